What follows belongs to an exercise in optimizing a design on an open flow for small area; a production flow would make more cautious choices. At most, simulation tests tie the RTL to the original design; equivalence was not proved. The runs stand in the order in which they began. Some may have run side by side, so a run need not build on the results above it, and the first need not be the original design. The series may have gaps, and a smaller design here may also do less where the tests do not look. The RTL of runs 2 to 6, 9, 10, 16, 18, 24, 25, 28, 32, 37, 39 and 46 was laid out without a check of its function.

==> flow/design.v <==
`timescale 1ns/1ps
module random_map_writer #(
    parameter int CELLS_X = 32,
    parameter int CELLS_Y = 24
) (
    input  logic       clk,
    input  logic       rst,
    input  logic       start,
    input  logic [15:0] seed,
    input  logic [4:0] density,
    input  logic [4:0] rd_x,
    input  logic [4:0] rd_y,
    output logic       rd_occ,
    output logic       busy,
    output logic       done,
    output logic [9:0] occ_count
);
    localparam int          NCELLS       = CELLS_X * CELLS_Y;
    localparam int          IDX_W        = $clog2(NCELLS);
    localparam logic [15:0] LFSR_DEFAULT = 16'hACE1;
    typedef enum logic [1:0] {
        IDLE,
        FILL,
        DONE
    } state_t;
    state_t state;
    state_t state_next;
    logic [NCELLS-1:0] map;
    logic [IDX_W-1:0]  idx;
    logic [15:0]       lfsr;
    logic [15:0]       lfsr_next;
    logic [4:0]        density_q;
    logic              start_accept;
    logic              last_cell;
    logic              cell_bit;
    logic [IDX_W-1:0]  rd_lin;
    logic              rd_valid;
    assign start_accept = (state == IDLE) && start;
    assign last_cell    = (idx == IDX_W'(NCELLS - 1));
    assign lfsr_next = {lfsr[14:0], lfsr[15] ^ lfsr[13] ^ lfsr[12] ^ lfsr[10]};
    assign cell_bit = ({1'b0, lfsr[3:0]} < density_q);
    always_ff @(posedge clk) begin
        if (rst) begin
            state <= IDLE;
        end else begin
            state <= state_next;
        end
    end
    always_comb begin
        state_next = state;
        case (state)
            IDLE: if (start) state_next = FILL;
            FILL: if (last_cell) state_next = DONE;
            DONE: state_next = IDLE;
            default: state_next = IDLE;
        endcase
    end
    always_comb begin
        busy = 1'b0;
        done = 1'b0;
        case (state)
            FILL:    busy = 1'b1;
            DONE:    done = 1'b1;
            default: ;
        endcase
    end
    always_ff @(posedge clk) begin
        if (rst) begin
            map       <= '0;
            idx       <= '0;
            lfsr      <= LFSR_DEFAULT;
            density_q <= '0;
            occ_count <= '0;
        end else if (start_accept) begin
            lfsr      <= (seed == 16'h0000) ? LFSR_DEFAULT : seed;
            density_q <= (density > 5'd16) ? 5'd16 : density;
            idx       <= '0;
            occ_count <= '0;
        end else if (state == FILL) begin
            map[idx]  <= cell_bit;
            occ_count <= occ_count + 10'(cell_bit);
            idx       <= idx + 1'b1;
            lfsr      <= lfsr_next;
        end
    end
    assign rd_valid = (32'(rd_x) < CELLS_X) && (32'(rd_y) < CELLS_Y);
    assign rd_lin   = IDX_W'(rd_y) * IDX_W'(CELLS_X) + IDX_W'(rd_x);
    always_ff @(posedge clk) begin
        if (rst) begin
            rd_occ <= 1'b0;
        end else begin
            rd_occ <= rd_valid ? map[rd_lin] : 1'b0;
        end
    end
endmodule
==> flow/run.sh <==
#!/bin/bash
# synth_recipe.tcl (not shown) runs the flow's synth.tcl, then flattens the netlist and writes it again
# the make line also repeats each setting of config.mk as NAME=value (left out here)
make -C /OpenROAD-flow-scripts/flow DESIGN_CONFIG=/design/flow/config.mk WORK_HOME=/design/flow/orfs CLKGATE_MAP_FILE= SYNTH_SCRIPT=/design/flow/synth_recipe.tcl finish
==> flow/config.mk <==
export PLATFORM = sky130hd
export DESIGN_NAME = random_map_writer
export DESIGN_NICKNAME = random_map_writer
export VERILOG_FILES = /design/flow/design.v
export SDC_FILE = /design/flow/constraint.sdc
export NUM_CORES = 4
export LEC_CHECK = 0
export CAP_MARGIN = 20
export CORE_MARGIN = 2
export CORE_UTILIZATION = 40
export SLEW_MARGIN = 20
==> flow/constraint.sdc <==
create_clock -name core_clock -period 5.0 [get_ports {clk}]
set_input_delay 1.0000 -clock core_clock [delete_from_list [all_inputs] [get_ports {clk}]]
set_output_delay 1.0000 -clock core_clock [all_outputs]
set_load 0.01 [all_outputs]
==> metrics.cfg, run 1 <==
[die]
start_util_pct=40.3
core_area_um2=93300
num_rows=112
die_area_um2=96600
die_h_um=311
io_pins=47
die_w_um=311

[clock_tree]
hold_buffers=0
ctsRootBufferMaster=clkbuf_16
cts_resized=0
cts_sinks=812
cts_tree=built
clock_latency_ns=0.67
cts_buffers=87
cts_buffer_depth=3
cts_setup_buffers=0
htreeDepth=3
path_clk_slew_ns=0.07

[synthesis]
syn_area_um2=37600
synth-seq-cells=812
ys_warn_count=1
synth.area.top_cells=dfxtp_1 43%, mux4_2 11%, a21oi_1 9.7%
synth_enable_flop_cells=0
synthArstFlopShare_pct=0
ys.flop_type=dfxtp_1
synth_top_area_share_pct=43.2
synth_fp_nets=4359
ys_seq_area_share_pct=43.2
synth.most_common_cell=dfxtp_1
yosys-top-cells-count=812 x dfxtp_1, 733 x a21oi_1, 589 x o21ai_0
postSynthAreaPerCell_um2=8.72
syn_inst=4315
synth_top_area_cell=dfxtp_1
ys_types=68

[final_layout]
fin_nets=4175
fill_cells=9035
drive_gt1_share_pct=13.7
syn_to_final_growth_pct=12.6

[drt]
vias_per_cell=6.57
vias=35850
dr.first_iter.drc_count=5459
avgRoutedWirePerCell_um=28.9
routed_wl_mm=158
ant_nets=0
drc=0
first_pass_iters=6

[worst_setup_path]
reg2reg_depth=8
cp.arrival_ns=5.02
endpoint_kind=register
crit_required_ns=5.61
criticalPathCategory=in2reg
rrSetupSlack_ns=0.85
startpoint=rd_y[0]
startpoint_type=input pin
crit_fanout=12
rr_startpoint=idx[0]$_SDFFE_PP0P_
r2r-end=map[30]$_SDFFE_PP0P_

[place]
place_congestion=0.904
dp_hpwl_mm=90.5
portBuffers=46

[global_routing]
grt_pass1_wl_mm=230
grt_pass1_vias=33115
global_route.overflow_total=0
grt_max_degree=208
grt_use_total_pct=31.4
antenna_found_initial=8

[timing]
maxSlewHeadroom_pct=6.78
tns_ns=0
period_share_pct=88.2
finalSetupViolCount=0
min_period_ns=4.41
hold_viol_final=0
rsz0062_at_grt=false
clock.fmax_mhz=227
drv_slew=0
tightestPinTransition_ns=1.40
fin_skew_ns=0.0285

[hold_path]
hold_end=density_q[2]$_SDFFE_PP0P_
worstHoldPathType=reg2reg
holdPathStages=2
hold_path.startpoint=density_q[2]$_SDFFE_PP0P_

[job]
max-cap-violations=0

[outcome]
outcome=timing/DRC/antenna clean

[state kept, by name, indices dropped and copies added (netlist names)]
register and flops:
density_q 5, idx 10, lfsr 16, map 768
occ_count 10, rd_occ 1, state 2
[routing by layer]
metal | vias up | global-route usage [%] | wire [µm]
met1 | 17621 | 42.5 | 61900
li1 | 15386 | - | -
met4 | 0 | 18.2 | 9900
met2 | 2289 | 45.9 | 67000
met3 | 554 | 7.31 | 18800
met5 | - | 0 | 0
[cell families (layout without fill, tap and decap cells)]
| logic type | after synthesis | in the layout | synth area share [%] |
|---|---|---|---|
| compound gates | 1597 | 1597 | 23.8 |
| simple gates | 1074 | 1074 | 12.5 |
| flops | 812 | 812 | 43.2 |
| buf+inv | 509 | 392 | 5.43 |
| mux | 295 | 295 | 14.3 |
| xor+xnor | 18 | 18 | 0.419 |
| fa+ha+maj | 10 | 10 | 0.332 |
| other cells | 0 | 7 | 0 |
[cell type report]
cell class	count	area (µm²)	share of cell area (%)
clock buffers	136	2640	6.22
clock inverters	20	332	0.782
flip-flops and latches	812	16300	38.4
diodes	7	17.5	0.0413
multi-input cells	2994	19600	46.2
inverters	20	75.1	0.177
well taps	1254	1570	3.70
repair buffers	216	1920	4.53
[worst max path at each step]
stage | end | slack, ns | depth (start not counted)
detailed placement | rd_occ$_SDFF_PP0_ | 0.27 | 9
floorplan | rd_occ$_SDFF_PP0_ | 1.28 | 9
global placement | rd_occ$_SDFF_PP0_ | 0.36 | 9
global route | map[426]$_SDFFE_PP0P_ | 0.72 | 9
finish | rd_occ$_SDFF_PP0_ | 0.59 | 9
CTS | rd_occ$_SDFF_PP0_ | 0.97 | 9
[critical path: stages]
cell	delay, ns
clkdlybuf4s50_1	0.96
nor2b_1	0.96
nand2_1	0.17
nor2_1	0.12
a2111oi_0	0.12
buf_4	0.21
a2111oi_0	0.97
and3_1	0.37
a211o_1	0.12
[cell usage in the layout, fill, tap and decap left out, types with 5 or more instances in the layout]
cell type and count:
nor2_2 22, mux2_2 8, o21ai_0 586, clkdlybuf4s50_1 40, a21oi_1 732, clkbuf_1 25, or2_2 6, nor2_1 143
a22oi_1 41, mux4_2 192, nand3_1 230, a221oi_1 6, buf_12 14, xnor2_1 7, clkbuf_8 21, inv_1 18
xor2_1 11, diode_2 7, nand3b_1 5, ha_1 10, dfxtp_1 812, o221ai_1 6, a311oi_1 141, a211oi_1 15
and2_1 8, o22ai_1 5, nor4_1 14, clkbuf_16 90, nor3_1 72, bufinv_16 8, mux2i_1 95, a2111oi_2 17
nor2b_1 17, nand2b_1 12, buf_4 155, a22o_1 7, nand2_1 508, and3_1 7, clkinv_2 8
[metrics by stage]
step	cells	hold slack (ns)	worst slack (ns)	util, %	cell area [µm²]
2_1_floorplan	4315	0.432	1.28	-	37600
3_3_place_gp	5295	0.441	0.362	42.2	39400
3_5_place_dp	5295	0.447	0.273	42.2	39400
4_1_cts	5451	0.455	0.965	45.4	42400
5_1_grt	5454	0.476	0.719	45.4	42400
6_report	5459	0.452	0.588	45.4	42400
Power of run 1 is not shown: the default activity estimate is doubtful for this run.
==> run 2: too many edits to list; what changed since run 1 <==
flow/design.v: 95 -> 214 lines; modules unchanged: 0
  random_map_writer: edited, 94 -> 213 lines, shown in part
==> module random_map_writer, changes in run 2, first 35 of 293 lines <==
@@ -1,94 +1,213 @@
-module random_map_writer #(
-    parameter int CELLS_X = 32,
-    parameter int CELLS_Y = 24
-) (
-    input  logic       clk,
-    input  logic       rst,
-    input  logic       start,
+module random_map_writer (
+    input  logic        clk,
+    input  logic        rst,
+    input  logic        start,
     input  logic [15:0] seed,
-    input  logic [4:0] density,
-    input  logic [4:0] rd_x,
-    input  logic [4:0] rd_y,
-    output logic       rd_occ,
-    output logic       busy,
-    output logic       done,
-    output logic [9:0] occ_count
+    input  logic [4:0]  density,
+    input  logic [4:0]  rd_x,
+    input  logic [4:0]  rd_y,
+    output logic        rd_occ,
+    output logic        busy,
+    output logic        done,
+    output logic [9:0]  occ_count
 );
-    localparam int          NCELLS       = CELLS_X * CELLS_Y;
-    localparam int          IDX_W        = $clog2(NCELLS);
-    localparam logic [15:0] LFSR_DEFAULT = 16'hACE1;
-    typedef enum logic [1:0] {
-        IDLE,
-        FILL,
-        DONE
==> run 2 against run 1 <==
Now fails the layout checks on setup timing; first-iteration DRC count down 85%; sequential share of layout area down 16 points; critical endpoint is now rd_occ; sequential cell count down 676; die area down 68%; routed wire length down 79%; non-clock buffer count up 23; synthesized cell count down 73%; cell count down 68%; fmax down 13%; area after synthesis down 69%; critical path depth up 7; worst hold slack worse by 0.022 ns.
==> metrics.cfg, run 2 <==
[final_layout]
layout_commonest_cell=xnor2_1  ; was dfxtp_1
design_area_um2=15100  ; was 42400 µm²
final_cell_mix=230 x xnor2_1, 175 x buf_4, 87 x nand2_1, 86 x xor2_1, 80 x nor2_1  ; was 812 x dfxtp_1, 732 x a21oi_1, 586 x o21ai_0, 508 x nand2_1, 230 x nand3_1
fin_nets=1415  ; was 4175
drive_gt1_share_pct=28.7  ; was 13.7%
fill_cells=2619  ; was 9035
syn_to_final_growth_pct=27.8  ; was 12.6%
diodes=0  ; was 7

[worst_setup_path]
cp.arrival_ns=4.05  ; was 5.02 ns
criticalPathCategory=reg2out  ; was in2reg
startpoint_type=register  ; was input pin
crit_fanout=4  ; was 12
crit_required_ns=4.00  ; was 5.61 ns
endpoint_kind=primary output  ; was register

[timing]
min_period_ns=5.05  ; was 4.41 ns
tightestPinTransition_ns=1.07  ; was 1.40 ns
fin_ws_ns=-0.0497  ; was 0.588 ns
clock.fmax_mhz=198  ; was 227 MHz
maxSlewHeadroom_pct=28.5  ; was 6.78%
hold_viol_final=0  ; unchanged
period_share_pct=101  ; was 88.2%
finalSetupViolCount=1  ; was 0
rsz0062_at_grt=true  ; was false
drv_slew=0  ; unchanged
fin_skew_ns=0.0115  ; was 0.0285 ns

[clock_tree]
cts_buffer_depth=2  ; was 3
hold_buffers=0  ; unchanged
path_clk_slew_ns=0.07  ; about the same
ctsRootBufferMaster=clkbuf_16  ; unchanged
clock_latency_ns=0.42  ; was 0.67 ns
cts_tree=built  ; unchanged
cts_buffers=17  ; was 87
cts_sinks=136  ; was 812
htreeDepth=4  ; was 3

[die]
die_w_um=176  ; was 311 µm
start_util_pct=40.8  ; was 40.3%
core_area_um2=28900  ; was 93300 µm²
die_area_um2=30800  ; was 96600 µm²
die_h_um=176  ; was 311 µm
num_rows=62  ; was 112
io_pins=47  ; unchanged

[synthesis]
ys.flop_type=dfxtp_1  ; unchanged
synth_simple_gate_area_share_pct=8.27  ; was 12.5%
postSynthAreaPerCell_um2=9.97  ; was 8.72 µm²
syn_inst=1182  ; was 4315
synth_enable_flop_cells=64  ; was 0
synth_adder_area_share_pct=2.02  ; was 0.332%
synth_top_area_share_pct=19.4  ; was 43.2%
synth_comb_area_leader=XOR/XNOR gates  ; was compound AO/OA/AOI/OAI gates
yosys-top-cells-count=261 x xnor2_1, 101 x xor2_1, 87 x nand2_1  ; was 812 x dfxtp_1, 733 x a21oi_1, 589 x o21ai_0
synthArstFlopShare_pct=0  ; unchanged
synth.most_common_cell=xnor2_1  ; was dfxtp_1
synthMuxAreaShare_pct=14.6  ; was 14.3%
ys_types=66  ; was 68
ys_seq_area_share_pct=28.6  ; was 43.2%
synthXorXnorAreaFrac_pct=33.5  ; was 0.419%
synth_fp_nets=1235  ; was 4359
ys_warn_count=1  ; unchanged
syn_area_um2=11800  ; was 37600 µm²
synth-seq-cells=136  ; was 812
synth_compound_area_share_pct=9.04  ; was 23.8%
synth.area.top_cells=xnor2_1 19%, edfxtp_1 16%, dfxtp_1 12%  ; was dfxtp_1 43%, mux4_2 11%, a21oi_1 9.7%
synth_top_area_cell=xnor2_1  ; was dfxtp_1

[place]
place_congestion=0.937  ; was 0.904
portBuffers=46  ; unchanged
pre_cts_ws_ns=-0.168  ; was 0.273 ns
dp_hpwl_mm=25.2  ; was 90.5 mm
dpl_cell_area_um2=13800  ; was 39400 µm²

[global_routing]
grt_use_total_pct=21.7  ; was 31.4%
use_met2_pct=36.8  ; was 45.9%
grt_use_met3_pct=2.49  ; was 7.31%
grt_pass1_vias=9217  ; was 33115
antenna_found_initial=0  ; was 8
busiest_layer=met2  ; unchanged
grt_max_degree=67  ; was 208
global_route.overflow_total=0  ; unchanged
grt_use_met1_pct=29.1  ; was 42.5%
grt_pass1_wl_mm=52.0  ; was 230 mm

[drt]
dr.first_iter.drc_count=829  ; was 5459
avgRoutedWirePerCell_um=19.0  ; was 28.9 µm
routed_wl_mm=33.4  ; was 158 mm
first_pass_iters=5  ; was 6
drc=0  ; unchanged
ant_nets=0  ; unchanged
vias_per_cell=5.28  ; was 6.57
vias=9296  ; was 35850

[outcome]
outcome=failed layout checks  ; was timing/DRC/antenna clean
failed_checks=setup timing

[hold_path]
worstHoldPathType=reg2reg  ; unchanged

[job]
max-cap-violations=0  ; unchanged

-- run 2: metrics by stage --
step / TNS (ns) / instances / hold slack (ns) / utilization (%)
2_1_floorplan: 0 / 1182 / 0.403 / -
3_3_place_gp: -0.259 / 1716 / 0.413 / 47.9
3_5_place_dp: -0.668 / 1716 / 0.415 / 47.9
4_1_cts: 0 / 1755 / 0.432 / 50.9
5_1_grt: -0.195 / 1759 / 0.436 / 52.2
6_report: -0.0497 / 1759 / 0.430 / 52.2
-- run 2: final cells by class --
cell class	instances	area (µm²)	area share, %
Tap cell	384	480	3.19
Inverter	34	128	0.848
Sequential cell	136	3400	22.6
Clock inverter	13	109	0.723
Timing Repair Buffer	239	2030	13.5
Clock buffer	19	454	3.02
Multi-Input combinational cell	934	8450	56.1
-- run 2: worst max-delay path, cell delays in order (launching register included) --
cell,delay [ns]
dfxtp_1,0.33
buf_4,0.17
xnor2_2,0.14
buf_4,0.18
xnor2_1,0.25
xnor2_1,0.16
mux2_2,0.30
mux4_2,0.49
mux4_2,0.54
nor2_2,0.12
a21oi_2,0.04
ha_2,0.34
o22ai_2,0.06
a21oi_2,0.13
o211ai_1,0.10
and3_1,0.14
buf_2,0.13
-- run 2: what timing repair did --
| action | CTS | global route |
|---|---|---|
| setup buffers | 7 | 4 |
| resized for setup | 59 | 57 |
| setup endpoints to repair | 1 | 1 |
| pin swaps | 12 | 29 |
-- run 2: cells by family (layout without fill, tap and decap cells) --
family | Yosys count | in the layout
XOR/XNOR | 400 | 400
multiplexers | 115 | 115
buffers and inverters | 112 | 305
adder cells (fa/ha/maj) | 19 | 19
flip-flops | 136 | 136
AND/OR/NAND/NOR | 225 | 225
AO/OA/AOI/OAI | 175 | 175
-- run 2: path summary, 6_finish.rpt --
check | cells after the start | end | slack, ns | start
setup / recovery | 16 | rd_occ | -0.05 | pv[1]$_DFF_P_
hold / removal | 0 | pend[8]$_DFFE_PP_ | 0.43 | lfsr[8]$_DFF_P_
setup reg to reg | 13 | pv[5]$_DFF_P_ | 0.99 | idx[5]$_SDFFE_PP0P_
hold reg to reg | 0 | pend[8]$_DFFE_PP_ | 0.43 | lfsr[8]$_DFF_P_
-- run 2: layer usage --
metal  wire [µm]  vias up  part of all wire, %
met1       14300     4505                   43
li1            -     4417                    -
met2       16300      322                   49
met5           0        -                    0
met3        1990       52                  6.0
met4         858        0                  2.6
Power of run 2 is not shown: default switching activity piles up to over one toggle a cycle in this logic, so the estimate is an artifact.
## Run 3: large edit since run 2, in outline
flow/design.v: 214 -> 200 lines; modules unchanged: 0
  random_map_writer: edited, 213 -> 199 lines, shown in part
==> module random_map_writer, changes in run 3, first 12 of 147 lines <==
@@ -89,42 +89,60 @@
         endcase
         if (use_pend) base = pend;
     end
+    logic [15:0] v2_j, v2;
+    assign v2_j[0] = base[0] ^ base[1] ^ base[2] ^ base[3] ^ base[4] ^ base[5] ^ base[9] ^ base[10] ^ base[11] ^ base[14];
+    assign v2_j[1] = base[1] ^ base[2] ^ base[3] ^ base[4] ^ base[5] ^ base[6] ^ base[10] ^ base[11] ^ base[12] ^ base[15];
+    assign v2_j[2] = base[0] ^ base[2] ^ base[3] ^ base[4] ^ base[5] ^ base[6] ^ base[7] ^ base[12] ^ base[14];
+    assign v2_j[3] = base[1] ^ base[3] ^ base[4] ^ base[5] ^ base[6] ^ base[7] ^ base[8] ^ base[13] ^ base[15];
+    assign v2_j[4] = base[0] ^ base[2] ^ base[4] ^ base[5] ^ base[6] ^ base[7] ^ base[8] ^ base[9] ^ base[11] ^ base[13];
+    assign v2_j[5] = base[1] ^ base[3] ^ base[5] ^ base[6] ^ base[7] ^ base[8] ^ base[9] ^ base[10] ^ base[12] ^ base[14];
+    assign v2_j[6] = base[2] ^ base[4] ^ base[6] ^ base[7] ^ base[8] ^ base[9] ^ base[10] ^ base[11] ^ base[13] ^ base[15];
==> run 3 against run 2 <==
The layout still fails its checks (setup timing); critical path type is now in2reg; critical endpoint is now pv[2]$_DFF_P_; non-clock buffer count up 60; global-route usage is 1.1 points lower; utilization rose by 4.2 points; sequential share of layout area is 0.39 points lower.
==> metrics.cfg, run 3 <==
[die]
num_rows=60  ; was 62
start_util_pct=40.6  ; was 40.8%
core_area_um2=26800  ; was 28900 µm²
die_area_um2=28500  ; was 30800 µm²
die_w_um=169  ; was 176 µm
io_pins=47  ; unchanged
die_h_um=169  ; was 176 µm

[outcome]
outcome=failed layout checks  ; unchanged
failed_checks=setup timing  ; unchanged

[worst_setup_path]
endpoint_kind=register  ; was primary output
cp.arrival_ns=5.47  ; was 4.05 ns
crit_slowest_cell=mux4_2  ; unchanged
crit_required_ns=5.35  ; was 4.00 ns
cp_cell_sequence=buf_12 > buf_12 > mux2_2 > mux2i_4 > xnor2_4 > xnor3_1 > buf_4 > xnor2_1 > mux4_2 > xor2_2 > xor2_1 > xnor3_2 > nand2b_4 > xor2_4 > xor3_2 > xnor3_1 > nand2_1 > xor2_1  ; was buf_4 > xnor2_2 > buf_4 > xnor2_1 > xnor2_1 > mux2_2 > mux4_2 > mux4_2 > nor2_2 > a21oi_2 > ha_2 > o22ai_2 > a21oi_2 > o211ai_1 > and3_1 > buf_2
startpoint_type=input pin  ; was register
path_delay_family=XOR/XNOR gates  ; was multiplexers
crit_fanout=8  ; was 4
criticalPathCategory=in2reg  ; was reg2out
max_stage_delay_ns=0.57  ; was 0.54 ns
critPathBufInv=3  ; unchanged

[timing]
maxSlewHeadroom_pct=45.2  ; was 28.5%
finalSetupViolCount=7  ; was 1
fin_ws_ns=-0.119  ; was -0.0497 ns
rsz0062_at_grt=true  ; unchanged
period_share_pct=102  ; was 101%
drv_slew=0  ; unchanged
hold_viol_final=0  ; unchanged
tightestPinTransition_ns=0.822  ; was 1.07 ns
min_period_ns=5.12  ; was 5.05 ns
clock.fmax_mhz=195  ; was 198 MHz
fin_skew_ns=0.0169  ; was 0.0115 ns
whs_ns=0.431  ; was 0.430 ns

[drt]
vias=8188  ; was 9296
dr.first_iter.drc_count=391  ; was 829
vias_per_cell=4.97  ; was 5.28
routed_wl_mm=29.3  ; was 33.4 mm
first_pass_iters=5  ; unchanged
ant_nets=0  ; unchanged
avgRoutedWirePerCell_um=17.8  ; was 19.0 µm
drc=0  ; unchanged

[final_layout]
multi_input_area_um2=8040  ; was 8450 µm²
drive_gt1_share_pct=36.1  ; was 28.7%
final_cell_mix=225 x buf_4, 160 x xnor2_1, 88 x xor2_1, 74 x nor2_1  ; was 230 x xnor2_1, 175 x buf_4, 87 x nand2_1, 86 x xor2_1, 80 x nor2_1
syn_to_final_growth_pct=38.9  ; was 27.8%
stdcell_count=1647  ; was 1759
regArea_um2=3350  ; was 3400 µm²
diodes=0  ; unchanged
layout_commonest_cell=buf_4  ; was xnor2_1
fin_nets=1346  ; was 1415
fill_cells=2214  ; was 2619

[synthesis]
synth-seq-cells=135  ; was 136
synth_top_area_share_pct=17.7  ; was 19.4%
yosys-top-cells-count=200 x xnor2_1, 109 x xor2_1, 74 x nor2_1  ; was 261 x xnor2_1, 101 x xor2_1, 87 x nand2_1
synth_top_area_cell=edfxtp_1  ; was xnor2_1
synth.area.top_cells=edfxtp_1 18%, xnor2_1 16%, dfxtp_1 13%  ; was xnor2_1 19%, edfxtp_1 16%, dfxtp_1 12%
synth_fp_nets=1089  ; was 1235
ys.flop_type=dfxtp_1  ; unchanged
synth_enable_flop_cells=64  ; unchanged
synthArstFlopShare_pct=0  ; unchanged
syn_inst=1036  ; was 1182
postSynthAreaPerCell_um2=10.5  ; was 9.97 µm²
synth.most_common_cell=xnor2_1  ; unchanged
ys_types=61  ; was 66
syn_area_um2=10900  ; was 11800 µm²
ys_warn_count=1  ; unchanged
ys_seq_area_share_pct=30.7  ; was 28.6%

[place]
dp_hpwl_mm=21.3  ; was 25.2 mm
portBuffers=46  ; unchanged
placedCellCount=1539  ; was 1716
place_congestion=0.907  ; was 0.937

[clock_tree]
path_clk_slew_ns=0.07  ; about the same
cts_sinks=135  ; was 136
clock_latency_ns=0.44  ; was 0.42 ns
cts_buffers=17  ; unchanged
htreeDepth=4  ; unchanged
cts_buffer_depth=2  ; unchanged
ctsRootBufferMaster=clkbuf_16  ; unchanged
cts_tree=built  ; unchanged

[global_routing]
global_route.overflow_total=0  ; unchanged
grt_pass1_wl_mm=45.5  ; was 52.0 mm
grt_pass1_vias=8436  ; was 9217
antenna_found_initial=0  ; unchanged
grt_use_total_pct=20.6  ; was 21.7%
grt_max_degree=35  ; was 67

[job]
max-cap-violations=0  ; unchanged

[hold_path]
worstHoldPathType=reg2reg  ; unchanged

[run 3: cell types whose count changed after synthesis, sizes merged, moves of 10 or more]
cell	change
mux4	-14
nand2	-17
clkbuf	-15
o21ai	-31
xor2	+10
xnor2	-60
[run 3: logic make-up after synthesis]
family / count (synthesis) / share of synthesized area (%)
fa+ha+maj: 19 / 2.19
xor+xnor: 363 / 35.8
simple gates: 208 / 8.60
flops: 135 / 30.7
mux: 90 / 11.7
buf+inv: 96 / 3.83
compound gates: 125 / 7.17
[run 3: metrics by stage]
stage	setup TNS (ns)	utilization, %	instance area, µm²	worst slack (ns)
after floorplan	-2.69	-	11100	-0.421
after global placement	-13.23	48.9	13100	-0.972
after detailed placement	-14.36	48.9	13100	-1.05
after CTS	-1.44	54.1	14500	-0.211
after global routing	-1.74	56.3	15100	-0.204
final	-0.320	56.3	15100	-0.119
[run 3: worst register-to-register path, delay by kind of cell, from the launching register on]
family          cells  cell delay, ns
compound gates      2            0.38
simple gates        5            0.92
buf+inv             5            0.79
mux                 1            0.19
xor+xnor            8            2.07
flops               1            0.32
[run 3: path summary, 6_finish.rpt]
path / from / end / slack, ns / cells past startpoint
max reg2reg: idx[8]$_SDFFE_PP0P_ / pv[2]$_DFF_P_ / 0.28 / 21
min reg2reg: lfsr[14]$_DFF_P_ / pend[14]$_DFFE_PP_ / 0.43 / 0
max: rd_y[3] / pv[2]$_DFF_P_ / -0.12 / 18
min: lfsr[14]$_DFF_P_ / pend[14]$_DFFE_PP_ / 0.43 / 0
[run 3: per-layer routing]
layer / global-route usage, % / share of wire [%] / wire length, µm / vias up
li1: - / - / - / 4028
met1: 26.8 / 45 / 13200 / 3998
met2: 36.4 / 51 / 14900 / 127
met3: 2.41 / 2.2 / 652 / 35
met4: 5.43 / 2.0 / 572 / 0
met5: 0 / 0 / 0 / -
[run 3: what timing repair did]
action                     CTS  global route
setup buffers               56            25
pin swaps                   62            47
resized for setup           78            87
setup endpoints to repair   17            17
hold buffers                 0             0
gates cloned                 1             0
[run 3: cell type report]
type / instances / share of cell area, %
flip-flops and latches: 135 / 22.2
clock inverters: 14 / 0.944
multi-input cells: 805 / 53.3
inverters: 35 / 0.870
well taps: 341 / 2.83
repair buffers: 299 / 16.9
clock buffers: 18 / 2.98
Power of run 3 is not shown: the default activity estimate is doubtful for this run.
--- run 4: outline of the changes from run 3 ---
flow/design.v: 200 -> 200 lines; modules unchanged: 0
  random_map_writer: edited, 199 -> 199 lines, shown in part
==> module random_map_writer as of run 4, first 23 of 199 lines <==
module random_map_writer (
    input  logic        clk,
    input  logic        rst,
    input  logic        start,
    input  logic [15:0] seed,
    input  logic [4:0]  density,
    input  logic [4:0]  rd_x,
    input  logic [4:0]  rd_y,
    output logic        rd_occ,
    output logic        busy,
    output logic        done,
    output logic [9:0]  occ_count
);
    logic [9:0]  idx;
    logic [15:0] lfsr;
    logic [4:0]  dcur, dprev;
    logic        start_accept, cell_bit, row_start, seed_zero;
    logic [15:0] cp0;
    logic [15:0] cp1;
    logic [15:0] cp2;
    logic [15:0] pend;   
    assign start_accept = !busy && !done && start;
    assign cell_bit     = dcur[4] || (lfsr[3:0] < dcur[3:0]);
--- a/flow/config.mk
+++ b/flow/config.mk
@@ -5,7 +5,8 @@
 export SDC_FILE = /design/flow/constraint.sdc
 export NUM_CORES = 4
 export LEC_CHECK = 0
-export CAP_MARGIN = 20
+export CAP_MARGIN = 0
 export CORE_MARGIN = 2
 export CORE_UTILIZATION = 40
-export SLEW_MARGIN = 20
+export GPL_TIMING_DRIVEN = 0
+export SLEW_MARGIN = 0
==> run 4 against run 3 <==
The layout still fails its checks (setup timing); worst hold slack about the same; critical path depth increased by 4; cell count decreased by 7.3%; area after synthesis increased by 1.9%; utilization decreased by 5.8 points; worst setup slack got worse by 1.2 ns; die area increased by 1.9%; register-to-register slack improved by 0.60 ns; synthesized cell count decreased by 1.4%; first-iteration DRC count increased by 29%; critical path type is now reg2out; highest routed layer unchanged.
==> metrics.cfg, run 4 <==
[synthesis]
synthArstFlopShare_pct=0  ; unchanged
syn_area_um2=11100  ; was 10900 µm²
ys_types=73  ; was 61
postSynthAreaPerCell_um2=10.8  ; was 10.5 µm²
synth-seq-cells=136  ; was 135
ys_seq_area_share_pct=30.4  ; was 30.7%
synth.most_common_cell=xnor2_1  ; unchanged
ys.flop_type=dfxtp_1  ; unchanged
ys_warn_count=1  ; unchanged
syn_inst=1022  ; was 1036
synth.area.top_cells=edfxtp_1 17%, xnor2_1 16%, dfxtp_1 13%  ; was edfxtp_1 18%, xnor2_1 16%, dfxtp_1 13%
yosys-top-cells-count=204 x xnor2_1, 88 x xor2_1, 73 x nand2_1  ; was 200 x xnor2_1, 109 x xor2_1, 74 x nor2_1
synth_top_area_cell=edfxtp_1  ; unchanged
synth_fp_nets=1075  ; was 1089
synth_top_area_share_pct=17.3  ; was 17.7%
synth_enable_flop_cells=64  ; unchanged

[global_routing]
global_route.overflow_total=0  ; unchanged
grt_use_total_pct=19.5  ; was 20.6%
grt_max_degree=17  ; was 35
antenna_found_initial=0  ; unchanged
grt_pass1_vias=7508  ; was 8436
grt_pass1_wl_mm=43.0  ; was 45.5 mm

[final_layout]
diodes=0  ; unchanged
layout_commonest_cell=xnor2_1  ; was buf_4
syn_to_final_growth_pct=23.6  ; was 38.9%
fill_cells=2409  ; was 2214
fin_nets=1195  ; was 1346
drive_gt1_share_pct=22.5  ; was 36.1%
multi_input_area_um2=7920  ; was 8040 µm²
regArea_um2=3370  ; was 3350 µm²
final_cell_mix=178 x xnor2_1, 77 x xor2_1, 68 x nand2_1, 66 x dfxtp_1, 64 x edfxtp_1  ; was 225 x buf_4, 160 x xnor2_1, 88 x xor2_1, 74 x nor2_1

[place]
portBuffers=46  ; unchanged
dp_hpwl_mm=20.5  ; was 21.3 mm
place_congestion=0.914  ; was 0.907

[drt]
routed_wl_mm=27.8  ; was 29.3 mm
vias=7701  ; was 8188
dr.first_iter.drc_count=506  ; was 391
avgRoutedWirePerCell_um=18.2  ; was 17.8 µm
vias_per_cell=5.04  ; was 4.97
ant_nets=0  ; unchanged
drc=0  ; unchanged
first_pass_iters=5  ; unchanged

[timing]
clock.fmax_mhz=158  ; was 195 MHz
fin_skew_ns=0.0201  ; was 0.0169 ns
tns_ns=-1.34  ; was -0.320 ns
hold_viol_final=0  ; unchanged
period_share_pct=127  ; was 102%
min_period_ns=6.34  ; was 5.12 ns
drv_slew=0  ; unchanged
fin_ws_ns=-1.34  ; was -0.119 ns
rsz0062_at_grt=true  ; unchanged
tightestPinTransition_ns=1.23  ; was 0.822 ns
maxSlewHeadroom_pct=17.8  ; was 45.2%
whs_ns=0.432  ; was 0.431 ns
finalSetupViolCount=1  ; was 7

[clock_tree]
cts_tree=built  ; unchanged
path_clk_slew_ns=0.06  ; was 0.07 ns
cts_buffer_depth=2  ; unchanged
clock_latency_ns=0.44  ; about the same
ctsRootBufferMaster=clkbuf_16  ; unchanged
cts_buffers=17  ; unchanged
hold_buffers=0  ; unchanged
htreeDepth=4  ; unchanged
cts_sinks=136  ; was 135

[outcome]
outcome=failed layout checks  ; unchanged
failed_checks=setup timing  ; unchanged

[worst_setup_path]
endpoint_kind=primary output  ; was register
criticalPathCategory=reg2out  ; was in2reg
crit_fanout=3  ; was 8
startpoint_type=register  ; was input pin
cp.arrival_ns=5.34  ; was 5.47 ns
crit_required_ns=4.00  ; was 5.35 ns

[hold_path]
worstHoldPathType=reg2reg  ; unchanged

[job]
max-cap-violations=0  ; unchanged

[die]
start_util_pct=40.9  ; was 40.6%
die_h_um=170  ; was 169 µm
core_area_um2=27100  ; was 26800 µm²
die_area_um2=29000  ; was 28500 µm²
io_pins=47  ; unchanged
die_w_um=170  ; was 169 µm
num_rows=60  ; unchanged

-- run 4: what timing repair did --
item,4_1_cts,5_1_grt
pin swaps,36,19
resized for setup,73,30
setup buffers,39,18
setup endpoints to repair,13,14
-- run 4: per-stage QoR --
step / setup WS (ns) / util, % / std cells / instance area, µm²
finish: -1.34 / 50.5 / 1527 / 13700
global route: -1.54 / 50.5 / 1527 / 13700
CTS: -1.30 / 49.4 / 1509 / 13400
detailed placement: -1.77 / 44.6 / 1440 / 12100
global placement: -1.74 / 44.5 / 1440 / 12100
floorplan: -0.546 / - / 1022 / 11100
-- run 4: cell type report --
type | count | share of cell area, %
Sequential cell | 136 | 24.6
Inverter | 27 | 0.767
Clock buffer | 18 | 3.21
Timing Repair Buffer | 103 | 6.63
Clock inverter | 14 | 0.941
Tap cell | 372 | 3.40
Multi-Input combinational cell | 798 | 57.9
Buffer | 59 | 2.59
-- run 4: worst max-delay path: stages, from the launching register on --
cell and delay, ns:
dfxtp_2 0.34, buf_8 0.09, xor3_1 0.45, xnor2_1 0.17
xnor2_1 0.27, nand2_2 0.13, xor2_4 0.22, xnor3_1 0.38
xnor2_2 0.21, inv_1 0.06, mux4_2 0.49, mux2_4 0.27
mux2_2 0.27, mux2i_1 0.14, ha_1 0.25, o21a_1 0.10
o211ai_1 0.26, inv_1 0.07, nand2_1 0.09, a41oi_1 0.05
a31o_1 0.25, a311oi_2 0.18, buf_2 0.17
-- run 4: worst paths after layout --
kind | startpoint | end | slack [ns] | cells after the start
max reg2reg | idx[8]$_SDFFE_PP0P_ | pv[4]$_DFF_P_ | 0.88 | 14
min reg2reg | lfsr[11]$_DFF_P_ | pend[11]$_DFFE_PP_ | 0.43 | 0
min | lfsr[11]$_DFF_P_ | pend[11]$_DFFE_PP_ | 0.43 | 0
max | pv[1]$_DFF_P_ | rd_occ | -1.34 | 22
-- run 4: logic make-up after synthesis --
kind of cell | after synthesis | share of synthesized area, %
buffers and inverters | 88 | 3.58
flip-flops | 136 | 30.4
multiplexers | 89 | 11.4
XOR/XNOR | 364 | 36.8
AO/OA/AOI/OAI | 120 | 7.35
adder cells (fa/ha/maj) | 19 | 2.15
AND/OR/NAND/NOR | 206 | 8.44
-- run 4: layer usage --
metal | vias to the layer above | share of wire [%] | global-route usage [%]
li1 | 3758 | - | -
met1 | 3737 | 48 | 27.6
met2 | 178 | 47 | 31.3
met3 | 28 | 4.0 | 2.72
met4 | 0 | 1.3 | 5.35
met5 | - | 0 | 0
Power of run 4 is left out: the tool's default activity adds up to more than one toggle a clock period on the data nets, which glitch-free logic cannot reach.
==> run 5: changes to the inputs <==
--- a/flow/config.mk
+++ b/flow/config.mk
@@ -5,8 +5,7 @@
 export SDC_FILE = /design/flow/constraint.sdc
 export NUM_CORES = 4
 export LEC_CHECK = 0
-export CAP_MARGIN = 0
+export CAP_MARGIN = 20
 export CORE_MARGIN = 2
 export CORE_UTILIZATION = 40
-export GPL_TIMING_DRIVEN = 0
-export SLEW_MARGIN = 0
+export SLEW_MARGIN = 20
==> run 5 against run 4 <==
Area after synthesis stayed put; non-clock buffer count is 81 higher; sequential share of layout area is 0.73 points lower; die area stayed put; still fails the layout checks on setup timing; largest cell class unchanged; sequential cell count stayed put; highest routed layer unchanged.
==> metrics.cfg, run 5 <==
[timing]
rsz0062_at_grt=true  ; unchanged
tightestPinTransition_ns=0.916  ; was 1.23 ns
finalSetupViolCount=1  ; unchanged
fin_ws_ns=-1.11  ; was -1.34 ns
clock.fmax_mhz=164  ; was 158 MHz
maxSlewHeadroom_pct=38.8  ; was 17.8%
hold_viol_final=0  ; unchanged
whs_ns=0.433  ; was 0.432 ns
period_share_pct=122  ; was 127%
drv_slew=0  ; unchanged
tns_ns=-1.11  ; was -1.34 ns
fin_skew_ns=0.0135  ; was 0.0201 ns
min_period_ns=6.11  ; was 6.34 ns

[synthesis]
yosys-top-cells-count=204 x xnor2_1, 88 x xor2_1, 73 x nand2_1  ; unchanged
syn_area_um2=11100  ; unchanged
ys_warn_count=1  ; unchanged
ys.flop_type=dfxtp_1  ; unchanged
ys_types=73  ; unchanged
synth-seq-cells=136  ; unchanged
synthXorXnorAreaFrac_pct=36.8  ; unchanged
synth.area.top_cells=edfxtp_1 17%, xnor2_1 16%, dfxtp_1 13%  ; unchanged
synth_adder_area_share_pct=2.15  ; unchanged
ys_seq_area_share_pct=30.4  ; unchanged
postSynthAreaPerCell_um2=10.8  ; unchanged
synth_comb_area_leader=XOR/XNOR gates  ; unchanged
synthMuxAreaShare_pct=11.4  ; unchanged
synthArstFlopShare_pct=0  ; unchanged
synth_top_area_share_pct=17.3  ; unchanged
syn_inst=1022  ; unchanged
synth_enable_flop_cells=64  ; unchanged
synth.most_common_cell=xnor2_1  ; unchanged
synth_fp_nets=1075  ; unchanged
synth_top_area_cell=edfxtp_1  ; unchanged
synth_compound_area_share_pct=7.35  ; unchanged
synth_simple_gate_area_share_pct=8.43  ; unchanged

[drt]
vias=7948  ; was 7701
dr.first_iter.drc_count=449  ; was 506
drc=0  ; unchanged
vias_per_cell=4.94  ; was 5.04
ant_nets=0  ; unchanged
avgRoutedWirePerCell_um=17.1  ; was 18.2 µm
first_pass_iters=5  ; unchanged
routed_wl_mm=27.5  ; was 27.8 mm

[die]
num_rows=60  ; unchanged
start_util_pct=40.9  ; unchanged
die_h_um=170  ; unchanged
io_pins=47  ; unchanged
die_w_um=170  ; unchanged
core_area_um2=27100  ; unchanged
die_area_um2=29000  ; unchanged

[worst_setup_path]
cp.arrival_ns=5.11  ; was 5.34 ns
critPathBufInv=4  ; unchanged
max_stage_delay_ns=0.47  ; was 0.49 ns
criticalPathCategory=reg2out  ; unchanged
path_common_cell=xnor2_2
startpoint_type=register  ; unchanged
cp_cell_sequence=buf_12 > xnor3_1 > nor2_2 > xnor2_2 > xnor2_2 > xnor2_2 > xnor3_2 > xnor2_2 > inv_1 > mux4_2 > mux2_2 > mux2_2 > mux2i_2 > ha_1 > o21a_1 > o211ai_1 > inv_1 > nand2_1 > a41oi_1 > a31o_1 > a311oi_2 > buf_2  ; was buf_8 > xor3_1 > xnor2_1 > xnor2_1 > nand2_2 > xor2_4 > xnor3_1 > xnor2_2 > inv_1 > mux4_2 > mux2_4 > mux2_2 > mux2i_1 > ha_1 > o21a_1 > o211ai_1 > inv_1 > nand2_1 > a41oi_1 > a31o_1 > a311oi_2 > buf_2
crit_required_ns=4.00  ; about the same
endpoint_kind=primary output  ; unchanged
crit_fanout=5  ; was 3
crit_slowest_cell=mux4_2  ; unchanged
path_delay_family=XOR/XNOR gates  ; unchanged

[clock_tree]
cts_sinks=136  ; unchanged
cts_buffers=17  ; unchanged
htreeDepth=4  ; unchanged
cts_buffer_depth=2  ; unchanged
clock_latency_ns=0.43  ; was 0.44 ns
cts_tree=built  ; unchanged
path_clk_slew_ns=0.07  ; was 0.06 ns
ctsRootBufferMaster=clkbuf_16  ; unchanged

[outcome]
outcome=failed layout checks  ; unchanged
failed_checks=setup timing  ; unchanged

[global_routing]
grt_use_total_pct=20.0  ; was 19.5%
grt_max_degree=27  ; was 17
antenna_found_initial=0  ; unchanged
global_route.overflow_total=0  ; unchanged
grt_pass1_vias=8149  ; was 7508
grt_pass1_wl_mm=44.4  ; was 43.0 mm

[final_layout]
drive_gt1_share_pct=29.7  ; was 22.5%
fin_nets=1276  ; was 1195
diodes=0  ; unchanged
layout_commonest_cell=buf_4  ; was xnor2_1
stdcell_count=1608  ; was 1527
final_cell_mix=189 x buf_4, 183 x xnor2_1, 81 x xor2_1, 72 x nand2_1, 64 x edfxtp_1  ; was 178 x xnor2_1, 77 x xor2_1, 68 x nand2_1, 66 x dfxtp_1, 64 x edfxtp_1
syn_to_final_growth_pct=27.8  ; was 23.6%

[job]
max-cap-violations=0  ; unchanged

[place]
pre_cts_ws_ns=-1.22  ; was -1.77 ns
portBuffers=46  ; unchanged
placedCellCount=1570  ; was 1440
dp_hpwl_mm=21.6  ; was 20.5 mm
place_congestion=0.912  ; was 0.914

[hold_path]
worstHoldPathType=reg2reg  ; unchanged

==> run 5: cell families (layout without fill, tap and decap cells) <==
family,count (synthesis),count (layout)
and+or+nand+nor,206,206
muxes,89,89
DFF,136,136
AOI/OAI and AO/OA,120,120
adders and majority gates,19,19
xor gates and xnor gates,364,364
buffers and inverters,88,302
==> run 5: worst register-to-register path: cells and delay by family (launching register included) <==
family | cells | cell delay [ns]
fa+ha+maj | 1 | 0.34
compound gates | 1 | 0.48
simple gates | 4 | 0.52
mux | 1 | 0.19
buf+inv | 3 | 0.53
xor+xnor | 4 | 1.35
flops | 1 | 0.49
==> run 5: worst paths after layout <==
kind / from / endpoint / slack [ns] / depth (start not counted)
worst max register to register: idx[8]$_SDFFE_PP0P_ / pv[9]$_DFF_P_ / 0.99 / 14
worst min-delay path: lfsr[8]$_DFF_P_ / pend[8]$_DFFE_PP_ / 0.43 / 0
worst min register to register: lfsr[8]$_DFF_P_ / pend[8]$_DFFE_PP_ / 0.43 / 0
worst max-delay path: pv[2]$_DFF_P_ / rd_occ / -1.11 / 22
==> run 5: final cells by class <==
class                           count  area [µm²]
Multi-Input combinational cell    798        7600
Inverter                           27         101
Clock inverter                     14         151
Tap cell                          372         465
Clock buffer                       18         450
Fill cell                        2436       12900
Sequential cell                   136        3380
Timing Repair Buffer              243        2010
==> run 5: per-stage QoR <==
step                      util, %  instance area, µm²
after floorplan                 -               11100
after detailed placement     48.9               13300
final                        52.3               14200
after CTS                    52.0               14100
after global routing         52.3               14200
after global placement       48.9               13300
==> run 5: layer usage <==
layer  track usage (%)  up-vias  part of all wire (%)
li1                  -     3905                     -
met1              28.0     3853                    48
met2              32.2      159                    46
met3              2.74       31                   3.7
met4              5.76        0                   1.5
met5                 0        -                     0
==> run 5: what timing repair did <==
item | 4_1_cts | 5_1_grt
hold buffers | 0 | 0
cloned | 0 | 0
pin swaps | 19 | 4
gates resized for setup | 46 | 10
endpoints found under the setup margin | 1 | 1
endpoints found under the hold margin | 0 | 0
setup buffers | 5 | 1
Power of run 5 is left out for the same reason.
--- run 6: outline of the changes from run 5 ---
flow/design.v: 200 -> 244 lines; modules unchanged: 0
  random_map_writer: edited, 199 -> 243 lines, shown in part
==> module random_map_writer as of run 6, first 33 of 243 lines <==
module random_map_writer (
    input  logic        clk,
    input  logic        rst,
    input  logic        start,
    input  logic [15:0] seed,
    input  logic [4:0]  density,
    input  logic [4:0]  rd_x,
    input  logic [4:0]  rd_y,
    output logic        rd_occ,
    output logic        busy,
    output logic        done,
    output logic [9:0]  occ_count
);
    logic [9:0]  idx;
    logic [15:0] lfsr;
    logic [4:0]  dcur, dprev;
    logic        start_accept, cell_bit, row_start, seed_zero;
    logic [15:0] cp0;
    logic [15:0] cp1;
    logic [15:0] cp2;
    logic [15:0] pend;   
    assign start_accept = !busy && !done && start;
    assign cell_bit     = dcur[4] || (lfsr[3:0] < dcur[3:0]);
    assign row_start    = (idx[4:0] == 5'd0) && (idx[7:5] == '0);
    assign seed_zero    = (seed == 16'h0000);
    always_ff @(posedge clk) begin
        if (rst) begin
            busy      <= 1'b0;
            done      <= 1'b0;
            idx       <= '0;
            dcur      <= '0;
            dprev     <= '0;
            occ_count <= '0;
==> run 6 against run 5 <==
The run now finishes clean; clock-buffer cell count fell by 1; register-to-register slack gained 0.35 ns; worst hold slack got worse by 0.0054 ns; utilization shrank 4.7 points; largest cell class unchanged.
==> metrics.cfg, run 6 <==
[synthesis]
syn_inst=1397  ; was 1022
synth_top_area_cell=xnor2_1  ; was edfxtp_1
ys_types=74  ; was 73
synthArstFlopShare_pct=0  ; unchanged
syn_area_um2=13700  ; was 11100 µm²
yosys-top-cells-count=303 x xnor2_1, 121 x mux2i_1, 106 x nor2_1  ; was 204 x xnor2_1, 88 x xor2_1, 73 x nand2_1
ys_seq_area_share_pct=24.6  ; was 30.4%
synth_top_area_share_pct=19.4  ; was 17.3%
postSynthAreaPerCell_um2=9.77  ; was 10.8 µm²
synth-seq-cells=136  ; unchanged
synth.most_common_cell=xnor2_1  ; unchanged

[die]
io_pins=47  ; unchanged
die_h_um=189  ; was 170 µm
core_area_um2=33600  ; was 27100 µm²
die_w_um=189  ; was 170 µm
num_rows=67  ; was 60
start_util_pct=40.6  ; was 40.9%
die_area_um2=35600  ; was 29000 µm²

[worst_setup_path]
r2r-end=pv[14]$_DFF_P_  ; was pv[9]$_DFF_P_
endpoint_kind=primary output  ; unchanged
cp_cell_sequence=buf_4 > xnor2_1 > buf_4 > xor2_1 > xnor2_2 > mux2i_1 > nor2_1 > o311a_1 > o211a_1 > a211o_1 > a2bb2oi_1 > o21ai_1 > clkdlybuf4s50_1  ; was buf_12 > xnor3_1 > nor2_2 > xnor2_2 > xnor2_2 > xnor2_2 > xnor3_2 > xnor2_2 > inv_1 > mux4_2 > mux2_2 > mux2_2 > mux2i_2 > ha_1 > o21a_1 > o211ai_1 > inv_1 > nand2_1 > a41oi_1 > a31o_1 > a311oi_2 > buf_2
startpoint_type=register  ; unchanged
path_common_cell=buf_4  ; was xnor2_2
crit_fanout=4  ; was 5
rrSetupSlack_ns=1.34  ; was 0.99 ns
cp.arrival_ns=3.93  ; was 5.11 ns
reg2reg_depth=12  ; was 14
rr_startpoint=idx[2]$_SDFFE_PP0P_  ; was idx[8]$_SDFFE_PP0P_
criticalPathCategory=reg2out  ; unchanged

[global_routing]
antenna_found_initial=0  ; unchanged
grt_use_total_pct=23.3  ; was 20.0%
grt_max_degree=51  ; was 27
global_route.overflow_total=0  ; unchanged
grt_pass1_vias=10608  ; was 8149
grt_pass1_wl_mm=63.6  ; was 44.4 mm

[clock_tree]
ctsRootBufferMaster=clkbuf_16  ; unchanged
htreeDepth=4  ; unchanged
clock_latency_ns=0.44  ; was 0.43 ns
cts_sinks=136  ; unchanged
cts_tree=built  ; unchanged
path_clk_slew_ns=0.08  ; was 0.07 ns

[drt]
dr.first_iter.drc_count=949  ; was 449
ant_nets=0  ; unchanged
vias=10698  ; was 7948
routed_wl_mm=41.7  ; was 27.5 mm
avgRoutedWirePerCell_um=21.6  ; was 17.1 µm
topRoutingLayerUsed=met4  ; unchanged
vias_per_cell=5.55  ; was 4.94

[timing]
clock.fmax_mhz=203  ; was 164 MHz
finalSetupViolCount=0  ; was 1
fin_skew_ns=0.0284  ; was 0.0135 ns
tns_ns=0  ; was -1.11 ns
tightestPinTransition_ns=0.883  ; was 0.916 ns
drv_slew=0  ; unchanged
hold_viol_final=0  ; unchanged
period_share_pct=98.5  ; was 122%
maxSlewHeadroom_pct=40.7  ; was 38.8%
fin_ws_ns=0.0725  ; was -1.11 ns

[final_layout]
multi_input_area_um2=9990  ; was 7600 µm²
fin_nets=1517  ; was 1276
drive_gt1_share_pct=18.0  ; was 29.7%
regArea_um2=3400  ; was 3380 µm²
syn_to_final_growth_pct=17.2  ; was 27.8%
diodes=0  ; unchanged

[hold_path]
hold_path.startpoint=lfsr[11]$_DFF_P_  ; was lfsr[8]$_DFF_P_
holdPathStages=0  ; unchanged

[place]
dp_hpwl_mm=31.6  ; was 21.6 mm
portBuffers=46  ; unchanged
place_congestion=0.975  ; was 0.912

[outcome]
outcome=timing/DRC/antenna clean  ; was failed layout checks

[job]
max-cap-violations=0  ; unchanged

-- run 6: cell count changes after synthesis, sizes merged, moves of 12 or more --
cell	change
buf	+15
xnor2	+90
nor2	+42
mux2i	+86
a21oi	+19
clkbuf	+21
inv	+28
o21ai	+12
-- run 6: worst max-delay path by stage --
stage / from / cells past startpoint / end / slack [ns]
floorplan: pv[6]$_DFF_P_ / 11 / rd_occ / 1.08
global placement: pv[12]$_DFF_P_ / 12 / rd_occ / 0.16
detailed placement: pv[12]$_DFF_P_ / 12 / rd_occ / 0.19
CTS: pv[10]$_DFF_P_ / 12 / rd_occ / 0.003
global route: pv[6]$_DFF_P_ / 13 / rd_occ / -0.05
finish: pv[15]$_DFF_P_ / 13 / rd_occ / 0.07
-- run 6: area by class of cell --
class / instances / area share (%)
clock buffers: 17 / 2.66
clock inverters: 15 / 0.970
inverters: 55 / 1.29
multi-input cells: 1109 / 62.4
flip-flops and latches: 136 / 21.2
well taps: 448 / 3.50
repair buffers: 148 / 7.94
-- run 6: routing by layer --
metal,global-route usage [%],up-vias
li1,-,4999
met4,8.71,0
met2,37.8,506
met3,3.59,83
met5,0,-
met1,31.4,5110
-- run 6: cells by family (layout without fill, tap and decap cells) --
| group | count (synthesis) | in the layout | synth area share [%] |
|---|---|---|---|
| XOR/XNOR | 462 | 462 | 35.8 |
| AND/OR/NAND/NOR | 259 | 259 | 8.74 |
| AO/OA/AOI/OAI | 198 | 198 | 9.87 |
| multiplexers | 174 | 174 | 14.6 |
| buffers and inverters | 152 | 235 | 4.88 |
| flip-flops | 136 | 136 | 24.6 |
| adder cells (fa/ha/maj) | 16 | 16 | 1.47 |
-- run 6: stage by stage --
| step | std cells | instance area (µm²) | hold slack [ns] | utilization (%) |
|---|---|---|---|---|
| after floorplan | 1397 | 13700 | 0.403 | - |
| after global placement | 1890 | 15000 | 0.416 | 44.5 |
| after detailed placement | 1890 | 15000 | 0.416 | 44.5 |
| after CTS | 1922 | 15700 | 0.433 | 46.6 |
| after global routing | 1928 | 16000 | 0.435 | 47.6 |
| final | 1928 | 16000 | 0.427 | 47.6 |
-- run 6: worst max-delay path: cells and delay by family, from the launching register on --
kind	cells	cell delay, ns
AOI/OAI and AO/OA	5	1.11
and+or+nand+nor	1	0.07
DFF	1	0.36
muxes	1	0.23
buffers and inverters	3	0.94
xor gates and xnor gates	3	0.79
-- run 6: what timing repair did --
item,CTS,global route
gates resized for setup,30,57
setup buffers,0,6
pin swaps,0,9
setup endpoints to repair,1,1
endpoints found under the hold margin,0,0
hold buffers,0,0
Power of run 6 is not shown: the default activity estimate is doubtful for this run.
==> run 7: changes to the inputs <==
--- a/flow/design.v
+++ b/flow/design.v
@@ -151,17 +151,42 @@
             default: v0 = base;
         endcase
     end
+    logic [15:0] v1;
+    logic [15:0] v1_j32;
+    assign v1_j32[0] = v0[0] ^ v0[1] ^ v0[3] ^ v0[4] ^ v0[5] ^ v0[6] ^ v0[8] ^ v0[9] ^ v0[12];
+    assign v1_j32[1] = v0[1] ^ v0[2] ^ v0[4] ^ v0[5] ^ v0[6] ^ v0[7] ^ v0[9] ^ v0[10] ^ v0[13];
+    assign v1_j32[2] = v0[2] ^ v0[3] ^ v0[5] ^ v0[6] ^ v0[7] ^ v0[8] ^ v0[10] ^ v0[11] ^ v0[14];
+    assign v1_j32[3] = v0[3] ^ v0[4] ^ v0[6] ^ v0[7] ^ v0[8] ^ v0[9] ^ v0[11] ^ v0[12] ^ v0[15];
+    assign v1_j32[4] = v0[0] ^ v0[4] ^ v0[5] ^ v0[7] ^ v0[8] ^ v0[9] ^ v0[10] ^ v0[11] ^ v0[12] ^ v0[14];
+    assign v1_j32[5] = v0[1] ^ v0[5] ^ v0[6] ^ v0[8] ^ v0[9] ^ v0[10] ^ v0[11] ^ v0[12] ^ v0[13] ^ v0[15];
+    assign v1_j32[6] = v0[0] ^ v0[2] ^ v0[6] ^ v0[7] ^ v0[9] ^ v0[10] ^ v0[12];
+    assign v1_j32[7] = v0[1] ^ v0[3] ^ v0[7] ^ v0[8] ^ v0[10] ^ v0[11] ^ v0[13];
+    assign v1_j32[8] = v0[2] ^ v0[4] ^ v0[8] ^ v0[9] ^ v0[11] ^ v0[12] ^ v0[14];
+    assign v1_j32[9] = v0[3] ^ v0[5] ^ v0[9] ^ v0[10] ^ v0[12] ^ v0[13] ^ v0[15];
+    assign v1_j32[10] = v0[0] ^ v0[4] ^ v0[6] ^ v0[10];
+    assign v1_j32[11] = v0[1] ^ v0[5] ^ v0[7] ^ v0[11];
+    assign v1_j32[12] = v0[2] ^ v0[6] ^ v0[8] ^ v0[12];
+    assign v1_j32[13] = v0[3] ^ v0[7] ^ v0[9] ^ v0[13];
+    assign v1_j32[14] = v0[4] ^ v0[8] ^ v0[10] ^ v0[14];
+    assign v1_j32[15] = v0[5] ^ v0[9] ^ v0[11] ^ v0[15];
+    always_comb begin
+        case ({ohi[0]})
+            1'd0: v1 = v0;
+            1'd1: v1 = v1_j32;
+            default: v1 = v0;
+        endcase
+    end
     logic [15:0] pv;
     logic [4:0]  pohi, px;
     logic        psel, pen;
     always_ff @(posedge clk) begin
-        pv   <= v0;
+        pv   <= v1;
         pohi <= ohi;
         px   <= rd_x;
         psel <= cur && !start_accept;
         pen  <= valid && !rst;
     end
-    logic [66:0] wv;   
+    logic [34:0] wv;   
     assign wv[0] = pv[3];
     assign wv[1] = pv[2];
     assign wv[2] = pv[1];
@@ -197,40 +222,8 @@
     assign wv[32] = pv[3] ^ pv[4] ^ pv[6] ^ pv[7] ^ pv[8] ^ pv[9] ^ pv[11] ^ pv[12] ^ pv[15];
     assign wv[33] = pv[2] ^ pv[3] ^ pv[5] ^ pv[6] ^ pv[7] ^ pv[8] ^ pv[10] ^ pv[11] ^ pv[14];
     assign wv[34] = pv[1] ^ pv[2] ^ pv[4] ^ pv[5] ^ pv[6] ^ pv[7] ^ pv[9] ^ pv[10] ^ pv[13];
-    assign wv[35] = pv[0] ^ pv[1] ^ pv[3] ^ pv[4] ^ pv[5] ^ pv[6] ^ pv[8] ^ pv[9] ^ pv[12];
-    assign wv[36] = pv[0] ^ pv[2] ^ pv[3] ^ pv[4] ^ pv[5] ^ pv[7] ^ pv[8] ^ pv[10] ^ pv[11] ^ pv[12] ^ pv[13] ^ pv[15];
-    assign wv[37] = pv[1] ^ pv[2] ^ pv[3] ^ pv[4] ^ pv[6] ^ pv[7] ^ pv[9] ^ pv[11] ^ pv[13] ^ pv[14] ^ pv[15];
-    assign wv[38] = pv[0] ^ pv[1] ^ pv[2] ^ pv[3] ^ pv[5] ^ pv[6] ^ pv[8] ^ pv[10] ^ pv[12] ^ pv[13] ^ pv[14];
-    assign wv[39] = pv[0] ^ pv[1] ^ pv[2] ^ pv[4] ^ pv[5] ^ pv[7] ^ pv[9] ^ pv[10] ^ pv[11] ^ pv[15];
-    assign wv[40] = pv[0] ^ pv[1] ^ pv[3] ^ pv[4] ^ pv[6] ^ pv[8] ^ pv[9] ^ pv[12] ^ pv[13] ^ pv[14] ^ pv[15];
-    assign wv[41] = pv[0] ^ pv[2] ^ pv[3] ^ pv[5] ^ pv[7] ^ pv[8] ^ pv[10] ^ pv[11] ^ pv[14] ^ pv[15];
-    assign wv[42] = pv[1] ^ pv[2] ^ pv[4] ^ pv[6] ^ pv[7] ^ pv[9] ^ pv[12] ^ pv[14] ^ pv[15];
-    assign wv[43] = pv[0] ^ pv[1] ^ pv[3] ^ pv[5] ^ pv[6] ^ pv[8] ^ pv[11] ^ pv[13] ^ pv[14];
-    assign wv[44] = pv[0] ^ pv[2] ^ pv[4] ^ pv[5] ^ pv[7] ^ pv[15];
-    assign wv[45] = pv[1] ^ pv[3] ^ pv[4] ^ pv[6] ^ pv[10] ^ pv[12] ^ pv[13] ^ pv[14] ^ pv[15];
-    assign wv[46] = pv[0] ^ pv[2] ^ pv[3] ^ pv[5] ^ pv[9] ^ pv[11] ^ pv[12] ^ pv[13] ^ pv[14];
-    assign wv[47] = pv[1] ^ pv[2] ^ pv[4] ^ pv[8] ^ pv[11] ^ pv[15];
-    assign wv[48] = pv[0] ^ pv[1] ^ pv[3] ^ pv[7] ^ pv[10] ^ pv[14];
-    assign wv[49] = pv[0] ^ pv[2] ^ pv[6] ^ pv[9] ^ pv[10] ^ pv[12] ^ pv[15];
-    assign wv[50] = pv[1] ^ pv[5] ^ pv[8] ^ pv[9] ^ pv[10] ^ pv[11] ^ pv[12] ^ pv[13] ^ pv[14] ^ pv[15];
-    assign wv[51] = pv[0] ^ pv[4] ^ pv[7] ^ pv[8] ^ pv[9] ^ pv[10] ^ pv[11] ^ pv[12] ^ pv[13] ^ pv[14];
-    assign wv[52] = pv[3] ^ pv[6] ^ pv[7] ^ pv[8] ^ pv[9] ^ pv[11] ^ pv[15];
-    assign wv[53] = pv[2] ^ pv[5] ^ pv[6] ^ pv[7] ^ pv[8] ^ pv[10] ^ pv[14];
-    assign wv[54] = pv[1] ^ pv[4] ^ pv[5] ^ pv[6] ^ pv[7] ^ pv[9] ^ pv[13];
-    assign wv[55] = pv[0] ^ pv[3] ^ pv[4] ^ pv[5] ^ pv[6] ^ pv[8] ^ pv[12];
-    assign wv[56] = pv[2] ^ pv[3] ^ pv[4] ^ pv[5] ^ pv[7] ^ pv[10] ^ pv[11] ^ pv[12] ^ pv[13] ^ pv[15];
-    assign wv[57] = pv[1] ^ pv[2] ^ pv[3] ^ pv[4] ^ pv[6] ^ pv[9] ^ pv[10] ^ pv[11] ^ pv[12] ^ pv[14];
-    assign wv[58] = pv[0] ^ pv[1] ^ pv[2] ^ pv[3] ^ pv[5] ^ pv[8] ^ pv[9] ^ pv[10] ^ pv[11] ^ pv[13];
-    assign wv[59] = pv[0] ^ pv[1] ^ pv[2] ^ pv[4] ^ pv[7] ^ pv[8] ^ pv[9] ^ pv[13] ^ pv[15];
-    assign wv[60] = pv[0] ^ pv[1] ^ pv[3] ^ pv[6] ^ pv[7] ^ pv[8] ^ pv[10] ^ pv[13] ^ pv[14] ^ pv[15];
-    assign wv[61] = pv[0] ^ pv[2] ^ pv[5] ^ pv[6] ^ pv[7] ^ pv[9] ^ pv[10] ^ pv[14] ^ pv[15];
-    assign wv[62] = pv[1] ^ pv[4] ^ pv[5] ^ pv[6] ^ pv[8] ^ pv[9] ^ pv[10] ^ pv[12] ^ pv[14] ^ pv[15];
-    assign wv[63] = pv[0] ^ pv[3] ^ pv[4] ^ pv[5] ^ pv[7] ^ pv[8] ^ pv[9] ^ pv[11] ^ pv[13] ^ pv[14];
-    assign wv[64] = pv[2] ^ pv[3] ^ pv[4] ^ pv[6] ^ pv[7] ^ pv[8] ^ pv[15];
-    assign wv[65] = pv[1] ^ pv[2] ^ pv[3] ^ pv[5] ^ pv[6] ^ pv[7] ^ pv[14];
-    assign wv[66] = pv[0] ^ pv[1] ^ pv[2] ^ pv[4] ^ pv[5] ^ pv[6] ^ pv[13];
-    logic [66:0] ws;
-    assign ws = wv >> {pohi[0:0], px};
+    logic [34:0] ws;
+    assign ws = wv >> px;
     logic [3:0] nib;
     assign nib = {ws[0], ws[1], ws[2], ws[3]};
     logic [4:0] pd;
==> run 7 against run 6 <==
Cell area decreased by 4.3%; sequential cell count decreased by 1; global-route usage grew 1.0 points; via count is 7.9% lower; register-to-register slack worse by 0.62 ns; sequential share of layout area up 0.64 points; critical path type is now in2reg; clock-buffer cell count increased by 1; clock skew is 0.0053 ns lower; die area is 11% lower.
==> metrics.cfg, run 7 <==
[synthesis]
synth_top_area_cell=xnor2_1  ; unchanged
syn_area_um2=12100  ; was 13700 µm²
yosys-top-cells-count=336 x xnor2_1, 123 x xor2_1, 77 x nand2_1  ; was 303 x xnor2_1, 121 x mux2i_1, 106 x nor2_1
synth_fp_nets=1302  ; was 1447
postSynthAreaPerCell_um2=9.63  ; was 9.77 µm²
ys_types=72  ; was 74
synth.most_common_cell=xnor2_1  ; unchanged
synth_enable_flop_cells=64  ; unchanged
syn_inst=1252  ; was 1397
ys_warn_count=1  ; unchanged
ys_seq_area_share_pct=27.7  ; was 24.6%
synth_top_area_share_pct=24.4  ; was 19.4%
synth-seq-cells=135  ; was 136
ys.flop_type=dfxtp_1  ; unchanged
synth.area.top_cells=xnor2_1 24%, edfxtp_1 16%, dfxtp_1 12%  ; was xnor2_1 19%, edfxtp_1 14%, dfxtp_1 11%
synthArstFlopShare_pct=0  ; unchanged

[clock_tree]
cts_buffers=17  ; unchanged
cts_buffer_depth=2  ; unchanged
clock_latency_ns=0.43  ; was 0.44 ns
htreeDepth=4  ; unchanged
ctsRootBufferMaster=clkbuf_16  ; unchanged
path_clk_slew_ns=0.08  ; about the same
cts_sinks=135  ; was 136
cts_tree=built  ; unchanged

[die]
num_rows=63  ; was 67
die_w_um=178  ; was 189 µm
io_pins=47  ; unchanged
die_area_um2=31600  ; was 35600 µm²
die_h_um=178  ; was 189 µm
start_util_pct=40.7  ; was 40.6%
core_area_um2=29600  ; was 33600 µm²

[timing]
maxSlewHeadroom_pct=35.8  ; was 40.7%
min_period_ns=4.87  ; was 4.93 ns
period_share_pct=97.4  ; was 98.5%
whs_ns=0.421  ; was 0.427 ns
tightestPinTransition_ns=0.956  ; was 0.883 ns
rsz0062_at_grt=true
fin_skew_ns=0.0231  ; was 0.0284 ns
tns_ns=0  ; unchanged
finalSetupViolCount=0  ; unchanged
clock.fmax_mhz=205  ; was 203 MHz
drv_slew=0  ; unchanged
hold_viol_final=0  ; unchanged

[worst_setup_path]
cp.arrival_ns=5.20  ; was 3.93 ns
startpoint_type=input pin  ; was register
criticalPathCategory=in2reg  ; was reg2out
crit_fanout=23  ; was 4
endpoint_kind=register  ; was primary output
crit_required_ns=5.33  ; was 4.00 ns

[drt]
dr.first_iter.drc_count=844  ; was 949
drc=0  ; unchanged
vias_per_cell=5.25  ; was 5.55
avgRoutedWirePerCell_um=20.0  ; was 21.6 µm
routed_wl_mm=37.5  ; was 41.7 mm
vias=9854  ; was 10698
ant_nets=0  ; unchanged
first_pass_iters=6  ; unchanged

[place]
dp_hpwl_mm=29.4  ; was 31.6 mm
placedCellCount=1840  ; was 1890
place_congestion=1.04  ; was 0.975
portBuffers=46  ; unchanged

[global_routing]
global_route.overflow_total=0  ; unchanged
grt_max_degree=34  ; was 51
grt_pass1_vias=9795  ; was 10608
grt_pass1_wl_mm=57.7  ; was 63.6 mm
antenna_found_initial=0  ; unchanged
grt_use_total_pct=24.4  ; was 23.3%

[final_layout]
layout_commonest_cell=xnor2_1  ; unchanged
stdcell_count=1876  ; was 1928
diodes=0  ; unchanged
final_cell_mix=327 x xnor2_1, 222 x buf_4, 122 x xor2_1, 77 x nand2_1, 71 x nor2_1  ; was 276 x xnor2_1, 119 x mux2i_1, 106 x nor2_1, 96 x buf_4, 95 x xor2_1
final_util_pct=51.7  ; was 47.6%
syn_to_final_growth_pct=27.0  ; was 17.2%
fin_nets=1523  ; was 1517
drive_gt1_share_pct=24.0  ; was 18.0%

[job]
max-cap-violations=0  ; unchanged

[outcome]
outcome=timing/DRC/antenna clean  ; unchanged

[hold_path]
worstHoldPathType=reg2reg  ; unchanged

## run 7: changes by cell type after synthesis, sizes merged, moves of 12 or more
cell and change:
nor2 -34, mux2i -89, xor3 -14, xnor3 -25
xor2 +27, xnor2 +31, o21ai +12, inv -27
buf -14
## run 7: cells by family (layout without fill, tap and decap cells)
logic type | Yosys count | in the layout | synth area share (%)
adder cells (fa/ha/maj) | 18 | 18 | 1.83
AO/OA/AOI/OAI | 196 | 196 | 10.5
multiplexers | 84 | 84 | 10.1
XOR/XNOR | 481 | 481 | 37.3
flip-flops | 135 | 135 | 27.7
buffers and inverters | 107 | 341 | 3.76
AND/OR/NAND/NOR | 231 | 231 | 8.76
## run 7: final cells by class
| class | instances | area (µm²) |
|---|---|---|
| fillers | 2723 | 14300 |
| multi-input cells | 1010 | 8350 |
| flip-flops and latches | 135 | 3350 |
| repair buffers | 282 | 2400 |
| well taps | 390 | 488 |
| clock buffers | 18 | 450 |
| clock inverters | 14 | 174 |
| inverters | 27 | 101 |
## run 7: critical path, stage by stage
cell             delay, ns
clkdlybuf4s50_1       0.52
buf_12                0.18
ha_1                  0.25
and4_1                0.16
nor3b_1               0.16
a2111o_1              0.46
nor2_2                0.22
buf_12                0.21
nor2_1                0.10
a21oi_1               0.34
xor2_1                0.29
xnor2_1               0.10
a21oi_1               0.28
buf_4                 0.17
xnor3_1               0.38
xor2_1                0.13
nand2_1               0.07
xor2_1                0.14
## run 7: per-layer routing
| layer | wire length [µm] | GRT usage [%] |
|---|---|---|
| met5 | 0 | 0 |
| met4 | 1540 | 11.0 |
| met3 | 2520 | 4.11 |
| met2 | 17100 | 38.5 |
| met1 | 16400 | 32.6 |
## run 7: final timing paths
kind                     startpoint                 end  depth (start not counted)  slack (ns)
setup / recovery            rd_y[3]       pv[8]$_DFF_P_                         18        0.13
hold / removal     lfsr[11]$_DFF_P_  pend[11]$_DFFE_PP_                          0        0.42
setup reg to reg  pend[3]$_DFFE_PP_       pv[1]$_DFF_P_                         15        0.72
hold reg to reg    lfsr[11]$_DFF_P_  pend[11]$_DFFE_PP_                          0        0.42
## run 7: per-stage QoR
step	cell area, µm²	worst slack (ns)
2_1_floorplan	12100	0.126
3_5_place_dp	14600	-0.289
3_3_place_gp	14600	-0.286
5_1_grt	15300	-0.0478
4_1_cts	15200	0.0164
6_report	15300	0.128
## run 7: what timing repair did
item / in CTS / in global routing
gates resized for setup: 4 / 19
setup buffers: 2 / 2
pin swaps: 1 / 3
setup endpoints to repair: 1 / 7
hold buffers: 0 / 0
Power of run 7 is not shown: the default activity estimate is doubtful for this run.
==> run 8: changes to the inputs <==
--- a/flow/config.mk
+++ b/flow/config.mk
@@ -8,4 +8,5 @@
 export CAP_MARGIN = 20
 export CORE_MARGIN = 2
 export CORE_UTILIZATION = 40
+export GPL_TIMING_DRIVEN = 0
 export SLEW_MARGIN = 20
==> run 8 against run 7 <==
Still clean on timing, DRC and antenna; clock skew fell by 0.0042 ns; synthesized cell count unchanged; via count shrank 1.4%; utilization decreased by 2.1 points; register-to-register slack worse by 0.28 ns; worst hold slack improved by 0.0070 ns; fmax rose by 0.54%; critical path type unchanged.
==> metrics.cfg, run 8 <==
[clock_tree]
path_clk_slew_ns=0.06  ; was 0.08 ns
cts_tree=built  ; unchanged
clock_latency_ns=0.43  ; about the same
cts_buffer_depth=2  ; unchanged
ctsRootBufferMaster=clkbuf_16  ; unchanged
cts_sinks=135  ; unchanged
htreeDepth=4  ; unchanged
cts_buffers=17  ; unchanged

[die]
die_area_um2=31600  ; unchanged
start_util_pct=40.7  ; unchanged
num_rows=63  ; unchanged
core_area_um2=29600  ; unchanged
io_pins=47  ; unchanged
die_w_um=178  ; unchanged
die_h_um=178  ; unchanged

[global_routing]
antenna_found_initial=0  ; unchanged
global_route.overflow_total=0  ; unchanged
grt_pass1_vias=9526  ; was 9795
grt_pass1_wl_mm=58.0  ; was 57.7 mm
grt_max_degree=18  ; was 34
grt_use_total_pct=24.5  ; was 24.4%

[worst_setup_path]
max_stage_delay_ns=0.52  ; about the same
cp_cell_sequence=clkbuf_2 > buf_6 > buf_8 > mux2_2 > mux2i_4 > buf_12 > xnor3_1 > xnor2_1 > a21oi_1 > a21oi_1 > xnor2_1 > a211oi_2 > xnor2_2 > xor2_2 > xnor3_1 > xor2_1 > nand2_1 > xor2_1  ; was clkdlybuf4s50_1 > buf_12 > ha_1 > and4_1 > nor3b_1 > a2111o_1 > nor2_2 > buf_12 > nor2_1 > a21oi_1 > xor2_1 > xnor2_1 > a21oi_1 > buf_4 > xnor3_1 > xor2_1 > nand2_1 > xor2_1
crit_fanout=10  ; was 23
path_delay_family=XOR/XNOR gates  ; was compound AO/OA/AOI/OAI gates
startpoint_type=input pin  ; unchanged
cp.arrival_ns=5.14  ; was 5.20 ns
endpoint_kind=register  ; unchanged
crit_required_ns=5.29  ; was 5.33 ns
criticalPathCategory=in2reg  ; unchanged
critPathBufInv=4  ; unchanged
crit_slowest_cell=a211oi_2  ; was clkdlybuf4s50_1

[timing]
maxSlewHeadroom_pct=34.1  ; was 35.8%
finalSetupViolCount=0  ; unchanged
min_period_ns=4.85  ; was 4.87 ns
period_share_pct=96.9  ; was 97.4%
fin_skew_ns=0.0189  ; was 0.0231 ns
hold_viol_final=0  ; unchanged
whs_ns=0.428  ; was 0.421 ns
clock.fmax_mhz=206  ; was 205 MHz
drv_slew=0  ; unchanged
tightestPinTransition_ns=0.986  ; was 0.956 ns

[synthesis]
synth_fp_nets=1302  ; unchanged
ys_warn_count=1  ; unchanged
synth.most_common_cell=xnor2_1  ; unchanged
ys.flop_type=dfxtp_1  ; unchanged
synth.area.top_cells=xnor2_1 24%, edfxtp_1 16%, dfxtp_1 12%  ; unchanged
synth_top_area_share_pct=24.4  ; unchanged
postSynthAreaPerCell_um2=9.63  ; unchanged
synth-seq-cells=135  ; unchanged
synth_top_area_cell=xnor2_1  ; unchanged
syn_inst=1252  ; unchanged
ys_seq_area_share_pct=27.7  ; unchanged
synthArstFlopShare_pct=0  ; unchanged
yosys-top-cells-count=336 x xnor2_1, 123 x xor2_1, 77 x nand2_1  ; unchanged
ys_types=72  ; unchanged
syn_area_um2=12100  ; unchanged
synth_enable_flop_cells=64  ; unchanged

[drt]
vias=9719  ; was 9854
first_pass_iters=5  ; was 6
routed_wl_mm=38.0  ; was 37.5 mm
ant_nets=0  ; unchanged
dr.first_iter.drc_count=949  ; was 844
drc=0  ; unchanged
avgRoutedWirePerCell_um=21.4  ; was 20.0 µm
vias_per_cell=5.48  ; was 5.25

[job]
max-cap-violations=0  ; unchanged

[final_layout]
fill_cells=2786  ; was 2723
multi_input_area_um2=8730  ; was 8350 µm²
layout_commonest_cell=xnor2_1  ; unchanged
regArea_um2=3380  ; was 3350 µm²
final_cell_mix=313 x xnor2_1, 111 x xor2_1, 76 x nand2_1, 67 x nor2_1, 66 x a21oi_1  ; was 327 x xnor2_1, 222 x buf_4, 122 x xor2_1, 77 x nand2_1, 71 x nor2_1
drive_gt1_share_pct=18.7  ; was 24.0%
final_util_pct=49.5  ; was 51.7%
diodes=0  ; unchanged
fin_nets=1419  ; was 1523
syn_to_final_growth_pct=21.7  ; was 27.0%

[place]
dp_hpwl_mm=28.1  ; was 29.4 mm
portBuffers=46  ; unchanged
place_congestion=1.03  ; was 1.04

[outcome]
outcome=timing/DRC/antenna clean  ; unchanged

[hold_path]
worstHoldPathType=reg2reg  ; unchanged

-- run 8: what timing repair did --
action / 4_1_cts / 5_1_grt
hold buffers: 0 / 0
setup buffers: 52 / 8
resized for setup: 76 / 54
setup endpoints to repair: 17 / 13
pin swaps: 13 / 14
-- run 8: layout make-up --
class	instances	share of cell area, %
buffer	69	2.46
timing repair buffer	109	7.14
clock inverter	10	0.648
sequential	135	23.0
clock buffer	22	3.24
multi-input combinational	1010	59.5
tap	390	3.32
inverter	27	0.690
-- run 8: final timing paths --
| kind | startpoint | to | slack, ns | depth (start not counted) |
|---|---|---|---|---|
| setup / recovery | rd_y[3] | pv[8]$_DFF_P_ | 0.15 | 18 |
| hold / removal | lfsr[11]$_DFF_P_ | pend[11]$_DFFE_PP_ | 0.43 | 0 |
| setup reg to reg | pend[0]$_DFFE_PP_ | pv[8]$_DFF_P_ | 0.44 | 13 |
| hold reg to reg | lfsr[11]$_DFF_P_ | pend[11]$_DFFE_PP_ | 0.43 | 0 |
-- run 8: worst register-to-register path, cell delays in order, from the launching register on --
cell and delay [ns]:
edfxtp_1 0.42, clkbuf_1 0.55, xor2_1 0.40, xnor2_1 0.73
xnor2_1 0.17, a21oi_1 0.36, xnor2_1 0.14, a211oi_2 0.52
xnor2_2 0.23, xor2_2 0.29, xnor3_1 0.27, xor2_1 0.14
nand2_1 0.08, xor2_1 0.14
-- run 8: cell families (layout without fill, tap and decap cells) --
logic type	after synthesis	in the layout	share of synthesized area, %
compound gates	196	196	10.5
xor+xnor	481	481	37.3
fa+ha+maj	18	18	1.83
buf+inv	107	237	3.76
flops	135	135	27.7
mux	84	84	10.1
simple gates	231	231	8.76
-- run 8: stage by stage --
stage / std cells / TNS, ns / setup WS [ns] / area [µm²]
final: 1772 / 0 / 0.154 / 14700
after global routing: 1772 / -0.0226 / -0.0226 / 14700
after CTS: 1764 / 0 / 0.000690 / 14400
after detailed placement: 1691 / -22.64 / -1.69 / 13000
after global placement: 1688 / -20.68 / -1.68 / 13000
after floorplan: 1252 / 0 / 0.126 / 12100
-- run 8: layer usage --
layer	up-vias	track usage, %	share of wire (%)
met1	4704	32.5	42
met3	93	4.84	7.2
met5	-	0	0
met2	421	38.6	46
met4	0	11.2	4.7
li1	4501	-	-
Power of run 8 is not shown: the default activity estimate is doubtful for this run.
--- run 9: outline of the changes from run 8 ---
flow/design.v: 237 -> 233 lines; modules unchanged: 0
  random_map_writer: edited, 236 -> 232 lines, shown in part
==> module random_map_writer as of run 9, first 33 of 232 lines <==
module random_map_writer (
    input  logic        clk,
    input  logic        rst,
    input  logic        start,
    input  logic [15:0] seed,
    input  logic [4:0]  density,
    input  logic [4:0]  rd_x,
    input  logic [4:0]  rd_y,
    output logic        rd_occ,
    output logic        busy,
    output logic        done,
    output logic [9:0]  occ_count
);
    logic [9:0]  idx;
    logic [15:0] lfsr;
    logic [4:0]  dcur, dprev;
    logic        start_accept, cell_bit, row_start, seed_zero;
    logic [15:0] cp0;
    logic [15:0] cp1;
    logic [15:0] cp2;
    logic [15:0] pend;   
    assign start_accept = !busy && !done && start;
    assign cell_bit     = dcur[4] || (lfsr[3:0] < dcur[3:0]);
    assign row_start    = (idx[4:0] == 5'd0) && (idx[7:5] == '0);
    assign seed_zero    = (seed == 16'h0000);
    always_ff @(posedge clk) begin
        if (rst) begin
            busy      <= 1'b0;
            done      <= 1'b0;
            idx       <= '0;
            dcur      <= '0;
            dprev     <= '0;
            occ_count <= '0;
==> run 9 against run 8 <==
The layout now fails its checks (setup timing); via count down 4.9%; critical path depth shrank 3; sequential cell count grew 1; fmax fell by 3.6%; clock skew down 0.0041 ns; critical endpoint is now rd_occ.
==> metrics.cfg, run 9 <==
[global_routing]
grt_use_total_pct=22.7  ; was 24.5%
grt_pass1_vias=9290  ; was 9526
antenna_found_initial=0  ; unchanged
global_route.overflow_total=0  ; unchanged
grt_pass1_wl_mm=54.1  ; was 58.0 mm
grt_max_degree=18  ; unchanged

[final_layout]
regArea_um2=3380  ; about the same
fill_cells=2533  ; was 2786
multi_input_area_um2=9050  ; was 8730 µm²
stdcell_count=1709  ; was 1772
design_area_um2=15100  ; was 14700 µm²
final_util_pct=51.5  ; was 49.5%
drive_gt1_share_pct=26.8  ; was 18.7%
layout_commonest_cell=xnor2_1  ; unchanged
syn_to_final_growth_pct=27.9  ; was 21.7%
fin_nets=1356  ; was 1419
diodes=0  ; unchanged
final_cell_mix=186 x xnor2_1, 72 x nand2_1, 70 x xor2_1, 68 x a21oi_1, 68 x nor2_1  ; was 313 x xnor2_1, 111 x xor2_1, 76 x nand2_1, 67 x nor2_1, 66 x a21oi_1

[place]
dpl_cell_area_um2=12800  ; was 13000 µm²
portBuffers=46  ; unchanged
place_congestion=0.945  ; was 1.03
placedCellCount=1612  ; was 1691
dp_hpwl_mm=25.7  ; was 28.1 mm
pre_cts_ws_ns=-0.937  ; was -1.69 ns

[synthesis]
ys_types=71  ; was 72
ys_seq_area_share_pct=28.4  ; was 27.7%
synth_fp_nets=1226  ; was 1302
synth-seq-cells=136  ; was 135
syn_area_um2=11800  ; was 12100 µm²
synthArstFlopShare_pct=0  ; unchanged
yosys-top-cells-count=234 x xnor2_1, 91 x xor2_1, 75 x a21oi_1  ; was 336 x xnor2_1, 123 x xor2_1, 77 x nand2_1
synth_top_area_cell=xnor2_1  ; unchanged
synth.most_common_cell=xnor2_1  ; unchanged
synth_enable_flop_cells=64  ; unchanged
synth_top_area_share_pct=17.3  ; was 24.4%
postSynthAreaPerCell_um2=10.1  ; was 9.63 µm²
ys.flop_type=dfxtp_1  ; unchanged
synth.area.top_cells=xnor2_1 17%, edfxtp_1 16%, dfxtp_1 12%  ; was xnor2_1 24%, edfxtp_1 16%, dfxtp_1 12%
ys_warn_count=1  ; unchanged
syn_inst=1176  ; was 1252

[timing]
maxSlewHeadroom_pct=43.4  ; was 34.1%
rsz0062_at_grt=true
hold_viol_final=0  ; unchanged
tns_ns=-0.0266  ; was 0 ns
drv_slew=0  ; unchanged
fin_ws_ns=-0.0266  ; was 0.154 ns
clock.fmax_mhz=199  ; was 206 MHz
min_period_ns=5.03  ; was 4.85 ns
period_share_pct=101  ; was 96.9%
fin_skew_ns=0.0148  ; was 0.0189 ns
whs_ns=0.437  ; was 0.428 ns
tightestPinTransition_ns=0.848  ; was 0.986 ns
finalSetupViolCount=1  ; was 0

[clock_tree]
htreeDepth=4  ; unchanged
cts_sinks=136  ; was 135
cts_tree=built  ; unchanged
cts_buffers=17  ; unchanged
cts_buffer_depth=2  ; unchanged
clock_latency_ns=0.42  ; was 0.43 ns
ctsRootBufferMaster=clkbuf_16  ; unchanged
path_clk_slew_ns=0.06  ; about the same

[drt]
avgRoutedWirePerCell_um=20.7  ; was 21.4 µm
drc=0  ; unchanged
dr.first_iter.drc_count=771  ; was 949
vias_per_cell=5.41  ; was 5.48
vias=9241  ; was 9719
ant_nets=0  ; unchanged
routed_wl_mm=35.5  ; was 38.0 mm
first_pass_iters=5  ; unchanged

[worst_setup_path]
endpoint_kind=primary output  ; was register
crit_fanout=3  ; was 10
crit_required_ns=4.00  ; was 5.29 ns
cp.arrival_ns=4.03  ; was 5.14 ns
criticalPathCategory=reg2out  ; was in2reg
startpoint_type=register  ; was input pin

[job]
max-cap-violations=0  ; unchanged

[die]
die_area_um2=31000  ; was 31600 µm²
io_pins=47  ; unchanged
core_area_um2=29400  ; was 29600 µm²
start_util_pct=40.3  ; was 40.7%
num_rows=63  ; unchanged
die_w_um=176  ; was 178 µm
die_h_um=176  ; was 178 µm

[outcome]
failed_checks=setup timing
outcome=failed layout checks  ; was timing/DRC/antenna clean

[hold_path]
worstHoldPathType=reg2reg  ; unchanged

-- run 9: changes by cell type in the layout (fill, tap and decap cells not counted), sizes merged, moves of 5 or more --
cell,previous run,this run
xnor2,340,242
o211ai,13,23
a211oi,21,16
clkbuf,67,55
o21ai,43,50
o211a,1,8
mux2i,43,66
xor2,123,96
a21oi,70,76
mux4,12,26
buf,88,104
a211o,1,8
inv,30,37
-- run 9: cell type report --
cell class / instances / area share, %
buffer: 72 / 3.24
clock buffer: 17 / 2.81
clock inverter: 15 / 0.884
inverter: 28 / 0.694
multi-input combinational: 935 / 59.7
sequential: 136 / 22.3
tap: 390 / 3.22
timing repair buffer: 116 / 7.10
-- run 9: final timing paths --
check                           end  slack (ns)  cells past startpoint                 from
setup reg to reg      pv[4]$_DFF_P_        0.65                     17  idx[3]$_SDFFE_PP0P_
hold reg to reg   pend[4]$_DFFE_PP_        0.44                      0      lfsr[4]$_DFF_P_
hold / removal    pend[4]$_DFFE_PP_        0.44                      0      lfsr[4]$_DFF_P_
setup / recovery             rd_occ       -0.03                     15        pv[7]$_DFF_P_
-- run 9: kinds of logic (layout without fill, tap and decap cells) --
| logic type | Yosys count | in the layout | synth area share (%) |
|---|---|---|---|
| fa+ha+maj | 18 | 18 | 1.86 |
| flops | 136 | 136 | 28.4 |
| buf+inv | 105 | 248 | 3.98 |
| compound gates | 214 | 214 | 11.7 |
| simple gates | 217 | 217 | 8.65 |
| xor+xnor | 364 | 364 | 31.1 |
| mux | 122 | 122 | 14.3 |
-- run 9: repair_timing --
item                       CTS  global route
cloned                       0             1
setup buffers               24            45
resized for setup          136            79
pin swaps                   20            27
setup endpoints to repair   10            14
hold buffers                 0             0
-- run 9: layer usage --
layer  global-route usage (%)  up-vias  part of all wire [%]
li1                         -     4365                     -
met4                     7.78        0                   3.0
met5                        0        -                     0
met2                     36.8      343                    47
met3                     3.08       74                   5.9
met1                     31.3     4459                    44
-- run 9: critical path, stage by stage, from the launching register on --
cell and delay, ns:
dfxtp_2 0.33, buf_12 0.14, xnor2_4 0.16, xnor3_1 0.46, xor2_2 0.28, xnor2_2 0.15, mux2_4 0.30, mux4_2 0.49
nand2_1 0.09, o211ai_1 0.09, o21ai_1 0.13, a22oi_2 0.11, maj3_2 0.32, maj3_2 0.31, a21oi_2 0.11, buf_2 0.14
Power of run 9 is not shown: default switching activity piles up to over one toggle a cycle in this logic, so the estimate is an artifact.
==> run 10: changes to the inputs <==
--- a/flow/design.v
+++ b/flow/design.v
@@ -140,17 +140,42 @@
             default: v1 = v0;
         endcase
     end
+    logic [15:0] v2;
+    logic [15:0] v2_j32;
+    assign v2_j32[0] = v1[0] ^ v1[1] ^ v1[3] ^ v1[4] ^ v1[5] ^ v1[6] ^ v1[8] ^ v1[9] ^ v1[12];
+    assign v2_j32[1] = v1[1] ^ v1[2] ^ v1[4] ^ v1[5] ^ v1[6] ^ v1[7] ^ v1[9] ^ v1[10] ^ v1[13];
+    assign v2_j32[2] = v1[2] ^ v1[3] ^ v1[5] ^ v1[6] ^ v1[7] ^ v1[8] ^ v1[10] ^ v1[11] ^ v1[14];
+    assign v2_j32[3] = v1[3] ^ v1[4] ^ v1[6] ^ v1[7] ^ v1[8] ^ v1[9] ^ v1[11] ^ v1[12] ^ v1[15];
+    assign v2_j32[4] = v1[0] ^ v1[4] ^ v1[5] ^ v1[7] ^ v1[8] ^ v1[9] ^ v1[10] ^ v1[11] ^ v1[12] ^ v1[14];
+    assign v2_j32[5] = v1[1] ^ v1[5] ^ v1[6] ^ v1[8] ^ v1[9] ^ v1[10] ^ v1[11] ^ v1[12] ^ v1[13] ^ v1[15];
+    assign v2_j32[6] = v1[0] ^ v1[2] ^ v1[6] ^ v1[7] ^ v1[9] ^ v1[10] ^ v1[12];
+    assign v2_j32[7] = v1[1] ^ v1[3] ^ v1[7] ^ v1[8] ^ v1[10] ^ v1[11] ^ v1[13];
+    assign v2_j32[8] = v1[2] ^ v1[4] ^ v1[8] ^ v1[9] ^ v1[11] ^ v1[12] ^ v1[14];
+    assign v2_j32[9] = v1[3] ^ v1[5] ^ v1[9] ^ v1[10] ^ v1[12] ^ v1[13] ^ v1[15];
+    assign v2_j32[10] = v1[0] ^ v1[4] ^ v1[6] ^ v1[10];
+    assign v2_j32[11] = v1[1] ^ v1[5] ^ v1[7] ^ v1[11];
+    assign v2_j32[12] = v1[2] ^ v1[6] ^ v1[8] ^ v1[12];
+    assign v2_j32[13] = v1[3] ^ v1[7] ^ v1[9] ^ v1[13];
+    assign v2_j32[14] = v1[4] ^ v1[8] ^ v1[10] ^ v1[14];
+    assign v2_j32[15] = v1[5] ^ v1[9] ^ v1[11] ^ v1[15];
+    always_comb begin
+        case ({ohi[0]})
+            1'd0: v2 = v1;
+            1'd1: v2 = v2_j32;
+            default: v2 = v1;
+        endcase
+    end
     logic [15:0] pv;
     logic [4:0]  pohi, px;
     logic        psel, pen;
     always_ff @(posedge clk) begin
-        pv   <= v1;
+        pv   <= v2;
         pohi <= ohi;
         px   <= rd_x;
         psel <= cur && !start_accept;
         pen  <= valid && !rst;
     end
-    logic [66:0] wv;   
+    logic [34:0] wv;   
     assign wv[0] = pv[3];
     assign wv[1] = pv[2];
     assign wv[2] = pv[1];
@@ -186,40 +211,8 @@
     assign wv[32] = pv[3] ^ pv[4] ^ pv[6] ^ pv[7] ^ pv[8] ^ pv[9] ^ pv[11] ^ pv[12] ^ pv[15];
     assign wv[33] = pv[2] ^ pv[3] ^ pv[5] ^ pv[6] ^ pv[7] ^ pv[8] ^ pv[10] ^ pv[11] ^ pv[14];
     assign wv[34] = pv[1] ^ pv[2] ^ pv[4] ^ pv[5] ^ pv[6] ^ pv[7] ^ pv[9] ^ pv[10] ^ pv[13];
-    assign wv[35] = pv[0] ^ pv[1] ^ pv[3] ^ pv[4] ^ pv[5] ^ pv[6] ^ pv[8] ^ pv[9] ^ pv[12];
-    assign wv[36] = pv[0] ^ pv[2] ^ pv[3] ^ pv[4] ^ pv[5] ^ pv[7] ^ pv[8] ^ pv[10] ^ pv[11] ^ pv[12] ^ pv[13] ^ pv[15];
-    assign wv[37] = pv[1] ^ pv[2] ^ pv[3] ^ pv[4] ^ pv[6] ^ pv[7] ^ pv[9] ^ pv[11] ^ pv[13] ^ pv[14] ^ pv[15];
-    assign wv[38] = pv[0] ^ pv[1] ^ pv[2] ^ pv[3] ^ pv[5] ^ pv[6] ^ pv[8] ^ pv[10] ^ pv[12] ^ pv[13] ^ pv[14];
-    assign wv[39] = pv[0] ^ pv[1] ^ pv[2] ^ pv[4] ^ pv[5] ^ pv[7] ^ pv[9] ^ pv[10] ^ pv[11] ^ pv[15];
-    assign wv[40] = pv[0] ^ pv[1] ^ pv[3] ^ pv[4] ^ pv[6] ^ pv[8] ^ pv[9] ^ pv[12] ^ pv[13] ^ pv[14] ^ pv[15];
-    assign wv[41] = pv[0] ^ pv[2] ^ pv[3] ^ pv[5] ^ pv[7] ^ pv[8] ^ pv[10] ^ pv[11] ^ pv[14] ^ pv[15];
-    assign wv[42] = pv[1] ^ pv[2] ^ pv[4] ^ pv[6] ^ pv[7] ^ pv[9] ^ pv[12] ^ pv[14] ^ pv[15];
-    assign wv[43] = pv[0] ^ pv[1] ^ pv[3] ^ pv[5] ^ pv[6] ^ pv[8] ^ pv[11] ^ pv[13] ^ pv[14];
-    assign wv[44] = pv[0] ^ pv[2] ^ pv[4] ^ pv[5] ^ pv[7] ^ pv[15];
-    assign wv[45] = pv[1] ^ pv[3] ^ pv[4] ^ pv[6] ^ pv[10] ^ pv[12] ^ pv[13] ^ pv[14] ^ pv[15];
-    assign wv[46] = pv[0] ^ pv[2] ^ pv[3] ^ pv[5] ^ pv[9] ^ pv[11] ^ pv[12] ^ pv[13] ^ pv[14];
-    assign wv[47] = pv[1] ^ pv[2] ^ pv[4] ^ pv[8] ^ pv[11] ^ pv[15];
-    assign wv[48] = pv[0] ^ pv[1] ^ pv[3] ^ pv[7] ^ pv[10] ^ pv[14];
-    assign wv[49] = pv[0] ^ pv[2] ^ pv[6] ^ pv[9] ^ pv[10] ^ pv[12] ^ pv[15];
-    assign wv[50] = pv[1] ^ pv[5] ^ pv[8] ^ pv[9] ^ pv[10] ^ pv[11] ^ pv[12] ^ pv[13] ^ pv[14] ^ pv[15];
-    assign wv[51] = pv[0] ^ pv[4] ^ pv[7] ^ pv[8] ^ pv[9] ^ pv[10] ^ pv[11] ^ pv[12] ^ pv[13] ^ pv[14];
-    assign wv[52] = pv[3] ^ pv[6] ^ pv[7] ^ pv[8] ^ pv[9] ^ pv[11] ^ pv[15];
-    assign wv[53] = pv[2] ^ pv[5] ^ pv[6] ^ pv[7] ^ pv[8] ^ pv[10] ^ pv[14];
-    assign wv[54] = pv[1] ^ pv[4] ^ pv[5] ^ pv[6] ^ pv[7] ^ pv[9] ^ pv[13];
-    assign wv[55] = pv[0] ^ pv[3] ^ pv[4] ^ pv[5] ^ pv[6] ^ pv[8] ^ pv[12];
-    assign wv[56] = pv[2] ^ pv[3] ^ pv[4] ^ pv[5] ^ pv[7] ^ pv[10] ^ pv[11] ^ pv[12] ^ pv[13] ^ pv[15];
-    assign wv[57] = pv[1] ^ pv[2] ^ pv[3] ^ pv[4] ^ pv[6] ^ pv[9] ^ pv[10] ^ pv[11] ^ pv[12] ^ pv[14];
-    assign wv[58] = pv[0] ^ pv[1] ^ pv[2] ^ pv[3] ^ pv[5] ^ pv[8] ^ pv[9] ^ pv[10] ^ pv[11] ^ pv[13];
-    assign wv[59] = pv[0] ^ pv[1] ^ pv[2] ^ pv[4] ^ pv[7] ^ pv[8] ^ pv[9] ^ pv[13] ^ pv[15];
-    assign wv[60] = pv[0] ^ pv[1] ^ pv[3] ^ pv[6] ^ pv[7] ^ pv[8] ^ pv[10] ^ pv[13] ^ pv[14] ^ pv[15];
-    assign wv[61] = pv[0] ^ pv[2] ^ pv[5] ^ pv[6] ^ pv[7] ^ pv[9] ^ pv[10] ^ pv[14] ^ pv[15];
-    assign wv[62] = pv[1] ^ pv[4] ^ pv[5] ^ pv[6] ^ pv[8] ^ pv[9] ^ pv[10] ^ pv[12] ^ pv[14] ^ pv[15];
-    assign wv[63] = pv[0] ^ pv[3] ^ pv[4] ^ pv[5] ^ pv[7] ^ pv[8] ^ pv[9] ^ pv[11] ^ pv[13] ^ pv[14];
-    assign wv[64] = pv[2] ^ pv[3] ^ pv[4] ^ pv[6] ^ pv[7] ^ pv[8] ^ pv[15];
-    assign wv[65] = pv[1] ^ pv[2] ^ pv[3] ^ pv[5] ^ pv[6] ^ pv[7] ^ pv[14];
-    assign wv[66] = pv[0] ^ pv[1] ^ pv[2] ^ pv[4] ^ pv[5] ^ pv[6] ^ pv[13];
-    logic [66:0] ws;
-    assign ws = wv >> {pohi[0:0], px};
+    logic [34:0] ws;
+    assign ws = wv >> px;
     logic [3:0] nib;
     assign nib = {ws[0], ws[1], ws[2], ws[3]};
     logic [4:0] pd;
==> run 10 against run 9 <==
Still fails the layout checks on setup timing; first-iteration DRC count shrank 46%; synthesized cell count fell by 13%; clock-buffer cell count increased by 1; cell area fell by 3.1%; routed wire length is 16% lower; utilization rose by 3.3 points; area after synthesis shrank 8.3%; register-to-register slack worse by 0.75 ns; clock skew grew 0.0039 ns; largest cell class unchanged.
==> metrics.cfg, run 10 <==
[job]
max-cap-violations=0  ; unchanged

[clock_tree]
cts_buffers=17  ; unchanged
cts_buffer_depth=2  ; unchanged
cts_sinks=135  ; was 136
cts_tree=built  ; unchanged
clock_latency_ns=0.43  ; was 0.42 ns
hold_buffers=0  ; unchanged
path_clk_slew_ns=0.06  ; about the same
ctsRootBufferMaster=clkbuf_16  ; unchanged
htreeDepth=4  ; unchanged

[final_layout]
layout_commonest_cell=xnor2_1  ; unchanged
drive_gt1_share_pct=31.5  ; was 26.8%
fin_nets=1265  ; was 1356
multi_input_area_um2=8180  ; was 9050 µm²
stdcell_count=1569  ; was 1709
diodes=0  ; unchanged
final_cell_mix=186 x xnor2_1, 94 x buf_4, 79 x nand2_1, 68 x xor2_1, 64 x edfxtp_1  ; was 186 x xnor2_1, 72 x nand2_1, 70 x xor2_1, 68 x a21oi_1, 68 x nor2_1
final_util_pct=54.8  ; was 51.5%
syn_to_final_growth_pct=35.2  ; was 27.9%
fill_cells=2222  ; was 2533
regArea_um2=3370  ; was 3380 µm²

[worst_setup_path]
cp.arrival_ns=5.68  ; was 4.03 ns
max_stage_delay_ns=0.58  ; was 0.49 ns
startpoint_type=input pin  ; was register
crit_slowest_cell=mux4_2  ; unchanged
crit_required_ns=5.33  ; was 4.00 ns
endpoint_kind=register  ; was primary output
critPathBufInv=5  ; was 2
criticalPathCategory=in2reg  ; was reg2out
path_delay_family=XOR/XNOR gates  ; unchanged
crit_fanout=7  ; was 3
cp_cell_sequence=buf_8 > buf_12 > buf_8 > mux2_4 > mux2i_4 > buf_6 > xnor2_4 > xnor3_1 > xnor2_1 > mux4_2 > buf_6 > xor2_4 > xnor2_2 > xnor3_2 > nand2_4 > xor2_2 > xnor2_2 > xor2_1 > xnor3_1 > nand2_1 > xor2_1  ; was buf_12 > xnor2_4 > xnor3_1 > xor2_2 > xnor2_2 > mux2_4 > mux4_2 > nand2_1 > o211ai_1 > o21ai_1 > a22oi_2 > maj3_2 > maj3_2 > a21oi_2 > buf_2

[synthesis]
synthXorXnorAreaFrac_pct=35.9  ; was 31.1%
synth.most_common_cell=xnor2_1  ; unchanged
synth.area.top_cells=xnor2_1 19%, edfxtp_1 18%, dfxtp_1 13%  ; was xnor2_1 17%, edfxtp_1 16%, dfxtp_1 12%
synth_fp_nets=1078  ; was 1226
synth_compound_area_share_pct=7.01  ; was 11.7%
ys.flop_type=dfxtp_1  ; unchanged
synth_enable_flop_cells=64  ; unchanged
synth-seq-cells=135  ; was 136
synth_top_area_share_pct=18.9  ; was 17.3%
synthMuxAreaShare_pct=12.3  ; was 14.3%
synth_top_area_cell=xnor2_1  ; unchanged
yosys-top-cells-count=234 x xnor2_1, 89 x xor2_1, 85 x nand2_1  ; was 234 x xnor2_1, 91 x xor2_1, 75 x a21oi_1
synth_comb_area_leader=XOR/XNOR gates  ; unchanged
synthArstFlopShare_pct=0  ; unchanged
postSynthAreaPerCell_um2=10.6  ; was 10.1 µm²
ys_types=63  ; was 71
syn_area_um2=10900  ; was 11800 µm²
syn_inst=1028  ; was 1176
ys_warn_count=1  ; unchanged
synth_adder_area_share_pct=2.03  ; was 1.86%
ys_seq_area_share_pct=30.8  ; was 28.4%
synth_simple_gate_area_share_pct=8.27  ; was 8.65%

[global_routing]
grt_pass1_vias=8275  ; was 9290
global_route.overflow_total=0  ; unchanged
antenna_found_initial=0  ; unchanged
grt_use_total_pct=20.8  ; was 22.7%
grt_max_degree=18  ; unchanged
grt_pass1_wl_mm=45.3  ; was 54.1 mm

[drt]
first_pass_iters=4  ; was 5
vias_per_cell=5.15  ; was 5.41
avgRoutedWirePerCell_um=18.9  ; was 20.7 µm
routed_wl_mm=29.7  ; was 35.5 mm
vias=8073  ; was 9241
drc=0  ; unchanged
ant_nets=0  ; unchanged
dr.first_iter.drc_count=420  ; was 771

[die]
num_rows=60  ; was 63
io_pins=47  ; unchanged
die_w_um=169  ; was 176 µm
die_area_um2=28500  ; was 31000 µm²
core_area_um2=26800  ; was 29400 µm²
die_h_um=169  ; was 176 µm
start_util_pct=40.5  ; was 40.3%

[timing]
tightestPinTransition_ns=0.915  ; was 0.848 ns
period_share_pct=107  ; was 101%
fin_skew_ns=0.0187  ; was 0.0148 ns
fin_ws_ns=-0.347  ; was -0.0266 ns
drv_slew=0  ; unchanged
maxSlewHeadroom_pct=38.9  ; was 43.4%
min_period_ns=5.35  ; was 5.03 ns
clock.fmax_mhz=187  ; was 199 MHz
whs_ns=0.433  ; was 0.437 ns
hold_viol_final=0  ; unchanged
finalSetupViolCount=13  ; was 1
rsz0062_at_grt=true  ; unchanged

[outcome]
outcome=failed layout checks  ; unchanged
failed_checks=setup timing  ; unchanged

[place]
place_congestion=0.895  ; was 0.945
dp_hpwl_mm=20.9  ; was 25.7 mm
portBuffers=46  ; unchanged
placedCellCount=1417  ; was 1612

[hold_path]
worstHoldPathType=reg2reg  ; unchanged

[run 10: changes by cell type after synthesis, sizes merged, moves of 8 or more]
| cell | previous run | this run |
|---|---|---|
| o211ai | 23 | 8 |
| a21oi | 76 | 49 |
| nor3 | 16 | 8 |
| o211a | 8 | 0 |
| nand2 | 73 | 85 |
| mux2 | 30 | 22 |
| a211o | 8 | 0 |
| buf | 35 | 18 |
| nor2 | 73 | 61 |
| o21ai | 50 | 29 |
| mux2i | 66 | 47 |
| xnor3 | 21 | 30 |
[run 10: logic make-up (layout without fill, tap and decap cells)]
logic type | Yosys count | after routing
multiplexers | 89 | 89
XOR/XNOR | 374 | 374
buffers and inverters | 92 | 292
AO/OA/AOI/OAI | 121 | 121
AND/OR/NAND/NOR | 199 | 199
adder cells (fa/ha/maj) | 18 | 18
flip-flops | 135 | 135
[run 10: final timing paths]
check                      startpoint                 end  slack (ns)  cells past startpoint
setup / recovery              rd_y[3]       pv[2]$_DFF_P_       -0.35                     21
hold / removal       lfsr[11]$_DFF_P_  pend[11]$_DFFE_PP_        0.43                      0
setup reg to reg  idx[2]$_SDFFE_PP0P_       pv[2]$_DFF_P_       -0.10                     18
hold reg to reg      lfsr[11]$_DFF_P_  pend[11]$_DFFE_PP_        0.43                      0
[run 10: metrics by stage]
stage	TNS [ns]	setup WS (ns)	instance area, µm²
final	-2.27	-0.347	14700
after floorplan	-1.80	-0.281	11000
after CTS	-1.32	-0.216	14000
after global routing	-3.74	-0.428	14700
after global placement	-22.97	-1.61	11900
after detailed placement	-23.02	-1.60	11900
[run 10: timing repair]
item	in CTS	in global routing
endpoints found under the setup margin	17	16
gates resized for setup	128	82
pin swaps	50	39
gates cloned	1	2
setup buffers	99	31
[run 10: final cells by class]
type                    count  share of cell area (%)
flip-flops and latches    135                    22.9
repair buffers            180                    11.9
clock inverters            14                   0.869
multi-input cells         801                    55.7
inverters                  34                   0.869
well taps                 341                    2.91
plain buffers              46                    1.90
clock buffers              18                    2.92
[run 10: metal layers]
layer,share of wire (%),routed length [µm],track usage [%],vias up
met1,42,12600,25.8,3942
met2,52,15500,37.3,209
met3,3.4,1010,2.97,45
met4,2.1,626,6.52,0
li1,-,-,-,3877
met5,0,0,0,-
Power of run 10 is not shown: the default activity estimate is doubtful for this run.
==> run 11: changes to the inputs <==
==> flow/design.v: back to that of run 7 <==
--- a/flow/config.mk
+++ b/flow/config.mk
@@ -7,6 +7,6 @@
 export LEC_CHECK = 0
 export CAP_MARGIN = 20
 export CORE_MARGIN = 2
-export CORE_UTILIZATION = 40
+export CORE_UTILIZATION = 50
 export GPL_TIMING_DRIVEN = 0
 export SLEW_MARGIN = 20
==> run 11 against run 10 <==
Now clean on timing, DRC and antenna; via count grew 21%; worst hold slack better by 0.0035 ns; die area shrank 11%; worst setup slack gained 0.44 ns; clock-buffer cell count unchanged; fmax increased by 8.9%; first-iteration DRC count rose by 130%; clock skew hardly changed; cell count increased by 9.4%; utilization is 8.1 points higher.
==> metrics.cfg, run 11 <==
[outcome]
outcome=timing/DRC/antenna clean  ; was failed layout checks

[die]
io_pins=47  ; unchanged
die_h_um=159  ; was 169 µm
num_rows=56  ; was 60

[worst_setup_path]
criticalPathCategory=in2reg  ; unchanged
path_delay_family=XOR/XNOR gates  ; unchanged
max_stage_delay_ns=0.53  ; was 0.58 ns
crit_fanout=10  ; was 7
endpoint_kind=register  ; unchanged
cp.arrival_ns=5.17  ; was 5.68 ns
rrSetupSlack_ns=0.42  ; was -0.10 ns
critPathBufInv=4  ; was 5

[synthesis]
syn_inst=1252  ; was 1028
ys_seq_area_share_pct=27.7  ; was 30.8%
synth_simple_gate_area_share_pct=8.76  ; was 8.27%
synthArstFlopShare_pct=0  ; unchanged
synthMuxAreaShare_pct=10.1  ; was 12.3%
yosys-top-cells-count=336 x xnor2_1, 123 x xor2_1, 77 x nand2_1  ; was 234 x xnor2_1, 89 x xor2_1, 85 x nand2_1
ys.flop_type=dfxtp_1  ; unchanged
synth_comb_area_leader=XOR/XNOR gates  ; unchanged
synthXorXnorAreaFrac_pct=37.3  ; was 35.9%
synth_enable_flop_cells=64  ; unchanged
synth_top_area_share_pct=24.4  ; was 18.9%
synth-seq-cells=135  ; unchanged
synth.area.top_cells=xnor2_1 24%, edfxtp_1 16%, dfxtp_1 12%  ; was xnor2_1 19%, edfxtp_1 18%, dfxtp_1 13%
syn_area_um2=12100  ; was 10900 µm²
postSynthAreaPerCell_um2=9.63  ; was 10.6 µm²
synth_compound_area_share_pct=10.5  ; was 7.01%

[final_layout]
fill_cells=2062  ; was 2222
multi_input_area_um2=8780  ; was 8180 µm²
stdcell_count=1716  ; was 1569
drive_gt1_share_pct=20.0  ; was 31.5%
fin_nets=1433  ; was 1265
regArea_um2=3370  ; about the same
design_area_um2=14800  ; was 14700 µm²
final_cell_mix=310 x xnor2_1, 110 x xor2_1, 76 x nand2_1, 68 x nor2_1, 66 x a21oi_1  ; was 186 x xnor2_1, 94 x buf_4, 79 x nand2_1, 68 x xor2_1, 64 x edfxtp_1

[job]
max-cap-violations=0  ; unchanged

[place]
placedCellCount=1620  ; was 1417
dpl_cell_area_um2=13000  ; was 11900 µm²
pre_cts_ws_ns=-1.56  ; was -1.60 ns

[timing]
hold_viol_final=0  ; unchanged
maxSlewHeadroom_pct=39.2  ; was 38.9%
clock.fmax_mhz=204  ; was 187 MHz
drv_slew=0  ; unchanged
fin_skew_ns=0.0184  ; was 0.0187 ns
period_share_pct=98.2  ; was 107%
min_period_ns=4.91  ; was 5.35 ns

[drt]
ant_nets=0  ; unchanged
first_pass_iters=5  ; was 4
routed_wl_mm=39.0  ; was 29.7 mm
drc=0  ; unchanged
avgRoutedWirePerCell_um=22.7  ; was 18.9 µm
topRoutingLayerUsed=met4  ; unchanged
vias_per_cell=5.67  ; was 5.15
met3WireLength_mm=3.09  ; was 1.01 mm
dr_wl_met2_mm=17.5  ; was 15.5 mm
wirelength_met1_mm=17.1  ; was 12.6 mm
vias=9734  ; was 8073

[clock_tree]
clock_latency_ns=0.42  ; was 0.43 ns
ctsRootBufferMaster=clkbuf_16  ; unchanged
cts_buffers=17  ; unchanged
htreeDepth=4  ; unchanged
hold_buffers=0  ; unchanged
cts_tree=built  ; unchanged
cts_buffer_depth=2  ; unchanged

[global_routing]
global_route.overflow_total=0  ; unchanged
grt_pass1_vias=9791  ; was 8275
grt_use_total_pct=30.8  ; was 20.8%
antenna_found_initial=1  ; was 0
grt_pass1_wl_mm=59.6  ; was 45.3 mm

[hold_path]
worstHoldPathType=reg2reg  ; unchanged

[run 11: changes by cell type after synthesis, moves of 9 or more]
cell	change
nor2_1	+10
clkbuf_1	+15
a21oi_1	+21
xor2_1	+34
xnor3_1	-12
nor3_1	+11
buf_2	+9
o21ai_0	+14
a211oi_1	+9
xnor2_1	+102
[run 11: layout make-up]
class	instances	area share, %
Clock inverter	14	0.871
Antenna cell	1	0.0169
Inverter	27	0.685
Clock buffer	18	2.97
Tap cell	319	2.70
Timing Repair Buffer	123	8.20
Sequential cell	135	22.8
Buffer	69	2.48
Multi-Input combinational cell	1010	59.3
[run 11: routing by layer]
layer	track usage (%)	vias up
met5	0	-
met4	10.5	0
met3	5.55	68
met2	48.5	429
met1	42.8	4703
li1	-	4534
[run 11: final timing paths]
path                            start                end  cells past startpoint
setup reg to reg  idx[8]$_SDFFE_PP0P_      pv[8]$_DFF_P_                     16
hold / removal        lfsr[7]$_DFF_P_  pend[7]$_DFFE_PP_                      0
setup / recovery              rd_y[3]      pv[8]$_DFF_P_                     17
hold reg to reg       lfsr[7]$_DFF_P_  pend[7]$_DFFE_PP_                      0
[run 11: per-stage QoR]
stage	hold slack, ns	setup TNS, ns	utilization [%]
after floorplan	0.403	0	-
final	0.436	0	62.9
after CTS	0.435	0	61.9
after detailed placement	0.425	-20.69	55.0
after global routing	0.452	-0.0154	62.9
after global placement	0.417	-22.09	54.9
[run 11: timing repair]
item | in CTS | in global routing
gates resized for setup | 91 | 40
setup buffers | 63 | 11
pin swaps | 18 | 7
endpoints found under the setup margin | 17 | 13
[run 11: worst reg2reg max path, cell delays in order (launching register included)]
cell and delay [ns]:
dfxtp_1 0.31, clkbuf_1 0.33, inv_1 0.15, ha_1 0.31, and4_1 0.20, nor3b_2 0.19
a2111o_1 0.45, nor2_4 0.21, buf_4 0.24, mux2i_1 0.39, xnor2_1 0.12, mux4_2 0.57
xor2_2 0.29, xnor3_1 0.27, xor2_1 0.16, nand2_1 0.08, xor2_1 0.15
[run 11: kinds of logic (layout without fill, tap and decap cells)]
kind of cell,count (synthesis),after routing
adders and majority gates,18,18
xor gates and xnor gates,481,481
buffers and inverters,107,251
other,0,1
muxes,84,84
and+or+nand+nor,231,231
DFF,135,135
AOI/OAI and AO/OA,196,196
Power of run 11 is not shown: the default activity estimate is doubtful for this run.
==> run 12: changes to the inputs <==
--- a/flow/design.v
+++ b/flow/design.v
@@ -19,10 +19,13 @@
     logic [15:0] cp0;
     logic [15:0] cp1;
     logic [15:0] cp2;
+    logic [15:0] cp3;
+    logic [15:0] cp4;
+    logic [15:0] cp5;
     logic [15:0] pend;   
     assign start_accept = !busy && !done && start;
     assign cell_bit     = dcur[4] || (lfsr[3:0] < dcur[3:0]);
-    assign row_start    = (idx[4:0] == 5'd0) && (idx[7:5] == '0);
+    assign row_start    = (idx[4:0] == 5'd0) && (idx[6:5] == '0);
     assign seed_zero    = (seed == 16'h0000);
     always_ff @(posedge clk) begin
         if (rst) begin
@@ -58,7 +61,7 @@
     logic [4:0] prow;
     logic [9:0] idxm1;
     assign idxm1 = idx - 1'b1;
-    assign prow  = idxm1[9:5] / 5'd8;
+    assign prow  = idxm1[9:5] / 5'd4;
     always_ff @(posedge clk) begin
         if (busy && row_start)
             pend <= lfsr;
@@ -67,6 +70,9 @@
                 0: cp0 <= pend;
                 1: cp1 <= pend;
                 2: cp2 <= pend;
+                3: cp3 <= pend;
+                4: cp4 <= pend;
+                5: cp5 <= pend;
                 default: ;
             endcase
         end
@@ -78,36 +84,22 @@
     assign k        = {rd_y, rd_x};
     assign valid    = !(rd_y[4] && rd_y[3]);
     assign cur      = k < idx;
-    assign rrow     = rd_y / 5'd8;
-    assign ohi      = rd_y % 5'd8;
+    assign rrow     = rd_y / 5'd4;
+    assign ohi      = rd_y % 5'd4;
     assign use_pend = cur && (rrow == prow);
     always_comb begin
         case (rrow)
             0: base = cp0;
             1: base = cp1;
             2: base = cp2;
-            default: base = cp2;
+            3: base = cp3;
+            4: base = cp4;
+            5: base = cp5;
+            default: base = cp5;
         endcase
         if (use_pend) base = pend;
     end
     logic [15:0] v0;
-    logic [15:0] v0_j128;
-    assign v0_j128[0] = base[0] ^ base[1] ^ base[2] ^ base[3] ^ base[4] ^ base[5] ^ base[9] ^ base[10] ^ base[11] ^ base[14];
-    assign v0_j128[1] = base[1] ^ base[2] ^ base[3] ^ base[4] ^ base[5] ^ base[6] ^ base[10] ^ base[11] ^ base[12] ^ base[15];
-    assign v0_j128[2] = base[0] ^ base[2] ^ base[3] ^ base[4] ^ base[5] ^ base[6] ^ base[7] ^ base[12] ^ base[14];
-    assign v0_j128[3] = base[1] ^ base[3] ^ base[4] ^ base[5] ^ base[6] ^ base[7] ^ base[8] ^ base[13] ^ base[15];
-    assign v0_j128[4] = base[0] ^ base[2] ^ base[4] ^ base[5] ^ base[6] ^ base[7] ^ base[8] ^ base[9] ^ base[11] ^ base[13];
-    assign v0_j128[5] = base[1] ^ base[3] ^ base[5] ^ base[6] ^ base[7] ^ base[8] ^ base[9] ^ base[10] ^ base[12] ^ base[14];
-    assign v0_j128[6] = base[2] ^ base[4] ^ base[6] ^ base[7] ^ base[8] ^ base[9] ^ base[10] ^ base[11] ^ base[13] ^ base[15];
-    assign v0_j128[7] = base[0] ^ base[3] ^ base[5] ^ base[7] ^ base[8] ^ base[9] ^ base[10] ^ base[12] ^ base[13];
-    assign v0_j128[8] = base[1] ^ base[4] ^ base[6] ^ base[8] ^ base[9] ^ base[10] ^ base[11] ^ base[13] ^ base[14];
-    assign v0_j128[9] = base[2] ^ base[5] ^ base[7] ^ base[9] ^ base[10] ^ base[11] ^ base[12] ^ base[14] ^ base[15];
-    assign v0_j128[10] = base[0] ^ base[3] ^ base[6] ^ base[8] ^ base[10] ^ base[12] ^ base[14] ^ base[15];
-    assign v0_j128[11] = base[0] ^ base[1] ^ base[4] ^ base[7] ^ base[9] ^ base[14] ^ base[15];
-    assign v0_j128[12] = base[0] ^ base[1] ^ base[2] ^ base[5] ^ base[8] ^ base[10] ^ base[11] ^ base[13] ^ base[14] ^ base[15];
-    assign v0_j128[13] = base[0] ^ base[1] ^ base[2] ^ base[3] ^ base[6] ^ base[9] ^ base[12] ^ base[13] ^ base[15];
-    assign v0_j128[14] = base[0] ^ base[1] ^ base[2] ^ base[3] ^ base[4] ^ base[7] ^ base[10] ^ base[11];
-    assign v0_j128[15] = base[1] ^ base[2] ^ base[3] ^ base[4] ^ base[5] ^ base[8] ^ base[11] ^ base[12];
     logic [15:0] v0_j64;
     assign v0_j64[0] = base[0] ^ base[1] ^ base[3] ^ base[4] ^ base[5] ^ base[10] ^ base[13] ^ base[15];
     assign v0_j64[1] = base[0] ^ base[1] ^ base[2] ^ base[4] ^ base[5] ^ base[6] ^ base[13];
@@ -125,29 +117,10 @@
     assign v0_j64[13] = base[1] ^ base[4] ^ base[5] ^ base[6] ^ base[7] ^ base[9] ^ base[13];
     assign v0_j64[14] = base[2] ^ base[5] ^ base[6] ^ base[7] ^ base[8] ^ base[10] ^ base[14];
     assign v0_j64[15] = base[3] ^ base[6] ^ base[7] ^ base[8] ^ base[9] ^ base[11] ^ base[15];
-    logic [15:0] v0_j192;
-    assign v0_j192[0] = base[2] ^ base[3] ^ base[4] ^ base[7] ^ base[8] ^ base[12] ^ base[13] ^ base[14];
-    assign v0_j192[1] = base[3] ^ base[4] ^ base[5] ^ base[8] ^ base[9] ^ base[13] ^ base[14] ^ base[15];
-    assign v0_j192[2] = base[0] ^ base[4] ^ base[5] ^ base[6] ^ base[9] ^ base[10] ^ base[11] ^ base[13] ^ base[15];
-    assign v0_j192[3] = base[0] ^ base[1] ^ base[5] ^ base[6] ^ base[7] ^ base[10] ^ base[12] ^ base[13];
-    assign v0_j192[4] = base[1] ^ base[2] ^ base[6] ^ base[7] ^ base[8] ^ base[11] ^ base[13] ^ base[14];
-    assign v0_j192[5] = base[2] ^ base[3] ^ base[7] ^ base[8] ^ base[9] ^ base[12] ^ base[14] ^ base[15];
-    assign v0_j192[6] = base[0] ^ base[3] ^ base[4] ^ base[8] ^ base[9] ^ base[10] ^ base[11] ^ base[14] ^ base[15];
-    assign v0_j192[7] = base[0] ^ base[1] ^ base[4] ^ base[5] ^ base[9] ^ base[10] ^ base[12] ^ base[13] ^ base[14] ^ base[15];
-    assign v0_j192[8] = base[0] ^ base[1] ^ base[2] ^ base[5] ^ base[6] ^ base[10] ^ base[15];
-    assign v0_j192[9] = base[0] ^ base[1] ^ base[2] ^ base[3] ^ base[6] ^ base[7] ^ base[13] ^ base[14];
-    assign v0_j192[10] = base[1] ^ base[2] ^ base[3] ^ base[4] ^ base[7] ^ base[8] ^ base[14] ^ base[15];
-    assign v0_j192[11] = base[0] ^ base[2] ^ base[3] ^ base[4] ^ base[5] ^ base[8] ^ base[9] ^ base[11] ^ base[13] ^ base[14] ^ base[15];
-    assign v0_j192[12] = base[0] ^ base[1] ^ base[3] ^ base[4] ^ base[5] ^ base[6] ^ base[9] ^ base[10] ^ base[11] ^ base[12] ^ base[13] ^ base[15];
-    assign v0_j192[13] = base[0] ^ base[1] ^ base[2] ^ base[4] ^ base[5] ^ base[6] ^ base[7] ^ base[10] ^ base[12];
-    assign v0_j192[14] = base[1] ^ base[2] ^ base[3] ^ base[5] ^ base[6] ^ base[7] ^ base[8] ^ base[11] ^ base[13];
-    assign v0_j192[15] = base[2] ^ base[3] ^ base[4] ^ base[6] ^ base[7] ^ base[8] ^ base[9] ^ base[12] ^ base[14];
     always_comb begin
-        case ({ohi[1], ohi[2]})
-            2'd0: v0 = base;
-            2'd1: v0 = v0_j128;
-            2'd2: v0 = v0_j64;
-            2'd3: v0 = v0_j192;
+        case ({ohi[1]})
+            1'd0: v0 = base;
+            1'd1: v0 = v0_j64;
             default: v0 = base;
         endcase
     end
--- a/flow/config.mk
+++ b/flow/config.mk
@@ -7,6 +7,6 @@
 export LEC_CHECK = 0
 export CAP_MARGIN = 20
 export CORE_MARGIN = 2
-export CORE_UTILIZATION = 50
+export CORE_UTILIZATION = 40
 export GPL_TIMING_DRIVEN = 0
 export SLEW_MARGIN = 20
==> run 12 against run 11 <==
Global-route usage fell by 9.9 points; via count fell by 9.0%; sequential share of layout area rose by 10 points; critical path depth rose by 1; cell count fell by 6.4%; utilization fell by 14 points; cell area fell by 2.0%; still clean on timing, DRC and antenna; critical endpoint is now pv[5]$_DFF_P_.
==> metrics.cfg, run 12 <==
[outcome]
outcome=timing/DRC/antenna clean  ; unchanged

[synthesis]
synthMuxAreaShare_pct=8.44  ; was 10.1%
synth_enable_flop_cells=112  ; was 64
syn_area_um2=12200  ; was 12100 µm²
synth_simple_gate_area_share_pct=10.4  ; was 8.76%
syn_inst=1110  ; was 1252
synth_compound_area_share_pct=11.4  ; was 10.5%
synth.most_common_cell=xnor2_1  ; unchanged
synth_comb_area_leader=XOR/XNOR gates  ; unchanged
ys_warn_count=1  ; unchanged
synth.area.top_cells=edfxtp_1 28%, xnor2_1 12%, dfxtp_1 12%  ; was xnor2_1 24%, edfxtp_1 16%, dfxtp_1 12%
synth_top_area_cell=edfxtp_1  ; was xnor2_1
synth_top_area_share_pct=27.6  ; was 24.4%
ys.flop_type=edfxtp_1  ; was dfxtp_1
postSynthAreaPerCell_um2=11.0  ; was 9.63 µm²
ys_types=85  ; was 72
ys_seq_area_share_pct=39.2  ; was 27.7%
synthXorXnorAreaFrac_pct=24.8  ; was 37.3%
synth-seq-cells=183  ; was 135
synth_fp_nets=1160  ; was 1302
synth_adder_area_share_pct=1.64  ; was 1.83%
synthArstFlopShare_pct=0  ; unchanged
yosys-top-cells-count=172 x xnor2_1, 112 x edfxtp_1, 82 x nor2_1  ; was 336 x xnor2_1, 123 x xor2_1, 77 x nand2_1

[die]
die_area_um2=31900  ; was 25400 µm²
die_h_um=179  ; was 159 µm
start_util_pct=40.9  ; was 51.2%
die_w_um=179  ; was 159 µm
core_area_um2=29800  ; was 23500 µm²
num_rows=63  ; was 56
io_pins=47  ; unchanged

[drt]
dr.first_iter.drc_count=734  ; was 962
ant_nets=0  ; unchanged
first_pass_iters=5  ; unchanged
vias=8861  ; was 9734
avgRoutedWirePerCell_um=20.1  ; was 22.7 µm
routed_wl_mm=32.2  ; was 39.0 mm
vias_per_cell=5.51  ; was 5.67
drc=0  ; unchanged

[hold_path]
worstHoldPathType=reg2reg  ; unchanged

[place]
dp_hpwl_mm=23.7  ; was 28.8 mm
portBuffers=46  ; unchanged
place_congestion=0.864  ; was 1.04
dpl_cell_area_um2=13300  ; was 13000 µm²

[job]
max-cap-violations=0  ; unchanged

[clock_tree]
cts_buffers=17  ; unchanged
path_clk_slew_ns=0.08  ; was 0.07 ns
cts_sinks=183  ; was 135
ctsRootBufferMaster=clkbuf_16  ; unchanged
hold_buffers=0  ; unchanged
clock_latency_ns=0.44  ; was 0.42 ns
cts_tree=built  ; unchanged
cts_buffer_depth=2  ; unchanged
htreeDepth=4  ; unchanged

[global_routing]
grt_use_met3_pct=3.47  ; was 5.55%
grt_max_degree=19  ; was 18
busiest_layer=met2  ; unchanged
grt_pass1_wl_mm=50.3  ; was 59.6 mm
grt_use_total_pct=20.9  ; was 30.8%
grt_use_met1_pct=28.3  ; was 42.8%
global_route.overflow_total=0  ; unchanged
antenna_found_initial=0  ; was 1
use_met2_pct=33.3  ; was 48.5%
grt_pass1_vias=8826  ; was 9791

[worst_setup_path]
crit_required_ns=5.32  ; was 5.27 ns
crit_fanout=10  ; unchanged
criticalPathCategory=in2reg  ; unchanged
rrSetupSlack_ns=0.62  ; was 0.42 ns
endpoint_kind=register  ; unchanged
cp.arrival_ns=5.10  ; was 5.17 ns
startpoint_type=input pin  ; unchanged

[final_layout]
syn_to_final_growth_pct=19.0  ; was 22.7%
design_area_um2=14500  ; was 14800 µm²
diodes=0  ; was 1
final_cell_mix=154 x xnor2_1, 112 x edfxtp_1, 79 x nor2_1, 73 x nand2_1, 65 x xor2_1  ; was 310 x xnor2_1, 110 x xor2_1, 76 x nand2_1, 68 x nor2_1, 66 x a21oi_1
layout_commonest_cell=xnor2_1  ; unchanged
fin_nets=1254  ; was 1433
final_util_pct=48.7  ; was 62.9%
drive_gt1_share_pct=19.8  ; was 20.0%

[timing]
finalSetupViolCount=0  ; unchanged
tightestPinTransition_ns=0.819  ; was 0.913 ns
maxSlewHeadroom_pct=45.0  ; was 39.2%
min_period_ns=4.79  ; was 4.91 ns
clock.fmax_mhz=209  ; was 204 MHz
tns_ns=0  ; unchanged
hold_viol_final=0  ; unchanged
drv_slew=0  ; unchanged
whs_ns=0.426  ; was 0.436 ns
period_share_pct=95.8  ; was 98.2%
fin_skew_ns=0.00970  ; was 0.0184 ns

run 12: changes by cell type in the layout (fill, tap and decap cells not counted), moves of 11 or more:
cell | previous run | this run
buf_4 | 64 | 38
nor2_1 | 68 | 79
edfxtp_1 | 64 | 112
xnor3_1 | 16 | 28
mux2i_4 | 15 | 0
xnor2_1 | 310 | 154
buf_12 | 15 | 3
xor2_1 | 110 | 65
run 12: kinds of logic after synthesis:
group,after synthesis
xor+xnor,285
mux,73
fa+ha+maj,16
buf+inv,106
compound gates,186
flops,183
simple gates,261
run 12: final timing paths:
path                       start                end  depth (start not counted)
max                      rd_y[2]      pv[5]$_DFF_P_                         18
min              lfsr[9]$_DFF_P_  pend[9]$_DFFE_PP_                          0
max reg2reg  idx[2]$_SDFFE_PP0P_      pv[5]$_DFF_P_                         16
min reg2reg      lfsr[9]$_DFF_P_  pend[9]$_DFFE_PP_                          0
run 12: stage by stage:
stage / setup WS (ns) / std cells
after floorplan: 0.418 / 1110
after detailed placement: -1.28 / 1556
after global placement: -1.82 / 1546
after CTS: 0.0115 / 1598
final: 0.212 / 1607
after global routing: -0.0450 / 1607
run 12: cell type report:
cell class | instances | area [µm²]
plain buffers | 60 | 332
clock buffers | 17 | 425
clock inverters | 15 | 208
fillers | 2649 | 15300
inverters | 34 | 129
multi-input cells | 821 | 7300
flip-flops and latches | 183 | 4810
well taps | 390 | 488
repair buffers | 87 | 818
run 12: what timing repair did:
item	in CTS	in global routing
setup endpoints to repair	17	11
setup buffers	22	9
pin swaps	15	7
resized for setup	50	35
cloned	0	0
run 12: layer usage:
layer | wire length (µm) | up-vias
li1 | - | 4160
met1 | 14400 | 4337
met2 | 15100 | 295
met3 | 1760 | 69
met4 | 983 | 0
met5 | 0 | -
run 12: worst max-delay path, cell delays in order:
cell and delay (ns):
dlygate4sd2_1 0.31, buf_4 0.21, buf_6 0.17, buf_4 0.19
buf_4 0.21, a31oi_1 0.24, o32ai_2 0.14, or4_1 0.57
buf_2 0.20, buf_2 0.21, clkbuf_2 0.25, a2111oi_2 0.38
nand4_1 0.14, o2111a_1 0.20, and3b_1 0.24, o21ai_0 0.15
nand3b_1 0.11, xor2_1 0.16
Power of run 12 is not shown: the default activity estimate is doubtful for this run.
==> run 13: changes to the inputs <==
==> flow/design.v: back to that of run 7 <==
==> flow/flow/run.sh (new file) <==
#!/bin/bash
set -euo pipefail
export RECOVER_POWER=100
bash standard.sh > standard.log 2>&1
==> flow/standard.sh (new file) <==
#!/bin/bash
# synth_recipe.tcl (not shown) runs the flow's synth.tcl, then flattens the netlist and writes it again
# the make line also repeats each setting of config.mk as NAME=value (left out here)
make -C /OpenROAD-flow-scripts/flow DESIGN_CONFIG=/design/flow/config.mk WORK_HOME=/design/flow/orfs CLKGATE_MAP_FILE= SYNTH_SCRIPT=/design/flow/synth_recipe.tcl "${@:-finish}"
removed: flow/run.sh
==> run 13 against run 12 <==
Worst hold slack gained 0.0030 ns; still clean; clock-buffer cell count grew 5; synthesized cell count is 13% higher; global-route usage rose by 3.7 points; critical endpoint is now pv[8]$_DFF_P_; utilization grew 0.71 points; die area fell by 1.1%; critical path type unchanged; largest cell class unchanged; cell count increased by 10%; sequential share of layout area shrank 10 points; critical path depth unchanged; via count grew 9.4%.
==> metrics.cfg, run 13 <==
[outcome]
outcome=timing/DRC/antenna clean  ; unchanged

[global_routing]
antenna_found_initial=0  ; unchanged
grt_pass1_wl_mm=58.0  ; was 50.3 mm
grt_max_degree=18  ; was 19
grt_pass1_vias=9526  ; was 8826
global_route.overflow_total=0  ; unchanged
grt_use_total_pct=24.5  ; was 20.9%

[hold_path]
worstHoldPathType=reg2reg  ; unchanged
hold_path.startpoint=lfsr[11]$_DFF_P_  ; was lfsr[9]$_DFF_P_

[clock_tree]
cts_tree=built  ; unchanged
clock_latency_ns=0.43  ; was 0.44 ns
ctsRootBufferMaster=clkbuf_16  ; unchanged
cts_buffer_depth=2  ; unchanged
cts_buffers=17  ; unchanged
path_clk_slew_ns=0.06  ; was 0.08 ns
htreeDepth=4  ; unchanged
cts_sinks=135  ; was 183

[die]
num_rows=63  ; unchanged
die_w_um=178  ; was 179 µm
die_h_um=178  ; was 179 µm
die_area_um2=31600  ; was 31900 µm²
start_util_pct=40.7  ; was 40.9%
core_area_um2=29600  ; was 29800 µm²
io_pins=47  ; unchanged

[final_layout]
syn_to_final_growth_pct=21.4  ; was 19.0%
diodes=0  ; unchanged
fin_nets=1419  ; was 1254
final_util_pct=49.4  ; was 48.7%
fill_cells=2795  ; was 2649
drive_gt1_share_pct=18.3  ; was 19.8%
final_cell_mix=313 x xnor2_1, 111 x xor2_1, 76 x nand2_1, 70 x nor2_1, 66 x a21oi_1  ; was 154 x xnor2_1, 112 x edfxtp_1, 79 x nor2_1, 73 x nand2_1, 65 x xor2_1
stdcell_count=1772  ; was 1607
layout_commonest_cell=xnor2_1  ; unchanged

[place]
pre_cts_ws_ns=-1.69  ; was -1.28 ns
place_congestion=1.03  ; was 0.864
placedCellCount=1691  ; was 1556
dp_hpwl_mm=28.1  ; was 23.7 mm
portBuffers=46  ; unchanged

[drt]
wirelength_met1_mm=16.1  ; was 14.4 mm
met3WireLength_mm=2.92  ; was 1.76 mm
topRoutingLayerUsed=met4  ; unchanged
vias=9696  ; was 8861
vias_per_cell=5.47  ; was 5.51
ant_nets=0  ; unchanged
avgRoutedWirePerCell_um=21.4  ; was 20.1 µm
dr_wl_met2_mm=17.3  ; was 15.1 mm
drc=0  ; unchanged
routed_wl_mm=38.0  ; was 32.2 mm
first_pass_iters=7  ; was 5
dr.first_iter.drc_count=948  ; was 734

[synthesis]
ys_warn_count=1  ; unchanged
ys_seq_area_share_pct=27.7  ; was 39.2%
synth_fp_nets=1302  ; was 1160
ys.flop_type=dfxtp_1  ; was edfxtp_1
synth.most_common_cell=xnor2_1  ; unchanged
synth_top_area_share_pct=24.4  ; was 27.6%
syn_inst=1252  ; was 1110
ys_types=72  ; was 85
synth-seq-cells=135  ; was 183
synthArstFlopShare_pct=0  ; unchanged
yosys-top-cells-count=336 x xnor2_1, 123 x xor2_1, 77 x nand2_1  ; was 172 x xnor2_1, 112 x edfxtp_1, 82 x nor2_1
postSynthAreaPerCell_um2=9.63  ; was 11.0 µm²
synth_enable_flop_cells=64  ; was 112
synth_top_area_cell=xnor2_1  ; was edfxtp_1
syn_area_um2=12100  ; was 12200 µm²
synth.area.top_cells=xnor2_1 24%, edfxtp_1 16%, dfxtp_1 12%  ; was edfxtp_1 28%, xnor2_1 12%, dfxtp_1 12%

[timing]
hold_viol_final=0  ; unchanged
period_share_pct=96.6  ; was 95.8%
fin_skew_ns=0.0221  ; was 0.00970 ns
finalSetupViolCount=0  ; unchanged
fin_ws_ns=0.169  ; was 0.212 ns
drv_slew=0  ; unchanged
clock.fmax_mhz=207  ; was 209 MHz
tightestPinTransition_ns=1.37  ; was 0.819 ns
maxSlewHeadroom_pct=8.11  ; was 45.0%
tns_ns=0  ; unchanged
min_period_ns=4.83  ; was 4.79 ns

[worst_setup_path]
startpoint=rd_y[3]  ; was rd_y[2]
crit_required_ns=5.29  ; was 5.32 ns
cp.arrival_ns=5.12  ; was 5.10 ns
rr_startpoint=idx[8]$_SDFFE_PP0P_  ; was idx[2]$_SDFFE_PP0P_
crit_fanout=10  ; unchanged
endpoint_kind=register  ; unchanged
startpoint_type=input pin  ; unchanged
criticalPathCategory=in2reg  ; unchanged

[job]
max-cap-violations=0  ; unchanged

## run 13: cell types whose count changed in the layout (fill, tap and decap cells not counted), sizes merged, moves of 13 or more
cell	delta
buf	+14
clkbuf	+22
clkdlybuf4s50	-21
dlygate4sd3	+19
edfxtp	-48
xnor2	+166
xnor3	-13
xor2	+46
## run 13: worst paths after layout
kind | to | slack [ns] | cells after the start
max | pv[8]$_DFF_P_ | 0.17 | 18
min | pend[11]$_DFFE_PP_ | 0.43 | 0
max reg2reg | pv[4]$_DFF_P_ | 0.45 | 19
min reg2reg | pend[11]$_DFFE_PP_ | 0.43 | 0
## run 13: kinds of logic after synthesis
logic type / Yosys count / share of synthesized area [%]
AOI/OAI and AO/OA: 196 / 10.5
muxes: 84 / 10.1
DFF: 135 / 27.7
xor gates and xnor gates: 481 / 37.3
buffers and inverters: 107 / 3.76
adders and majority gates: 18 / 1.83
and+or+nand+nor: 231 / 8.76
## run 13: stage by stage
step,hold slack (ns),instance area [µm²]
6_report,0.429,14600
5_1_grt,0.439,14600
4_1_cts,0.428,14400
3_5_place_dp,0.421,13000
3_3_place_gp,0.411,13000
2_1_floorplan,0.403,12100
## run 13: metal layers
layer | GRT usage, % | up-vias
li1 | - | 4501
met2 | 38.6 | 455
met1 | 32.5 | 4655
met3 | 4.84 | 85
met4 | 11.2 | 0
met5 | 0 | -
## run 13: critical path, stage by stage
cell and delay [ns]:
clkbuf_2 0.16, buf_6 0.18, buf_8 0.16, mux2_2 0.36
mux2i_4 0.17, buf_12 0.17, xnor3_1 0.45, xnor2_1 0.27
a21oi_1 0.07, a21oi_1 0.30, xnor2_1 0.14, a211oi_2 0.51
xnor2_2 0.23, xor2_2 0.28, xnor3_1 0.27, xor2_1 0.14
nand2_1 0.08, xor2_1 0.14
## run 13: cell type report
type / count / area [µm²] / area share, %
plain buffers: 69 / 362 / 2.47
clock inverters: 10 / 95.1 / 0.649
flip-flops and latches: 135 / 3380 / 23.1
repair buffers: 109 / 1020 / 6.97
well taps: 390 / 488 / 3.33
inverters: 27 / 101 / 0.692
clock buffers: 22 / 475 / 3.25
multi-input cells: 1010 / 8720 / 59.6
## run 13: timing repair
action | CTS | global route
setup endpoints to repair | 17 | 13
setup buffers | 52 | 8
gates resized for setup | 76 | 54
pin swaps | 13 | 14
hold buffers | 0 | 0
Power of run 13 is not shown: the default activity estimate is doubtful for this run.
==> run 14: changes to the inputs <==
==> flow/design.v: back to that of run 12 <==
==> run 14 against run 13 <==
Worst setup slack gained 0.048 ns; clock-buffer cell count down 5; critical path type unchanged; die area increased by 1.1%; largest cell class unchanged; still clean.
==> metrics.cfg, run 14 <==
[die]
core_area_um2=29800  ; was 29600 µm²
die_w_um=179  ; was 178 µm
start_util_pct=40.9  ; was 40.7%
die_area_um2=31900  ; was 31600 µm²
num_rows=63  ; unchanged
io_pins=47  ; unchanged
die_h_um=179  ; was 178 µm

[final_layout]
diodes=0  ; unchanged
drive_gt1_share_pct=19.6  ; was 18.3%
design_area_um2=14500  ; was 14600 µm²
final_cell_mix=154 x xnor2_1, 112 x edfxtp_1, 79 x nor2_1, 73 x nand2_1, 65 x xor2_1  ; was 313 x xnor2_1, 111 x xor2_1, 76 x nand2_1, 70 x nor2_1, 66 x a21oi_1
fin_nets=1254  ; was 1419
layout_commonest_cell=xnor2_1  ; unchanged
syn_to_final_growth_pct=18.9  ; was 21.4%
final_util_pct=48.7  ; was 49.4%

[drt]
first_pass_iters=6  ; was 7
vias_per_cell=5.50  ; was 5.47
routed_wl_mm=32.3  ; was 38.0 mm
avgRoutedWirePerCell_um=20.1  ; was 21.4 µm
drc=0  ; unchanged
dr.first_iter.drc_count=720  ; was 948
vias=8840  ; was 9696
ant_nets=0  ; unchanged

[worst_setup_path]
criticalPathCategory=in2reg  ; unchanged
crit_slowest_cell=nor4_4  ; was a211oi_2
rr_startpoint=idx[2]$_SDFFE_PP0P_  ; was idx[8]$_SDFFE_PP0P_
max_stage_delay_ns=0.51  ; about the same
critPathBufInv=8  ; was 4
endpoint_kind=register  ; unchanged
reg2reg_depth=17  ; was 19
rrSetupSlack_ns=0.65  ; was 0.45 ns
startpoint=rd_y[2]  ; was rd_y[3]
r2r-end=pv[0]$_DFF_P_  ; was pv[4]$_DFF_P_
startpoint_type=input pin  ; unchanged
path_delay_family=buffers and inverters  ; was XOR/XNOR gates
worst-path-stages=19  ; was 18
crit_fanout=10  ; unchanged
cp.arrival_ns=5.11  ; was 5.12 ns
path_common_cell=buf_4
worstSetupEndpoint=pv[0]$_DFF_P_  ; was pv[8]$_DFF_P_
crit_required_ns=5.32  ; was 5.29 ns
cp_cell_sequence=dlygate4sd2_1 > buf_4 > buf_6 > buf_4 > buf_4 > a32o_1 > a311oi_1 > nor4_4 > buf_6 > buf_2 > clkbuf_4 > nor2_1 > a32oi_1 > o21ai_2 > xor2_1 > xnor3_1 > xnor2_1 > xnor2_1 > a21oi_1  ; was clkbuf_2 > buf_6 > buf_8 > mux2_2 > mux2i_4 > buf_12 > xnor3_1 > xnor2_1 > a21oi_1 > a21oi_1 > xnor2_1 > a211oi_2 > xnor2_2 > xor2_2 > xnor3_1 > xor2_1 > nand2_1 > xor2_1

[place]
dpl_cell_area_um2=13300  ; was 13000 µm²
portBuffers=46  ; unchanged
dp_hpwl_mm=23.7  ; was 28.1 mm
place_congestion=0.864  ; was 1.03

[synthesis]
ys_warn_count=1  ; unchanged
syn_inst=1110  ; was 1252
postSynthAreaPerCell_um2=11.0  ; was 9.63 µm²
ys.flop_type=edfxtp_1  ; was dfxtp_1
ys_seq_area_share_pct=39.2  ; was 27.7%
synthArstFlopShare_pct=0  ; unchanged
synth-seq-cells=183  ; was 135
yosys-top-cells-count=172 x xnor2_1, 112 x edfxtp_1, 82 x nor2_1  ; was 336 x xnor2_1, 123 x xor2_1, 77 x nand2_1
synth_fp_nets=1160  ; was 1302
synth.most_common_cell=xnor2_1  ; unchanged
syn_area_um2=12200  ; was 12100 µm²
synth_enable_flop_cells=112  ; was 64
synth_top_area_share_pct=27.6  ; was 24.4%
synth_top_area_cell=edfxtp_1  ; was xnor2_1
synth.area.top_cells=edfxtp_1 28%, xnor2_1 12%, dfxtp_1 12%  ; was xnor2_1 24%, edfxtp_1 16%, dfxtp_1 12%
ys_types=85  ; was 72

[hold_path]
worstHoldPathType=reg2reg  ; unchanged

[clock_tree]
cts_tree=built  ; unchanged
cts_sinks=183  ; was 135
clock_latency_ns=0.44  ; was 0.43 ns
path_clk_slew_ns=0.08  ; was 0.06 ns
htreeDepth=4  ; unchanged
cts_buffer_depth=2  ; unchanged
ctsRootBufferMaster=clkbuf_16  ; unchanged
cts_buffers=17  ; unchanged

[timing]
hold_viol_final=0  ; unchanged
min_period_ns=4.78  ; was 4.83 ns
tightestPinTransition_ns=0.923  ; was 1.37 ns
finalSetupViolCount=0  ; unchanged
maxSlewHeadroom_pct=38.0  ; was 8.11%
fin_skew_ns=0.0102  ; was 0.0221 ns
drv_slew=0  ; unchanged
period_share_pct=95.7  ; was 96.6%
whs_ns=0.425  ; was 0.429 ns
clock.fmax_mhz=209  ; was 207 MHz

[global_routing]
grt_pass1_wl_mm=50.3  ; was 58.0 mm
grt_pass1_vias=8826  ; was 9526
grt_use_total_pct=20.9  ; was 24.5%
grt_max_degree=19  ; was 18
antenna_found_initial=0  ; unchanged
global_route.overflow_total=0  ; unchanged

[outcome]
outcome=timing/DRC/antenna clean  ; unchanged

[job]
max-cap-violations=0  ; unchanged

-- run 14: worst register-to-register path, stage by stage, from the launching register on --
cell,delay (ns)
dfxtp_1,0.31
clkbuf_1,0.33
inv_1,0.20
ha_1,0.31
a41oi_1,0.25
o311ai_2,0.21
nor4_4,0.50
buf_6,0.22
buf_2,0.21
clkbuf_4,0.23
nor2_1,0.06
a32oi_1,0.20
o21ai_2,0.14
xor2_1,0.34
xnor3_1,0.28
xnor2_1,0.20
xnor2_1,0.14
a21oi_1,0.10
-- run 14: how the worst min path moves through the flow --
| stage | from | slack, ns | depth (start not counted) | endpoint |
|---|---|---|---|---|
| after floorplan | lfsr[11]$_DFF_P_ | 0.40 | 0 | pend[11]$_DFFE_PP_ |
| after global placement | lfsr[8]$_DFF_P_ | 0.41 | 0 | pend[8]$_DFFE_PP_ |
| after detailed placement | lfsr[9]$_DFF_P_ | 0.42 | 0 | pend[9]$_DFFE_PP_ |
| after CTS | lfsr[9]$_DFF_P_ | 0.43 | 0 | pend[9]$_DFFE_PP_ |
| after global routing | lfsr[8]$_DFF_P_ | 0.45 | 0 | pend[8]$_DFFE_PP_ |
| final | lfsr[9]$_DFF_P_ | 0.42 | 0 | pend[9]$_DFFE_PP_ |
-- run 14: through the flow --
stage	setup WS (ns)	TNS [ns]	cells
global placement	-1.82	-56.78	1546
floorplan	0.418	0	1110
CTS	0.0115	0	1598
global route	-0.0450	-0.0692	1607
finish	0.217	0	1607
detailed placement	-1.28	-16.16	1556
-- run 14: area by class of cell --
type | count | area (µm²)
clock inverters | 15 | 208
flip-flops and latches | 183 | 4810
inverters | 34 | 129
fillers | 2653 | 15300
plain buffers | 60 | 332
well taps | 390 | 488
clock buffers | 17 | 425
repair buffers | 87 | 815
multi-input cells | 821 | 7290
-- run 14: cell families after synthesis --
group / synth area share [%]
AOI/OAI and AO/OA: 11.4
xor gates and xnor gates: 24.8
adders and majority gates: 1.64
buffers and inverters: 4.03
DFF: 39.2
muxes: 8.44
and+or+nand+nor: 10.4
-- run 14: per-layer routing --
metal  track usage, %  wire length (µm)  up-vias
met3             3.47              1810       70
met1             28.3             14400     4314
met5                0                 0        -
li1                 -                 -     4160
met2             33.3             15100      296
met4             8.20              1020        0
-- run 14: repair_timing --
action                     in CTS  in global routing
setup buffers                  22                  9
setup endpoints to repair      17                 11
resized for setup              50                 35
hold buffers                    0                  0
pin swaps                      15                  7
Power of run 14 is not shown: the default activity estimate is doubtful for this run.
==> run 15: changes to the inputs <==
==> flow/run.sh (new file) <==
#!/bin/bash
# synth_recipe.tcl (not shown) runs the flow's synth.tcl, then flattens the netlist and writes it again
# the make line also repeats each setting of config.mk as NAME=value (left out here)
make -C /OpenROAD-flow-scripts/flow DESIGN_CONFIG=/design/flow/config.mk WORK_HOME=/design/flow/orfs CLKGATE_MAP_FILE= SYNTH_SCRIPT=/design/flow/synth_recipe.tcl finish
--- a/flow/config.mk
+++ b/flow/config.mk
@@ -8,5 +8,8 @@
 export CAP_MARGIN = 20
 export CORE_MARGIN = 2
 export CORE_UTILIZATION = 40
+export CTS_BUF_LIST = sky130_fd_sc_hd__clkbuf_4 sky130_fd_sc_hd__clkbuf_8
+export CTS_CLUSTER_DIAMETER = 120
+export CTS_CLUSTER_SIZE = 40
 export GPL_TIMING_DRIVEN = 0
 export SLEW_MARGIN = 20
removed: flow/flow/run.sh
removed: flow/standard.sh
==> run 15 against run 14 <==
Routed wire length is 1.5% lower; first-iteration DRC count is 0.28% lower; area after synthesis stayed put; register-to-register slack worse by 0.04 ns; synthesized cell count stayed put.
==> metrics.cfg, run 15 <==
[final_layout]
drive_gt1_share_pct=18.5  ; was 19.6%
diodes=0  ; unchanged
fin_nets=1241  ; was 1254
final_util_pct=47.6  ; was 48.7%
layout_commonest_cell=xnor2_1  ; unchanged
final_cell_mix=157 x xnor2_1, 112 x edfxtp_1, 79 x nor2_1, 73 x nand2_1, 64 x xor2_1  ; was 154 x xnor2_1, 112 x edfxtp_1, 79 x nor2_1, 73 x nand2_1, 65 x xor2_1
syn_to_final_growth_pct=16.3  ; was 18.9%
design_area_um2=14200  ; was 14500 µm²

[die]
die_w_um=179  ; unchanged
start_util_pct=40.9  ; unchanged
num_rows=63  ; unchanged
core_area_um2=29800  ; unchanged
io_pins=47  ; unchanged
die_h_um=179  ; unchanged
die_area_um2=31900  ; unchanged

[drt]
ant_nets=0  ; unchanged
vias=8742  ; was 8840
vias_per_cell=5.48  ; was 5.50
avgRoutedWirePerCell_um=20.0  ; was 20.1 µm
routed_wl_mm=31.8  ; was 32.3 mm
drc=0  ; unchanged
first_pass_iters=5  ; was 6
dr.first_iter.drc_count=718  ; was 720

[clock_tree]
cts_sinks=183  ; unchanged
clock_latency_ns=0.48  ; was 0.44 ns
cts_buffers=17  ; unchanged
ctsRootBufferMaster=clkbuf_8  ; was clkbuf_16
path_clk_slew_ns=0.12  ; was 0.08 ns
cts_tree=built  ; unchanged
cts_buffer_depth=2  ; unchanged
hold_buffers=0  ; unchanged
htreeDepth=4  ; unchanged

[timing]
drv_slew=0  ; unchanged
rsz0062_at_grt=false
min_period_ns=4.76  ; was 4.78 ns
period_share_pct=95.2  ; was 95.7%
hold_viol_final=0  ; unchanged
tns_ns=0  ; unchanged
tightestPinTransition_ns=0.808  ; was 0.923 ns
maxSlewHeadroom_pct=45.7  ; was 38.0%
clock.fmax_mhz=210  ; was 209 MHz
finalSetupViolCount=0  ; unchanged
fin_skew_ns=0.0209  ; was 0.0102 ns
whs_ns=0.428  ; was 0.425 ns

[global_routing]
grt_use_total_pct=20.7  ; was 20.9%
grt_pass1_vias=8731  ; was 8826
grt_pass1_wl_mm=49.9  ; was 50.3 mm
grt_max_degree=19  ; unchanged
antenna_found_initial=0  ; unchanged
global_route.overflow_total=0  ; unchanged

[worst_setup_path]
cp.arrival_ns=5.14  ; was 5.11 ns
startpoint=rd_y[1]  ; was rd_y[2]
criticalPathCategory=in2reg  ; unchanged
startpoint_type=input pin  ; unchanged
critPathBufInv=4  ; was 8
cp_cell_sequence=clkdlybuf4s50_1 > ha_1 > nand4_1 > a211o_1 > o311ai_2 > or4_1 > buf_2 > buf_2 > clkbuf_2 > a31oi_1 > xor2_1 > xnor3_1 > xnor3_1 > nand2_1 > xor2_1  ; was dlygate4sd2_1 > buf_4 > buf_6 > buf_4 > buf_4 > a32o_1 > a311oi_1 > nor4_4 > buf_6 > buf_2 > clkbuf_4 > nor2_1 > a32oi_1 > o21ai_2 > xor2_1 > xnor3_1 > xnor2_1 > xnor2_1 > a21oi_1
max_stage_delay_ns=0.69  ; was 0.51 ns
rr_startpoint=idx[9]$_SDFFE_PP0P_  ; was idx[2]$_SDFFE_PP0P_
crit_fanout=10  ; unchanged
crit_slowest_cell=clkdlybuf4s50_1  ; was nor4_4
path_delay_family=buffers and inverters  ; unchanged
crit_required_ns=5.38  ; was 5.32 ns
endpoint_kind=register  ; unchanged

[synthesis]
synth_fp_nets=1160  ; unchanged
synthArstFlopShare_pct=0  ; unchanged
ys_seq_area_share_pct=39.2  ; unchanged
ys.flop_type=edfxtp_1  ; unchanged
synth.most_common_cell=xnor2_1  ; unchanged
ys_warn_count=1  ; unchanged
synth_top_area_share_pct=27.6  ; unchanged
syn_area_um2=12200  ; unchanged
synth-seq-cells=183  ; unchanged
yosys-top-cells-count=172 x xnor2_1, 112 x edfxtp_1, 82 x nor2_1  ; unchanged
synth.area.top_cells=edfxtp_1 28%, xnor2_1 12%, dfxtp_1 12%  ; unchanged
postSynthAreaPerCell_um2=11.0  ; unchanged
synth_top_area_cell=edfxtp_1  ; unchanged
ys_types=85  ; unchanged
synth_enable_flop_cells=112  ; unchanged
syn_inst=1110  ; unchanged

[place]
portBuffers=46  ; unchanged
place_congestion=0.864  ; unchanged
dp_hpwl_mm=23.7  ; unchanged
dpl_cell_area_um2=13300  ; unchanged

[hold_path]
hold_path.startpoint=lfsr[9]$_DFF_P_  ; unchanged
worstHoldPathType=reg2reg  ; unchanged

[job]
max-cap-violations=0  ; unchanged

[outcome]
outcome=timing/DRC/antenna clean  ; unchanged

[run 15: cell counts after synthesis]
No cell type changed its count.
[run 15: cells by family after synthesis]
kind of cell | after synthesis | synth area share, %
multiplexers | 73 | 8.44
adder cells (fa/ha/maj) | 16 | 1.64
AO/OA/AOI/OAI | 186 | 11.4
AND/OR/NAND/NOR | 261 | 10.4
XOR/XNOR | 285 | 24.8
buffers and inverters | 106 | 4.03
flip-flops | 183 | 39.2
[run 15: area by class of cell]
type,instances,area [µm²]
flip-flops and latches,183,4820
repair buffers,74,708
well taps,390,488
plain buffers,60,329
clock inverters,15,208
clock buffers,17,234
multi-input cells,821,7270
fillers,2709,15600
inverters,34,129
[run 15: worst paths after layout]
kind,end,slack (ns),depth (start not counted)
worst max register to register,pv[4]$_DFF_P_,0.61,16
worst min-delay path,pend[9]$_DFFE_PP_,0.43,0
worst max-delay path,pv[4]$_DFF_P_,0.24,15
worst min register to register,pend[9]$_DFFE_PP_,0.43,0
[run 15: what timing repair did]
action,CTS,global route
setup endpoints to repair,17,11
resized for setup,59,21
pin swaps,14,4
setup buffers,18,0
hold endpoints to repair,0,0
[run 15: layer usage]
layer / up-vias / share of wire [%] / GRT usage [%]
met4: 0 / 3.0 / 7.66
met1: 4272 / 45 / 28.1
li1: 4131 / - / -
met3: 62 / 5.7 / 3.35
met5: - / 0 / 0
met2: 277 / 47 / 33.4
[run 15: through the flow]
| stage | std cells | setup WS (ns) |
|---|---|---|
| 4_1_cts | 1594 | 0.00601 |
| 5_1_grt | 1594 | 0.0211 |
| 2_1_floorplan | 1110 | 0.418 |
| 3_5_place_dp | 1556 | -1.28 |
| 3_3_place_gp | 1546 | -1.82 |
| 6_report | 1594 | 0.239 |
Power of run 15 is not shown: the default activity estimate is doubtful for this run.
## Run 16: large edit since run 15, in outline
flow/design.v: 210 -> 511 lines; modules unchanged: 0
  random_map_writer: edited, 209 -> 503 lines, shown in part
  xor2_cell: new, 7 lines
==> module random_map_writer as of run 16, first 24 of 503 lines <==
module random_map_writer (
    input  logic        clk,
    input  logic        rst,
    input  logic        start,
    input  logic [15:0] seed,
    input  logic [4:0]  density,
    input  logic [4:0]  rd_x,
    input  logic [4:0]  rd_y,
    output logic        rd_occ,
    output logic        busy,
    output logic        done,
    output logic [9:0]  occ_count
);
    logic [9:0]  idx;
    logic [15:0] lfsr;
    logic [4:0]  dcur, dprev;
    logic        start_accept, cell_bit, row_start, seed_zero;
    logic [15:0] cp0;
    logic [15:0] cp1;
    logic [15:0] cp2;
    logic [15:0] cp3;
    logic [15:0] cp4;
    logic [15:0] cp5;
    logic [15:0] pend;   
==> module xor2_cell as of run 16 <==
module xor2_cell (
    input  logic a,
    input  logic b,
    output logic y
);
    assign y = a ^ b;
endmodule
--- a/flow/config.mk
+++ b/flow/config.mk
@@ -13,3 +13,5 @@
 export CTS_CLUSTER_SIZE = 40
 export GPL_TIMING_DRIVEN = 0
 export SLEW_MARGIN = 20
+export SYNTH_HIERARCHICAL = 1
+export SYNTH_MINIMUM_KEEP_SIZE = 0
==> run 16 against run 15 <==
Worst setup slack got worse by 0.27 ns; synthesized cell count shrank 15%; now fails the layout checks on setup timing; highest routed layer unchanged; sequential share of layout area rose by 0.35 points.
==> metrics.cfg, run 16 <==
[outcome]
outcome=failed layout checks  ; was timing/DRC/antenna clean
failed_checks=setup timing

[die]
die_area_um2=28200  ; was 31900 µm²
start_util_pct=41.0  ; was 40.9%
die_w_um=168  ; was 179 µm
core_area_um2=26200  ; was 29800 µm²
die_h_um=168  ; was 179 µm
num_rows=59  ; was 63
io_pins=47  ; unchanged

[drt]
avgRoutedWirePerCell_um=18.0  ; was 20.0 µm
vias=7549  ; was 8742
vias_per_cell=5.22  ; was 5.48
ant_nets=0  ; unchanged
drc=0  ; unchanged
dr.first_iter.drc_count=341  ; was 718
routed_wl_mm=26.0  ; was 31.8 mm
first_pass_iters=4  ; was 5

[clock_tree]
htreeDepth=4  ; unchanged
hold_buffers=0  ; unchanged
cts_sinks=183  ; unchanged
cts_buffers=17  ; unchanged
path_clk_slew_ns=0.10  ; was 0.12 ns
ctsRootBufferMaster=clkbuf_8  ; unchanged
cts_tree=built  ; unchanged
clock_latency_ns=0.47  ; was 0.48 ns
cts_buffer_depth=2  ; unchanged

[worst_setup_path]
critPathBufInv=8  ; was 4
crit_required_ns=5.34  ; was 5.38 ns
path_common_cell=xor2_1
cp_cell_sequence=clkbuf_4 > ha_4 > a211oi_2 > o21ai_2 > a221oi_2 > buf_4 > o211ai_4 > buf_12 > buf_8 > buf_6 > mux2i_4 > inv_4 > xor2_2 > xor2_1 > xor2_1 > xor2_1 > inv_1 > mux2i_4 > xor2_4 > xor2_4 > xor2_2 > xor2_1 > inv_1 > a221oi_2  ; was clkdlybuf4s50_1 > ha_1 > nand4_1 > a211o_1 > o311ai_2 > or4_1 > buf_2 > buf_2 > clkbuf_2 > a31oi_1 > xor2_1 > xnor3_1 > xnor3_1 > nand2_1 > xor2_1
cp.arrival_ns=5.37  ; was 5.14 ns
max_stage_delay_ns=0.31  ; was 0.69 ns
endpoint_kind=register  ; unchanged
crit_fanout=6  ; was 10
rrSetupSlack_ns=0.07  ; was 0.61 ns
startpoint_type=input pin  ; unchanged
path_delay_family=XOR/XNOR gates  ; was buffers and inverters
crit_slowest_cell=a221oi_2  ; was clkdlybuf4s50_1
criticalPathCategory=in2reg  ; unchanged

[global_routing]
grt_pass1_wl_mm=42.3  ; was 49.9 mm
grt_use_total_pct=19.0  ; was 20.7%
global_route.overflow_total=0  ; unchanged
grt_pass1_vias=7812  ; was 8731
grt_max_degree=20  ; was 19
antenna_found_initial=0  ; unchanged

[synthesis]
synth_top_area_cell=edfxtp_1  ; unchanged
ys_seq_area_share_pct=44.6  ; was 39.2%
ys.flop_type=edfxtp_1  ; unchanged
synth_fp_nets=989  ; was 1160
syn_inst=939  ; was 1110
synth.area.top_cells=edfxtp_1 31%, xor2_1 18%, dfxtp_1 13%  ; was edfxtp_1 28%, xnor2_1 12%, dfxtp_1 12%
synth.most_common_cell=xor2_1  ; was xnor2_1
yosys-top-cells-count=215 x xor2_1, 112 x edfxtp_1, 71 x dfxtp_1, 71 x inv_1, 51 x mux2i_1  ; was 172 x xnor2_1, 112 x edfxtp_1, 82 x nor2_1
ys_warn_count=7  ; was 1
synth_top_area_share_pct=31.3  ; was 27.6%
ys_types=50  ; was 85
synth-seq-cells=183  ; unchanged
synth_enable_flop_cells=112  ; unchanged
postSynthAreaPerCell_um2=11.4  ; was 11.0 µm²
syn_area_um2=10700  ; was 12200 µm²
synthArstFlopShare_pct=0  ; unchanged

[timing]
fin_ws_ns=-0.0281  ; was 0.239 ns
finalSetupViolCount=1  ; was 0
tightestPinTransition_ns=0.897  ; was 0.808 ns
tns_ns=-0.0281  ; was 0 ns
fin_skew_ns=0.0255  ; was 0.0209 ns
maxSlewHeadroom_pct=40.2  ; was 45.7%
rsz0062_at_grt=true  ; was false
hold_viol_final=0  ; unchanged
min_period_ns=5.03  ; was 4.76 ns
clock.fmax_mhz=199  ; was 210 MHz
period_share_pct=101  ; was 95.2%
drv_slew=0  ; unchanged

[final_layout]
diodes=0  ; unchanged
fill_cells=2199  ; was 2709
final_cell_mix=163 x xor2_1, 112 x edfxtp_1, 89 x buf_4, 56 x inv_1, 55 x dfxtp_1  ; was 157 x xnor2_1, 112 x edfxtp_1, 79 x nor2_1, 73 x nand2_1, 64 x xor2_1
fin_nets=1147  ; was 1241
syn_to_final_growth_pct=30.9  ; was 16.3%
drive_gt1_share_pct=32.5  ; was 18.5%
layout_commonest_cell=xor2_1  ; was xnor2_1

[hold_path]
worstHoldPathType=reg2reg  ; unchanged

[place]
dp_hpwl_mm=19.0  ; was 23.7 mm
pre_cts_ws_ns=-1.83  ; was -1.28 ns
place_congestion=0.861  ; was 0.864
portBuffers=46  ; unchanged

[job]
max-cap-violations=0  ; unchanged

==> run 16: stage by stage <==
step	utilization, %	hold WS [ns]	instances	instance area [µm²]
after floorplan	-	0.403	939	11100
after global placement	45.6	0.416	1320	12000
after detailed placement	45.9	0.419	1326	12000
after CTS	52.4	0.445	1427	13700
after global routing	53.6	0.451	1445	14000
final	53.6	0.438	1445	14000
==> run 16: modules after synthesis (local to each module, per instance) <==
| module | cell area, µm² | cells | flip-flops and latches | copies in the design |
|---|---|---|---|---|
| xor2_cell | 8.76 | 1 | 0 | 205 |
| random_map_writer | 8940 | 734 | 183 | 1 |
==> run 16: kinds of logic after synthesis <==
group	count (synthesis)	synth area share, %
xor+xnor	230	18.8
flops	183	44.6
simple gates	150	7.33
compound gates	134	9.04
buf+inv	120	4.59
mux	104	13.6
fa+ha+maj	18	2.08
==> run 16: layer usage <==
metal | vias to the layer above | wire length, µm | GRT usage, %
li1 | 3644 | - | -
met1 | 3688 | 11700 | 25.4
met2 | 189 | 12900 | 32.3
met3 | 28 | 1040 | 2.77
met4 | 0 | 426 | 5.82
met5 | - | 0 | 0
==> run 16: cell type report <==
| class | count | area, µm² | share of cell area [%] |
|---|---|---|---|
| Tap cell | 335 | 419 | 2.98 |
| Buffer | 46 | 256 | 1.83 |
| Clock inverter | 13 | 184 | 1.31 |
| Sequential cell | 183 | 4820 | 34.3 |
| Clock buffer | 19 | 255 | 1.82 |
| Timing Repair Buffer | 141 | 1180 | 8.41 |
| Multi-Input combinational cell | 636 | 6640 | 47.3 |
| Inverter | 72 | 292 | 2.08 |
==> run 16: path summary, 6_finish.rpt <==
kind | cells after the start | to | from
worst max-delay path | 24 | pv[4]$_DFF_P_ | rd_y[0]
worst min-delay path | 0 | pend[11]$_DFFE_PP_ | lfsr[11]$_DFF_P_
worst max register to register | 24 | pv[4]$_DFF_P_ | idx[7]$_SDFFE_PP0P_
worst min register to register | 0 | pend[11]$_DFFE_PP_ | lfsr[11]$_DFF_P_
==> run 16: repair_timing <==
| item | in CTS | in global routing |
|---|---|---|
| pin swaps | 51 | 44 |
| setup buffers | 69 | 20 |
| cloned | 1 | 0 |
| gates resized for setup | 166 | 52 |
| setup endpoints to repair | 17 | 17 |
Power of run 16 is not shown: the default activity estimate is doubtful for this run.
==> run 17: changes to the inputs <==
==> flow/design.v: back to that of run 12 <==
==> flow/flow/run.sh (new file) <==
#!/bin/bash
# The standard layout, with one change: every port still gets its own
# buffer, but a plain buf_2 instead of the delay buffer buffer_ports
# picks by default (that cell adds ~0.5 ns on each input and output path).
set -euo pipefail
export BUFFER_PORTS_ARGS="-buffer_cell sky130_fd_sc_hd__buf_2"
bash standard.sh > standard.log 2>&1
==> flow/standard.sh (new file) <==
#!/bin/bash
# synth_recipe.tcl (not shown) runs the flow's synth.tcl, then flattens the netlist and writes it again
# the make line also repeats each setting of config.mk as NAME=value (left out here)
make -C /OpenROAD-flow-scripts/flow DESIGN_CONFIG=/design/flow/config.mk WORK_HOME=/design/flow/orfs CLKGATE_MAP_FILE= SYNTH_SCRIPT=/design/flow/synth_recipe.tcl "${@:-finish}"
--- a/flow/config.mk
+++ b/flow/config.mk
@@ -13,5 +13,3 @@
 export CTS_CLUSTER_SIZE = 40
 export GPL_TIMING_DRIVEN = 0
 export SLEW_MARGIN = 20
-export SYNTH_HIERARCHICAL = 1
-export SYNTH_MINIMUM_KEEP_SIZE = 0
removed: flow/run.sh
==> run 17 against run 16 <==
The run now finishes clean; die area increased by 13%; clock-buffer cell count is 2 lower; sequential cell count unchanged; cell count is 9.7% higher; fmax grew 2.6%; worst hold slack worse by 0.0023 ns; clock skew decreased by 0.011 ns; largest cell class unchanged; synthesized cell count is 18% higher; critical path depth is 10 lower; critical endpoint is now pv[5]$_DFF_P_.
==> metrics.cfg, run 17 <==
[worst_setup_path]
crit_slowest_cell=xnor3_1  ; was a221oi_2
reg2reg_depth=16  ; was 24
startpoint_type=input pin  ; unchanged
startpoint=rd_y[2]  ; was rd_y[0]
cp_cell_sequence=buf_2 > buf_4 > nor2_4 > mux2i_1 > a221oi_4 > xnor3_1 > xnor2_1 > xor3_1 > a31oi_4 > xor3_1 > xnor3_1 > nor3_1 > nand3b_1 > xor2_1  ; was clkbuf_4 > ha_4 > a211oi_2 > o21ai_2 > a221oi_2 > buf_4 > o211ai_4 > buf_12 > buf_8 > buf_6 > mux2i_4 > inv_4 > xor2_2 > xor2_1 > xor2_1 > xor2_1 > inv_1 > mux2i_4 > xor2_4 > xor2_4 > xor2_2 > xor2_1 > inv_1 > a221oi_2
cp.arrival_ns=5.24  ; was 5.37 ns
max_stage_delay_ns=0.56  ; was 0.31 ns
endpoint_kind=register  ; unchanged
rr_startpoint=idx[2]$_SDFFE_PP0P_  ; was idx[7]$_SDFFE_PP0P_
crit_fanout=10  ; was 6
path_delay_family=XOR/XNOR gates  ; unchanged
crit_required_ns=5.34  ; about the same

[synthesis]
syn_inst=1110  ; was 939
synth.area.top_cells=edfxtp_1 28%, xnor2_1 12%, dfxtp_1 12%  ; was edfxtp_1 31%, xor2_1 18%, dfxtp_1 13%
synthArstFlopShare_pct=0  ; unchanged
synth_fp_nets=1160  ; was 989
synth-seq-cells=183  ; unchanged
synth.most_common_cell=xnor2_1  ; was xor2_1
ys_seq_area_share_pct=39.2  ; was 44.6%
syn_area_um2=12200  ; was 10700 µm²
yosys-top-cells-count=172 x xnor2_1, 112 x edfxtp_1, 82 x nor2_1  ; was 215 x xor2_1, 112 x edfxtp_1, 71 x dfxtp_1, 71 x inv_1, 51 x mux2i_1
synth_enable_flop_cells=112  ; unchanged
ys.flop_type=edfxtp_1  ; unchanged

[global_routing]
grt_pass1_wl_mm=49.8  ; was 42.3 mm
grt_use_total_pct=20.7  ; was 19.0%
grt_pass1_vias=8567  ; was 7812
antenna_found_initial=0  ; unchanged

[drt]
drc=0  ; unchanged
topRoutingLayerUsed=met4  ; unchanged
vias=8617  ; was 7549
met3WireLength_mm=1.44  ; was 1.04 mm
dr_wl_met2_mm=15.0  ; was 12.9 mm
vias_per_cell=5.44  ; was 5.22
wirelength_met1_mm=14.5  ; was 11.7 mm
dr.first_iter.drc_count=691  ; was 341
avgRoutedWirePerCell_um=20.0  ; was 18.0 µm

[clock_tree]
cts_tree=built  ; unchanged
ctsRootBufferMaster=clkbuf_8  ; unchanged
cts_sinks=183  ; unchanged
clock_latency_ns=0.47  ; about the same
path_clk_slew_ns=0.09  ; was 0.10 ns
cts_buffer_depth=2  ; unchanged
cts_buffers=17  ; unchanged
htreeDepth=4  ; unchanged

[die]
io_pins=47  ; unchanged
die_area_um2=31900  ; was 28200 µm²
die_w_um=179  ; was 168 µm
die_h_um=179  ; was 168 µm
num_rows=63  ; was 59
core_area_um2=29800  ; was 26200 µm²

[hold_path]
hold_path.startpoint=lfsr[8]$_DFF_P_  ; was lfsr[11]$_DFF_P_
hold_end=pend[8]$_DFFE_PP_  ; was pend[11]$_DFFE_PP_
holdPathStages=0  ; unchanged

[timing]
min_period_ns=4.90  ; was 5.03 ns
drv_slew=0  ; unchanged
period_share_pct=98.0  ; was 101%
maxSlewHeadroom_pct=45.0  ; was 40.2%
clock.fmax_mhz=204  ; was 199 MHz
tns_ns=0  ; was -0.0281 ns
fin_skew_ns=0.0146  ; was 0.0255 ns
tightestPinTransition_ns=0.819  ; was 0.897 ns
rsz0062_at_grt=true  ; unchanged

[place]
place_congestion=0.855  ; was 0.861
portBuffers=46  ; unchanged
dp_hpwl_mm=23.8  ; was 19.0 mm

[final_layout]
syn_to_final_growth_pct=12.2  ; was 30.9%
final_util_pct=45.9  ; was 53.6%
final_cell_mix=163 x xnor2_1, 112 x edfxtp_1, 79 x nor2_1, 73 x nand2_1, 68 x xor2_1  ; was 163 x xor2_1, 112 x edfxtp_1, 89 x buf_4, 56 x inv_1, 55 x dfxtp_1
fin_nets=1232  ; was 1147
diodes=0  ; unchanged

[outcome]
outcome=timing/DRC/antenna clean  ; was failed layout checks

## run 17: cell count changes in the layout (fill, tap and decap cells not counted), moves of 26 or more
cell             delta
a22oi_1            -29
xnor2_1           +148
nand2_1            +46
xor2_1             -95
nor2_1             +37
clkdlybuf4s50_1    -35
a21oi_1            +31
inv_1              -26
xnor3_1            +29
buf_4              -74
buf_2              +42
mux2i_4            -27
## run 17: worst max path at each step
stage	slack [ns]	cells after the start	to
after floorplan	0.42	4	cp4[0]$_DFFE_PP_
after global placement	-1.69	4	cp4[1]$_DFFE_PP_
after detailed placement	-0.84	17	pv[6]$_DFF_P_
after CTS	0.009	13	rd_occ
after global routing	-0.009	14	pv[5]$_DFF_P_
final	0.1	14	pv[5]$_DFF_P_
## run 17: metal layers
metal / up-vias / track usage (%)
met5: - / 0
met4: 0 / 7.01
met3: 36 / 3.11
met2: 257 / 33.5
met1: 4221 / 28.2
li1: 4103 / -
## run 17: worst register-to-register path, cell delays in order (launching register included)
cell and delay (ns):
dfxtp_1 0.32, clkbuf_1 0.35, inv_1 0.21, ha_1 0.32, a41oi_1 0.24, o311ai_2 0.20, or4_1 0.58, buf_2 0.21
buf_2 0.22, clkbuf_1 0.26, a2111oi_0 0.50, nand4_1 0.17, o2111a_1 0.20, a21boi_1 0.25, nor3_1 0.09, nand3b_1 0.18
xor2_1 0.17
## run 17: metrics by stage
stage	setup WS, ns	area, µm²	std cells	hold slack, ns
2_1_floorplan	0.418	12200	1110	0.403
6_report	0.0983	13700	1585	0.435
3_3_place_gp	-1.69	12900	1546	0.415
5_1_grt	-0.00857	13700	1585	0.449
4_1_cts	0.00861	13500	1587	0.438
3_5_place_dp	-0.838	13000	1556	0.416
## run 17: final cells by class
cell class,instances,area [µm²]
plain buffers,64,335
clock buffers,17,234
clock inverters,15,218
fillers,2812,16100
inverters,34,131
multi-input cells,821,7120
flip-flops and latches,183,4790
well taps,390,488
repair buffers,61,359
## run 17: kinds of logic after synthesis
| logic type | count (synthesis) | share of synthesized area (%) |
|---|---|---|
| xor gates and xnor gates | 285 | 24.8 |
| and+or+nand+nor | 261 | 10.4 |
| AOI/OAI and AO/OA | 186 | 11.4 |
| DFF | 183 | 39.2 |
| buffers and inverters | 106 | 4.03 |
| muxes | 73 | 8.44 |
| adders and majority gates | 16 | 1.64 |
## run 17: what timing repair did
| action | 4_1_cts | 5_1_grt |
|---|---|---|
| pin swaps | 0 | 3 |
| setup buffers | 0 | 5 |
| endpoints found under the setup margin | 10 | 11 |
| gates resized for setup | 7 | 23 |
Power of run 17 is not shown: the default activity estimate is doubtful for this run.
--- run 18: outline of the changes from run 17 ---
flow/design.v: 210 -> 520 lines; modules unchanged: 0
  random_map_writer: edited, 209 -> 504 lines, shown in part
  xor2_cell: new, 7 lines
  lt_step: new, 8 lines
==> module random_map_writer as of run 18, first 9 of 504 lines <==
module random_map_writer (
    input  logic        clk,
    input  logic        rst,
    input  logic        start,
    input  logic [15:0] seed,
    input  logic [4:0]  density,
    input  logic [4:0]  rd_x,
    input  logic [4:0]  rd_y,
    output logic        rd_occ,
==> module xor2_cell as of run 18 <==
module xor2_cell (
    input  logic a,
    input  logic b,
    output logic y
);
    assign y = a ^ b;
endmodule
==> module lt_step as of run 18 <==
module lt_step (
    input  logic d,
    input  logic n,
    input  logic l,
    output logic y
);
    assign y = d ? (~n | l) : (~n & l);
endmodule
==> flow/flow/run.sh (replaced) <==
#!/bin/bash
# The standard layout, with one change: every port still gets its own
# buffer, but a plain buf_2 instead of the delay buffer that buffer_ports
# picks by default (that cell adds about 0.5 ns to each input and output path).
set -euo pipefail
export BUFFER_PORTS_ARGS="-buffer_cell sky130_fd_sc_hd__buf_2"
bash standard.sh > standard.log 2>&1
--- a/flow/config.mk
+++ b/flow/config.mk
@@ -13,3 +13,5 @@
 export CTS_CLUSTER_SIZE = 40
 export GPL_TIMING_DRIVEN = 0
 export SLEW_MARGIN = 20
+export SYNTH_HIERARCHICAL = 1
+export SYNTH_MINIMUM_KEEP_SIZE = 0
==> run 18 against run 17 <==
Now fails the layout checks on setup timing; critical path depth is 7 higher; register-to-register slack worse by 0.43 ns; cell area is 0.17% lower; area after synthesis is 13% lower; synthesized cell count is 12% lower; cell count is 6.8% lower; utilization is 6.5 points higher; die area is 13% lower; routed wire length is 14% lower; global-route usage is 1.6 points lower; critical path type unchanged.
==> metrics.cfg, run 18 <==
[worst_setup_path]
reg2reg_depth=22  ; was 16
crit_required_ns=5.39  ; was 5.34 ns
criticalPathCategory=in2reg  ; unchanged
critPathBufInv=4  ; was 2
rr_startpoint=idx[5]$_SDFFE_PP0P_  ; was idx[2]$_SDFFE_PP0P_
max_stage_delay_ns=0.37  ; was 0.56 ns
crit_slowest_cell=a2111oi_4  ; was xnor3_1
cp_cell_sequence=buf_8 > ha_4 > a2111oi_4 > a21oi_2 > a2111oi_4 > buf_6 > buf_12 > mux2i_4 > inv_4 > xor2_4 > xor2_4 > xor2_1 > xor2_1 > nor2_1 > a21oi_4 > xor2_4 > xor2_4 > xor2_1 > xor2_1 > a21oi_1 > a21oi_1  ; was buf_2 > buf_4 > nor2_4 > mux2i_1 > a221oi_4 > xnor3_1 > xnor2_1 > xor3_1 > a31oi_4 > xor3_1 > xnor3_1 > nor3_1 > nand3b_1 > xor2_1
path_delay_family=XOR/XNOR gates  ; unchanged
crit_fanout=5  ; was 10

[timing]
hold_viol_final=0  ; unchanged
drv_slew=0  ; unchanged
min_period_ns=5.05  ; was 4.90 ns
clock.fmax_mhz=198  ; was 204 MHz
fin_skew_ns=0.0158  ; was 0.0146 ns
fin_ws_ns=-0.0547  ; was 0.0983 ns
finalSetupViolCount=4  ; was 0
tightestPinTransition_ns=0.832  ; was 0.819 ns
tns_ns=-0.139  ; was 0 ns
whs_ns=0.439  ; was 0.435 ns

[die]
io_pins=47  ; unchanged
start_util_pct=40.8  ; was 40.9%
die_w_um=167  ; was 179 µm
core_area_um2=26100  ; was 29800 µm²
num_rows=59  ; was 63

[clock_tree]
cts_buffers=17  ; unchanged
ctsRootBufferMaster=clkbuf_8  ; unchanged
clock_latency_ns=0.46  ; was 0.47 ns
cts_buffer_depth=2  ; unchanged
cts_sinks=183  ; unchanged
htreeDepth=4  ; unchanged
path_clk_slew_ns=0.09  ; about the same

[hold_path]
hold_path.startpoint=lfsr[11]$_DFF_P_  ; was lfsr[8]$_DFF_P_
holdPathStages=0  ; unchanged
hold_end=pend[11]$_DFFE_PP_  ; was pend[8]$_DFFE_PP_
worstHoldPathType=reg2reg  ; unchanged

[synthesis]
synth.most_common_cell=xor2_1  ; was xnor2_1
synth-seq-cells=183  ; unchanged
synth_top_area_cell=edfxtp_1  ; unchanged
ys_seq_area_share_pct=45.0  ; was 39.2%
ys.flop_type=edfxtp_1  ; unchanged
synth_enable_flop_cells=112  ; unchanged
yosys-top-cells-count=215 x xor2_1, 112 x edfxtp_1, 90 x a21oi_1  ; was 172 x xnor2_1, 112 x edfxtp_1, 82 x nor2_1
syn_inst=977  ; was 1110
syn_area_um2=10600  ; was 12200 µm²
postSynthAreaPerCell_um2=10.9  ; was 11.0 µm²
synth.area.top_cells=edfxtp_1 32%, xor2_1 18%, dfxtp_1 13%  ; was edfxtp_1 28%, xnor2_1 12%, dfxtp_1 12%
synthArstFlopShare_pct=0  ; unchanged

[place]
dp_hpwl_mm=19.2  ; was 23.8 mm
placedCellCount=1364  ; was 1556
place_congestion=0.874  ; was 0.855
pre_cts_ws_ns=-1.55  ; was -0.838 ns

[final_layout]
final_util_pct=52.4  ; was 45.9%
design_area_um2=13700  ; about the same
diodes=0  ; unchanged
stdcell_count=1478  ; was 1585
final_cell_mix=160 x xor2_1, 112 x edfxtp_1, 78 x nor2_1, 78 x a21oi_1, 76 x buf_4  ; was 163 x xnor2_1, 112 x edfxtp_1, 79 x nor2_1, 73 x nand2_1, 68 x xor2_1
syn_to_final_growth_pct=28.5  ; was 12.2%

[job]
max-cap-violations=0  ; unchanged

[outcome]
outcome=failed layout checks  ; was timing/DRC/antenna clean
failed_checks=setup timing

[drt]
dr.first_iter.drc_count=415  ; was 691
avgRoutedWirePerCell_um=18.4  ; was 20.0 µm
routed_wl_mm=27.2  ; was 31.6 mm
first_pass_iters=4  ; was 5
vias=7724  ; was 8617
vias_per_cell=5.23  ; was 5.44
drc=0  ; unchanged

[global_routing]
antenna_found_initial=0  ; unchanged
grt_use_total_pct=19.1  ; was 20.7%
grt_pass1_wl_mm=41.9  ; was 49.8 mm

==> run 18: cell types whose count changed after synthesis, sizes merged, moves of 9 or more <==
cell,previous run,this run
xnor3,30,0
nor3,15,4
inv,33,47
a22o,3,15
nand2,73,43
mux2i,33,65
o211ai,14,1
xnor2,174,16
xor2,77,215
a21oi,61,90
o21ai,38,29
clkbuf,44,32
buf,28,13
==> run 18: per-module statistics from Yosys (local to each module, per instance) <==
module	area (µm²)	cells inside
lt_step	15.0	2
random_map_writer	8780	766
xor2_cell	8.76	1
==> run 18: how the worst max path moves through the flow <==
stage / startpoint / endpoint / slack, ns
floorplan: rd_x[4] / pv[8]$_DFF_P_ / -0.22
global placement: rd_y[2] / pv[2]$_DFF_P_ / -1.57
detailed placement: rd_y[2] / pv[2]$_DFF_P_ / -1.55
CTS: rd_x[2] / pv[5]$_DFF_P_ / -0.03
global route: rd_y[0] / pv[2]$_DFF_P_ / -0.28
finish: rd_x[4] / pv[3]$_DFF_P_ / -0.05
==> run 18: routing by layer <==
metal	GRT usage, %	wire length, µm	vias up
met5	0	0	-
met4	5.28	471	0
met3	2.54	924	32
met2	31.4	13400	162
met1	26.6	12400	3823
li1	-	-	3707
==> run 18: kinds of logic (layout without fill, tap and decap cells) <==
family          after synthesis  in the layout  share of synthesized area, %
mux                         110            110                          13.3
compound gates              168            168                          9.48
buf+inv                      92            258                          3.35
flops                       183            183                          45.0
xor+xnor                    231            231                          19.0
fa+ha+maj                    19             19                          2.20
simple gates                174            174                          7.55
==> run 18: layout make-up <==
| class | instances | area [µm²] |
|---|---|---|
| Fill cell | 2264 | 12400 |
| Multi-Input combinational cell | 702 | 6650 |
| Sequential cell | 183 | 4820 |
| Timing Repair Buffer | 137 | 1000 |
| Tap cell | 335 | 419 |
| Clock buffer | 19 | 249 |
| Buffer | 43 | 198 |
| Inverter | 47 | 194 |
| Clock inverter | 12 | 118 |
==> run 18: repair_timing <==
item | 4_1_cts | 5_1_grt
gates resized for setup | 94 | 97
pin swaps | 21 | 61
setup endpoints to repair | 17 | 14
gates cloned | 0 | 1
setup buffers | 38 | 46
==> run 18: worst register-to-register path, delay by kind of cell, from the launching register on <==
family	cells	cell delay (ns)
mux	1	0.19
xor+xnor	8	1.93
buf+inv	4	0.66
compound gates	6	1.12
flops	1	0.36
simple gates	3	0.69
Power of run 18 is not shown: the default activity estimate is doubtful for this run.
--- run 19: outline of the changes from run 18 ---
flow/design.v: 520 -> 211 lines; modules unchanged: 0
  random_map_writer: edited, 504 -> 210 lines, shown in part
  removed: xor2_cell, lt_step
==> module random_map_writer as of run 19, first 22 of 210 lines <==
module random_map_writer (
    input  logic        clk,
    input  logic        rst,
    input  logic        start,
    input  logic [15:0] seed,
    input  logic [4:0]  density,
    input  logic [4:0]  rd_x,
    input  logic [4:0]  rd_y,
    output logic        rd_occ,
    output logic        busy,
    output logic        done,
    output logic [9:0]  occ_count
);
    logic [9:0]  idx;
    logic [15:0] lfsr;
    logic [4:0]  dcur, dprev;
    logic        start_accept, cell_bit, row_start, seed_zero;
    logic [15:0] cp0;
    logic [15:0] cp1;
    logic [15:0] cp2;
    logic [15:0] cp3;
    logic [15:0] cp4;
--- a/flow/config.mk
+++ b/flow/config.mk
@@ -9,9 +9,7 @@
 export CORE_MARGIN = 2
 export CORE_UTILIZATION = 40
 export CTS_BUF_LIST = sky130_fd_sc_hd__clkbuf_4 sky130_fd_sc_hd__clkbuf_8
-export CTS_CLUSTER_DIAMETER = 120
-export CTS_CLUSTER_SIZE = 40
+export CTS_CLUSTER_DIAMETER = 100
+export CTS_CLUSTER_SIZE = 30
 export GPL_TIMING_DRIVEN = 0
 export SLEW_MARGIN = 20
-export SYNTH_HIERARCHICAL = 1
-export SYNTH_MINIMUM_KEEP_SIZE = 0
==> run 19 against run 18 <==
Now clean on timing, DRC and antenna; cell count grew 4.0%; cell area shrank 6.0%; die area grew 7.3%; routed wire length grew 4.8%; fmax grew 3.4%; worst hold slack gained 0.00099 ns; largest cell class unchanged.
==> metrics.cfg, run 19 <==
[hold_path]
holdPathStages=0  ; unchanged
hold_path.startpoint=lfsr[7]$_DFF_P_  ; was lfsr[11]$_DFF_P_
worstHoldPathType=reg2reg  ; unchanged
hold_end=pend[7]$_DFFE_PP_  ; was pend[11]$_DFFE_PP_

[synthesis]
synth.most_common_cell=xnor2_1  ; was xor2_1
synth.area.top_cells=edfxtp_1 29%, xnor2_1 15%, dfxtp_1 12%  ; was edfxtp_1 32%, xor2_1 18%, dfxtp_1 13%
ys_seq_area_share_pct=41.9  ; was 45.0%
synthArstFlopShare_pct=0  ; unchanged
synth_top_area_cell=edfxtp_1  ; unchanged
synth-seq-cells=183  ; unchanged
ys_types=77  ; was 51
postSynthAreaPerCell_um2=10.6  ; was 10.9 µm²
synth_enable_flop_cells=112  ; unchanged
synth_fp_nets=1127  ; was 1027
synth_top_area_share_pct=29.5  ; was 31.7%
ys_warn_count=1  ; was 7
ys.flop_type=edfxtp_1  ; unchanged
yosys-top-cells-count=190 x xnor2_1, 112 x edfxtp_1, 90 x nor2_1  ; was 215 x xor2_1, 112 x edfxtp_1, 90 x a21oi_1
syn_inst=1077  ; was 977
syn_area_um2=11400  ; was 10600 µm²

[final_layout]
diodes=0  ; unchanged
design_area_um2=12800  ; was 13700 µm²
fin_nets=1196  ; was 1181
layout_commonest_cell=xnor2_1  ; was xor2_1
fill_cells=2631  ; was 2264
final_util_pct=46.0  ; was 52.4%
regArea_um2=4800  ; was 4820 µm²
multi_input_area_um2=6440  ; was 6650 µm²
syn_to_final_growth_pct=12.5  ; was 28.5%
final_cell_mix=181 x xnor2_1, 112 x edfxtp_1, 89 x nor2_1, 72 x nand2_1, 70 x xor2_1  ; was 160 x xor2_1, 112 x edfxtp_1, 78 x nor2_1, 78 x a21oi_1, 76 x buf_4
drive_gt1_share_pct=16.7  ; was 32.8%

[worst_setup_path]
r2r-end=pv[0]$_DFF_P_  ; was pv[3]$_DFF_P_
crit_fanout=5  ; unchanged
cp.arrival_ns=3.89  ; was 5.44 ns
startpoint_type=register  ; was input pin
criticalPathCategory=reg2out  ; was in2reg
crit_required_ns=4.00  ; was 5.39 ns
endpoint_kind=primary output  ; was register
rrSetupSlack_ns=0.61  ; was -0.04 ns
rr_startpoint=idx[0]$_SDFFE_PP0P_  ; was idx[5]$_SDFFE_PP0P_
reg2reg_depth=16  ; was 22

[global_routing]
global_route.overflow_total=0  ; unchanged
grt_pass1_vias=8112  ; was 7542
grt_use_total_pct=19.4  ; was 19.1%
grt_max_degree=20  ; was 19
grt_pass1_wl_mm=45.7  ; was 41.9 mm
antenna_found_initial=1  ; was 0

[drt]
vias=8131  ; was 7724
vias_per_cell=5.29  ; was 5.23
drc=0  ; unchanged
met3WireLength_mm=1.27  ; was 924 µm
avgRoutedWirePerCell_um=18.6  ; was 18.4 µm
routed_wl_mm=28.5  ; was 27.2 mm
first_pass_iters=5  ; was 4
dr_wl_met2_mm=13.6  ; was 13.4 mm
wirelength_met1_mm=13.4  ; was 12.4 mm
dr.first_iter.drc_count=495  ; was 415
ant_nets=0  ; unchanged
topRoutingLayerUsed=met5  ; was met4

[outcome]
outcome=timing/DRC/antenna clean  ; was failed layout checks

[timing]
drv_slew=0  ; unchanged
hold_viol_final=0  ; unchanged
min_period_ns=4.89  ; was 5.05 ns
period_share_pct=97.8  ; was 101%
rsz0062_at_grt=true  ; unchanged
whs_ns=0.440  ; was 0.439 ns
maxSlewHeadroom_pct=35.1  ; was 44.5%
clock.fmax_mhz=205  ; was 198 MHz
tns_ns=0  ; was -0.139 ns
fin_skew_ns=0.0231  ; was 0.0158 ns
finalSetupViolCount=0  ; was 4
tightestPinTransition_ns=0.974  ; was 0.832 ns

[clock_tree]
clock_latency_ns=0.47  ; was 0.46 ns
ctsRootBufferMaster=clkbuf_8  ; unchanged
hold_buffers=0  ; unchanged
cts_tree=built  ; unchanged
cts_sinks=183  ; unchanged
path_clk_slew_ns=0.10  ; was 0.09 ns
cts_buffers=17  ; unchanged
cts_buffer_depth=2  ; unchanged
htreeDepth=4  ; unchanged

[place]
portBuffers=46  ; unchanged
dp_hpwl_mm=21.5  ; was 19.2 mm
place_congestion=0.927  ; was 0.874
dpl_cell_area_um2=12200  ; was 11600 µm²

[die]
core_area_um2=27900  ; was 26100 µm²
die_w_um=173  ; was 167 µm
start_util_pct=40.9  ; was 40.8%
die_h_um=173  ; was 167 µm
die_area_um2=29900  ; was 27900 µm²
num_rows=61  ; was 59
io_pins=47  ; unchanged

[job]
max-cap-violations=0  ; unchanged

-- run 19: cell count changes in the layout (fill, tap and decap cells not counted), moves of 13 or more --
cell      delta
mux2i_4     -15
xor2_4      -27
xnor2_1    +166
a211oi_1    +19
a21oi_1     -28
xnor3_1     +13
xor2_1      -90
xor2_2      -23
nand2_1     +31
buf_4       -65
-- run 19: layout make-up --
| cell class | count | area share (%) |
|---|---|---|
| buffer | 60 | 2.19 |
| clock buffer | 18 | 1.93 |
| clock inverter | 14 | 1.16 |
| inverter | 31 | 0.907 |
| multi-input combinational | 795 | 50.1 |
| sequential | 183 | 37.4 |
| tap | 378 | 3.68 |
| timing repair buffer | 58 | 2.56 |
-- run 19: repair_timing --
action                                  in CTS  in global routing
setup buffers                                2                  0
pin swaps                                    1                  2
gates resized for setup                     17                 27
endpoints found under the setup margin       5                  9
cloned                                       0                  0
-- run 19: cells by family after synthesis --
logic type               synth area share (%)
flip-flops                               41.9
AND/OR/NAND/NOR                          9.96
XOR/XNOR                                 24.3
AO/OA/AOI/OAI                            10.4
adder cells (fa/ha/maj)                  1.93
buffers and inverters                    3.69
multiplexers                             7.81
-- run 19: worst max path at each step --
stage,from,endpoint
after floorplan,rd_y[4],pv[5]$_DFF_P_
after global placement,idx[2]$_SDFFE_PP0P_,cp4[14]$_DFFE_PP_
after detailed placement,rd_y[4],pv[1]$_DFF_P_
after global routing,pv[4]$_DFF_P_,rd_occ
after CTS,pv[12]$_DFF_P_,rd_occ
final,pv[8]$_DFF_P_,rd_occ
-- run 19: stage by stage --
stage,cells,setup WS [ns]
floorplan,1077,0.569
global placement,1501,-1.14
detailed placement,1511,-0.550
CTS,1539,0.000208
global route,1537,-0.173
finish,1537,0.112
-- run 19: worst max-delay path, stage by stage (launching register included) --
cell,delay (ns)
dfxtp_4,0.40
xor2_4,0.22
xnor2_1,0.34
xnor2_1,0.20
xnor2_1,0.13
mux2_2,0.29
mux4_2,0.46
nand2_1,0.08
nand2_1,0.05
o21a_1,0.21
maj3_1,0.35
maj3_1,0.38
nor2_1,0.11
o21a_1,0.11
buf_2,0.12
-- run 19: routing by layer --
layer	track usage, %	vias up
met5	0	-
met4	4.31	2
met3	2.75	18
met2	31.9	217
met1	27.1	3975
li1	-	3919
Power of run 19 is not shown: the default activity estimate is doubtful for this run.
==> run 20: changes to the inputs <==
--- a/flow/config.mk
+++ b/flow/config.mk
@@ -8,8 +8,5 @@
 export CAP_MARGIN = 20
 export CORE_MARGIN = 2
 export CORE_UTILIZATION = 40
-export CTS_BUF_LIST = sky130_fd_sc_hd__clkbuf_4 sky130_fd_sc_hd__clkbuf_8
-export CTS_CLUSTER_DIAMETER = 100
-export CTS_CLUSTER_SIZE = 30
 export GPL_TIMING_DRIVEN = 0
 export SLEW_MARGIN = 20
==> run 20 against run 19 <==
Utilization increased by 0.98 points; sequential share of layout area down 0.77 points; highest routed layer unchanged; area after synthesis is the same; critical path type unchanged; non-clock buffer count rose by 5.
==> metrics.cfg, run 20 <==
[final_layout]
fill_cells=2623  ; was 2631
syn_to_final_growth_pct=14.9  ; was 12.5%
final_cell_mix=180 x xnor2_1, 112 x edfxtp_1, 89 x nor2_1, 72 x nand2_1, 70 x xor2_1  ; was 181 x xnor2_1, 112 x edfxtp_1, 89 x nor2_1, 72 x nand2_1, 70 x xor2_1
layout_commonest_cell=xnor2_1  ; unchanged
diodes=0  ; unchanged
drive_gt1_share_pct=17.6  ; was 16.7%
design_area_um2=13100  ; was 12800 µm²
fin_nets=1201  ; was 1196

[synthesis]
synth_comb_area_leader=XOR/XNOR gates  ; unchanged
yosys-top-cells-count=190 x xnor2_1, 112 x edfxtp_1, 90 x nor2_1  ; unchanged
postSynthAreaPerCell_um2=10.6  ; unchanged
synth-seq-cells=183  ; unchanged
synth_compound_area_share_pct=10.4  ; unchanged
synthXorXnorAreaFrac_pct=24.3  ; unchanged
ys_warn_count=1  ; unchanged
synth_simple_gate_area_share_pct=9.96  ; unchanged
synthArstFlopShare_pct=0  ; unchanged
synth_top_area_cell=edfxtp_1  ; unchanged
synth_adder_area_share_pct=1.93  ; unchanged
syn_area_um2=11400  ; unchanged
synth.most_common_cell=xnor2_1  ; unchanged
ys_seq_area_share_pct=41.9  ; unchanged
synth_fp_nets=1127  ; unchanged
synth_enable_flop_cells=112  ; unchanged
synthMuxAreaShare_pct=7.81  ; unchanged
synth.area.top_cells=edfxtp_1 29%, xnor2_1 15%, dfxtp_1 12%  ; unchanged
ys.flop_type=edfxtp_1  ; unchanged
syn_inst=1077  ; unchanged
ys_types=77  ; unchanged
synth_top_area_share_pct=29.5  ; unchanged

[die]
num_rows=61  ; unchanged
io_pins=47  ; unchanged
die_w_um=173  ; unchanged
die_area_um2=29900  ; unchanged
core_area_um2=27900  ; unchanged
start_util_pct=40.9  ; unchanged
die_h_um=173  ; unchanged

[global_routing]
grt_use_total_pct=19.5  ; was 19.4%
antenna_found_initial=1  ; unchanged
grt_pass1_wl_mm=46.0  ; was 45.7 mm
grt_max_degree=20  ; unchanged
global_route.overflow_total=0  ; unchanged
grt_pass1_vias=8162  ; was 8112

[timing]
tightestPinTransition_ns=0.994  ; was 0.974 ns
drv_slew=0  ; unchanged
hold_viol_final=0  ; unchanged
min_period_ns=4.82  ; was 4.89 ns
finalSetupViolCount=0  ; unchanged
maxSlewHeadroom_pct=33.7  ; was 35.1%
clock.fmax_mhz=207  ; was 205 MHz
fin_skew_ns=0.0206  ; was 0.0231 ns
period_share_pct=96.4  ; was 97.8%
rsz0062_at_grt=true  ; unchanged

[drt]
first_pass_iters=5  ; unchanged
vias_per_cell=5.31  ; was 5.29
vias=8195  ; was 8131
drc=0  ; unchanged
avgRoutedWirePerCell_um=18.8  ; was 18.6 µm
dr.first_iter.drc_count=497  ; was 495
routed_wl_mm=28.9  ; was 28.5 mm
ant_nets=0  ; unchanged

[outcome]
outcome=timing/DRC/antenna clean  ; unchanged

[place]
dp_hpwl_mm=21.5  ; unchanged
place_congestion=0.927  ; unchanged
portBuffers=46  ; unchanged
dpl_cell_area_um2=12200  ; unchanged

[clock_tree]
clock_latency_ns=0.44  ; was 0.47 ns
path_clk_slew_ns=0.07  ; was 0.10 ns
htreeDepth=4  ; unchanged
cts_tree=built  ; unchanged
ctsRootBufferMaster=clkbuf_16  ; was clkbuf_8
cts_sinks=183  ; unchanged
hold_buffers=0  ; unchanged
cts_buffers=17  ; unchanged
cts_buffer_depth=2  ; unchanged

[job]
max-cap-violations=0  ; unchanged

[hold_path]
worstHoldPathType=reg2reg  ; unchanged

[worst_setup_path]
startpoint_type=register  ; unchanged
crit_fanout=4  ; was 5
endpoint_kind=primary output  ; unchanged
criticalPathCategory=reg2out  ; unchanged
crit_required_ns=4.00  ; about the same
cp.arrival_ns=3.82  ; was 3.89 ns

## run 20: cell count changes in the layout (fill, tap and decap cells not counted), sizes merged
| cell | change |
|---|---|
| clkbuf | -2 |
| buf | +7 |
## run 20: worst paths after layout
check                                    startpoint           endpoint  slack (ns)  cells past startpoint
worst max-delay path                  pv[5]$_DFF_P_             rd_occ        0.18                     14
worst min-delay path                lfsr[7]$_DFF_P_  pend[7]$_DFFE_PP_        0.43                      0
worst max register to register  idx[0]$_SDFFE_PP0P_      pv[0]$_DFF_P_        0.62                     16
worst min register to register      lfsr[7]$_DFF_P_  pend[7]$_DFFE_PP_        0.43                      0
## run 20: area by class of cell
cell class / count / area (µm²) / share of cell area [%]
Buffer: 59 / 287 / 2.19
Clock buffer: 18 / 439 / 3.35
Clock inverter: 14 / 149 / 1.14
Inverter: 31 / 116 / 0.888
Multi-Input combinational cell: 795 / 6470 / 49.3
Sequential cell: 183 / 4800 / 36.7
Tap cell: 378 / 473 / 3.61
Timing Repair Buffer: 64 / 374 / 2.85
## run 20: critical path: stages, from the launching register on
cell,delay [ns]
dfxtp_2,0.49
xor2_4,0.22
xor2_1,0.19
xnor2_1,0.19
mux2i_1,0.13
xnor2_1,0.32
nand2_1,0.10
o211ai_1,0.12
a31oi_1,0.13
or3_1,0.41
maj3_1,0.36
maj3_1,0.38
nor2_1,0.11
o21a_1,0.11
buf_2,0.12
## run 20: cell families (layout without fill, tap and decap cells)
group,Yosys count,count (layout)
DFF,183,183
buffers and inverters,99,186
AOI/OAI and AO/OA,172,172
adders and majority gates,18,18
xor gates and xnor gates,285,285
and+or+nand+nor,247,247
muxes,73,73
## run 20: stage by stage
stage | util, % | hold slack (ns) | worst slack (ns) | std cells | TNS (ns)
floorplan | - | 0.403 | 0.569 | 1077 | 0
global placement | 43.4 | 0.412 | -1.14 | 1501 | -23.08
detailed placement | 43.8 | 0.416 | -0.550 | 1511 | -4.29
CTS | 46.1 | 0.432 | -0.0339 | 1542 | -0.0339
global route | 46.9 | 0.445 | -0.0716 | 1542 | -0.0716
finish | 46.9 | 0.431 | 0.178 | 1542 | 0
## run 20: repair_timing
item | 4_1_cts | 5_1_grt
resized for setup | 13 | 46
setup buffers | 2 | 6
pin swaps | 1 | 6
endpoints found under the setup margin | 6 | 9
## run 20: layer usage
| metal | GRT usage, % | part of all wire [%] |
|---|---|---|
| met5 | 0 | 0.045 |
| met4 | 5.54 | 1.6 |
| met3 | 2.64 | 4.3 |
| met2 | 31.9 | 47 |
| met1 | 27.1 | 47 |
Power of run 20 is not shown: the default activity estimate is doubtful for this run.
==> run 21: changes to the inputs <==
--- a/flow/config.mk
+++ b/flow/config.mk
@@ -8,5 +8,6 @@
 export CAP_MARGIN = 20
 export CORE_MARGIN = 2
 export CORE_UTILIZATION = 40
+export CTS_BUF_LIST = sky130_fd_sc_hd__clkbuf_8 sky130_fd_sc_hd__clkbuf_16
 export GPL_TIMING_DRIVEN = 0
 export SLEW_MARGIN = 20
==> run 21 against run 20 <==
Via count did not move; non-clock buffer count did not move; cell area did not move; largest cell class unchanged; still clean on timing, DRC and antenna; clock skew did not move; fmax did not move; area after synthesis did not move; sequential cell count did not move.
==> metrics.cfg, run 21 <==
[outcome]
outcome=timing/DRC/antenna clean  ; unchanged

[worst_setup_path]
startpoint_type=register  ; unchanged
cp.arrival_ns=3.82  ; about the same
rrSetupSlack_ns=0.62  ; about the same
crit_fanout=4  ; unchanged
rr_startpoint=idx[0]$_SDFFE_PP0P_  ; unchanged
endpoint_kind=primary output  ; unchanged
criticalPathCategory=reg2out  ; unchanged
r2r-end=pv[0]$_DFF_P_  ; unchanged
crit_required_ns=4.00  ; about the same
reg2reg_depth=16  ; unchanged

[synthesis]
synth_enable_flop_cells=112  ; unchanged
ys.flop_type=edfxtp_1  ; unchanged
synth-seq-cells=183  ; unchanged
synth_top_area_share_pct=29.5  ; unchanged
synth.area.top_cells=edfxtp_1 29%, xnor2_1 15%, dfxtp_1 12%  ; unchanged
syn_area_um2=11400  ; unchanged
ys_types=77  ; unchanged
synth_fp_nets=1127  ; unchanged
syn_inst=1077  ; unchanged
ys_seq_area_share_pct=41.9  ; unchanged
ys_warn_count=1  ; unchanged
yosys-top-cells-count=190 x xnor2_1, 112 x edfxtp_1, 90 x nor2_1  ; unchanged
synth_top_area_cell=edfxtp_1  ; unchanged
synthArstFlopShare_pct=0  ; unchanged
postSynthAreaPerCell_um2=10.6  ; unchanged
synth.most_common_cell=xnor2_1  ; unchanged

[hold_path]
hold_end=pend[7]$_DFFE_PP_  ; unchanged
holdPathStages=0  ; unchanged
hold_path.startpoint=lfsr[7]$_DFF_P_  ; unchanged
worstHoldPathType=reg2reg  ; unchanged

[final_layout]
final_cell_mix=180 x xnor2_1, 112 x edfxtp_1, 89 x nor2_1, 72 x nand2_1, 70 x xor2_1  ; unchanged
layout_commonest_cell=xnor2_1  ; unchanged
drive_gt1_share_pct=17.6  ; unchanged
syn_to_final_growth_pct=14.9  ; unchanged
diodes=0  ; unchanged
design_area_um2=13100  ; unchanged
fin_nets=1201  ; unchanged

[job]
max-cap-violations=0  ; unchanged

[clock_tree]
path_clk_slew_ns=0.07  ; about the same
cts_buffer_depth=2  ; unchanged
ctsRootBufferMaster=clkbuf_16  ; unchanged
htreeDepth=4  ; unchanged
cts_sinks=183  ; unchanged
cts_tree=built  ; unchanged
cts_buffers=17  ; unchanged
hold_buffers=0  ; unchanged
clock_latency_ns=0.44  ; about the same

[die]
start_util_pct=40.9  ; unchanged
io_pins=47  ; unchanged
die_w_um=173  ; unchanged
core_area_um2=27900  ; unchanged
die_area_um2=29900  ; unchanged
die_h_um=173  ; unchanged
num_rows=61  ; unchanged

[drt]
avgRoutedWirePerCell_um=18.8  ; unchanged
routed_wl_mm=28.9  ; unchanged
ant_nets=0  ; unchanged
first_pass_iters=5  ; unchanged
drc=0  ; unchanged
dr.first_iter.drc_count=497  ; unchanged
vias_per_cell=5.31  ; unchanged
vias=8195  ; unchanged

[place]
dpl_cell_area_um2=12200  ; unchanged
place_congestion=0.927  ; unchanged
portBuffers=46  ; unchanged
dp_hpwl_mm=21.5  ; unchanged

[timing]
finalSetupViolCount=0  ; unchanged
rsz0062_at_grt=true  ; unchanged
clock.fmax_mhz=207  ; unchanged
min_period_ns=4.82  ; unchanged
period_share_pct=96.4  ; unchanged
fin_skew_ns=0.0206  ; unchanged
drv_slew=0  ; unchanged
tightestPinTransition_ns=0.994  ; unchanged
maxSlewHeadroom_pct=33.7  ; unchanged
hold_viol_final=0  ; unchanged

[global_routing]
antenna_found_initial=1  ; unchanged
grt_max_degree=20  ; unchanged
global_route.overflow_total=0  ; unchanged
grt_use_total_pct=19.5  ; unchanged
grt_pass1_vias=8162  ; unchanged
grt_pass1_wl_mm=46.0  ; unchanged

[run 21: cell type report]
class / instances / area, µm²
fill: 2623 / 14800
multi-input combinational: 795 / 6470
sequential: 183 / 4800
tap: 378 / 473
clock buffer: 18 / 439
timing repair buffer: 64 / 374
buffer: 59 / 287
clock inverter: 14 / 149
inverter: 31 / 116
[run 21: how the worst max path moves through the flow]
stage                         to  slack, ns  cells after the start           startpoint
6_report                  rd_occ       0.18                     14        pv[5]$_DFF_P_
5_1_grt                   rd_occ      -0.07                     14       pv[12]$_DFF_P_
4_1_cts                   rd_occ      -0.03                     14       pv[12]$_DFF_P_
3_5_place_dp       pv[1]$_DFF_P_      -0.55                     14              rd_y[4]
3_3_place_gp   cp4[14]$_DFFE_PP_      -1.14                      7  idx[2]$_SDFFE_PP0P_
2_1_floorplan      pv[5]$_DFF_P_       0.57                     14              rd_y[4]
[run 21: repair_timing]
action,in CTS,in global routing
pin swaps,1,6
resized for setup,13,46
setup buffers,2,6
endpoints found under the setup margin,6,9
[run 21: worst max-delay path: stages (launching register included)]
cell	delay, ns
dfxtp_2	0.49
xor2_4	0.22
xor2_1	0.19
xnor2_1	0.19
mux2i_1	0.13
xnor2_1	0.32
nand2_1	0.10
o211ai_1	0.12
a31oi_1	0.13
or3_1	0.41
maj3_1	0.36
maj3_1	0.38
nor2_1	0.11
o21a_1	0.11
buf_2	0.12
[run 21: logic make-up after synthesis]
logic type	Yosys count	synth area share (%)
AO/OA/AOI/OAI	172	10.4
XOR/XNOR	285	24.3
adder cells (fa/ha/maj)	18	1.93
buffers and inverters	99	3.69
flip-flops	183	41.9
multiplexers	73	7.81
AND/OR/NAND/NOR	247	9.96
[run 21: routing by layer]
metal  up-vias  routed length (µm)  track usage, %
met4         2                 463            5.54
li1       3936                   -               -
met1      4002               13600            27.1
met2       221               13600            31.9
met3        34                1250            2.64
met5         -                  13               0
[run 21: through the flow]
step / worst slack (ns) / util, % / std cells / hold WS (ns) / TNS [ns]
after floorplan: 0.569 / - / 1077 / 0.403 / 0
after global placement: -1.14 / 43.4 / 1501 / 0.412 / -23.08
after detailed placement: -0.550 / 43.8 / 1511 / 0.416 / -4.29
after CTS: -0.0339 / 46.1 / 1542 / 0.432 / -0.0339
after global routing: -0.0716 / 46.9 / 1542 / 0.445 / -0.0716
final: 0.178 / 46.9 / 1542 / 0.431 / 0
Power of run 21 is not shown: the default activity estimate is doubtful for this run.
==> run 22: changes to the inputs <==
--- a/flow/config.mk
+++ b/flow/config.mk
@@ -8,6 +8,8 @@
 export CAP_MARGIN = 20
 export CORE_MARGIN = 2
 export CORE_UTILIZATION = 40
-export CTS_BUF_LIST = sky130_fd_sc_hd__clkbuf_8 sky130_fd_sc_hd__clkbuf_16
+export CTS_BUF_LIST = sky130_fd_sc_hd__clkbuf_8
+export CTS_CLUSTER_DIAMETER = 60
+export CTS_CLUSTER_SIZE = 20
 export GPL_TIMING_DRIVEN = 0
 export SLEW_MARGIN = 20
==> run 22 against run 21 <==
Routed wire length shrank 1.4%; via count is 0.78% lower; critical path type unchanged; sequential share of layout area up 0.77 points; cell count is 0.32% lower; utilization fell by 0.98 points; critical endpoint unchanged.
==> metrics.cfg, run 22 <==
[outcome]
outcome=timing/DRC/antenna clean  ; unchanged

[worst_setup_path]
criticalPathCategory=reg2out  ; unchanged
cp.arrival_ns=3.89  ; was 3.82 ns
rr_startpoint=idx[0]$_SDFFE_PP0P_  ; unchanged
endpoint_kind=primary output  ; unchanged
r2r-end=pv[0]$_DFF_P_  ; unchanged
crit_fanout=5  ; was 4
startpoint_type=register  ; unchanged
rrSetupSlack_ns=0.61  ; was 0.62 ns
crit_required_ns=4.00  ; about the same
reg2reg_depth=16  ; unchanged

[timing]
drv_slew=0  ; unchanged
clock.fmax_mhz=205  ; was 207 MHz
finalSetupViolCount=0  ; unchanged
whs_ns=0.440  ; was 0.431 ns
min_period_ns=4.89  ; was 4.82 ns
maxSlewHeadroom_pct=35.1  ; was 33.7%
rsz0062_at_grt=true  ; unchanged
tightestPinTransition_ns=0.974  ; was 0.994 ns
period_share_pct=97.8  ; was 96.4%
hold_viol_final=0  ; unchanged
fin_skew_ns=0.0231  ; was 0.0206 ns

[drt]
vias_per_cell=5.29  ; was 5.31
routed_wl_mm=28.5  ; was 28.9 mm
drc=0  ; unchanged
dr.first_iter.drc_count=495  ; was 497
ant_nets=0  ; unchanged
vias=8131  ; was 8195
avgRoutedWirePerCell_um=18.6  ; was 18.8 µm
first_pass_iters=5  ; unchanged

[synthesis]
synth_top_area_share_pct=29.5  ; unchanged
synth_top_area_cell=edfxtp_1  ; unchanged
synth_simple_gate_area_share_pct=9.96  ; unchanged
ys.flop_type=edfxtp_1  ; unchanged
synth_compound_area_share_pct=10.4  ; unchanged
syn_area_um2=11400  ; unchanged
synth_enable_flop_cells=112  ; unchanged
synth_adder_area_share_pct=1.93  ; unchanged
synth-seq-cells=183  ; unchanged
postSynthAreaPerCell_um2=10.6  ; unchanged
synth_comb_area_leader=XOR/XNOR gates  ; unchanged
synthArstFlopShare_pct=0  ; unchanged
ys_warn_count=1  ; unchanged
synthMuxAreaShare_pct=7.81  ; unchanged
synthXorXnorAreaFrac_pct=24.3  ; unchanged
ys_seq_area_share_pct=41.9  ; unchanged
ys_types=77  ; unchanged
synth.most_common_cell=xnor2_1  ; unchanged
synth.area.top_cells=edfxtp_1 29%, xnor2_1 15%, dfxtp_1 12%  ; unchanged
yosys-top-cells-count=190 x xnor2_1, 112 x edfxtp_1, 90 x nor2_1  ; unchanged
syn_inst=1077  ; unchanged
synth_fp_nets=1127  ; unchanged

[clock_tree]
ctsRootBufferMaster=clkbuf_8  ; was clkbuf_16
htreeDepth=4  ; unchanged
cts_buffer_depth=2  ; unchanged
cts_sinks=183  ; unchanged
cts_tree=built  ; unchanged
cts_buffers=17  ; unchanged
path_clk_slew_ns=0.10  ; was 0.07 ns
clock_latency_ns=0.47  ; was 0.44 ns

[global_routing]
global_route.overflow_total=0  ; unchanged
antenna_found_initial=1  ; unchanged
grt_max_degree=20  ; unchanged
grt_pass1_wl_mm=45.7  ; was 46.0 mm
grt_pass1_vias=8112  ; was 8162
grt_use_total_pct=19.4  ; was 19.5%

[hold_path]
holdPathStages=0  ; unchanged
hold_path.startpoint=lfsr[7]$_DFF_P_  ; unchanged
worstHoldPathType=reg2reg  ; unchanged
hold_end=pend[7]$_DFFE_PP_  ; unchanged

[die]
die_w_um=173  ; unchanged
num_rows=61  ; unchanged
die_h_um=173  ; unchanged
start_util_pct=40.9  ; unchanged
core_area_um2=27900  ; unchanged
die_area_um2=29900  ; unchanged
io_pins=47  ; unchanged

[final_layout]
diodes=0  ; unchanged
syn_to_final_growth_pct=12.5  ; was 14.9%
fill_cells=2631  ; was 2623
drive_gt1_share_pct=16.7  ; was 17.6%
multi_input_area_um2=6440  ; was 6470 µm²
stdcell_count=1537  ; was 1542
design_area_um2=12800  ; was 13100 µm²
final_cell_mix=181 x xnor2_1, 112 x edfxtp_1, 89 x nor2_1, 72 x nand2_1, 70 x xor2_1  ; was 180 x xnor2_1, 112 x edfxtp_1, 89 x nor2_1, 72 x nand2_1, 70 x xor2_1
layout_commonest_cell=xnor2_1  ; unchanged
regArea_um2=4800  ; about the same
fin_nets=1196  ; was 1201

[place]
portBuffers=46  ; unchanged
dp_hpwl_mm=21.5  ; unchanged
place_congestion=0.927  ; unchanged
dpl_cell_area_um2=12200  ; unchanged
placedCellCount=1511  ; unchanged

[job]
max-cap-violations=0  ; unchanged

run 22: cell count changes in the layout (fill, tap and decap cells not counted), sizes merged:
cell | previous run | this run
buf | 90 | 83
clkbuf | 51 | 53
run 22: how the worst max path moves through the flow:
stage | depth (start not counted) | endpoint | slack [ns] | start
after CTS | 14 | rd_occ | 0.0002 | pv[12]$_DFF_P_
final | 14 | rd_occ | 0.11 | pv[8]$_DFF_P_
after detailed placement | 14 | pv[1]$_DFF_P_ | -0.55 | rd_y[4]
after floorplan | 14 | pv[5]$_DFF_P_ | 0.57 | rd_y[4]
after global placement | 7 | cp4[14]$_DFFE_PP_ | -1.14 | idx[2]$_SDFFE_PP0P_
after global routing | 14 | rd_occ | -0.17 | pv[4]$_DFF_P_
run 22: area by class of cell:
type	instances	share of cell area [%]
buffer	60	2.19
clock buffer	18	1.93
clock inverter	14	1.16
inverter	31	0.907
multi-input combinational	795	50.1
sequential	183	37.4
tap	378	3.68
timing repair buffer	58	2.56
run 22: worst max-delay path: stages, from the launching register on:
cell,delay (ns)
dfxtp_4,0.40
xor2_4,0.22
xnor2_1,0.34
xnor2_1,0.20
xnor2_1,0.13
mux2_2,0.29
mux4_2,0.46
nand2_1,0.08
nand2_1,0.05
o21a_1,0.21
maj3_1,0.35
maj3_1,0.38
nor2_1,0.11
o21a_1,0.11
buf_2,0.12
run 22: timing repair:
| item | 4_1_cts | 5_1_grt |
|---|---|---|
| pin swaps | 1 | 2 |
| setup buffers | 2 | 0 |
| gates resized for setup | 17 | 27 |
| hold buffers | 0 | 0 |
| endpoints found under the setup margin | 5 | 9 |
run 22: cell families after synthesis:
group | count (synthesis)
fa+ha+maj | 18
buf+inv | 99
simple gates | 247
flops | 183
xor+xnor | 285
compound gates | 172
mux | 73
run 22: through the flow:
stage	util [%]	setup TNS, ns	setup WS [ns]
4_1_cts	45.5	0	0.000208
5_1_grt	46.0	-0.173	-0.173
6_report	46.0	0	0.112
3_5_place_dp	43.8	-4.29	-0.550
2_1_floorplan	-	0	0.569
3_3_place_gp	43.4	-23.08	-1.14
run 22: layer usage:
layer	part of all wire [%]	up-vias	GRT usage [%]
met1	47	3975	27.1
met5	0.028	-	0
met2	47	217	31.9
li1	-	3919	-
met3	4.4	18	2.75
met4	1.1	2	4.31
Power of run 22 is not shown: the default activity estimate is doubtful for this run.
==> run 23: changes to the inputs <==
--- a/flow/config.mk
+++ b/flow/config.mk
@@ -8,8 +8,10 @@
 export CAP_MARGIN = 20
 export CORE_MARGIN = 2
 export CORE_UTILIZATION = 40
-export CTS_BUF_LIST = sky130_fd_sc_hd__clkbuf_8
-export CTS_CLUSTER_DIAMETER = 60
-export CTS_CLUSTER_SIZE = 20
+export CTS_BUF_LIST = sky130_fd_sc_hd__clkbuf_4 sky130_fd_sc_hd__clkbuf_8
+export CTS_CLUSTER_DIAMETER = 120
+export CTS_CLUSTER_SIZE = 40
 export GPL_TIMING_DRIVEN = 0
 export SLEW_MARGIN = 20
+export SYNTH_HIERARCHICAL = 1
+export SYNTH_MINIMUM_KEEP_SIZE = 0
==> run 23 against run 22 <==
Largest cell class unchanged; still clean; critical endpoint unchanged; worst setup slack unchanged; worst hold slack unchanged; critical path type unchanged; register-to-register slack about the same.
==> metrics.cfg, run 23 <==
[outcome]
outcome=timing/DRC/antenna clean  ; unchanged

[drt]
ant_nets=0  ; unchanged
vias=8131  ; unchanged
avgRoutedWirePerCell_um=18.6  ; unchanged
vias_per_cell=5.29  ; unchanged
first_pass_iters=5  ; unchanged
dr.first_iter.drc_count=495  ; unchanged
routed_wl_mm=28.5  ; unchanged
drc=0  ; unchanged

[timing]
fin_skew_ns=0.0231  ; unchanged
rsz0062_at_grt=true  ; unchanged
hold_viol_final=0  ; unchanged
tns_ns=0  ; unchanged
finalSetupViolCount=0  ; unchanged
clock.fmax_mhz=205  ; unchanged
tightestPinTransition_ns=0.974  ; unchanged
whs_ns=0.440  ; unchanged
drv_slew=0  ; unchanged
maxSlewHeadroom_pct=35.1  ; unchanged
min_period_ns=4.89  ; unchanged
period_share_pct=97.8  ; unchanged

[job]
max-cap-violations=0  ; unchanged

[place]
place_congestion=0.927  ; unchanged
dp_hpwl_mm=21.5  ; unchanged
dpl_cell_area_um2=12200  ; unchanged
portBuffers=46  ; unchanged

[clock_tree]
cts_buffers=17  ; unchanged
cts_sinks=183  ; unchanged
cts_tree=built  ; unchanged
clock_latency_ns=0.47  ; about the same
cts_buffer_depth=2  ; unchanged
ctsRootBufferMaster=clkbuf_8  ; unchanged
htreeDepth=4  ; unchanged
path_clk_slew_ns=0.10  ; about the same

[synthesis]
synth-seq-cells=183  ; unchanged
ys_warn_count=7  ; was 1
ys.flop_type=edfxtp_1  ; unchanged
syn_inst=1077  ; unchanged
synth_top_area_share_pct=29.5  ; unchanged
syn_area_um2=11400  ; unchanged
synth_enable_flop_cells=112  ; unchanged
synth.most_common_cell=xnor2_1  ; unchanged
postSynthAreaPerCell_um2=10.6  ; unchanged
yosys-top-cells-count=190 x xnor2_1, 112 x edfxtp_1, 90 x nor2_1  ; unchanged
ys_seq_area_share_pct=41.9  ; unchanged
synth.area.top_cells=edfxtp_1 29%, xnor2_1 15%, dfxtp_1 12%  ; unchanged
ys_types=77  ; unchanged
synthArstFlopShare_pct=0  ; unchanged
synth_top_area_cell=edfxtp_1  ; unchanged
synth_fp_nets=1127  ; unchanged

[hold_path]
holdPathStages=0  ; unchanged
worstHoldPathType=reg2reg  ; unchanged

[worst_setup_path]
crit_fanout=5  ; unchanged
crit_required_ns=4.00  ; about the same
endpoint_kind=primary output  ; unchanged
criticalPathCategory=reg2out  ; unchanged
rrSetupSlack_ns=0.61  ; about the same
startpoint_type=register  ; unchanged
cp.arrival_ns=3.89  ; about the same
reg2reg_depth=16  ; unchanged

[die]
num_rows=61  ; unchanged
die_w_um=173  ; unchanged
start_util_pct=40.9  ; unchanged
core_area_um2=27900  ; unchanged
die_h_um=173  ; unchanged
io_pins=47  ; unchanged
die_area_um2=29900  ; unchanged

[global_routing]
grt_pass1_wl_mm=45.7  ; unchanged
antenna_found_initial=1  ; unchanged
grt_max_degree=20  ; unchanged
grt_use_total_pct=19.4  ; unchanged
grt_pass1_vias=8112  ; unchanged
global_route.overflow_total=0  ; unchanged

[final_layout]
final_cell_mix=181 x xnor2_1, 112 x edfxtp_1, 89 x nor2_1, 72 x nand2_1, 70 x xor2_1  ; unchanged
drive_gt1_share_pct=16.7  ; unchanged
syn_to_final_growth_pct=12.5  ; unchanged
diodes=0  ; unchanged
design_area_um2=12800  ; unchanged
layout_commonest_cell=xnor2_1  ; unchanged
fin_nets=1196  ; unchanged
fill_cells=2631  ; unchanged

run 23: cell counts after synthesis:
No cell type changed its count.
run 23: final timing paths:
kind	from	end
setup / recovery	pv[8]$_DFF_P_	rd_occ
hold / removal	lfsr[7]$_DFF_P_	pend[7]$_DFFE_PP_
setup reg to reg	idx[0]$_SDFFE_PP0P_	pv[0]$_DFF_P_
hold reg to reg	lfsr[7]$_DFF_P_	pend[7]$_DFFE_PP_
run 23: what timing repair did:
action,in CTS,in global routing
pin swaps,1,2
hold buffers,0,0
gates resized for setup,17,27
setup endpoints to repair,5,9
setup buffers,2,0
run 23: layer usage:
layer,up-vias,global-route usage (%),wire length [µm]
met5,-,0,8
met2,217,31.9,13600
met4,2,4.31,304
met3,18,2.75,1270
met1,3975,27.1,13400
li1,3919,-,-
run 23: kinds of logic after synthesis:
kind of cell             after synthesis  synth area share (%)
AO/OA/AOI/OAI                        172                  10.4
XOR/XNOR                             285                  24.3
adder cells (fa/ha/maj)               18                  1.93
buffers and inverters                 99                  3.69
flip-flops                           183                  41.9
multiplexers                          73                  7.81
AND/OR/NAND/NOR                      247                  9.96
run 23: metrics by stage:
step / utilization, % / cells / setup slack [ns]
final: 46.0 / 1537 / 0.112
after global routing: 46.0 / 1537 / -0.173
after CTS: 45.5 / 1539 / 0.000208
after detailed placement: 43.8 / 1511 / -0.550
after global placement: 43.4 / 1501 / -1.14
after floorplan: - / 1077 / 0.569
run 23: area by class of cell:
type | count | area [µm²] | area share, %
clock inverters | 14 | 149 | 1.16
repair buffers | 58 | 329 | 2.56
clock buffers | 18 | 248 | 1.93
well taps | 378 | 473 | 3.68
inverters | 31 | 116 | 0.907
plain buffers | 60 | 282 | 2.19
flip-flops and latches | 183 | 4800 | 37.4
multi-input cells | 795 | 6440 | 50.1
run 23: critical path, cell delays in order (launching register included):
cell     delay, ns
dfxtp_4       0.40
xor2_4        0.22
xnor2_1       0.34
xnor2_1       0.20
xnor2_1       0.13
mux2_2        0.29
mux4_2        0.46
nand2_1       0.08
nand2_1       0.05
o21a_1        0.21
maj3_1        0.35
maj3_1        0.38
nor2_1        0.11
o21a_1        0.11
buf_2         0.12
Power of run 23 is not shown: the default activity estimate is doubtful for this run.
==> run 24: changes to the inputs <==
--- a/flow/design.v
+++ b/flow/design.v
@@ -118,43 +118,54 @@
     assign v0_j64[13] = base[1] ^ base[4] ^ base[5] ^ base[6] ^ base[7] ^ base[9] ^ base[13];
     assign v0_j64[14] = base[2] ^ base[5] ^ base[6] ^ base[7] ^ base[8] ^ base[10] ^ base[14];
     assign v0_j64[15] = base[3] ^ base[6] ^ base[7] ^ base[8] ^ base[9] ^ base[11] ^ base[15];
+    logic [15:0] v0_j32;
+    assign v0_j32[0] = base[0] ^ base[1] ^ base[3] ^ base[4] ^ base[5] ^ base[6] ^ base[8] ^ base[9] ^ base[12];
+    assign v0_j32[1] = base[1] ^ base[2] ^ base[4] ^ base[5] ^ base[6] ^ base[7] ^ base[9] ^ base[10] ^ base[13];
+    assign v0_j32[2] = base[2] ^ base[3] ^ base[5] ^ base[6] ^ base[7] ^ base[8] ^ base[10] ^ base[11] ^ base[14];
+    assign v0_j32[3] = base[3] ^ base[4] ^ base[6] ^ base[7] ^ base[8] ^ base[9] ^ base[11] ^ base[12] ^ base[15];
+    assign v0_j32[4] = base[0] ^ base[4] ^ base[5] ^ base[7] ^ base[8] ^ base[9] ^ base[10] ^ base[11] ^ base[12] ^ base[14];
+    assign v0_j32[5] = base[1] ^ base[5] ^ base[6] ^ base[8] ^ base[9] ^ base[10] ^ base[11] ^ base[12] ^ base[13] ^ base[15];
+    assign v0_j32[6] = base[0] ^ base[2] ^ base[6] ^ base[7] ^ base[9] ^ base[10] ^ base[12];
+    assign v0_j32[7] = base[1] ^ base[3] ^ base[7] ^ base[8] ^ base[10] ^ base[11] ^ base[13];
+    assign v0_j32[8] = base[2] ^ base[4] ^ base[8] ^ base[9] ^ base[11] ^ base[12] ^ base[14];
+    assign v0_j32[9] = base[3] ^ base[5] ^ base[9] ^ base[10] ^ base[12] ^ base[13] ^ base[15];
+    assign v0_j32[10] = base[0] ^ base[4] ^ base[6] ^ base[10];
+    assign v0_j32[11] = base[1] ^ base[5] ^ base[7] ^ base[11];
+    assign v0_j32[12] = base[2] ^ base[6] ^ base[8] ^ base[12];
+    assign v0_j32[13] = base[3] ^ base[7] ^ base[9] ^ base[13];
+    assign v0_j32[14] = base[4] ^ base[8] ^ base[10] ^ base[14];
+    assign v0_j32[15] = base[5] ^ base[9] ^ base[11] ^ base[15];
+    logic [15:0] v0_j96;
+    assign v0_j96[0] = base[0] ^ base[1] ^ base[2] ^ base[3] ^ base[4] ^ base[5] ^ base[6] ^ base[9] ^ base[13] ^ base[14] ^ base[15];
+    assign v0_j96[1] = base[0] ^ base[1] ^ base[2] ^ base[3] ^ base[4] ^ base[5] ^ base[6] ^ base[7] ^ base[10] ^ base[11] ^ base[13] ^ base[15];
+    assign v0_j96[2] = base[0] ^ base[1] ^ base[2] ^ base[3] ^ base[4] ^ base[5] ^ base[6] ^ base[7] ^ base[8] ^ base[12] ^ base[13];
+    assign v0_j96[3] = base[1] ^ base[2] ^ base[3] ^ base[4] ^ base[5] ^ base[6] ^ base[7] ^ base[8] ^ base[9] ^ base[13] ^ base[14];
+    assign v0_j96[4] = base[2] ^ base[3] ^ base[4] ^ base[5] ^ base[6] ^ base[7] ^ base[8] ^ base[9] ^ base[10] ^ base[14] ^ base[15];
+    assign v0_j96[5] = base[0] ^ base[3] ^ base[4] ^ base[5] ^ base[6] ^ base[7] ^ base[8] ^ base[9] ^ base[10] ^ base[13] ^ base[14] ^ base[15];
+    assign v0_j96[6] = base[0] ^ base[1] ^ base[4] ^ base[5] ^ base[6] ^ base[7] ^ base[8] ^ base[9] ^ base[10] ^ base[13] ^ base[15];
+    assign v0_j96[7] = base[0] ^ base[1] ^ base[2] ^ base[5] ^ base[6] ^ base[7] ^ base[8] ^ base[9] ^ base[10] ^ base[13];
+    assign v0_j96[8] = base[1] ^ base[2] ^ base[3] ^ base[6] ^ base[7] ^ base[8] ^ base[9] ^ base[10] ^ base[11] ^ base[14];
+    assign v0_j96[9] = base[2] ^ base[3] ^ base[4] ^ base[7] ^ base[8] ^ base[9] ^ base[10] ^ base[11] ^ base[12] ^ base[15];
+    assign v0_j96[10] = base[0] ^ base[3] ^ base[4] ^ base[5] ^ base[8] ^ base[9] ^ base[10] ^ base[12] ^ base[14];
+    assign v0_j96[11] = base[1] ^ base[4] ^ base[5] ^ base[6] ^ base[9] ^ base[10] ^ base[11] ^ base[13] ^ base[15];
+    assign v0_j96[12] = base[0] ^ base[2] ^ base[5] ^ base[6] ^ base[7] ^ base[10] ^ base[12] ^ base[13];
+    assign v0_j96[13] = base[1] ^ base[3] ^ base[6] ^ base[7] ^ base[8] ^ base[11] ^ base[13] ^ base[14];
+    assign v0_j96[14] = base[2] ^ base[4] ^ base[7] ^ base[8] ^ base[9] ^ base[12] ^ base[14] ^ base[15];
+    assign v0_j96[15] = base[0] ^ base[3] ^ base[5] ^ base[8] ^ base[9] ^ base[10] ^ base[11] ^ base[14] ^ base[15];
     always_comb begin
-        case ({ohi[1]})
-            1'd0: v0 = base;
-            1'd1: v0 = v0_j64;
+        case ({ohi[0], ohi[1]})
+            2'd0: v0 = base;
+            2'd1: v0 = v0_j64;
+            2'd2: v0 = v0_j32;
+            2'd3: v0 = v0_j96;
             default: v0 = base;
-        endcase
-    end
-    logic [15:0] v1;
-    logic [15:0] v1_j32;
-    assign v1_j32[0] = v0[0] ^ v0[1] ^ v0[3] ^ v0[4] ^ v0[5] ^ v0[6] ^ v0[8] ^ v0[9] ^ v0[12];
-    assign v1_j32[1] = v0[1] ^ v0[2] ^ v0[4] ^ v0[5] ^ v0[6] ^ v0[7] ^ v0[9] ^ v0[10] ^ v0[13];
-    assign v1_j32[2] = v0[2] ^ v0[3] ^ v0[5] ^ v0[6] ^ v0[7] ^ v0[8] ^ v0[10] ^ v0[11] ^ v0[14];
-    assign v1_j32[3] = v0[3] ^ v0[4] ^ v0[6] ^ v0[7] ^ v0[8] ^ v0[9] ^ v0[11] ^ v0[12] ^ v0[15];
-    assign v1_j32[4] = v0[0] ^ v0[4] ^ v0[5] ^ v0[7] ^ v0[8] ^ v0[9] ^ v0[10] ^ v0[11] ^ v0[12] ^ v0[14];
-    assign v1_j32[5] = v0[1] ^ v0[5] ^ v0[6] ^ v0[8] ^ v0[9] ^ v0[10] ^ v0[11] ^ v0[12] ^ v0[13] ^ v0[15];
-    assign v1_j32[6] = v0[0] ^ v0[2] ^ v0[6] ^ v0[7] ^ v0[9] ^ v0[10] ^ v0[12];
-    assign v1_j32[7] = v0[1] ^ v0[3] ^ v0[7] ^ v0[8] ^ v0[10] ^ v0[11] ^ v0[13];
-    assign v1_j32[8] = v0[2] ^ v0[4] ^ v0[8] ^ v0[9] ^ v0[11] ^ v0[12] ^ v0[14];
-    assign v1_j32[9] = v0[3] ^ v0[5] ^ v0[9] ^ v0[10] ^ v0[12] ^ v0[13] ^ v0[15];
-    assign v1_j32[10] = v0[0] ^ v0[4] ^ v0[6] ^ v0[10];
-    assign v1_j32[11] = v0[1] ^ v0[5] ^ v0[7] ^ v0[11];
-    assign v1_j32[12] = v0[2] ^ v0[6] ^ v0[8] ^ v0[12];
-    assign v1_j32[13] = v0[3] ^ v0[7] ^ v0[9] ^ v0[13];
-    assign v1_j32[14] = v0[4] ^ v0[8] ^ v0[10] ^ v0[14];
-    assign v1_j32[15] = v0[5] ^ v0[9] ^ v0[11] ^ v0[15];
-    always_comb begin
-        case ({ohi[0]})
-            1'd0: v1 = v0;
-            1'd1: v1 = v1_j32;
-            default: v1 = v0;
         endcase
     end
     logic [15:0] pv;
     logic [4:0]  pohi, px;
     logic        psel, pen;
     always_ff @(posedge clk) begin
-        pv   <= v1;
+        pv   <= v0;
         pohi <= ohi;
         px   <= rd_x;
         psel <= cur && !start_accept;
==> flow/config.mk (replaced) <==
export PLATFORM = sky130hd
export DESIGN_NAME = random_map_writer
export DESIGN_NICKNAME = random_map_writer
export VERILOG_FILES = /design/flow/design.v
export SDC_FILE = /design/flow/constraint.sdc
export NUM_CORES = 4
export LEC_CHECK = 0
export CAP_MARGIN = 20
export CORE_MARGIN = 2
export CORE_UTILIZATION = 40
export CTS_BUF_LIST = sky130_fd_sc_hd__clkbuf_8
export GPL_TIMING_DRIVEN = 0
export SLEW_MARGIN = 20
==> run 24 against run 23 <==
Area after synthesis rose by 5.2%; fmax is 3.1% higher; critical path depth decreased by 1; sequential share of layout area decreased by 1.4 points; global-route usage is 0.74 points higher; cell area increased by 3.6%; die area rose by 5.1%; utilization decreased by 1.1 points; worst hold slack about the same; largest cell class unchanged.
==> metrics.cfg, run 24 <==
[worst_setup_path]
crit_fanout=4  ; was 5
criticalPathCategory=reg2out  ; unchanged
startpoint_type=register  ; unchanged
crit_required_ns=4.00  ; about the same
endpoint_kind=primary output  ; unchanged
cp.arrival_ns=3.74  ; was 3.89 ns

[die]
core_area_um2=29600  ; was 27900 µm²
die_area_um2=31400  ; was 29900 µm²
die_w_um=177  ; was 173 µm
start_util_pct=40.5  ; was 40.9%
die_h_um=177  ; was 173 µm
num_rows=63  ; was 61
io_pins=47  ; unchanged

[drt]
dr.first_iter.drc_count=703  ; was 495
drc=0  ; unchanged
avgRoutedWirePerCell_um=19.1  ; was 18.6 µm
ant_nets=0  ; unchanged
routed_wl_mm=31.0  ; was 28.5 mm
first_pass_iters=5  ; unchanged
vias=8602  ; was 8131
vias_per_cell=5.32  ; was 5.29

[clock_tree]
ctsRootBufferMaster=clkbuf_8  ; unchanged
htreeDepth=4  ; unchanged
cts_sinks=183  ; unchanged
cts_resized=0  ; was 17
cts_buffer_depth=2  ; unchanged
cts_buffers=17  ; unchanged
clock_latency_ns=0.47  ; about the same
path_clk_slew_ns=0.11  ; was 0.10 ns
cts_tree=built  ; unchanged
hold_buffers=0  ; unchanged
cts_setup_buffers=0  ; was 2

[synthesis]
synth-seq-cells=183  ; unchanged
synth.most_common_cell=xnor2_1  ; unchanged
synth_enable_flop_cells=112  ; unchanged
synth.area.top_cells=edfxtp_1 28%, xnor2_1 15%, dfxtp_1 12%  ; was edfxtp_1 29%, xnor2_1 15%, dfxtp_1 12%
syn_area_um2=12000  ; was 11400 µm²
ys_seq_area_share_pct=39.8  ; was 41.9%
synthArstFlopShare_pct=0  ; unchanged
yosys-top-cells-count=208 x xnor2_1, 112 x edfxtp_1, 82 x xor2_1  ; was 190 x xnor2_1, 112 x edfxtp_1, 90 x nor2_1
synth_top_area_cell=edfxtp_1  ; unchanged
ys_warn_count=1  ; was 7
ys.flop_type=edfxtp_1  ; unchanged
syn_inst=1147  ; was 1077
synth_top_area_share_pct=28.0  ; was 29.5%
ys_types=82  ; was 77
synth_fp_nets=1197  ; was 1127
postSynthAreaPerCell_um2=10.5  ; was 10.6 µm²

[global_routing]
antenna_found_initial=0  ; was 1
grt_use_total_pct=20.1  ; was 19.4%
grt_pass1_vias=8444  ; was 8112
grt_pass1_wl_mm=48.7  ; was 45.7 mm
grt_max_degree=20  ; unchanged
global_route.overflow_total=0  ; unchanged

[final_layout]
layout_commonest_cell=xnor2_1  ; unchanged
final_util_pct=44.9  ; was 46.0%
diodes=0  ; unchanged
final_cell_mix=197 x xnor2_1, 112 x edfxtp_1, 81 x nand2_1, 81 x xor2_1, 76 x nor2_1  ; was 181 x xnor2_1, 112 x edfxtp_1, 89 x nor2_1, 72 x nand2_1, 70 x xor2_1
syn_to_final_growth_pct=10.8  ; was 12.5%
drive_gt1_share_pct=16.6  ; was 16.7%
fin_nets=1265  ; was 1196

[timing]
maxSlewHeadroom_pct=40.4  ; was 35.1%
min_period_ns=4.74  ; was 4.89 ns
finalSetupViolCount=0  ; unchanged
tightestPinTransition_ns=0.869  ; was 0.974 ns
whs_ns=0.440  ; about the same
hold_viol_final=0  ; unchanged
drv_slew=0  ; unchanged
clock.fmax_mhz=211  ; was 205 MHz
fin_skew_ns=0.0237  ; was 0.0231 ns
period_share_pct=94.8  ; was 97.8%
tns_ns=0  ; unchanged

[place]
portBuffers=46  ; unchanged
place_congestion=0.918  ; was 0.927
dp_hpwl_mm=23.9  ; was 21.5 mm

[hold_path]
worstHoldPathType=reg2reg  ; unchanged

[outcome]
outcome=timing/DRC/antenna clean  ; unchanged

[job]
max-cap-violations=0  ; unchanged

run 24: changes by cell type after synthesis, sizes merged, moves of 7 or more:
cell    change
xor2       +10
a21oi      +12
and2        -7
o21ai      +18
mux2i      +12
xnor2      +15
nor2       -11
xnor3       -8
nand2      +11
a211oi      -7
run 24: kinds of logic (layout without fill, tap and decap cells):
family,after synthesis,in the layout,share of synthesized area (%)
flip-flops,183,183,39.8
XOR/XNOR,302,302,23.2
multiplexers,91,91,9.88
AO/OA/AOI/OAI,202,202,11.7
buffers and inverters,102,183,3.75
adder cells (fa/ha/maj),17,17,1.75
AND/OR/NAND/NOR,250,250,9.85
run 24: worst max-delay path, cell delays in order (launching register included):
cell and delay (ns):
dfxtp_1 0.32, clkbuf_1 0.21, xnor2_2 0.43, xor2_1 0.36
xnor2_1 0.22, mux2i_1 0.16, mux4_2 0.51, nor2_1 0.14
a21oi_1 0.06, a31oi_1 0.20, maj3_1 0.22, a21oi_1 0.05
o31ai_1 0.23, buf_2 0.16
run 24: worst paths after layout:
check,start,end,slack [ns],cells past startpoint
max,pv[12]$_DFF_P_,rd_occ,0.26,13
min,lfsr[4]$_DFF_P_,lfsr[5]$_DFF_P_,0.44,2
max reg2reg,idx[1]$_SDFFE_PP0P_,pv[8]$_DFF_P_,1.01,12
min reg2reg,lfsr[4]$_DFF_P_,lfsr[5]$_DFF_P_,0.44,2
run 24: per-stage QoR:
| step | cells | worst slack (ns) | instance area [µm²] |
|---|---|---|---|
| 3_3_place_gp | 1583 | 0.0197 | 12700 |
| 3_5_place_dp | 1589 | 0.343 | 12800 |
| 2_1_floorplan | 1147 | 1.18 | 12000 |
| 5_1_grt | 1618 | -0.0285 | 13300 |
| 6_report | 1618 | 0.259 | 13300 |
| 4_1_cts | 1621 | 0.0686 | 13200 |
run 24: layer usage:
| layer | GRT usage [%] | up-vias | wire length [µm] |
|---|---|---|---|
| met3 | 2.49 | 31 | 1160 |
| met2 | 32.8 | 196 | 14500 |
| met5 | 0 | - | 0 |
| li1 | - | 4172 | - |
| met4 | 4.95 | 0 | 375 |
| met1 | 28.4 | 4203 | 14900 |
run 24: cell type report:
| type | count | area [µm²] |
|---|---|---|
| inverter | 34 | 128 |
| clock inverter | 15 | 179 |
| fill | 2860 | 16300 |
| multi-input combinational | 862 | 6880 |
| sequential | 183 | 4780 |
| timing repair buffer | 52 | 290 |
| tap | 390 | 488 |
| clock buffer | 17 | 234 |
| buffer | 65 | 313 |
Power of run 24 is not shown: the default activity estimate is doubtful for this run.
--- run 25: outline of the changes from run 24 ---
flow/design.v: 222 -> 238 lines; modules unchanged: 0
  random_map_writer: edited, 221 -> 237 lines, shown in part
==> module random_map_writer, changes in run 25, first 32 of 181 lines <==
@@ -18,13 +18,10 @@
     logic [15:0] cp0;
     logic [15:0] cp1;
     logic [15:0] cp2;
-    logic [15:0] cp3;
-    logic [15:0] cp4;
-    logic [15:0] cp5;
     logic [15:0] pend;   
     assign start_accept = !busy && !done && start;
     assign cell_bit     = dcur[4] || (lfsr[3:0] < dcur[3:0]);
-    assign row_start    = (idx[4:0] == 5'd0) && (idx[6:5] == '0);
+    assign row_start    = (idx[4:0] == 5'd0) && (idx[7:5] == '0);
     assign seed_zero    = (seed == 16'h0000);
     always_ff @(posedge clk) begin
         if (rst) begin
@@ -60,7 +57,7 @@
     logic [4:0] prow;
     logic [9:0] idxm1;
     assign idxm1 = idx - 1'b1;
-    assign prow  = idxm1[9:5] / 5'd4;
+    assign prow  = idxm1[9:5] / 5'd8;
     always_ff @(posedge clk) begin
         if (busy && row_start)
             pend <= lfsr;
@@ -69,9 +66,6 @@
                 0: cp0 <= pend;
                 1: cp1 <= pend;
                 2: cp2 <= pend;
-                3: cp3 <= pend;
-                4: cp4 <= pend;
-                5: cp5 <= pend;
                 default: ;
==> run 25 against run 24 <==
Cell area is 4.6% higher; register-to-register slack worse by 0.70 ns; first-iteration DRC count is 1.6% lower; synthesized cell count is 2.8% higher; clock skew hardly changed; critical endpoint is now pv[5]$_DFF_P_; largest cell class unchanged.
==> metrics.cfg, run 25 <==
[timing]
finalSetupViolCount=0  ; unchanged
tns_ns=0  ; unchanged
drv_slew=0  ; unchanged
maxSlewHeadroom_pct=28.2  ; was 40.4%
rsz0062_at_grt=true
min_period_ns=4.91  ; was 4.74 ns
hold_viol_final=0  ; unchanged
fin_skew_ns=0.0241  ; was 0.0237 ns
fin_ws_ns=0.0908  ; was 0.259 ns
clock.fmax_mhz=204  ; was 211 MHz

[final_layout]
diodes=0  ; unchanged
regArea_um2=3370  ; was 4780 µm²
fin_nets=1331  ; was 1265
layout_commonest_cell=xnor2_1  ; unchanged
final_cell_mix=275 x xnor2_1, 86 x xor2_1, 80 x nand2_1, 67 x nor2_1, 64 x edfxtp_1  ; was 197 x xnor2_1, 112 x edfxtp_1, 81 x nand2_1, 81 x xor2_1, 76 x nor2_1
fill_cells=2810  ; was 2860
design_area_um2=13900  ; was 13300 µm²

[synthesis]
synthArstFlopShare_pct=0  ; unchanged
yosys-top-cells-count=295 x xnor2_1, 95 x xor2_1, 80 x nand2_1  ; was 208 x xnor2_1, 112 x edfxtp_1, 82 x xor2_1
synth_enable_flop_cells=64  ; was 112
synth.most_common_cell=xnor2_1  ; unchanged
syn_inst=1179  ; was 1147
synth_top_area_cell=xnor2_1  ; was edfxtp_1
syn_area_um2=11900  ; was 12000 µm²
synth-seq-cells=135  ; was 183
synth.area.top_cells=xnor2_1 22%, edfxtp_1 16%, dfxtp_1 12%  ; was edfxtp_1 28%, xnor2_1 15%, dfxtp_1 12%
ys_seq_area_share_pct=28.0  ; was 39.8%

[global_routing]
antenna_found_initial=0  ; unchanged
grt_pass1_vias=8820  ; was 8444
grt_pass1_wl_mm=51.5  ; was 48.7 mm
grt_use_total_pct=21.7  ; was 20.1%
grt_max_degree=18  ; was 20

[worst_setup_path]
reg2reg_depth=18  ; was 12
rr_startpoint=idx[2]$_SDFFE_PP0P_  ; was idx[1]$_SDFFE_PP0P_
startpoint=rd_y[3]  ; was pv[12]$_DFF_P_
max_stage_delay_ns=0.54  ; was 0.51 ns
critPathBufInv=3  ; was 2
rrSetupSlack_ns=0.31  ; was 1.01 ns
criticalPathCategory=in2reg  ; was reg2out
cp_cell_sequence=buf_2 > buf_6 > buf_6 > mux2_2 > mux2i_4 > xnor3_1 > xnor2_1 > mux2i_1 > xnor3_1 > nand2_1 > a22o_1 > xnor2_2 > xnor2_2 > xor2_1 > xnor2_1 > nand2_1 > xor2_1  ; was clkbuf_1 > xnor2_2 > xor2_1 > xnor2_1 > mux2i_1 > mux4_2 > nor2_1 > a21oi_1 > a31oi_1 > maj3_1 > a21oi_1 > o31ai_1 > buf_2
cp.arrival_ns=5.22  ; was 3.74 ns
startpoint_type=input pin  ; was register
path_delay_family=XOR/XNOR gates  ; unchanged

[drt]
met3WireLength_mm=1.71  ; was 1.16 mm
drc=0  ; unchanged
routed_wl_mm=33.9  ; was 31.0 mm
vias_per_cell=5.26  ; was 5.32
topRoutingLayerUsed=met4  ; unchanged
ant_nets=0  ; unchanged

[clock_tree]
ctsRootBufferMaster=clkbuf_8  ; unchanged
clock_latency_ns=0.45  ; was 0.47 ns
htreeDepth=4  ; unchanged
cts_buffers=17  ; unchanged
path_clk_slew_ns=0.08  ; was 0.11 ns
cts_buffer_depth=2  ; unchanged

[place]
dpl_cell_area_um2=12700  ; was 12800 µm²
place_congestion=0.967  ; was 0.918
dp_hpwl_mm=25.3  ; was 23.9 mm
portBuffers=46  ; unchanged
pre_cts_ws_ns=-0.774  ; was 0.343 ns

[die]
start_util_pct=40.5  ; about the same
io_pins=47  ; unchanged
die_w_um=177  ; about the same
core_area_um2=29500  ; was 29600 µm²
die_area_um2=31300  ; was 31400 µm²

[hold_path]
worstHoldPathType=reg2reg  ; unchanged
hold_end=pend[9]$_DFFE_PP_  ; was lfsr[5]$_DFF_P_
holdPathStages=0  ; was 2
hold_path.startpoint=lfsr[9]$_DFF_P_  ; was lfsr[4]$_DFF_P_

[outcome]
outcome=timing/DRC/antenna clean  ; unchanged

[job]
max-cap-violations=0  ; unchanged

==> run 25: cell count changes after synthesis, sizes merged, moves of 16 or more <==
cell,change
edfxtp,-48
mux2,+16
mux2i,+36
o21ai,-16
xnor2,+94
xnor3,+27
==> run 25: worst reg2reg max path, stage by stage, from the launching register on <==
cell and delay, ns:
dfxtp_1 0.35, nor4_1 0.51, and3_1 0.36, xnor3_1 0.32, o211ai_4 0.17, buf_6 0.23, buf_4 0.25, buf_4 0.24
buf_4 0.24, nor2_1 0.07, a21oi_1 0.25, xnor2_1 0.18, o211ai_1 0.31, o21ai_4 0.18, xnor2_2 0.28, xor2_1 0.25
xnor2_1 0.15, nand2_1 0.08, xor2_1 0.15
==> run 25: final cells by class <==
type                            instances  share of cell area, %
Buffer                                 60                   2.28
Clock buffer                           18                   1.78
Clock inverter                         14                   1.15
Inverter                               43                   1.19
Multi-Input combinational cell        930                   61.0
Sequential cell                       135                   24.2
Tap cell                              390                   3.51
Timing Repair Buffer                   94                   4.84
==> run 25: logic make-up (layout without fill, tap and decap cells) <==
kind of cell    after synthesis  count (layout)  synth area share, %
xor+xnor                    437             437                 36.9
simple gates                199             199                 7.29
compound gates              140             140                 7.31
mux                         136             136                 14.5
flops                       135             135                 28.0
buf+inv                     114             229                 4.19
fa+ha+maj                    18              18                 1.84
==> run 25: worst max path at each step <==
stage	end	slack (ns)
after floorplan	pv[0]$_DFF_P_	0.34
after global placement	pv[0]$_DFF_P_	-0.78
after detailed placement	pv[0]$_DFF_P_	-0.77
after CTS	rd_occ	-0.007
after global routing	pv[5]$_DFF_P_	-0.06
final	pv[5]$_DFF_P_	0.09
==> run 25: what timing repair did <==
item,CTS,global route
setup endpoints to repair,10,11
cloned,0,0
hold buffers,0,0
hold endpoints to repair,0,0
pin swaps,2,9
setup buffers,11,36
gates resized for setup,24,64
==> run 25: through the flow <==
stage / instances / util [%] / hold WS [ns]
floorplan: 1179 / - / 0.403
global placement: 1615 / 42.9 / 0.421
detailed placement: 1616 / 43.0 / 0.420
CTS: 1652 / 45.1 / 0.441
global route: 1684 / 47.2 / 0.458
finish: 1684 / 47.2 / 0.443
==> run 25: per-layer routing <==
metal	vias to the layer above	GRT usage [%]
li1	4181	-
met1	4299	29.8
met2	302	34.8
met3	69	2.68
met4	0	8.71
met5	-	0
Power of run 25 is not shown: the default activity estimate is doubtful for this run.
==> run 26: changes to the inputs <==
==> flow/design.v: back to that of run 19 <==
--- a/flow/config.mk
+++ b/flow/config.mk
@@ -10,4 +10,5 @@
 export CORE_UTILIZATION = 40
 export CTS_BUF_LIST = sky130_fd_sc_hd__clkbuf_8
 export GPL_TIMING_DRIVEN = 0
+export PLACE_DENSITY = 0.8
 export SLEW_MARGIN = 20
==> run 26 against run 25 <==
Still clean on timing, DRC and antenna; cell area decreased by 7.8%; sequential share of layout area increased by 13 points; first-iteration DRC count increased by 10%; global-route usage decreased by 2.6 points; clock skew increased by 0.0068 ns; fmax increased by 0.95%; non-clock buffer count decreased by 37; utilization decreased by 1.3 points; synthesized cell count decreased by 8.7%; critical path depth decreased by 3; clock-buffer cell count decreased by 1; critical path type is now reg2out; critical endpoint is now rd_occ.
==> metrics.cfg, run 26 <==
[place]
portBuffers=46  ; unchanged
placedCellCount=1511  ; was 1616
dpl_cell_area_um2=12200  ; was 12700 µm²
place_congestion=0.938  ; was 0.967
dp_hpwl_mm=21.1  ; was 25.3 mm

[die]
die_h_um=173  ; was 177 µm
die_area_um2=29900  ; was 31300 µm²
start_util_pct=40.9  ; was 40.5%
io_pins=47  ; unchanged
die_w_um=173  ; was 177 µm
core_area_um2=27900  ; was 29500 µm²
num_rows=61  ; was 63

[hold_path]
hold_path.startpoint=lfsr[8]$_DFF_P_  ; was lfsr[9]$_DFF_P_
worstHoldPathType=reg2reg  ; unchanged

[synthesis]
ys.flop_type=edfxtp_1  ; was dfxtp_1
synth_top_area_share_pct=29.5  ; was 21.6%
ys_seq_area_share_pct=41.9  ; was 28.0%
postSynthAreaPerCell_um2=10.6  ; was 10.1 µm²
synth_top_area_cell=edfxtp_1  ; was xnor2_1
ys_warn_count=1  ; unchanged
syn_area_um2=11400  ; was 11900 µm²
synthArstFlopShare_pct=0  ; unchanged
synth.most_common_cell=xnor2_1  ; unchanged
synth-seq-cells=183  ; was 135
ys_types=77  ; was 63
synth_enable_flop_cells=112  ; was 64
yosys-top-cells-count=190 x xnor2_1, 112 x edfxtp_1, 90 x nor2_1  ; was 295 x xnor2_1, 95 x xor2_1, 80 x nand2_1
synth.area.top_cells=edfxtp_1 29%, xnor2_1 15%, dfxtp_1 12%  ; was xnor2_1 22%, edfxtp_1 16%, dfxtp_1 12%
syn_inst=1077  ; was 1179
synth_fp_nets=1127  ; was 1229

[final_layout]
layout_commonest_cell=xnor2_1  ; unchanged
diodes=0  ; unchanged
drive_gt1_share_pct=16.6  ; was 22.3%
fin_nets=1195  ; was 1331
fill_cells=2602  ; was 2810
final_util_pct=45.9  ; was 47.2%
stdcell_count=1536  ; was 1684
final_cell_mix=180 x xnor2_1, 112 x edfxtp_1, 89 x nor2_1, 72 x xor2_1, 72 x nand2_1  ; was 275 x xnor2_1, 86 x xor2_1, 80 x nand2_1, 67 x nor2_1, 64 x edfxtp_1
design_area_um2=12800  ; was 13900 µm²
syn_to_final_growth_pct=12.3  ; was 16.5%

[drt]
routed_wl_mm=28.4  ; was 33.9 mm
avgRoutedWirePerCell_um=18.5  ; was 20.1 µm
ant_nets=0  ; unchanged
first_pass_iters=5  ; unchanged
vias_per_cell=5.45  ; was 5.26
vias=8375  ; was 8851
drc=0  ; unchanged
dr.first_iter.drc_count=764  ; was 692

[timing]
period_share_pct=97.3  ; was 98.2%
tightestPinTransition_ns=0.967  ; was 1.07 ns
min_period_ns=4.86  ; was 4.91 ns
finalSetupViolCount=0  ; unchanged
fin_skew_ns=0.0309  ; was 0.0241 ns
clock.fmax_mhz=206  ; was 204 MHz
whs_ns=0.439  ; was 0.443 ns
drv_slew=0  ; unchanged
rsz0062_at_grt=true  ; unchanged
maxSlewHeadroom_pct=35.5  ; was 28.2%
hold_viol_final=0  ; unchanged

[worst_setup_path]
crit_fanout=5  ; was 10
path_delay_family=XOR/XNOR gates  ; unchanged
endpoint_kind=primary output  ; was register
startpoint=pv[15]$_DFF_P_  ; was rd_y[3]
critPathBufInv=1  ; was 3
crit_required_ns=4.00  ; was 5.31 ns
rr_startpoint=idx[1]$_SDFFE_PP0P_  ; was idx[2]$_SDFFE_PP0P_
cp.arrival_ns=3.86  ; was 5.22 ns
criticalPathCategory=reg2out  ; was in2reg
cp_cell_sequence=xnor2_4 > xnor2_2 > xnor2_1 > mux2i_1 > a21oi_1 > nor2_1 > o31ai_1 > a31oi_1 > or3_1 > maj3_1 > maj3_1 > nor2_1 > o21a_1 > buf_2  ; was buf_2 > buf_6 > buf_6 > mux2_2 > mux2i_4 > xnor3_1 > xnor2_1 > mux2i_1 > xnor3_1 > nand2_1 > a22o_1 > xnor2_2 > xnor2_2 > xor2_1 > xnor2_1 > nand2_1 > xor2_1
max_stage_delay_ns=0.50  ; was 0.54 ns
crit_slowest_cell=dfxtp_1  ; was xnor3_1
startpoint_type=register  ; was input pin

[clock_tree]
hold_buffers=0  ; unchanged
clock_latency_ns=0.49  ; was 0.45 ns
cts_buffers=17  ; unchanged
path_clk_slew_ns=0.10  ; was 0.08 ns
cts_buffer_depth=2  ; unchanged
cts_tree=built  ; unchanged
htreeDepth=4  ; unchanged
cts_sinks=183  ; was 135
ctsRootBufferMaster=clkbuf_8  ; unchanged

[global_routing]
grt_pass1_vias=8353  ; was 8820
global_route.overflow_total=0  ; unchanged
grt_max_degree=20  ; was 18
grt_pass1_wl_mm=45.4  ; was 51.5 mm
antenna_found_initial=1  ; was 0
grt_use_total_pct=19.1  ; was 21.7%

[outcome]
outcome=timing/DRC/antenna clean  ; unchanged

[job]
max-cap-violations=0  ; unchanged

run 26: changes by cell type after synthesis, moves of 11 or more:
cell and change:
edfxtp_1 +48, mux2_2 -11, mux2i_1 -31, mux2i_4 -14, nor2_1 +22, xnor2_1 -105
xnor3_1 -19, xor2_1 -21
run 26: final cells by class:
class | instances | area [µm²] | area share [%]
plain buffers | 59 | 274 | 2.14
clock buffers | 17 | 234 | 1.82
clock inverters | 15 | 181 | 1.42
inverters | 31 | 116 | 0.908
multi-input cells | 795 | 6410 | 50.0
flip-flops and latches | 183 | 4810 | 37.5
well taps | 378 | 473 | 3.69
repair buffers | 58 | 323 | 2.52
run 26: kinds of logic after synthesis:
family	count (synthesis)	share of synthesized area, %
AOI/OAI and AO/OA	172	10.4
and+or+nand+nor	247	9.96
buffers and inverters	99	3.69
DFF	183	41.9
muxes	73	7.81
adders and majority gates	18	1.93
xor gates and xnor gates	285	24.3
run 26: worst register-to-register path, cell delays in order, from the launching register on:
cell and delay (ns):
dfxtp_1 0.50, inv_1 0.14, ha_1 0.25, and3_1 0.15
clkbuf_1 0.18, o311ai_1 0.64, or2_2 0.22, clkbuf_1 0.26
buf_2 0.27, mux2i_1 0.33, xnor2_1 0.15, nand2_1 0.10
xnor2_2 0.43, xor2_1 0.33, xnor3_1 0.46, nand2_1 0.09
xnor2_1 0.08
run 26: path summary, 6_finish.rpt:
| check | to | slack (ns) | cells after the start |
|---|---|---|---|
| setup / recovery | rd_occ | 0.14 | 14 |
| hold / removal | pend[8]$_DFFE_PP_ | 0.44 | 0 |
| setup reg to reg | pv[0]$_DFF_P_ | 0.26 | 16 |
| hold reg to reg | pend[8]$_DFFE_PP_ | 0.44 | 0 |
run 26: stage by stage:
stage	setup TNS, ns	worst slack (ns)
after detailed placement	-3.51	-0.510
final	0	0.137
after global routing	-0.0744	-0.0499
after CTS	0	0.00409
after global placement	-14.75	-0.762
after floorplan	0	0.569
run 26: per-layer routing:
layer  share of wire, %  up-vias  GRT usage [%]
met5                  0        -              0
met4                2.4        0           7.17
met3                6.2       52           2.86
met2                 49      342           32.9
met1                 42     4064           24.3
li1                   -     3917              -
run 26: what timing repair did:
action                                  CTS  global route
gates resized for setup                  10            34
pin swaps                                 1             2
setup buffers                             2             0
endpoints found under the setup margin    3             8
Power of run 26 is not shown: the default activity estimate is doubtful for this run.
==> run 27: changes to the inputs <==
--- a/flow/config.mk
+++ b/flow/config.mk
@@ -10,5 +10,5 @@
 export CORE_UTILIZATION = 40
 export CTS_BUF_LIST = sky130_fd_sc_hd__clkbuf_8
 export GPL_TIMING_DRIVEN = 0
-export PLACE_DENSITY = 0.8
+export PLACE_DENSITY = 0.9
 export SLEW_MARGIN = 20
==> run 27 against run 26 <==
Still clean on timing, DRC and antenna; worst setup slack lost 0.035 ns; register-to-register slack gained 0.18 ns; non-clock buffer count is the same; first-iteration DRC count grew 29%; clock skew shrank 0.0082 ns; synthesized cell count is the same; clock-buffer cell count is the same.
==> metrics.cfg, run 27 <==
[drt]
dr_wl_met2_mm=14.0  ; about the same
wirelength_met1_mm=11.6  ; was 12.0 mm
routed_wl_mm=28.6  ; was 28.4 mm
met3WireLength_mm=1.92  ; was 1.75 mm
dr.first_iter.drc_count=989  ; was 764
avgRoutedWirePerCell_um=18.6  ; was 18.5 µm
topRoutingLayerUsed=met4  ; unchanged
vias_per_cell=5.63  ; was 5.45
drc=0  ; unchanged
vias=8648  ; was 8375
first_pass_iters=8  ; was 5
ant_nets=0  ; unchanged

[clock_tree]
hold_buffers=0  ; unchanged
htreeDepth=4  ; unchanged
cts_tree=built  ; unchanged
clock_latency_ns=0.48  ; was 0.49 ns
cts_buffers=17  ; unchanged
ctsRootBufferMaster=clkbuf_8  ; unchanged
path_clk_slew_ns=0.10  ; about the same
cts_buffer_depth=2  ; unchanged
cts_sinks=183  ; unchanged

[final_layout]
fill_cells=2516  ; was 2602
drive_gt1_share_pct=16.0  ; was 16.6%
stdcell_count=1536  ; unchanged
syn_to_final_growth_pct=11.8  ; was 12.3%
multi_input_area_um2=6410  ; about the same
diodes=0  ; unchanged
fin_nets=1195  ; unchanged
design_area_um2=12800  ; about the same
regArea_um2=4800  ; was 4810 µm²
final_cell_mix=180 x xnor2_1, 112 x edfxtp_1, 89 x nor2_1, 72 x nand2_1, 71 x xor2_1  ; was 180 x xnor2_1, 112 x edfxtp_1, 89 x nor2_1, 72 x xor2_1, 72 x nand2_1
layout_commonest_cell=xnor2_1  ; unchanged

[die]
die_w_um=173  ; unchanged
io_pins=47  ; unchanged
die_area_um2=29900  ; unchanged
num_rows=61  ; unchanged
core_area_um2=27900  ; unchanged
start_util_pct=40.9  ; unchanged
die_h_um=173  ; unchanged

[global_routing]
antenna_found_initial=0  ; was 1
grt_pass1_wl_mm=45.0  ; was 45.4 mm
grt_max_degree=18  ; was 20
grt_use_total_pct=18.8  ; was 19.1%
grt_pass1_vias=8462  ; was 8353
global_route.overflow_total=0  ; unchanged

[synthesis]
synth_top_area_cell=edfxtp_1  ; unchanged
synth_compound_area_share_pct=10.4  ; unchanged
synth_fp_nets=1127  ; unchanged
ys.flop_type=edfxtp_1  ; unchanged
synth-seq-cells=183  ; unchanged
synthMuxAreaShare_pct=7.81  ; unchanged
syn_area_um2=11400  ; unchanged
synth.most_common_cell=xnor2_1  ; unchanged
synth_comb_area_leader=XOR/XNOR gates  ; unchanged
synth_top_area_share_pct=29.5  ; unchanged
syn_inst=1077  ; unchanged
synth_enable_flop_cells=112  ; unchanged
synthXorXnorAreaFrac_pct=24.3  ; unchanged
ys_types=77  ; unchanged
postSynthAreaPerCell_um2=10.6  ; unchanged
synthArstFlopShare_pct=0  ; unchanged
ys_warn_count=1  ; unchanged
yosys-top-cells-count=190 x xnor2_1, 112 x edfxtp_1, 90 x nor2_1  ; unchanged
synth.area.top_cells=edfxtp_1 29%, xnor2_1 15%, dfxtp_1 12%  ; unchanged
synth_simple_gate_area_share_pct=9.96  ; unchanged
synth_adder_area_share_pct=1.93  ; unchanged
ys_seq_area_share_pct=41.9  ; unchanged

[worst_setup_path]
startpoint_type=register  ; unchanged
criticalPathCategory=reg2out  ; unchanged
endpoint_kind=primary output  ; unchanged
cp.arrival_ns=3.90  ; was 3.86 ns
crit_fanout=7  ; was 5
startpoint=pv[3]$_DFF_P_  ; was pv[15]$_DFF_P_
crit_required_ns=4.00  ; about the same
rr_startpoint=idx[0]$_SDFFE_PP0P_  ; was idx[1]$_SDFFE_PP0P_

[place]
pre_cts_ws_ns=-0.523  ; was -0.510 ns
placedCellCount=1510  ; was 1511
dp_hpwl_mm=21.2  ; was 21.1 mm
portBuffers=46  ; unchanged
dpl_cell_area_um2=12200  ; about the same
place_congestion=0.976  ; was 0.938

[hold_path]
worstHoldPathType=reg2reg  ; unchanged
hold_path.startpoint=lfsr[5]$_DFF_P_  ; was lfsr[8]$_DFF_P_

[timing]
min_period_ns=4.90  ; was 4.86 ns
tightestPinTransition_ns=0.896  ; was 0.967 ns
hold_viol_final=0  ; unchanged
maxSlewHeadroom_pct=40.1  ; was 35.5%
fin_skew_ns=0.0227  ; was 0.0309 ns
clock.fmax_mhz=204  ; was 206 MHz
period_share_pct=98.0  ; was 97.3%
rsz0062_at_grt=true  ; unchanged
fin_ws_ns=0.102  ; was 0.137 ns
finalSetupViolCount=0  ; unchanged
drv_slew=0  ; unchanged

[job]
max-cap-violations=0  ; unchanged

[outcome]
outcome=timing/DRC/antenna clean  ; unchanged

==> run 27: cell counts after synthesis <==
No cell type changed its count.
==> run 27: cell type report <==
cell class / instances / area share [%]
Multi-Input combinational cell: 795 / 50.3
Sequential cell: 183 / 37.6
Tap cell: 378 / 3.71
Timing Repair Buffer: 57 / 2.46
Buffer: 60 / 2.18
Clock buffer: 17 / 1.83
Clock inverter: 15 / 1.02
Inverter: 31 / 0.912
==> run 27: final timing paths <==
check                       to  slack [ns]  cells after the start
min reg2reg  pend[5]$_DFFE_PP_        0.44                      0
max                     rd_occ        0.10                     15
max reg2reg      pv[0]$_DFF_P_        0.44                     16
min          pend[5]$_DFFE_PP_        0.44                      0
==> run 27: repair_timing <==
action | 4_1_cts | 5_1_grt
setup buffers | 2 | 0
pin swaps | 1 | 1
gates resized for setup | 9 | 26
hold endpoints to repair | 0 | 0
endpoints found under the setup margin | 4 | 8
==> run 27: kinds of logic after synthesis <==
kind of cell,after synthesis
and+or+nand+nor,247
DFF,183
adders and majority gates,18
AOI/OAI and AO/OA,172
buffers and inverters,99
xor gates and xnor gates,285
muxes,73
==> run 27: metrics by stage <==
| step | setup TNS [ns] | hold slack [ns] | utilization (%) |
|---|---|---|---|
| 4_1_cts | 0 | 0.440 | 45.2 |
| 6_report | 0 | 0.438 | 45.7 |
| 3_5_place_dp | -4.15 | 0.415 | 43.7 |
| 3_3_place_gp | -13.50 | 0.411 | 43.4 |
| 2_1_floorplan | 0 | 0.403 | - |
| 5_1_grt | -0.0850 | 0.454 | 45.7 |
==> run 27: metal layers <==
layer	global-route usage, %	up-vias
li1	-	3905
met1	23.6	4189
met2	32.3	463
met3	2.55	91
met4	8.47	0
met5	0	-
==> run 27: worst max-delay path: stages, from the launching register on <==
cell and delay (ns):
dfxtp_1 0.31, clkbuf_2 0.21, xnor2_1 0.37, xnor2_1 0.13, xnor2_1 0.26, mux2i_1 0.17
a21oi_1 0.17, nor2_1 0.05, o31ai_1 0.23, a31oi_1 0.10, or3_1 0.41, maj3_1 0.36
maj3_1 0.33, nor2_1 0.09, o21a_1 0.11, buf_2 0.14
Power of run 27 is not shown: the default activity estimate is doubtful for this run.
==> run 28: changes to the inputs <==
==> flow/design.v (replaced) <==
`timescale 1ns/1ps
module random_map_writer (
    input  logic        clk,
    input  logic        rst,
    input  logic        start,
    input  logic [15:0] seed,
    input  logic [4:0]  density,
    input  logic [4:0]  rd_x,
    input  logic [4:0]  rd_y,
    output logic        rd_occ,
    output logic        busy,
    output logic        done,
    output logic [9:0]  occ_count
);
    logic [9:0]  idx;
    logic [15:0] lfsr;
    logic [4:0]  dcur, dprev;
    logic        start_accept, cell_bit, row_start, seed_zero;
    logic [15:0] cp0;
    logic [15:0] cp1;
    logic [15:0] cp2;
    logic [15:0] pend;   
    assign start_accept = !busy && !done && start;
    assign cell_bit     = dcur[4] || (lfsr[3:0] < dcur[3:0]);
    assign row_start    = (idx[7:0] == '0);
    assign seed_zero    = (seed == 16'h0000);
    always_ff @(posedge clk) begin
        if (rst) begin
            busy      <= 1'b0;
            done      <= 1'b0;
            idx       <= '0;
            dcur      <= '0;
            dprev     <= '0;
            occ_count <= '0;
        end else if (start_accept) begin
            busy      <= 1'b1;
            idx       <= '0;
            dprev     <= dcur;
            dcur      <= (density > 5'd16) ? 5'd16 : density;
            occ_count <= '0;
        end else if (busy) begin
            idx       <= idx + 1'b1;
            occ_count <= occ_count + 10'(cell_bit);
            if (idx == 10'd767) begin
                busy <= 1'b0;
                done <= 1'b1;
            end
        end else begin
            done <= 1'b0;
        end
    end
    always_ff @(posedge clk) begin
        if (busy)
            lfsr <= {lfsr[14:0], lfsr[15] ^ lfsr[13] ^ lfsr[12] ^ lfsr[10]};
        else
            lfsr <= seed | (seed_zero ? 16'hACE1 : 16'h0000);
    end
    logic [15:0] dlfsr;
    assign dlfsr[0] = lfsr[3] ^ lfsr[5] ^ lfsr[9] ^ lfsr[10] ^ lfsr[12] ^ lfsr[13] ^ lfsr[15];
    assign dlfsr[1] = lfsr[1] ^ lfsr[7] ^ lfsr[11] ^ lfsr[12] ^ lfsr[13] ^ lfsr[14] ^ lfsr[15];
    assign dlfsr[2] = lfsr[4] ^ lfsr[6] ^ lfsr[7] ^ lfsr[9];
    assign dlfsr[3] = lfsr[1];
    assign dlfsr[4] = lfsr[9];
    assign dlfsr[5] = lfsr[1] ^ lfsr[12] ^ lfsr[14] ^ lfsr[15];
    assign dlfsr[6] = lfsr[2] ^ lfsr[4] ^ lfsr[5] ^ lfsr[6] ^ lfsr[7] ^ lfsr[9] ^ lfsr[13];
    assign dlfsr[7] = lfsr[0] ^ lfsr[2] ^ lfsr[3] ^ lfsr[5] ^ lfsr[10] ^ lfsr[11] ^ lfsr[12] ^ lfsr[13] ^ lfsr[14];
    assign dlfsr[8] = lfsr[3] ^ lfsr[5] ^ lfsr[6] ^ lfsr[8] ^ lfsr[10] ^ lfsr[11] ^ lfsr[13] ^ lfsr[14];
    assign dlfsr[9] = lfsr[1] ^ lfsr[2] ^ lfsr[3] ^ lfsr[4] ^ lfsr[5] ^ lfsr[6] ^ lfsr[11] ^ lfsr[12] ^ lfsr[14] ^ lfsr[15];
    assign dlfsr[10] = lfsr[0] ^ lfsr[1] ^ lfsr[2] ^ lfsr[3] ^ lfsr[4] ^ lfsr[5] ^ lfsr[6] ^ lfsr[7] ^ lfsr[9] ^ lfsr[10] ^ lfsr[13] ^ lfsr[15];
    assign dlfsr[11] = lfsr[0] ^ lfsr[2] ^ lfsr[4] ^ lfsr[7] ^ lfsr[8] ^ lfsr[9] ^ lfsr[10] ^ lfsr[12] ^ lfsr[13] ^ lfsr[15];
    assign dlfsr[12] = lfsr[0] ^ lfsr[1] ^ lfsr[7] ^ lfsr[8] ^ lfsr[10] ^ lfsr[11] ^ lfsr[13];
    assign dlfsr[13] = lfsr[5] ^ lfsr[8] ^ lfsr[9] ^ lfsr[15];
    assign dlfsr[14] = lfsr[1] ^ lfsr[2] ^ lfsr[3] ^ lfsr[4] ^ lfsr[5] ^ lfsr[7] ^ lfsr[12] ^ lfsr[15];
    assign dlfsr[15] = lfsr[1] ^ lfsr[3] ^ lfsr[5] ^ lfsr[7] ^ lfsr[9] ^ lfsr[10] ^ lfsr[11] ^ lfsr[13];
    logic [1:0] prow;
    logic [9:0] idxm1;
    assign idxm1 = idx - 1'b1;
    assign prow  = idxm1[9:8];
    always_ff @(posedge clk) begin
        if (busy && row_start)
            pend <= dlfsr;
        if ((busy && row_start) || done) begin
            case (prow)
                0: cp0 <= pend;
                1: cp1 <= pend;
                2: cp2 <= pend;
                default: ;
            endcase
        end
    end
    logic [9:0]  k;
    logic        valid, cur, use_pend;
    logic [1:0] rrow;
    logic [7:0] roff;
    logic [4:0] grp;
    logic [15:0] base;
    assign k        = {rd_y, rd_x};
    assign valid    = !(rd_y[4] && rd_y[3]);
    assign rrow     = k[9:8];
    assign roff     = k[7:0];
    assign grp      = k[7:3];
    assign use_pend = (rrow == prow) && ((idx[7:0] == '0) || (roff < idx[7:0]));
    assign cur      = (idx != '0) && ((rrow < prow) || use_pend);
    always_comb begin
        case (rrow)
            0: base = cp0;
            1: base = cp1;
            2: base = cp2;
            default: base = cp2;
        endcase
        if (use_pend) base = pend;
    end
    logic [46:0] dq;
    assign dq[0] = base[15];
    assign dq[1] = base[14];
    assign dq[2] = base[13];
    assign dq[3] = base[12];
    assign dq[4] = base[11];
    assign dq[5] = base[10];
    assign dq[6] = base[9];
    assign dq[7] = base[8];
    assign dq[8] = base[7];
    assign dq[9] = base[6];
    assign dq[10] = base[5];
    assign dq[11] = base[4];
    assign dq[12] = base[3];
    assign dq[13] = base[2];
    assign dq[14] = base[1];
    assign dq[15] = base[0];
    assign dq[16] = base[10] ^ base[12] ^ base[13] ^ base[15];
    assign dq[17] = base[9] ^ base[11] ^ base[12] ^ base[14];
    assign dq[18] = base[8] ^ base[10] ^ base[11] ^ base[13];
    assign dq[19] = base[7] ^ base[9] ^ base[10] ^ base[12];
    assign dq[20] = base[6] ^ base[8] ^ base[9] ^ base[11];
    assign dq[21] = base[5] ^ base[7] ^ base[8] ^ base[10];
    assign dq[22] = base[4] ^ base[6] ^ base[7] ^ base[9];
    assign dq[23] = base[3] ^ base[5] ^ base[6] ^ base[8];
    assign dq[24] = base[2] ^ base[4] ^ base[5] ^ base[7];
    assign dq[25] = base[1] ^ base[3] ^ base[4] ^ base[6];
    assign dq[26] = base[0] ^ base[2] ^ base[3] ^ base[5];
    assign dq[27] = base[1] ^ base[2] ^ base[4] ^ base[10] ^ base[12] ^ base[13] ^ base[15];
    assign dq[28] = base[0] ^ base[1] ^ base[3] ^ base[9] ^ base[11] ^ base[12] ^ base[14];
    assign dq[29] = base[0] ^ base[2] ^ base[8] ^ base[11] ^ base[12] ^ base[15];
    assign dq[30] = base[1] ^ base[7] ^ base[11] ^ base[12] ^ base[13] ^ base[14] ^ base[15];
    assign dq[31] = base[0] ^ base[6] ^ base[10] ^ base[11] ^ base[12] ^ base[13] ^ base[14];
    assign dq[32] = base[5] ^ base[9] ^ base[11] ^ base[15];
    assign dq[33] = base[4] ^ base[8] ^ base[10] ^ base[14];
    assign dq[34] = base[3] ^ base[7] ^ base[9] ^ base[13];
    assign dq[35] = base[2] ^ base[6] ^ base[8] ^ base[12];
    assign dq[36] = base[1] ^ base[5] ^ base[7] ^ base[11];
    assign dq[37] = base[0] ^ base[4] ^ base[6] ^ base[10];
    assign dq[38] = base[3] ^ base[5] ^ base[9] ^ base[10] ^ base[12] ^ base[13] ^ base[15];
    assign dq[39] = base[2] ^ base[4] ^ base[8] ^ base[9] ^ base[11] ^ base[12] ^ base[14];
    assign dq[40] = base[1] ^ base[3] ^ base[7] ^ base[8] ^ base[10] ^ base[11] ^ base[13];
    assign dq[41] = base[0] ^ base[2] ^ base[6] ^ base[7] ^ base[9] ^ base[10] ^ base[12];
    assign dq[42] = base[1] ^ base[5] ^ base[6] ^ base[8] ^ base[9] ^ base[10] ^ base[11] ^ base[12] ^ base[13] ^ base[15];
    assign dq[43] = base[0] ^ base[4] ^ base[5] ^ base[7] ^ base[8] ^ base[9] ^ base[10] ^ base[11] ^ base[12] ^ base[14];
    assign dq[44] = base[3] ^ base[4] ^ base[6] ^ base[7] ^ base[8] ^ base[9] ^ base[11] ^ base[12] ^ base[15];
    assign dq[45] = base[2] ^ base[3] ^ base[5] ^ base[6] ^ base[7] ^ base[8] ^ base[10] ^ base[11] ^ base[14];
    assign dq[46] = base[1] ^ base[2] ^ base[4] ^ base[5] ^ base[6] ^ base[7] ^ base[9] ^ base[10] ^ base[13];
    logic [46:0] dsh;
    assign dsh = dq >> grp;
    logic [15:0] jumped;
    assign jumped[0] = dsh[15];
    assign jumped[1] = dsh[14];
    assign jumped[2] = dsh[13];
    assign jumped[3] = dsh[12];
    assign jumped[4] = dsh[11];
    assign jumped[5] = dsh[10];
    assign jumped[6] = dsh[9];
    assign jumped[7] = dsh[8];
    assign jumped[8] = dsh[7];
    assign jumped[9] = dsh[6];
    assign jumped[10] = dsh[5];
    assign jumped[11] = dsh[4];
    assign jumped[12] = dsh[3];
    assign jumped[13] = dsh[2];
    assign jumped[14] = dsh[1];
    assign jumped[15] = dsh[0];
    logic [15:0] pv;
    logic [2:0]  px;
    logic        psel, pen;
    always_ff @(posedge clk) begin
        pv   <= jumped;
        px   <= rd_x[2:0];
        psel <= cur && !start_accept;
        pen  <= valid && !rst;
    end
    logic [10:0] wv;
    assign wv[0] = pv[1] ^ pv[4] ^ pv[6] ^ pv[9];
    assign wv[1] = pv[2] ^ pv[5] ^ pv[9] ^ pv[11] ^ pv[12] ^ pv[14];
    assign wv[2] = pv[3];
    assign wv[3] = pv[1] ^ pv[2] ^ pv[3] ^ pv[4] ^ pv[6] ^ pv[7] ^ pv[8] ^ pv[9] ^ pv[13] ^ pv[14];
    assign wv[4] = pv[0] ^ pv[1] ^ pv[5] ^ pv[6] ^ pv[10] ^ pv[12] ^ pv[13];
    assign wv[5] = pv[4] ^ pv[8] ^ pv[10] ^ pv[12] ^ pv[14] ^ pv[15];
    assign wv[6] = pv[4] ^ pv[8] ^ pv[9] ^ pv[11] ^ pv[12];
    assign wv[7] = pv[0] ^ pv[3] ^ pv[4] ^ pv[5] ^ pv[6] ^ pv[8] ^ pv[13] ^ pv[14] ^ pv[15];
    assign wv[8] = pv[0] ^ pv[3] ^ pv[5] ^ pv[8];
    assign wv[9] = pv[1] ^ pv[4] ^ pv[8] ^ pv[10] ^ pv[11] ^ pv[13];
    assign wv[10] = pv[2];
    logic [10:0] ws;
    assign ws = wv >> px;
    logic [3:0] nib;
    assign nib = {ws[0], ws[1], ws[2], ws[3]};
    logic [4:0] pd;
    assign pd = psel ? dcur : dprev;
    logic [3:0] lt;
    assign lt[0] = pd[0] & ~nib[0];
    assign lt[1] = pd[1] ? (~nib[1] | lt[0]) : (~nib[1] & lt[0]);
    assign lt[2] = pd[2] ? (~nib[2] | lt[1]) : (~nib[2] & lt[1]);
    assign lt[3] = pd[3] ? (~nib[3] | lt[2]) : (~nib[3] & lt[2]);
    assign rd_occ = pen && (pd[4] || lt[3]);
endmodule
--- a/flow/config.mk
+++ b/flow/config.mk
@@ -10,5 +10,4 @@
 export CORE_UTILIZATION = 40
 export CTS_BUF_LIST = sky130_fd_sc_hd__clkbuf_8
 export GPL_TIMING_DRIVEN = 0
-export PLACE_DENSITY = 0.9
 export SLEW_MARGIN = 20
==> run 28 against run 27 <==
Still clean on timing, DRC and antenna; first-iteration DRC count grew 1.1%; routed wire length grew 19%; cell count shrank 0.52%; fmax grew 2.0%; global-route usage grew 5.2 points; non-clock buffer count grew 6; via count grew 2.9%; clock skew grew 0.00086 ns; die area shrank 2.5%; critical path type is now reg2reg.
==> metrics.cfg, run 28 <==
[final_layout]
fin_nets=1187  ; was 1195
syn_to_final_growth_pct=11.1  ; was 11.8%
final_cell_mix=151 x xnor2_1, 72 x nand2_1, 69 x dfxtp_1, 64 x edfxtp_1, 58 x nor2_1  ; was 180 x xnor2_1, 112 x edfxtp_1, 89 x nor2_1, 72 x nand2_1, 71 x xor2_1
fill_cells=2659  ; was 2516
drive_gt1_share_pct=18.3  ; was 16.0%
layout_commonest_cell=xnor2_1  ; unchanged
diodes=0  ; unchanged
regArea_um2=3300  ; was 4800 µm²
multi_input_area_um2=7420  ; was 6410 µm²
stdcell_count=1528  ; was 1536
final_util_pct=44.8  ; was 45.7%

[clock_tree]
path_clk_slew_ns=0.08  ; was 0.10 ns
cts_sinks=133  ; was 183
cts_tree=built  ; unchanged
cts_setup_buffers=0  ; was 2
htreeDepth=4  ; unchanged
hold_buffers=0  ; unchanged
cts_buffers=17  ; unchanged
ctsRootBufferMaster=clkbuf_8  ; unchanged
cts_buffer_depth=2  ; unchanged
clock_latency_ns=0.45  ; was 0.48 ns

[worst_setup_path]
crit_required_ns=5.36  ; was 4.00 ns
r2r-end=pv[2]$_DFF_P_  ; was pv[0]$_DFF_P_
criticalPathCategory=reg2reg  ; was reg2out
cp.arrival_ns=5.17  ; was 3.90 ns
rr_startpoint=idx[2]$_SDFFE_PP0P_  ; was idx[0]$_SDFFE_PP0P_
endpoint_kind=register  ; was primary output
crit_fanout=10  ; was 7
startpoint=idx[2]$_SDFFE_PP0P_  ; was pv[3]$_DFF_P_
cp_cell_sequence=nor4_2 > nand2_1 > nor4_1 > xnor2_1 > ha_1 > nor4bb_1 > o211a_1 > o21a_2 > nor2_2 > clkbuf_4 > buf_4 > buf_2 > clkbuf_4 > a211oi_1 > o221ai_1 > o221ai_1 > o31ai_1 > a22oi_1  ; was clkbuf_2 > xnor2_1 > xnor2_1 > xnor2_1 > mux2i_1 > a21oi_1 > nor2_1 > o31ai_1 > a31oi_1 > or3_1 > maj3_1 > maj3_1 > nor2_1 > o21a_1 > buf_2
crit_slowest_cell=dfxtp_1  ; was or3_1
worstSetupEndpoint=pv[2]$_DFF_P_  ; was rd_occ
reg2reg_depth=18  ; was 16
rrSetupSlack_ns=0.20  ; was 0.44 ns
max_stage_delay_ns=0.37  ; was 0.41 ns
startpoint_type=register  ; unchanged

[drt]
routed_wl_mm=34.0  ; was 28.6 mm
dr.first_iter.drc_count=1000  ; was 989
ant_nets=0  ; unchanged
first_pass_iters=5  ; was 8
avgRoutedWirePerCell_um=22.2  ; was 18.6 µm
vias=8901  ; was 8648
drc=0  ; unchanged
vias_per_cell=5.83  ; was 5.63

[die]
die_w_um=171  ; was 173 µm
die_h_um=171  ; was 173 µm
core_area_um2=27600  ; was 27900 µm²
io_pins=47  ; unchanged
start_util_pct=40.4  ; was 40.9%
num_rows=61  ; unchanged
die_area_um2=29200  ; was 29900 µm²

[synthesis]
synth_fp_nets=1119  ; was 1127
ys_warn_count=1  ; unchanged
syn_area_um2=11100  ; was 11400 µm²
ys_types=77  ; unchanged
ys_seq_area_share_pct=29.7  ; was 41.9%
synth_top_area_cell=edfxtp_1  ; unchanged
synth.most_common_cell=xnor2_1  ; unchanged
synthArstFlopShare_pct=0  ; unchanged
synth_enable_flop_cells=64  ; was 112
ys.flop_type=dfxtp_1  ; was edfxtp_1
synth_top_area_share_pct=17.3  ; was 29.5%
synth-seq-cells=133  ; was 183
yosys-top-cells-count=152 x xnor2_1, 72 x nand2_1, 69 x dfxtp_1  ; was 190 x xnor2_1, 112 x edfxtp_1, 90 x nor2_1
synth.area.top_cells=edfxtp_1 17%, dfxtp_1 12%, xnor2_1 12%  ; was edfxtp_1 29%, xnor2_1 15%, dfxtp_1 12%
postSynthAreaPerCell_um2=10.4  ; was 10.6 µm²
syn_inst=1069  ; was 1077

[timing]
finalSetupViolCount=0  ; unchanged
rsz0062_at_grt=false  ; was true
fin_skew_ns=0.0235  ; was 0.0227 ns
period_share_pct=96.1  ; was 98.0%
tightestPinTransition_ns=1.03  ; was 0.896 ns
hold_viol_final=0  ; unchanged
clock.fmax_mhz=208  ; was 204 MHz
tns_ns=0  ; unchanged
maxSlewHeadroom_pct=31.1  ; was 40.1%
min_period_ns=4.80  ; was 4.90 ns
drv_slew=0  ; unchanged

[global_routing]
grt_pass1_vias=8664  ; was 8462
grt_max_degree=18  ; unchanged
grt_use_total_pct=24.0  ; was 18.8%
antenna_found_initial=0  ; unchanged
global_route.overflow_total=0  ; unchanged
grt_pass1_wl_mm=52.4  ; was 45.0 mm

[place]
portBuffers=45  ; was 46
dp_hpwl_mm=26.5  ; was 21.2 mm
placedCellCount=1496  ; was 1510
place_congestion=1.00  ; was 0.976

[hold_path]
worstHoldPathType=reg2reg  ; unchanged

[job]
max-cap-violations=0  ; unchanged

[outcome]
outcome=timing/DRC/antenna clean  ; unchanged

run 28: critical path: cells and delay by family (launching register included):
family / cells / cell delay (ns)
xor gates and xnor gates: 1 / 0.20
DFF: 1 / 0.37
buffers and inverters: 4 / 0.94
AOI/OAI and AO/OA: 7 / 1.83
adders and majority gates: 1 / 0.35
and+or+nand+nor: 5 / 1.03
run 28: worst min-delay path by stage:
stage | startpoint | cells past startpoint | to | slack, ns
3_3_place_gp | dprev[1]$_SDFFE_PP0P_ | 2 | dprev[1]$_SDFFE_PP0P_ | 0.44
2_1_floorplan | dprev[1]$_SDFFE_PP0P_ | 2 | dprev[1]$_SDFFE_PP0P_ | 0.43
3_5_place_dp | dprev[1]$_SDFFE_PP0P_ | 2 | dprev[1]$_SDFFE_PP0P_ | 0.45
6_report | dprev[1]$_SDFFE_PP0P_ | 2 | dprev[1]$_SDFFE_PP0P_ | 0.45
5_1_grt | dprev[4]$_SDFFE_PP0P_ | 2 | dprev[4]$_SDFFE_PP0P_ | 0.48
4_1_cts | dprev[1]$_SDFFE_PP0P_ | 2 | dprev[1]$_SDFFE_PP0P_ | 0.46
run 28: what timing repair did:
item,4_1_cts,5_1_grt
gates resized for setup,4,9
setup endpoints to repair,11,15
endpoints found under the hold margin,0,0
run 28: cells by family after synthesis:
kind of cell	count (synthesis)	share of synthesized area, %
fa+ha+maj	17	1.89
flops	133	29.7
mux	142	18.7
compound gates	214	13.3
xor+xnor	246	23.8
simple gates	211	8.61
buf+inv	106	4.00
run 28: per-layer routing:
metal | GRT usage (%) | wire [µm]
met1 | 31.5 | 14200
met2 | 37.6 | 15300
met3 | 5.78 | 2920
met4 | 10.4 | 1490
met5 | 0 | 0
run 28: cell type report:
type | instances | share of cell area (%)
Multi-Input combinational cell | 830 | 60.1
Sequential cell | 133 | 26.7
Tap cell | 378 | 3.83
Buffer | 74 | 2.74
Timing Repair Buffer | 49 | 2.10
Clock buffer | 17 | 1.89
Clock inverter | 15 | 1.65
Inverter | 32 | 0.972
run 28: metrics by stage:
stage	hold WS (ns)	setup WS [ns]	instance area [µm²]
finish	0.452	0.196	12400
floorplan	0.428	0.910	11100
CTS	0.458	0.00800	12300
detailed placement	0.446	-0.203	11900
global route	0.482	0.000981	12400
global placement	0.443	-0.722	11800
Power of run 28 is not shown: the default activity estimate is doubtful for this run.
## Run 29: large edit since run 28, in outline
flow/design.v: 213 -> 205 lines; modules unchanged: 0
  random_map_writer: edited, 212 -> 204 lines, shown in part
==> module random_map_writer as of run 29, first 33 of 204 lines <==
module random_map_writer (
    input  logic        clk,
    input  logic        rst,
    input  logic        start,
    input  logic [15:0] seed,
    input  logic [4:0]  density,
    input  logic [4:0]  rd_x,
    input  logic [4:0]  rd_y,
    output logic        rd_occ,
    output logic        busy,
    output logic        done,
    output logic [9:0]  occ_count
);
    logic [9:0]  idx;
    logic [15:0] lfsr;
    logic [4:0]  dcur, dprev;
    logic        start_accept, cell_bit, row_start, seed_zero;
    logic [15:0] cp0;
    logic [15:0] cp1;
    logic [15:0] cp2;
    logic [15:0] pend;   
    assign start_accept = !busy && !done && start;
    assign cell_bit     = dcur[4] || (lfsr[3:0] < dcur[3:0]);
    assign row_start    = (idx[7:0] == '0);
    assign seed_zero    = (seed == 16'h0000);
    always_ff @(posedge clk) begin
        if (rst) begin
            busy      <= 1'b0;
            done      <= 1'b0;
            idx       <= '0;
            dcur      <= '0;
            dprev     <= '0;
            occ_count <= '0;
==> run 29 against run 28 <==
Critical path depth down 7; area after synthesis down 16%; fmax up 4.2%; worst setup slack better by 0.19 ns.
==> metrics.cfg, run 29 <==
[outcome]
outcome=timing/DRC/antenna clean  ; unchanged

[timing]
finalSetupViolCount=0  ; unchanged
period_share_pct=92.2  ; was 96.1%
rsz0062_at_grt=false  ; unchanged
fin_skew_ns=0.0241  ; was 0.0235 ns
min_period_ns=4.61  ; was 4.80 ns
tightestPinTransition_ns=0.827  ; was 1.03 ns
clock.fmax_mhz=217  ; was 208 MHz
hold_viol_final=0  ; unchanged
tns_ns=0  ; unchanged
whs_ns=0.441  ; was 0.452 ns
drv_slew=0  ; unchanged
maxSlewHeadroom_pct=44.8  ; was 31.1%

[clock_tree]
path_clk_slew_ns=0.10  ; was 0.08 ns
cts_buffers=17  ; unchanged
cts_tree=built  ; unchanged
ctsRootBufferMaster=clkbuf_8  ; unchanged
cts_buffer_depth=2  ; unchanged
clock_latency_ns=0.44  ; was 0.45 ns
cts_sinks=134  ; was 133
cts_resized=0  ; was 4
cts_setup_buffers=0  ; unchanged
htreeDepth=4  ; unchanged
hold_buffers=0  ; unchanged

[die]
die_area_um2=24700  ; was 29200 µm²
die_h_um=157  ; was 171 µm
start_util_pct=41.1  ; was 40.4%
io_pins=47  ; unchanged
die_w_um=157  ; was 171 µm
num_rows=55  ; was 61
core_area_um2=22800  ; was 27600 µm²

[place]
portBuffers=45  ; unchanged
dp_hpwl_mm=17.3  ; was 26.5 mm
place_congestion=0.929  ; was 1.00
placedCellCount=1207  ; was 1496

[synthesis]
ys_seq_area_share_pct=35.5  ; was 29.7%
synth_enable_flop_cells=64  ; unchanged
postSynthAreaPerCell_um2=11.1  ; was 10.4 µm²
ys_warn_count=1  ; unchanged
yosys-top-cells-count=131 x xnor2_1, 70 x dfxtp_1, 70 x nand2_1  ; was 152 x xnor2_1, 72 x nand2_1, 69 x dfxtp_1
syn_area_um2=9370  ; was 11100 µm²
ys_types=70  ; was 77
synth_top_area_share_pct=20.5  ; was 17.3%
synth_fp_nets=897  ; was 1119
synth_top_area_cell=edfxtp_1  ; unchanged
ys.flop_type=dfxtp_1  ; unchanged
synth.area.top_cells=edfxtp_1 21%, dfxtp_1 15%, xnor2_1 12%  ; was edfxtp_1 17%, dfxtp_1 12%, xnor2_1 12%
synth-seq-cells=134  ; was 133
synthArstFlopShare_pct=0  ; unchanged
syn_inst=847  ; was 1069
synth.most_common_cell=xnor2_1  ; unchanged

[final_layout]
drive_gt1_share_pct=19.8  ; was 18.3%
fin_nets=963  ; was 1187
stdcell_count=1238  ; was 1528
layout_commonest_cell=xnor2_1  ; unchanged
syn_to_final_growth_pct=11.5  ; was 11.1%
diodes=0  ; unchanged
final_cell_mix=131 x xnor2_1, 70 x nand2_1, 70 x dfxtp_1, 64 x edfxtp_1, 54 x buf_2  ; was 151 x xnor2_1, 72 x nand2_1, 69 x dfxtp_1, 64 x edfxtp_1, 58 x nor2_1
fill_cells=2164  ; was 2659

[worst_setup_path]
critPathBufInv=2  ; was 4
crit_slowest_cell=xnor3_2  ; was dfxtp_1
endpoint_kind=primary output  ; was register
path_common_cell=buf_2
path_delay_family=XOR/XNOR gates  ; was compound AO/OA/AOI/OAI gates
crit_required_ns=4.00  ; was 5.36 ns
crit_fanout=5  ; was 10
cp_cell_sequence=buf_2 > xor2_1 > xnor3_2 > xnor2_1 > mux4_2 > o21ai_1 > o221ai_1 > a31oi_1 > a211oi_1 > nor3_1 > buf_2  ; was nor4_2 > nand2_1 > nor4_1 > xnor2_1 > ha_1 > nor4bb_1 > o211a_1 > o21a_2 > nor2_2 > clkbuf_4 > buf_4 > buf_2 > clkbuf_4 > a211oi_1 > o221ai_1 > o221ai_1 > o31ai_1 > a22oi_1
cp.arrival_ns=3.61  ; was 5.17 ns
criticalPathCategory=reg2out  ; was reg2reg
startpoint_type=register  ; unchanged
max_stage_delay_ns=0.55  ; was 0.37 ns

[drt]
ant_nets=0  ; unchanged
drc=0  ; unchanged
first_pass_iters=5  ; unchanged
routed_wl_mm=22.5  ; was 34.0 mm
dr.first_iter.drc_count=529  ; was 1000
avgRoutedWirePerCell_um=18.2  ; was 22.2 µm
vias=6656  ; was 8901
vias_per_cell=5.38  ; was 5.83

[global_routing]
global_route.overflow_total=0  ; unchanged
grt_pass1_vias=6586  ; was 8664
antenna_found_initial=0  ; unchanged
grt_max_degree=18  ; unchanged
grt_pass1_wl_mm=36.4  ; was 52.4 mm
grt_use_total_pct=19.1  ; was 24.0%

[job]
max-cap-violations=0  ; unchanged

[hold_path]
worstHoldPathType=reg2reg  ; unchanged

run 29: cell count changes in the layout (fill, tap and decap cells not counted), moves of 10 or more:
cell	change
clkbuf_1	-19
mux2_2	-15
mux2i_1	-12
nand3_1	-15
o21ai_0	-34
o31ai_1	-10
xnor2_1	-20
xnor3_1	-12
xor2_1	-17
run 29: final timing paths:
| check | from | to | slack, ns | cells past startpoint |
|---|---|---|---|---|
| setup reg to reg | idx[0]$_SDFFE_PP0P_ | pv[13]$_DFF_P_ | 1.08 | 14 |
| hold reg to reg | lfsr[15]$_DFF_P_ | pend[3]$_DFFE_PP_ | 0.44 | 0 |
| hold / removal | lfsr[15]$_DFF_P_ | pend[3]$_DFFE_PP_ | 0.44 | 0 |
| setup / recovery | pv[1]$_DFF_P_ | rd_occ | 0.39 | 11 |
run 29: worst reg2reg max path, stage by stage (launching register included):
cell and delay, ns:
dfxtp_1 0.39, inv_1 0.11, ha_1 0.15, nand4_1 0.23
xnor2_1 0.45, ha_1 0.31, nand2_1 0.26, a21o_1 0.14
buf_6 0.15, buf_6 0.19, buf_2 0.33, mux4_2 0.41
mux4_2 0.52, nand2_1 0.08, o21ai_1 0.06
run 29: layout make-up:
class / count / area (µm²) / share of cell area (%)
multi-input cells: 632 / 5690 / 54.5
flip-flops and latches: 134 / 3320 / 31.8
well taps: 313 / 392 / 3.75
clock buffers: 18 / 248 / 2.37
plain buffers: 50 / 248 / 2.37
repair buffers: 47 / 240 / 2.30
clock inverters: 13 / 181 / 1.74
inverters: 31 / 116 / 1.11
run 29: logic make-up after synthesis:
group | after synthesis | share of synthesized area (%)
buffers and inverters | 81 | 3.89
XOR/XNOR | 198 | 22.4
AND/OR/NAND/NOR | 184 | 8.91
multiplexers | 108 | 17.3
AO/OA/AOI/OAI | 126 | 9.85
adder cells (fa/ha/maj) | 16 | 2.14
flip-flops | 134 | 35.5
run 29: stage by stage:
stage / cell area (µm²) / utilization (%) / worst slack [ns]
finish: 10400 / 45.8 / 0.390
global route: 10400 / 45.8 / 0.172
detailed placement: 10000 / 44.0 / 0.829
CTS: 10400 / 45.8 / 0.352
global placement: 9980 / 43.8 / 0.465
floorplan: 9370 / - / 1.31
run 29: metal layers:
| layer | share of wire (%) | vias to the layer above | global-route usage (%) |
|---|---|---|---|
| met1 | 47 | 3220 | 27.0 |
| li1 | - | 3208 | - |
| met3 | 4.7 | 25 | 3.14 |
| met2 | 47 | 203 | 30.2 |
| met4 | 1.7 | 0 | 5.58 |
| met5 | 0 | - | 0 |
Power of run 29 is not shown: the default activity estimate is doubtful for this run.
==> run 30: changes to the inputs <==
==> flow/flow/run.sh (replaced) <==
#!/bin/bash
# The standard layout, with one change: every port still gets its own
# buffer, but a plain buf_1 instead of the delay buffer that buffer_ports
# picks by default (that cell adds about 0.5 ns to each input and output path).
set -euo pipefail
export BUFFER_PORTS_ARGS="-buffer_cell sky130_fd_sc_hd__buf_1"
bash standard.sh > standard.log 2>&1
--- a/flow/config.mk
+++ b/flow/config.mk
@@ -7,7 +7,7 @@
 export LEC_CHECK = 0
 export CAP_MARGIN = 20
 export CORE_MARGIN = 2
-export CORE_UTILIZATION = 40
+export CORE_UTILIZATION = 50
 export CTS_BUF_LIST = sky130_fd_sc_hd__clkbuf_8
 export GPL_TIMING_DRIVEN = 0
 export SLEW_MARGIN = 20
==> run 30 against run 29 <==
Highest routed layer unchanged; clock skew shrank 0.0093 ns; global-route usage rose by 5.2 points; worst hold slack lost 0.0029 ns; cell count fell by 6.3%; die area down 20%; area after synthesis unchanged; sequential cell count is the same; register-to-register slack gained 0.04 ns; cell area decreased by 1.7%; fmax hardly changed; clock-buffer cell count fell by 1; routed wire length increased by 3.2%.
==> metrics.cfg, run 30 <==
[synthesis]
synth_top_area_cell=edfxtp_1  ; unchanged
syn_area_um2=9370  ; unchanged
ys_types=70  ; unchanged
synth-seq-cells=134  ; unchanged
synth_enable_flop_cells=64  ; unchanged
ys_seq_area_share_pct=35.5  ; unchanged
synthArstFlopShare_pct=0  ; unchanged
synth.area.top_cells=edfxtp_1 21%, dfxtp_1 15%, xnor2_1 12%  ; unchanged
ys_warn_count=1  ; unchanged
synth.most_common_cell=xnor2_1  ; unchanged
postSynthAreaPerCell_um2=11.1  ; unchanged
yosys-top-cells-count=131 x xnor2_1, 70 x dfxtp_1, 70 x nand2_1  ; unchanged
ys.flop_type=dfxtp_1  ; unchanged
syn_inst=847  ; unchanged
synth_top_area_share_pct=20.5  ; unchanged
synth_fp_nets=897  ; unchanged

[die]
io_pins=47  ; unchanged
die_w_um=141  ; was 157 µm
die_area_um2=19800  ; was 24700 µm²
num_rows=50  ; was 55
core_area_um2=18500  ; was 22800 µm²
start_util_pct=50.6  ; was 41.1%
die_h_um=141  ; was 157 µm

[worst_setup_path]
crit_slowest_cell=mux4_2  ; was xnor3_2
crit_required_ns=4.00  ; about the same
crit_fanout=4  ; was 5
endpoint_kind=primary output  ; unchanged
startpoint_type=register  ; unchanged
cp.arrival_ns=3.61  ; about the same
cp_cell_sequence=xnor3_1 > xor2_1 > xnor2_1 > mux4_2 > o211ai_1 > nand4_1 > a31oi_1 > a211oi_1 > nor3_1 > buf_1  ; was buf_2 > xor2_1 > xnor3_2 > xnor2_1 > mux4_2 > o21ai_1 > o221ai_1 > a31oi_1 > a211oi_1 > nor3_1 > buf_2
max_stage_delay_ns=0.52  ; was 0.55 ns
criticalPathCategory=reg2out  ; unchanged

[drt]
topRoutingLayerUsed=met4  ; unchanged
first_pass_iters=5  ; unchanged
vias_per_cell=5.93  ; was 5.38
dr.first_iter.drc_count=604  ; was 529
wirelength_met1_mm=10.7  ; was 10.6 mm
avgRoutedWirePerCell_um=20.1  ; was 18.2 µm
ant_nets=0  ; unchanged
met3WireLength_mm=1.43  ; was 1.05 mm
routed_wl_mm=23.3  ; was 22.5 mm
dr_wl_met2_mm=10.6  ; was 10.5 mm
drc=0  ; unchanged
vias=6879  ; was 6656

[clock_tree]
cts_buffers=17  ; unchanged
hold_buffers=0  ; unchanged
path_clk_slew_ns=0.09  ; was 0.10 ns
cts_tree=built  ; unchanged
clock_latency_ns=0.45  ; was 0.44 ns
cts_setup_buffers=0  ; unchanged
cts_sinks=134  ; unchanged
cts_resized=0  ; unchanged
htreeDepth=4  ; unchanged
cts_buffer_depth=2  ; unchanged
ctsRootBufferMaster=clkbuf_8  ; unchanged

[final_layout]
design_area_um2=10300  ; was 10400 µm²
fill_cells=1661  ; was 2164
fin_nets=963  ; unchanged
stdcell_count=1160  ; was 1238
syn_to_final_growth_pct=9.62  ; was 11.5%
drive_gt1_share_pct=15.2  ; was 19.8%
diodes=0  ; unchanged
final_util_pct=55.4  ; was 45.8%
final_cell_mix=131 x xnor2_1, 70 x nand2_1, 70 x dfxtp_1, 64 x edfxtp_1, 51 x nor2_1  ; was 131 x xnor2_1, 70 x nand2_1, 70 x dfxtp_1, 64 x edfxtp_1, 54 x buf_2
layout_commonest_cell=xnor2_1  ; unchanged

[global_routing]
grt_use_total_pct=24.2  ; was 19.1%
grt_max_degree=18  ; unchanged
grt_pass1_wl_mm=37.2  ; was 36.4 mm
grt_pass1_vias=6770  ; was 6586
antenna_found_initial=0  ; unchanged
global_route.overflow_total=0  ; unchanged

[timing]
fin_skew_ns=0.0148  ; was 0.0241 ns
drv_slew=0  ; unchanged
tightestPinTransition_ns=0.899  ; was 0.827 ns
hold_viol_final=0  ; unchanged
clock.fmax_mhz=217  ; about the same
finalSetupViolCount=0  ; unchanged
rsz0062_at_grt=false  ; unchanged
maxSlewHeadroom_pct=40.0  ; was 44.8%
min_period_ns=4.61  ; about the same
period_share_pct=92.2  ; about the same
tns_ns=0  ; unchanged

[hold_path]
worstHoldPathType=reg2reg  ; unchanged

[place]
portBuffers=45  ; unchanged
dpl_cell_area_um2=9860  ; was 10000 µm²
dp_hpwl_mm=18.0  ; was 17.3 mm
placedCellCount=1128  ; was 1207
place_congestion=0.974  ; was 0.929

[outcome]
outcome=timing/DRC/antenna clean  ; unchanged

[job]
max-cap-violations=0  ; unchanged

-- run 30: critical path: cells and delay by family (launching register included) --
kind	cells	cell delay [ns]
AOI/OAI and AO/OA	3	0.68
xor gates and xnor gates	3	0.95
buffers and inverters	1	0.18
DFF	1	0.46
muxes	1	0.52
and+or+nand+nor	2	0.37
-- run 30: kinds of logic (layout without fill, tap and decap cells) --
kind of cell | count (synthesis) | count (layout) | synth area share, %
AOI/OAI and AO/OA | 126 | 126 | 9.85
DFF | 134 | 134 | 35.5
and+or+nand+nor | 184 | 184 | 8.91
adders and majority gates | 16 | 16 | 2.14
muxes | 108 | 108 | 17.3
buffers and inverters | 81 | 160 | 3.89
xor gates and xnor gates | 198 | 198 | 22.4
-- run 30: path summary, 6_finish.rpt --
| path | startpoint | to | slack [ns] | depth (start not counted) |
|---|---|---|---|---|
| min reg2reg | lfsr[15]$_DFF_P_ | pend[3]$_DFFE_PP_ | 0.44 | 0 |
| max reg2reg | idx[0]$_SDFFE_PP0P_ | pv[13]$_DFF_P_ | 1.12 | 14 |
| min | lfsr[15]$_DFF_P_ | pend[3]$_DFFE_PP_ | 0.44 | 0 |
| max | pv[4]$_DFF_P_ | rd_occ | 0.39 | 10 |
-- run 30: cell type report --
class                      count  area (µm²)  area share, %
tap                          234         293           2.85
sequential                   134        3320           32.4
inverter                      31         116           1.13
timing repair buffer          47         184           1.79
buffer                        50         248           2.41
clock inverter                15         175           1.71
multi-input combinational    632        5690           55.5
clock buffer                  17         234           2.28
-- run 30: metrics by stage --
step | setup WS [ns] | hold WS, ns
after floorplan | 1.31 | 0.406
after global placement | 0.483 | 0.419
after detailed placement | 0.688 | 0.416
after CTS | 0.416 | 0.434
after global routing | 0.0911 | 0.450
final | 0.392 | 0.438
-- run 30: per-layer routing --
| metal | vias up | GRT usage, % |
|---|---|---|
| li1 | 3209 | - |
| met2 | 277 | 37.6 |
| met4 | 0 | 8.53 |
| met3 | 48 | 4.72 |
| met1 | 3345 | 34.1 |
| met5 | - | 0 |
Power of run 30 is not shown: the default activity estimate is doubtful for this run.
==> run 31: changes to the inputs <==
--- a/flow/config.mk
+++ b/flow/config.mk
@@ -5,9 +5,9 @@
 export SDC_FILE = /design/flow/constraint.sdc
 export NUM_CORES = 4
 export LEC_CHECK = 0
-export CAP_MARGIN = 20
+export CAP_MARGIN = 0
 export CORE_MARGIN = 2
-export CORE_UTILIZATION = 50
+export CORE_UTILIZATION = 40
 export CTS_BUF_LIST = sky130_fd_sc_hd__clkbuf_8
 export GPL_TIMING_DRIVEN = 0
-export SLEW_MARGIN = 20
+export SLEW_MARGIN = 0
==> run 31 against run 30 <==
Synthesized cell count stayed put; sequential cell count stayed put; clock-buffer cell count stayed put; cell area is 0.67% higher; still clean on timing, DRC and antenna; register-to-register slack worse by 0.10 ns; clock skew is 0.0088 ns higher; worst setup slack worse by 0.015 ns.
==> metrics.cfg, run 31 <==
[outcome]
outcome=timing/DRC/antenna clean  ; unchanged

[timing]
rsz0062_at_grt=false  ; unchanged
maxSlewHeadroom_pct=14.2  ; was 40.0%
min_period_ns=4.62  ; was 4.61 ns
tightestPinTransition_ns=1.28  ; was 0.899 ns
fin_ws_ns=0.377  ; was 0.392 ns
hold_viol_final=0  ; unchanged
drv_slew=0  ; unchanged
clock.fmax_mhz=216  ; was 217 MHz
period_share_pct=92.5  ; was 92.2%
tns_ns=0  ; unchanged
fin_skew_ns=0.0235  ; was 0.0148 ns
finalSetupViolCount=0  ; unchanged

[hold_path]
holdPathStages=0  ; unchanged
hold_end=pend[3]$_DFFE_PP_  ; unchanged
worstHoldPathType=reg2reg  ; unchanged
hold_path.startpoint=lfsr[15]$_DFF_P_  ; unchanged

[place]
dp_hpwl_mm=17.3  ; was 18.0 mm
placedCellCount=1207  ; was 1128
pre_cts_ws_ns=0.703  ; was 0.688 ns
portBuffers=45  ; unchanged
place_congestion=0.935  ; was 0.974

[drt]
routed_wl_mm=22.3  ; was 23.3 mm
vias_per_cell=5.36  ; was 5.93
ant_nets=0  ; unchanged
wirelength_met1_mm=10.2  ; was 10.7 mm
dr_wl_met2_mm=10.5  ; was 10.6 mm
drc=0  ; unchanged
dr.first_iter.drc_count=539  ; was 604
topRoutingLayerUsed=met4  ; unchanged
first_pass_iters=5  ; unchanged
vias=6643  ; was 6879
avgRoutedWirePerCell_um=18.0  ; was 20.1 µm
met3WireLength_mm=1.26  ; was 1.43 mm

[die]
die_w_um=157  ; was 141 µm
core_area_um2=22800  ; was 18500 µm²
die_area_um2=24700  ; was 19800 µm²
die_h_um=157  ; was 141 µm
start_util_pct=41.1  ; was 50.6%
num_rows=55  ; was 50
io_pins=47  ; unchanged

[worst_setup_path]
startpoint_type=register  ; unchanged
crit_required_ns=4.00  ; about the same
startpoint=pv[0]$_DFF_P_  ; was pv[4]$_DFF_P_
criticalPathCategory=reg2out  ; unchanged
cp.arrival_ns=3.62  ; was 3.61 ns
reg2reg_depth=14  ; unchanged
rrSetupSlack_ns=1.02  ; was 1.12 ns
endpoint_kind=primary output  ; unchanged
crit_fanout=5  ; was 4
rr_startpoint=idx[0]$_SDFFE_PP0P_  ; unchanged
r2r-end=pv[13]$_DFF_P_  ; unchanged

[final_layout]
layout_commonest_cell=xnor2_1  ; unchanged
syn_to_final_growth_pct=10.4  ; was 9.62%
fill_cells=2169  ; was 1661
diodes=0  ; unchanged
fin_nets=963  ; unchanged
drive_gt1_share_pct=15.1  ; was 15.2%
final_cell_mix=131 x xnor2_1, 70 x nand2_1, 70 x dfxtp_1, 64 x edfxtp_1, 52 x nor2_1  ; was 131 x xnor2_1, 70 x nand2_1, 70 x dfxtp_1, 64 x edfxtp_1, 51 x nor2_1
stdcell_count=1239  ; was 1160

[clock_tree]
clock_latency_ns=0.46  ; was 0.45 ns
cts_buffer_depth=2  ; unchanged
ctsRootBufferMaster=clkbuf_8  ; unchanged
cts_resized=0  ; unchanged
htreeDepth=4  ; unchanged
hold_buffers=0  ; unchanged
cts_tree=built  ; unchanged
path_clk_slew_ns=0.09  ; about the same
cts_setup_buffers=0  ; unchanged
cts_buffers=17  ; unchanged
cts_sinks=134  ; unchanged

[synthesis]
ys_types=70  ; unchanged
synth.area.top_cells=edfxtp_1 21%, dfxtp_1 15%, xnor2_1 12%  ; unchanged
synth-seq-cells=134  ; unchanged
ys_seq_area_share_pct=35.5  ; unchanged
synth_fp_nets=897  ; unchanged
yosys-top-cells-count=131 x xnor2_1, 70 x dfxtp_1, 70 x nand2_1  ; unchanged
ys_warn_count=1  ; unchanged
synth_top_area_cell=edfxtp_1  ; unchanged
postSynthAreaPerCell_um2=11.1  ; unchanged
synth_top_area_share_pct=20.5  ; unchanged
syn_area_um2=9370  ; unchanged
syn_inst=847  ; unchanged
synthArstFlopShare_pct=0  ; unchanged
ys.flop_type=dfxtp_1  ; unchanged
synth_enable_flop_cells=64  ; unchanged
synth.most_common_cell=xnor2_1  ; unchanged

[global_routing]
grt_use_total_pct=18.9  ; was 24.2%
global_route.overflow_total=0  ; unchanged
grt_pass1_vias=6553  ; was 6770
grt_max_degree=18  ; unchanged
antenna_found_initial=0  ; unchanged
grt_pass1_wl_mm=36.1  ; was 37.2 mm

[job]
max-cap-violations=0  ; unchanged

-- run 31: layout make-up --
type	instances	area [µm²]	area share [%]
plain buffers	50	248	2.40
clock buffers	17	234	2.26
clock inverters	15	140	1.36
inverters	31	116	1.13
multi-input cells	632	5690	55.1
flip-flops and latches	134	3320	32.2
well taps	313	392	3.79
repair buffers	47	191	1.85
-- run 31: logic make-up after synthesis --
kind of cell             synth area share (%)
AO/OA/AOI/OAI                            9.85
XOR/XNOR                                 22.4
adder cells (fa/ha/maj)                  2.14
buffers and inverters                    3.89
flip-flops                               35.5
multiplexers                             17.3
AND/OR/NAND/NOR                          8.91
-- run 31: through the flow --
step	util (%)	hold WS, ns	cell area (µm²)
floorplan	-	0.406	9370
global placement	43.6	0.408	9930
detailed placement	43.7	0.421	9960
CTS	45.4	0.452	10300
global route	45.4	0.459	10300
finish	45.4	0.446	10300
-- run 31: metal layers --
metal  GRT usage (%)  vias up
li1                -     3201
met3            3.61       28
met5               0        -
met4            6.28        0
met2            30.2      220
met1            25.9     3194
-- run 31: worst max path at each step --
stage	end	slack, ns
global route	rd_occ	0.007
finish	rd_occ	0.38
floorplan	rd_occ	1.31
CTS	rd_occ	0.34
detailed placement	pv[9]$_DFF_P_	0.70
global placement	cp0[10]$_DFFE_PP_	0.50
-- run 31: critical path: stages (launching register included) --
cell	delay (ns)
dfxtp_1	0.43
xor3_1	0.57
xor2_1	0.21
xnor2_1	0.42
a2111oi_0	0.19
nor4_1	0.46
nand4_1	0.18
a31oi_1	0.20
a211oi_1	0.10
nor3_1	0.22
buf_1	0.17
Power of run 31 is not shown: the default activity estimate is doubtful for this run.
==> run 32: changes to the inputs <==
--- a/flow/design.v
+++ b/flow/design.v
@@ -161,37 +161,39 @@
     assign jumped[13] = dsh[2];
     assign jumped[14] = dsh[1];
     assign jumped[15] = dsh[0];
-    logic [15:0] pv;
-    logic [3:0]  px;
+    logic [18:0] wv;
+    assign wv[0] = jumped[0] ^ jumped[3] ^ jumped[5] ^ jumped[8];
+    assign wv[1] = jumped[1] ^ jumped[2] ^ jumped[3] ^ jumped[9] ^ jumped[11] ^ jumped[13];
+    assign wv[2] = jumped[1] ^ jumped[4] ^ jumped[8] ^ jumped[10] ^ jumped[11] ^ jumped[13];
+    assign wv[3] = jumped[1] ^ jumped[5] ^ jumped[6] ^ jumped[7] ^ jumped[9] ^ jumped[10] ^ jumped[11];
+    assign wv[4] = jumped[2];
+    assign wv[5] = jumped[0] ^ jumped[2] ^ jumped[3] ^ jumped[6] ^ jumped[9] ^ jumped[10] ^ jumped[12] ^ jumped[15];
+    assign wv[6] = jumped[0] ^ jumped[1] ^ jumped[2] ^ jumped[3] ^ jumped[5] ^ jumped[6] ^ jumped[7] ^ jumped[8] ^ jumped[12] ^ jumped[13];
+    assign wv[7] = jumped[1] ^ jumped[4] ^ jumped[6] ^ jumped[7] ^ jumped[8] ^ jumped[10] ^ jumped[11] ^ jumped[13] ^ jumped[15];
+    assign wv[8] = jumped[0] ^ jumped[4] ^ jumped[5] ^ jumped[9] ^ jumped[10] ^ jumped[11] ^ jumped[13] ^ jumped[15];
+    assign wv[9] = jumped[0] ^ jumped[1] ^ jumped[3] ^ jumped[4] ^ jumped[5] ^ jumped[10] ^ jumped[11] ^ jumped[12] ^ jumped[15];
+    assign wv[10] = jumped[3] ^ jumped[7] ^ jumped[9] ^ jumped[11] ^ jumped[13] ^ jumped[14];
+    assign wv[11] = jumped[1] ^ jumped[4] ^ jumped[8] ^ jumped[9] ^ jumped[10] ^ jumped[11] ^ jumped[13] ^ jumped[15];
+    assign wv[12] = jumped[3] ^ jumped[7] ^ jumped[8] ^ jumped[10] ^ jumped[11];
+    assign wv[13] = jumped[0] ^ jumped[1] ^ jumped[4] ^ jumped[5] ^ jumped[7] ^ jumped[11] ^ jumped[15];
+    assign wv[14] = jumped[2] ^ jumped[3] ^ jumped[4] ^ jumped[5] ^ jumped[7] ^ jumped[10] ^ jumped[14] ^ jumped[15];
+    assign wv[15] = jumped[0] ^ jumped[1] ^ jumped[2] ^ jumped[4] ^ jumped[5] ^ jumped[6] ^ jumped[7] ^ jumped[9] ^ jumped[11] ^ jumped[12] ^ jumped[14] ^ jumped[15];
+    assign wv[16] = jumped[2] ^ jumped[4] ^ jumped[7] ^ jumped[10] ^ jumped[12] ^ jumped[13] ^ jumped[15];
+    assign wv[17] = jumped[0] ^ jumped[1] ^ jumped[2] ^ jumped[8] ^ jumped[10] ^ jumped[12];
+    assign wv[18] = jumped[0] ^ jumped[3] ^ jumped[7] ^ jumped[9] ^ jumped[10] ^ jumped[12];
+    logic [10:0] wh;
+    assign wh = rd_x[3] ? wv[18:8] : wv[10:0];
+    logic [10:0] pw;
+    logic [2:0]  px;
     logic        psel, pen;
     always_ff @(posedge clk) begin
-        pv   <= jumped;
-        px   <= rd_x[3:0];
+        pw   <= wh;
+        px   <= rd_x[2:0];
         psel <= cur && !start_accept;
         pen  <= valid && !rst;
     end
-    logic [18:0] wv;
-    assign wv[0] = pv[0] ^ pv[3] ^ pv[5] ^ pv[8];
-    assign wv[1] = pv[1] ^ pv[2] ^ pv[3] ^ pv[9] ^ pv[11] ^ pv[13];
-    assign wv[2] = pv[1] ^ pv[4] ^ pv[8] ^ pv[10] ^ pv[11] ^ pv[13];
-    assign wv[3] = pv[1] ^ pv[5] ^ pv[6] ^ pv[7] ^ pv[9] ^ pv[10] ^ pv[11];
-    assign wv[4] = pv[2];
-    assign wv[5] = pv[0] ^ pv[2] ^ pv[3] ^ pv[6] ^ pv[9] ^ pv[10] ^ pv[12] ^ pv[15];
-    assign wv[6] = pv[0] ^ pv[1] ^ pv[2] ^ pv[3] ^ pv[5] ^ pv[6] ^ pv[7] ^ pv[8] ^ pv[12] ^ pv[13];
-    assign wv[7] = pv[1] ^ pv[4] ^ pv[6] ^ pv[7] ^ pv[8] ^ pv[10] ^ pv[11] ^ pv[13] ^ pv[15];
-    assign wv[8] = pv[0] ^ pv[4] ^ pv[5] ^ pv[9] ^ pv[10] ^ pv[11] ^ pv[13] ^ pv[15];
-    assign wv[9] = pv[0] ^ pv[1] ^ pv[3] ^ pv[4] ^ pv[5] ^ pv[10] ^ pv[11] ^ pv[12] ^ pv[15];
-    assign wv[10] = pv[3] ^ pv[7] ^ pv[9] ^ pv[11] ^ pv[13] ^ pv[14];
-    assign wv[11] = pv[1] ^ pv[4] ^ pv[8] ^ pv[9] ^ pv[10] ^ pv[11] ^ pv[13] ^ pv[15];
-    assign wv[12] = pv[3] ^ pv[7] ^ pv[8] ^ pv[10] ^ pv[11];
-    assign wv[13] = pv[0] ^ pv[1] ^ pv[4] ^ pv[5] ^ pv[7] ^ pv[11] ^ pv[15];
-    assign wv[14] = pv[2] ^ pv[3] ^ pv[4] ^ pv[5] ^ pv[7] ^ pv[10] ^ pv[14] ^ pv[15];
-    assign wv[15] = pv[0] ^ pv[1] ^ pv[2] ^ pv[4] ^ pv[5] ^ pv[6] ^ pv[7] ^ pv[9] ^ pv[11] ^ pv[12] ^ pv[14] ^ pv[15];
-    assign wv[16] = pv[2] ^ pv[4] ^ pv[7] ^ pv[10] ^ pv[12] ^ pv[13] ^ pv[15];
-    assign wv[17] = pv[0] ^ pv[1] ^ pv[2] ^ pv[8] ^ pv[10] ^ pv[12];
-    assign wv[18] = pv[0] ^ pv[3] ^ pv[7] ^ pv[9] ^ pv[10] ^ pv[12];
-    logic [18:0] ws;
-    assign ws = wv >> px;
+    logic [10:0] ws;
+    assign ws = pw >> px;
     logic [3:0] nib;
     assign nib = {ws[0], ws[1], ws[2], ws[3]};
     logic [4:0] pd;
--- a/flow/config.mk
+++ b/flow/config.mk
@@ -5,9 +5,9 @@
 export SDC_FILE = /design/flow/constraint.sdc
 export NUM_CORES = 4
 export LEC_CHECK = 0
-export CAP_MARGIN = 0
+export CAP_MARGIN = 20
 export CORE_MARGIN = 2
 export CORE_UTILIZATION = 40
 export CTS_BUF_LIST = sky130_fd_sc_hd__clkbuf_8
 export GPL_TIMING_DRIVEN = 0
-export SLEW_MARGIN = 0
+export SLEW_MARGIN = 20
==> run 32 against run 31 <==
Still clean on timing, DRC and antenna; die area decreased by 1.8%; utilization increased by 0.63 points; first-iteration DRC count decreased by 2.6%; routed wire length increased by 6.5%; clock-buffer cell count unchanged; largest cell class unchanged.
==> metrics.cfg, run 32 <==
[outcome]
outcome=timing/DRC/antenna clean  ; unchanged

[die]
start_util_pct=40.7  ; was 41.1%
num_rows=55  ; unchanged
io_pins=47  ; unchanged
die_area_um2=24200  ; was 24700 µm²
die_w_um=156  ; was 157 µm
die_h_um=156  ; was 157 µm
core_area_um2=22600  ; was 22800 µm²

[synthesis]
synthArstFlopShare_pct=0  ; unchanged
synth_fp_nets=930  ; was 897
synth_top_area_cell=edfxtp_1  ; unchanged
synth.most_common_cell=xnor2_1  ; unchanged
ys_types=76  ; was 70
yosys-top-cells-count=139 x xnor2_1, 77 x nand2_1, 69 x mux2i_1  ; was 131 x xnor2_1, 70 x dfxtp_1, 70 x nand2_1
ys_seq_area_share_pct=34.8  ; was 35.5%
ys_warn_count=1  ; unchanged
synth.area.top_cells=edfxtp_1 21%, dfxtp_1 14%, xnor2_1 13%  ; was edfxtp_1 21%, dfxtp_1 15%, xnor2_1 12%
ys.flop_type=edfxtp_1  ; was dfxtp_1
postSynthAreaPerCell_um2=10.4  ; was 11.1 µm²
syn_area_um2=9190  ; was 9370 µm²
synth_top_area_share_pct=20.9  ; was 20.5%
syn_inst=880  ; was 847
synth-seq-cells=128  ; was 134
synth_enable_flop_cells=64  ; unchanged

[timing]
maxSlewHeadroom_pct=46.1  ; was 14.2%
min_period_ns=4.84  ; was 4.62 ns
hold_viol_final=0  ; unchanged
clock.fmax_mhz=207  ; was 216 MHz
period_share_pct=96.7  ; was 92.5%
tightestPinTransition_ns=0.808  ; was 1.28 ns
finalSetupViolCount=0  ; unchanged
drv_slew=0  ; unchanged
fin_skew_ns=0.0138  ; was 0.0235 ns

[clock_tree]
cts_tree=built  ; unchanged
hold_buffers=0  ; unchanged
path_clk_slew_ns=0.07  ; was 0.09 ns
htreeDepth=4  ; unchanged
clock_latency_ns=0.43  ; was 0.46 ns
ctsRootBufferMaster=clkbuf_8  ; unchanged
cts_sinks=128  ; was 134
cts_buffer_depth=2  ; unchanged
cts_buffers=17  ; unchanged

[final_layout]
final_cell_mix=136 x xnor2_1, 77 x nand2_1, 64 x dfxtp_1, 64 x edfxtp_1, 61 x mux2i_1  ; was 131 x xnor2_1, 70 x nand2_1, 70 x dfxtp_1, 64 x edfxtp_1, 52 x nor2_1
multi_input_area_um2=5730  ; was 5690 µm²
fin_nets=1005  ; was 963
syn_to_final_growth_pct=13.0  ; was 10.4%
layout_commonest_cell=xnor2_1  ; unchanged
final_util_pct=46.0  ; was 45.4%
drive_gt1_share_pct=15.9  ; was 15.1%
regArea_um2=3200  ; was 3320 µm²
diodes=0  ; unchanged
fill_cells=2177  ; was 2169

[hold_path]
worstHoldPathType=reg2reg  ; unchanged
holdPathStages=2  ; was 0
hold_path.startpoint=dprev[2]$_SDFFE_PP0P_  ; was lfsr[15]$_DFF_P_

[global_routing]
antenna_found_initial=0  ; unchanged
grt_pass1_vias=6862  ; was 6553
grt_use_total_pct=20.2  ; was 18.9%
grt_max_degree=18  ; unchanged
global_route.overflow_total=0  ; unchanged
grt_pass1_wl_mm=37.9  ; was 36.1 mm

[worst_setup_path]
rr_startpoint=idx[1]$_SDFFE_PP0P_  ; was idx[0]$_SDFFE_PP0P_
max_stage_delay_ns=0.60  ; was 0.57 ns
r2r-end=pw[10]$_DFF_P_  ; was pv[13]$_DFF_P_
crit_slowest_cell=a211oi_1  ; was xor3_1
startpoint_type=input pin  ; was register
startpoint=rd_x[3]  ; was pv[0]$_DFF_P_
cp.arrival_ns=5.18  ; was 3.62 ns
crit_required_ns=5.34  ; was 4.00 ns
reg2reg_depth=21  ; was 14
endpoint_kind=register  ; was primary output
criticalPathCategory=in2reg  ; was reg2out
rrSetupSlack_ns=0.25  ; was 1.02 ns
cp_cell_sequence=buf_1 > ha_1 > o21a_1 > nor2_1 > o31ai_2 > o21a_1 > buf_4 > buf_6 > buf_2 > a21oi_1 > a221oi_1 > o32ai_2 > a211oi_1 > xnor2_1 > xnor2_1 > nor2_1 > a221oi_2  ; was xor3_1 > xor2_1 > xnor2_1 > a2111oi_0 > nor4_1 > nand4_1 > a31oi_1 > a211oi_1 > nor3_1 > buf_1
worstSetupEndpoint=pw[6]$_DFF_P_  ; was rd_occ
crit_fanout=10  ; was 5

[drt]
first_pass_iters=5  ; unchanged
vias_per_cell=5.48  ; was 5.36
ant_nets=0  ; unchanged
routed_wl_mm=23.8  ; was 22.3 mm
avgRoutedWirePerCell_um=19.0  ; was 18.0 µm
drc=0  ; unchanged
vias=6862  ; was 6643
dr.first_iter.drc_count=525  ; was 539

[place]
dp_hpwl_mm=18.3  ; was 17.3 mm
portBuffers=45  ; unchanged
place_congestion=0.922  ; was 0.935

[job]
max-cap-violations=0  ; unchanged

-- run 32: per-layer routing --
layer | track usage (%) | vias to the layer above | wire length, µm | part of all wire [%]
met4 | 8.52 | 0 | 757 | 3.2
met3 | 4.22 | 62 | 1380 | 5.8
met2 | 32.0 | 242 | 11000 | 46
met5 | 0 | - | 0 | 0
met1 | 27.0 | 3257 | 10600 | 45
li1 | - | 3301 | - | -
-- run 32: how the worst min path moves through the flow --
stage / slack (ns) / end
2_1_floorplan: 0.43 / dprev[1]$_SDFFE_PP0P_
3_3_place_gp: 0.44 / dprev[4]$_SDFFE_PP0P_
3_5_place_dp: 0.45 / dprev[2]$_SDFFE_PP0P_
4_1_cts: 0.46 / dprev[2]$_SDFFE_PP0P_
5_1_grt: 0.49 / dprev[4]$_SDFFE_PP0P_
6_report: 0.46 / dprev[2]$_SDFFE_PP0P_
-- run 32: area by class of cell --
class,count,area share [%]
inverter,26,0.940
sequential,128,30.8
buffer,52,3.10
timing repair buffer,56,2.42
multi-input combinational,674,55.1
clock buffer,17,2.25
clock inverter,15,1.87
tap,285,3.43
-- run 32: critical path: cells and delay by family --
family,cells,cell delay [ns]
AO/OA/AOI/OAI,8,2.23
buffers and inverters,4,0.89
XOR/XNOR,2,0.56
adder cells (fa/ha/maj),1,0.34
AND/OR/NAND/NOR,2,0.14
-- run 32: per-stage QoR --
step                      area, µm²  setup TNS, ns  hold slack, ns  setup slack [ns]  instances
final                         10400              0           0.459             0.165       1253
after global placement         9720          -4.16           0.441            -0.514       1210
after detailed placement       9750          -4.29           0.448            -0.513       1212
after global routing          10400        -0.0708           0.492           -0.0561       1253
after floorplan                9190              0           0.430             0.429        880
after CTS                     10200              0           0.458           0.00186       1245
-- run 32: what timing repair did --
item | CTS | global route
endpoints found under the setup margin | 10 | 10
setup buffers | 1 | 8
gates resized for setup | 6 | 19
pin swaps | 1 | 2
cloned | 0 | 0
-- run 32: cells by family after synthesis --
group / count (synthesis) / share of synthesized area [%]
mux: 118 / 16.9
buf+inv: 78 / 4.56
flops: 128 / 34.8
xor+xnor: 200 / 20.9
fa+ha+maj: 18 / 2.40
compound gates: 137 / 10.7
simple gates: 201 / 9.73
Power of run 32 is not shown: the default activity estimate is doubtful for this run.
==> run 33: changes to the inputs <==
==> flow/design.v: back to that of run 29 <==
==> run 33 against run 32 <==
Still clean on timing, DRC and antenna; non-clock buffer count shrank 11; area after synthesis is 1.9% higher; via count down 3.6%; worst setup slack improved by 0.25 ns; cell area shrank 0.45%; register-to-register slack improved by 0.81 ns; utilization down 0.62 points; synthesized cell count fell by 3.8%; clock-buffer cell count unchanged; critical path type is now reg2out; critical endpoint is now rd_occ.
==> metrics.cfg, run 33 <==
[outcome]
outcome=timing/DRC/antenna clean  ; unchanged

[final_layout]
drive_gt1_share_pct=15.3  ; was 15.9%
final_cell_mix=130 x xnor2_1, 70 x nand2_1, 70 x dfxtp_1, 64 x edfxtp_1, 51 x nor2_1  ; was 136 x xnor2_1, 77 x nand2_1, 64 x dfxtp_1, 64 x edfxtp_1, 61 x mux2i_1
stdcell_count=1239  ; was 1253
syn_to_final_growth_pct=10.4  ; was 13.0%
diodes=0  ; unchanged
fill_cells=2184  ; was 2177
layout_commonest_cell=xnor2_1  ; unchanged
fin_nets=963  ; was 1005

[clock_tree]
ctsRootBufferMaster=clkbuf_8  ; unchanged
cts_buffers=17  ; unchanged
clock_latency_ns=0.45  ; was 0.43 ns
cts_setup_buffers=0  ; was 1
cts_buffer_depth=2  ; unchanged
cts_tree=built  ; unchanged
htreeDepth=4  ; unchanged
path_clk_slew_ns=0.09  ; was 0.07 ns
cts_sinks=134  ; was 128

[synthesis]
synth_top_area_cell=edfxtp_1  ; unchanged
syn_area_um2=9370  ; was 9190 µm²
ys_seq_area_share_pct=35.5  ; was 34.8%
synth-seq-cells=134  ; was 128
syn_inst=847  ; was 880
synth.area.top_cells=edfxtp_1 21%, dfxtp_1 15%, xnor2_1 12%  ; was edfxtp_1 21%, dfxtp_1 14%, xnor2_1 13%
postSynthAreaPerCell_um2=11.1  ; was 10.4 µm²
synthArstFlopShare_pct=0  ; unchanged
yosys-top-cells-count=131 x xnor2_1, 70 x dfxtp_1, 70 x nand2_1  ; was 139 x xnor2_1, 77 x nand2_1, 69 x mux2i_1
synth_fp_nets=897  ; was 930
ys.flop_type=dfxtp_1  ; was edfxtp_1
ys_types=70  ; was 76
ys_warn_count=1  ; unchanged
synth_enable_flop_cells=64  ; unchanged
synth_top_area_share_pct=20.5  ; was 20.9%
synth.most_common_cell=xnor2_1  ; unchanged

[worst_setup_path]
max_stage_delay_ns=0.55  ; was 0.60 ns
worst-path-stages=11  ; was 17
path_delay_family=XOR/XNOR gates  ; was compound AO/OA/AOI/OAI gates
rrSetupSlack_ns=1.06  ; was 0.25 ns
criticalPathCategory=reg2out  ; was in2reg
cp_cell_sequence=buf_2 > xor2_1 > xnor3_2 > xnor2_1 > mux4_2 > o21ai_1 > o221ai_1 > a31oi_1 > a211oi_1 > nor3_1 > buf_1  ; was buf_1 > ha_1 > o21a_1 > nor2_1 > o31ai_2 > o21a_1 > buf_4 > buf_6 > buf_2 > a21oi_1 > a221oi_1 > o32ai_2 > a211oi_1 > xnor2_1 > xnor2_1 > nor2_1 > a221oi_2
endpoint_kind=primary output  ; was register
crit_fanout=5  ; was 10
cp.arrival_ns=3.59  ; was 5.18 ns
critPathBufInv=2  ; was 4
startpoint_type=register  ; was input pin
crit_required_ns=4.00  ; was 5.34 ns
reg2reg_depth=14  ; was 21
crit_slowest_cell=xnor3_2  ; was a211oi_1

[drt]
first_pass_iters=5  ; unchanged
drc=0  ; unchanged
vias=6615  ; was 6862
avgRoutedWirePerCell_um=18.0  ; was 19.0 µm
routed_wl_mm=22.3  ; was 23.8 mm
vias_per_cell=5.34  ; was 5.48
dr.first_iter.drc_count=579  ; was 525
ant_nets=0  ; unchanged

[hold_path]
holdPathStages=0  ; was 2
worstHoldPathType=reg2reg  ; unchanged

[place]
portBuffers=45  ; unchanged
placedCellCount=1207  ; was 1212
dp_hpwl_mm=17.4  ; was 18.3 mm
place_congestion=0.935  ; was 0.922

[die]
start_util_pct=41.1  ; was 40.7%
die_h_um=157  ; was 156 µm
die_area_um2=24700  ; was 24200 µm²
num_rows=55  ; unchanged
core_area_um2=22800  ; was 22600 µm²
io_pins=47  ; unchanged
die_w_um=157  ; was 156 µm

[global_routing]
antenna_found_initial=0  ; unchanged
global_route.overflow_total=0  ; unchanged
grt_pass1_vias=6547  ; was 6862
grt_max_degree=18  ; unchanged
grt_use_total_pct=19.0  ; was 20.2%
grt_pass1_wl_mm=36.3  ; was 37.9 mm

[timing]
min_period_ns=4.59  ; was 4.84 ns
finalSetupViolCount=0  ; unchanged
rsz0062_at_grt=false
tightestPinTransition_ns=0.837  ; was 0.808 ns
period_share_pct=91.7  ; was 96.7%
whs_ns=0.436  ; was 0.459 ns
tns_ns=0  ; unchanged
fin_skew_ns=0.0220  ; was 0.0138 ns
maxSlewHeadroom_pct=44.1  ; was 46.1%
drv_slew=0  ; unchanged
hold_viol_final=0  ; unchanged
clock.fmax_mhz=218  ; was 207 MHz

[job]
max-cap-violations=0  ; unchanged

-- run 33: cell count changes in the layout (fill, tap and decap cells not counted), sizes merged, moves of 8 or more --
cell	before	now
xor2	50	39
buf	77	67
mux2i	76	46
mux4	22	38
xnor3	6	17
inv	29	37
-- run 33: what timing repair did --
item                       CTS  global route
hold endpoints to repair     0             0
hold buffers                 0             0
resized for setup            0             1
setup endpoints to repair    0             1
-- run 33: cell type report --
type	count	area (µm²)	share of cell area, %
multi-input combinational	632	5700	55.1
sequential	134	3320	32.1
tap	313	392	3.79
buffer	50	248	2.40
clock buffer	17	234	2.26
timing repair buffer	47	184	1.78
clock inverter	15	140	1.36
inverter	31	116	1.13
-- run 33: worst paths after layout --
path | from | to
min reg2reg | lfsr[15]$_DFF_P_ | pend[3]$_DFFE_PP_
min | lfsr[15]$_DFF_P_ | pend[3]$_DFFE_PP_
max reg2reg | idx[0]$_SDFFE_PP0P_ | pv[13]$_DFF_P_
max | pv[1]$_DFF_P_ | rd_occ
-- run 33: worst reg2reg max path: stages, from the launching register on --
cell,delay (ns)
dfxtp_1,0.41
inv_1,0.11
ha_1,0.16
nand4_1,0.24
xnor2_1,0.45
ha_1,0.31
nand2_1,0.26
a21o_1,0.14
buf_6,0.15
buf_6,0.18
buf_2,0.32
mux4_2,0.40
mux4_2,0.52
nand2_1,0.08
o21ai_1,0.07
-- run 33: logic make-up (layout without fill, tap and decap cells) --
family | after synthesis | count (layout) | synth area share [%]
AOI/OAI and AO/OA | 126 | 126 | 9.85
xor gates and xnor gates | 198 | 198 | 22.4
adders and majority gates | 16 | 16 | 2.14
buffers and inverters | 81 | 160 | 3.89
DFF | 134 | 134 | 35.5
muxes | 108 | 108 | 17.3
and+or+nand+nor | 184 | 184 | 8.91
-- run 33: metrics by stage --
step	cell area [µm²]	setup WS, ns	util [%]
after floorplan	9370	1.31	-
after global placement	9930	0.504	43.6
after detailed placement	9960	0.716	43.7
after CTS	10300	0.356	45.4
after global routing	10300	0.0867	45.4
final	10300	0.413	45.4
-- run 33: per-layer routing --
metal	global-route usage (%)	vias to the layer above	share of wire (%)	routed length, µm
met5	0	-	0	0
met4	6.19	0	1.7	381
met3	2.97	36	4.2	938
met2	30.9	173	47	10400
met1	26.1	3200	47	10600
li1	-	3206	-	-
Power of run 33 is not shown: the default activity estimate is doubtful for this run.
==> run 34: changes to the inputs <==
==> flow/flow/run.sh (replaced) <==
#!/bin/bash
# The standard layout with two changes:
#  - every port still gets its own buffer, but a plain buf_1 instead of the
#    delay buffer that buffer_ports picks by default;
#  - synthesis maps the logic with flow/abc_map.script (an area-oriented ABC
#    script) in place of ORFS's abc_speed.script. Everything else in the ORFS
#    scripts is used unchanged, from a copy made here.
set -euo pipefail
export BUFFER_PORTS_ARGS="-buffer_cell sky130_fd_sc_hd__buf_1"
rm -rf scripts_local
cp -r "$FLOW_HOME/scripts" scripts_local
cp flow/abc_map.script scripts_local/abc_speed.script
export SCRIPTS_DIR="$PWD/scripts_local"
bash standard.sh > standard.log 2>&1
==> flow/flow/abc_map.script (new file) <==
strash
&get -n
&syn2
&dch -f
&nf
&put
topo
stime -c
dnsize -c
==> run 34 against run 33 <==
Still clean on timing, DRC and antenna; via count fell by 14%; sequential cell count did not move; fmax fell by 4.8%; critical endpoint unchanged.
==> metrics.cfg, run 34 <==
[outcome]
outcome=timing/DRC/antenna clean  ; unchanged

[clock_tree]
ctsRootBufferMaster=clkbuf_8  ; unchanged
cts_buffers=17  ; unchanged
cts_tree=built  ; unchanged
clock_latency_ns=0.44  ; was 0.45 ns
cts_sinks=134  ; unchanged
htreeDepth=4  ; unchanged
cts_buffer_depth=2  ; unchanged
path_clk_slew_ns=0.09  ; about the same

[final_layout]
fill_cells=1873  ; was 2184
diodes=0  ; unchanged
final_cell_mix=93 x xnor2_1, 73 x nand2_1, 64 x edfxtp_1, 61 x o21ai_0  ; was 130 x xnor2_1, 70 x nand2_1, 70 x dfxtp_1, 64 x edfxtp_1, 51 x nor2_1
drive_gt1_share_pct=9.75  ; was 15.3%
stdcell_count=1106  ; was 1239
final_util_pct=46.2  ; was 45.4%
fin_nets=878  ; was 963
syn_to_final_growth_pct=13.6  ; was 10.4%
layout_commonest_cell=xnor2_1  ; unchanged

[synthesis]
synth.most_common_cell=xnor2_1  ; unchanged
ys_warn_count=1  ; unchanged
synth_top_area_cell=edfxtp_1  ; unchanged
postSynthAreaPerCell_um2=10.5  ; was 11.1 µm²
synth_fp_nets=806  ; was 897
yosys-top-cells-count=95 x xnor2_1, 73 x nand2_1, 70 x dfxtp_1  ; was 131 x xnor2_1, 70 x dfxtp_1, 70 x nand2_1
ys_seq_area_share_pct=42.0  ; was 35.5%
synth-seq-cells=134  ; unchanged
syn_inst=756  ; was 847
ys.flop_type=dfxtp_1  ; unchanged
ys_types=43  ; was 70
synth_top_area_share_pct=24.3  ; was 20.5%
synth.area.top_cells=edfxtp_1 24%, dfxtp_1 18%, xnor2_1 11%  ; was edfxtp_1 21%, dfxtp_1 15%, xnor2_1 12%
syn_area_um2=7920  ; was 9370 µm²
synthArstFlopShare_pct=0  ; unchanged
synth_enable_flop_cells=64  ; unchanged

[timing]
min_period_ns=4.82  ; was 4.59 ns
fin_ws_ns=0.181  ; was 0.413 ns
fin_skew_ns=0.0148  ; was 0.0220 ns
clock.fmax_mhz=207  ; was 218 MHz
period_share_pct=96.4  ; was 91.7%
hold_viol_final=0  ; unchanged
whs_ns=0.489  ; was 0.436 ns
finalSetupViolCount=0  ; unchanged
maxSlewHeadroom_pct=45.0  ; was 44.1%
tightestPinTransition_ns=0.803  ; was 0.837 ns
drv_slew=0  ; unchanged

[die]
die_h_um=145  ; was 157 µm
core_area_um2=19500  ; was 22800 µm²
num_rows=51  ; was 55
start_util_pct=40.7  ; was 41.1%
io_pins=47  ; unchanged
die_w_um=145  ; was 157 µm
die_area_um2=20900  ; was 24700 µm²

[hold_path]
worstHoldPathType=reg2reg  ; unchanged

[place]
placedCellCount=1072  ; was 1207
pre_cts_ws_ns=-1.05  ; was 0.716 ns
place_congestion=0.825  ; was 0.935
dp_hpwl_mm=12.7  ; was 17.4 mm
portBuffers=46  ; was 45

[drt]
met3WireLength_um=530  ; was 938 µm
first_pass_iters=5  ; unchanged
topRoutingLayerUsed=met4  ; unchanged
dr_wl_met2_mm=7.95  ; was 10.4 mm
avgRoutedWirePerCell_um=15.1  ; was 18.0 µm
vias_per_cell=5.14  ; was 5.34
routed_wl_mm=16.7  ; was 22.3 mm
vias=5682  ; was 6615
ant_nets=0  ; unchanged
wirelength_met1_mm=7.96  ; was 10.6 mm
drc=0  ; unchanged
dr.first_iter.drc_count=360  ; was 579

[worst_setup_path]
startpoint_type=register  ; unchanged
crit_fanout=4  ; was 5
criticalPathCategory=reg2out  ; unchanged
crit_required_ns=4.00  ; about the same
endpoint_kind=primary output  ; unchanged
cp.arrival_ns=3.82  ; was 3.59 ns

[global_routing]
global_route.overflow_total=0  ; unchanged
antenna_found_initial=0  ; unchanged
grt_max_degree=35  ; was 18
grt_pass1_vias=5394  ; was 6547
grt_use_total_pct=16.9  ; was 19.0%
grt_pass1_wl_mm=27.6  ; was 36.3 mm

[job]
max-cap-violations=0  ; unchanged

==> run 34: worst max-delay path, stage by stage, from the launching register on <==
cell,delay [ns]
dfxtp_1,0.45
xnor3_2,0.48
xnor2_1,0.23
xor2_1,0.23
nand2_1,0.08
o211ai_1,0.10
o21ai_0,0.15
mux4_2,0.52
maj3_1,0.35
maj3_1,0.35
a21oi_1,0.11
o21a_1,0.14
buf_1,0.19
==> run 34: logic make-up (layout without fill, tap and decap cells) <==
logic type | count (synthesis) | count (layout) | share of synthesized area (%)
xor gates and xnor gates | 161 | 161 | 19.7
muxes | 89 | 89 | 13.4
DFF | 134 | 134 | 42.0
and+or+nand+nor | 176 | 176 | 9.42
AOI/OAI and AO/OA | 154 | 154 | 11.6
buffers and inverters | 24 | 109 | 1.14
adders and majority gates | 18 | 18 | 2.78
==> run 34: worst paths after layout <==
kind	start	endpoint	slack (ns)	depth (start not counted)
min	dprev[1]$_SDFFE_PP0P_	dprev[1]$_SDFFE_PP0P_	0.49	1
max reg2reg	idx[7]$_SDFFE_PP0P_	pv[3]$_DFF_P_	0.31	13
max	pv[4]$_DFF_P_	rd_occ	0.18	12
min reg2reg	dprev[1]$_SDFFE_PP0P_	dprev[1]$_SDFFE_PP0P_	0.49	1
==> run 34: repair_timing <==
| item | CTS | global route |
|---|---|---|
| endpoints found under the setup margin | 15 | 7 |
| pin swaps | 0 | 3 |
| gates resized for setup | 7 | 22 |
| hold buffers | 0 | 0 |
| setup buffers | 0 | 2 |
| endpoints found under the hold margin | 0 | 0 |
==> run 34: final cells by class <==
class	count	area (µm²)	share of cell area (%)
multi-input cells	598	4600	51.2
flip-flops and latches	134	3340	37.1
clock inverters	14	138	1.53
repair buffers	53	249	2.77
clock buffers	18	248	2.75
inverters	24	90.1	1.00
well taps	265	332	3.69
==> run 34: per-stage QoR <==
step | setup TNS (ns) | instance area [µm²]
6_report | 0 | 9000
5_1_grt | -0.00520 | 9000
4_1_cts | 0 | 8900
3_5_place_dp | -11.95 | 8490
3_3_place_gp | -37.45 | 8420
2_1_floorplan | 0 | 7920
==> run 34: per-layer routing <==
metal,up-vias,GRT usage [%]
met4,0,5.52
met2,110,27.6
met5,-,0
met3,18,2.99
met1,2665,22.8
li1,2889,-
Power of run 34 is not shown: the default activity estimate is doubtful for this run.
==> run 35: changes to the inputs <==
==> flow/flow/abc_map.script (replaced) <==
strash
dc2
&get -n
&dch -f
&nf -R 1000
&put
topo
stime -c
dnsize -c
==> run 35 against run 34 <==
Utilization increased by 0.26 points; global-route usage grew 0.35 points; via count is 2.3% higher; worst hold slack worse by 0.0074 ns; critical endpoint unchanged; sequential cell count did not move; area after synthesis decreased by 0.11%; sequential share of layout area is 0.36 points lower; register-to-register slack improved by 0.29 ns; worst setup slack better by 0.18 ns; cell area grew 0.57%; critical path depth up 3.
==> metrics.cfg, run 35 <==
[place]
portBuffers=46  ; unchanged
dp_hpwl_mm=12.9  ; was 12.7 mm
place_congestion=0.840  ; was 0.825

[clock_tree]
cts_sinks=134  ; unchanged
clock_latency_ns=0.44  ; about the same
hold_buffers=0  ; unchanged
cts_buffer_depth=2  ; unchanged
cts_tree=built  ; unchanged
ctsRootBufferMaster=clkbuf_8  ; unchanged
cts_buffers=17  ; unchanged
path_clk_slew_ns=0.08  ; was 0.09 ns
htreeDepth=4  ; unchanged

[synthesis]
synth_top_area_cell=edfxtp_1  ; unchanged
synthArstFlopShare_pct=0  ; unchanged
synth_top_area_share_pct=24.3  ; about the same
synth.area.top_cells=edfxtp_1 24%, dfxtp_1 18%, xnor2_1 14%  ; was edfxtp_1 24%, dfxtp_1 18%, xnor2_1 11%
ys_warn_count=1  ; unchanged
syn_area_um2=7910  ; was 7920 µm²
synth-seq-cells=134  ; unchanged
ys.flop_type=dfxtp_1  ; unchanged
ys_types=39  ; was 43
synth_fp_nets=837  ; was 806
synth.most_common_cell=xnor2_1  ; unchanged
yosys-top-cells-count=126 x xnor2_1, 77 x nor2_1, 70 x dfxtp_1  ; was 95 x xnor2_1, 73 x nand2_1, 70 x dfxtp_1
ys_seq_area_share_pct=42.0  ; about the same
synth_enable_flop_cells=64  ; unchanged
syn_inst=787  ; was 756
postSynthAreaPerCell_um2=10.1  ; was 10.5 µm²

[worst_setup_path]
startpoint_type=register  ; unchanged
crit_slowest_cell=dfxtp_1  ; was mux4_2
cp_cell_sequence=xor2_2 > xnor2_1 > xnor2_1 > xnor2_1 > nor2_1 > a21oi_1 > mux4_2 > nor2_1 > nor2_1 > o21ai_0 > maj3_1 > a21oi_1 > o21ai_0 > a21boi_0 > buf_1  ; was xnor3_2 > xnor2_1 > xor2_1 > nand2_1 > o211ai_1 > o21ai_0 > mux4_2 > maj3_1 > maj3_1 > a21oi_1 > o21a_1 > buf_1
cp.arrival_ns=3.64  ; was 3.82 ns
crit_required_ns=4.00  ; about the same
reg2reg_depth=21  ; was 13
max_stage_delay_ns=0.55  ; was 0.52 ns
rrSetupSlack_ns=0.60  ; was 0.31 ns
rr_startpoint=idx[1]$_SDFFE_PP0P_  ; was idx[7]$_SDFFE_PP0P_
r2r-end=pv[2]$_DFF_P_  ; was pv[3]$_DFF_P_
criticalPathCategory=reg2out  ; unchanged
crit_fanout=5  ; was 4
endpoint_kind=primary output  ; unchanged

[die]
start_util_pct=40.6  ; was 40.7%
num_rows=51  ; unchanged
die_w_um=145  ; about the same
core_area_um2=19500  ; unchanged
io_pins=47  ; unchanged
die_h_um=145  ; about the same
die_area_um2=20900  ; about the same

[timing]
tightestPinTransition_ns=0.902  ; was 0.803 ns
min_period_ns=4.64  ; was 4.82 ns
hold_viol_final=0  ; unchanged
clock.fmax_mhz=215  ; was 207 MHz
drv_slew=0  ; unchanged
whs_ns=0.481  ; was 0.489 ns
maxSlewHeadroom_pct=39.8  ; was 45.0%
rsz0062_at_grt=false
period_share_pct=92.9  ; was 96.4%
fin_skew_ns=0.0103  ; was 0.0148 ns
finalSetupViolCount=0  ; unchanged

[global_routing]
grt_pass1_vias=5659  ; was 5394
grt_use_total_pct=17.2  ; was 16.9%
antenna_found_initial=0  ; unchanged
grt_max_degree=47  ; was 35
grt_pass1_wl_mm=28.1  ; was 27.6 mm
global_route.overflow_total=0  ; unchanged

[drt]
drc=0  ; unchanged
dr_wl_met2_mm=8.16  ; was 7.95 mm
dr.first_iter.drc_count=348  ; was 360
vias=5814  ; was 5682
avgRoutedWirePerCell_um=15.2  ; was 15.1 µm
routed_wl_mm=17.3  ; was 16.7 mm
first_pass_iters=4  ; was 5
ant_nets=0  ; unchanged
met3WireLength_um=587  ; was 530 µm
wirelength_met1_mm=8.39  ; was 7.96 mm
vias_per_cell=5.10  ; was 5.14
topRoutingLayerUsed=met4  ; unchanged

[hold_path]
hold_path.startpoint=dprev[2]$_SDFFE_PP0P_  ; was dprev[1]$_SDFFE_PP0P_
holdPathStages=1  ; unchanged
worstHoldPathType=reg2reg  ; unchanged
hold_end=dprev[2]$_SDFFE_PP0P_  ; was dprev[1]$_SDFFE_PP0P_

[outcome]
outcome=timing/DRC/antenna clean  ; unchanged

[final_layout]
layout_commonest_cell=xnor2_1  ; unchanged
diodes=0  ; unchanged
final_util_pct=46.5  ; was 46.2%
final_cell_mix=126 x xnor2_1, 76 x nor2_1, 69 x dfxtp_1, 67 x xor2_1, 64 x edfxtp_1  ; was 93 x xnor2_1, 73 x nand2_1, 64 x edfxtp_1, 61 x o21ai_0
fin_nets=911  ; was 878
syn_to_final_growth_pct=14.4  ; was 13.6%
drive_gt1_share_pct=7.78  ; was 9.75%

[job]
max-cap-violations=0  ; unchanged

-- run 35: changes by cell type after synthesis, moves of 5 or more --
cell / delta
xnor2_1: +31
o211ai_1: -6
nor3_1: +5
a21oi_1: +9
mux2i_1: -18
xnor3_1: -11
nand2_1: -23
o22ai_1: +14
xor2_1: +13
nor2_1: +16
-- run 35: cell type report --
cell class	instances	area (µm²)
flip-flops and latches	134	3320
clock buffers	18	248
fillers	1893	10400
inverters	24	90.1
well taps	265	332
repair buffers	54	293
multi-input cells	630	4610
clock inverters	14	153
-- run 35: layer usage --
metal	global-route usage, %	vias to the layer above
met3	3.51	14
met5	0	-
li1	-	2979
met4	4.85	0
met1	22.8	2730
met2	28.7	91
-- run 35: logic make-up after synthesis --
| family | share of synthesized area (%) |
|---|---|
| AO/OA/AOI/OAI | 12.3 |
| XOR/XNOR | 21.5 |
| adder cells (fa/ha/maj) | 2.66 |
| buffers and inverters | 1.14 |
| flip-flops | 42.0 |
| multiplexers | 10.7 |
| AND/OR/NAND/NOR | 9.77 |
-- run 35: worst max-delay path by stage --
stage                         from             to  depth (start not counted)
finish              pv[10]$_DFF_P_         rd_occ                         15
global route               rd_x[1]  pv[2]$_DFF_P_                         20
CTS                 pv[10]$_DFF_P_         rd_occ                         15
detailed placement         rd_x[1]  pv[2]$_DFF_P_                         21
global placement           rd_x[4]  pv[2]$_DFF_P_                         17
floorplan                  rd_x[1]  pv[2]$_DFF_P_                         20
-- run 35: per-stage QoR --
| stage | std cells | worst slack, ns | area, µm² | setup TNS [ns] |
|---|---|---|---|---|
| floorplan | 787 | 0.0711 | 7910 | 0 |
| global placement | 1098 | -2.45 | 8420 | -34.72 |
| detailed placement | 1105 | -1.13 | 8530 | -14.24 |
| CTS | 1137 | 0.114 | 8950 | 0 |
| global route | 1139 | 0.0292 | 9050 | 0 |
| finish | 1139 | 0.356 | 9050 | 0 |
-- run 35: worst max-delay path, delay by kind of cell, from the launching register on --
kind | cells | cell delay [ns]
muxes | 1 | 0.28
buffers and inverters | 1 | 0.17
DFF | 1 | 0.55
AOI/OAI and AO/OA | 5 | 0.69
xor gates and xnor gates | 4 | 0.94
and+or+nand+nor | 3 | 0.22
adders and majority gates | 1 | 0.35
-- run 35: timing repair --
item / CTS / global route
gates resized for setup: 10 / 12
pin swaps: 0 / 1
cloned: 0 / 1
setup endpoints to repair: 15 / 16
setup buffers: 0 / 1
Power of run 35 is not shown: the default activity estimate is doubtful for this run.
==> run 36: changes to the inputs <==
==> flow/flow/abc_map.script (replaced) <==
strash
dc2
&get -n
&dch -f
&nf
&put
topo
stime -c
dnsize -c
==> run 36 against run 35 <==
Synthesized cell count is 2.3% lower; global-route usage increased by 0.29 points; non-clock buffer count rose by 2; sequential share of layout area up 0.25 points; first-iteration DRC count is 18% higher.
==> metrics.cfg, run 36 <==
[outcome]
outcome=timing/DRC/antenna clean  ; unchanged

[place]
pre_cts_ws_ns=-0.496  ; was -1.13 ns
place_congestion=0.819  ; was 0.840
dpl_cell_area_um2=8510  ; was 8530 µm²
portBuffers=46  ; unchanged
dp_hpwl_mm=13.1  ; was 12.9 mm

[global_routing]
global_route.overflow_total=0  ; unchanged
grt_pass1_vias=5520  ; was 5659
grt_pass1_wl_mm=28.7  ; was 28.1 mm
grt_use_total_pct=17.5  ; was 17.2%
antenna_found_initial=0  ; unchanged
grt_max_degree=38  ; was 47

[worst_setup_path]
rr_startpoint=idx[1]$_SDFFE_PP0P_  ; unchanged
startpoint_type=input pin  ; was register
path_common_cell=a21o_1
endpoint_kind=register  ; was primary output
criticalPathCategory=in2reg  ; was reg2out
crit_fanout=7  ; was 5
crit_required_ns=5.33  ; was 4.00 ns
cp.arrival_ns=5.05  ; was 3.64 ns
crit_slowest_cell=mux2i_2  ; was dfxtp_1
startpoint=rd_x[1]  ; was pv[10]$_DFF_P_
max_stage_delay_ns=0.47  ; was 0.55 ns
cp_cell_sequence=buf_1 > ha_1 > a21o_1 > a21o_1 > a21o_1 > a21o_1 > a21o_1 > a21o_1 > a21oi_1 > o211ai_1 > buf_4 > mux2i_2 > xor2_1 > xnor2_1 > mux2i_1 > o21ai_0 > mux2i_1 > a22oi_1  ; was xor2_2 > xnor2_1 > xnor2_1 > xnor2_1 > nor2_1 > a21oi_1 > mux4_2 > nor2_1 > nor2_1 > o21ai_0 > maj3_1 > a21oi_1 > o21ai_0 > a21boi_0 > buf_1

[synthesis]
synth.area.top_cells=edfxtp_1 24%, dfxtp_1 18%, xnor2_1 13%  ; was edfxtp_1 24%, dfxtp_1 18%, xnor2_1 14%
synth_fp_nets=819  ; was 837
ys.flop_type=dfxtp_1  ; unchanged
synthArstFlopShare_pct=0  ; unchanged
synth_enable_flop_cells=64  ; unchanged
ys_types=42  ; was 39
synth_top_area_share_pct=24.2  ; was 24.3%
syn_inst=769  ; was 787
yosys-top-cells-count=118 x xnor2_1, 84 x nor2_1, 73 x xor2_1  ; was 126 x xnor2_1, 77 x nor2_1, 70 x dfxtp_1
ys_seq_area_share_pct=41.9  ; was 42.0%
synth.most_common_cell=xnor2_1  ; unchanged
ys_warn_count=1  ; unchanged
synth_top_area_cell=edfxtp_1  ; unchanged
postSynthAreaPerCell_um2=10.3  ; was 10.1 µm²
syn_area_um2=7930  ; was 7910 µm²
synth-seq-cells=134  ; unchanged

[drt]
avgRoutedWirePerCell_um=15.5  ; was 15.2 µm
routed_wl_mm=17.4  ; was 17.3 mm
dr.first_iter.drc_count=409  ; was 348
first_pass_iters=5  ; was 4
vias=5779  ; was 5814
drc=0  ; unchanged
vias_per_cell=5.15  ; was 5.10
ant_nets=0  ; unchanged

[clock_tree]
path_clk_slew_ns=0.09  ; was 0.08 ns
htreeDepth=4  ; unchanged
cts_buffer_depth=2  ; unchanged
clock_latency_ns=0.44  ; about the same
cts_sinks=134  ; unchanged
cts_buffers=17  ; unchanged
ctsRootBufferMaster=clkbuf_8  ; unchanged
cts_tree=built  ; unchanged
hold_buffers=0  ; unchanged

[final_layout]
diodes=0  ; unchanged
design_area_um2=8990  ; was 9050 µm²
final_util_pct=46.2  ; was 46.5%
fin_nets=894  ; was 911
final_cell_mix=118 x xnor2_1, 83 x nor2_1, 72 x xor2_1, 69 x dfxtp_1, 64 x edfxtp_1  ; was 126 x xnor2_1, 76 x nor2_1, 69 x dfxtp_1, 67 x xor2_1, 64 x edfxtp_1
layout_commonest_cell=xnor2_1  ; unchanged
syn_to_final_growth_pct=13.4  ; was 14.4%
drive_gt1_share_pct=6.77  ; was 7.78%

[timing]
period_share_pct=94.4  ; was 92.9%
hold_viol_final=0  ; unchanged
drv_slew=0  ; unchanged
min_period_ns=4.72  ; was 4.64 ns
clock.fmax_mhz=212  ; was 215 MHz
fin_skew_ns=0.0144  ; was 0.0103 ns
maxSlewHeadroom_pct=42.4  ; was 39.8%
tightestPinTransition_ns=0.863  ; was 0.902 ns
fin_ws_ns=0.279  ; was 0.356 ns
finalSetupViolCount=0  ; unchanged

[die]
die_w_um=145  ; about the same
die_h_um=145  ; about the same
num_rows=51  ; unchanged
die_area_um2=21000  ; was 20900 µm²
start_util_pct=40.7  ; was 40.6%
io_pins=47  ; unchanged
core_area_um2=19500  ; unchanged

[hold_path]
worstHoldPathType=reg2reg  ; unchanged
hold_path.startpoint=dprev[1]$_SDFFE_PP0P_  ; was dprev[2]$_SDFFE_PP0P_

[job]
max-cap-violations=0  ; unchanged

[run 36: changes by cell type after synthesis, moves of 3 or more]
cell	before	now
a21o_1	4	9
a21oi_1	55	50
a22oi_1	2	7
a2bb2oi_1	0	3
mux2_1	18	12
mux2i_1	44	65
nand2_1	50	35
nor2_1	77	84
o211ai_1	2	8
o21ai_0	63	34
xnor2_1	126	118
xor2_1	68	73
[run 36: critical path, delay by kind of cell]
| family | cells | cell delay [ns] |
|---|---|---|
| compound gates | 10 | 2.02 |
| mux | 3 | 0.80 |
| buf+inv | 2 | 0.38 |
| xor+xnor | 2 | 0.55 |
| fa+ha+maj | 1 | 0.29 |
[run 36: worst paths after layout]
| kind | endpoint | slack [ns] | cells past startpoint |
|---|---|---|---|
| setup / recovery | pv[0]$_DFF_P_ | 0.28 | 18 |
| hold / removal | dprev[1]$_SDFFE_PP0P_ | 0.49 | 1 |
| setup reg to reg | pv[0]$_DFF_P_ | 0.34 | 18 |
| hold reg to reg | dprev[1]$_SDFFE_PP0P_ | 0.49 | 1 |
[run 36: metal layers]
metal	global-route usage, %	share of wire [%]	up-vias
met5	0	0	-
met4	4.60	0.66	0
met3	3.49	4.0	9
met2	27.7	47	115
met1	24.6	48	2719
li1	-	-	2936
[run 36: logic make-up (layout without fill, tap and decap cells)]
logic type | after synthesis | after routing | synth area share [%]
compound gates | 153 | 153 | 11.9
xor+xnor | 192 | 192 | 21.4
fa+ha+maj | 17 | 17 | 2.65
buf+inv | 22 | 110 | 1.04
flops | 134 | 134 | 41.9
mux | 84 | 84 | 11.9
simple gates | 167 | 167 | 9.14
[run 36: stage by stage]
stage	cells	hold slack, ns	setup TNS [ns]
2_1_floorplan	769	0.449	0
3_3_place_gp	1080	0.461	-31.93
3_5_place_dp	1087	0.466	-4.72
4_1_cts	1119	0.491	0
5_1_grt	1122	0.507	-0.000910
6_report	1122	0.488	0
[run 36: cell type report]
class | instances | area (µm²)
inverter | 22 | 82.6
sequential | 134 | 3320
timing repair buffer | 56 | 268
fill | 1887 | 10500
multi-input combinational | 613 | 4550
clock buffer | 17 | 234
tap | 265 | 332
clock inverter | 15 | 191
[run 36: what timing repair did]
item                                    in CTS  in global routing
resized for setup                            1                  3
setup buffers                                0                  3
endpoints found under the setup margin       1                 16
pin swaps                                    0                  1
cloned                                       0                  0
Power of run 36 is not shown: the default activity estimate is doubtful for this run.
==> run 37: changes to the inputs <==
==> flow/design.v: back to that of run 32 <==
==> run 37 against run 36 <==
Cell count shrank 5.7%; critical endpoint is now pw[7]$_DFF_P_; the layout now fails its checks (setup timing); global-route usage grew 0.41 points; area after synthesis shrank 2.4%; first-iteration DRC count shrank 25%.
==> metrics.cfg, run 37 <==
[synthesis]
yosys-top-cells-count=111 x xnor2_1, 70 x xor2_1, 64 x dfxtp_1, 64 x edfxtp_1, 64 x nor2_1  ; was 118 x xnor2_1, 84 x nor2_1, 73 x xor2_1
postSynthAreaPerCell_um2=11.5  ; was 10.3 µm²
ys_types=39  ; was 42
synth.area.top_cells=edfxtp_1 25%, dfxtp_1 17%, xnor2_1 13%  ; was edfxtp_1 24%, dfxtp_1 18%, xnor2_1 13%
ys_warn_count=1  ; unchanged
syn_area_um2=7740  ; was 7930 µm²
synth_top_area_cell=edfxtp_1  ; unchanged
synthXorXnorAreaFrac_pct=20.8  ; was 21.4%
ys.flop_type=edfxtp_1  ; was dfxtp_1
synth_enable_flop_cells=64  ; unchanged
synth-seq-cells=128  ; was 134
synth.most_common_cell=xnor2_1  ; unchanged
synthArstFlopShare_pct=0  ; unchanged
ys_seq_area_share_pct=41.4  ; was 41.9%
synth_top_area_share_pct=24.8  ; was 24.2%
synth_comb_area_leader=XOR/XNOR gates  ; unchanged
synth_compound_area_share_pct=8.05  ; was 11.9%
synth_adder_area_share_pct=2.59  ; was 2.65%
synth_simple_gate_area_share_pct=8.15  ; was 9.14%
synth_fp_nets=720  ; was 819
syn_inst=670  ; was 769
synthMuxAreaShare_pct=18.2  ; was 11.9%

[global_routing]
grt_pass1_vias=5617  ; was 5520
grt_max_degree=40  ; was 38
grt_use_met3_pct=3.52  ; was 3.49%
antenna_found_initial=0  ; unchanged
busiest_layer=met2  ; unchanged
use_met2_pct=30.0  ; was 27.7%
global_route.overflow_total=0  ; unchanged
grt_pass1_wl_mm=28.8  ; was 28.7 mm
grt_use_total_pct=17.9  ; was 17.5%
grt_use_met1_pct=23.8  ; was 24.6%

[die]
die_w_um=143  ; was 145 µm
io_pins=47  ; unchanged
die_area_um2=20500  ; was 21000 µm²
core_area_um2=18800  ; was 19500 µm²
die_h_um=143  ; was 145 µm
start_util_pct=41.1  ; was 40.7%
num_rows=50  ; was 51

[timing]
fin_skew_ns=0.0128  ; was 0.0144 ns
whs_ns=0.479  ; was 0.488 ns
period_share_pct=112  ; was 94.4%
fin_ws_ns=-0.620  ; was 0.279 ns
hold_viol_final=0  ; unchanged
drv_slew=0  ; unchanged
finalSetupViolCount=11  ; was 0
min_period_ns=5.62  ; was 4.72 ns
maxSlewHeadroom_pct=30.4  ; was 42.4%
clock.fmax_mhz=178  ; was 212 MHz
rsz0062_at_grt=true
tightestPinTransition_ns=1.03  ; was 0.863 ns

[clock_tree]
clock_latency_ns=0.43  ; was 0.44 ns
htreeDepth=4  ; unchanged
cts_buffers=17  ; unchanged
ctsRootBufferMaster=clkbuf_8  ; unchanged
cts_tree=built  ; unchanged
cts_setup_buffers=22  ; was 0
path_clk_slew_ns=0.08  ; was 0.09 ns
cts_sinks=128  ; was 134
cts_resized=79  ; was 1
cts_buffer_depth=2  ; unchanged
hold_buffers=0  ; unchanged

[worst_setup_path]
crit_required_ns=5.31  ; was 5.33 ns
crit_fanout=6  ; was 7
endpoint_kind=register  ; unchanged
startpoint_type=input pin  ; unchanged
startpoint=rd_x[1]  ; unchanged
cp.arrival_ns=5.93  ; was 5.05 ns
criticalPathCategory=in2reg  ; unchanged
rr_startpoint=idx[1]$_SDFFE_PP0P_  ; unchanged

[final_layout]
syn_to_final_growth_pct=26.6  ; was 13.4%
diodes=0  ; unchanged
layout_commonest_cell=xnor2_1  ; unchanged
fill_cells=1603  ; was 1887
fin_nets=835  ; was 894
drive_gt1_share_pct=24.4  ; was 6.77%
final_cell_mix=95 x xnor2_1, 64 x nor2_1, 64 x edfxtp_1, 63 x dfxtp_1  ; was 118 x xnor2_1, 83 x nor2_1, 72 x xor2_1, 69 x dfxtp_1, 64 x edfxtp_1

[drt]
avgRoutedWirePerCell_um=17.0  ; was 15.5 µm
dr_wl_met2_mm=9.05  ; was 8.18 mm
vias_per_cell=5.34  ; was 5.15
dr.first_iter.drc_count=305  ; was 409
topRoutingLayerUsed=met4  ; unchanged
first_pass_iters=4  ; was 5
met3WireLength_um=671  ; was 695 µm
vias=5646  ; was 5779
wirelength_met1_mm=8.01  ; was 8.39 mm
ant_nets=0  ; unchanged
routed_wl_mm=18.0  ; was 17.4 mm
drc=0  ; unchanged

[job]
max-cap-violations=0  ; unchanged

[hold_path]
worstHoldPathType=reg2reg  ; unchanged
hold_path.startpoint=dprev[4]$_SDFFE_PP0P_  ; was dprev[1]$_SDFFE_PP0P_

[place]
place_congestion=0.849  ; was 0.819
dp_hpwl_mm=12.7  ; was 13.1 mm
portBuffers=46  ; unchanged

[outcome]
failed_checks=setup timing
outcome=failed layout checks  ; was timing/DRC/antenna clean

-- run 37: cell types whose count changed in the layout (fill, tap and decap cells not counted), moves of 10 or more --
cell / previous run / this run
mux4_2: 7 / 41
buf_4: 7 / 44
a21oi_1: 50 / 26
nor2_1: 83 / 64
xor2_4: 0 / 10
mux2i_1: 63 / 20
mux2i_4: 0 / 16
xnor2_1: 118 / 95
nand2_1: 35 / 21
xor2_2: 1 / 16
o21ai_0: 34 / 17
xnor2_2: 0 / 12
xor2_1: 72 / 44
-- run 37: stage by stage --
| stage | TNS [ns] | cells | setup WS (ns) | instance area (µm²) | util, % |
|---|---|---|---|---|---|
| detailed placement | -20.42 | 984 | -1.96 | 8440 | 44.8 |
| global route | -6.74 | 1058 | -0.729 | 9790 | 52.0 |
| finish | -4.83 | 1058 | -0.620 | 9790 | 52.0 |
| global placement | -41.66 | 976 | -3.83 | 8340 | 44.3 |
| CTS | -4.24 | 1038 | -0.482 | 9420 | 50.0 |
| floorplan | -12.95 | 670 | -1.28 | 7840 | - |
-- run 37: critical path, cell delays in order --
cell      delay (ns)
buf_8           0.10
ha_4            0.22
a21o_1          0.17
a21o_1          0.15
a21o_1          0.16
a21o_1          0.15
a21o_1          0.15
a21o_1          0.16
a21oi_2         0.15
o211ai_1        0.14
buf_6           0.19
buf_12          0.16
mux2i_4         0.33
xor2_4          0.13
buf_4           0.18
xnor2_4         0.14
mux4_2          0.49
mux4_2          0.57
xor2_4          0.30
buf_4           0.16
xor2_1          0.25
a21oi_2         0.10
o21ai_1         0.11
o21ai_1         0.11
xor2_1          0.16
-- run 37: area by class of cell --
| type | instances | area (µm²) | area share [%] |
|---|---|---|---|
| timing repair buffer | 96 | 641 | 6.54 |
| clock buffer | 17 | 234 | 2.39 |
| clock inverter | 15 | 138 | 1.41 |
| multi-input combinational | 525 | 5190 | 53.0 |
| inverter | 17 | 63.8 | 0.652 |
| sequential | 128 | 3200 | 32.7 |
| tap | 260 | 325 | 3.32 |
-- run 37: path summary, 6_finish.rpt --
check,to,cells past startpoint,slack [ns]
max,pw[7]$_DFF_P_,25,-0.62
min,dprev[4]$_SDFFE_PP0P_,1,0.48
max reg2reg,pw[7]$_DFF_P_,25,-0.53
min reg2reg,dprev[4]$_SDFFE_PP0P_,1,0.48
-- run 37: logic make-up after synthesis --
logic type | Yosys count
XOR/XNOR | 182
AND/OR/NAND/NOR | 139
flip-flops | 128
AO/OA/AOI/OAI | 100
multiplexers | 88
buffers and inverters | 17
adder cells (fa/ha/maj) | 16
Power of run 37 is not shown: the default activity estimate is doubtful for this run.
==> run 38: changes to the inputs <==
==> flow/design.v: back to that of run 29 <==
--- a/flow/config.mk
+++ b/flow/config.mk
@@ -7,7 +7,7 @@
 export LEC_CHECK = 0
 export CAP_MARGIN = 20
 export CORE_MARGIN = 2
-export CORE_UTILIZATION = 40
+export CORE_UTILIZATION = 55
 export CTS_BUF_LIST = sky130_fd_sc_hd__clkbuf_8
 export GPL_TIMING_DRIVEN = 0
 export SLEW_MARGIN = 20
==> run 38 against run 37 <==
Now clean on timing, DRC and antenna; cell count down 2.4%; synthesized cell count up 15%; non-clock buffer count down 44; die area down 25%; clock-buffer cell count unchanged; cell area down 10%; utilization up 11 points; critical path type is now reg2out.
==> metrics.cfg, run 38 <==
[outcome]
outcome=timing/DRC/antenna clean  ; was failed layout checks

[hold_path]
holdPathStages=1  ; unchanged
hold_end=dprev[3]$_SDFFE_PP0P_  ; was dprev[4]$_SDFFE_PP0P_
worstHoldPathType=reg2reg  ; unchanged
hold_path.startpoint=dprev[3]$_SDFFE_PP0P_  ; was dprev[4]$_SDFFE_PP0P_

[synthesis]
ys.flop_type=dfxtp_1  ; was edfxtp_1
ys_types=42  ; was 39
ys_warn_count=1  ; unchanged
syn_area_um2=7930  ; was 7740 µm²
synthArstFlopShare_pct=0  ; unchanged
synth_top_area_cell=edfxtp_1  ; unchanged
synth_enable_flop_cells=64  ; unchanged
synth_top_area_share_pct=24.2  ; was 24.8%
syn_inst=769  ; was 670
synth.most_common_cell=xnor2_1  ; unchanged
synth.area.top_cells=edfxtp_1 24%, dfxtp_1 18%, xnor2_1 13%  ; was edfxtp_1 25%, dfxtp_1 17%, xnor2_1 13%
postSynthAreaPerCell_um2=10.3  ; was 11.5 µm²
synth_fp_nets=819  ; was 720
synth-seq-cells=134  ; was 128
yosys-top-cells-count=118 x xnor2_1, 84 x nor2_1, 73 x xor2_1  ; was 111 x xnor2_1, 70 x xor2_1, 64 x dfxtp_1, 64 x edfxtp_1, 64 x nor2_1
ys_seq_area_share_pct=41.9  ; was 41.4%

[job]
max-cap-violations=0  ; unchanged

[global_routing]
grt_pass1_wl_mm=28.6  ; was 28.8 mm
global_route.overflow_total=0  ; unchanged
grt_pass1_vias=5799  ; was 5617
antenna_found_initial=0  ; unchanged
grt_max_degree=38  ; was 40
grt_use_total_pct=24.1  ; was 17.9%

[worst_setup_path]
crit_fanout=4  ; was 6
startpoint_type=register  ; was input pin
cp_cell_sequence=xor2_1 > xnor2_1 > xnor2_1 > xnor2_1 > mux4_2 > nand2_1 > o31ai_1 > o21a_1 > maj3_1 > a21oi_1 > o21ai_0 > a21boi_0 > buf_1
reg2reg_depth=19  ; was 25
r2r-end=pv[1]$_DFF_P_  ; was pw[7]$_DFF_P_
max_stage_delay_ns=0.49  ; was 0.57 ns
rr_startpoint=idx[1]$_SDFFE_PP0P_  ; unchanged
crit_slowest_cell=mux4_2  ; unchanged
crit_required_ns=4.00  ; was 5.31 ns
rrSetupSlack_ns=0.35  ; was -0.53 ns
path_common_cell=xnor2_1  ; was a21o_1
cp.arrival_ns=3.75  ; was 5.93 ns
criticalPathCategory=reg2out  ; was in2reg
endpoint_kind=primary output  ; was register

[place]
dp_hpwl_mm=12.9  ; was 12.7 mm
portBuffers=46  ; unchanged
place_congestion=0.898  ; was 0.849

[timing]
maxSlewHeadroom_pct=40.4  ; was 30.4%
drv_slew=0  ; unchanged
fin_skew_ns=0.0109  ; was 0.0128 ns
hold_viol_final=0  ; unchanged
min_period_ns=4.75  ; was 5.62 ns
rsz0062_at_grt=false  ; was true
tightestPinTransition_ns=0.893  ; was 1.03 ns
finalSetupViolCount=0  ; was 11
period_share_pct=95.0  ; was 112%
clock.fmax_mhz=211  ; was 178 MHz

[die]
num_rows=43  ; was 50
die_area_um2=15400  ; was 20500 µm²
die_h_um=124  ; was 143 µm
core_area_um2=14000  ; was 18800 µm²
start_util_pct=56.7  ; was 41.1%
die_w_um=124  ; was 143 µm
io_pins=47  ; unchanged

[drt]
ant_nets=0  ; unchanged
vias=5934  ; was 5646
first_pass_iters=5  ; was 4
avgRoutedWirePerCell_um=16.7  ; was 17.0 µm
dr.first_iter.drc_count=410  ; was 305
routed_wl_mm=17.3  ; was 18.0 mm
vias_per_cell=5.74  ; was 5.34
drc=0  ; unchanged

[clock_tree]
cts_setup_buffers=0  ; was 22
cts_resized=0  ; was 79
cts_buffer_depth=2  ; unchanged
path_clk_slew_ns=0.07  ; was 0.08 ns
cts_tree=built  ; unchanged
cts_buffers=17  ; unchanged
clock_latency_ns=0.44  ; was 0.43 ns
htreeDepth=4  ; unchanged
hold_buffers=0  ; unchanged
cts_sinks=134  ; was 128
ctsRootBufferMaster=clkbuf_8  ; unchanged

[final_layout]
fin_nets=890  ; was 835
layout_commonest_cell=xnor2_1  ; unchanged
drive_gt1_share_pct=6.57  ; was 24.4%
final_cell_mix=118 x xnor2_1, 83 x nor2_1, 71 x xor2_1, 69 x dfxtp_1, 64 x edfxtp_1  ; was 95 x xnor2_1, 64 x nor2_1, 64 x edfxtp_1, 63 x dfxtp_1
syn_to_final_growth_pct=11.2  ; was 26.6%
diodes=0  ; unchanged
final_util_pct=63.0  ; was 52.0%
fill_cells=1191  ; was 1603

-- run 38: cell types whose count changed in the layout (fill, tap and decap cells not counted), sizes merged, moves of 6 or more --
cell    change
a21oi      +22
a22oi       +6
buf        -45
clkinv      +7
dfxtp       +6
mux2i      +29
mux4       -34
nand2      +12
nor2       +20
o211ai      +6
o21ai      +10
xnor2       +7
-- run 38: area by class of cell --
| class | instances | area (µm²) | area share, % |
|---|---|---|---|
| clock buffers | 17 | 234 | 2.65 |
| clock inverters | 15 | 151 | 1.72 |
| inverters | 22 | 82.6 | 0.937 |
| multi-input cells | 613 | 4570 | 51.8 |
| flip-flops and latches | 134 | 3320 | 37.7 |
| well taps | 180 | 225 | 2.56 |
| repair buffers | 52 | 228 | 2.58 |
-- run 38: cells by family after synthesis --
group	after synthesis	share of synthesized area, %
buf+inv	22	1.04
fa+ha+maj	17	2.65
xor+xnor	192	21.4
compound gates	153	11.9
simple gates	167	9.14
mux	84	11.9
flops	134	41.9
-- run 38: worst max-delay path by stage --
stage	slack [ns]	startpoint	to
5_1_grt	0.002	pv[5]$_DFF_P_	rd_occ
4_1_cts	0.12	pv[10]$_DFF_P_	rd_occ
2_1_floorplan	0.18	rd_x[1]	pv[1]$_DFF_P_
3_3_place_gp	-2.05	rd_x[4]	pv[1]$_DFF_P_
6_report	0.25	pv[5]$_DFF_P_	rd_occ
3_5_place_dp	-0.25	rd_x[4]	pv[4]$_DFF_P_
-- run 38: metal layers --
layer  track usage [%]  part of all wire [%]
met5                 0                     0
met4              7.65                   1.5
met3              4.67                   4.9
met2              40.0                    47
met1              31.6                    46
-- run 38: critical path: cells and delay by family (launching register included) --
family | cells | cell delay (ns)
buf+inv | 1 | 0.20
xor+xnor | 4 | 0.96
flops | 1 | 0.47
simple gates | 1 | 0.08
mux | 1 | 0.49
fa+ha+maj | 1 | 0.34
compound gates | 5 | 0.75
-- run 38: stage by stage --
step	setup slack [ns]	hold WS [ns]	TNS (ns)	cell area, µm²	std cells
6_report	0.251	0.483	0	8810	1033
5_1_grt	0.00227	0.506	0	8810	1033
4_1_cts	0.124	0.485	0	8770	1033
3_5_place_dp	-0.250	0.466	-2.25	8390	1001
3_3_place_gp	-2.05	0.463	-31.39	8320	995
2_1_floorplan	0.177	0.449	0	7930	769
Power of run 38 is not shown: the default activity estimate is doubtful for this run.
==> run 39: changes to the inputs <==
--- a/flow/design.v
+++ b/flow/design.v
@@ -143,29 +143,35 @@
     assign dq[29] = base[0] ^ base[2] ^ base[8] ^ base[11] ^ base[12] ^ base[15];
     assign dq[30] = base[1] ^ base[7] ^ base[11] ^ base[12] ^ base[13] ^ base[14] ^ base[15];
     logic [30:0] dsh;
-    assign dsh = dq >> grp;
-    logic [15:0] jumped;
-    assign jumped[0] = dsh[15];
-    assign jumped[1] = dsh[14];
-    assign jumped[2] = dsh[13];
-    assign jumped[3] = dsh[12];
-    assign jumped[4] = dsh[11];
-    assign jumped[5] = dsh[10];
-    assign jumped[6] = dsh[9];
-    assign jumped[7] = dsh[8];
-    assign jumped[8] = dsh[7];
-    assign jumped[9] = dsh[6];
-    assign jumped[10] = dsh[5];
-    assign jumped[11] = dsh[4];
-    assign jumped[12] = dsh[3];
-    assign jumped[13] = dsh[2];
-    assign jumped[14] = dsh[1];
-    assign jumped[15] = dsh[0];
+    assign dsh = dq >> {grp[3:1], 1'b0};
+    logic [16:0] pt;
+    logic        pg0;
+    always_ff @(posedge clk) begin
+        pt  <= dsh[16:0];
+        pg0 <= grp[0];
+    end
+    logic [16:0] psh;
+    assign psh = pg0 ? {1'b0, pt[16:1]} : pt;
     logic [15:0] pv;
+    assign pv[0] = psh[15];
+    assign pv[1] = psh[14];
+    assign pv[2] = psh[13];
+    assign pv[3] = psh[12];
+    assign pv[4] = psh[11];
+    assign pv[5] = psh[10];
+    assign pv[6] = psh[9];
+    assign pv[7] = psh[8];
+    assign pv[8] = psh[7];
+    assign pv[9] = psh[6];
+    assign pv[10] = psh[5];
+    assign pv[11] = psh[4];
+    assign pv[12] = psh[3];
+    assign pv[13] = psh[2];
+    assign pv[14] = psh[1];
+    assign pv[15] = psh[0];
     logic [3:0]  px;
     logic        psel, pen;
     always_ff @(posedge clk) begin
-        pv   <= jumped;
         px   <= rd_x[3:0];
         psel <= cur && !start_accept;
         pen  <= valid && !rst;
--- a/flow/config.mk
+++ b/flow/config.mk
@@ -7,7 +7,7 @@
 export LEC_CHECK = 0
 export CAP_MARGIN = 20
 export CORE_MARGIN = 2
-export CORE_UTILIZATION = 55
+export CORE_UTILIZATION = 40
 export CTS_BUF_LIST = sky130_fd_sc_hd__clkbuf_8
 export GPL_TIMING_DRIVEN = 0
 export SLEW_MARGIN = 20
==> run 39 against run 38 <==
Global-route usage down 6.8 points; worst setup slack worse by 0.065 ns; cell area grew 6.7%; sequential share of layout area fell by 1.9 points; worst hold slack better by 0.0032 ns; register-to-register slack improved by 0.09 ns; utilization is 15 points lower; critical path type unchanged; largest cell class unchanged.
==> metrics.cfg, run 39 <==
[outcome]
outcome=timing/DRC/antenna clean  ; unchanged

[synthesis]
synth_fp_nets=827  ; was 819
synthArstFlopShare_pct=0  ; unchanged
synth_enable_flop_cells=64  ; unchanged
ys_types=47  ; was 42
ys_warn_count=1  ; unchanged
synth-seq-cells=136  ; was 134
ys.flop_type=dfxtp_1  ; unchanged
synth.area.top_cells=edfxtp_1 24%, dfxtp_1 18%, xnor2_1 14%  ; was edfxtp_1 24%, dfxtp_1 18%, xnor2_1 13%
syn_area_um2=7900  ; was 7930 µm²
synth_top_area_cell=edfxtp_1  ; unchanged
postSynthAreaPerCell_um2=10.2  ; was 10.3 µm²
ys_seq_area_share_pct=42.6  ; was 41.9%
synth.most_common_cell=xnor2_1  ; unchanged
syn_inst=777  ; was 769
yosys-top-cells-count=126 x xnor2_1, 91 x nor2_1, 72 x dfxtp_1  ; was 118 x xnor2_1, 84 x nor2_1, 73 x xor2_1
synth_top_area_share_pct=24.3  ; was 24.2%

[worst_setup_path]
reg2reg_depth=17  ; was 19
startpoint_type=register  ; unchanged
rrSetupSlack_ns=0.44  ; was 0.35 ns
endpoint_kind=primary output  ; unchanged
cp.arrival_ns=3.81  ; was 3.75 ns
criticalPathCategory=reg2out  ; unchanged
r2r-end=pt[15]$_DFF_P_  ; was pv[1]$_DFF_P_
crit_required_ns=4.00  ; about the same
crit_fanout=8  ; was 4
rr_startpoint=idx[1]$_SDFFE_PP0P_  ; unchanged

[hold_path]
hold_path.startpoint=dprev[3]$_SDFFE_PP0P_  ; unchanged
worstHoldPathType=reg2reg  ; unchanged
holdPathStages=1  ; unchanged
hold_end=dprev[3]$_SDFFE_PP0P_  ; unchanged

[drt]
ant_nets=0  ; unchanged
first_pass_iters=5  ; unchanged
routed_wl_mm=17.7  ; was 17.3 mm
vias_per_cell=5.14  ; was 5.74
vias=5886  ; was 5934
avgRoutedWirePerCell_um=15.4  ; was 16.7 µm
dr.first_iter.drc_count=296  ; was 410
drc=0  ; unchanged

[timing]
fin_skew_ns=0.0143  ; was 0.0109 ns
maxSlewHeadroom_pct=32.8  ; was 40.4%
hold_viol_final=0  ; unchanged
finalSetupViolCount=0  ; unchanged
tightestPinTransition_ns=1.01  ; was 0.893 ns
tns_ns=0  ; unchanged
whs_ns=0.487  ; was 0.483 ns
clock.fmax_mhz=208  ; was 211 MHz
drv_slew=0  ; unchanged
rsz0062_at_grt=true  ; was false
fin_ws_ns=0.186  ; was 0.251 ns
min_period_ns=4.81  ; was 4.75 ns
period_share_pct=96.3  ; was 95.0%

[final_layout]
final_util_pct=48.5  ; was 63.0%
final_cell_mix=121 x xnor2_1, 90 x nor2_1, 70 x dfxtp_1, 64 x edfxtp_1, 58 x xor2_1  ; was 118 x xnor2_1, 83 x nor2_1, 71 x xor2_1, 69 x dfxtp_1, 64 x edfxtp_1
largest_reg_flops=17
fin_nets=918  ; was 890
diodes=0  ; unchanged
fill_cells=1866  ; was 1191
syn_to_final_growth_pct=19.1  ; was 11.2%
layout_commonest_cell=xnor2_1  ; unchanged
drive_gt1_share_pct=11.2  ; was 6.57%
top_register=pt

[clock_tree]
ctsRootBufferMaster=clkbuf_8  ; unchanged
path_clk_slew_ns=0.07  ; about the same
cts_buffer_depth=2  ; unchanged
cts_sinks=136  ; was 134
cts_buffers=17  ; unchanged
hold_buffers=0  ; unchanged
cts_tree=built  ; unchanged
clock_latency_ns=0.45  ; was 0.44 ns
htreeDepth=4  ; unchanged

[global_routing]
grt_max_degree=40  ; was 38
grt_pass1_vias=5486  ; was 5799
antenna_found_initial=0  ; unchanged
global_route.overflow_total=0  ; unchanged
grt_use_total_pct=17.3  ; was 24.1%
grt_pass1_wl_mm=28.1  ; was 28.6 mm

[place]
portBuffers=46  ; unchanged
pre_cts_ws_ns=-0.417  ; was -0.250 ns
place_congestion=0.799  ; was 0.898
dp_hpwl_mm=12.7  ; was 12.9 mm

[job]
max-cap-violations=0  ; unchanged

[die]
num_rows=51  ; was 43
die_w_um=145  ; was 124 µm
io_pins=47  ; unchanged
die_area_um2=20900  ; was 15400 µm²
core_area_um2=19400  ; was 14000 µm²
start_util_pct=40.7  ; was 56.7%
die_h_um=145  ; was 124 µm

run 39: how the worst max path moves through the flow:
stage                            from              to  depth (start not counted)
final                     pg0$_DFF_P_          rd_occ                         13
after global routing      pg0$_DFF_P_          rd_occ                         17
after CTS                 pg0$_DFF_P_          rd_occ                         15
after detailed placement  pg0$_DFF_P_          rd_occ                         13
after global placement        rd_y[0]  pt[13]$_DFF_P_                         12
after floorplan               rd_x[1]  pt[11]$_DFF_P_                         15
run 39: metal layers:
metal / global-route usage [%] / part of all wire, % / vias up / routed length, µm
met1: 22.8 / 46 / 2780 / 8160
li1: - / - / 2977 / -
met4: 5.21 / 1.5 / 0 / 260
met2: 28.8 / 49 / 108 / 8730
met5: 0 / 0 / - / 0
met3: 3.31 / 2.9 / 21 / 518
run 39: timing repair:
| action | 4_1_cts | 5_1_grt |
|---|---|---|
| setup buffers | 4 | 16 |
| hold endpoints to repair | 0 | 0 |
| pin swaps | 0 | 4 |
| gates resized for setup | 29 | 20 |
| setup endpoints to repair | 1 | 8 |
run 39: area by class of cell:
type | count | area (µm²) | area share, %
clock buffers | 17 | 234 | 2.49
flip-flops and latches | 136 | 3370 | 35.8
well taps | 265 | 332 | 3.52
clock inverters | 15 | 256 | 2.73
multi-input cells | 621 | 4730 | 50.2
inverters | 20 | 75.1 | 0.798
repair buffers | 72 | 417 | 4.43
run 39: cells by family (layout without fill, tap and decap cells):
family / after synthesis / in the layout / share of synthesized area (%)
XOR/XNOR: 186 / 186 / 20.8
flip-flops: 136 / 136 / 42.6
adder cells (fa/ha/maj): 17 / 17 / 2.66
AO/OA/AOI/OAI: 153 / 153 / 11.9
buffers and inverters: 20 / 124 / 0.951
AND/OR/NAND/NOR: 195 / 195 / 10.6
multiplexers: 70 / 70 / 10.4
run 39: critical path: stages (launching register included):
cell      delay, ns
dfxtp_4        0.39
buf_12         0.17
mux2i_4        0.41
xnor2_2        0.17
xnor3_2        0.50
xnor2_1        0.23
a21oi_1        0.12
mux4_2         0.51
o21ai_1        0.20
maj3_1         0.19
a21oi_1        0.04
o21ai_1        0.19
a21boi_1       0.09
clkbuf_2       0.14
run 39: metrics by stage:
| step | area (µm²) | instances |
|---|---|---|
| 2_1_floorplan | 7910 | 777 |
| 3_3_place_gp | 8410 | 1088 |
| 3_5_place_dp | 8480 | 1094 |
| 4_1_cts | 9180 | 1130 |
| 5_1_grt | 9410 | 1146 |
| 6_report | 9410 | 1146 |
Power of run 39 is not shown: the default activity estimate is doubtful for this run.
==> run 40: changes to the inputs <==
--- a/flow/design.v
+++ b/flow/design.v
@@ -143,35 +143,29 @@
     assign dq[29] = base[0] ^ base[2] ^ base[8] ^ base[11] ^ base[12] ^ base[15];
     assign dq[30] = base[1] ^ base[7] ^ base[11] ^ base[12] ^ base[13] ^ base[14] ^ base[15];
     logic [30:0] dsh;
-    assign dsh = dq >> {grp[3:1], 1'b0};
-    logic [16:0] pt;
-    logic        pg0;
-    always_ff @(posedge clk) begin
-        pt  <= dsh[16:0];
-        pg0 <= grp[0];
-    end
-    logic [16:0] psh;
-    assign psh = pg0 ? {1'b0, pt[16:1]} : pt;
+    assign dsh = dq >> grp;
+    logic [15:0] jumped;
+    assign jumped[0] = dsh[15];
+    assign jumped[1] = dsh[14];
+    assign jumped[2] = dsh[13];
+    assign jumped[3] = dsh[12];
+    assign jumped[4] = dsh[11];
+    assign jumped[5] = dsh[10];
+    assign jumped[6] = dsh[9];
+    assign jumped[7] = dsh[8];
+    assign jumped[8] = dsh[7];
+    assign jumped[9] = dsh[6];
+    assign jumped[10] = dsh[5];
+    assign jumped[11] = dsh[4];
+    assign jumped[12] = dsh[3];
+    assign jumped[13] = dsh[2];
+    assign jumped[14] = dsh[1];
+    assign jumped[15] = dsh[0];
     logic [15:0] pv;
-    assign pv[0] = psh[15];
-    assign pv[1] = psh[14];
-    assign pv[2] = psh[13];
-    assign pv[3] = psh[12];
-    assign pv[4] = psh[11];
-    assign pv[5] = psh[10];
-    assign pv[6] = psh[9];
-    assign pv[7] = psh[8];
-    assign pv[8] = psh[7];
-    assign pv[9] = psh[6];
-    assign pv[10] = psh[5];
-    assign pv[11] = psh[4];
-    assign pv[12] = psh[3];
-    assign pv[13] = psh[2];
-    assign pv[14] = psh[1];
-    assign pv[15] = psh[0];
     logic [3:0]  px;
     logic        psel, pen;
     always_ff @(posedge clk) begin
+        pv   <= jumped;
         px   <= rd_x[3:0];
         psel <= cur && !start_accept;
         pen  <= valid && !rst;
--- a/flow/config.mk
+++ b/flow/config.mk
@@ -7,7 +7,7 @@
 export LEC_CHECK = 0
 export CAP_MARGIN = 20
 export CORE_MARGIN = 2
-export CORE_UTILIZATION = 40
+export CORE_UTILIZATION = 65
 export CTS_BUF_LIST = sky130_fd_sc_hd__clkbuf_8
 export GPL_TIMING_DRIVEN = 0
 export SLEW_MARGIN = 20
==> run 40 against run 39 <==
Sequential cell count shrank 2; cell count shrank 13%; sequential share of layout area grew 1.6 points; worst hold slack gained 0.0044 ns; clock-buffer cell count grew 5; critical path type is now in2reg; largest cell class unchanged; highest routed layer unchanged.
==> metrics.cfg, run 40 <==
[clock_tree]
cts_setup_buffers=0  ; was 4
cts_buffer_depth=2  ; unchanged
cts_tree=built  ; unchanged
hold_buffers=0  ; unchanged
ctsRootBufferMaster=clkbuf_8  ; unchanged
htreeDepth=4  ; unchanged
cts_sinks=134  ; was 136
clock_latency_ns=0.45  ; about the same
path_clk_slew_ns=0.07  ; about the same
cts_buffers=17  ; unchanged

[drt]
dr.first_iter.drc_count=507  ; was 296
avgRoutedWirePerCell_um=17.7  ; was 15.4 µm
routed_wl_mm=17.7  ; about the same
drc=0  ; unchanged
ant_nets=0  ; unchanged
first_pass_iters=5  ; unchanged
vias=6073  ; was 5886
vias_per_cell=6.08  ; was 5.14

[die]
die_w_um=114  ; was 145 µm
io_pins=47  ; unchanged
die_area_um2=13100  ; was 20900 µm²
die_h_um=114  ; was 145 µm
core_area_um2=12000  ; was 19400 µm²
num_rows=40  ; was 51
start_util_pct=66.3  ; was 40.7%

[synthesis]
synthArstFlopShare_pct=0  ; unchanged
synth.area.top_cells=edfxtp_1 24%, dfxtp_1 18%, xnor2_1 13%  ; was edfxtp_1 24%, dfxtp_1 18%, xnor2_1 14%
synth.most_common_cell=xnor2_1  ; unchanged
synth-seq-cells=134  ; was 136
ys.flop_type=dfxtp_1  ; unchanged
synth_fp_nets=819  ; was 827
postSynthAreaPerCell_um2=10.3  ; was 10.2 µm²
synth_top_area_cell=edfxtp_1  ; unchanged
ys_types=42  ; was 47
synth_enable_flop_cells=64  ; unchanged
yosys-top-cells-count=118 x xnor2_1, 84 x nor2_1, 73 x xor2_1  ; was 126 x xnor2_1, 91 x nor2_1, 72 x dfxtp_1
ys_warn_count=1  ; unchanged
ys_seq_area_share_pct=41.9  ; was 42.6%
syn_area_um2=7930  ; was 7900 µm²
synth_top_area_share_pct=24.2  ; was 24.3%
syn_inst=769  ; was 777

[worst_setup_path]
crit_fanout=6  ; was 8
crit_required_ns=5.30  ; was 4.00 ns
criticalPathCategory=in2reg  ; was reg2out
endpoint_kind=register  ; was primary output
cp.arrival_ns=5.09  ; was 3.81 ns
startpoint_type=input pin  ; was register

[outcome]
outcome=timing/DRC/antenna clean  ; unchanged

[place]
placedCellCount=969  ; was 1094
dp_hpwl_mm=13.0  ; was 12.7 mm
place_congestion=0.933  ; was 0.799
dpl_cell_area_um2=8360  ; was 8480 µm²
portBuffers=46  ; unchanged

[final_layout]
diodes=0  ; unchanged
fin_nets=891  ; was 918
final_cell_mix=115 x xnor2_1, 83 x nor2_1, 71 x xor2_1, 69 x dfxtp_1, 64 x edfxtp_1  ; was 121 x xnor2_1, 90 x nor2_1, 70 x dfxtp_1, 64 x edfxtp_1, 58 x xor2_1
syn_to_final_growth_pct=12.2  ; was 19.1%
drive_gt1_share_pct=7.16  ; was 11.2%
design_area_um2=8890  ; was 9410 µm²
stdcell_count=999  ; was 1146
layout_commonest_cell=xnor2_1  ; unchanged

[timing]
fin_skew_ns=0.0156  ; was 0.0143 ns
tns_ns=0  ; unchanged
maxSlewHeadroom_pct=42.8  ; was 32.8%
hold_viol_final=0  ; unchanged
clock.fmax_mhz=209  ; was 208 MHz
min_period_ns=4.78  ; was 4.81 ns
rsz0062_at_grt=false  ; was true
period_share_pct=95.7  ; was 96.3%
drv_slew=0  ; unchanged
tightestPinTransition_ns=0.857  ; was 1.01 ns
finalSetupViolCount=0  ; unchanged

[global_routing]
grt_use_total_pct=28.5  ; was 17.3%
grt_pass1_wl_mm=29.1  ; was 28.1 mm
global_route.overflow_total=0  ; unchanged
grt_pass1_vias=5981  ; was 5486
grt_max_degree=38  ; was 40
antenna_found_initial=0  ; unchanged

[hold_path]
worstHoldPathType=reg2reg  ; unchanged

[job]
max-cap-violations=0  ; unchanged

## run 40: what timing repair did
| action | CTS | global route |
|---|---|---|
| endpoints found under the hold margin | 0 | 0 |
| setup endpoints to repair | 1 | 16 |
| resized for setup | 1 | 15 |
| pin swaps | 0 | 0 |
## run 40: kinds of logic after synthesis
logic type / share of synthesized area (%)
xor+xnor: 21.4
simple gates: 9.14
compound gates: 11.9
flops: 41.9
mux: 11.9
buf+inv: 1.04
fa+ha+maj: 2.65
## run 40: metrics by stage
step                      setup slack [ns]  hold slack (ns)  util, %
final                                0.216            0.491     74.3
after global routing               0.00724            0.510     74.3
after CTS                           0.0601            0.495     73.5
after detailed placement            -0.497            0.473     69.9
after global placement               -1.96            0.463     69.2
after floorplan                      0.177            0.449        -
## run 40: critical path, stage by stage
cell and delay (ns):
buf_1 0.08, ha_1 0.29, a21o_1 0.16, a21o_1 0.18, a21o_1 0.19, a21o_1 0.18, a21o_1 0.17, a21o_1 0.17
a21oi_1 0.20, o211ai_1 0.13, buf_4 0.19, buf_4 0.18, buf_4 0.21, mux2i_2 0.39, xor2_1 0.33, xnor2_1 0.19
mux4_2 0.51, a21oi_1 0.20, a22oi_1 0.13
## run 40: per-layer routing
metal  up-vias  global-route usage, %  wire (µm)
li1       2917                      -          -
met1      2926                   37.0       7910
met2       187                   47.8       8570
met3        43                   5.82        847
met4         0                   9.59        350
met5         -                      0          0
## run 40: final timing paths
path | startpoint | to | slack (ns) | cells after the start
max | rd_x[1] | pv[4]$_DFF_P_ | 0.22 | 19
min | dprev[0]$_SDFFE_PP0P_ | dprev[0]$_SDFFE_PP0P_ | 0.49 | 1
max reg2reg | idx[1]$_SDFFE_PP0P_ | pv[4]$_DFF_P_ | 0.30 | 19
min reg2reg | dprev[0]$_SDFFE_PP0P_ | dprev[0]$_SDFFE_PP0P_ | 0.49 | 1
## run 40: layout make-up
type                       instances  area [µm²]
multi-input combinational        613        4630
sequential                       134        3320
fill                             849        3070
clock buffer                      22         303
timing repair buffer              53         239
tap                              147         184
clock inverter                     8         124
inverter                          22        82.6
Power of run 40 is not shown: the default activity estimate is doubtful for this run.
==> run 41: changes to the inputs <==
--- a/flow/config.mk
+++ b/flow/config.mk
@@ -7,7 +7,7 @@
 export LEC_CHECK = 0
 export CAP_MARGIN = 20
 export CORE_MARGIN = 2
-export CORE_UTILIZATION = 65
+export CORE_UTILIZATION = 75
 export CTS_BUF_LIST = sky130_fd_sc_hd__clkbuf_8
 export GPL_TIMING_DRIVEN = 0
 export SLEW_MARGIN = 20
==> run 41 against run 40 <==
Worst hold slack worse by 0.0023 ns; fmax down 0.49%; via count up 4.6%; cell count down 1.0%.
==> metrics.cfg, run 41 <==
[worst_setup_path]
criticalPathCategory=in2reg  ; unchanged
endpoint_kind=register  ; unchanged
cp.arrival_ns=5.12  ; was 5.09 ns
crit_required_ns=5.31  ; was 5.30 ns
startpoint_type=input pin  ; unchanged
crit_fanout=6  ; unchanged
rrSetupSlack_ns=0.22  ; was 0.30 ns

[synthesis]
synth_fp_nets=819  ; unchanged
ys_warn_count=1  ; unchanged
ys_seq_area_share_pct=41.9  ; unchanged
synth.most_common_cell=xnor2_1  ; unchanged
synth_top_area_share_pct=24.2  ; unchanged
syn_inst=769  ; unchanged
syn_area_um2=7930  ; unchanged
synth_enable_flop_cells=64  ; unchanged
ys.flop_type=dfxtp_1  ; unchanged
ys_types=42  ; unchanged
synthArstFlopShare_pct=0  ; unchanged
postSynthAreaPerCell_um2=10.3  ; unchanged
synth.area.top_cells=edfxtp_1 24%, dfxtp_1 18%, xnor2_1 13%  ; unchanged
synth-seq-cells=134  ; unchanged
synth_top_area_cell=edfxtp_1  ; unchanged
yosys-top-cells-count=118 x xnor2_1, 84 x nor2_1, 73 x xor2_1  ; unchanged

[clock_tree]
htreeDepth=4  ; unchanged
cts_buffers=17  ; unchanged
cts_sinks=134  ; unchanged
cts_tree=built  ; unchanged
cts_buffer_depth=2  ; unchanged
clock_latency_ns=0.45  ; about the same
path_clk_slew_ns=0.09  ; was 0.07 ns
ctsRootBufferMaster=clkbuf_8  ; unchanged

[global_routing]
busiest_layer=met2  ; unchanged
use_met2_pct=59.4  ; was 47.8%
grt_max_degree=38  ; unchanged
antenna_found_initial=0  ; unchanged
grt_use_met3_pct=8.21  ; was 5.82%
grt_use_met1_pct=45.4  ; was 37.0%
grt_use_total_pct=36.0  ; was 28.5%
grt_pass1_wl_mm=31.9  ; was 29.1 mm
grt_pass1_vias=6323  ; was 5981
global_route.overflow_total=0  ; unchanged

[timing]
fin_skew_ns=0.0130  ; was 0.0156 ns
rsz0062_at_grt=false  ; unchanged
fin_ws_ns=0.192  ; was 0.216 ns
tightestPinTransition_ns=0.914  ; was 0.857 ns
clock.fmax_mhz=208  ; was 209 MHz
maxSlewHeadroom_pct=38.7  ; was 42.8%
finalSetupViolCount=0  ; unchanged
period_share_pct=96.2  ; was 95.7%
hold_viol_final=0  ; unchanged
drv_slew=0  ; unchanged
min_period_ns=4.81  ; was 4.78 ns

[place]
dp_hpwl_mm=13.0  ; about the same
pre_cts_ws_ns=-0.480  ; was -0.497 ns
place_congestion=0.994  ; was 0.933
portBuffers=46  ; unchanged

[drt]
ant_nets=0  ; unchanged
dr.first_iter.drc_count=729  ; was 507
first_pass_iters=5  ; unchanged
avgRoutedWirePerCell_um=19.7  ; was 17.7 µm
vias_per_cell=6.42  ; was 6.08
vias=6351  ; was 6073
drc=0  ; unchanged
routed_wl_mm=19.5  ; was 17.7 mm

[final_layout]
diodes=0  ; unchanged
final_cell_mix=118 x xnor2_1, 83 x nor2_1, 72 x xor2_1, 69 x dfxtp_1, 64 x edfxtp_1  ; was 115 x xnor2_1, 83 x nor2_1, 71 x xor2_1, 69 x dfxtp_1, 64 x edfxtp_1
drive_gt1_share_pct=6.68  ; was 7.16%
layout_commonest_cell=xnor2_1  ; unchanged
fin_nets=890  ; was 891
syn_to_final_growth_pct=11.2  ; was 12.2%

[hold_path]
worstHoldPathType=reg2reg  ; unchanged

[die]
num_rows=37  ; was 40
die_area_um2=11400  ; was 13100 µm²
die_w_um=107  ; was 114 µm
core_area_um2=10300  ; was 12000 µm²
start_util_pct=77.1  ; was 66.3%
io_pins=47  ; unchanged
die_h_um=107  ; was 114 µm

[outcome]
outcome=timing/DRC/antenna clean  ; unchanged

[job]
max-cap-violations=0  ; unchanged

-- run 41: cell counts after synthesis --
No cell type changed its count.
-- run 41: worst paths after layout --
kind | start | end | cells past startpoint
hold / removal | dprev[2]$_SDFFE_PP0P_ | dprev[2]$_SDFFE_PP0P_ | 1
hold reg to reg | dprev[2]$_SDFFE_PP0P_ | dprev[2]$_SDFFE_PP0P_ | 1
setup / recovery | rd_x[1] | pv[1]$_DFF_P_ | 19
setup reg to reg | idx[1]$_SDFFE_PP0P_ | pv[1]$_DFF_P_ | 19
-- run 41: area by class of cell --
type | instances | area [µm²]
flip-flops and latches | 134 | 3320
clock buffers | 18 | 248
inverters | 22 | 82.6
clock inverters | 14 | 188
repair buffers | 52 | 230
fillers | 553 | 1460
multi-input cells | 613 | 4570
well taps | 136 | 170
-- run 41: metrics by stage --
stage | cell area, µm² | utilization, % | cells | hold WS [ns] | setup TNS [ns]
final | 8810 | 85.8 | 989 | 0.489 | 0
after CTS | 8780 | 85.5 | 989 | 0.488 | 0
after floorplan | 7930 | - | 769 | 0.449 | 0
after global routing | 8810 | 85.8 | 989 | 0.503 | 0
after global placement | 8270 | 80.5 | 951 | 0.463 | -26.85
after detailed placement | 8330 | 81.0 | 956 | 0.467 | -5.67
-- run 41: per-layer routing --
layer | part of all wire [%] | routed length, µm | up-vias
met1 | 41 | 7900 | 2998
met5 | 0 | 0 | -
met4 | 3.9 | 754 | 0
li1 | - | - | 2907
met2 | 48 | 9410 | 364
met3 | 7.4 | 1440 | 82
-- run 41: cell families after synthesis --
family / count (synthesis) / synth area share, %
fa+ha+maj: 17 / 2.65
xor+xnor: 192 / 21.4
simple gates: 167 / 9.14
buf+inv: 22 / 1.04
mux: 84 / 11.9
flops: 134 / 41.9
compound gates: 153 / 11.9
-- run 41: worst max-delay path, stage by stage --
cell      delay [ns]
buf_1           0.09
ha_1            0.32
a21o_1          0.18
a21o_1          0.18
a21o_1          0.19
a21o_1          0.18
a21o_1          0.17
a21o_1          0.16
a21oi_1         0.21
o211ai_1        0.19
buf_4           0.22
buf_6           0.16
mux2i_2         0.46
xor2_1          0.34
xnor3_1         0.51
a21oi_1         0.17
o21ai_0         0.12
nand3_1         0.17
a22oi_1         0.10
-- run 41: timing repair --
| action | in CTS | in global routing |
|---|---|---|
| pin swaps | 1 | 0 |
| resized for setup | 3 | 4 |
| setup endpoints to repair | 11 | 11 |
| setup buffers | 1 | 0 |
| hold buffers | 0 | 0 |
| gates cloned | 0 | 0 |
Power of run 41 is not shown: the default activity estimate is doubtful for this run.
==> run 42: changes to the inputs <==
==> flow/flow/abc_map.script (replaced) <==
strash
dc2
dc2
&get -n
&dch -f
&nf -R 1000
&put
topo
stime -c
dnsize -c
--- a/flow/config.mk
+++ b/flow/config.mk
@@ -7,7 +7,7 @@
 export LEC_CHECK = 0
 export CAP_MARGIN = 20
 export CORE_MARGIN = 2
-export CORE_UTILIZATION = 75
+export CORE_UTILIZATION = 55
 export CTS_BUF_LIST = sky130_fd_sc_hd__clkbuf_8
 export GPL_TIMING_DRIVEN = 0
 export SLEW_MARGIN = 20
==> run 42 against run 41 <==
Routed wire length shrank 11%; worst hold slack got worse by 0.0027 ns; cell count rose by 8.3%; critical path depth decreased by 3; sequential share of layout area barely moved; synthesized cell count up 4.8%.
==> metrics.cfg, run 42 <==
[die]
die_area_um2=15200  ; was 11400 µm²
die_h_um=123  ; was 107 µm
die_w_um=123  ; was 107 µm
start_util_pct=56.4  ; was 77.1%
core_area_um2=13900  ; was 10300 µm²
num_rows=43  ; was 37
io_pins=47  ; unchanged

[worst_setup_path]
criticalPathCategory=in2reg  ; unchanged
crit_fanout=53  ; was 6
path_delay_family=compound AO/OA/AOI/OAI gates  ; unchanged
startpoint_type=input pin  ; unchanged
cp.arrival_ns=5.03  ; was 5.12 ns
endpoint_kind=register  ; unchanged
path_common_cell=o21ai_0  ; was a21o_1
cp_cell_sequence=buf_2 > ha_1 > nor2b_1 > o21ai_0 > a21boi_0 > o21ai_0 > nand3_4 > mux2i_2 > xor2_1 > xnor2_1 > xnor2_1 > mux2_1 > o21ai_0 > nand2_1 > o211ai_1 > o21ai_0  ; was buf_1 > ha_1 > a21o_1 > a21o_1 > a21o_1 > a21o_1 > a21o_1 > a21o_1 > a21oi_1 > o211ai_1 > buf_4 > buf_6 > mux2i_2 > xor2_1 > xnor3_1 > a21oi_1 > o21ai_0 > nand3_1 > a22oi_1
max_stage_delay_ns=0.61  ; was 0.51 ns
critPathBufInv=1  ; was 3
crit_slowest_cell=buf_2  ; was xnor3_1
crit_required_ns=5.34  ; was 5.31 ns

[hold_path]
worstHoldPathType=reg2reg  ; unchanged

[clock_tree]
cts_buffers=17  ; unchanged
path_clk_slew_ns=0.08  ; was 0.09 ns
ctsRootBufferMaster=clkbuf_8  ; unchanged
cts_setup_buffers=0  ; was 1
cts_sinks=134  ; unchanged
cts_tree=built  ; unchanged
htreeDepth=4  ; unchanged
hold_buffers=0  ; unchanged
cts_resized=7  ; was 3
clock_latency_ns=0.46  ; was 0.45 ns
cts_buffer_depth=2  ; unchanged

[final_layout]
fin_nets=928  ; was 890
layout_commonest_cell=xnor2_1  ; unchanged
final_cell_mix=131 x xnor2_1, 86 x nor2_1, 71 x o21ai_0, 69 x dfxtp_1, 64 x edfxtp_1  ; was 118 x xnor2_1, 83 x nor2_1, 72 x xor2_1, 69 x dfxtp_1, 64 x edfxtp_1
fill_cells=1185  ; was 553
drive_gt1_share_pct=6.85  ; was 6.68%
diodes=0  ; unchanged
syn_to_final_growth_pct=12.2  ; was 11.2%

[drt]
ant_nets=0  ; unchanged
dr.first_iter.drc_count=414  ; was 729
avgRoutedWirePerCell_um=16.2  ; was 19.7 µm
drc=0  ; unchanged
vias_per_cell=5.62  ; was 6.42
routed_wl_mm=17.3  ; was 19.5 mm
vias=6017  ; was 6351
first_pass_iters=5  ; unchanged

[synthesis]
synth.area.top_cells=edfxtp_1 24%, dfxtp_1 18%, xnor2_1 15%  ; was edfxtp_1 24%, dfxtp_1 18%, xnor2_1 13%
syn_inst=806  ; was 769
postSynthAreaPerCell_um2=9.74  ; was 10.3 µm²
ys_seq_area_share_pct=42.3  ; was 41.9%
synth.most_common_cell=xnor2_1  ; unchanged
synth_enable_flop_cells=64  ; unchanged
syn_area_um2=7850  ; was 7930 µm²
ys.flop_type=dfxtp_1  ; unchanged
synth_fp_nets=856  ; was 819
synthArstFlopShare_pct=0  ; unchanged
synth_top_area_cell=edfxtp_1  ; unchanged
synth_top_area_share_pct=24.5  ; was 24.2%
ys_types=37  ; was 42
synth-seq-cells=134  ; unchanged
yosys-top-cells-count=131 x xnor2_1, 87 x nor2_1, 77 x o21ai_0  ; was 118 x xnor2_1, 84 x nor2_1, 73 x xor2_1
ys_warn_count=1  ; unchanged

[place]
place_congestion=0.877  ; was 0.994
pre_cts_ws_ns=-1.07  ; was -0.480 ns
portBuffers=46  ; unchanged
dp_hpwl_mm=13.0  ; about the same

[outcome]
outcome=timing/DRC/antenna clean  ; unchanged

[timing]
finalSetupViolCount=0  ; unchanged
clock.fmax_mhz=213  ; was 208 MHz
maxSlewHeadroom_pct=46.5  ; was 38.7%
rsz0062_at_grt=true  ; was false
min_period_ns=4.69  ; was 4.81 ns
drv_slew=0  ; unchanged
hold_viol_final=0  ; unchanged
fin_ws_ns=0.309  ; was 0.192 ns
fin_skew_ns=0.0153  ; was 0.0130 ns
period_share_pct=93.8  ; was 96.2%
tightestPinTransition_ns=0.803  ; was 0.914 ns

[global_routing]
global_route.overflow_total=0  ; unchanged
grt_max_degree=54  ; was 38
grt_use_total_pct=24.2  ; was 36.0%
grt_pass1_wl_mm=28.4  ; was 31.9 mm
antenna_found_initial=0  ; unchanged
grt_pass1_vias=5903  ; was 6323

[job]
max-cap-violations=0  ; unchanged

## run 42: cell count changes after synthesis, sizes merged, moves of 12 or more
cell / before / now
o21ai: 34 / 77
a21oi: 50 / 62
nand2: 35 / 51
xor2: 73 / 61
mux2i: 65 / 30
xnor2: 118 / 131
## run 42: final timing paths
| check | from | endpoint | slack [ns] | cells past startpoint |
|---|---|---|---|---|
| worst min register to register | dprev[0]$_SDFFE_PP0P_ | dprev[0]$_SDFFE_PP0P_ | 0.49 | 1 |
| worst min-delay path | dprev[0]$_SDFFE_PP0P_ | dprev[0]$_SDFFE_PP0P_ | 0.49 | 1 |
| worst max register to register | idx[1]$_SDFFE_PP0P_ | pv[1]$_DFF_P_ | 0.47 | 21 |
| worst max-delay path | rd_y[0] | pv[1]$_DFF_P_ | 0.31 | 16 |
## run 42: layout make-up
| cell class | instances | area [µm²] | area share [%] |
|---|---|---|---|
| clock buffer | 18 | 248 | 2.81 |
| timing repair buffer | 53 | 256 | 2.91 |
| tap | 180 | 225 | 2.56 |
| clock inverter | 14 | 148 | 1.68 |
| sequential | 134 | 3320 | 37.7 |
| inverter | 23 | 86.3 | 0.980 |
| multi-input combinational | 649 | 4520 | 51.3 |
## run 42: kinds of logic (layout without fill, tap and decap cells)
kind of cell,count (synthesis),count (layout),synth area share (%)
flip-flops,134,134,42.3
AND/OR/NAND/NOR,195,195,10.9
buffers and inverters,23,108,1.10
adder cells (fa/ha/maj),16,16,2.55
AO/OA/AOI/OAI,191,191,13.8
multiplexers,55,55,7.98
XOR/XNOR,192,192,21.4
## run 42: stage by stage
stage	util (%)	setup TNS (ns)	std cells	area [µm²]	hold slack [ns]
2_1_floorplan	-	0	806	7850	0.441
3_3_place_gp	59.2	-30.46	1032	8250	0.457
3_5_place_dp	59.8	-14.62	1038	8340	0.466
4_1_cts	62.8	0	1070	8740	0.490
5_1_grt	63.2	-0.262	1071	8810	0.511
6_report	63.2	0	1071	8810	0.486
## run 42: layer usage
metal | track usage, % | routed length (µm) | up-vias
met3 | 6.18 | 746 | 21
li1 | - | - | 3022
met5 | 0 | 0 | -
met4 | 6.89 | 250 | 0
met1 | 31.9 | 8190 | 2845
met2 | 39.5 | 8140 | 129
## run 42: worst register-to-register path, delay by kind of cell, from the launching register on
kind | cells | cell delay (ns)
compound gates | 10 | 1.46
mux | 2 | 0.84
simple gates | 4 | 0.65
xor+xnor | 3 | 0.60
flops | 1 | 0.45
fa+ha+maj | 1 | 0.28
buf+inv | 1 | 0.14
Power of run 42 is not shown: the default activity estimate is doubtful for this run.
==> run 43: changes to the inputs <==
==> flow/flow/abc_map.script (replaced) <==
strash
dc2
&get -n
&dch -f
&nf -R 1000
&put
strash
dc2
&get -n
&dch -f
&nf -R 1000
&put
topo
stime -c
dnsize -c
==> run 43 against run 42 <==
Critical path depth is 2 higher; routed wire length hardly changed; area after synthesis is 0.41% lower; clock skew is 0.0055 ns lower; utilization is 0.43 points higher; register-to-register slack worse by 0.02 ns; sequential cell count stayed put.
==> metrics.cfg, run 43 <==
[timing]
whs_ns=0.483  ; was 0.486 ns
fin_ws_ns=0.333  ; was 0.309 ns
fin_skew_ns=0.00975  ; was 0.0153 ns
finalSetupViolCount=0  ; unchanged
period_share_pct=93.3  ; was 93.8%
tns_ns=0  ; unchanged
min_period_ns=4.67  ; was 4.69 ns
tightestPinTransition_ns=0.839  ; was 0.803 ns
rsz0062_at_grt=true  ; unchanged
drv_slew=0  ; unchanged
clock.fmax_mhz=214  ; was 213 MHz
maxSlewHeadroom_pct=44.0  ; was 46.5%
hold_viol_final=0  ; unchanged

[synthesis]
synth-seq-cells=134  ; unchanged
synth.area.top_cells=edfxtp_1 25%, dfxtp_1 18%, xnor2_1 14%  ; was edfxtp_1 24%, dfxtp_1 18%, xnor2_1 15%
synth_enable_flop_cells=64  ; unchanged
postSynthAreaPerCell_um2=9.75  ; was 9.74 µm²
ys.flop_type=dfxtp_1  ; unchanged
yosys-top-cells-count=126 x xnor2_1, 85 x nor2_1, 71 x o21ai_0  ; was 131 x xnor2_1, 87 x nor2_1, 77 x o21ai_0
syn_area_um2=7820  ; was 7850 µm²
synthArstFlopShare_pct=0  ; unchanged
ys_types=40  ; was 37
synth_top_area_cell=edfxtp_1  ; unchanged
synth_fp_nets=852  ; was 856
syn_inst=802  ; was 806
ys_seq_area_share_pct=42.5  ; was 42.3%
synth_top_area_share_pct=24.6  ; was 24.5%
synth.most_common_cell=xnor2_1  ; unchanged
ys_warn_count=1  ; unchanged

[hold_path]
worstHoldPathType=reg2reg  ; unchanged
hold_path.startpoint=dprev[2]$_SDFFE_PP0P_  ; was dprev[0]$_SDFFE_PP0P_

[worst_setup_path]
crit_fanout=29  ; was 53
cp.arrival_ns=5.03  ; about the same
max_stage_delay_ns=0.59  ; was 0.61 ns
cp_cell_sequence=buf_2 > buf_16 > ha_1 > a21oi_1 > nor2b_1 > o21ai_0 > a21boi_0 > o21ai_0 > nand3_4 > mux2i_2 > xor2_1 > xor2_1 > a21oi_1 > a21oi_1 > nor2_1 > nor2_1 > nor2_1 > a31oi_1  ; was buf_2 > ha_1 > nor2b_1 > o21ai_0 > a21boi_0 > o21ai_0 > nand3_4 > mux2i_2 > xor2_1 > xnor2_1 > xnor2_1 > mux2_1 > o21ai_0 > nand2_1 > o211ai_1 > o21ai_0
rr_startpoint=idx[1]$_SDFFE_PP0P_  ; unchanged
endpoint_kind=register  ; unchanged
critPathBufInv=2  ; was 1
crit_required_ns=5.36  ; was 5.34 ns
crit_slowest_cell=mux2i_2  ; was buf_2
criticalPathCategory=in2reg  ; unchanged
startpoint_type=input pin  ; unchanged
startpoint=rd_x[4]  ; was rd_y[0]
path_delay_family=compound AO/OA/AOI/OAI gates  ; unchanged

[drt]
drc=0  ; unchanged
vias=6030  ; was 6017
ant_nets=0  ; unchanged
first_pass_iters=5  ; unchanged
avgRoutedWirePerCell_um=16.2  ; about the same
dr.first_iter.drc_count=392  ; was 414
vias_per_cell=5.65  ; was 5.62
routed_wl_mm=17.3  ; about the same

[place]
placedCellCount=1035  ; was 1038
portBuffers=46  ; unchanged
place_congestion=0.894  ; was 0.877
pre_cts_ws_ns=-0.929  ; was -1.07 ns
dp_hpwl_mm=12.8  ; was 13.0 mm

[final_layout]
final_cell_mix=126 x xnor2_1, 84 x nor2_1, 69 x dfxtp_1, 64 x xor2_1, 64 x edfxtp_1  ; was 131 x xnor2_1, 86 x nor2_1, 71 x o21ai_0, 69 x dfxtp_1, 64 x edfxtp_1
diodes=0  ; unchanged
layout_commonest_cell=xnor2_1  ; unchanged
fin_nets=924  ; was 928
syn_to_final_growth_pct=13.0  ; was 12.2%
fill_cells=1204  ; was 1185
regArea_um2=3320  ; unchanged
drive_gt1_share_pct=6.76  ; was 6.85%
stdcell_count=1067  ; was 1071
multi_input_area_um2=4500  ; was 4520 µm²

[die]
die_w_um=123  ; about the same
num_rows=43  ; unchanged
die_area_um2=15200  ; about the same
io_pins=47  ; unchanged
core_area_um2=13900  ; about the same
die_h_um=123  ; about the same
start_util_pct=56.3  ; was 56.4%

[clock_tree]
cts_buffers=17  ; unchanged
cts_buffer_depth=2  ; unchanged
cts_tree=built  ; unchanged
cts_sinks=134  ; unchanged
clock_latency_ns=0.44  ; was 0.46 ns
ctsRootBufferMaster=clkbuf_8  ; unchanged
htreeDepth=4  ; unchanged
hold_buffers=0  ; unchanged
path_clk_slew_ns=0.08  ; about the same

[global_routing]
grt_pass1_wl_mm=28.4  ; about the same
grt_use_total_pct=24.3  ; was 24.2%
antenna_found_initial=0  ; unchanged
grt_max_degree=52  ; was 54
global_route.overflow_total=0  ; unchanged
grt_pass1_vias=5774  ; was 5903

[job]
max-cap-violations=0  ; unchanged

[outcome]
outcome=timing/DRC/antenna clean  ; unchanged

-- run 43: cell types whose count changed after synthesis, moves of 3 or more --
| cell | change |
|---|---|
| o21ai_0 | -6 |
| nand3_1 | +4 |
| xnor2_1 | -5 |
| o211ai_1 | +5 |
| mux2_1 | -4 |
| a21oi_1 | -3 |
| xor2_1 | +4 |
-- run 43: area by class of cell --
cell class	instances	area share, %
clock buffers	18	2.80
inverters	21	0.892
multi-input cells	647	51.0
flip-flops and latches	134	37.6
clock inverters	14	2.05
well taps	180	2.55
repair buffers	53	3.10
-- run 43: per-layer routing --
layer / global-route usage, % / vias to the layer above / wire, µm
li1: - / 3013 / -
met1: 32.7 / 2856 / 8240
met2: 38.9 / 140 / 8110
met3: 5.63 / 21 / 713
met4: 7.81 / 0 / 242
met5: 0 / - / 0
-- run 43: worst paths after layout --
kind	end	slack, ns	depth (start not counted)
setup reg to reg	pv[2]$_DFF_P_	0.45	21
hold / removal	dprev[2]$_SDFFE_PP0P_	0.48	1
hold reg to reg	dprev[2]$_SDFFE_PP0P_	0.48	1
setup / recovery	pv[2]$_DFF_P_	0.33	18
-- run 43: metrics by stage --
stage / util [%] / instance area, µm²
4_1_cts: 63.2 / 8770
3_5_place_dp: 60.0 / 8330
6_report: 63.6 / 8830
5_1_grt: 63.6 / 8830
3_3_place_gp: 59.2 / 8220
2_1_floorplan: - / 7820
-- run 43: cells by family after synthesis --
kind of cell | count (synthesis) | synth area share [%]
AO/OA/AOI/OAI | 194 | 14.4
multiplexers | 50 | 7.15
buffers and inverters | 21 | 1.01
adder cells (fa/ha/maj) | 16 | 2.56
flip-flops | 134 | 42.5
XOR/XNOR | 191 | 21.4
AND/OR/NAND/NOR | 196 | 10.9
-- run 43: repair_timing --
action,4_1_cts,5_1_grt
pin swaps,0,0
gates cloned,0,0
resized for setup,7,15
setup buffers,0,0
endpoints found under the setup margin,15,15
Power of run 43 is not shown: the default activity estimate is doubtful for this run.
==> run 44: changes to the inputs <==
==> flow/flow/abc_map.script (replaced) <==
strash
dc2
dc2
&get -n
&dch -f
&nf -R 1000
&put
topo
stime -c
dnsize -c
--- a/flow/config.mk
+++ b/flow/config.mk
@@ -10,4 +10,5 @@
 export CORE_UTILIZATION = 55
 export CTS_BUF_LIST = sky130_fd_sc_hd__clkbuf_8
 export GPL_TIMING_DRIVEN = 0
+export PLACE_DENSITY = 0.75
 export SLEW_MARGIN = 20
==> run 44 against run 43 <==
Critical path type is now reg2out; via count decreased by 1.7%; synthesized cell count increased by 0.50%; area after synthesis increased by 0.42%; routed wire length decreased by 3.9%; register-to-register slack improved by 0.10 ns; utilization decreased by 0.50 points; cell area decreased by 0.40%.
==> metrics.cfg, run 44 <==
[timing]
min_period_ns=4.58  ; was 4.67 ns
maxSlewHeadroom_pct=28.9  ; was 44.0%
finalSetupViolCount=0  ; unchanged
rsz0062_at_grt=false  ; was true
period_share_pct=91.6  ; was 93.3%
drv_slew=0  ; unchanged
tightestPinTransition_ns=1.07  ; was 0.839 ns
fin_skew_ns=0.0224  ; was 0.00975 ns
clock.fmax_mhz=218  ; was 214 MHz
hold_viol_final=0  ; unchanged
whs_ns=0.478  ; was 0.483 ns

[die]
start_util_pct=56.4  ; was 56.3%
num_rows=43  ; unchanged
die_w_um=123  ; about the same
core_area_um2=13900  ; about the same
io_pins=47  ; unchanged
die_area_um2=15200  ; about the same
die_h_um=123  ; about the same

[clock_tree]
htreeDepth=4  ; unchanged
cts_sinks=134  ; unchanged
ctsRootBufferMaster=clkbuf_8  ; unchanged
path_clk_slew_ns=0.09  ; was 0.08 ns
cts_buffer_depth=2  ; unchanged
clock_latency_ns=0.45  ; was 0.44 ns
cts_buffers=17  ; unchanged
cts_tree=built  ; unchanged
hold_buffers=0  ; unchanged

[final_layout]
syn_to_final_growth_pct=12.1  ; was 13.0%
final_cell_mix=131 x xnor2_1, 86 x nor2_1, 70 x o21ai_0, 69 x dfxtp_1, 64 x edfxtp_1  ; was 126 x xnor2_1, 84 x nor2_1, 69 x dfxtp_1, 64 x xor2_1, 64 x edfxtp_1
final_util_pct=63.1  ; was 63.6%
fill_cells=1165  ; was 1204
fin_nets=926  ; was 924
drive_gt1_share_pct=6.52  ; was 6.76%
layout_commonest_cell=xnor2_1  ; unchanged
diodes=0  ; unchanged

[global_routing]
grt_max_degree=54  ; was 52
global_route.overflow_total=0  ; unchanged
grt_use_total_pct=22.9  ; was 24.3%
grt_pass1_wl_mm=26.9  ; was 28.4 mm
grt_pass1_vias=5583  ; was 5774
antenna_found_initial=0  ; unchanged

[synthesis]
ys_types=37  ; was 40
synthXorXnorAreaFrac_pct=21.4  ; about the same
synth.most_common_cell=xnor2_1  ; unchanged
synth_top_area_cell=edfxtp_1  ; unchanged
yosys-top-cells-count=131 x xnor2_1, 87 x nor2_1, 77 x o21ai_0  ; was 126 x xnor2_1, 85 x nor2_1, 71 x o21ai_0
synth_top_area_share_pct=24.5  ; was 24.6%
ys.flop_type=dfxtp_1  ; unchanged
synth_fp_nets=856  ; was 852
synth_enable_flop_cells=64  ; unchanged
synth_adder_area_share_pct=2.55  ; was 2.56%
synth_compound_area_share_pct=13.8  ; was 14.4%
syn_area_um2=7850  ; was 7820 µm²
ys_warn_count=1  ; unchanged
ys_seq_area_share_pct=42.3  ; was 42.5%
synth_simple_gate_area_share_pct=10.9  ; about the same
postSynthAreaPerCell_um2=9.74  ; was 9.75 µm²
syn_inst=806  ; was 802
synth_comb_area_leader=XOR/XNOR gates  ; unchanged
synth.area.top_cells=edfxtp_1 24%, dfxtp_1 18%, xnor2_1 15%  ; was edfxtp_1 25%, dfxtp_1 18%, xnor2_1 14%
synthMuxAreaShare_pct=7.98  ; was 7.15%
synth-seq-cells=134  ; unchanged
synthArstFlopShare_pct=0  ; unchanged

[drt]
dr.first_iter.drc_count=311  ; was 392
avgRoutedWirePerCell_um=15.6  ; was 16.2 µm
routed_wl_mm=16.6  ; was 17.3 mm
vias=5930  ; was 6030
drc=0  ; unchanged
ant_nets=0  ; unchanged
vias_per_cell=5.55  ; was 5.65
first_pass_iters=5  ; unchanged

[place]
dp_hpwl_mm=12.0  ; was 12.8 mm
place_congestion=0.896  ; was 0.894
portBuffers=46  ; unchanged

[outcome]
outcome=timing/DRC/antenna clean  ; unchanged

[worst_setup_path]
rr_startpoint=idx[1]$_SDFFE_PP0P_  ; unchanged
max_stage_delay_ns=0.56  ; was 0.59 ns
endpoint_kind=primary output  ; was register
crit_required_ns=4.00  ; was 5.36 ns
cp_cell_sequence=xor2_1 > xnor2_1 > xor2_1 > xnor2_1 > mux4_2 > clkinv_1 > o22ai_1 > o21ai_0 > a21oi_1 > o22ai_1 > o21ai_0 > a21boi_0 > buf_1  ; was buf_2 > buf_16 > ha_1 > a21oi_1 > nor2b_1 > o21ai_0 > a21boi_0 > o21ai_0 > nand3_4 > mux2i_2 > xor2_1 > xor2_1 > a21oi_1 > a21oi_1 > nor2_1 > nor2_1 > nor2_1 > a31oi_1
critPathBufInv=2  ; unchanged
path_delay_family=compound AO/OA/AOI/OAI gates  ; unchanged
cp.arrival_ns=3.58  ; was 5.03 ns
startpoint=pv[15]$_DFF_P_  ; was rd_x[4]
crit_slowest_cell=dfxtp_1  ; was mux2i_2
criticalPathCategory=reg2out  ; was in2reg
startpoint_type=register  ; was input pin
crit_fanout=6  ; was 29

[hold_path]
worstHoldPathType=reg2reg  ; unchanged
hold_path.startpoint=dprev[4]$_SDFFE_PP0P_  ; was dprev[2]$_SDFFE_PP0P_

[job]
max-cap-violations=0  ; unchanged

[run 44: cell types whose count changed in the layout (fill, tap and decap cells not counted), moves of 3 or more]
cell / previous run / this run
o211ai_1: 10 / 5
o21ai_1: 5 / 2
mux2_1: 17 / 21
xnor2_1: 126 / 131
mux2i_1: 23 / 26
inv_1: 3 / 0
o21ai_0: 63 / 70
nand3_1: 6 / 2
a21oi_1: 59 / 62
xor2_1: 64 / 61
[run 44: layer usage]
metal	global-route usage [%]	share of wire (%)	wire, µm	vias to the layer above
met3	4.89	4.6	760	18
met1	30.7	47	7760	2731
met5	0	0	0	-
met4	7.24	1.1	191	0
li1	-	-	-	3027
met2	37.2	48	7910	154
[run 44: kinds of logic (layout without fill, tap and decap cells)]
family          after synthesis  after routing
compound gates              191            191
xor+xnor                    192            192
fa+ha+maj                    16             16
buf+inv                      23            105
flops                       134            134
mux                          55             55
simple gates                195            196
[run 44: timing repair]
item,in CTS,in global routing
pin swaps,0,1
setup endpoints to repair,15,15
setup buffers,0,0
cloned,0,1
resized for setup,8,12
[run 44: final timing paths]
| kind | endpoint | slack [ns] | depth (start not counted) |
|---|---|---|---|
| max | rd_occ | 0.42 | 13 |
| min | dprev[4]$_SDFFE_PP0P_ | 0.48 | 1 |
| max reg2reg | pv[11]$_DFF_P_ | 0.55 | 21 |
| min reg2reg | dprev[4]$_SDFFE_PP0P_ | 0.48 | 1 |
[run 44: through the flow]
| stage | instances | TNS [ns] | setup WS [ns] | area (µm²) |
|---|---|---|---|---|
| after detailed placement | 1036 | -13.42 | -1.06 | 8310 |
| after floorplan | 806 | 0 | 0.270 | 7850 |
| final | 1069 | 0 | 0.422 | 8800 |
| after global placement | 1032 | -29.65 | -2.06 | 8250 |
| after CTS | 1068 | 0 | 0.199 | 8750 |
| after global routing | 1069 | 0 | 0.0832 | 8800 |
[run 44: cell type report]
class,instances,area (µm²),area share (%)
multi-input combinational,650,4520,51.4
sequential,134,3320,37.8
clock buffer,18,248,2.82
timing repair buffer,50,225,2.56
tap,180,225,2.56
clock inverter,14,171,1.95
inverter,23,86.3,0.981
Power of run 44 is not shown: the default activity estimate is doubtful for this run.
==> run 45: changes to the inputs <==
--- a/flow/design.v
+++ b/flow/design.v
@@ -36,12 +36,12 @@
             busy      <= 1'b1;
             idx       <= '0;
             dprev     <= dcur;
-            dcur      <= (density > 5'd16) ? 5'd16 : density;
+            dcur      <= density;   
             occ_count <= '0;
         end else if (busy) begin
             idx       <= idx + 1'b1;
             occ_count <= occ_count + 10'(cell_bit);
-            if (idx == 10'd767) begin
+            if (idx[9] && idx[7:0] == 8'hFF) begin   
                 busy <= 1'b0;
                 done <= 1'b1;
             end
--- a/flow/config.mk
+++ b/flow/config.mk
@@ -10,5 +10,4 @@
 export CORE_UTILIZATION = 55
 export CTS_BUF_LIST = sky130_fd_sc_hd__clkbuf_8
 export GPL_TIMING_DRIVEN = 0
-export PLACE_DENSITY = 0.75
 export SLEW_MARGIN = 20
==> run 45 against run 44 <==
Still clean; register-to-register slack got worse by 0.10 ns; worst hold slack got worse by 0.021 ns; critical path depth rose by 1; sequential share of layout area rose by 0.13 points; die area fell by 0.60%; clock skew fell by 0.0050 ns.
==> metrics.cfg, run 45 <==
[timing]
maxSlewHeadroom_pct=39.7  ; was 28.9%
tns_ns=0  ; unchanged
drv_slew=0  ; unchanged
tightestPinTransition_ns=0.897  ; was 1.07 ns
min_period_ns=4.68  ; was 4.58 ns
finalSetupViolCount=0  ; unchanged
whs_ns=0.457  ; was 0.478 ns
period_share_pct=93.6  ; was 91.6%
fin_skew_ns=0.0174  ; was 0.0224 ns
hold_viol_final=0  ; unchanged
rsz0062_at_grt=false  ; unchanged
clock.fmax_mhz=214  ; was 218 MHz

[worst_setup_path]
cp_cell_sequence=xnor2_2 > xor2_1 > xnor2_1 > xnor2_1 > nand2_1 > o21ai_0 > a211o_1 > a31oi_1 > o21ai_0 > maj3_1 > a21oi_1 > o22ai_1 > a21boi_0 > buf_1  ; was xor2_1 > xnor2_1 > xor2_1 > xnor2_1 > mux4_2 > clkinv_1 > o22ai_1 > o21ai_0 > a21oi_1 > o22ai_1 > o21ai_0 > a21boi_0 > buf_1
max_stage_delay_ns=0.40  ; was 0.56 ns
crit_slowest_cell=dfxtp_1  ; unchanged
endpoint_kind=primary output  ; unchanged
reg2reg_depth=20  ; was 21
cp.arrival_ns=3.68  ; was 3.58 ns
rr_startpoint=idx[1]$_SDFFE_PP0P_  ; unchanged
startpoint_type=register  ; unchanged
rrSetupSlack_ns=0.45  ; was 0.55 ns
criticalPathCategory=reg2out  ; unchanged
r2r-end=pv[4]$_DFF_P_  ; was pv[11]$_DFF_P_
crit_required_ns=4.00  ; about the same
crit_fanout=4  ; was 6

[final_layout]
layout_commonest_cell=xnor2_1  ; unchanged
final_util_pct=63.2  ; was 63.1%
design_area_um2=8770  ; was 8800 µm²
fin_nets=931  ; was 926
final_cell_mix=124 x xnor2_1, 77 x nor2_1, 74 x o21ai_0, 69 x dfxtp_1, 66 x a21oi_1  ; was 131 x xnor2_1, 86 x nor2_1, 70 x o21ai_0, 69 x dfxtp_1, 64 x edfxtp_1
fill_cells=1180  ; was 1165
drive_gt1_share_pct=6.38  ; was 6.52%
diodes=0  ; unchanged
syn_to_final_growth_pct=12.4  ; was 12.1%

[synthesis]
synth.most_common_cell=xnor2_1  ; unchanged
synth-seq-cells=134  ; unchanged
yosys-top-cells-count=125 x xnor2_1, 80 x o21ai_0, 79 x nor2_1  ; was 131 x xnor2_1, 87 x nor2_1, 77 x o21ai_0
ys.flop_type=dfxtp_1  ; unchanged
syn_area_um2=7800  ; was 7850 µm²
synth_fp_nets=861  ; was 856
postSynthAreaPerCell_um2=9.62  ; was 9.74 µm²
syn_inst=811  ; was 806
ys_warn_count=1  ; unchanged
synth_top_area_share_pct=24.6  ; was 24.5%
ys_seq_area_share_pct=42.6  ; was 42.3%
synth_top_area_cell=edfxtp_1  ; unchanged
synth_enable_flop_cells=64  ; unchanged
synth.area.top_cells=edfxtp_1 25%, dfxtp_1 18%, xnor2_1 14%  ; was edfxtp_1 24%, dfxtp_1 18%, xnor2_1 15%
synthArstFlopShare_pct=0  ; unchanged
ys_types=38  ; was 37

[die]
num_rows=43  ; unchanged
io_pins=47  ; unchanged
die_h_um=123  ; about the same
die_area_um2=15200  ; about the same
start_util_pct=56.2  ; was 56.4%
die_w_um=123  ; about the same
core_area_um2=13900  ; about the same

[clock_tree]
htreeDepth=4  ; unchanged
cts_setup_buffers=0  ; unchanged
cts_buffer_depth=2  ; unchanged
cts_sinks=134  ; unchanged
ctsRootBufferMaster=clkbuf_8  ; unchanged
cts_tree=built  ; unchanged
cts_buffers=17  ; unchanged
path_clk_slew_ns=0.08  ; was 0.09 ns
clock_latency_ns=0.45  ; about the same

[hold_path]
worstHoldPathType=reg2reg  ; unchanged
holdPathStages=1  ; unchanged
hold_path.startpoint=occ_count[9]$_SDFFE_PP0P_  ; was dprev[4]$_SDFFE_PP0P_
hold_end=occ_count[9]$_SDFFE_PP0P_  ; was dprev[4]$_SDFFE_PP0P_

[drt]
first_pass_iters=7  ; was 5
vias=5987  ; was 5930
ant_nets=0  ; unchanged
vias_per_cell=5.57  ; was 5.55
drc=0  ; unchanged
avgRoutedWirePerCell_um=16.1  ; was 15.6 µm
dr.first_iter.drc_count=420  ; was 311
dr_wl_met2_mm=8.13  ; was 7.91 mm
topRoutingLayerUsed=met4  ; unchanged
wirelength_met1_mm=8.28  ; was 7.76 mm
routed_wl_mm=17.3  ; was 16.6 mm
met3WireLength_um=664  ; was 760 µm

[outcome]
outcome=timing/DRC/antenna clean  ; unchanged

[place]
dp_hpwl_mm=12.8  ; was 12.0 mm
portBuffers=46  ; unchanged
place_congestion=0.866  ; was 0.896
dpl_cell_area_um2=8280  ; was 8310 µm²

[global_routing]
grt_max_degree=54  ; unchanged
grt_pass1_wl_mm=28.3  ; was 26.9 mm
grt_use_total_pct=24.3  ; was 22.9%
antenna_found_initial=0  ; unchanged
grt_pass1_vias=5665  ; was 5583
global_route.overflow_total=0  ; unchanged

[job]
max-cap-violations=0  ; unchanged

## run 45: timing repair
item / in CTS / in global routing
setup endpoints to repair: 1 / 16
resized for setup: 1 / 18
pin swaps: 0 / 0
hold buffers: 0 / 0
## run 45: area by class of cell
type,count,area (µm²),area share (%)
multi-input combinational,658,4490,51.2
sequential,134,3320,37.9
clock buffer,18,248,2.83
timing repair buffer,51,231,2.64
tap,180,225,2.57
clock inverter,14,183,2.08
inverter,19,71.3,0.813
## run 45: worst max-delay path: cells and delay by family, from the launching register on
kind	cells	cell delay, ns
flip-flops	1	0.40
AND/OR/NAND/NOR	1	0.09
adder cells (fa/ha/maj)	1	0.39
AO/OA/AOI/OAI	7	1.18
buffers and inverters	1	0.18
XOR/XNOR	4	0.99
## run 45: how the worst max path moves through the flow
stage	slack (ns)	cells past startpoint	start	to
after CTS	0.06	21	rd_x[1]	pv[12]$_DFF_P_
after global placement	-2.06	19	rd_x[4]	pv[5]$_DFF_P_
after detailed placement	-0.47	21	rd_x[1]	pv[4]$_DFF_P_
after floorplan	0.36	20	rd_x[1]	pv[12]$_DFF_P_
after global routing	0.01	20	rd_x[1]	pv[4]$_DFF_P_
final	0.32	14	pv[10]$_DFF_P_	rd_occ
## run 45: layer usage
layer,vias up,track usage (%)
met5,-,0
met4,0,7.39
met3,20,4.61
met2,120,39.4
met1,2814,33.0
li1,3033,-
## run 45: cell families after synthesis
kind of cell,after synthesis,synth area share [%]
buf+inv,19,0.914
xor+xnor,185,20.8
flops,134,42.6
compound gates,202,14.6
simple gates,203,11.5
mux,51,6.96
fa+ha+maj,17,2.69
## run 45: per-stage QoR
stage | cells | setup slack [ns]
4_1_cts | 1074 | 0.0591
2_1_floorplan | 811 | 0.358
6_report | 1074 | 0.322
3_5_place_dp | 1042 | -0.472
3_3_place_gp | 1037 | -2.06
5_1_grt | 1074 | 0.0134
Power of run 45 is not shown: the default activity estimate is doubtful for this run.
==> run 46: changes to the inputs <==
--- a/flow/design.v
+++ b/flow/design.v
@@ -36,12 +36,12 @@
             busy      <= 1'b1;
             idx       <= '0;
             dprev     <= dcur;
-            dcur      <= density;   
+            dcur      <= (density > 5'd16) ? 5'd16 : density;
             occ_count <= '0;
         end else if (busy) begin
             idx       <= idx + 1'b1;
             occ_count <= occ_count + 10'(cell_bit);
-            if (idx[9] && idx[7:0] == 8'hFF) begin   
+            if (idx == 10'd767) begin
                 busy <= 1'b0;
                 done <= 1'b1;
             end
@@ -143,29 +143,35 @@
     assign dq[29] = base[0] ^ base[2] ^ base[8] ^ base[11] ^ base[12] ^ base[15];
     assign dq[30] = base[1] ^ base[7] ^ base[11] ^ base[12] ^ base[13] ^ base[14] ^ base[15];
     logic [30:0] dsh;
-    assign dsh = dq >> grp;
-    logic [15:0] jumped;
-    assign jumped[0] = dsh[15];
-    assign jumped[1] = dsh[14];
-    assign jumped[2] = dsh[13];
-    assign jumped[3] = dsh[12];
-    assign jumped[4] = dsh[11];
-    assign jumped[5] = dsh[10];
-    assign jumped[6] = dsh[9];
-    assign jumped[7] = dsh[8];
-    assign jumped[8] = dsh[7];
-    assign jumped[9] = dsh[6];
-    assign jumped[10] = dsh[5];
-    assign jumped[11] = dsh[4];
-    assign jumped[12] = dsh[3];
-    assign jumped[13] = dsh[2];
-    assign jumped[14] = dsh[1];
-    assign jumped[15] = dsh[0];
+    assign dsh = dq >> {grp[3:1], 1'b0};
+    logic [16:0] pt;
+    logic        pg0;
+    always_ff @(posedge clk) begin
+        pt  <= dsh[16:0];
+        pg0 <= grp[0];
+    end
+    logic [16:0] psh;
+    assign psh = pg0 ? {1'b0, pt[16:1]} : pt;
     logic [15:0] pv;
+    assign pv[0] = psh[15];
+    assign pv[1] = psh[14];
+    assign pv[2] = psh[13];
+    assign pv[3] = psh[12];
+    assign pv[4] = psh[11];
+    assign pv[5] = psh[10];
+    assign pv[6] = psh[9];
+    assign pv[7] = psh[8];
+    assign pv[8] = psh[7];
+    assign pv[9] = psh[6];
+    assign pv[10] = psh[5];
+    assign pv[11] = psh[4];
+    assign pv[12] = psh[3];
+    assign pv[13] = psh[2];
+    assign pv[14] = psh[1];
+    assign pv[15] = psh[0];
     logic [3:0]  px;
     logic        psel, pen;
     always_ff @(posedge clk) begin
-        pv   <= jumped;
         px   <= rd_x[3:0];
         psel <= cur && !start_accept;
         pen  <= valid && !rst;
==> run 46 against run 45 <==
Die area down 0.70%; clock-buffer cell count shrank 1; clock skew shrank 0.0036 ns; synthesized cell count is 3.6% lower; highest routed layer unchanged; sequential cell count rose by 2; critical endpoint unchanged; register-to-register slack better by 0.19 ns; non-clock buffer count grew 35; sequential share of layout area decreased by 1.7 points.
==> metrics.cfg, run 46 <==
[place]
place_congestion=0.890  ; was 0.866
portBuffers=46  ; unchanged
dp_hpwl_mm=12.6  ; was 12.8 mm

[final_layout]
fill_cells=1083  ; was 1180
syn_to_final_growth_pct=20.1  ; was 12.4%
fin_nets=937  ; was 931
layout_commonest_cell=xnor2_1  ; unchanged
drive_gt1_share_pct=13.4  ; was 6.38%
diodes=0  ; unchanged
top_register=pt
largest_reg_flops=17
final_cell_mix=105 x xnor2_1, 71 x nor2_1, 70 x dfxtp_1, 64 x edfxtp_1, 61 x xor2_1  ; was 124 x xnor2_1, 77 x nor2_1, 74 x o21ai_0, 69 x dfxtp_1, 66 x a21oi_1

[worst_setup_path]
reg2reg_depth=20  ; unchanged
cp.arrival_ns=3.87  ; was 3.68 ns
crit_slowest_cell=dfxtp_4  ; was dfxtp_1
path_common_cell=a21oi_1
rr_startpoint=idx[1]$_SDFFE_PP0P_  ; unchanged
endpoint_kind=primary output  ; unchanged
criticalPathCategory=reg2out  ; unchanged
cp_cell_sequence=buf_8 > mux2i_4 > buf_4 > xnor2_1 > xnor2_2 > xnor2_2 > xnor3_1 > nand2_1 > o21ai_0 > o21ai_0 > a21oi_1 > o31ai_1 > maj3_2 > a21oi_1 > a21oi_1 > o21a_1 > clkbuf_2  ; was xnor2_2 > xor2_1 > xnor2_1 > xnor2_1 > nand2_1 > o21ai_0 > a211o_1 > a31oi_1 > o21ai_0 > maj3_1 > a21oi_1 > o22ai_1 > a21boi_0 > buf_1
startpoint_type=register  ; unchanged
rrSetupSlack_ns=0.64  ; was 0.45 ns
max_stage_delay_ns=0.40  ; about the same
r2r-end=pt[16]$_DFF_P_  ; was pv[4]$_DFF_P_
crit_fanout=4  ; unchanged
crit_required_ns=4.00  ; about the same

[synthesis]
synth_fp_nets=832  ; was 861
synthMuxAreaShare_pct=7.62  ; was 6.96%
yosys-top-cells-count=109 x xnor2_1, 72 x dfxtp_1, 72 x nor2_1  ; was 125 x xnor2_1, 80 x o21ai_0, 79 x nor2_1
synth_enable_flop_cells=64  ; unchanged
synth_top_area_share_pct=24.8  ; was 24.6%
synthXorXnorAreaFrac_pct=20.5  ; was 20.8%
syn_inst=782  ; was 811
synth.area.top_cells=edfxtp_1 25%, dfxtp_1 19%, xnor2_1 12%  ; was edfxtp_1 25%, dfxtp_1 18%, xnor2_1 14%
synth_compound_area_share_pct=14.2  ; was 14.6%
synth_simple_gate_area_share_pct=10.6  ; was 11.5%
synth_comb_area_leader=XOR/XNOR gates  ; unchanged
synth_adder_area_share_pct=2.71  ; was 2.69%
ys_types=43  ; was 38
ys.flop_type=dfxtp_1  ; unchanged
ys_seq_area_share_pct=43.4  ; was 42.6%
postSynthAreaPerCell_um2=9.91  ; was 9.62 µm²
ys_warn_count=1  ; unchanged
synth-seq-cells=136  ; was 134
synth.most_common_cell=xnor2_1  ; unchanged
syn_area_um2=7750  ; was 7800 µm²
synth_top_area_cell=edfxtp_1  ; unchanged
synthArstFlopShare_pct=0  ; unchanged

[global_routing]
global_route.overflow_total=0  ; unchanged
grt_pass1_wl_mm=28.2  ; was 28.3 mm
grt_max_degree=48  ; was 54
grt_pass1_vias=5573  ; was 5665
grt_use_total_pct=24.3  ; about the same
antenna_found_initial=0  ; unchanged

[drt]
dr.first_iter.drc_count=422  ; was 420
first_pass_iters=7  ; unchanged
avgRoutedWirePerCell_um=16.9  ; was 16.1 µm
vias_per_cell=5.63  ; was 5.57
ant_nets=0  ; unchanged
vias=6085  ; was 5987
routed_wl_mm=18.2  ; was 17.3 mm
drc=0  ; unchanged

[clock_tree]
htreeDepth=4  ; unchanged
cts_sinks=136  ; was 134
cts_buffer_depth=2  ; unchanged
path_clk_slew_ns=0.08  ; about the same
ctsRootBufferMaster=clkbuf_8  ; unchanged
cts_buffers=17  ; unchanged
cts_tree=built  ; unchanged
clock_latency_ns=0.45  ; about the same

[timing]
finalSetupViolCount=0  ; unchanged
drv_slew=0  ; unchanged
tightestPinTransition_ns=1.06  ; was 0.897 ns
fin_skew_ns=0.0138  ; was 0.0174 ns
hold_viol_final=0  ; unchanged
rsz0062_at_grt=true  ; was false
period_share_pct=97.3  ; was 93.6%
maxSlewHeadroom_pct=29.5  ; was 39.7%
min_period_ns=4.87  ; was 4.68 ns
whs_ns=0.481  ; was 0.457 ns
clock.fmax_mhz=205  ; was 214 MHz
tns_ns=0  ; unchanged

[die]
io_pins=47  ; unchanged
start_util_pct=56.0  ; was 56.2%
die_h_um=123  ; about the same
core_area_um2=13800  ; was 13900 µm²
die_area_um2=15100  ; was 15200 µm²
die_w_um=123  ; about the same
num_rows=43  ; unchanged

[job]
max-cap-violations=0  ; unchanged

[hold_path]
worstHoldPathType=reg2reg  ; unchanged
hold_path.startpoint=dprev[4]$_SDFFE_PP0P_  ; was occ_count[9]$_SDFFE_PP0P_
hold_end=dprev[4]$_SDFFE_PP0P_  ; was occ_count[9]$_SDFFE_PP0P_
holdPathStages=1  ; unchanged

[outcome]
outcome=timing/DRC/antenna clean  ; unchanged

[run 46: layout make-up]
cell class,count,area (µm²),area share [%]
tap,180,225,2.42
inverter,20,75.1,0.807
clock buffer,17,234,2.51
sequential,136,3370,36.2
timing repair buffer,86,529,5.69
clock inverter,15,168,1.80
multi-input combinational,626,4710,50.6
[run 46: metal layers]
metal | GRT usage [%] | part of all wire, % | vias up
met1 | 32.5 | 45 | 2874
met3 | 5.07 | 4.1 | 27
met5 | 0 | 0 | -
li1 | - | - | 3024
met4 | 8.84 | 2.4 | 0
met2 | 39.1 | 48 | 160
[run 46: worst max path at each step]
stage                startpoint        endpoint  slack (ns)
floorplan           pg0$_DFF_P_          rd_occ        0.34
global placement        rd_y[1]  pt[15]$_DFF_P_       -1.31
detailed placement      rd_x[1]  pt[15]$_DFF_P_       -0.73
CTS                 pg0$_DFF_P_          rd_occ       -0.11
global route        pg0$_DFF_P_          rd_occ       -0.18
finish              pg0$_DFF_P_          rd_occ        0.13
[run 46: timing repair]
action / in CTS / in global routing
pin swaps: 2 / 12
hold buffers: 0 / 0
gates cloned: 0 / 0
setup buffers: 5 / 30
endpoints found under the setup margin: 16 / 14
gates resized for setup: 42 / 36
[run 46: worst max-delay path, delay by kind of cell, from the launching register on]
| family | cells | cell delay [ns] |
|---|---|---|
| buffers and inverters | 3 | 0.45 |
| muxes | 1 | 0.31 |
| adders and majority gates | 1 | 0.24 |
| xor gates and xnor gates | 4 | 0.91 |
| and+or+nand+nor | 1 | 0.08 |
| DFF | 1 | 0.40 |
| AOI/OAI and AO/OA | 7 | 1.04 |
[run 46: kinds of logic after synthesis]
logic type,count (synthesis)
adder cells (fa/ha/maj),17
AND/OR/NAND/NOR,184
multiplexers,56
flip-flops,136
AO/OA/AOI/OAI,189
buffers and inverters,20
XOR/XNOR,180
[run 46: through the flow]
stage                     setup WS (ns)  util [%]  cell area (µm²)  std cells
after detailed placement         -0.729      59.4             8210       1013
final                             0.133      67.3             9310       1080
after floorplan                   0.341         -             7750        782
after global placement            -1.31      58.9             8150       1008
after global routing             -0.182      67.3             9310       1080
after CTS                        -0.108      64.1             8870       1050
Power of run 46 is not shown: the default activity estimate is doubtful for this run.
==> run 47: changes to the inputs <==
--- a/flow/design.v
+++ b/flow/design.v
@@ -36,12 +36,12 @@
             busy      <= 1'b1;
             idx       <= '0;
             dprev     <= dcur;
-            dcur      <= (density > 5'd16) ? 5'd16 : density;
+            dcur      <= density;   
             occ_count <= '0;
         end else if (busy) begin
             idx       <= idx + 1'b1;
             occ_count <= occ_count + 10'(cell_bit);
-            if (idx == 10'd767) begin
+            if (idx[9] && idx[7:0] == 8'hFF) begin   
                 busy <= 1'b0;
                 done <= 1'b1;
             end
@@ -143,35 +143,29 @@
     assign dq[29] = base[0] ^ base[2] ^ base[8] ^ base[11] ^ base[12] ^ base[15];
     assign dq[30] = base[1] ^ base[7] ^ base[11] ^ base[12] ^ base[13] ^ base[14] ^ base[15];
     logic [30:0] dsh;
-    assign dsh = dq >> {grp[3:1], 1'b0};
-    logic [16:0] pt;
-    logic        pg0;
-    always_ff @(posedge clk) begin
-        pt  <= dsh[16:0];
-        pg0 <= grp[0];
-    end
-    logic [16:0] psh;
-    assign psh = pg0 ? {1'b0, pt[16:1]} : pt;
+    assign dsh = dq >> grp;
+    logic [15:0] jumped;
+    assign jumped[0] = dsh[15];
+    assign jumped[1] = dsh[14];
+    assign jumped[2] = dsh[13];
+    assign jumped[3] = dsh[12];
+    assign jumped[4] = dsh[11];
+    assign jumped[5] = dsh[10];
+    assign jumped[6] = dsh[9];
+    assign jumped[7] = dsh[8];
+    assign jumped[8] = dsh[7];
+    assign jumped[9] = dsh[6];
+    assign jumped[10] = dsh[5];
+    assign jumped[11] = dsh[4];
+    assign jumped[12] = dsh[3];
+    assign jumped[13] = dsh[2];
+    assign jumped[14] = dsh[1];
+    assign jumped[15] = dsh[0];
     logic [15:0] pv;
-    assign pv[0] = psh[15];
-    assign pv[1] = psh[14];
-    assign pv[2] = psh[13];
-    assign pv[3] = psh[12];
-    assign pv[4] = psh[11];
-    assign pv[5] = psh[10];
-    assign pv[6] = psh[9];
-    assign pv[7] = psh[8];
-    assign pv[8] = psh[7];
-    assign pv[9] = psh[6];
-    assign pv[10] = psh[5];
-    assign pv[11] = psh[4];
-    assign pv[12] = psh[3];
-    assign pv[13] = psh[2];
-    assign pv[14] = psh[1];
-    assign pv[15] = psh[0];
     logic [3:0]  px;
     logic        psel, pen;
     always_ff @(posedge clk) begin
+        pv   <= jumped;
         px   <= rd_x[3:0];
         psel <= cur && !start_accept;
         pen  <= valid && !rst;
==> flow/flow/run.sh (replaced) <==
#!/bin/bash
# The standard layout with two changes:
#  - every port still gets its own buffer, but a plain buf_1 instead of the
#    delay buffer that buffer_ports picks by default;
#  - synthesis maps the logic with flow/abc_map.script (an area-oriented ABC
#    script) in place of ORFS's abc_speed.script. Everything else in the ORFS
#    scripts is used unchanged, from a copy made here;
#  - ORFS's power recovery (downsizing gates with slack to spare) runs after
#    global routing.
set -euo pipefail
export BUFFER_PORTS_ARGS="-buffer_cell sky130_fd_sc_hd__buf_1"
rm -rf scripts_local
cp -r "$FLOW_HOME/scripts" scripts_local
cp flow/abc_map.script scripts_local/abc_speed.script
export SCRIPTS_DIR="$PWD/scripts_local"
export RECOVER_POWER=100
bash standard.sh > standard.log 2>&1
==> run 47 against run 46 <==
Cell count shrank 0.56%; global-route usage shrank 0.070 points; non-clock buffer count shrank 35; register-to-register slack lost 0.20 ns; worst setup slack better by 0.20 ns; cell area decreased by 6.0%; via count decreased by 0.87%; routed wire length shrank 4.9%; sequential cell count fell by 2; clock-buffer cell count grew 1; synthesized cell count up 3.7%.
==> metrics.cfg, run 47 <==
[outcome]
outcome=timing/DRC/antenna clean  ; unchanged

[timing]
finalSetupViolCount=0  ; unchanged
maxSlewHeadroom_pct=17.0  ; was 29.5%
rsz0062_at_grt=false  ; was true
min_period_ns=4.66  ; was 4.87 ns
period_share_pct=93.3  ; was 97.3%
tightestPinTransition_ns=1.24  ; was 1.06 ns
hold_viol_final=0  ; unchanged
drv_slew=0  ; unchanged
fin_skew_ns=0.0183  ; was 0.0138 ns

[synthesis]
synth_comb_area_leader=XOR/XNOR gates  ; unchanged
synth_adder_area_share_pct=2.69  ; was 2.71%
synthXorXnorAreaFrac_pct=20.8  ; was 20.5%
syn_inst=811  ; was 782
ys_warn_count=1  ; unchanged
ys_seq_area_share_pct=42.6  ; was 43.4%
synth_simple_gate_area_share_pct=11.5  ; was 10.6%
synth_top_area_cell=edfxtp_1  ; unchanged
synth_top_area_share_pct=24.6  ; was 24.8%
yosys-top-cells-count=125 x xnor2_1, 80 x o21ai_0, 79 x nor2_1  ; was 109 x xnor2_1, 72 x dfxtp_1, 72 x nor2_1
syn_area_um2=7800  ; was 7750 µm²
synth_enable_flop_cells=64  ; unchanged
synth_fp_nets=861  ; was 832

[worst_setup_path]
rrSetupSlack_ns=0.44  ; was 0.64 ns
crit_required_ns=4.00  ; about the same
r2r-end=pv[4]$_DFF_P_  ; was pt[16]$_DFF_P_
criticalPathCategory=reg2out  ; unchanged
crit_fanout=4  ; unchanged
reg2reg_depth=20  ; unchanged
crit_slowest_cell=dfxtp_1  ; was dfxtp_4
critPathBufInv=1  ; was 3
max_stage_delay_ns=0.40  ; about the same
path_delay_family=compound AO/OA/AOI/OAI gates  ; unchanged
endpoint_kind=primary output  ; unchanged
cp_cell_sequence=xnor2_2 > xor2_1 > xnor2_1 > xnor2_1 > nand2_1 > o21ai_0 > a211o_1 > a31oi_1 > o21ai_0 > maj3_1 > a21oi_1 > o22ai_1 > a21boi_0 > buf_1  ; was buf_8 > mux2i_4 > buf_4 > xnor2_1 > xnor2_2 > xnor2_2 > xnor3_1 > nand2_1 > o21ai_0 > o21ai_0 > a21oi_1 > o31ai_1 > maj3_2 > a21oi_1 > a21oi_1 > o21a_1 > clkbuf_2
rr_startpoint=idx[1]$_SDFFE_PP0P_  ; unchanged

[clock_tree]
cts_sinks=134  ; was 136
cts_buffers=17  ; unchanged
hold_buffers=0  ; unchanged
cts_setup_buffers=0  ; was 5
cts_buffer_depth=2  ; unchanged
clock_latency_ns=0.45  ; about the same
cts_resized=1  ; was 42
htreeDepth=4  ; unchanged

[place]
dp_hpwl_mm=12.8  ; was 12.6 mm

[global_routing]
global_route.overflow_total=0  ; unchanged
grt_pass1_wl_mm=28.3  ; was 28.2 mm
antenna_found_initial=0  ; unchanged
grt_use_total_pct=24.3  ; about the same
grt_max_degree=54  ; was 48

[die]
die_h_um=123  ; about the same
start_util_pct=56.2  ; was 56.0%
num_rows=43  ; unchanged

[drt]
avgRoutedWirePerCell_um=16.1  ; was 16.9 µm
ant_nets=0  ; unchanged
dr.first_iter.drc_count=396  ; was 422
drc=0  ; unchanged
first_pass_iters=5  ; was 7
vias_per_cell=5.62  ; was 5.63
routed_wl_mm=17.3  ; was 18.2 mm

[job]
max-cap-violations=0  ; unchanged

[final_layout]
regArea_um2=3320  ; was 3370 µm²
fill_cells=1188  ; was 1083
final_cell_mix=124 x xnor2_1, 79 x nor2_1, 74 x o21ai_0, 70 x dfxtp_1, 66 x a21oi_1  ; was 105 x xnor2_1, 71 x nor2_1, 70 x dfxtp_1, 64 x edfxtp_1, 61 x xor2_1
diodes=0  ; unchanged
syn_to_final_growth_pct=12.1  ; was 20.1%
layout_commonest_cell=xnor2_1  ; unchanged

[hold_path]
worstHoldPathType=reg2reg  ; unchanged
holdPathStages=1  ; unchanged
hold_end=occ_count[9]$_SDFFE_PP0P_  ; was dprev[4]$_SDFFE_PP0P_
hold_path.startpoint=occ_count[9]$_SDFFE_PP0P_  ; was dprev[4]$_SDFFE_PP0P_

-- run 47: cell types whose count changed in the layout (fill, tap and decap cells not counted), sizes merged, moves of 4 or more --
| cell | delta |
|---|---|
| buf | -38 |
| xnor2 | +16 |
| xor2 | -10 |
| nand2 | +9 |
| o21ai | +9 |
| a21oi | +8 |
| mux2i | -7 |
| nor2 | +7 |
| o211ai | +5 |
| a32o | -4 |
| clkbuf | +4 |
| nand3 | +4 |
| nand4 | -4 |
| nor3 | -4 |
-- run 47: per-layer routing --
| layer | wire length (µm) | share of wire (%) | global-route usage, % |
|---|---|---|---|
| met5 | 0 | 0 | 0 |
| met4 | 252 | 1.5 | 7.39 |
| met3 | 676 | 3.9 | 4.61 |
| met2 | 8170 | 47 | 39.4 |
| met1 | 8240 | 48 | 33.0 |
-- run 47: how the worst max path moves through the flow --
stage	slack [ns]	endpoint	start
after floorplan	0.36	pv[12]$_DFF_P_	rd_x[1]
after global placement	-2.06	pv[5]$_DFF_P_	rd_x[4]
after detailed placement	-0.47	pv[4]$_DFF_P_	rd_x[1]
final	0.34	rd_occ	pv[10]$_DFF_P_
after global routing	0.01	pv[4]$_DFF_P_	rd_x[1]
after CTS	0.06	pv[12]$_DFF_P_	rd_x[1]
-- run 47: stage by stage --
step	hold WS, ns	worst slack (ns)	instance area, µm²	setup TNS, ns
finish	0.457	0.335	8750	0
global route	0.515	0.0134	8750	0
CTS	0.461	0.0591	8710	0
detailed placement	0.447	-0.472	8280	-5.88
global placement	0.435	-2.06	8200	-42.15
floorplan	0.449	0.358	7800	0
-- run 47: final cells by class --
cell class | count | share of cell area, %
multi-input combinational | 658 | 51.2
sequential | 134 | 38.0
clock buffer | 18 | 2.83
clock inverter | 14 | 2.09
tap | 180 | 2.58
timing repair buffer | 51 | 2.52
inverter | 19 | 0.815
-- run 47: cell families (layout without fill, tap and decap cells) --
logic type      after synthesis  in the layout
simple gates                203            203
compound gates              202            202
xor+xnor                    185            185
flops                       134            134
mux                          51             51
buf+inv                      19            102
fa+ha+maj                    17             17
Power of run 47 is not shown: the default activity estimate is doubtful for this run.
==> run 48: changes to the inputs <==
==> flow/flow/run.sh (replaced) <==
#!/bin/bash
# The standard layout with three changes:
#  - every port still gets its own buffer, but a plain buf_1 instead of the
#    delay buffer that buffer_ports picks by default;
#  - synthesis maps the logic with flow/abc_map.script (an area-oriented ABC
#    script) in place of ORFS's abc_speed.script. Everything else in the ORFS
#    scripts is used unchanged, from a copy made here;
#  - clock tree synthesis does not add dummy loads (CTS_ARGS repeats ORFS's
#    own arguments, with config.mk's CTS_BUF_LIST, plus -dont_use_dummy_load).
set -euo pipefail
export BUFFER_PORTS_ARGS="-buffer_cell sky130_fd_sc_hd__buf_1"
rm -rf scripts_local
cp -r "$FLOW_HOME/scripts" scripts_local
cp flow/abc_map.script scripts_local/abc_speed.script
export SCRIPTS_DIR="$PWD/scripts_local"
export CTS_ARGS="-sink_clustering_enable -repair_clock_nets -buf_list sky130_fd_sc_hd__clkbuf_8 -dont_use_dummy_load"
bash standard.sh > standard.log 2>&1
==> run 48 against run 47 <==
Critical path type is now in2reg; routed wire length shrank 0.28%; highest routed layer unchanged; sequential share of layout area grew 0.79 points; clock-buffer cell count shrank 1; largest cell class unchanged; global-route usage shrank 0.20 points.
==> metrics.cfg, run 48 <==
[timing]
min_period_ns=4.67  ; was 4.66 ns
finalSetupViolCount=0  ; unchanged
clock.fmax_mhz=214  ; about the same
drv_slew=0  ; unchanged
hold_viol_final=0  ; unchanged
period_share_pct=93.5  ; was 93.3%
fin_skew_ns=0.0351  ; was 0.0183 ns
maxSlewHeadroom_pct=38.1  ; was 17.0%
tightestPinTransition_ns=0.921  ; was 1.24 ns
whs_ns=0.456  ; was 0.457 ns

[synthesis]
ys_warn_count=1  ; unchanged
ys.flop_type=dfxtp_1  ; unchanged
synth-seq-cells=134  ; unchanged
synth_top_area_cell=edfxtp_1  ; unchanged
synth.area.top_cells=edfxtp_1 25%, dfxtp_1 18%, xnor2_1 14%  ; unchanged
synth_enable_flop_cells=64  ; unchanged
yosys-top-cells-count=125 x xnor2_1, 80 x o21ai_0, 79 x nor2_1  ; unchanged
postSynthAreaPerCell_um2=9.62  ; unchanged
ys_types=38  ; unchanged
ys_seq_area_share_pct=42.6  ; unchanged
synth.most_common_cell=xnor2_1  ; unchanged
syn_inst=811  ; unchanged
synth_fp_nets=861  ; unchanged
syn_area_um2=7800  ; unchanged
synth_top_area_share_pct=24.6  ; unchanged
synthArstFlopShare_pct=0  ; unchanged

[drt]
routed_wl_mm=17.3  ; about the same
first_pass_iters=5  ; unchanged
vias=6007  ; was 6032
ant_nets=0  ; unchanged
avgRoutedWirePerCell_um=16.3  ; was 16.1 µm
dr.first_iter.drc_count=407  ; was 396
vias_per_cell=5.67  ; was 5.62
drc=0  ; unchanged

[worst_setup_path]
endpoint_kind=register  ; was primary output
max_stage_delay_ns=0.52  ; was 0.40 ns
cp_cell_sequence=buf_1 > ha_1 > o21ai_0 > nand2b_1 > a21o_1 > a21oi_1 > nor2b_1 > o21ai_0 > nand2b_1 > a21oi_1 > nor2b_1 > o21ai_0 > nand3_4 > mux2i_2 > xor2_1 > xnor2_1 > o21ai_0 > a21oi_1 > mux2_1 > o21ai_0  ; was xnor2_2 > xor2_1 > xnor2_1 > xnor2_1 > nand2_1 > o21ai_0 > a211o_1 > a31oi_1 > o21ai_0 > maj3_1 > a21oi_1 > o22ai_1 > a21boi_0 > buf_1
path_common_cell=o21ai_0
criticalPathCategory=in2reg  ; was reg2out
path_delay_family=compound AO/OA/AOI/OAI gates  ; unchanged
crit_slowest_cell=mux2i_2  ; was dfxtp_1
critPathBufInv=1  ; unchanged
crit_required_ns=5.33  ; was 4.00 ns
crit_fanout=26  ; was 4
startpoint_type=input pin  ; was register
cp.arrival_ns=5.00  ; was 3.66 ns

[final_layout]
fin_nets=931  ; unchanged
syn_to_final_growth_pct=9.84  ; was 12.1%
drive_gt1_share_pct=5.12  ; was 5.93%
final_cell_mix=124 x xnor2_1, 77 x nor2_1, 74 x o21ai_0, 69 x dfxtp_1, 66 x a21oi_1  ; was 124 x xnor2_1, 79 x nor2_1, 74 x o21ai_0, 70 x dfxtp_1, 66 x a21oi_1
diodes=0  ; unchanged
stdcell_count=1059  ; was 1074
layout_commonest_cell=xnor2_1  ; unchanged
final_util_pct=61.8  ; was 63.0%
design_area_um2=8570  ; was 8750 µm²

[clock_tree]
cts_tree=built  ; unchanged
htreeDepth=4  ; unchanged
ctsRootBufferMaster=clkbuf_8  ; unchanged
cts_setup_buffers=0  ; unchanged
cts_resized=1  ; unchanged
clock_latency_ns=0.44  ; was 0.45 ns
cts_buffer_depth=2  ; unchanged
path_clk_slew_ns=0.08  ; about the same
cts_buffers=17  ; unchanged
cts_sinks=134  ; unchanged
hold_buffers=0  ; unchanged

[global_routing]
antenna_found_initial=0  ; unchanged
grt_use_total_pct=24.1  ; was 24.3%
grt_pass1_vias=5671  ; was 5665
grt_max_degree=54  ; unchanged
grt_pass1_wl_mm=28.1  ; was 28.3 mm
global_route.overflow_total=0  ; unchanged

[die]
num_rows=43  ; unchanged
core_area_um2=13900  ; unchanged
start_util_pct=56.2  ; unchanged
die_area_um2=15200  ; unchanged
io_pins=47  ; unchanged
die_w_um=123  ; unchanged
die_h_um=123  ; unchanged

[place]
place_congestion=0.866  ; unchanged
placedCellCount=1042  ; unchanged
dp_hpwl_mm=12.8  ; unchanged
portBuffers=46  ; unchanged
dpl_cell_area_um2=8280  ; unchanged

[job]
max-cap-violations=0  ; unchanged

[hold_path]
worstHoldPathType=reg2reg  ; unchanged

[outcome]
outcome=timing/DRC/antenna clean  ; unchanged

## run 48: cell counts after synthesis
No cell type changed its count.
## run 48: final cells by class
type / count / area [µm²]
fillers: 1207 / 5310
multi-input cells: 658 / 4490
flip-flops and latches: 134 / 3320
clock buffers: 17 / 234
repair buffers: 51 / 231
well taps: 180 / 225
inverters: 19 / 71.3
## run 48: through the flow
stage / setup slack, ns / setup TNS [ns]
after global routing: -0.00846 / -0.00846
after global placement: -2.06 / -42.15
final: 0.325 / 0
after floorplan: 0.358 / 0
after CTS: 0.0415 / 0
after detailed placement: -0.472 / -5.88
## run 48: cell families (layout without fill, tap and decap cells)
kind of cell / after synthesis / after routing / share of synthesized area [%]
xor gates and xnor gates: 185 / 185 / 20.8
buffers and inverters: 19 / 87 / 0.914
and+or+nand+nor: 203 / 203 / 11.5
muxes: 51 / 51 / 6.96
adders and majority gates: 17 / 17 / 2.69
DFF: 134 / 134 / 42.6
AOI/OAI and AO/OA: 202 / 202 / 14.6
## run 48: final timing paths
check	from	slack, ns	cells after the start	to
worst max-delay path	rd_x[1]	0.33	20	pv[4]$_DFF_P_
worst min-delay path	occ_count[9]$_SDFFE_PP0P_	0.46	1	occ_count[9]$_SDFFE_PP0P_
worst max register to register	idx[1]$_SDFFE_PP0P_	0.44	20	pv[4]$_DFF_P_
worst min register to register	occ_count[9]$_SDFFE_PP0P_	0.46	1	occ_count[9]$_SDFFE_PP0P_
## run 48: worst reg2reg max path, stage by stage, from the launching register on
cell,delay [ns]
dfxtp_1,0.42
clkinv_1,0.13
ha_1,0.28
o21ai_0,0.07
nand2b_1,0.08
a21o_1,0.18
a21oi_1,0.17
nor2b_1,0.06
o21ai_0,0.14
nand2b_1,0.08
a21oi_1,0.14
nor2b_1,0.06
o21ai_0,0.30
nand3_4,0.39
mux2i_2,0.54
xor2_1,0.31
xnor2_1,0.18
o21ai_0,0.25
a21oi_1,0.12
mux2_1,0.36
o21ai_0,0.20
## run 48: layer usage
metal	routed length, µm	GRT usage (%)	vias up
met5	0	0	-
met4	200	7.03	0
met3	732	4.70	15
met2	8180	39.1	129
li1	-	-	3023
met1	8180	32.7	2840
Power of run 48 is not shown: the default activity estimate is doubtful for this run.
==> run 49: changes to the inputs <==
==> flow/flow/run.sh (replaced) <==
#!/bin/bash
# The standard layout with four changes:
#  - every port still gets its own buffer, but a plain buf_1 instead of the
#    delay buffer that buffer_ports picks by default;
#  - synthesis maps the logic with flow/abc_map.script (an area-oriented ABC
#    script) in place of ORFS's abc_speed.script. Everything else in the ORFS
#    scripts is used unchanged, from a copy made here;
#  - clock tree synthesis does not add dummy loads (CTS_ARGS repeats ORFS's
#    own arguments, with config.mk's CTS_BUF_LIST, plus -dont_use_dummy_load);
#  - ORFS's power recovery (downsizing gates with slack to spare) runs after
#    global routing (RECOVER_POWER).
set -euo pipefail
export BUFFER_PORTS_ARGS="-buffer_cell sky130_fd_sc_hd__buf_1"
rm -rf scripts_local
cp -r "$FLOW_HOME/scripts" scripts_local
cp flow/abc_map.script scripts_local/abc_speed.script
export SCRIPTS_DIR="$PWD/scripts_local"
export CTS_ARGS="-sink_clustering_enable -repair_clock_nets -buf_list sky130_fd_sc_hd__clkbuf_8 -dont_use_dummy_load"
export RECOVER_POWER=100
bash standard.sh > standard.log 2>&1
==> run 49 against run 48 <==
Via count down 0.32%; sequential cell count unchanged; sequential share of layout area up 0.065 points; routed wire length down 0.19%; largest cell class unchanged.
==> metrics.cfg, run 49 <==
[outcome]
outcome=timing/DRC/antenna clean  ; unchanged

[worst_setup_path]
cp.arrival_ns=5.00  ; about the same
max_stage_delay_ns=0.52  ; about the same
cp_cell_sequence=buf_1 > ha_1 > o21ai_0 > nand2b_1 > a21o_1 > a21oi_1 > nor2b_1 > o21ai_0 > nand2b_1 > a21oi_1 > nor2b_1 > o21ai_0 > nand3_4 > mux2i_2 > xor2_1 > xnor2_1 > o21ai_0 > a21oi_1 > mux2_1 > o21ai_0  ; unchanged
crit_fanout=26  ; unchanged
path_common_cell=o21ai_0  ; unchanged
criticalPathCategory=in2reg  ; unchanged
crit_slowest_cell=mux2i_2  ; unchanged
crit_required_ns=5.33  ; about the same
startpoint_type=input pin  ; unchanged
endpoint_kind=register  ; unchanged
path_delay_family=compound AO/OA/AOI/OAI gates  ; unchanged
critPathBufInv=1  ; unchanged

[synthesis]
ys_types=38  ; unchanged
synth_enable_flop_cells=64  ; unchanged
ys_warn_count=1  ; unchanged
synth-seq-cells=134  ; unchanged
syn_area_um2=7800  ; unchanged
synth.area.top_cells=edfxtp_1 25%, dfxtp_1 18%, xnor2_1 14%  ; unchanged
yosys-top-cells-count=125 x xnor2_1, 80 x o21ai_0, 79 x nor2_1  ; unchanged
synthArstFlopShare_pct=0  ; unchanged
synth_top_area_share_pct=24.6  ; unchanged
postSynthAreaPerCell_um2=9.62  ; unchanged
synth_fp_nets=861  ; unchanged
synth.most_common_cell=xnor2_1  ; unchanged
ys.flop_type=dfxtp_1  ; unchanged
ys_seq_area_share_pct=42.6  ; unchanged
synth_top_area_cell=edfxtp_1  ; unchanged
syn_inst=811  ; unchanged

[global_routing]
global_route.overflow_total=0  ; unchanged
antenna_found_initial=0  ; unchanged
grt_pass1_wl_mm=28.1  ; unchanged
grt_max_degree=54  ; unchanged
grt_use_total_pct=24.1  ; unchanged
grt_pass1_vias=5671  ; unchanged

[timing]
fin_skew_ns=0.0343  ; was 0.0351 ns
tightestPinTransition_ns=1.25  ; was 0.921 ns
whs_ns=0.456  ; about the same
finalSetupViolCount=0  ; unchanged
drv_slew=0  ; unchanged
clock.fmax_mhz=214  ; about the same
min_period_ns=4.67  ; about the same
maxSlewHeadroom_pct=16.2  ; was 38.1%
hold_viol_final=0  ; unchanged
period_share_pct=93.5  ; about the same

[die]
io_pins=47  ; unchanged
core_area_um2=13900  ; unchanged
start_util_pct=56.2  ; unchanged
num_rows=43  ; unchanged
die_area_um2=15200  ; unchanged
die_h_um=123  ; unchanged
die_w_um=123  ; unchanged

[clock_tree]
cts_buffers=17  ; unchanged
clock_latency_ns=0.44  ; about the same
htreeDepth=4  ; unchanged
ctsRootBufferMaster=clkbuf_8  ; unchanged
hold_buffers=0  ; unchanged
cts_sinks=134  ; unchanged
path_clk_slew_ns=0.08  ; about the same
cts_tree=built  ; unchanged
cts_buffer_depth=2  ; unchanged
cts_setup_buffers=0  ; unchanged

[final_layout]
fill_cells=1213  ; was 1207
syn_to_final_growth_pct=9.62  ; was 9.84%
design_area_um2=8550  ; was 8570 µm²
final_cell_mix=124 x xnor2_1, 79 x nor2_1, 74 x o21ai_0, 70 x dfxtp_1, 66 x a21oi_1  ; was 124 x xnor2_1, 77 x nor2_1, 74 x o21ai_0, 69 x dfxtp_1, 66 x a21oi_1
drive_gt1_share_pct=4.66  ; was 5.12%
fin_nets=931  ; unchanged
layout_commonest_cell=xnor2_1  ; unchanged
diodes=0  ; unchanged
stdcell_count=1059  ; unchanged

[drt]
vias_per_cell=5.65  ; was 5.67
avgRoutedWirePerCell_um=16.3  ; about the same
first_pass_iters=5  ; unchanged
drc=0  ; unchanged
dr.first_iter.drc_count=380  ; was 407
ant_nets=0  ; unchanged
routed_wl_mm=17.3  ; about the same
vias=5988  ; was 6007

[place]
placedCellCount=1042  ; unchanged
dp_hpwl_mm=12.8  ; unchanged
place_congestion=0.866  ; unchanged
dpl_cell_area_um2=8280  ; unchanged
portBuffers=46  ; unchanged

[hold_path]
worstHoldPathType=reg2reg  ; unchanged

[job]
max-cap-violations=0  ; unchanged

## run 49: cell counts after synthesis
No cell type changed its count.
## run 49: worst register-to-register path: stages (launching register included)
cell,delay [ns]
dfxtp_1,0.42
clkinv_1,0.13
ha_1,0.28
o21ai_0,0.07
nand2b_1,0.08
a21o_1,0.18
a21oi_1,0.17
nor2b_1,0.06
o21ai_0,0.14
nand2b_1,0.08
a21oi_1,0.14
nor2b_1,0.06
o21ai_0,0.30
nand3_4,0.39
mux2i_2,0.54
xor2_1,0.31
xnor2_1,0.18
o21ai_0,0.25
a21oi_1,0.12
mux2_1,0.36
o21ai_0,0.20
## run 49: final timing paths
kind | endpoint | startpoint | cells after the start | slack [ns]
hold / removal | occ_count[9]$_SDFFE_PP0P_ | occ_count[9]$_SDFFE_PP0P_ | 1 | 0.46
setup reg to reg | pv[4]$_DFF_P_ | idx[1]$_SDFFE_PP0P_ | 20 | 0.44
setup / recovery | pv[4]$_DFF_P_ | rd_x[1] | 20 | 0.33
hold reg to reg | occ_count[9]$_SDFFE_PP0P_ | occ_count[9]$_SDFFE_PP0P_ | 1 | 0.46
## run 49: what timing repair did
item / in CTS / in global routing
pin swaps: 0 / 0
setup endpoints to repair: 4 / 16
gates resized for setup: 1 / 18
cloned: 0 / 0
## run 49: cell type report
class / count / area, µm² / share of cell area (%)
Clock buffer: 17 / 234 / 2.74
Inverter: 19 / 71.3 / 0.834
Multi-Input combinational cell: 658 / 4480 / 52.3
Sequential cell: 134 / 3320 / 38.8
Tap cell: 180 / 225 / 2.63
Timing Repair Buffer: 51 / 225 / 2.63
## run 49: cell families (layout without fill, tap and decap cells)
group                      after synthesis  in the layout  share of synthesized area [%]
AOI/OAI and AO/OA                      202            202                           14.6
xor gates and xnor gates               185            185                           20.8
adders and majority gates               17             17                           2.69
buffers and inverters                   19             87                          0.914
DFF                                    134            134                           42.6
muxes                                   51             51                           6.96
and+or+nand+nor                        203            203                           11.5
## run 49: stage by stage
step	TNS, ns	worst slack (ns)	utilization, %
after floorplan	0	0.358	-
after global placement	-42.15	-2.06	59.1
after detailed placement	-5.88	-0.472	59.6
after CTS	0	0.0415	61.3
after global routing	-0.00846	-0.00846	61.6
final	0	0.327	61.6
## run 49: routing by layer
| metal | wire (µm) | up-vias | GRT usage [%] |
|---|---|---|---|
| li1 | - | 3023 | - |
| met1 | 8200 | 2816 | 32.7 |
| met2 | 8140 | 134 | 39.1 |
| met3 | 710 | 15 | 4.70 |
| met4 | 201 | 0 | 7.03 |
| met5 | 0 | - | 0 |
Power of run 49 is not shown: the default activity estimate is doubtful for this run.
==> run 50: changes to the inputs <==
--- a/flow/flow/run.sh
+++ b/flow/flow/run.sh
@@ -15,6 +15,6 @@
 cp -r "$FLOW_HOME/scripts" scripts_local
 cp flow/abc_map.script scripts_local/abc_speed.script
 export SCRIPTS_DIR="$PWD/scripts_local"
-export CTS_ARGS="-sink_clustering_enable -repair_clock_nets -buf_list sky130_fd_sc_hd__clkbuf_8 -dont_use_dummy_load"
+export CTS_ARGS="-sink_clustering_enable -repair_clock_nets -buf_list sky130_fd_sc_hd__clkbuf_16 -sink_clustering_size 30 -sink_clustering_max_diameter 150 -dont_use_dummy_load"
 export RECOVER_POWER=100
 bash standard.sh > standard.log 2>&1
==> run 50 against run 49 <==
Non-clock buffer count unchanged; die area unchanged; register-to-register slack better by 0.04 ns; critical endpoint is now pv[12]$_DFF_P_; largest cell class unchanged.
==> metrics.cfg, run 50 <==
[global_routing]
grt_use_total_pct=24.0  ; was 24.1%
grt_pass1_wl_mm=28.2  ; was 28.1 mm
grt_max_degree=54  ; unchanged
global_route.overflow_total=0  ; unchanged
grt_pass1_vias=5686  ; was 5671
antenna_found_initial=0  ; unchanged

[worst_setup_path]
cp_cell_sequence=buf_1 > ha_1 > o21ai_0 > nand2b_1 > a21o_1 > a21oi_1 > nor2b_1 > o21ai_0 > nand2b_1 > a21oi_1 > nor2b_1 > o21ai_0 > nand3_4 > mux2i_2 > xor2_1 > xnor2_1 > o21ai_0 > a21oi_1 > mux2_1 > a21oi_1  ; was buf_1 > ha_1 > o21ai_0 > nand2b_1 > a21o_1 > a21oi_1 > nor2b_1 > o21ai_0 > nand2b_1 > a21oi_1 > nor2b_1 > o21ai_0 > nand3_4 > mux2i_2 > xor2_1 > xnor2_1 > o21ai_0 > a21oi_1 > mux2_1 > o21ai_0
crit_slowest_cell=mux2i_2  ; unchanged
endpoint_kind=register  ; unchanged
criticalPathCategory=in2reg  ; unchanged
crit_required_ns=5.32  ; was 5.33 ns
crit_fanout=26  ; unchanged
startpoint_type=input pin  ; unchanged
cp.arrival_ns=4.99  ; was 5.00 ns
max_stage_delay_ns=0.52  ; about the same

[synthesis]
ys_warn_count=1  ; unchanged
synth.area.top_cells=edfxtp_1 25%, dfxtp_1 18%, xnor2_1 14%  ; unchanged
syn_inst=811  ; unchanged
synth_fp_nets=861  ; unchanged
syn_area_um2=7800  ; unchanged
synth-seq-cells=134  ; unchanged
synth_top_area_cell=edfxtp_1  ; unchanged
postSynthAreaPerCell_um2=9.62  ; unchanged
synthArstFlopShare_pct=0  ; unchanged
ys_seq_area_share_pct=42.6  ; unchanged
yosys-top-cells-count=125 x xnor2_1, 80 x o21ai_0, 79 x nor2_1  ; unchanged
synth_enable_flop_cells=64  ; unchanged
ys_types=38  ; unchanged
synth.most_common_cell=xnor2_1  ; unchanged
ys.flop_type=dfxtp_1  ; unchanged
synth_top_area_share_pct=24.6  ; unchanged

[timing]
tns_ns=0  ; unchanged
period_share_pct=93.5  ; about the same
fin_skew_ns=0.0249  ; was 0.0343 ns
maxSlewHeadroom_pct=14.5  ; was 16.2%
hold_viol_final=0  ; unchanged
clock.fmax_mhz=214  ; about the same
tightestPinTransition_ns=1.28  ; was 1.25 ns
min_period_ns=4.67  ; about the same
finalSetupViolCount=0  ; unchanged
drv_slew=0  ; unchanged

[die]
die_h_um=123  ; unchanged
start_util_pct=56.2  ; unchanged
num_rows=43  ; unchanged
core_area_um2=13900  ; unchanged
die_area_um2=15200  ; unchanged
io_pins=47  ; unchanged
die_w_um=123  ; unchanged

[place]
place_congestion=0.866  ; unchanged
portBuffers=46  ; unchanged
dpl_cell_area_um2=8280  ; unchanged
placedCellCount=1042  ; unchanged
dp_hpwl_mm=12.8  ; unchanged

[final_layout]
fill_cells=1183  ; was 1213
stdcell_count=1059  ; unchanged
diodes=0  ; unchanged
syn_to_final_growth_pct=12.0  ; was 9.62%
design_area_um2=8740  ; was 8550 µm²
fin_nets=931  ; unchanged
final_cell_mix=124 x xnor2_1, 79 x nor2_1, 74 x o21ai_0, 70 x dfxtp_1, 66 x a21oi_1  ; unchanged
final_util_pct=63.0  ; was 61.6%
drive_gt1_share_pct=4.66  ; unchanged
layout_commonest_cell=xnor2_1  ; unchanged

[clock_tree]
ctsRootBufferMaster=clkbuf_16  ; was clkbuf_8
cts_setup_buffers=0  ; unchanged
cts_sinks=134  ; unchanged
path_clk_slew_ns=0.06  ; was 0.08 ns
htreeDepth=4  ; unchanged
cts_buffers=17  ; unchanged
cts_buffer_depth=2  ; unchanged
clock_latency_ns=0.42  ; was 0.44 ns
cts_tree=built  ; unchanged
hold_buffers=0  ; unchanged

[drt]
drc=0  ; unchanged
ant_nets=0  ; unchanged
first_pass_iters=5  ; unchanged
avgRoutedWirePerCell_um=16.3  ; about the same
vias_per_cell=5.64  ; was 5.65
dr.first_iter.drc_count=400  ; was 380
vias=5970  ; was 5988
routed_wl_mm=17.3  ; about the same

[hold_path]
worstHoldPathType=reg2reg  ; unchanged

[outcome]
outcome=timing/DRC/antenna clean  ; unchanged

[job]
max-cap-violations=0  ; unchanged

-- run 50: final timing paths --
check / start / endpoint / slack, ns / cells after the start
setup / recovery: rd_x[1] / pv[12]$_DFF_P_ / 0.33 / 20
hold / removal: occ_count[9]$_SDFFE_PP0P_ / occ_count[9]$_SDFFE_PP0P_ / 0.45 / 1
setup reg to reg: idx[1]$_SDFFE_PP0P_ / pv[12]$_DFF_P_ / 0.48 / 20
hold reg to reg: occ_count[9]$_SDFFE_PP0P_ / occ_count[9]$_SDFFE_PP0P_ / 0.45 / 1
-- run 50: stage by stage --
step / setup WS, ns / hold WS, ns
after floorplan: 0.358 / 0.449
after CTS: 0.00836 / 0.458
after global placement: -2.06 / 0.435
after detailed placement: -0.472 / 0.447
after global routing: -0.0392 / 0.509
final: 0.327 / 0.453
-- run 50: repair_timing --
item / 4_1_cts / 5_1_grt
pin swaps: 0 / 0
setup endpoints to repair: 6 / 16
resized for setup: 1 / 18
-- run 50: cell type report --
type	instances	area, µm²	share of cell area, %
repair buffers	51	223	2.55
well taps	180	225	2.58
clock buffers	17	425	4.87
inverters	19	71.3	0.816
flip-flops and latches	134	3320	38.0
multi-input cells	658	4480	51.2
-- run 50: routing by layer --
metal	share of wire, %	routed length [µm]	GRT usage, %	up-vias
met5	0	0	0	-
met4	1.3	232	6.61	0
met3	4.1	707	4.98	20
met2	47	8150	39.1	145
met1	47	8210	32.7	2786
li1	-	-	-	3019
-- run 50: cells by family (layout without fill, tap and decap cells) --
family,count (synthesis),count (layout),share of synthesized area [%]
flops,134,134,42.6
simple gates,203,203,11.5
compound gates,202,202,14.6
fa+ha+maj,17,17,2.69
mux,51,51,6.96
buf+inv,19,87,0.914
xor+xnor,185,185,20.8
-- run 50: critical path: cells and delay by family --
kind                       cells  cell delay (ns)
adders and majority gates      1             0.28
and+or+nand+nor                5             0.67
xor gates and xnor gates       2             0.49
buffers and inverters          1             0.09
muxes                          2             0.88
AOI/OAI and AO/OA              9             1.56
Power of run 50 is not shown: the default activity estimate is doubtful for this run.
==> run 51: changes to the inputs <==
--- a/flow/flow/run.sh
+++ b/flow/flow/run.sh
@@ -15,6 +15,6 @@
 cp -r "$FLOW_HOME/scripts" scripts_local
 cp flow/abc_map.script scripts_local/abc_speed.script
 export SCRIPTS_DIR="$PWD/scripts_local"
-export CTS_ARGS="-sink_clustering_enable -repair_clock_nets -buf_list sky130_fd_sc_hd__clkbuf_16 -sink_clustering_size 30 -sink_clustering_max_diameter 150 -dont_use_dummy_load"
+export CTS_ARGS="-sink_clustering_enable -repair_clock_nets -buf_list sky130_fd_sc_hd__clkbuf_8 -dont_use_dummy_load"
 export RECOVER_POWER=100
 bash standard.sh > standard.log 2>&1
==> flow/flow/abc_map.script (replaced) <==
strash
&get -n
&b
&put
dc2
dc2
&get -n
&dch -f
&nf -R 1000
&put
topo
stime -c
dnsize -c
==> run 51 against run 50 <==
Still clean on timing, DRC and antenna; non-clock buffer count is 12 higher; area after synthesis is 4.0% lower; via count is 4.2% lower; synthesized cell count is 5.7% lower; register-to-register slack worse by 0.11 ns; worst setup slack worse by 0.20 ns; die area is 3.9% lower; fmax is 4.1% lower; clock skew is 0.014 ns higher.
==> metrics.cfg, run 51 <==
[synthesis]
synth_top_area_cell=edfxtp_1  ; unchanged
synth-seq-cells=134  ; unchanged
syn_inst=765  ; was 811
synth.most_common_cell=xnor2_1  ; unchanged
synth.area.top_cells=edfxtp_1 26%, dfxtp_1 19%, xnor2_1 12%  ; was edfxtp_1 25%, dfxtp_1 18%, xnor2_1 14%
ys.flop_type=dfxtp_1  ; unchanged
synth_enable_flop_cells=64  ; unchanged
ys_seq_area_share_pct=44.4  ; was 42.6%
synthArstFlopShare_pct=0  ; unchanged
synth_top_area_share_pct=25.7  ; was 24.6%
ys_types=39  ; was 38
ys_warn_count=1  ; unchanged

[clock_tree]
cts_sinks=134  ; unchanged
cts_buffer_depth=2  ; unchanged
cts_setup_buffers=2  ; was 0
hold_buffers=0  ; unchanged
cts_tree=built  ; unchanged
ctsRootBufferMaster=clkbuf_8  ; was clkbuf_16

[worst_setup_path]
r2r-end=pv[4]$_DFF_P_  ; was pv[12]$_DFF_P_
worst-path-stages=12  ; was 20
endpoint_kind=primary output  ; was register
criticalPathCategory=reg2out  ; was in2reg
cp.arrival_ns=3.87  ; was 4.99 ns
cp_cell_sequence=xor2_4 > xnor2_1 > xnor2_1 > xnor2_1 > o21ai_0 > o21ai_0 > mux4_2 > maj3_1 > maj3_2 > a21oi_1 > o21a_1 > clkbuf_2  ; was buf_1 > ha_1 > o21ai_0 > nand2b_1 > a21o_1 > a21oi_1 > nor2b_1 > o21ai_0 > nand2b_1 > a21oi_1 > nor2b_1 > o21ai_0 > nand3_4 > mux2i_2 > xor2_1 > xnor2_1 > o21ai_0 > a21oi_1 > mux2_1 > a21oi_1
crit_required_ns=4.00  ; was 5.32 ns
critPathBufInv=1  ; unchanged
max_stage_delay_ns=0.60  ; was 0.52 ns
crit_fanout=5  ; was 26
rr_startpoint=idx[1]$_SDFFE_PP0P_  ; unchanged
startpoint_type=register  ; was input pin
rrSetupSlack_ns=0.37  ; was 0.48 ns
path_common_cell=xnor2_1
crit_slowest_cell=dfxtp_1  ; was mux2i_2

[hold_path]
holdPathStages=1  ; unchanged
hold_end=occ_count[9]$_SDFFE_PP0P_  ; unchanged
hold_path.startpoint=occ_count[9]$_SDFFE_PP0P_  ; unchanged

[global_routing]
use_met2_pct=38.7  ; was 39.1%
grt_use_met1_pct=32.0  ; was 32.7%
antenna_found_initial=0  ; unchanged
grt_use_met3_pct=4.39  ; was 4.98%
grt_pass1_vias=5485  ; was 5686

[timing]
fin_skew_ns=0.0387  ; was 0.0249 ns
maxSlewHeadroom_pct=8.87  ; was 14.5%
tns_ns=0  ; unchanged
clock.fmax_mhz=205  ; was 214 MHz
drv_slew=0  ; unchanged
min_period_ns=4.87  ; was 4.67 ns
period_share_pct=97.5  ; was 93.5%
hold_viol_final=0  ; unchanged
finalSetupViolCount=0  ; unchanged
rsz0062_at_grt=false

[drt]
drc=0  ; unchanged
avgRoutedWirePerCell_um=16.3  ; about the same
first_pass_iters=4  ; was 5
vias_per_cell=5.60  ; was 5.64
vias=5717  ; was 5970
routed_wl_mm=16.6  ; was 17.3 mm

[die]
die_h_um=121  ; was 123 µm
die_w_um=121  ; was 123 µm
start_util_pct=56.3  ; was 56.2%

[place]
placedCellCount=997  ; was 1042
portBuffers=46  ; unchanged
dp_hpwl_mm=12.2  ; was 12.8 mm

[final_layout]
fin_nets=897  ; was 931
diodes=0  ; unchanged
final_cell_mix=94 x xnor2_1, 82 x nor2_1, 73 x o21ai_0, 66 x a21oi_1, 65 x dfxtp_1  ; was 124 x xnor2_1, 79 x nor2_1, 74 x o21ai_0, 70 x dfxtp_1, 66 x a21oi_1
fill_cells=1133  ; was 1183
drive_gt1_share_pct=7.10  ; was 4.66%
stdcell_count=1021  ; was 1059

[outcome]
outcome=timing/DRC/antenna clean  ; unchanged

[job]
max-cap-violations=0  ; unchanged

-- run 51: cell types whose count changed in the layout (fill, tap and decap cells not counted), moves of 6 or more --
cell	previous run	this run
buf_4	2	8
nand2_1	59	47
xnor2_1	124	94
clkbuf_8	0	17
mux2i_2	6	0
a211oi_1	3	9
clkbuf_16	17	0
xor2_1	60	50
o211ai_1	12	5
-- run 51: kinds of logic after synthesis --
group,Yosys count,synth area share [%]
compound gates,201,15.2
xor+xnor,157,18.4
simple gates,188,11.1
flops,134,44.4
fa+ha+maj,18,2.94
mux,46,6.93
buf+inv,21,1.05
-- run 51: final cells by class --
type / instances / area [µm²] / share of cell area [%]
clock buffer: 17 / 234 / 2.78
inverter: 21 / 78.8 / 0.938
timing repair buffer: 63 / 314 / 3.74
sequential: 134 / 3330 / 39.6
multi-input combinational: 610 / 4230 / 50.3
tap: 176 / 220 / 2.62
-- run 51: per-layer routing --
layer  wire, µm  part of all wire [%]
met3        645                   3.9
met2       7730                    47
met5          0                     0
met1       7950                    48
met4        263                   1.6
-- run 51: worst reg2reg max path, stage by stage, from the launching register on --
cell,delay (ns)
dfxtp_1,0.42
clkinv_1,0.15
ha_1,0.29
o21ai_0,0.06
a21boi_0,0.16
o21ai_1,0.07
nand2b_1,0.08
a21oi_1,0.07
nor2b_1,0.10
o21ai_0,0.08
nand2b_1,0.07
a21oi_1,0.07
o211ai_1,0.52
clkbuf_2,0.38
nor2_1,0.09
a21oi_2,0.24
xnor2_1,0.17
xnor2_1,0.33
xnor2_1,0.23
o21ai_1,0.15
mux2_1,0.33
mux2_4,0.27
o21ai_0,0.20
-- run 51: worst max path at each step --
stage	start	to	slack (ns)
floorplan	rd_x[1]	pv[12]$_DFF_P_	0.04
global placement	rd_x[4]	pv[6]$_DFF_P_	-2.48
detailed placement	rd_x[1]	pv[4]$_DFF_P_	-0.28
CTS	pv[13]$_DFF_P_	rd_occ	0.03
global route	pv[10]$_DFF_P_	rd_occ	0.003
finish	pv[7]$_DFF_P_	rd_occ	0.13
-- run 51: per-stage QoR --
step	cell area (µm²)	utilization, %	setup WS (ns)	hold WS [ns]
2_1_floorplan	7500	-	0.0393	0.447
3_3_place_gp	7890	59.4	-2.48	0.435
3_5_place_dp	8030	60.4	-0.282	0.444
4_1_cts	8330	62.6	0.0251	0.458
5_1_grt	8410	63.2	0.00347	0.503
6_report	8410	63.2	0.125	0.463
Power of run 51 is not shown: the default activity estimate is doubtful for this run.
==> run 52: changes to the inputs <==
==> flow/flow/abc_map.script (replaced) <==
strash
&get -n
&b
&put
dc2
&get -n
&b
&put
dc2
&get -n
&dch -f
&nf -R 1000
&put
topo
stime -c
dnsize -c
==> run 52 against run 51 <==
Still clean on timing, DRC and antenna; die area shrank 0.44%; first-iteration DRC count shrank 6.5%; clock-buffer cell count unchanged; fmax increased by 4.5%; global-route usage about the same; utilization decreased by 1.2 points; critical path type is now in2reg; largest cell class unchanged.
==> metrics.cfg, run 52 <==
[place]
dp_hpwl_mm=12.1  ; was 12.2 mm
dpl_cell_area_um2=7910  ; was 8030 µm²
place_congestion=0.856  ; was 0.922
portBuffers=46  ; unchanged
placedCellCount=982  ; was 997

[synthesis]
syn_area_um2=7460  ; was 7490 µm²
synthXorXnorAreaFrac_pct=17.9  ; was 18.4%
synthArstFlopShare_pct=0  ; unchanged
synth_comb_area_leader=XOR/XNOR gates  ; unchanged
synth.area.top_cells=edfxtp_1 26%, dfxtp_1 19%, xnor2_1 13%  ; was edfxtp_1 26%, dfxtp_1 19%, xnor2_1 12%
ys.flop_type=dfxtp_1  ; unchanged
synth_fp_nets=806  ; was 815
synth_adder_area_share_pct=2.69  ; was 2.94%
yosys-top-cells-count=108 x xnor2_1, 90 x nor2_1, 70 x a21oi_1, 70 x dfxtp_1  ; was 100 x xnor2_1, 82 x nor2_1, 79 x o21ai_0
synth_top_area_cell=edfxtp_1  ; unchanged
synth.most_common_cell=xnor2_1  ; unchanged
postSynthAreaPerCell_um2=9.86  ; was 9.79 µm²
synthMuxAreaShare_pct=7.53  ; was 6.93%
synth-seq-cells=134  ; unchanged
ys_types=40  ; was 39
syn_inst=756  ; was 765
synth_top_area_share_pct=25.8  ; was 25.7%
synth_simple_gate_area_share_pct=10.7  ; was 11.1%
ys_warn_count=1  ; unchanged
ys_seq_area_share_pct=44.6  ; was 44.4%
synth_enable_flop_cells=64  ; unchanged
synth_compound_area_share_pct=15.4  ; was 15.2%

[worst_setup_path]
crit_fanout=26  ; was 5
startpoint=rd_x[1]  ; was pv[7]$_DFF_P_
max_stage_delay_ns=0.51  ; was 0.60 ns
endpoint_kind=register  ; was primary output
cp_cell_sequence=buf_1 > ha_1 > o21ai_0 > a21boi_0 > o21ai_0 > nand2b_1 > a21oi_1 > nor2b_1 > o21ai_0 > a21boi_0 > o21ai_0 > nand3_4 > o21ai_1 > xnor2_1 > xnor2_1 > xnor2_1 > a21oi_1 > mux4_2 > mux2i_1  ; was xor2_4 > xnor2_1 > xnor2_1 > xnor2_1 > o21ai_0 > o21ai_0 > mux4_2 > maj3_1 > maj3_2 > a21oi_1 > o21a_1 > clkbuf_2
reg2reg_depth=19  ; was 22
crit_slowest_cell=mux4_2  ; was dfxtp_1
cp.arrival_ns=5.00  ; was 3.87 ns
crit_required_ns=5.34  ; was 4.00 ns
rr_startpoint=idx[1]$_SDFFE_PP0P_  ; unchanged
criticalPathCategory=in2reg  ; was reg2out
r2r-end=pv[2]$_DFF_P_  ; was pv[4]$_DFF_P_
rrSetupSlack_ns=0.46  ; was 0.37 ns
path_common_cell=o21ai_0  ; was xnor2_1
startpoint_type=input pin  ; was register

[final_layout]
fin_nets=875  ; was 897
final_util_pct=62.0  ; was 63.2%
diodes=0  ; unchanged
design_area_um2=8210  ; was 8410 µm²
drive_gt1_share_pct=5.22  ; was 7.10%
final_cell_mix=106 x xnor2_1, 89 x nor2_1, 70 x dfxtp_1, 69 x a21oi_1, 64 x edfxtp_1  ; was 94 x xnor2_1, 82 x nor2_1, 73 x o21ai_0, 66 x a21oi_1, 65 x dfxtp_1
syn_to_final_growth_pct=10.2  ; was 12.2%
layout_commonest_cell=xnor2_1  ; unchanged
stdcell_count=999  ; was 1021

[timing]
drv_slew=0  ; unchanged
min_period_ns=4.66  ; was 4.87 ns
hold_viol_final=0  ; unchanged
fin_skew_ns=0.0257  ; was 0.0387 ns
clock.fmax_mhz=214  ; was 205 MHz
tns_ns=0  ; unchanged
period_share_pct=93.3  ; was 97.5%
tightestPinTransition_ns=1.25  ; was 1.37 ns
finalSetupViolCount=0  ; unchanged
maxSlewHeadroom_pct=16.2  ; was 8.87%
rsz0062_at_grt=true  ; was false

[global_routing]
grt_pass1_vias=5530  ; was 5485
grt_pass1_wl_mm=27.0  ; was 27.1 mm
antenna_found_initial=0  ; unchanged
grt_max_degree=40  ; was 53
global_route.overflow_total=0  ; unchanged
grt_use_total_pct=23.8  ; about the same

[drt]
drc=0  ; unchanged
dr.first_iter.drc_count=361  ; was 386
vias_per_cell=5.69  ; was 5.60
routed_wl_mm=16.3  ; was 16.6 mm
vias=5681  ; was 5717
first_pass_iters=7  ; was 4
avgRoutedWirePerCell_um=16.4  ; was 16.3 µm
ant_nets=0  ; unchanged

[job]
max-cap-violations=0  ; unchanged

[die]
core_area_um2=13200  ; was 13300 µm²
io_pins=47  ; unchanged
die_area_um2=14500  ; was 14600 µm²
num_rows=42  ; unchanged
start_util_pct=56.3  ; about the same
die_h_um=120  ; was 121 µm
die_w_um=120  ; was 121 µm

[clock_tree]
cts_setup_buffers=0  ; was 2
cts_sinks=134  ; unchanged
hold_buffers=0  ; unchanged
htreeDepth=4  ; unchanged
cts_resized=8  ; was 9
clock_latency_ns=0.44  ; was 0.45 ns
cts_buffer_depth=2  ; unchanged
cts_tree=built  ; unchanged
path_clk_slew_ns=0.06  ; was 0.08 ns
cts_buffers=17  ; unchanged
ctsRootBufferMaster=clkbuf_8  ; unchanged

[hold_path]
hold_path.startpoint=occ_count[9]$_SDFFE_PP0P_  ; unchanged
hold_end=occ_count[9]$_SDFFE_PP0P_  ; unchanged
holdPathStages=1  ; unchanged
worstHoldPathType=reg2reg  ; unchanged

[outcome]
outcome=timing/DRC/antenna clean  ; unchanged

## run 52: cell types whose count changed after synthesis, sizes merged, moves of 3 or more
cell | previous run | this run
nand2 | 47 | 37
o22a | 0 | 9
nor2 | 82 | 90
mux2i | 26 | 37
a211oi | 9 | 6
o21ai | 79 | 64
clkinv | 21 | 24
xnor2 | 100 | 108
nand2b | 9 | 4
o221ai | 3 | 0
mux2 | 17 | 13
a21oi | 67 | 70
xor2 | 57 | 42
## run 52: cells by family after synthesis
| group | Yosys count |
|---|---|
| buffers and inverters | 24 |
| flip-flops | 134 |
| AND/OR/NAND/NOR | 182 |
| multiplexers | 52 |
| XOR/XNOR | 151 |
| adder cells (fa/ha/maj) | 16 |
| AO/OA/AOI/OAI | 197 |
## run 52: worst max-delay path: cells and delay by family
kind / cells / cell delay [ns]
adders and majority gates: 1 / 0.29
muxes: 2 / 0.65
and+or+nand+nor: 3 / 0.51
buffers and inverters: 1 / 0.09
AOI/OAI and AO/OA: 9 / 1.65
xor gates and xnor gates: 3 / 0.80
## run 52: final cells by class
cell class / instances / area, µm²
fill: 1181 / 5030
multi-input combinational: 598 / 4120
sequential: 134 / 3320
clock buffer: 17 / 234
timing repair buffer: 50 / 221
tap: 176 / 220
inverter: 24 / 90.1
## run 52: metrics by stage
stage | hold slack [ns] | worst slack (ns)
2_1_floorplan | 0.449 | 0.366
3_3_place_gp | 0.435 | -1.67
3_5_place_dp | 0.443 | -1.15
4_1_cts | 0.458 | 0.0477
5_1_grt | 0.498 | -0.0612
6_report | 0.455 | 0.335
## run 52: per-layer routing
metal,global-route usage (%),share of wire (%)
met2,38.0,47
met5,0,0
met3,5.24,4.6
met1,32.6,47
met4,6.90,1.1
## run 52: how the worst max path moves through the flow
stage	end	slack, ns	depth (start not counted)
finish	pv[2]$_DFF_P_	0.34	19
global route	pv[9]$_DFF_P_	-0.06	21
detailed placement	pv[2]$_DFF_P_	-1.15	13
global placement	pv[6]$_DFF_P_	-1.67	17
CTS	pv[2]$_DFF_P_	0.05	12
floorplan	pv[2]$_DFF_P_	0.37	19
Power of run 52 is not shown: the default activity estimate is doubtful for this run.

[re-timing with driven ports]
The results above use ideal ports. As a check the final layouts listed here were re-extracted and re-timed, cells and wires unchanged.
Step 1 sets driving cells, clkbuf_16 on the clock port and buf_2 on the other inputs (assumed; they add their load-dependent delay and slew).
Step 2, shift: input delay + t, output delay - t, t = (earliest + latest rising clock arrival at the registers) / 2. This alone moves slack from input paths to output paths.
Three values: ideal ports, drivers, drivers and shift; two values: the first two.
| run | t (ns) | setup WS [ns] | worst setup path at the end | clock arrival spread, ns | slew at the worst register clock pin (ns) |
|---|---|---|---|---|---|
| run 1 | 0.726 | 0.588 / 0.635 / -0.091 | input to register | 0.028 / 0.029 | 0.07 / 0.07 |
| run 2 | 0.458 | -0.050 / -0.093 / -0.112 | input to register | 0.012 / 0.012 | 0.07 / 0.07 |
| run 3 | 0.476 | -0.119 / -0.136 / -0.612 | input to register | 0.020 / 0.020 | 0.08 / 0.08 |
| run 4 | 0.472 | -1.335 / -1.381 / -0.909 | register to output | 0.020 / 0.020 | 0.07 / 0.07 |
| run 5 | 0.470 | -1.112 / -1.160 / -0.691 | register to output | 0.015 / 0.015 | 0.07 / 0.07 |
| run 6 | 0.468 | 0.073 / 0.028 / 0.386 | input to register | 0.029 / 0.028 | 0.08 / 0.08 |
| run 7 | 0.474 | 0.128 / 0.105 / -0.324 | input to register | 0.023 / 0.023 | 0.08 / 0.08 |
| run 8 | 0.473 | 0.154 / 0.119 / -0.292 | input to register | 0.020 / 0.019 | 0.07 / 0.07 |
| run 9 | 0.468 | -0.027 / -0.078 / -0.322 | input to register | 0.017 / 0.016 | 0.07 / 0.07 |
| run 10 | 0.470 | -0.347 / -0.356 / -0.825 | input to register | 0.019 / 0.019 | 0.07 / 0.07 |
| run 11 | 0.458 | 0.091 / 0.114 / -0.344 | input to register | 0.019 / 0.018 | 0.08 / 0.08 |
| run 12 | 0.479 | 0.212 / 0.240 / -0.240 | input to register | 0.010 / 0.009 | 0.08 / 0.08 |
| run 13 | 0.472 | 0.169 / 0.129 / -0.277 | input to register | 0.023 / 0.022 | 0.07 / 0.07 |
| run 14 | 0.481 | 0.217 / 0.242 / -0.239 | input to register | 0.011 / 0.011 | 0.08 / 0.08 |
| run 15 | 0.514 | 0.239 / 0.247 / -0.267 | input to register | 0.021 / 0.021 | 0.12 / 0.12 |
| run 16 | 0.500 | -0.028 / -0.017 / -0.517 | input to register | 0.026 / 0.026 | 0.11 / 0.11 |
| run 17 | 0.506 | 0.098 / 0.117 / -0.389 | input to register | 0.016 / 0.015 | 0.10 / 0.10 |
| run 18 | 0.495 | -0.055 / -0.064 / -0.559 | input to register | 0.017 / 0.017 | 0.10 / 0.10 |
| run 19 | 0.502 | 0.112 / 0.066 / -0.269 | input to register | 0.025 / 0.026 | 0.12 / 0.12 |
| run 20 | 0.483 | 0.178 / 0.128 / -0.257 | input to register | 0.021 / 0.021 | 0.08 / 0.08 |
| run 21 | 0.483 | 0.178 / 0.128 / -0.257 | input to register | 0.021 / 0.021 | 0.08 / 0.08 |
| run 22 | 0.502 | 0.112 / 0.066 / -0.269 | input to register | 0.025 / 0.026 | 0.12 / 0.12 |
| run 23 | 0.502 | 0.112 / 0.066 / -0.269 | input to register | 0.025 / 0.026 | 0.12 / 0.12 |
| run 24 | 0.502 | 0.259 / 0.213 / 0.257 | input to register | 0.025 / 0.024 | 0.12 / 0.12 |
| run 25 | 0.480 | 0.091 / 0.114 / -0.366 | input to register | 0.025 / 0.025 | 0.10 / 0.10 |
| run 26 | 0.516 | 0.137 / 0.094 / -0.326 | input to register | 0.031 / 0.032 | 0.12 / 0.12 |
| run 27 | 0.506 | 0.102 / 0.060 / -0.317 | input to register | 0.025 / 0.025 | 0.11 / 0.11 |
| run 28 | 0.483 | 0.196 / 0.196 / 0.058 | input to register | 0.025 / 0.025 | 0.09 / 0.09 |
| run 29 | 0.471 | 0.390 / 0.347 / 0.789 | input to register | 0.025 / 0.025 | 0.10 / 0.10 |
| run 30 | 0.488 | 0.392 / 0.351 / 0.622 | input to register | 0.017 / 0.017 | 0.09 / 0.09 |
| run 31 | 0.488 | 0.377 / 0.337 / 0.653 | input to register | 0.024 / 0.024 | 0.10 / 0.10 |
| run 32 | 0.458 | 0.165 / 0.175 / -0.283 | input to register | 0.015 / 0.014 | 0.08 / 0.08 |
| run 33 | 0.481 | 0.413 / 0.376 / 0.633 | input to register | 0.024 / 0.023 | 0.09 / 0.09 |
| run 34 | 0.467 | 0.181 / 0.143 / -0.256 | input to register | 0.015 / 0.015 | 0.09 / 0.09 |
| run 35 | 0.473 | 0.356 / 0.318 / 0.030 | input to register | 0.011 / 0.011 | 0.08 / 0.08 |
| run 36 | 0.473 | 0.279 / 0.300 / -0.173 | input to register | 0.017 / 0.018 | 0.09 / 0.09 |
| run 37 | 0.469 | -0.620 / -0.619 / -1.087 | input to register | 0.017 / 0.017 | 0.08 / 0.08 |
| run 38 | 0.472 | 0.251 / 0.213 / -0.185 | input to register | 0.011 / 0.012 | 0.08 / 0.08 |
| run 39 | 0.477 | 0.186 / 0.148 / -0.153 | input to register | 0.015 / 0.014 | 0.08 / 0.08 |
| run 40 | 0.478 | 0.216 / 0.226 / -0.253 | input to register | 0.016 / 0.015 | 0.08 / 0.08 |
| run 41 | 0.481 | 0.192 / 0.173 / -0.273 | input to register | 0.016 / 0.016 | 0.09 / 0.09 |
| run 42 | 0.497 | 0.309 / 0.320 / -0.178 | input to register | 0.020 / 0.019 | 0.08 / 0.08 |
| run 43 | 0.477 | 0.333 / 0.301 / -0.129 | input to register | 0.012 / 0.011 | 0.08 / 0.08 |
| run 44 | 0.476 | 0.422 / 0.387 / 0.029 | input to register | 0.022 / 0.022 | 0.09 / 0.09 |
| run 45 | 0.480 | 0.322 / 0.285 / -0.113 | input to register | 0.017 / 0.017 | 0.08 / 0.08 |
| run 46 | 0.480 | 0.133 / 0.095 / 0.118 | input to register | 0.015 / 0.015 | 0.09 / 0.09 |
| run 47 | 0.479 | 0.335 / 0.297 / -0.118 | input to register | 0.018 / 0.018 | 0.08 / 0.08 |
| run 48 | 0.458 | 0.325 / 0.304 / -0.117 | input to register | 0.035 / 0.035 | 0.08 / 0.08 |
| run 49 | 0.458 | 0.327 / 0.312 / -0.115 | input to register | 0.035 / 0.034 | 0.08 / 0.08 |
| run 50 | 0.446 | 0.327 / 0.340 / -0.098 | input to register | 0.024 / 0.025 | 0.06 / 0.06 |
| run 51 | 0.465 | 0.125 / 0.088 / -0.132 | input to register | 0.039 / 0.039 | 0.08 / 0.08 |
| run 52 | 0.462 | 0.335 / 0.322 / -0.110 | input to register | 0.026 / 0.025 | 0.08 / 0.08 |
With both steps, setup timing fails in 33 of these runs, where it was met with ideal ports. The setup slack of run 1, which loses most, moves by +0.047 ns with the drivers and by -0.679 ns with both steps.
